From an optimization exercise on the open Yosys and OpenROAD flow, aimed at small area, a short achievable clock period and few clock cycles per item; shortcuts taken in it are not production practice.
RTL that was checked went through simulation tests only; none was proved equivalent to the original.
The runs stand in the order in which they began. Some may have run side by side, so a run need not build on the results above it, and the first need not be the original design.
The series may have gaps, and a smaller design here may also do less where the tests do not look.
Only the layout flow was run in runs 4 to 11, 19, 20, 25, 31 and 32; the RTL was not checked for function there.
In runs 16 to 43 the design's own scripts or RTL, not TritonCTS, make the clock network.
The clock port is modelled as an ideal driver, which makes a skipped or thinned clock tree look cheaper than it is; a real chip needs a root buffer or a tree.

==> design.v <==
module atrlp_core #(
	parameter int COUNT_BITS = 16
) (clk, arst_n, in_valid, in_data, in_ready, push_ready, push);
	localparam int MAX_RES = 8;
	localparam int NUM_W   = $clog2(MAX_RES + 1);
	localparam int IDX_W   = $clog2(MAX_RES);
	localparam logic [7:0]  CH_TAB      = 8'h09;
	localparam logic [7:0]  CH_LF       = 8'h0A;
	localparam logic [7:0]  CH_CR       = 8'h0D;
	localparam logic [7:0]  CH_SPACE    = 8'h20;
	localparam logic [7:0]  CH_QUOTE    = 8'h22;
	localparam logic [7:0]  CH_HASH     = 8'h23;
	localparam logic [7:0]  CH_EQ       = 8'h3D;
	localparam logic [7:0]  CH_UA       = 8'h41;
	localparam logic [7:0]  CH_UT       = 8'h54;
	localparam logic [7:0]  CH_BS       = 8'h5C;
	localparam logic [7:0]  CH_LA       = 8'h61;
	localparam logic [7:0]  CH_LN       = 8'h6E;
	localparam logic [7:0]  CH_LR       = 8'h72;
	localparam logic [7:0]  CH_LT       = 8'h74;
	localparam logic [7:0]  CH_LZ       = 8'h7A;
	localparam logic [7:0]  CASE_OFFSET = 8'h20;
	localparam logic [15:0] CRLF        = 16'h0D0A;
	typedef logic [2:0] phase_t;
	localparam phase_t PH_START = 3'd0;
	localparam phase_t PH_ONE   = 3'd1;
	localparam phase_t PH_REQ   = 3'd2;
	localparam phase_t PH_ANS   = 3'd3;
	localparam phase_t PH_SKIP  = 3'd4;
	localparam phase_t PH_BAD   = 3'd5;
	typedef logic [1:0] kind_t;
	localparam kind_t KIND_REQ  = 2'd0;
	localparam kind_t KIND_ANS  = 2'd1;
	localparam kind_t KIND_STAT = 2'd2;
	typedef struct packed {
		phase_t      phase;
		logic [7:0]  first_char;
		logic        quote_open;
		logic [1:0]  marker_progress;
		logic        held_bs;
		logic [7:0]  hold_byte;
		logic [1:0]  hold_cnt;
		logic [15:0] last_two;
		logic        answer_seen;
	} line_state_t;
	localparam line_state_t LINE_RESET = '0;  
	typedef struct packed {
		kind_t      kind;
		logic [7:0] data;
		logic       ok;
	} res_t;
	localparam int RES_W = 11;  
	typedef struct packed {
		logic [MAX_RES*RES_W-1:0] items;  
		logic [NUM_W-1:0]   n;
	} batch_t;
	typedef struct packed {
		line_state_t st;
		batch_t      b;
		logic        bad;
	} work_t;
	typedef struct packed {
		logic        valid;
		batch_t      b;
		logic [15:0] count;
	} push_t;
	input  logic       clk;
	input  logic       arst_n;
	input  logic       in_valid;
	input  logic [7:0] in_data;
	output logic       in_ready;
	input  logic       push_ready;
	output push_t      push;
	logic                  valid_s1;
	logic [7:0]            data_s1;
	line_state_t           line_q;
	logic                  held_cr_q;
	logic [COUNT_BITS-1:0] bad_q;
	work_t                 w;
	logic                  held_cr_d;
	logic [COUNT_BITS-1:0] count_d;
	logic                  advance;
	task automatic put(input logic [1:0] k, input logic [7:0] d, input logic ok);
		for (int i = 0; i < MAX_RES; i++)
			if (w.b.n == NUM_W'(i))
				w.b.items[i*RES_W +: RES_W] = {k, d, ok};
		if (w.b.n < NUM_W'(MAX_RES))
			w.b.n = w.b.n + NUM_W'(1);
	endtask
	task automatic request_out(input logic [7:0] c);
		logic [7:0] ch;
		ch = c;
		if (ch == CH_QUOTE)
			w.st.quote_open = ~w.st.quote_open;
		if (!((ch == CH_SPACE || ch == CH_TAB) && !w.st.quote_open)) begin
			if (!w.st.quote_open && ch >= CH_LA && ch <= CH_LZ)
				ch = ch - CASE_OFFSET;
			put(KIND_REQ, ch, 1'b0);
		end
	endtask
	task automatic answer_put(input logic [7:0] d);
		put(KIND_ANS, d, 1'b0);
		w.st.last_two = {w.st.last_two[7:0], d};
	endtask
	task automatic frame_in(input logic [7:0] d);
		case (w.st.hold_cnt)
			2'd0: begin
				if (d == CH_CR) begin
					w.st.hold_byte = d;
					w.st.hold_cnt = 2'd1;
				end else begin
					answer_put(CH_CR);
					answer_put(CH_LF);
					answer_put(d);
					w.st.hold_cnt = 2'd2;
				end
			end
			2'd1: begin
				answer_put(CH_CR);
				answer_put(CH_LF);
				if (d != CH_LF) begin
					answer_put(w.st.hold_byte);
					answer_put(d);
				end
				w.st.hold_cnt = 2'd2;
			end
			default: begin
				answer_put(d);
			end
		endcase
	endtask
	task automatic decode_in(input logic [7:0] c);
		logic [7:0] e;
		w.st.answer_seen = 1'b1;
		if (w.st.held_bs) begin
			w.st.held_bs = 1'b0;
			case (c)
				CH_LR:    e = CH_CR;
				CH_LN:    e = CH_LF;
				CH_LT:    e = CH_TAB;
				CH_QUOTE: e = CH_QUOTE;
				CH_BS:    e = CH_BS;
				default:  e = CH_BS;
			endcase
			frame_in(e);
			if (!(c == CH_LR || c == CH_LN || c == CH_LT || c == CH_QUOTE || c == CH_BS))
				frame_in(c);
		end else if (c == CH_BS) begin
			w.st.held_bs = 1'b1;
		end else begin
			frame_in(c);
		end
	endtask
	task automatic request_in(input logic [7:0] c);
		if (w.st.marker_progress == 2'd2 && c == CH_EQ) begin
			w.st.marker_progress = 2'd0;
			w.st.phase = PH_ANS;
			w.st.answer_seen = 1'b0;
			w.st.held_bs = 1'b0;
			w.st.hold_cnt = 2'd0;
			w.st.hold_byte = '0;
			w.st.last_two = '0;
		end else if (w.st.marker_progress == 2'd1 && c == CH_LR) begin
			w.st.marker_progress = 2'd2;
		end else begin
			if (w.st.marker_progress != 2'd0)
				request_out(CH_BS);
			if (w.st.marker_progress == 2'd2)
				request_out(CH_LR);
			w.st.marker_progress = 2'd0;
			if (c == CH_BS)
				w.st.marker_progress = 2'd1;
			else
				request_out(c);
		end
	endtask
	task automatic content_in(input logic [7:0] c);
		case (w.st.phase)
			PH_START: begin
				if (c == CH_HASH) begin
					w.st.phase = PH_SKIP;
				end else begin
					w.st.first_char = c;
					w.st.phase = PH_ONE;
				end
			end
			PH_ONE: begin
				if ((w.st.first_char == CH_UA && c == CH_UT) ||
				    (w.st.first_char == CH_LA && c == CH_LT)) begin
					request_out(w.st.first_char);
					request_out(c);
					w.st.phase = PH_REQ;
				end else begin
					w.st.phase = PH_BAD;
				end
			end
			PH_REQ:  request_in(c);
			PH_ANS:  decode_in(c);
			default: ;
		endcase
	endtask
	task automatic end_line();
		if (w.st.phase == PH_START || w.st.phase == PH_SKIP) begin
		end else if (w.st.phase == PH_ANS && w.st.answer_seen) begin
			if (w.st.held_bs) begin
				w.st.held_bs = 1'b0;
				frame_in(CH_BS);
			end
			if (w.st.hold_cnt == 2'd1) begin
				answer_put(CH_CR);
				answer_put(CH_LF);
				answer_put(w.st.hold_byte);
				w.st.hold_cnt = 2'd2;
			end
			if (w.st.last_two != CRLF) begin
				answer_put(CH_CR);
				answer_put(CH_LF);
			end
			put(KIND_STAT, 8'h00, 1'b1);
		end else begin
			w.bad = 1'b1;
			put(KIND_STAT, 8'h00, 1'b0);
		end
		w.st = LINE_RESET;
	endtask
	always_comb begin
		w = '0;
		w.st = line_q;
		held_cr_d = 1'b0;
		if (held_cr_q && data_s1 == CH_LF) begin
			end_line();
		end else begin
			if (held_cr_q)
				content_in(CH_CR);
			if (data_s1 == CH_LF)
				end_line();
			else if (data_s1 == CH_CR)
				held_cr_d = 1'b1;
			else
				content_in(data_s1);
		end
		count_d = bad_q;
		if (w.bad && bad_q != '1)
			count_d = bad_q + COUNT_BITS'(1);
	end
	assign advance  = valid_s1 && (w.b.n == '0 || push_ready);
	assign in_ready = !valid_s1 || advance;
	assign push.valid = advance && w.b.n != '0;
	assign push.b     = w.b;
	assign push.count = 16'(count_d);
	always_ff @(posedge clk or negedge arst_n) begin
		if (!arst_n) begin
			valid_s1  <= 1'b0;
			line_q    <= LINE_RESET;
			held_cr_q <= 1'b0;
			bad_q     <= '0;
		end else begin
			if (in_ready)
				valid_s1 <= in_valid;
			if (advance) begin
				line_q    <= w.st;
				held_cr_q <= held_cr_d;
				bad_q     <= count_d;
			end
		end
	end
	always_ff @(posedge clk) begin
		if (in_ready && in_valid)
			data_s1 <= in_data;
	end
endmodule
module atrlp_outq (clk, arst_n, push, push_ready, out_valid, out_ready, out_kind, out_byte,
	out_line_ok, out_bad_line_count, out_last);
	localparam int MAX_RES = 8;
	localparam int NUM_W   = $clog2(MAX_RES + 1);
	localparam int IDX_W   = $clog2(MAX_RES);
	localparam logic [7:0]  CH_TAB      = 8'h09;
	localparam logic [7:0]  CH_LF       = 8'h0A;
	localparam logic [7:0]  CH_CR       = 8'h0D;
	localparam logic [7:0]  CH_SPACE    = 8'h20;
	localparam logic [7:0]  CH_QUOTE    = 8'h22;
	localparam logic [7:0]  CH_HASH     = 8'h23;
	localparam logic [7:0]  CH_EQ       = 8'h3D;
	localparam logic [7:0]  CH_UA       = 8'h41;
	localparam logic [7:0]  CH_UT       = 8'h54;
	localparam logic [7:0]  CH_BS       = 8'h5C;
	localparam logic [7:0]  CH_LA       = 8'h61;
	localparam logic [7:0]  CH_LN       = 8'h6E;
	localparam logic [7:0]  CH_LR       = 8'h72;
	localparam logic [7:0]  CH_LT       = 8'h74;
	localparam logic [7:0]  CH_LZ       = 8'h7A;
	localparam logic [7:0]  CASE_OFFSET = 8'h20;
	localparam logic [15:0] CRLF        = 16'h0D0A;
	typedef logic [2:0] phase_t;
	localparam phase_t PH_START = 3'd0;
	localparam phase_t PH_ONE   = 3'd1;
	localparam phase_t PH_REQ   = 3'd2;
	localparam phase_t PH_ANS   = 3'd3;
	localparam phase_t PH_SKIP  = 3'd4;
	localparam phase_t PH_BAD   = 3'd5;
	typedef logic [1:0] kind_t;
	localparam kind_t KIND_REQ  = 2'd0;
	localparam kind_t KIND_ANS  = 2'd1;
	localparam kind_t KIND_STAT = 2'd2;
	typedef struct packed {
		phase_t      phase;
		logic [7:0]  first_char;
		logic        quote_open;
		logic [1:0]  marker_progress;
		logic        held_bs;
		logic [7:0]  hold_byte;
		logic [1:0]  hold_cnt;
		logic [15:0] last_two;
		logic        answer_seen;
	} line_state_t;
	localparam line_state_t LINE_RESET = '0;  
	typedef struct packed {
		kind_t      kind;
		logic [7:0] data;
		logic       ok;
	} res_t;
	localparam int RES_W = 11;  
	typedef struct packed {
		logic [MAX_RES*RES_W-1:0] items;  
		logic [NUM_W-1:0]   n;
	} batch_t;
	typedef struct packed {
		line_state_t st;
		batch_t      b;
		logic        bad;
	} work_t;
	typedef struct packed {
		logic        valid;
		batch_t      b;
		logic [15:0] count;
	} push_t;
	input  logic         clk;
	input  logic         arst_n;
	input  push_t        push;
	output logic         push_ready;
	output logic         out_valid;
	input  logic         out_ready;
	output logic [1:0]   out_kind;
	output logic [7:0]   out_byte;
	output logic         out_line_ok;
	output logic [15:0]  out_bad_line_count;
	output logic         out_last;
	batch_t           batch_q;
	logic [15:0]      cnt_q;
	logic [IDX_W-1:0] idx_q;
	logic             full_q;
	res_t cur;
	logic is_last;
	logic fire;
	assign cur     = batch_q.items[idx_q*RES_W +: RES_W];
	assign is_last = ({1'b0, idx_q} + NUM_W'(1)) == batch_q.n;
	assign fire    = full_q && out_ready;
	assign push_ready = !full_q || (fire && is_last);
	assign out_valid          = full_q;
	assign out_kind           = cur.kind;
	assign out_byte           = cur.data;
	assign out_line_ok        = cur.ok;
	assign out_bad_line_count = cnt_q;
	assign out_last           = is_last;
	always_ff @(posedge clk or negedge arst_n) begin
		if (!arst_n) begin
			full_q <= 1'b0;
			idx_q  <= '0;
		end else begin
			if (push.valid) begin
				full_q <= 1'b1;
				idx_q  <= '0;
			end else if (fire) begin
				if (is_last)
					full_q <= 1'b0;
				else
					idx_q <= idx_q + IDX_W'(1);
			end
		end
	end
	always_ff @(posedge clk) begin
		if (push.valid) begin
			batch_q <= push.b;
			cnt_q   <= push.count;
		end
	end
endmodule
module at_response_line_parser_unit #(
	parameter int COUNT_BITS = 16
) (
	input  logic         clk,
	input  logic         arst_n,
	input  logic         in_valid,
	input  logic [7:0]   in_data,
	output logic         in_ready,
	output logic         out_valid,
	input  logic         out_ready,
	output logic [1:0]   out_kind,
	output logic [7:0]   out_byte,
	output logic         out_line_ok,
	output logic [15:0]  out_bad_line_count,
	output logic         out_last
);
	localparam int MAX_RES = 8;
	localparam int NUM_W   = $clog2(MAX_RES + 1);
	localparam int IDX_W   = $clog2(MAX_RES);
	localparam logic [7:0]  CH_TAB      = 8'h09;
	localparam logic [7:0]  CH_LF       = 8'h0A;
	localparam logic [7:0]  CH_CR       = 8'h0D;
	localparam logic [7:0]  CH_SPACE    = 8'h20;
	localparam logic [7:0]  CH_QUOTE    = 8'h22;
	localparam logic [7:0]  CH_HASH     = 8'h23;
	localparam logic [7:0]  CH_EQ       = 8'h3D;
	localparam logic [7:0]  CH_UA       = 8'h41;
	localparam logic [7:0]  CH_UT       = 8'h54;
	localparam logic [7:0]  CH_BS       = 8'h5C;
	localparam logic [7:0]  CH_LA       = 8'h61;
	localparam logic [7:0]  CH_LN       = 8'h6E;
	localparam logic [7:0]  CH_LR       = 8'h72;
	localparam logic [7:0]  CH_LT       = 8'h74;
	localparam logic [7:0]  CH_LZ       = 8'h7A;
	localparam logic [7:0]  CASE_OFFSET = 8'h20;
	localparam logic [15:0] CRLF        = 16'h0D0A;
	typedef logic [2:0] phase_t;
	localparam phase_t PH_START = 3'd0;
	localparam phase_t PH_ONE   = 3'd1;
	localparam phase_t PH_REQ   = 3'd2;
	localparam phase_t PH_ANS   = 3'd3;
	localparam phase_t PH_SKIP  = 3'd4;
	localparam phase_t PH_BAD   = 3'd5;
	typedef logic [1:0] kind_t;
	localparam kind_t KIND_REQ  = 2'd0;
	localparam kind_t KIND_ANS  = 2'd1;
	localparam kind_t KIND_STAT = 2'd2;
	typedef struct packed {
		phase_t      phase;
		logic [7:0]  first_char;
		logic        quote_open;
		logic [1:0]  marker_progress;
		logic        held_bs;
		logic [7:0]  hold_byte;
		logic [1:0]  hold_cnt;
		logic [15:0] last_two;
		logic        answer_seen;
	} line_state_t;
	localparam line_state_t LINE_RESET = '0;  
	typedef struct packed {
		kind_t      kind;
		logic [7:0] data;
		logic       ok;
	} res_t;
	localparam int RES_W = 11;  
	typedef struct packed {
		logic [MAX_RES*RES_W-1:0] items;  
		logic [NUM_W-1:0]   n;
	} batch_t;
	typedef struct packed {
		line_state_t st;
		batch_t      b;
		logic        bad;
	} work_t;
	typedef struct packed {
		logic        valid;
		batch_t      b;
		logic [15:0] count;
	} push_t;
	push_t push;
	logic  push_ready;
	atrlp_core #(
		.COUNT_BITS (COUNT_BITS)
	) u_core (
		.clk        (clk),
		.arst_n     (arst_n),
		.in_valid   (in_valid),
		.in_data    (in_data),
		.in_ready   (in_ready),
		.push_ready (push_ready),
		.push       (push)
	);
	atrlp_outq u_outq (
		.clk                (clk),
		.arst_n             (arst_n),
		.push               (push),
		.push_ready         (push_ready),
		.out_valid          (out_valid),
		.out_ready          (out_ready),
		.out_kind           (out_kind),
		.out_byte           (out_byte),
		.out_line_ok        (out_line_ok),
		.out_bad_line_count (out_bad_line_count),
		.out_last           (out_last)
	);
endmodule
==> run.sh <==
#!/bin/bash
# synth_recipe.tcl (not shown) runs the flow's synth.tcl, then flattens the netlist and writes it again
# the make line also repeats each setting of config.mk as NAME=value (left out here)
make -C /OpenROAD-flow-scripts/flow DESIGN_CONFIG=/design/flow/config.mk WORK_HOME=/design/flow/orfs CLKGATE_MAP_FILE= SYNTH_SCRIPT=/design/flow/synth_recipe.tcl finish
==> config.mk <==
export PLATFORM = sky130hd
export DESIGN_NAME = at_response_line_parser_unit
export DESIGN_NICKNAME = at_response_line_parser_unit
export VERILOG_FILES = /design/flow/design.v
export SDC_FILE = /design/flow/constraint.sdc
export NUM_CORES = 4
export LEC_CHECK = 0
export CAP_MARGIN = 20
export CORE_MARGIN = 2
export CORE_UTILIZATION = 15
export GPL_ROUTABILITY_DRIVEN = 1
export PLACE_DENSITY = 0.25
export SLEW_MARGIN = 20
==> constraint.sdc <==
create_clock -name core_clock -period 14.0 [get_ports {clk}]
set_input_delay 2.8000 -clock core_clock [delete_from_list [all_inputs] [get_ports {clk}]]
set_output_delay 2.8000 -clock core_clock [all_outputs]
set_load 0.01 [all_outputs]
==> key figures, run 1 <==
Run status
  – Outcome: timing/DRC/antenna clean

Critical path
  – Crit-path leading delay family: adder cells
  – CP Capture Type: primary output
  – Cell mode on critical path: ha_1
  – Critical path arrival: 10.65 ns
  – Kind of critical path: flip-flop to primary output
  – Buf+Inv Stages, Crit Path: 5
  – Worst path max stage delay: 0.54 ns
  – Max FO, Critical Path: 9
  – Critical Path RT: 11.20 ns
  – CP Launch Type: flip-flop
  – Cell depth of the worst setup path: 48
  – Slowest CP cell: or4_1
  – Worst r2r path cells: 50

Synthesis
  – Yosys top cell by area: edfxtp_1
  – Synthesized area: 32,800 um^2
  – Synth Instances: 5,123
  – Mean Syn Cell Area: 6.40 um^2
  – Largest cells by area after synthesis: edfxtp_1 11%, a21oi_1 10%, o21ai_0 9.4%, nand2_1 7.4%, nor2_1 5.9%
  – Post-synthesis register bit count: 180
  – Post-synth cell types: 117
  – Post-synth EDFFs: 116
  – Warnings from Yosys: 2
  – Register area share after synthesis: 15.5%
  – Async SR Flop Fraction: 35.6%
  – Most used DFF post-synth: edfxtp_1
  – Synth top area share: 10.6%

Final layout
  – Post-route cell area: 38,700 um^2
  – Layout area overhead: 18.1%
  – Commonest non-fill, non-tap cell in the layout: a21oi_1
  – Final net count: 5,180
  – Most frequent cells in the layout: 662 x a21oi_1, 639 x nand2_1, 603 x o21ai_0
  – Fraction of layout cells with a size suffix above 1: 11.7%

Route
  – Initial DRC Count: 6,880
  – DR vias/cell: 5.93
  – Routed WL per cell: 42.3 um
  – Met2 WL: 137,000 um
  – Met1 WL: 140,000 um
  – TritonRoute pass-1 iters: 6
  – ANT nets after route: 0
  – Via count: 47,200
  – Final WL: 337,000 um
  – DR top layer: met5
  – Drt drc: 0
  – Met3 Wirelength: 35,200 um

Floorplanning
  – Area of the core: 217,000 um^2
  – Initial Utilization: 15.1%
  – Die Height: 471 um
  – Die area: 222,000 um^2
  – Ports: 42
  – DIE WIDTH: 471 um
  – Cell Rows: 171

STA
  – Fin Setup TNS: 0 ns
  – Achievable frequency: 0.0743 GHz
  – Tightest Pin Transition: 1.38 ns
  – Hold WS: 0.474 ns
  – RSZ-0062 raised after global routing: no
  – Crit share post-route: 96.1%
  – Setup Skew: 0.0334 ns
  – Minimum clock period: 13.45 ns
  – Slew headroom: 7.43%
  – Final Slew Violations: 0
  – Final hold violations: 0
  – # setup viols final: 0

Clocking
  – Total clock sinks: 180
  – Clock transition at path regs: 0.09 ns
  – Bufs on Longest Clock Path: 2
  – Htree depth: 4
  – Post-cts hold buffer count: 0
  – Num CTS Buffers: 17
  – Clock Tree Root: clkbuf_16
  – Clock Latency Late Sink: 0.54 ns
  – TritonCTS clock tree: done

Placed design
  – Post-DP HPWL: 256,000 um
  – Placed Area: 38,000 um^2
  – Number of port buffers: 41
  – Routability cong.: 1.06

Min path
  – Min-delay worst type: flip-flop to flip-flop
  – WHS Path Cells: 1

Global routing
  – Largest net degree at the start of global routing: 103
  – Vias in the first global route: 43,500
  – Antenna violations before repair: 50
  – Total GRT Usage: 29.1%
  – First-pass GRT wire length: 439,000 um
  – Overflow left after global routing: 0

Flow run
  – Max-Cap Viols: 0
==> per-stage QoR <==
step	setup slack, ns	std cells	util, %
finish	0.548	7961	17.8
global placement	0.420	7898	17.5
floorplan	0.465	5123	-
detailed placement	0.479	7902	17.5
global route	0.0136	7939	17.8
CTS	0.106	7934	17.8
==> layer usage <==
metal,global-route usage [%],up-vias
met1,37.3,23900
met4,18.3,32
met5,0,-
met2,41.8,3187
li1,-,19300
met3,9.48,757
==> cell type report <==
cell class	instances	area [um^2]
sequential	180	5090
clock buffer	22	485
multi-input combinational	4363	25800
clock inverter	10	81.3
inverter	103	389
timing repair buffer	407	3210
fill	25000	178000
tap	2854	3570
antenna	22	55.1
==> what timing repair did <==
| item | 4_1_cts | 5_1_grt |
|---|---|---|
| pin swaps | 0 | 4 |
| endpoints found under the setup margin | 1 | 1 |
| setup buffers | 0 | 2 |
| resized for setup | 1 | 10 |
==> sequential cells by signal, indices dropped and copies added (netlist names) <==
register and cells:
u_outq.batch_q 92, u_core.line_q 42, u_core.bad_q 16, u_outq.cnt_q 16, u_core.data_s1 8, u_outq.idx_q 3
u_core.held_cr_q 1, u_core.valid_s1 1, u_outq.full_q 1
==> cells by family (layout without fill, tap and decap cells) <==
| family | Yosys count | in the layout | share of synthesized area, % |
|---|---|---|---|
| buf+inv | 580 | 542 | 6.86 |
| compound gates | 2294 | 2294 | 43.5 |
| mux | 82 | 82 | 3.45 |
| fa+ha+maj | 99 | 99 | 3.76 |
| flops | 180 | 180 | 15.5 |
| other cells | 0 | 22 | 0 |
| xor+xnor | 64 | 64 | 1.73 |
| simple gates | 1824 | 1824 | 25.2 |
==> cell usage after synthesis, types with 50 or more instances <==
| cell | number |
|---|---|
| o21ai_0 | 615 |
| nand2_1 | 647 |
| nand3_1 | 239 |
| nor2_1 | 511 |
| nor3_1 | 118 |
| a221oi_1 | 57 |
| a31oi_1 | 107 |
| ha_1 | 96 |
| o211ai_1 | 114 |
| a211oi_1 | 107 |
| o221ai_1 | 51 |
| xnor2_1 | 52 |
| a21oi_1 | 674 |
| a22oi_1 | 50 |
| edfxtp_1 | 116 |
| inv_1 | 94 |
| clkbuf_1 | 406 |
| dfrtp_1 | 64 |
| o22ai_1 | 148 |
==> final timing paths <==
| path | from | end | slack, ns |
|---|---|---|---|
| min in group asynchronous | arst_n | u_core.bad_q[9] | 2.16 |
| worst min-delay path | u_core.bad_q[5] | u_core.bad_q[5] | 0.47 |
| max in group asynchronous | arst_n | u_core.line_q[27] | 10.78 |
| worst max-delay path | u_core.line_q[18] | in_ready | 0.55 |
| worst max register to register | u_core.line_q[18] | u_core.line_q[19] | 2.65 |
| worst min register to register | u_core.bad_q[5] | u_core.bad_q[5] | 0.47 |
Testbench counts, summed over its fixed seeds: cycles 64,936, bytes 57,729.
Power of run 1 is not shown: the default activity estimate is doubtful for this run.
==> run 2, diff against run 1 <==
==> design.v (replaced) <==
module atrlp_core (
	input  logic       clk,
	input  logic       arst_n,
	input  logic       in_valid,
	input  logic [7:0] in_data,
	output logic       in_ready,
	input  logic       adv,
	output logic       emit,
	output logic [1:0] r_kind,
	output logic [7:0] r_byte,
	output logic       r_ok,
	output logic       r_last
);
	localparam logic [7:0] CH_TAB   = 8'h09;
	localparam logic [7:0] CH_LF    = 8'h0A;
	localparam logic [7:0] CH_CR    = 8'h0D;
	localparam logic [7:0] CH_SPACE = 8'h20;
	localparam logic [7:0] CH_QUOTE = 8'h22;
	localparam logic [7:0] CH_HASH  = 8'h23;
	localparam logic [7:0] CH_EQ    = 8'h3D;
	localparam logic [7:0] CH_UA    = 8'h41;
	localparam logic [7:0] CH_UR    = 8'h52;
	localparam logic [7:0] CH_UT    = 8'h54;
	localparam logic [7:0] CH_BS    = 8'h5C;
	localparam logic [7:0] CH_LA    = 8'h61;
	localparam logic [7:0] CH_LN    = 8'h6E;
	localparam logic [7:0] CH_LR    = 8'h72;
	localparam logic [7:0] CH_LT    = 8'h74;
	localparam logic [2:0] PH_START = 3'd0;  
	localparam logic [2:0] PH_ONE_U = 3'd1;  
	localparam logic [2:0] PH_ONE_L = 3'd2;  
	localparam logic [2:0] PH_AT    = 3'd3;  
	localparam logic [2:0] PH_REQ   = 3'd4;  
	localparam logic [2:0] PH_ANS   = 3'd5;  
	localparam logic [2:0] PH_SKIP  = 3'd6;  
	localparam logic [2:0] PH_BAD   = 3'd7;  
	localparam logic [2:0] FS_H0  = 3'd0;
	localparam logic [2:0] FS_H1  = 3'd1;
	localparam logic [2:0] FS_H2  = 3'd2;
	localparam logic [2:0] FS_P1  = 3'd3;
	localparam logic [2:0] FS_P1H = 3'd4;
	localparam logic [2:0] FS_P2H = 3'd5;
	localparam logic [2:0] FS_P3  = 3'd6;
	logic       r0_v, r1_v;
	logic [7:0] r0_d, r1_d;
	logic       consume;
	assign in_ready = !r1_v;
	logic [2:0] ph_q;
	logic       q_q;       
	logic [1:0] mp_q;      
	logic       bs_q;      
	logic [2:0] fs_q;      
	logic       seen_q;    
	logic       lcr_q;     
	logic       l2_q;      
	logic       hcr_q;     
	logic [2:0] ph_d;
	logic       q_d, bs_d, seen_d, lcr_d, l2_d, hcr_d;
	logic [1:0] mp_d;
	logic [2:0] fs_d;
	logic       step;
	logic       fin;       
	logic [7:0] c, x, d;
	logic       eol, virt;
	logic       x_bs, x_blank_out, esc, dfin, fr_emit;
	logic [7:0] fr_byte, e;
	assign c    = r0_d;
	assign eol  = (c == CH_LF);
	assign virt = hcr_q && !eol;           
	assign x    = virt ? CH_CR : c;
	assign x_bs = (x == CH_BS);
	assign x_blank_out = (x == CH_SPACE || x == CH_TAB) && !q_q;
	always_comb begin
		esc = 1'b1;
		case (x)
			CH_LR:    e = CH_CR;
			CH_LN:    e = CH_LF;
			CH_LT:    e = CH_TAB;
			CH_QUOTE: e = CH_QUOTE;
			CH_BS:    e = CH_BS;
			default: begin e = CH_BS; esc = 1'b0; end
		endcase
	end
	assign d = bs_q ? e : x;
	always_comb begin
		fr_emit = 1'b1;
		fr_byte = CH_CR;
		dfin    = 1'b0;
		fs_d    = fs_q;
		case (fs_q)
			FS_H0: begin
				if (d == CH_CR) begin
					fr_emit = 1'b0;
					dfin    = 1'b1;
					fs_d    = FS_H1;
				end else begin
					fs_d = FS_P1;
				end
			end
			FS_H1:  fs_d = FS_P1H;
			FS_P1: begin
				fr_byte = CH_LF;
				fs_d    = FS_P3;
			end
			FS_P1H: begin
				fr_byte = CH_LF;
				if (d == CH_LF) begin
					dfin = 1'b1;
					fs_d = FS_H2;
				end else begin
					fs_d = FS_P2H;
				end
			end
			FS_P2H: fs_d = FS_P3;
			default: begin  
				fr_byte = d;
				dfin    = 1'b1;
				fs_d    = FS_H2;
			end
		endcase
	end
	always_comb begin
		emit   = 1'b0;
		r_kind = 2'd0;
		r_byte = x;
		r_ok   = 1'b0;
		fin    = 1'b1;
		ph_d   = ph_q;
		q_d    = q_q;
		mp_d   = mp_q;
		bs_d   = bs_q;
		seen_d = seen_q;
		lcr_d  = lcr_q;
		l2_d   = l2_q;
		hcr_d  = hcr_q;
		if (eol) begin
			if (ph_q == PH_START || ph_q == PH_SKIP) begin
			end else if (ph_q == PH_ANS && seen_q) begin
				r_kind = 2'd1;
				if (bs_q) begin
					emit   = fr_emit;
					r_byte = fr_byte;
					fin    = 1'b0;
					if (dfin)
						bs_d = 1'b0;
				end else if (fs_q == FS_H1 || fs_q == FS_P1H || fs_q == FS_P2H) begin
					emit   = 1'b1;
					fin    = 1'b0;
					r_byte = (fs_q == FS_P1H) ? CH_LF : CH_CR;
				end else if (fs_q == FS_P1) begin
					emit   = 1'b1;
					fin    = 1'b0;
					r_byte = CH_LF;
				end else if (!l2_q) begin
					emit   = 1'b1;
					fin    = 1'b0;
					r_byte = CH_CR;
				end else begin
					emit   = 1'b1;
					r_kind = 2'd2;
					r_byte = 8'h00;
					r_ok   = 1'b1;
				end
			end else begin
				emit   = 1'b1;
				r_kind = 2'd2;
				r_byte = 8'h00;
				r_ok   = 1'b0;
			end
		end else if (!hcr_q && c == CH_CR) begin
		end else begin
			case (ph_q)
				PH_START: begin
					if (x == CH_HASH)
						ph_d = PH_SKIP;
					else if (x == CH_UA)
						ph_d = PH_ONE_U;
					else if (x == CH_LA)
						ph_d = PH_ONE_L;
					else
						ph_d = PH_BAD;
				end
				PH_ONE_U, PH_ONE_L: begin
					if ((ph_q == PH_ONE_U && x == CH_UT) || (ph_q == PH_ONE_L && x == CH_LT)) begin
						emit   = 1'b1;
						r_byte = CH_UA;
						fin    = 1'b0;
						ph_d   = PH_AT;
					end else begin
						ph_d = PH_BAD;
					end
				end
				PH_AT: begin
					emit   = 1'b1;
					r_byte = CH_UT;
					ph_d   = PH_REQ;
				end
				PH_REQ: begin
					if (mp_q == 2'd2 && x == CH_EQ) begin
						ph_d = PH_ANS;
					end else if (mp_q == 2'd1 && x == CH_LR) begin
						mp_d = 2'd2;
					end else if (mp_q == 2'd2) begin
						emit   = 1'b1;
						r_byte = CH_BS;
						fin    = 1'b0;
						mp_d   = 2'd3;
					end else if (mp_q != 2'd0) begin
						emit   = 1'b1;
						r_byte = (mp_q == 2'd1) ? CH_BS : (q_q ? CH_LR : CH_UR);
						mp_d   = x_bs ? 2'd1 : 2'd0;
						fin    = x_bs || x_blank_out;
					end else if (x_bs) begin
						mp_d = 2'd1;
					end else if (x_blank_out) begin
					end else begin
						emit = 1'b1;
						if (x == CH_QUOTE)
							q_d = !q_q;
						else if (!q_q && x >= 8'h61 && x <= 8'h7A)
							r_byte = x - 8'h20;
					end
				end
				PH_ANS: begin
					seen_d = 1'b1;
					r_kind = 2'd1;
					if (!bs_q && x_bs) begin
						bs_d = 1'b1;
					end else begin
						emit   = fr_emit;
						r_byte = fr_byte;
						fin    = dfin && !(bs_q && !esc);
						if (dfin)
							bs_d = 1'b0;
					end
				end
				default: ;  
			endcase
		end
		if (emit && r_kind == 2'd1) begin
			lcr_d = (r_byte == CH_CR);
			l2_d  = lcr_q && (r_byte == CH_LF);
		end
		if (virt && fin && c != CH_CR) begin
			hcr_d = 1'b0;
			if (ph_d == PH_REQ && (c == CH_BS || ((c == CH_SPACE || c == CH_TAB) && !q_d))) begin
				if (c == CH_BS)
					mp_d = 2'd1;
			end else if (ph_d == PH_ANS && c == CH_BS) begin
				bs_d = 1'b1;
			end else begin
				fin = 1'b0;
			end
		end else if (!virt && !eol && c == CH_CR) begin
			hcr_d = 1'b1;
		end
		if (eol && fin) begin
			ph_d   = PH_START;
			q_d    = 1'b0;
			mp_d   = 2'd0;
			bs_d   = 1'b0;
			seen_d = 1'b0;
			lcr_d  = 1'b0;
			l2_d   = 1'b0;
			hcr_d  = 1'b0;
		end
		if (ph_d == PH_ANS && ph_q == PH_REQ) begin
			bs_d   = 1'b0;
			seen_d = 1'b0;
			lcr_d  = 1'b0;
			l2_d   = 1'b0;
		end
		r_last = fin;
		emit   = emit && step;
	end
	logic [2:0] fs_n;
	always_comb begin
		fs_n = fs_q;
		if (eol && fin)
			fs_n = FS_H0;
		else if (ph_q == PH_REQ && ph_d == PH_ANS)
			fs_n = FS_H0;
		else if (eol && ph_q == PH_ANS && seen_q) begin
			if (bs_q)
				fs_n = fs_d;
			else if (fs_q == FS_H1)
				fs_n = FS_P1H;
			else if (fs_q == FS_P1H)
				fs_n = FS_P2H;
			else if (fs_q == FS_P2H)
				fs_n = FS_H2;
			else if (fs_q == FS_P1)
				fs_n = FS_H2;
			else if (!l2_q)
				fs_n = FS_P1;
		end else if (!eol && ph_q == PH_ANS && (bs_q || !x_bs) && !(!hcr_q && c == CH_CR))
			fs_n = fs_d;
	end
	assign step    = r0_v && adv;
	assign consume = step && fin;
	always_ff @(posedge clk or negedge arst_n) begin
		if (!arst_n) begin
			r0_v   <= 1'b0;
			r1_v   <= 1'b0;
			ph_q   <= PH_START;
			q_q    <= 1'b0;
			mp_q   <= 2'd0;
			bs_q   <= 1'b0;
			fs_q   <= FS_H0;
			seen_q <= 1'b0;
			lcr_q  <= 1'b0;
			l2_q   <= 1'b0;
			hcr_q  <= 1'b0;
		end else begin
			if (!r0_v || consume) begin
				r0_v <= r1_v || in_valid;
				r1_v <= 1'b0;
			end else if (in_valid && !r1_v) begin
				r1_v <= 1'b1;
			end
			if (step) begin
				ph_q   <= ph_d;
				q_q    <= q_d;
				mp_q   <= mp_d;
				bs_q   <= bs_d;
				fs_q   <= fs_n;
				seen_q <= seen_d;
				lcr_q  <= lcr_d;
				l2_q   <= l2_d;
				hcr_q  <= hcr_d;
			end
		end
	end
	always_ff @(posedge clk) begin
		if (!r0_v || consume)
			r0_d <= r1_v ? r1_d : in_data;
		if (!r1_v)
			r1_d <= in_data;
	end
endmodule
module atrlp_outq (
	input  logic        clk,
	input  logic        arst_n,
	input  logic        emit,      
	input  logic [1:0]  r_kind,
	input  logic [7:0]  r_byte,
	input  logic        r_ok,
	input  logic        r_last,
	output logic        adv,       
	output logic        out_valid,
	input  logic        out_ready,
	output logic [1:0]  out_kind,
	output logic [7:0]  out_byte,
	output logic        out_line_ok,
	output logic [15:0] out_bad_line_count,
	output logic        out_last
);
	logic        valid_q;
	logic [1:0]  kind_q;
	logic [7:0]  byte_q;
	logic        ok_q;
	logic        last_q;
	logic [15:0] cnt_q;
	assign adv = !valid_q || out_ready;
	assign out_valid          = valid_q;
	assign out_kind           = kind_q;
	assign out_byte           = byte_q;
	assign out_line_ok        = ok_q;
	assign out_last           = last_q;
	assign out_bad_line_count = cnt_q;
	always_ff @(posedge clk or negedge arst_n) begin
		if (!arst_n) begin
			valid_q <= 1'b0;
			cnt_q   <= '0;
		end else begin
			if (adv)
				valid_q <= emit;
			if (emit && r_kind == 2'd2 && !r_ok && cnt_q != 16'hFFFF)
				cnt_q <= cnt_q + 16'd1;
		end
	end
	always_ff @(posedge clk) begin
		if (emit) begin
			kind_q <= r_kind;
			byte_q <= r_byte;
			ok_q   <= r_ok;
			last_q <= r_last;
		end
	end
endmodule
module at_response_line_parser_unit (
	input  logic         clk,
	input  logic         arst_n,
	input  logic         in_valid,
	input  logic [7:0]   in_data,
	output logic         in_ready,
	output logic         out_valid,
	input  logic         out_ready,
	output logic [1:0]   out_kind,
	output logic [7:0]   out_byte,
	output logic         out_line_ok,
	output logic [15:0]  out_bad_line_count,
	output logic         out_last
);
	logic       adv;
	logic       emit;
	logic [1:0] r_kind;
	logic [7:0] r_byte;
	logic       r_ok;
	logic       r_last;
	atrlp_core u_core (
		.clk      (clk),
		.arst_n   (arst_n),
		.in_valid (in_valid),
		.in_data  (in_data),
		.in_ready (in_ready),
		.adv      (adv),
		.emit     (emit),
		.r_kind   (r_kind),
		.r_byte   (r_byte),
		.r_ok     (r_ok),
		.r_last   (r_last)
	);
	atrlp_outq u_outq (
		.clk                (clk),
		.arst_n             (arst_n),
		.emit               (emit),
		.r_kind             (r_kind),
		.r_byte             (r_byte),
		.r_ok               (r_ok),
		.r_last             (r_last),
		.adv                (adv),
		.out_valid          (out_valid),
		.out_ready          (out_ready),
		.out_kind           (out_kind),
		.out_byte           (out_byte),
		.out_line_ok        (out_line_ok),
		.out_bad_line_count (out_bad_line_count),
		.out_last           (out_last)
	);
endmodule
==> run 2 against run 1 <==
Compared with the run above: still clean; via count is 91% lower; first-iteration DRC count is 94% lower; worst setup slack gained 8.0 ns; die area down 86%; register-to-register slack improved by 7.0 ns; critical path type is now primary input to flip-flop; critical endpoint is now u_outq.cnt_q[1]; largest cell class unchanged.
==> key figures, run 2 <==
Synthesis
  – Main combinational cell family by area after synthesis: simple AND/OR/NAND/NOR gates
  – Synthesized area: 4440 um^2 (-86%)
  – Warnings from Yosys: 2 (unchanged)
  – Mean Syn Cell Area: 8.64 um^2 (+35%)
  – Most used DFF post-synth: dfrtp_1
  – Adder-cell area share of the yosys netlist: 1.07% (-2.7 points)
  – Post-synth cell types: 86 (-26%)
  – Register area share after synthesis: 35.7% (+20 points)
  – Simple-Gate Fraction of Synth Area: 29.6% (+4.4 points)
  – Synth Instances: 514 (-90%)
  – Multiplexer share of the synthesized area: 2.62% (-0.84 points)
  – Cell with the most instances after synthesis: nand2_1
  – Area share of xor/xnor cells in the synthesized design: 3.55% (+1.8 points)
  – Post-synthesis register bit count: 61 (-66%)
  – Most common library cells after synthesis: 41 x nand2_1, 40 x nor2_1, 33 x a21oi_1, 33 x dfrtp_1, 30 x nand3_1
  – Post-synth EDFFs: 20 (-83%)
  – Largest cells by area after synthesis: dfrtp_1 19%, edfxtp_1 14%, a21oi_1 3.7%, dfxtp_1 3.6%, nand2_1 3.5%
  – Yosys top cell by area: dfrtp_1
  – Synth top area share: 18.6% (+8.0 points)
  – Async SR Flop Fraction: 54.1% (+19 points)
  – Post-synthesis compound-gate area fraction: 22.1% (-21 points)

Floorplanning
  – Ports: 42 (unchanged)
  – Die Height: 176 um (-63%)
  – DIE WIDTH: 176 um (-63%)
  – Cell Rows: 63 (-63%)
  – Die area: 31,000 um^2 (-86%)
  – Area of the core: 29,400 um^2 (-86%)
  – Initial Utilization: 15.1% (about the same)

Route
  – Initial DRC Count: 391 (-94%)
  – ANT nets after route: 0 (unchanged)
  – TritonRoute pass-1 iters: 6 (unchanged)
  – Final WL: 18,300 um (-95%)
  – Via count: 4,225 (-91%)
  – Drt drc: 0 (unchanged)
  – Routed WL per cell: 19.6 um (-54%)
  – DR vias/cell: 4.53 (-24%)

Critical path
  – Crit-path leading delay family: compound AO/OA/AOI/OAI gates
  – Reg-to-reg startpoint: u_core.r0_d[5]
  – Max FO, Critical Path: 17 (+8)
  – CP Launch Type: primary input
  – Setup crit start: out_ready
  – Kind of critical path: primary input to flip-flop
  – Crit-path cells: clkdlybuf4s50_1 -> nand2b_1 -> nand2_1 -> a21oi_1 -> o31ai_4 -> a2111oi_4 -> mux2_2
  – Buf+Inv Stages, Crit Path: 1 (-4)
  – Critical path arrival: 5.69 ns (-4.96 ns)
  – Critical Path RT: 14.24 ns (+3.04 ns)
  – Worst path max stage delay: 0.92 ns (+0.38 ns)
  – CP Capture Type: flip-flop
  – Slowest CP cell: a2111oi_4

STA
  – # setup viols final: 0 (unchanged)
  – Final hold violations: 0 (unchanged)
  – RSZ-0062 raised after global routing: no
  – Final Slew Violations: 0 (unchanged)
  – Worst setup margin: 8.55 ns (+8.00 ns)
  – Crit share post-route: 39.0% (-57 points)
  – Hold WS: 0.473 ns (-0.00146 ns)
  – Minimum clock period: 5.45 ns (-8.00 ns)
  – Achievable frequency: 0.183 GHz (+150%)
  – Slew headroom: 35.8% (+28 points)
  – Fin Setup TNS: 0 ns (unchanged)
  – Tightest Pin Transition: 0.964 ns (-0.417 ns)
  – Setup Skew: 0.0125 ns (-0.0209 ns)

Global routing
  – Total GRT Usage: 12.1% (-17 points)
  – First-pass GRT wire length: 28,200 um (-94%)
  – Vias in the first global route: 4,271 (-90%)
  – Antenna violations before repair: 0 (-100%)
  – Overflow left after global routing: 0 (unchanged)
  – Largest net degree at the start of global routing: 34 (-67%)

Final layout
  – N_diodes: 0 (-100%)
  – Fraction of layout cells with a size suffix above 1: 10.5% (-1.2 points)
  – Largest Register: u_outq.cnt_q
  – Layout area overhead: 24.1%
  – Most frequent cells in the layout: 41 x nand2_1, 40 x nor2_1, 40 x clkdlybuf4s50_1
  – Final net count: 552 (-89%)
  – Filler cell count in the final layout: 3,282 (-87%)
  – Number of flip-flops under the largest register name: 16 (-83%)
  – Commonest non-fill, non-tap cell in the layout: nand2_1

Clocking
  – Total clock sinks: 61 (-66%)
  – Htree depth: 3 (-1)
  – TritonCTS clock tree: done
  – Clock Tree Root: clkbuf_16
  – Clock Latency Late Sink: 0.35 ns (-0.19 ns)
  – Post-cts hold buffer count: 0 (unchanged)
  – Num CTS Buffers: 9 (-8)
  – Clock transition at path regs: 0.06 ns (-0.03 ns)
  – Post-CTS sizing: 0 (-1)
  – Bufs on Longest Clock Path: 2 (unchanged)
  – Post-CTS setup buffer count: 0 (unchanged)

Placed design
  – Routability cong.: 0.810 (-23%)
  – Number of port buffers: 41 (unchanged)
  – Post-DP HPWL: 13,600 um (-95%)
  – Pre-CTS WS: 8.17 ns (+7.69 ns)

Min path
  – Hold Path Origin: u_core.r1_d[1]
  – Min-delay worst type: flip-flop to flip-flop

Flow run
  – Max-Cap Viols: 0 (unchanged)

Run status
  – Outcome: timing/DRC/antenna clean
==> run 2: final cells by class <==
cell class | count | area [um^2] | area share [%]
clock inverter | 7 | 75.1 | 1.36
tap | 390 | 488 | 8.86
inverter | 20 | 75.1 | 1.36
sequential | 61 | 1590 | 28.8
clock buffer | 9 | 225 | 4.09
timing repair buffer | 46 | 440 | 7.99
multi-input combinational | 399 | 2620 | 47.5
==> run 2: routing by layer <==
layer  vias up  part of all wire, %  track usage (%)
li1       1995                    -                -
met1      2077                   49             17.2
met2       127                   44             18.0
met3        26                  4.8             2.48
met4         0                  2.4             4.06
met5         -                    0                0
==> run 2: final timing paths <==
path	end	slack, ns	cells after the start
max in group asynchronous	u_core.l2_q	10.91	1
worst max-delay path	u_outq.cnt_q[1]	8.55	7
worst min-delay path	u_core.r1_d[1]	0.47	1
min in group asynchronous	u_outq.cnt_q[4]	2.55	1
worst min register to register	u_core.r1_d[1]	0.47	1
worst max register to register	u_core.r0_d[2]	9.62	7
==> run 2: kinds of logic (layout without fill, tap and decap cells) <==
family                   count (synthesis)  in the layout
AND/OR/NAND/NOR                        232            232
adder cells (fa/ha/maj)                  4              4
AO/OA/AOI/OAI                          135            135
XOR/XNOR                                18             18
multiplexers                            10             10
flip-flops                              61             61
buffers and inverters                   54             82
==> run 2: through the flow <==
| stage | util [%] | std cells | cell area, um^2 |
|---|---|---|---|
| detailed placement | 17.7 | 915 | 5200 |
| CTS | 18.7 | 931 | 5510 |
| global placement | 17.7 | 915 | 5200 |
| finish | 18.7 | 932 | 5510 |
| global route | 18.7 | 932 | 5510 |
| floorplan | - | 514 | 4440 |
Testbench counts for the RTL of run 2, summed over its fixed seeds: cycles 71,637, bytes 57,729.
Power of run 2 is not shown: the default activity estimate is doubtful for this run.
==> run 3, diff against run 2 <==
--- a/config.mk
+++ b/config.mk
@@ -7,7 +7,7 @@
 export LEC_CHECK = 0
 export CAP_MARGIN = 20
 export CORE_MARGIN = 2
-export CORE_UTILIZATION = 15
+export CORE_UTILIZATION = 45
 export GPL_ROUTABILITY_DRIVEN = 1
-export PLACE_DENSITY = 0.25
+export PLACE_DENSITY = 0.6
 export SLEW_MARGIN = 20
==> run 3 against run 2 <==
Compared with the run above: critical path depth did not move; die area fell by 66%; critical path type unchanged; global-route usage rose by 15 points; sequential share of layout area rose by 2.5 points; area after synthesis did not move; final cell count fell by 28%; via count rose by 1.9%; register-to-register slack improved by 0.12 ns; synthesized cell count did not move; clock skew rose by 0.0072 ns; worst setup slack improved by 0.18 ns.
==> key figures, run 3 <==
Synthesis
  – Most common library cells after synthesis: 41 x nand2_1, 40 x nor2_1, 33 x a21oi_1, 33 x dfrtp_1, 30 x nand3_1
  – Post-synthesis compound-gate area fraction: 22.1% (unchanged)
  – Async SR Flop Fraction: 54.1% (unchanged)
  – Synth top area share: 18.6% (unchanged)
  – Post-synth EDFFs: 20 (unchanged)
  – Main combinational cell family by area after synthesis: simple AND/OR/NAND/NOR gates
  – Area share of xor/xnor cells in the synthesized design: 3.55% (unchanged)
  – Cell with the most instances after synthesis: nand2_1
  – Multiplexer share of the synthesized area: 2.62% (unchanged)
  – Post-synthesis register bit count: 61 (unchanged)
  – Yosys top cell by area: dfrtp_1
  – Synth Instances: 514 (unchanged)
  – Most used DFF post-synth: dfrtp_1
  – Register area share after synthesis: 35.7% (unchanged)
  – Adder-cell area share of the yosys netlist: 1.07% (unchanged)
  – Simple-Gate Fraction of Synth Area: 29.6% (unchanged)
  – Warnings from Yosys: 2 (unchanged)
  – Largest cells by area after synthesis: dfrtp_1 19%, edfxtp_1 14%, a21oi_1 3.7%, dfxtp_1 3.6%, nand2_1 3.5%
  – Synthesized area: 4440 um^2 (unchanged)
  – Mean Syn Cell Area: 8.64 um^2 (unchanged)
  – Post-synth cell types: 86 (unchanged)

STA
  – Setup Skew: 0.0196 ns (+0.00715 ns)
  – Tightest Pin Transition: 0.932 ns (-0.0313 ns)
  – # setup viols final: 0 (unchanged)
  – Final Slew Violations: 0 (unchanged)
  – RSZ-0062 raised after global routing: no
  – Achievable frequency: 0.190 GHz (+3.4%)
  – Crit share post-route: 37.7% (-1.3 points)
  – Fin Setup TNS: 0 ns (unchanged)
  – Slew headroom: 37.3% (+1.5 points)
  – Minimum clock period: 5.28 ns (-0.178 ns)
  – Final hold violations: 0 (unchanged)

Critical path
  – Reg-to-reg critical path endpoint: u_core.r0_d[7]
  – CP Capture Type: flip-flop
  – Reg-to-reg startpoint: u_core.hcr_q
  – Critical path arrival: 5.50 ns (-0.19 ns)
  – Max FO, Critical Path: 17 (unchanged)
  – R2R Setup Slk: 9.74 ns (+0.12 ns)
  – Kind of critical path: primary input to flip-flop
  – Critical Path RT: 14.22 ns (-0.02 ns)
  – CP Launch Type: primary input
  – Setup crit start: out_ready
  – Worst r2r path cells: 7 (unchanged)
  – CP Capture Point: u_outq.cnt_q[1]

Floorplanning
  – Area of the core: 9680 um^2 (-67%)
  – Die area: 10,700 um^2 (-66%)
  – Cell Rows: 36 (-43%)
  – DIE WIDTH: 103 um (-41%)
  – Die Height: 103 um (-41%)
  – Ports: 42 (unchanged)
  – Initial Utilization: 45.9% (+31 points)

Final layout
  – Most frequent cells in the layout: 41 x nand2_1, 41 x clkdlybuf4s50_1, 40 x nor2_1
  – Final non-filler cell total: 672 (-28%)
  – Filler cell count in the final layout: 943 (-71%)
  – Number of flip-flops under the largest register name: 16 (unchanged)
  – N_diodes: 0 (unchanged)
  – Final net count: 549 (-0.54%)
  – Layout area overhead: 14.3%
  – Fraction of layout cells with a size suffix above 1: 9.65% (-0.87 points)
  – Largest Register: u_outq.cnt_q

Clocking
  – Clock Tree Root: clkbuf_8
  – Post-cts hold buffer count: 0 (unchanged)
  – Clock transition at path regs: 0.06 ns (about the same)
  – Htree depth: 3 (unchanged)
  – Bufs on Longest Clock Path: 2 (unchanged)
  – Post-CTS sizing: 0 (unchanged)
  – TritonCTS clock tree: done
  – Total clock sinks: 61 (unchanged)
  – Num CTS Buffers: 9 (unchanged)
  – Clock Latency Late Sink: 0.35 ns (about the same)
  – Post-CTS setup buffer count: 0 (unchanged)

Route
  – Initial DRC Count: 427 (+9.2%)
  – DR vias/cell: 6.41 (+41%)
  – Routed WL per cell: 20.1 um (+2.6%)
  – Via count: 4,305 (+1.9%)
  – ANT nets after route: 0 (unchanged)
  – Drt drc: 0 (unchanged)
  – Final WL: 13,500 um (-26%)
  – TritonRoute pass-1 iters: 5 (-1)

Global routing
  – Overflow left after global routing: 0 (unchanged)
  – Total GRT Usage: 26.7% (+15 points)
  – Largest net degree at the start of global routing: 34 (unchanged)
  – Antenna violations before repair: 0 (unchanged)
  – Vias in the first global route: 4,025 (-5.8%)
  – First-pass GRT wire length: 21,500 um (-24%)

Min path
  – Min-delay worst type: flip-flop to flip-flop

Placed design
  – Routability cong.: 0.959 (+18%)
  – Post-DP HPWL: 9820 um (-28%)
  – Number of port buffers: 41 (unchanged)
  – # placed instances: 656 (-28%)

Run status
  – Outcome: timing/DRC/antenna clean

Flow run
  – Max-Cap Viols: 0 (unchanged)
## run 3: cell count changes in the layout (fill, tap and decap cells not counted), moves of 2 or more
cell | previous run | this run
clkbuf_8 | 0 | 11
clkbuf_16 | 9 | 0
buf_4 | 4 | 2
clkinv_4 | 2 | 0
## run 3: critical path, stage by stage
cell and delay (ns):
clkdlybuf4s50_1 0.44, nand2b_1 0.16, nand2_1 0.34, a21oi_1 0.33, o31ai_4 0.14, a2111oi_4 0.86
mux2_2 0.41
## run 3: cell type report
cell class,count,area [um^2],share of cell area [%]
tap,133,166,3.28
clock inverter,4,46.3,0.912
multi-input combinational,399,2620,51.6
inverter,20,75.1,1.48
sequential,61,1590,31.3
clock buffer,12,155,3.06
timing repair buffer,43,425,8.38
## run 3: worst min-delay path by stage
stage                        start              to  slack (ns)  cells after the start
floorplan           u_core.r1_d[0]  u_core.r1_d[0]        0.45                      1
global placement    u_core.r1_d[4]  u_core.r1_d[4]        0.45                      1
detailed placement  u_core.r1_d[2]  u_core.r1_d[2]        0.46                      1
CTS                 u_core.r1_d[4]  u_core.r1_d[4]        0.48                      1
global route        u_core.r1_d[6]  u_core.r1_d[6]        0.49                      1
finish              u_core.r1_d[3]  u_core.r1_d[3]        0.47                      1
## run 3: per-stage QoR
stage          setup WS (ns)  hold slack, ns  util, %  instance area [um^2]
2_1_floorplan           9.47           0.446        -                  4440
3_3_place_gp            8.43           0.451     50.3                  4870
3_5_place_dp            8.38           0.459     50.3                  4870
4_1_cts                 8.74           0.477     52.4                  5070
5_1_grt                 8.51           0.493     52.4                  5070
6_report                8.72           0.474     52.4                  5070
## run 3: logic make-up after synthesis
kind of cell | after synthesis
compound gates | 135
xor+xnor | 18
fa+ha+maj | 4
buf+inv | 54
flops | 61
mux | 10
simple gates | 232
## run 3: per-layer routing
metal / track usage [%] / wire [um]
met1: 37.5 / 5860
met2: 39.1 / 6020
met3: 6.25 / 1130
met4: 11.8 / 506
met5: 0 / 0
Power of run 3 is not shown: the default activity estimate is doubtful for this run.
==> run 4, diff against run 3 <==
--- a/design.v
+++ b/design.v
@@ -5,7 +5,7 @@
 	input  logic [7:0] in_data,
 	output logic       in_ready,
 	input  logic       adv,
-	output logic       emit,
+	output logic       emit,      
 	output logic [1:0] r_kind,
 	output logic [7:0] r_byte,
 	output logic       r_ok,
@@ -271,7 +271,7 @@
 			l2_d   = 1'b0;
 		end
 		r_last = fin;
-		emit   = emit && step;
+		emit   = emit && r0_v;
 	end
 	logic [2:0] fs_n;
 	always_comb begin
@@ -375,12 +375,12 @@
 		end else begin
 			if (adv)
 				valid_q <= emit;
-			if (emit && r_kind == 2'd2 && !r_ok && cnt_q != 16'hFFFF)
+			if (adv && emit && r_kind == 2'd2 && !r_ok && cnt_q != 16'hFFFF)
 				cnt_q <= cnt_q + 16'd1;
 		end
 	end
 	always_ff @(posedge clk) begin
-		if (emit) begin
+		if (adv && emit) begin
 			kind_q <= r_kind;
 			byte_q <= r_byte;
 			ok_q   <= r_ok;
--- a/config.mk
+++ b/config.mk
@@ -7,7 +7,7 @@
 export LEC_CHECK = 0
 export CAP_MARGIN = 20
 export CORE_MARGIN = 2
-export CORE_UTILIZATION = 45
+export CORE_UTILIZATION = 15
 export GPL_ROUTABILITY_DRIVEN = 1
-export PLACE_DENSITY = 0.6
+export PLACE_DENSITY = 0.25
 export SLEW_MARGIN = 20
==> run 4 against run 3 <==
Compared with the run above: still clean on timing, DRC and antenna; register-to-register slack lost 0.06 ns; global-route usage fell by 14 points; clock skew decreased by 0.0056 ns; hold slack better by 0.0020 ns; first-iteration DRC count is 28% lower; sequential cell count did not move; via count is 6.1% lower; synthesized cell count down 3.5%; fmax is 3.5% higher; final cell count up 35%; die area grew to 2.7 times the previous value; core utilization shrank 33 points; largest cell class unchanged.
==> key figures, run 4 <==
Synthesis
  – Synth Instances: 496 (-3.5%)
  – Register area share after synthesis: 37.9% (+2.2 points)
  – Most common library cells after synthesis: 50 x nand2_1, 44 x nor2_1, 36 x a21oi_1
  – Cell with the most instances after synthesis: nand2_1
  – Most used DFF post-synth: dfrtp_1
  – Yosys top cell by area: dfrtp_1
  – Post-synthesis register bit count: 61 (unchanged)
  – Largest cells by area after synthesis: dfrtp_1 20%, edfxtp_1 14%, nand2_1 4.5%, a21oi_1 4.3%, nor2_1 3.9%
  – Synth top area share: 19.7% (+1.1 points)
  – Post-synth cell types: 74 (-14%)
  – Mean Syn Cell Area: 8.44 um^2 (-2.4%)
  – Post-synth EDFFs: 20 (unchanged)
  – Synthesized area: 4190 um^2 (-5.8%)
  – Warnings from Yosys: 2 (unchanged)
  – Async SR Flop Fraction: 54.1% (unchanged)

Placed design
  – Post-DP HPWL: 13,300 um (+35%)
  – Placed Area: 4980 um^2 (+2.1%)
  – Number of port buffers: 41 (unchanged)
  – Routability cong.: 0.837 (-13%)
  – Pre-CTS WS: 8.50 ns (+0.125 ns)

Floorplanning
  – DIE WIDTH: 171 um (+65%)
  – Die Height: 171 um (+65%)
  – Area of the core: 27,600 um^2 (+190%)
  – Die area: 29,300 um^2 (+170%)
  – Initial Utilization: 15.1% (-31 points)
  – Cell Rows: 61 (+69%)
  – Ports: 42 (unchanged)

Clocking
  – Clock transition at path regs: 0.07 ns (about the same)
  – TritonCTS clock tree: done
  – Post-CTS setup buffer count: 0 (unchanged)
  – Post-cts hold buffer count: 0 (unchanged)
  – Total clock sinks: 61 (unchanged)
  – Num CTS Buffers: 9 (unchanged)
  – Post-CTS sizing: 0 (unchanged)
  – Bufs on Longest Clock Path: 2 (unchanged)
  – Htree depth: 3 (unchanged)
  – Clock Tree Root: clkbuf_16
  – Clock Latency Late Sink: 0.35 ns (about the same)

Global routing
  – First-pass GRT wire length: 27,100 um (+26%)
  – Vias in the first global route: 4,080 (+1.4%)
  – Overflow left after global routing: 0 (unchanged)
  – Antenna violations before repair: 0 (unchanged)
  – Total GRT Usage: 12.6% (-14 points)
  – Largest net degree at the start of global routing: 34 (unchanged)

STA
  – Worst setup margin: 8.90 ns (+0.176 ns)
  – # setup viols final: 0 (unchanged)
  – Achievable frequency: 0.196 GHz (+3.5%)
  – RSZ-0062 raised after global routing: no
  – Final Slew Violations: 0 (unchanged)
  – Slew headroom: 16.0% (-21 points)
  – Setup Skew: 0.0140 ns (-0.00558 ns)
  – Minimum clock period: 5.10 ns (-0.176 ns)
  – Crit share post-route: 36.4% (-1.3 points)
  – Fin Setup TNS: 0 ns (unchanged)
  – Final hold violations: 0 (unchanged)
  – Tightest Pin Transition: 1.24 ns (+0.312 ns)

Final layout
  – Final net count: 537 (-2.2%)
  – Final Core Density: 19.1% (-33 points)
  – Post-route cell area: 5280 um^2 (+4.1%)
  – N_diodes: 0 (unchanged)
  – Number of flip-flops under the largest register name: 16 (unchanged)
  – Filler cell count in the final layout: 3,150 (+230%)
  – Fraction of layout cells with a size suffix above 1: 8.16% (-1.5 points)
  – Most frequent cells in the layout: 50 x nand2_1, 44 x nor2_1, 40 x clkdlybuf4s50_1
  – Commonest non-fill, non-tap cell in the layout: nand2_1
  – Largest Register: u_outq.cnt_q
  – Layout area overhead: 26.2%

Critical path
  – Max FO, Critical Path: 15 (-2)
  – Crit-path cells: clkdlybuf4s50_1 -> nand2b_1 -> nand2_1 -> nor4_1 -> and3_1 -> nand2b_1 -> nor3_1 -> xor2_1
  – CP Launch Type: primary input
  – Critical path arrival: 5.37 ns (-0.13 ns)
  – Cell mode on critical path: nand2b_1
  – Critical Path RT: 14.27 ns (+0.05 ns)
  – Slowest CP cell: nor4_1
  – CP Capture Type: flip-flop
  – Worst path max stage delay: 0.79 ns (-0.07 ns)
  – Kind of critical path: primary input to flip-flop

Route
  – Via count: 4,043 (-6.1%)
  – ANT nets after route: 0 (unchanged)
  – Routed WL per cell: 19.5 um (-2.9%)
  – Initial DRC Count: 308 (-28%)
  – DR vias/cell: 4.47 (-30%)
  – Final WL: 17,700 um (+31%)
  – TritonRoute pass-1 iters: 5 (unchanged)
  – Drt drc: 0 (unchanged)

Min path
  – Min-delay worst type: flip-flop to flip-flop

Flow run
  – Max-Cap Viols: 0 (unchanged)

Run status
  – Outcome: timing/DRC/antenna clean
-- run 4: cell types whose count changed after synthesis, moves of 6 or more --
cell / change
xnor2_1: -10
xor2_1: +9
nand2_1: +9
nand3_1: -10
a21boi_0: +6
-- run 4: worst paths after layout --
kind / depth (start not counted) / slack, ns / to / from
max: 8 / 8.90 / u_outq.cnt_q[11] / out_ready
min: 1 / 0.48 / u_core.r1_d[4] / u_core.r1_d[4]
max reg2reg: 8 / 9.68 / u_core.l2_q / u_core.r0_d[3]
min reg2reg: 1 / 0.48 / u_core.r1_d[4] / u_core.r1_d[4]
max in group asynchronous: 1 / 10.90 / u_core.fs_q[2] / arst_n
min in group asynchronous: 1 / 2.55 / u_outq.cnt_q[8] / arst_n
-- run 4: worst max-delay path: cells and delay by family --
family	cells	cell delay (ns)
xor gates and xnor gates	1	0.17
and+or+nand+nor	6	1.95
buffers and inverters	1	0.45
-- run 4: final cells by class --
class | instances | area (um^2) | share of cell area [%]
multi-input cells | 384 | 2390 | 45.3
flip-flops and latches | 61 | 1590 | 30.0
well taps | 378 | 473 | 8.96
repair buffers | 48 | 458 | 8.67
clock buffers | 11 | 264 | 5.00
inverters | 18 | 67.6 | 1.28
clock inverters | 5 | 40.0 | 0.758
-- run 4: per-stage QoR --
stage | hold slack (ns) | instances
finish | 0.476 | 905
global route | 0.490 | 905
CTS | 0.478 | 905
detailed placement | 0.464 | 889
global placement | 0.462 | 888
floorplan | 0.446 | 496
-- run 4: logic make-up after synthesis --
family                     count (synthesis)  share of synthesized area (%)
buffers and inverters                     51                           5.11
AOI/OAI and AO/OA                        136                           21.8
muxes                                     10                           2.66
adders and majority gates                  3                          0.897
and+or+nand+nor                          218                           28.0
DFF                                       61                           37.9
xor gates and xnor gates                  17                           3.56
-- run 4: layer usage --
layer | GRT usage [%] | part of all wire (%) | vias to the layer above
li1 | - | - | 1903
met1 | 17.2 | 49 | 2042
met2 | 20.1 | 46 | 80
met3 | 2.15 | 3.0 | 18
met4 | 3.98 | 1.7 | 0
met5 | 0 | 0 | -
Power of run 4 is not shown: the default activity estimate is doubtful for this run.
==> run 5, diff against run 4 <==
--- a/config.mk
+++ b/config.mk
@@ -5,9 +5,11 @@
 export SDC_FILE = /design/flow/constraint.sdc
 export NUM_CORES = 4
 export LEC_CHECK = 0
+export ABC_AREA = 1
 export CAP_MARGIN = 20
 export CORE_MARGIN = 2
-export CORE_UTILIZATION = 15
+export CORE_UTILIZATION = 40
+export CTS_BUF_LIST = sky130_fd_sc_hd__clkbuf_2 sky130_fd_sc_hd__clkbuf_4
 export GPL_ROUTABILITY_DRIVEN = 1
-export PLACE_DENSITY = 0.25
+export PLACE_DENSITY = 0.6
 export SLEW_MARGIN = 20
==> run 5 against run 4 <==
Compared with the run above: sequential share of layout area up 0.79 points; still clean on timing, DRC and antenna; hold slack got worse by 0.017 ns; core utilization grew 28 points; clock-buffer cell count is 2 lower; register-to-register slack gained 0.40 ns; final cell count fell by 5.5%.
==> key figures, run 5 <==
Run status
  – Outcome: timing/DRC/antenna clean

Floorplanning
  – Initial Utilization: 41.3% (+26 points)
  – Die area: 12,100 um^2 (-59%)
  – Area of the core: 10,900 um^2 (-61%)
  – Cell Rows: 38 (-38%)
  – Ports: 42 (unchanged)
  – Die Height: 110 um (-36%)
  – DIE WIDTH: 110 um (-36%)

Route
  – Routed WL per cell: 15.0 um (-23%)
  – Drt drc: 0 (unchanged)
  – ANT nets after route: 0 (unchanged)
  – Met1 WL: 5890 um (-32%)
  – DR vias/cell: 5.27 (+18%)
  – Met2 WL: 5990 um (-27%)
  – TritonRoute pass-1 iters: 5 (unchanged)
  – Met3 Wirelength: 590 um (+9.7%)
  – Via count: 4,504 (+11%)
  – Initial DRC Count: 337 (+9.4%)
  – Final WL: 12,800 um (-28%)
  – DR top layer: met4

Synthesis
  – Synth top area share: 18.4% (-1.4 points)
  – Synth Instances: 666 (+34%)
  – Synthesized area: 4490 um^2 (+7.4%)
  – Warnings from Yosys: 2 (unchanged)
  – Register area share after synthesis: 35.3% (-2.6 points)
  – Mean Syn Cell Area: 6.75 um^2 (-20%)
  – Cell with the most instances after synthesis: nand2_1
  – Post-synthesis register bit count: 61 (unchanged)
  – Post-synth cell types: 43 (-42%)
  – Largest cells by area after synthesis: dfrtp_1 18%, nand2_1 17%, edfxtp_1 13%, inv_1 7.7%, nor2_1 5.8%
  – Most common library cells after synthesis: 198 x nand2_1, 92 x inv_1, 70 x nor2_1
  – Yosys top cell by area: dfrtp_1
  – Post-synth EDFFs: 20 (unchanged)
  – Most used DFF post-synth: dfrtp_1
  – Async SR Flop Fraction: 54.1% (unchanged)

Critical path
  – Slowest CP cell: nand4_2
  – CP Launch Type: primary input
  – Cell mode on critical path: nand2_1
  – Crit-path leading delay family: simple AND/OR/NAND/NOR gates
  – Critical Path RT: 14.26 ns (about the same)
  – Critical path arrival: 4.93 ns (-0.44 ns)
  – Crit-path cells: clkdlybuf4s50_1 -> inv_1 -> nand2_1 -> nand2_1 -> nor2_1 -> nand4_2 -> xor2_1
  – Kind of critical path: primary input to flip-flop
  – Worst path max stage delay: 0.76 ns (-0.03 ns)
  – Max FO, Critical Path: 29 (+14)
  – CP Capture Type: flip-flop
  – Buf+Inv Stages, Crit Path: 2 (+1)

Placed design
  – Placed Area: 5010 um^2 (+0.73%)
  – Routability cong.: 0.951 (+14%)
  – Pre-CTS WS: 8.88 ns (+0.383 ns)
  – Post-DP HPWL: 9970 um (-25%)
  – Number of port buffers: 41 (unchanged)

Final layout
  – Final net count: 725 (+35%)
  – Final Core Density: 47.3% (+28 points)
  – Layout area overhead: 14.5%
  – Commonest non-fill, non-tap cell in the layout: nand2_1
  – Most frequent cells in the layout: 198 x nand2_1, 92 x inv_1, 70 x nor2_1
  – Largest Register: u_outq.cnt_q
  – Fraction of layout cells with a size suffix above 1: 9.37% (+1.2 points)
  – Number of flip-flops under the largest register name: 16 (unchanged)
  – N_diodes: 0 (unchanged)
  – Post-route cell area: 5150 um^2 (-2.6%)

Global routing
  – Antenna violations before repair: 0 (unchanged)
  – Overflow left after global routing: 0 (unchanged)
  – Largest net degree at the start of global routing: 34 (unchanged)
  – First-pass GRT wire length: 20,900 um (-23%)
  – Vias in the first global route: 4,217 (+3.4%)
  – Total GRT Usage: 22.3% (+9.7 points)

STA
  – Crit share post-route: 33.4% (-3.1 points)
  – Final hold violations: 0 (unchanged)
  – Achievable frequency: 0.214 GHz (+9.2%)
  – Fin Setup TNS: 0 ns (unchanged)
  – Slew headroom: 39.3% (+23 points)
  – Final Slew Violations: 0 (unchanged)
  – Worst setup margin: 9.33 ns (+0.428 ns)
  – RSZ-0062 raised after global routing: no
  – # setup viols final: 0 (unchanged)
  – Minimum clock period: 4.67 ns (-0.428 ns)
  – Tightest Pin Transition: 0.908 ns (-0.336 ns)
  – Setup Skew: 0.0195 ns (+0.00545 ns)

Clocking
  – TritonCTS clock tree: done
  – Clock Tree Root: clkbuf_4
  – Clock Latency Late Sink: 0.41 ns (+0.06 ns)
  – Bufs on Longest Clock Path: 2 (unchanged)
  – Post-CTS setup buffer count: 0 (unchanged)
  – Htree depth: 3 (unchanged)
  – Clock transition at path regs: 0.11 ns (+0.04 ns)
  – Num CTS Buffers: 9 (unchanged)
  – Post-cts hold buffer count: 0 (unchanged)
  – Post-CTS sizing: 0 (unchanged)
  – Total clock sinks: 61 (unchanged)

Flow run
  – Max-Cap Viols: 0 (unchanged)

Min path
  – Min-delay worst type: flip-flop to flip-flop
==> run 5: cell count changes after synthesis, sizes merged, moves of 8 or more <==
cell / delta
nor2: +35
mux2: -9
and3: -8
inv: +82
nand2b: -8
nand3: +31
clkbuf: -20
nand2: +166
o21ai: +15
a21oi: -12
nand4: +9
nor2b: -10
==> run 5: cell type report <==
| class | instances | area [um^2] |
|---|---|---|
| Fill cell | 1179 | 5740 |
| Multi-Input combinational cell | 493 | 2440 |
| Sequential cell | 61 | 1590 |
| Timing Repair Buffer | 43 | 425 |
| Inverter | 102 | 385 |
| Tap cell | 140 | 175 |
| Clock buffer | 9 | 67.6 |
| Clock inverter | 7 | 65.1 |
==> run 5: metrics by stage <==
stage | hold WS (ns) | cells
after global placement | 0.435 | 839
after floorplan | 0.414 | 666
after detailed placement | 0.444 | 839
final | 0.459 | 855
after CTS | 0.466 | 855
after global routing | 0.489 | 855
==> run 5: final timing paths <==
kind	cells past startpoint	start	endpoint	slack, ns
min reg2reg	2	u_core.r1_d[6]	u_core.r1_d[6]	0.46
max in group asynchronous	2	arst_n	u_outq.cnt_q[1]	10.83
max reg2reg	20	u_core.r0_d[4]	u_outq.cnt_q[0]	10.08
min	2	u_core.r1_d[6]	u_core.r1_d[6]	0.46
max	7	out_ready	u_outq.cnt_q[0]	9.33
min in group asynchronous	2	arst_n	u_core.fs_q[1]	2.81
==> run 5: kinds of logic after synthesis <==
family | share of synthesized area (%)
simple gates | 39.3
buf+inv | 10.4
compound gates | 11.1
flops | 35.3
xor+xnor | 3.12
fa+ha+maj | 0.835
==> run 5: tightest hold or removal path, stage by stage, from the launching register on <==
cell and delay, ns:
dfxtp_1 0.32, nand2_1 0.05, nand2_1 0.06
==> run 5: metal layers <==
layer  up-vias  global-route usage, %
met4         0                   8.23
met2       129                   36.8
li1       2240                      -
met3        24                   3.41
met1      2111                   29.7
met5         -                      0
Power of run 5 is not shown: the default activity estimate is doubtful for this run.
==> run 6, diff against run 5 <==
--- a/config.mk
+++ b/config.mk
@@ -5,11 +5,9 @@
 export SDC_FILE = /design/flow/constraint.sdc
 export NUM_CORES = 4
 export LEC_CHECK = 0
-export ABC_AREA = 1
 export CAP_MARGIN = 20
 export CORE_MARGIN = 2
 export CORE_UTILIZATION = 40
-export CTS_BUF_LIST = sky130_fd_sc_hd__clkbuf_2 sky130_fd_sc_hd__clkbuf_4
 export GPL_ROUTABILITY_DRIVEN = 1
 export PLACE_DENSITY = 0.6
 export SLEW_MARGIN = 20
==> run 6 against run 5 <==
Compared with the run above: final cell count is 23% lower; non-clock buffer count is 1 higher; die area is 6.6% lower; area after synthesis is 6.9% lower; wire length is 5.2% higher; critical path type unchanged.
==> key figures, run 6 <==
STA
  – Setup Skew: 0.0131 ns (-0.00641 ns)
  – Achievable frequency: 0.196 GHz (-8.5%)
  – Crit share post-route: 36.5% (+3.1 points)
  – Tightest Pin Transition: 0.915 ns (+0.00628 ns)
  – Final Slew Violations: 0 (unchanged)
  – Final hold violations: 0 (unchanged)
  – # setup viols final: 0 (unchanged)
  – RSZ-0062 raised after global routing: no
  – Slew headroom: 38.2% (-1.1 points)
  – Minimum clock period: 5.11 ns (+0.436 ns)
  – Fin Setup TNS: 0 ns (unchanged)

Synthesis
  – Async SR Flop Fraction: 54.1% (unchanged)
  – Post-synthesis register bit count: 61 (unchanged)
  – Warnings from Yosys: 2 (unchanged)
  – Largest cells by area after synthesis: dfrtp_1 20%, edfxtp_1 14%, nand2_1 4.5%, a21oi_1 4.3%, nor2_1 3.9%
  – Synth top area share: 19.7% (+1.4 points)
  – Mean Syn Cell Area: 8.44 um^2 (+25%)
  – Most common library cells after synthesis: 50 x nand2_1, 44 x nor2_1, 36 x a21oi_1
  – Synth Instances: 496 (-26%)
  – Yosys top cell by area: dfrtp_1
  – Register area share after synthesis: 37.9% (+2.6 points)
  – Most used DFF post-synth: dfrtp_1
  – Cell with the most instances after synthesis: nand2_1
  – Synthesized area: 4190 um^2 (-6.9%)
  – Post-synth cell types: 74 (+72%)
  – Post-synth EDFFs: 20 (unchanged)

Clocking
  – Post-CTS sizing: 0 (unchanged)
  – Clock Latency Late Sink: 0.35 ns (-0.06 ns)
  – Clock transition at path regs: 0.08 ns (-0.03 ns)
  – Clock Tree Root: clkbuf_8
  – Post-CTS setup buffer count: 0 (unchanged)
  – Bufs on Longest Clock Path: 2 (unchanged)
  – Htree depth: 3 (unchanged)
  – Num CTS Buffers: 9 (unchanged)
  – Total clock sinks: 61 (unchanged)
  – Post-cts hold buffer count: 0 (unchanged)
  – TritonCTS clock tree: done

Route
  – TritonRoute pass-1 iters: 6 (+1)
  – Initial DRC Count: 591 (+75%)
  – Via count: 4,156 (-7.7%)
  – Final WL: 13,500 um (+5.2%)
  – Drt drc: 0 (unchanged)
  – DR vias/cell: 6.31 (+20%)
  – ANT nets after route: 0 (unchanged)
  – Routed WL per cell: 20.4 um (+36%)

Floorplanning
  – Die Height: 106 um (-3.4%)
  – Initial Utilization: 40.9% (-0.37 points)
  – DIE WIDTH: 106 um (-3.4%)
  – Area of the core: 10,200 um^2 (-6.0%)
  – Ports: 42 (unchanged)
  – Cell Rows: 37 (-2.6%)
  – Die area: 11,300 um^2 (-6.6%)

Run status
  – Outcome: timing/DRC/antenna clean

Global routing
  – Largest net degree at the start of global routing: 34 (unchanged)
  – First-pass GRT wire length: 21,500 um (+2.8%)
  – Total GRT Usage: 24.6% (+2.3 points)
  – Overflow left after global routing: 0 (unchanged)
  – Vias in the first global route: 3,947 (-6.4%)
  – Antenna violations before repair: 0 (unchanged)

Min path
  – Hold Path Origin: u_core.r1_d[1]
  – Min-delay worst type: flip-flop to flip-flop
  – WHS Path Cells: 1 (-1)
  – Hold EP: u_core.r1_d[1]

Final layout
  – Layout area overhead: 16.4%
  – N_diodes: 0 (unchanged)
  – Most frequent cells in the layout: 50 x nand2_1, 43 x nor2_1, 41 x clkdlybuf4s50_1
  – Final non-filler cell total: 659 (-23%)
  – Final Core Density: 47.6% (+0.34 points)
  – Commonest non-fill, non-tap cell in the layout: nand2_1
  – Seq. cell area: 1590 um^2 (unchanged)
  – Fraction of layout cells with a size suffix above 1: 7.46% (-1.9 points)
  – Multi-input logic area: 2410 um^2 (-1.4%)
  – Largest Register: u_outq.cnt_q
  – Filler cell count in the final layout: 981 (-17%)
  – Number of flip-flops under the largest register name: 16 (unchanged)
  – Final net count: 533 (-26%)

Critical path
  – Worst path max stage delay: 0.77 ns (about the same)
  – Crit-path cells: clkdlybuf4s50_1 -> nand2b_1 -> nand2_1 -> nor4_1 -> and3_1 -> nand2b_1 -> nor3_1 -> xor2_1
  – Slowest CP cell: nor4_1
  – Critical path arrival: 5.38 ns (+0.45 ns)
  – Reg-to-reg critical path endpoint: u_core.r0_d[5]
  – Reg-to-reg startpoint: u_core.r0_d[3]
  – Cell mode on critical path: nand2b_1
  – Worst r2r path cells: 7 (-65%)
  – Critical Path RT: 14.27 ns (about the same)
  – CP Capture Type: flip-flop
  – Max FO, Critical Path: 15 (-48%)
  – CP Launch Type: primary input
  – Kind of critical path: primary input to flip-flop
  – R2R Setup Slk: 9.82 ns (-0.26 ns)

Placed design
  – Number of port buffers: 41 (unchanged)
  – Post-DP HPWL: 9720 um (-2.5%)
  – # placed instances: 643 (-23%)
  – Routability cong.: 0.929 (-2.3%)

Flow run
  – Max-Cap Viols: 0 (unchanged)
[run 6: cell count changes after synthesis, moves of 12 or more]
cell      before  now
nand2_1      198   50
inv_1         92   18
nand3_1       48   20
nor2_1        70   44
clkbuf_1       4   24
nand2_2       15    0
a21oi_1       24   36
[run 6: worst max-delay path by stage]
| stage | startpoint | endpoint | depth (start not counted) |
|---|---|---|---|
| final | out_ready | u_outq.cnt_q[11] | 8 |
| after global routing | out_ready | u_outq.cnt_q[14] | 8 |
| after CTS | out_ready | u_outq.cnt_q[11] | 8 |
| after detailed placement | out_ready | u_outq.cnt_q[11] | 8 |
| after global placement | out_ready | u_outq.cnt_q[11] | 8 |
| after floorplan | out_ready | u_core.r0_d[0] | 3 |
[run 6: layout make-up]
type / instances / area share, %
Clock buffer: 9 / 2.54
Tap cell: 136 / 3.49
Inverter: 18 / 1.39
Timing Repair Buffer: 44 / 8.89
Sequential cell: 61 / 32.6
Clock inverter: 7 / 1.72
Multi-Input combinational cell: 384 / 49.4
[run 6: kinds of logic (layout without fill, tap and decap cells)]
| family | after synthesis | count (layout) | synth area share, % |
|---|---|---|---|
| multiplexers | 10 | 10 | 2.66 |
| flip-flops | 61 | 61 | 37.9 |
| XOR/XNOR | 17 | 17 | 3.56 |
| AND/OR/NAND/NOR | 218 | 218 | 28.0 |
| buffers and inverters | 51 | 78 | 5.11 |
| adder cells (fa/ha/maj) | 3 | 3 | 0.897 |
| AO/OA/AOI/OAI | 136 | 136 | 21.8 |
[run 6: worst max-delay path: cells and delay by family]
kind	cells	cell delay, ns
XOR/XNOR	1	0.17
AND/OR/NAND/NOR	6	1.96
buffers and inverters	1	0.45
[run 6: per-stage QoR]
stage	worst slack (ns)	hold slack (ns)	instance area [um^2]
2_1_floorplan	9.55	0.446	4190
3_3_place_gp	8.66	0.453	4650
3_5_place_dp	8.57	0.460	4650
4_1_cts	8.92	0.479	4860
5_1_grt	8.64	0.497	4870
6_report	8.89	0.474	4870
[run 6: per-layer routing]
metal	part of all wire (%)	routed length [um]	vias to the layer above	track usage, %
li1	-	-	1903	-
met1	42	5640	1968	33.2
met2	46	6250	248	39.4
met3	8.1	1090	37	3.43
met4	3.6	484	0	10.6
met5	0	0	-	0
Power of run 6 is not shown: the default activity estimate is doubtful for this run.
==> run 7, diff against run 6 <==
--- a/config.mk
+++ b/config.mk
@@ -5,6 +5,7 @@
 export SDC_FILE = /design/flow/constraint.sdc
 export NUM_CORES = 4
 export LEC_CHECK = 0
+export ABC_CLOCK_PERIOD_IN_PS = 3000
 export CAP_MARGIN = 20
 export CORE_MARGIN = 2
 export CORE_UTILIZATION = 40
==> run 7 against run 6 <==
Compared with the run above: area after synthesis unchanged; first-iteration DRC count is the same; worst setup slack is the same; die area unchanged; clock skew stayed put; final cell count is the same; fmax stayed put; critical path depth unchanged; critical path type unchanged.
==> key figures, run 7 <==
Clocking
  – Bufs on Longest Clock Path: 2 (unchanged)
  – Htree depth: 3 (unchanged)
  – TritonCTS clock tree: done
  – Clock Latency Late Sink: 0.35 ns (about the same)
  – Post-CTS setup buffer count: 0 (unchanged)
  – Post-cts hold buffer count: 0 (unchanged)
  – Num CTS Buffers: 9 (unchanged)
  – Clock Tree Root: clkbuf_8
  – Clock transition at path regs: 0.08 ns (about the same)
  – Total clock sinks: 61 (unchanged)
  – Post-CTS sizing: 0 (unchanged)

Min path
  – Hold EP: u_core.r1_d[1]
  – WHS Path Cells: 1 (unchanged)
  – Hold Path Origin: u_core.r1_d[1]
  – Min-delay worst type: flip-flop to flip-flop

Synthesis
  – Mean Syn Cell Area: 8.44 um^2 (unchanged)
  – Post-synthesis register bit count: 61 (unchanged)
  – Synth top area share: 19.7% (unchanged)
  – Warnings from Yosys: 2 (unchanged)
  – Async SR Flop Fraction: 54.1% (unchanged)
  – Register area share after synthesis: 37.9% (unchanged)
  – Synthesized area: 4190 um^2 (unchanged)
  – Post-synth cell types: 74 (unchanged)
  – Cell with the most instances after synthesis: nand2_1
  – Most common library cells after synthesis: 50 x nand2_1, 44 x nor2_1, 36 x a21oi_1
  – Post-synth EDFFs: 20 (unchanged)
  – Most used DFF post-synth: dfrtp_1
  – Yosys top cell by area: dfrtp_1
  – Synth Instances: 496 (unchanged)
  – Largest cells by area after synthesis: dfrtp_1 20%, edfxtp_1 14%, nand2_1 4.5%, a21oi_1 4.3%, nor2_1 3.9%

Final layout
  – Fraction of layout cells with a size suffix above 1: 7.46% (unchanged)
  – Commonest non-fill, non-tap cell in the layout: nand2_1
  – Most frequent cells in the layout: 50 x nand2_1, 43 x nor2_1, 41 x clkdlybuf4s50_1
  – Largest Register: u_outq.cnt_q
  – Final net count: 533 (unchanged)
  – Number of flip-flops under the largest register name: 16 (unchanged)
  – N_diodes: 0 (unchanged)
  – Layout area overhead: 16.4% (unchanged)

Route
  – ANT nets after route: 0 (unchanged)
  – Drt drc: 0 (unchanged)
  – DR vias/cell: 6.31 (unchanged)
  – Final WL: 13,500 um (unchanged)
  – TritonRoute pass-1 iters: 6 (unchanged)
  – Initial DRC Count: 591 (unchanged)
  – Routed WL per cell: 20.4 um (unchanged)
  – Via count: 4,156 (unchanged)

STA
  – Setup Skew: 0.0131 ns (unchanged)
  – Fin Setup TNS: 0 ns (unchanged)
  – Achievable frequency: 0.196 GHz (unchanged)
  – Tightest Pin Transition: 0.915 ns (unchanged)
  – RSZ-0062 raised after global routing: no
  – Crit share post-route: 36.5% (unchanged)
  – Slew headroom: 38.2% (unchanged)
  – Final Slew Violations: 0 (unchanged)
  – Minimum clock period: 5.11 ns (unchanged)
  – Final hold violations: 0 (unchanged)
  – # setup viols final: 0 (unchanged)

Critical path
  – Kind of critical path: primary input to flip-flop
  – Critical path arrival: 5.38 ns (about the same)
  – CP Launch Type: primary input
  – Crit-path cells: clkdlybuf4s50_1 -> nand2b_1 -> nand2_1 -> nor4_1 -> and3_1 -> nand2b_1 -> nor3_1 -> xor2_1
  – Buf+Inv Stages, Crit Path: 1 (unchanged)
  – Max FO, Critical Path: 15 (unchanged)
  – CP Capture Type: flip-flop
  – Slowest CP cell: nor4_1
  – Setup crit start: out_ready
  – Worst path max stage delay: 0.77 ns (about the same)
  – R2R Setup Slk: 9.82 ns (about the same)
  – Cell mode on critical path: nand2b_1
  – Worst r2r path cells: 7 (unchanged)
  – Reg-to-reg startpoint: u_core.r0_d[3]
  – Reg-to-reg critical path endpoint: u_core.r0_d[5]
  – Crit-path leading delay family: simple AND/OR/NAND/NOR gates
  – Critical Path RT: 14.27 ns (about the same)

Floorplanning
  – Initial Utilization: 40.9% (unchanged)
  – Ports: 42 (unchanged)
  – Die Height: 106 um (unchanged)
  – Cell Rows: 37 (unchanged)
  – Die area: 11,300 um^2 (unchanged)
  – Area of the core: 10,200 um^2 (unchanged)
  – DIE WIDTH: 106 um (unchanged)

Placed design
  – Post-DP HPWL: 9720 um (unchanged)
  – Number of port buffers: 41 (unchanged)
  – Routability cong.: 0.929 (unchanged)

Run status
  – Outcome: timing/DRC/antenna clean

Flow run
  – Max-Cap Viols: 0 (unchanged)

Global routing
  – Vias in the first global route: 3,947 (unchanged)
  – Overflow left after global routing: 0 (unchanged)
  – Total GRT Usage: 24.6% (unchanged)
  – Antenna violations before repair: 0 (unchanged)
  – Largest net degree at the start of global routing: 34 (unchanged)
  – First-pass GRT wire length: 21,500 um (unchanged)
==> run 7: metrics by stage <==
| step | cell area (um^2) | std cells | setup WS (ns) | util, % | hold slack (ns) |
|---|---|---|---|---|---|
| 2_1_floorplan | 4190 | 496 | 9.55 | - | 0.446 |
| 3_3_place_gp | 4650 | 643 | 8.66 | 45.4 | 0.453 |
| 3_5_place_dp | 4650 | 643 | 8.57 | 45.4 | 0.460 |
| 4_1_cts | 4860 | 659 | 8.92 | 47.5 | 0.479 |
| 5_1_grt | 4870 | 659 | 8.64 | 47.6 | 0.497 |
| 6_report | 4870 | 659 | 8.89 | 47.6 | 0.474 |
==> run 7: cells by family (layout without fill, tap and decap cells) <==
group / count (synthesis) / count (layout) / share of synthesized area (%)
xor gates and xnor gates: 17 / 17 / 3.56
buffers and inverters: 51 / 78 / 5.11
DFF: 61 / 61 / 37.9
AOI/OAI and AO/OA: 136 / 136 / 21.8
muxes: 10 / 10 / 2.66
and+or+nand+nor: 218 / 218 / 28.0
adders and majority gates: 3 / 3 / 0.897
==> run 7: cell type report <==
| class | count | area, um^2 |
|---|---|---|
| clock buffers | 9 | 124 |
| fillers | 981 | 5360 |
| multi-input cells | 384 | 2410 |
| clock inverters | 7 | 83.8 |
| well taps | 136 | 170 |
| repair buffers | 44 | 433 |
| inverters | 18 | 67.6 |
| flip-flops and latches | 61 | 1590 |
==> run 7: routing by layer <==
metal | part of all wire (%) | wire [um] | global-route usage (%) | up-vias
met2 | 46 | 6250 | 39.4 | 248
li1 | - | - | - | 1903
met5 | 0 | 0 | 0 | -
met4 | 3.6 | 484 | 10.6 | 0
met3 | 8.1 | 1090 | 3.43 | 37
met1 | 42 | 5640 | 33.2 | 1968
==> run 7: worst max path at each step <==
stage	cells past startpoint	end	slack, ns
after detailed placement	8	u_outq.cnt_q[11]	8.57
after floorplan	3	u_core.r0_d[0]	9.55
after CTS	8	u_outq.cnt_q[11]	8.92
after global routing	8	u_outq.cnt_q[14]	8.64
after global placement	8	u_outq.cnt_q[11]	8.66
final	8	u_outq.cnt_q[11]	8.89
Power of run 7 is not shown: the default activity estimate is doubtful for this run.
==> run 8, diff against run 7 <==
--- a/design.v
+++ b/design.v
@@ -11,6 +11,106 @@
 	output logic       r_ok,
 	output logic       r_last
 );
+	logic        r0_v;
+	logic [7:0]  r0_d;
+	logic        fin;
+	logic [12:0] st_q, st_d;
+	atrlp_inbuf u_inbuf (
+		.clk      (clk),
+		.arst_n   (arst_n),
+		.in_valid (in_valid),
+		.in_data  (in_data),
+		.in_ready (in_ready),
+		.adv      (adv),
+		.fin      (fin),
+		.r0_v     (r0_v),
+		.r0_d     (r0_d)
+	);
+	atrlp_parse u_parse (
+		.r0_v   (r0_v),
+		.c      (r0_d),
+		.st_q   (st_q),
+		.st_d   (st_d),
+		.fin    (fin),
+		.emit   (emit),
+		.r_kind (r_kind),
+		.r_byte (r_byte),
+		.r_ok   (r_ok)
+	);
+	assign r_last = fin;
+	atrlp_streg #(.W(13)) u_state (
+		.clk    (clk),
+		.arst_n (arst_n),
+		.adv    (adv),
+		.pre    (r0_v),
+		.d      (st_d),
+		.q      (st_q)
+	);
+endmodule
+module atrlp_streg #(
+	parameter int W = 1
+) (
+	input  logic         clk,
+	input  logic         arst_n,
+	input  logic         adv,
+	input  logic         pre,
+	input  logic [W-1:0] d,
+	output logic [W-1:0] q
+);
+	always_ff @(posedge clk or negedge arst_n) begin
+		if (!arst_n)
+			q <= '0;
+		else if (adv && pre)
+			q <= d;
+	end
+endmodule
+module atrlp_inbuf (
+	input  logic       clk,
+	input  logic       arst_n,
+	input  logic       in_valid,
+	input  logic [7:0] in_data,
+	output logic       in_ready,
+	input  logic       adv,
+	input  logic       fin,
+	output logic       r0_v,
+	output logic [7:0] r0_d
+);
+	logic       r1_v;
+	logic [7:0] r1_d;
+	logic       free;
+	assign in_ready = !r1_v;
+	assign free     = !r0_v || (adv && fin);
+	always_ff @(posedge clk or negedge arst_n) begin
+		if (!arst_n) begin
+			r0_v <= 1'b0;
+			r1_v <= 1'b0;
+		end else begin
+			if (free) begin
+				r0_v <= r1_v || in_valid;
+				r1_v <= 1'b0;
+			end else if (in_valid && !r1_v) begin
+				r1_v <= 1'b1;
+			end
+		end
+	end
+	always_ff @(posedge clk) begin
+		if (free)
+			r0_d <= r1_v ? r1_d : in_data;
+		if (!r1_v)
+			r1_d <= in_data;
+	end
+endmodule
+module atrlp_parse (
+	input  logic        r0_v,
+	input  logic [7:0]  c,
+	input  logic [12:0] st_q,
+	output logic [12:0] st_d,
+	output logic        fin,
+	output logic        emit,
+	output logic [1:0]  r_kind,
+	output logic [7:0]  r_byte,
+	output logic        r_ok
+);
 	localparam logic [7:0] CH_TAB   = 8'h09;
 	localparam logic [7:0] CH_LF    = 8'h0A;
 	localparam logic [7:0] CH_CR    = 8'h0D;
@@ -41,35 +141,32 @@
 	localparam logic [2:0] FS_P1H = 3'd4;
 	localparam logic [2:0] FS_P2H = 3'd5;
 	localparam logic [2:0] FS_P3  = 3'd6;
-	logic       r0_v, r1_v;
-	logic [7:0] r0_d, r1_d;
-	logic       consume;
-	assign in_ready = !r1_v;
-	logic [2:0] ph_q;
-	logic       q_q;       
-	logic [1:0] mp_q;      
-	logic       bs_q;      
-	logic [2:0] fs_q;      
-	logic       seen_q;    
-	logic       lcr_q;     
-	logic       l2_q;      
-	logic       hcr_q;     
-	logic [2:0] ph_d;
-	logic       q_d, bs_d, seen_d, lcr_d, l2_d, hcr_d;
-	logic [1:0] mp_d;
-	logic [2:0] fs_d;
-	logic       step;
-	logic       fin;       
-	logic [7:0] c, x, d;
-	logic       eol, virt;
-	logic       x_bs, x_blank_out, esc, dfin, fr_emit;
-	logic [7:0] fr_byte, e;
-	assign c    = r0_d;
-	assign eol  = (c == CH_LF);
-	assign virt = hcr_q && !eol;           
-	assign x    = virt ? CH_CR : c;
-	assign x_bs = (x == CH_BS);
-	assign x_blank_out = (x == CH_SPACE || x == CH_TAB) && !q_q;
+	logic [2:0] ph_q, ph_d;
+	logic       q_q, q_d;      
+	logic [1:0] mp_q, mp_d;    
+	logic       bs_q, bs_d;    
+	logic [2:0] fs_q, fs_d;    
+	logic       lcr_q, lcr_d;  
+	logic       l2_q, l2_d;    
+	logic       hcr_q, hcr_d;  
+	assign {ph_q, q_q, mp_q, bs_q, fs_q, lcr_q, l2_q, hcr_q} = st_q;
+	assign st_d = {ph_d, q_d, mp_d, bs_d, fs_d, lcr_d, l2_d, hcr_d};
+	logic       eol, virt, c_cr, c_bs, c_blank;
+	logic [7:0] x, e, d, up;
+	logic       x_bs, x_blank_out, esc, seen;
+	logic       fr_emit, dfin;
+	logic [7:0] fr_byte;
+	logic [2:0] fr_fs;
+	assign eol     = (c == CH_LF);
+	assign c_cr    = (c == CH_CR);
+	assign c_bs    = (c == CH_BS);
+	assign c_blank = (c == CH_SPACE || c == CH_TAB);
+	assign virt    = hcr_q && !eol;           
+	assign x       = virt ? CH_CR : c;
+	assign x_bs    = !virt && c_bs;
+	assign x_blank_out = !virt && c_blank && !q_q;
+	assign seen    = (fs_q != FS_H0) || bs_q;  
+	assign up = {x[7:6], x[5] & (q_q || !(x[7:5] == 3'b011 && x[4:0] >= 5'd1 && x[4:0] <= 5'd26)), x[4:0]};
 	always_comb begin
 		esc = 1'b1;
 		case (x)
@@ -86,36 +183,36 @@
 		fr_emit = 1'b1;
 		fr_byte = CH_CR;
 		dfin    = 1'b0;
-		fs_d    = fs_q;
+		fr_fs   = fs_q;
 		case (fs_q)
 			FS_H0: begin
 				if (d == CH_CR) begin
 					fr_emit = 1'b0;
 					dfin    = 1'b1;
-					fs_d    = FS_H1;
+					fr_fs   = FS_H1;
 				end else begin
-					fs_d = FS_P1;
+					fr_fs = FS_P1;
 				end
 			end
-			FS_H1:  fs_d = FS_P1H;
+			FS_H1:  fr_fs = FS_P1H;
 			FS_P1: begin
 				fr_byte = CH_LF;
-				fs_d    = FS_P3;
+				fr_fs   = FS_P3;
 			end
 			FS_P1H: begin
 				fr_byte = CH_LF;
 				if (d == CH_LF) begin
-					dfin = 1'b1;
-					fs_d = FS_H2;
+					dfin  = 1'b1;
+					fr_fs = FS_H2;
 				end else begin
-					fs_d = FS_P2H;
+					fr_fs = FS_P2H;
 				end
 			end
-			FS_P2H: fs_d = FS_P3;
+			FS_P2H: fr_fs = FS_P3;
 			default: begin  
 				fr_byte = d;
 				dfin    = 1'b1;
-				fs_d    = FS_H2;
+				fr_fs   = FS_H2;
 			end
 		endcase
 	end
@@ -129,45 +226,50 @@
 		q_d    = q_q;
 		mp_d   = mp_q;
 		bs_d   = bs_q;
-		seen_d = seen_q;
+		fs_d   = fs_q;
 		lcr_d  = lcr_q;
 		l2_d   = l2_q;
 		hcr_d  = hcr_q;
 		if (eol) begin
 			if (ph_q == PH_START || ph_q == PH_SKIP) begin
-			end else if (ph_q == PH_ANS && seen_q) begin
+			end else if (ph_q == PH_ANS && seen) begin
 				r_kind = 2'd1;
+				emit   = 1'b1;
+				fin    = 1'b0;
 				if (bs_q) begin
 					emit   = fr_emit;
 					r_byte = fr_byte;
-					fin    = 1'b0;
+					fs_d   = fr_fs;
 					if (dfin)
 						bs_d = 1'b0;
-				end else if (fs_q == FS_H1 || fs_q == FS_P1H || fs_q == FS_P2H) begin
-					emit   = 1'b1;
-					fin    = 1'b0;
-					r_byte = (fs_q == FS_P1H) ? CH_LF : CH_CR;
+				end else if (fs_q == FS_H1) begin
+					r_byte = CH_CR;
+					fs_d   = FS_P1H;
+				end else if (fs_q == FS_P1H) begin
+					r_byte = CH_LF;
+					fs_d   = FS_P2H;
+				end else if (fs_q == FS_P2H) begin
+					r_byte = CH_CR;
+					fs_d   = FS_H2;
 				end else if (fs_q == FS_P1) begin
-					emit   = 1'b1;
-					fin    = 1'b0;
 					r_byte = CH_LF;
+					fs_d   = FS_H2;
 				end else if (!l2_q) begin
-					emit   = 1'b1;
-					fin    = 1'b0;
 					r_byte = CH_CR;
+					fs_d   = FS_P1;
 				end else begin
-					emit   = 1'b1;
 					r_kind = 2'd2;
 					r_byte = 8'h00;
 					r_ok   = 1'b1;
+					fin    = 1'b1;
 				end
 			end else begin
 				emit   = 1'b1;
 				r_kind = 2'd2;
 				r_byte = 8'h00;
-				r_ok   = 1'b0;
 			end
-		end else if (!hcr_q && c == CH_CR) begin
+		end else if (!hcr_q && c_cr) begin
+			hcr_d = 1'b1;
 		end else begin
 			case (ph_q)
 				PH_START: begin
@@ -214,21 +316,20 @@
 						mp_d = 2'd1;
 					end else if (x_blank_out) begin
 					end else begin
-						emit = 1'b1;
+						emit   = 1'b1;
+						r_byte = up;
 						if (x == CH_QUOTE)
 							q_d = !q_q;
-						else if (!q_q && x >= 8'h61 && x <= 8'h7A)
-							r_byte = x - 8'h20;
 					end
 				end
 				PH_ANS: begin
-					seen_d = 1'b1;
 					r_kind = 2'd1;
 					if (!bs_q && x_bs) begin
 						bs_d = 1'b1;
 					end else begin
 						emit   = fr_emit;
 						r_byte = fr_byte;
+						fs_d   = fr_fs;
 						fin    = dfin && !(bs_q && !esc);
 						if (dfin)
 							bs_d = 1'b0;
@@ -236,106 +337,33 @@
 				end
 				default: ;  
 			endcase
+			if (virt && fin && !c_cr) begin
+				hcr_d = 1'b0;
+				if (ph_d == PH_REQ && (c_bs || (c_blank && !q_d))) begin
+					if (c_bs)
+						mp_d = 2'd1;
+				end else if (ph_d == PH_ANS && c_bs) begin
+					bs_d = 1'b1;
+				end else begin
+					fin = 1'b0;
+				end
+			end
 		end
 		if (emit && r_kind == 2'd1) begin
 			lcr_d = (r_byte == CH_CR);
 			l2_d  = lcr_q && (r_byte == CH_LF);
 		end
-		if (virt && fin && c != CH_CR) begin
-			hcr_d = 1'b0;
-			if (ph_d == PH_REQ && (c == CH_BS || ((c == CH_SPACE || c == CH_TAB) && !q_d))) begin
-				if (c == CH_BS)
-					mp_d = 2'd1;
-			end else if (ph_d == PH_ANS && c == CH_BS) begin
-				bs_d = 1'b1;
-			end else begin
-				fin = 1'b0;
-			end
-		end else if (!virt && !eol && c == CH_CR) begin
-			hcr_d = 1'b1;
-		end
 		if (eol && fin) begin
-			ph_d   = PH_START;
-			q_d    = 1'b0;
-			mp_d   = 2'd0;
-			bs_d   = 1'b0;
-			seen_d = 1'b0;
-			lcr_d  = 1'b0;
-			l2_d   = 1'b0;
-			hcr_d  = 1'b0;
-		end
-		if (ph_d == PH_ANS && ph_q == PH_REQ) begin
-			bs_d   = 1'b0;
-			seen_d = 1'b0;
-			lcr_d  = 1'b0;
-			l2_d   = 1'b0;
-		end
-		r_last = fin;
-		emit   = emit && r0_v;
-	end
-	logic [2:0] fs_n;
-	always_comb begin
-		fs_n = fs_q;
-		if (eol && fin)
-			fs_n = FS_H0;
-		else if (ph_q == PH_REQ && ph_d == PH_ANS)
-			fs_n = FS_H0;
-		else if (eol && ph_q == PH_ANS && seen_q) begin
-			if (bs_q)
-				fs_n = fs_d;
-			else if (fs_q == FS_H1)
-				fs_n = FS_P1H;
-			else if (fs_q == FS_P1H)
-				fs_n = FS_P2H;
-			else if (fs_q == FS_P2H)
-				fs_n = FS_H2;
-			else if (fs_q == FS_P1)
-				fs_n = FS_H2;
-			else if (!l2_q)
-				fs_n = FS_P1;
-		end else if (!eol && ph_q == PH_ANS && (bs_q || !x_bs) && !(!hcr_q && c == CH_CR))
-			fs_n = fs_d;
-	end
-	assign step    = r0_v && adv;
-	assign consume = step && fin;
-	always_ff @(posedge clk or negedge arst_n) begin
-		if (!arst_n) begin
-			r0_v   <= 1'b0;
-			r1_v   <= 1'b0;
-			ph_q   <= PH_START;
-			q_q    <= 1'b0;
-			mp_q   <= 2'd0;
-			bs_q   <= 1'b0;
-			fs_q   <= FS_H0;
-			seen_q <= 1'b0;
-			lcr_q  <= 1'b0;
-			l2_q   <= 1'b0;
-			hcr_q  <= 1'b0;
-		end else begin
-			if (!r0_v || consume) begin
-				r0_v <= r1_v || in_valid;
-				r1_v <= 1'b0;
-			end else if (in_valid && !r1_v) begin
-				r1_v <= 1'b1;
-			end
-			if (step) begin
-				ph_q   <= ph_d;
-				q_q    <= q_d;
-				mp_q   <= mp_d;
-				bs_q   <= bs_d;
-				fs_q   <= fs_n;
-				seen_q <= seen_d;
-				lcr_q  <= lcr_d;
-				l2_q   <= l2_d;
-				hcr_q  <= hcr_d;
-			end
+			ph_d  = PH_START;
+			q_d   = 1'b0;
+			mp_d  = 2'd0;
+			bs_d  = 1'b0;
+			fs_d  = FS_H0;
+			lcr_d = 1'b0;
+			l2_d  = 1'b0;
+			hcr_d = 1'b0;
 		end
-	end
-	always_ff @(posedge clk) begin
-		if (!r0_v || consume)
-			r0_d <= r1_v ? r1_d : in_data;
-		if (!r1_v)
-			r1_d <= in_data;
+		emit = emit && r0_v;
 	end
 endmodule
 module atrlp_outq (
@@ -360,7 +388,8 @@
 	logic [7:0]  byte_q;
 	logic        ok_q;
 	logic        last_q;
-	logic [15:0] cnt_q;
+	logic        inc;
+	logic [15:0] cnt_q, cnt_inc;
 	assign adv = !valid_q || out_ready;
 	assign out_valid          = valid_q;
 	assign out_kind           = kind_q;
@@ -369,15 +398,10 @@
 	assign out_last           = last_q;
 	assign out_bad_line_count = cnt_q;
 	always_ff @(posedge clk or negedge arst_n) begin
-		if (!arst_n) begin
+		if (!arst_n)
 			valid_q <= 1'b0;
-			cnt_q   <= '0;
-		end else begin
-			if (adv)
-				valid_q <= emit;
-			if (adv && emit && r_kind == 2'd2 && !r_ok && cnt_q != 16'hFFFF)
-				cnt_q <= cnt_q + 16'd1;
-		end
+		else if (adv)
+			valid_q <= emit;
 	end
 	always_ff @(posedge clk) begin
 		if (adv && emit) begin
@@ -387,6 +411,33 @@
 			last_q <= r_last;
 		end
 	end
+	atrlp_cntinc u_inc (
+		.emit    (emit),
+		.r_kind  (r_kind),
+		.r_ok    (r_ok),
+		.cnt_q   (cnt_q),
+		.inc     (inc),
+		.cnt_inc (cnt_inc)
+	);
+	atrlp_streg #(.W(16)) u_cnt (
+		.clk    (clk),
+		.arst_n (arst_n),
+		.adv    (adv),
+		.pre    (inc),
+		.d      (cnt_inc),
+		.q      (cnt_q)
+	);
+endmodule
+module atrlp_cntinc (
+	input  logic        emit,
+	input  logic [1:0]  r_kind,
+	input  logic        r_ok,
+	input  logic [15:0] cnt_q,
+	output logic        inc,
+	output logic [15:0] cnt_inc
+);
+	assign inc     = emit && r_kind == 2'd2 && !r_ok && cnt_q != 16'hFFFF;
+	assign cnt_inc = cnt_q + 16'd1;
 endmodule
 module at_response_line_parser_unit (
 	input  logic         clk,
--- a/config.mk
+++ b/config.mk
@@ -5,7 +5,6 @@
 export SDC_FILE = /design/flow/constraint.sdc
 export NUM_CORES = 4
 export LEC_CHECK = 0
-export ABC_CLOCK_PERIOD_IN_PS = 3000
 export CAP_MARGIN = 20
 export CORE_MARGIN = 2
 export CORE_UTILIZATION = 40
==> run 8 against run 7 <==
Compared with the run above: still clean; register-to-register slack worse by 0.25 ns; fmax is 1.0% higher; clock skew is 0.00058 ns lower; wire length is 6.4% lower; first-iteration DRC count is 37% lower; non-clock buffer count is 1 higher; synthesized cell count is 4.0% lower; final cell count is 3.0% lower; clock-buffer cell count is 1 higher; critical path depth stayed put; worst setup slack better by 0.052 ns; die area is 2.0% lower; critical path type unchanged; highest routed layer unchanged.
==> key figures, run 8 <==
Placed design
  – # placed instances: 623 (-3.1%)
  – Post-DP HPWL: 8940 um (-8.1%)
  – Number of port buffers: 41 (unchanged)
  – Routability cong.: 0.950 (+2.3%)

Global routing
  – Overflow left after global routing: 0 (unchanged)
  – Vias in the first global route: 3,877 (-1.8%)
  – Largest net degree at the start of global routing: 33 (-2.9%)
  – Antenna violations before repair: 0 (unchanged)
  – Total GRT Usage: 23.4% (-1.2 points)
  – First-pass GRT wire length: 20,300 um (-5.5%)

Critical path
  – Kind of critical path: primary input to flip-flop
  – CP Capture Type: flip-flop
  – CP Launch Type: primary input
  – Critical path arrival: 5.30 ns (-0.08 ns)
  – Critical Path RT: 14.25 ns (-0.02 ns)
  – Max FO, Critical Path: 8 (-7)

STA
  – Setup Skew: 0.0125 ns (-0.000584 ns)
  – Fin Setup TNS: 0 ns (unchanged)
  – # setup viols final: 0 (unchanged)
  – Achievable frequency: 0.198 GHz (+1.0%)
  – Slew headroom: 20.6% (-18 points)
  – Tightest Pin Transition: 1.18 ns (+0.266 ns)
  – Minimum clock period: 5.06 ns (-0.0524 ns)
  – Crit share post-route: 36.1% (-0.37 points)
  – Final Slew Violations: 0 (unchanged)
  – Final hold violations: 0 (unchanged)
  – RSZ-0062 raised after global routing: no

Synthesis
  – Post-synth EDFFs: 20 (unchanged)
  – Simple-Gate Fraction of Synth Area: 28.7% (+0.61 points)
  – Most used DFF post-synth: dfrtp_1
  – Main combinational cell family by area after synthesis: simple AND/OR/NAND/NOR gates
  – Yosys top cell by area: dfrtp_1
  – Synth top area share: 19.5% (-0.20 points)
  – Largest cells by area after synthesis: dfrtp_1 20%, edfxtp_1 15%, dfxtp_1 3.9%, nand2_1 3.8%, nor2_1 3.6%
  – Post-synthesis register bit count: 60 (-1.6%)
  – Adder-cell area share of the yosys netlist: 0.305% (-0.59 points)
  – Warnings from Yosys: 5 (+3)
  – Synthesized area: 4100 um^2 (-2.0%)
  – Mean Syn Cell Area: 8.61 um^2 (+2.1%)
  – Multiplexer share of the synthesized area: 2.47% (-0.19 points)
  – Async SR Flop Fraction: 53.3% (-0.77 points)
  – Most common library cells after synthesis: 42 x nand2_1, 39 x nor2_1, 32 x dfrtp_1
  – Synth Instances: 476 (-4.0%)
  – Post-synthesis compound-gate area fraction: 22.0% (+0.18 points)
  – Post-synth cell types: 84 (+14%)
  – Cell with the most instances after synthesis: nand2_1
  – Register area share after synthesis: 38.1% (+0.18 points)
  – Area share of xor/xnor cells in the synthesized design: 3.84% (+0.29 points)

Clocking
  – Post-cts hold buffer count: 0 (unchanged)
  – Total clock sinks: 60 (-1.6%)
  – Num CTS Buffers: 9 (unchanged)
  – Htree depth: 3 (unchanged)
  – Post-CTS sizing: 0 (unchanged)
  – Clock transition at path regs: 0.08 ns (about the same)
  – Clock Tree Root: clkbuf_8
  – Bufs on Longest Clock Path: 2 (unchanged)
  – Post-CTS setup buffer count: 0 (unchanged)
  – Clock Latency Late Sink: 0.36 ns (about the same)
  – TritonCTS clock tree: done

Final layout
  – Filler cell count in the final layout: 970 (-1.1%)
  – N_diodes: 0 (unchanged)
  – Final net count: 514 (-3.6%)
  – Commonest non-fill, non-tap cell in the layout: nand2_1
  – Final non-filler cell total: 639 (-3.0%)
  – Layout area overhead: 17.8%
  – Top Registers: u_outq.u_cnt.q x16, u_core.u_state.q x13
  – Largest Register: u_outq.u_cnt.q
  – Number of flip-flops under the largest register name: 16 (unchanged)
  – Most frequent cells in the layout: 42 x nand2_1, 41 x clkdlybuf4s50_1, 38 x nor2_1
  – Fraction of layout cells with a size suffix above 1: 9.49% (+2.0 points)

Route
  – Initial DRC Count: 370 (-37%)
  – Final WL: 12,600 um (-6.4%)
  – Routed WL per cell: 19.7 um (-3.5%)
  – TritonRoute pass-1 iters: 5 (-1)
  – Drt drc: 0 (unchanged)
  – Via count: 4,005 (-3.6%)
  – ANT nets after route: 0 (unchanged)
  – DR vias/cell: 6.27 (-0.62%)

Floorplanning
  – Die Height: 105 um (-0.98%)
  – Area of the core: 9860 um^2 (-3.6%)
  – Cell Rows: 36 (-2.7%)
  – DIE WIDTH: 105 um (-0.98%)
  – Initial Utilization: 41.6% (+0.66 points)
  – Ports: 42 (unchanged)
  – Die area: 11,100 um^2 (-2.0%)

Min path
  – Min-delay worst type: flip-flop to flip-flop

Run status
  – Outcome: timing/DRC/antenna clean

Flow run
  – Max-Cap Viols: 0 (unchanged)
-- run 8: cell types whose count changed in the layout (fill, tap and decap cells not counted), moves of 6 or more --
cell,delta
xnor2_1,+6
nand2_1,-8
a21oi_1,-9
and3_1,-6
-- run 8: final cells by class --
cell class              instances  area (um^2)  area share, %
flip-flops and latches         60         1560           32.3
clock buffers                  10          149           3.08
repair buffers                 45          440           9.12
well taps                     133          166           3.45
clock inverters                 6         92.6           1.92
inverters                      18         67.6           1.40
multi-input cells             367         2350           48.7
-- run 8: worst paths after layout --
path                                        start                      to  slack [ns]  cells past startpoint
max in group asynchronous                  arst_n     u_core.u_state.q[8]       10.82                      2
max                                     out_ready      u_outq.u_cnt.q[15]        8.94                      8
min                        u_core.u_inbuf.r1_d[1]  u_core.u_inbuf.r1_d[1]        0.47                      1
max reg2reg                u_core.u_inbuf.r0_d[5]  u_core.u_inbuf.r0_d[4]        9.57                      8
min in group asynchronous                  arst_n     u_core.u_state.q[2]        2.85                      2
min reg2reg                u_core.u_inbuf.r1_d[1]  u_core.u_inbuf.r1_d[1]        0.47                      1
-- run 8: metal layers --
layer / vias to the layer above / track usage (%) / routed length, um
li1: 1860 / - / -
met1: 1910 / 32.1 / 5590
met2: 196 / 35.4 / 5730
met3: 39 / 3.90 / 801
met4: 0 / 11.8 / 474
met5: - / 0 / 0
-- run 8: through the flow --
step | hold slack [ns] | setup slack, ns | area (um^2) | utilization (%)
global route | 0.499 | 8.68 | 4830 | 48.9
global placement | 0.453 | 8.63 | 4580 | 46.5
floorplan | 0.446 | 9.65 | 4100 | -
detailed placement | 0.459 | 8.57 | 4580 | 46.5
CTS | 0.477 | 8.94 | 4830 | 48.9
finish | 0.474 | 8.94 | 4830 | 48.9
-- run 8: worst max-delay path, stage by stage --
cell,delay [ns]
clkdlybuf4s50_1,0.47
nand2b_1,0.12
nand2_1,0.19
nor4bb_1,0.79
nand4_1,0.27
nor2_1,0.36
nand4_1,0.16
xnor2_1,0.14
-- run 8: logic make-up after synthesis --
family,Yosys count
and+or+nand+nor,209
DFF,60
muxes,9
xor gates and xnor gates,18
AOI/OAI and AO/OA,130
buffers and inverters,49
adders and majority gates,1
Power of run 8 is not shown: the default activity estimate is doubtful for this run.
==> run 9, diff against run 8 <==
--- a/config.mk
+++ b/config.mk
@@ -11,3 +11,5 @@
 export GPL_ROUTABILITY_DRIVEN = 1
 export PLACE_DENSITY = 0.6
 export SLEW_MARGIN = 20
+export SYNTH_HIERARCHICAL = 1
+export SYNTH_MINIMUM_KEEP_SIZE = 0
==> run 9 against run 8 <==
Compared with the run above: first-iteration DRC count increased by 7.0%; fmax grew 16%; die area is 13% higher; clock-buffer cell count increased by 4; wire length grew 2.0%; critical path depth decreased by 6; highest routed layer unchanged.
==> key figures, run 9 <==
Critical path
  – CP Capture Type: primary output
  – Worst r2r path cells: 9 (+1)
  – Kind of critical path: flip-flop to primary output
  – Reg-to-reg startpoint: u_core.u_state.q[0]
  – Reg-to-reg critical path endpoint: u_core.u_inbuf.r0_d[4]
  – CP Capture Point: in_ready
  – R2R Setup Slk: 9.99 ns (+0.42 ns)
  – Critical Path RT: 11.20 ns (-3.05 ns)
  – Slowest CP cell: dfrtp_1
  – Worst path max stage delay: 0.66 ns (-0.13 ns)
  – CP Launch Type: flip-flop
  – Setup crit start: u_core.u_inbuf.r1_v
  – Max FO, Critical Path: 10 (+2)
  – Critical path arrival: 1.55 ns (-3.75 ns)
  – Crit-path cells: inv_1 -> clkdlybuf4s50_1

Floorplanning
  – Initial Utilization: 40.8% (-0.79 points)
  – Ports: 42 (unchanged)
  – DIE WIDTH: 112 um (+6.1%)
  – Die Height: 112 um (+6.1%)
  – Cell Rows: 39 (+8.3%)
  – Area of the core: 11,400 um^2 (+15%)
  – Die area: 12,500 um^2 (+13%)

Route
  – Met3 Wirelength: 989 um (+23%)
  – Met2 WL: 5870 um (+2.4%)
  – Initial DRC Count: 396 (+7.0%)
  – Met1 WL: 5640 um (+0.79%)
  – Drt drc: 0 (unchanged)
  – DR vias/cell: 6.25 (-0.35%)
  – ANT nets after route: 0 (unchanged)
  – DR top layer: met4
  – Routed WL per cell: 19.2 um (-2.9%)
  – Final WL: 12,900 um (+2.0%)
  – TritonRoute pass-1 iters: 6 (+1)
  – Via count: 4,191 (+4.6%)

Final layout
  – Filler cell count in the final layout: 1,125 (+16%)
  – Most frequent cells in the layout: 41 x clkdlybuf4s50_1, 39 x nor2_1, 38 x nand2_1
  – Post-route cell area: 5350 um^2 (+11%)
  – Final non-filler cell total: 671 (+5.0%)
  – Seq. cell area: 1560 um^2 (unchanged)
  – N_diodes: 0 (unchanged)
  – Final Core Density: 47.1% (-1.9 points)
  – Final net count: 536 (+4.3%)
  – Largest Register: u_outq.u_cnt.q
  – Number of flip-flops under the largest register name: 16 (unchanged)
  – Multi-input logic area: 2820 um^2 (+20%)
  – Commonest non-fill, non-tap cell in the layout: clkdlybuf4s50_1
  – Fraction of layout cells with a size suffix above 1: 15.5% (+6.0 points)
  – Layout area overhead: 15.4%
  – Top Registers: u_outq.u_cnt.q x16, u_core.u_state.q x13

Synthesis
  – Synth top area share: 17.3% (-2.3 points)
  – Adder-cell area share of the yosys netlist: 0.270% (-0.035 points)
  – Multiplexer share of the synthesized area: 11.5% (+9.0 points)
  – Mean Syn Cell Area: 9.14 um^2 (+6.1%)
  – Post-synth EDFFs: 20 (unchanged)
  – Main combinational cell family by area after synthesis: simple AND/OR/NAND/NOR gates
  – Cell with the most instances after synthesis: nor2_1
  – Largest cells by area after synthesis: dfrtp_1 17%, edfxtp_1 13%, mux2_4 9.1%, dfxtp_1 3.5%, nor2_1 3.2%
  – Warnings from Yosys: 11 (+6)
  – Most used DFF post-synth: dfrtp_1
  – Yosys top cell by area: dfrtp_1
  – Area share of xor/xnor cells in the synthesized design: 3.59% (-0.26 points)
  – Most common library cells after synthesis: 39 x nor2_1, 38 x nand2_1, 32 x dfrtp_1
  – Async SR Flop Fraction: 53.3% (unchanged)
  – Register area share after synthesis: 33.7% (-4.4 points)
  – Post-synthesis register bit count: 60 (unchanged)
  – Synthesized area: 4640 um^2 (+13%)
  – Simple-Gate Fraction of Synth Area: 26.0% (-2.6 points)
  – Post-synth cell types: 84 (unchanged)
  – Synth Instances: 507 (+6.5%)
  – Post-synthesis compound-gate area fraction: 19.4% (-2.6 points)

Placed design
  – Placed Area: 5040 um^2 (+10%)
  – Post-DP HPWL: 9220 um (+3.2%)
  – Routability cong.: 0.954 (+0.38%)
  – # placed instances: 655 (+5.1%)
  – Number of port buffers: 41 (unchanged)

Global routing
  – Antenna violations before repair: 0 (unchanged)
  – Total GRT Usage: 20.6% (-2.8 points)
  – Vias in the first global route: 3,905 (+0.72%)
  – First-pass GRT wire length: 20,800 um (+2.1%)
  – Largest net degree at the start of global routing: 33 (unchanged)
  – Overflow left after global routing: 0 (unchanged)

Clocking
  – Post-cts hold buffer count: 0 (unchanged)
  – Total clock sinks: 60 (unchanged)
  – Bufs on Longest Clock Path: 2 (unchanged)
  – Htree depth: 3 (unchanged)
  – Clock Tree Root: clkbuf_16
  – Post-CTS setup buffer count: 0 (unchanged)
  – Post-CTS sizing: 0 (unchanged)
  – Clock Latency Late Sink: 0.32 ns (-0.04 ns)
  – Clock transition at path regs: 0.05 ns (-0.03 ns)
  – TritonCTS clock tree: done
  – Num CTS Buffers: 9 (unchanged)

STA
  – Minimum clock period: 4.35 ns (-0.706 ns)
  – Slew headroom: 47.9% (+27 points)
  – Final hold violations: 0 (unchanged)
  – Setup Skew: 0.00422 ns (-0.00828 ns)
  – Tightest Pin Transition: 0.772 ns (-0.408 ns)
  – Final Slew Violations: 0 (unchanged)
  – Crit share post-route: 31.1% (-5.0 points)
  – Achievable frequency: 0.230 GHz (+16%)
  – # setup viols final: 0 (unchanged)
  – Fin Setup TNS: 0 ns (unchanged)
  – RSZ-0062 raised after global routing: no

Flow run
  – Max-Cap Viols: 0 (unchanged)

Min path
  – Min-delay worst type: flip-flop to flip-flop

Run status
  – Outcome: timing/DRC/antenna clean
run 9: worst min path at each step:
| stage | from | cells past startpoint | slack [ns] | to |
|---|---|---|---|---|
| 4_1_cts | u_core.u_inbuf.r1_d[4] | 1 | 0.47 | u_core.u_inbuf.r1_d[4] |
| 2_1_floorplan | u_core.u_inbuf.r1_d[0] | 1 | 0.44 | u_core.u_inbuf.r1_d[0] |
| 5_1_grt | u_core.u_inbuf.r1_d[4] | 1 | 0.48 | u_core.u_inbuf.r1_d[4] |
| 3_3_place_gp | u_core.u_inbuf.r1_d[3] | 1 | 0.45 | u_core.u_inbuf.r1_d[3] |
| 6_report | u_core.u_inbuf.r1_d[1] | 1 | 0.47 | u_core.u_inbuf.r1_d[1] |
| 3_5_place_dp | u_core.u_inbuf.r1_d[6] | 1 | 0.45 | u_core.u_inbuf.r1_d[6] |
run 9: layout make-up:
class,count,area share [%]
multi-input cells,394,52.6
flip-flops and latches,60,29.2
repair buffers,44,8.09
clock buffers,14,5.54
well taps,143,3.34
inverters,14,0.982
clock inverters,2,0.210
run 9: cell families after synthesis:
group           after synthesis
compound gates              130
flops                        60
mux                          38
buf+inv                      53
fa+ha+maj                     1
simple gates                206
xor+xnor                     19
run 9: through the flow:
step           hold WS, ns  setup slack [ns]
2_1_floorplan        0.444             10.31
3_3_place_gp         0.451              9.74
3_5_place_dp         0.454              9.70
4_1_cts              0.469              9.63
5_1_grt              0.476              9.58
6_report             0.467              9.65
run 9: modules after synthesis (local to each module, per instance), excerpt:
module / copies in the design / cell area, um^2
atrlp_parse: 1 / 2130
atrlp_inbuf: 1 / 607
atrlp_outq: 1 / 414
atrlp_cntinc: 1 / 320
run 9: worst max-delay path, delay by kind of cell, from the launching register on:
family,cells,cell delay [ns]
buffers and inverters,2,0.57
DFF,1,0.66
run 9: layer usage:
layer,vias to the layer above,track usage (%)
met4,0,7.57
met1,1983,28.3
met3,43,4.25
li1,1926,-
met5,-,0
met2,239,32.2
Power of run 9 is not shown: the default activity estimate is doubtful for this run.
==> run 10, diff against run 9 <==
==> flow/run.sh (new file) <==
#!/bin/bash
# The standard layout, with plain buffers on the ports instead of the resizer's pick.
set -euo pipefail
export BUFFER_PORTS_ARGS="-buffer_cell sky130_fd_sc_hd__buf_2"
bash standard.sh finish > standard_finish.log 2>&1
==> standard.sh (new file) <==
#!/bin/bash
# synth_recipe.tcl (not shown) runs the flow's synth.tcl, then flattens the netlist and writes it again
# the make line also repeats each setting of config.mk as NAME=value (left out here)
make -C /OpenROAD-flow-scripts/flow DESIGN_CONFIG=/design/flow/config.mk WORK_HOME=/design/flow/orfs CLKGATE_MAP_FILE= SYNTH_SCRIPT=/design/flow/synth_recipe.tcl "${@:-finish}"
--- a/config.mk
+++ b/config.mk
@@ -8,6 +8,9 @@
 export CAP_MARGIN = 20
 export CORE_MARGIN = 2
 export CORE_UTILIZATION = 40
+export CTS_BUF_LIST = sky130_fd_sc_hd__clkbuf_8
+export CTS_CLUSTER_DIAMETER = 200
+export CTS_CLUSTER_SIZE = 64
 export GPL_ROUTABILITY_DRIVEN = 1
 export PLACE_DENSITY = 0.6
 export SLEW_MARGIN = 20
removed: run.sh
==> run 10 against run 9 <==
Compared with the run above: critical path depth unchanged; final cell count decreased by 0.45%; critical endpoint unchanged; non-clock buffer count decreased by 2; sequential share of layout area increased by 1.7 points; via count decreased by 0.26%; fmax increased by 7.7%; die area unchanged; still clean on timing, DRC and antenna.
==> key figures, run 10 <==
Run status
  – Outcome: timing/DRC/antenna clean

Final layout
  – Commonest non-fill, non-tap cell in the layout: buf_2
  – Fraction of layout cells with a size suffix above 1: 23.2% (+7.7 points)
  – Final net count: 534 (-0.37%)
  – Layout area overhead: 9.07%
  – Largest Register: u_outq.u_cnt.q
  – Top Registers: u_outq.u_cnt.q x16, u_core.u_state.q x13
  – Post-route cell area: 5060 um^2 (-5.5%)
  – Number of flip-flops under the largest register name: 16 (unchanged)
  – N_diodes: 0 (unchanged)
  – Most frequent cells in the layout: 41 x buf_2, 39 x nor2_1, 38 x nand2_1

Route
  – DR vias/cell: 6.26 (+0.19%)
  – Via count: 4,180 (-0.26%)
  – Drt drc: 0 (unchanged)
  – TritonRoute pass-1 iters: 5 (-1)
  – Final WL: 12,800 um (-0.60%)
  – Initial DRC Count: 372 (-6.1%)
  – ANT nets after route: 0 (unchanged)
  – Routed WL per cell: 19.1 um (-0.15%)

Synthesis
  – Multiplexer share of the synthesized area: 11.5% (unchanged)
  – Register area share after synthesis: 33.7% (unchanged)
  – Warnings from Yosys: 11 (unchanged)
  – Largest cells by area after synthesis: dfrtp_1 17%, edfxtp_1 13%, mux2_4 9.1%, dfxtp_1 3.5%, nor2_1 3.2%
  – Main combinational cell family by area after synthesis: simple AND/OR/NAND/NOR gates
  – Post-synthesis register bit count: 60 (unchanged)
  – Most common library cells after synthesis: 39 x nor2_1, 38 x nand2_1, 32 x dfrtp_1
  – Cell with the most instances after synthesis: nor2_1
  – Adder-cell area share of the yosys netlist: 0.270% (unchanged)
  – Most used DFF post-synth: dfrtp_1
  – Post-synthesis compound-gate area fraction: 19.4% (unchanged)
  – Post-synth cell types: 84 (unchanged)
  – Simple-Gate Fraction of Synth Area: 26.0% (unchanged)
  – Mean Syn Cell Area: 9.14 um^2 (unchanged)
  – Async SR Flop Fraction: 53.3% (unchanged)
  – Synthesized area: 4640 um^2 (unchanged)
  – Post-synth EDFFs: 20 (unchanged)
  – Area share of xor/xnor cells in the synthesized design: 3.59% (unchanged)
  – Synth top area share: 17.3% (unchanged)
  – Synth Instances: 507 (unchanged)
  – Yosys top cell by area: dfrtp_1

Critical path
  – CP Launch Type: flip-flop
  – Critical Path RT: 11.20 ns (about the same)
  – Kind of critical path: flip-flop to primary output
  – R2R Setup Slk: 10.14 ns (+0.15 ns)
  – Max FO, Critical Path: 10 (unchanged)
  – CP Capture Type: primary output
  – Reg-to-reg critical path endpoint: u_outq.u_cnt.q[5]
  – Reg-to-reg startpoint: u_core.u_state.q[10]
  – Worst r2r path cells: 11 (+2)
  – Critical path arrival: 1.24 ns (-0.31 ns)

Floorplanning
  – Die Height: 112 um (unchanged)
  – Die area: 12,500 um^2 (unchanged)
  – DIE WIDTH: 112 um (unchanged)
  – Cell Rows: 39 (unchanged)
  – Area of the core: 11,400 um^2 (unchanged)
  – Ports: 42 (unchanged)
  – Initial Utilization: 40.8% (unchanged)

Placed design
  – Post-DP HPWL: 9050 um (-1.9%)
  – Pre-CTS WS: 10.04 ns (+0.338 ns)
  – Number of port buffers: 41 (unchanged)
  – Placed Area: 4820 um^2 (-4.4%)
  – Routability cong.: 0.962 (+0.85%)

Clocking
  – Htree depth: 3 (unchanged)
  – Num CTS Buffers: 9 (unchanged)
  – Post-CTS sizing: 0 (unchanged)
  – TritonCTS clock tree: done
  – Clock Latency Late Sink: 0.35 ns (+0.03 ns)
  – Total clock sinks: 60 (unchanged)
  – Clock Tree Root: clkbuf_8
  – Clock transition at path regs: 0.07 ns (+0.02 ns)
  – Post-CTS setup buffer count: 0 (unchanged)
  – Bufs on Longest Clock Path: 2 (unchanged)
  – Post-cts hold buffer count: 0 (unchanged)

STA
  – Fin Setup TNS: 0 ns (unchanged)
  – # setup viols final: 0 (unchanged)
  – Achievable frequency: 0.248 GHz (+7.7%)
  – RSZ-0062 raised after global routing: no
  – Hold WS: 0.472 ns (+0.00452 ns)
  – Final hold violations: 0 (unchanged)
  – Final Slew Violations: 0 (unchanged)
  – Setup Skew: 0.0144 ns (+0.0102 ns)
  – Crit share post-route: 28.8% (-2.2 points)
  – Tightest Pin Transition: 0.759 ns (-0.0127 ns)
  – Minimum clock period: 4.04 ns (-0.311 ns)
  – Slew headroom: 49.4% (+1.5 points)
  – Worst setup margin: 9.96 ns (+0.311 ns)

Global routing
  – Vias in the first global route: 4,007 (+2.6%)
  – Largest net degree at the start of global routing: 33 (unchanged)
  – First-pass GRT wire length: 20,900 um (+0.60%)
  – Overflow left after global routing: 0 (unchanged)
  – Total GRT Usage: 20.6% (-0.044 points)
  – Antenna violations before repair: 0 (unchanged)

Min path
  – Hold Path Origin: u_core.u_inbuf.r1_d[1]
  – Hold EP: u_core.u_inbuf.r1_d[1]
  – Min-delay worst type: flip-flop to flip-flop
  – WHS Path Cells: 1 (unchanged)

Flow run
  – Max-Cap Viols: 0 (unchanged)
==> run 10: cell counts after synthesis <==
No cell type changed its count.
==> run 10: metal layers <==
layer	global-route usage (%)	share of wire (%)	vias to the layer above
met4	6.91	2.3	0
li1	-	-	1918
met2	31.8	45	272
met5	0	0	-
met3	3.76	8.7	28
met1	29.1	44	1962
==> run 10: kinds of logic after synthesis <==
| logic type | count (synthesis) |
|---|---|
| adder cells (fa/ha/maj) | 1 |
| flip-flops | 60 |
| multiplexers | 38 |
| buffers and inverters | 53 |
| AND/OR/NAND/NOR | 206 |
| XOR/XNOR | 19 |
| AO/OA/AOI/OAI | 130 |
==> run 10: Yosys stat by module, one instance, submodules excluded, excerpt <==
module,flip-flops and latches,cells,cell area [um^2]
atrlp_inbuf,18,32,607
atrlp_parse,0,353,2130
atrlp_cntinc,0,44,320
atrlp_outq,13,16,414
==> run 10: how the worst max path moves through the flow <==
stage	start	endpoint
6_report	u_core.u_inbuf.r1_v	in_ready
4_1_cts	u_core.u_inbuf.r1_v	in_ready
3_5_place_dp	out_ready	u_outq.u_cnt.q[13]
3_3_place_gp	out_ready	u_outq.u_cnt.q[1]
2_1_floorplan	out_ready	u_outq.u_cnt.q[10]
5_1_grt	u_core.u_inbuf.r0_d[4]	u_outq.u_cnt.q[7]
==> run 10: stage by stage <==
step           utilization, %  cells
2_1_floorplan               -    507
3_3_place_gp             42.4    653
3_5_place_dp             42.4    653
4_1_cts                  44.5    668
5_1_grt                  44.5    668
6_report                 44.5    668
==> run 10: final cells by class <==
class | instances | area (um^2)
fillers | 1088 | 6310
multi-input cells | 394 | 2820
flip-flops and latches | 60 | 1560
repair buffers | 42 | 213
well taps | 143 | 179
clock buffers | 12 | 165
clock inverters | 3 | 68.8
inverters | 14 | 52.6
==> run 10: worst max-delay path, stage by stage (launching register included) <==
cell,delay [ns]
dfrtp_1,0.67
inv_1,0.07
buf_2,0.15
Power of run 10 is not shown: the default activity estimate is doubtful for this run.
==> run 11, diff against run 10 <==
==> flow/run.sh (replaced) <==
#!/bin/bash
# The standard layout, with plain buffers on the ports instead of the resizer's pick.
set -euo pipefail
export BUFFER_PORTS_ARGS="-buffer_cell sky130_fd_sc_hd__buf_1"
bash standard.sh finish > standard_finish.log 2>&1
--- a/config.mk
+++ b/config.mk
@@ -8,9 +8,6 @@
 export CAP_MARGIN = 20
 export CORE_MARGIN = 2
 export CORE_UTILIZATION = 40
-export CTS_BUF_LIST = sky130_fd_sc_hd__clkbuf_8
-export CTS_CLUSTER_DIAMETER = 200
-export CTS_CLUSTER_SIZE = 64
 export GPL_ROUTABILITY_DRIVEN = 1
 export PLACE_DENSITY = 0.6
 export SLEW_MARGIN = 20
==> run 11 against run 10 <==
Compared with the run above: still clean on timing, DRC and antenna; register-to-register slack improved by 0.02 ns; clock-buffer cell count fell by 2; fmax rose by 0.62%; global-route usage rose by 0.33 points; sequential cell count did not move; sequential share of layout area rose by 0.19 points; die area did not move; worst setup slack improved by 0.025 ns; via count fell by 0.84%; critical path depth did not move; critical endpoint unchanged.
==> key figures, run 11 <==
Critical path
  – Kind of critical path: flip-flop to primary output
  – Max FO, Critical Path: 10 (unchanged)
  – Worst path max stage delay: 0.66 ns (about the same)
  – Reg-to-reg critical path endpoint: u_outq.u_cnt.q[6]
  – Critical Path RT: 11.20 ns (about the same)
  – Reg-to-reg startpoint: u_core.u_inbuf.r0_d[6]
  – Crit-path cells: inv_1 -> buf_1
  – CP Capture Type: primary output
  – Worst r2r path cells: 11 (unchanged)
  – R2R Setup Slk: 10.16 ns (+0.02 ns)
  – Setup crit start: u_core.u_inbuf.r1_v
  – Critical path arrival: 1.21 ns (-0.03 ns)
  – CP Launch Type: flip-flop
  – Slowest CP cell: dfrtp_1

Min path
  – Hold EP: u_core.u_inbuf.r1_d[2]
  – WHS Path Cells: 1 (unchanged)
  – Min-delay worst type: flip-flop to flip-flop
  – Hold Path Origin: u_core.u_inbuf.r1_d[2]

STA
  – # setup viols final: 0 (unchanged)
  – Slew headroom: 33.3% (-16 points)
  – Minimum clock period: 4.01 ns (-0.0249 ns)
  – Hold WS: 0.464 ns (-0.00723 ns)
  – Tightest Pin Transition: 1.00 ns (+0.241 ns)
  – Fin Setup TNS: 0 ns (unchanged)
  – RSZ-0062 raised after global routing: no
  – Achievable frequency: 0.249 GHz (+0.62%)
  – Setup Skew: 0.00749 ns (-0.00694 ns)
  – Final hold violations: 0 (unchanged)
  – Crit share post-route: 28.7% (-0.18 points)
  – Final Slew Violations: 0 (unchanged)

Final layout
  – Largest Register: u_outq.u_cnt.q
  – N_diodes: 0 (unchanged)
  – Most frequent cells in the layout: 40 x buf_1, 39 x nor2_1, 38 x nand2_1
  – Commonest non-fill, non-tap cell in the layout: buf_1
  – Number of flip-flops under the largest register name: 16 (unchanged)
  – Final net count: 533 (-0.19%)
  – Top Registers: u_outq.u_cnt.q x16, u_core.u_state.q x13
  – Final Core Density: 44.2% (-0.28 points)
  – Fraction of layout cells with a size suffix above 1: 15.4% (-7.8 points)
  – Layout area overhead: 8.39%

Synthesis
  – Cell with the most instances after synthesis: nor2_1
  – Most common library cells after synthesis: 39 x nor2_1, 38 x nand2_1, 32 x dfrtp_1
  – Post-synth cell types: 84 (unchanged)
  – Warnings from Yosys: 11 (unchanged)
  – Largest cells by area after synthesis: dfrtp_1 17%, edfxtp_1 13%, mux2_4 9.1%, dfxtp_1 3.5%, nor2_1 3.2%
  – Synthesized area: 4640 um^2 (unchanged)
  – Synth Instances: 507 (unchanged)
  – Mean Syn Cell Area: 9.14 um^2 (unchanged)
  – Register area share after synthesis: 33.7% (unchanged)
  – Most used DFF post-synth: dfrtp_1
  – Async SR Flop Fraction: 53.3% (unchanged)
  – Post-synthesis register bit count: 60 (unchanged)
  – Synth top area share: 17.3% (unchanged)
  – Yosys top cell by area: dfrtp_1
  – Post-synth EDFFs: 20 (unchanged)

Route
  – Initial DRC Count: 362 (-2.7%)
  – TritonRoute pass-1 iters: 5 (unchanged)
  – Final WL: 12,600 um (-1.3%)
  – Via count: 4,145 (-0.84%)
  – DR vias/cell: 6.21 (-0.84%)
  – Drt drc: 0 (unchanged)
  – Routed WL per cell: 18.9 um (-1.3%)
  – ANT nets after route: 0 (unchanged)

Clocking
  – Htree depth: 3 (unchanged)
  – Post-CTS sizing: 0 (unchanged)
  – Post-CTS setup buffer count: 0 (unchanged)
  – Clock Tree Root: clkbuf_16
  – Clock transition at path regs: 0.05 ns (-0.02 ns)
  – Total clock sinks: 60 (unchanged)
  – Post-cts hold buffer count: 0 (unchanged)
  – TritonCTS clock tree: done
  – Clock Latency Late Sink: 0.34 ns (about the same)
  – Num CTS Buffers: 9 (unchanged)
  – Bufs on Longest Clock Path: 2 (unchanged)

Floorplanning
  – Ports: 42 (unchanged)
  – Die Height: 112 um (unchanged)
  – Initial Utilization: 40.8% (unchanged)
  – Area of the core: 11,400 um^2 (unchanged)
  – DIE WIDTH: 112 um (unchanged)
  – Cell Rows: 39 (unchanged)
  – Die area: 12,500 um^2 (unchanged)

Global routing
  – Largest net degree at the start of global routing: 33 (unchanged)
  – Total GRT Usage: 20.9% (+0.33 points)
  – Antenna violations before repair: 0 (unchanged)
  – First-pass GRT wire length: 20,800 um (-0.36%)
  – Vias in the first global route: 3,908 (-2.5%)
  – Overflow left after global routing: 0 (unchanged)

Placed design
  – Routability cong.: 0.947 (-1.6%)
  – Post-DP HPWL: 9230 um (+2.0%)
  – Number of port buffers: 41 (unchanged)

Run status
  – Outcome: timing/DRC/antenna clean

Flow run
  – Max-Cap Viols: 0 (unchanged)
[run 11: worst max-delay path: cells and delay by family, from the launching register on]
family	cells	cell delay, ns
buffers and inverters	2	0.22
DFF	1	0.66
[run 11: stage by stage]
| step | instance area, um^2 | setup slack, ns | instances |
|---|---|---|---|
| 2_1_floorplan | 4640 | 10.31 | 507 |
| 3_3_place_gp | 4760 | 10.08 | 652 |
| 3_5_place_dp | 4760 | 10.06 | 652 |
| 4_1_cts | 5020 | 9.96 | 668 |
| 5_1_grt | 5020 | 9.82 | 668 |
| 6_report | 5020 | 9.99 | 668 |
[run 11: routing by layer]
metal  track usage [%]  vias to the layer above  wire length (um)
met4              8.07                        0               381
met2              31.2                      212              5700
li1                  -                     1923                 -
met5                 0                        -                 0
met3              5.77                       34               950
met1              28.8                     1976              5580
[run 11: layout make-up]
class / count / area (um^2)
flip-flops and latches: 60 / 1560
inverters: 14 / 52.6
multi-input cells: 394 / 2820
fillers: 1114 / 6340
clock inverters: 6 / 31.3
repair buffers: 41 / 155
well taps: 143 / 179
clock buffers: 10 / 229
[run 11: logic make-up (layout without fill, tap and decap cells)]
| logic type | after synthesis | count (layout) | synth area share, % |
|---|---|---|---|
| AND/OR/NAND/NOR | 206 | 206 | 26.0 |
| AO/OA/AOI/OAI | 130 | 130 | 19.4 |
| flip-flops | 60 | 60 | 33.7 |
| buffers and inverters | 53 | 71 | 5.56 |
| multiplexers | 38 | 38 | 11.5 |
| XOR/XNOR | 19 | 19 | 3.59 |
| adder cells (fa/ha/maj) | 1 | 1 | 0.270 |
[run 11: how the worst max path moves through the flow]
stage                     slack, ns            endpoint
after floorplan               10.31  u_outq.u_cnt.q[10]
after global placement        10.08   u_outq.u_cnt.q[1]
after detailed placement      10.06  u_outq.u_cnt.q[13]
after CTS                      9.96            in_ready
after global routing           9.82   u_outq.u_cnt.q[4]
final                          9.99            in_ready
[run 11: Yosys stat by module, one instance, submodules excluded, a selection]
module,flip-flops and latches,times used,cell area (um^2),cells inside
atrlp_cntinc,0,1,320,44
atrlp_inbuf,18,1,607,32
atrlp_parse,0,1,2130,353
atrlp_outq,13,1,414,16
Power of run 11 is not shown: the default activity estimate is doubtful for this run.
==> run 12, diff against run 11 <==
--- a/design.v
+++ b/design.v
@@ -9,7 +9,8 @@
 	output logic [1:0] r_kind,
 	output logic [7:0] r_byte,
 	output logic       r_ok,
-	output logic       r_last
+	output logic       r_last,
+	output logic       rej        
 );
 	logic        r0_v;
 	logic [7:0]  r0_d;
@@ -35,7 +36,8 @@
 		.emit   (emit),
 		.r_kind (r_kind),
 		.r_byte (r_byte),
-		.r_ok   (r_ok)
+		.r_ok   (r_ok),
+		.rej    (rej)
 	);
 	assign r_last = fin;
 	atrlp_streg #(.W(13)) u_state (
@@ -77,19 +79,23 @@
 );
 	logic       r1_v;
 	logic [7:0] r1_d;
+	logic       rdy_q;     
 	logic       free;
-	assign in_ready = !r1_v;
+	assign in_ready = rdy_q;
 	assign free     = !r0_v || (adv && fin);
 	always_ff @(posedge clk or negedge arst_n) begin
 		if (!arst_n) begin
-			r0_v <= 1'b0;
-			r1_v <= 1'b0;
+			r0_v  <= 1'b0;
+			r1_v  <= 1'b0;
+			rdy_q <= 1'b1;
 		end else begin
 			if (free) begin
-				r0_v <= r1_v || in_valid;
-				r1_v <= 1'b0;
+				r0_v  <= r1_v || in_valid;
+				r1_v  <= 1'b0;
+				rdy_q <= 1'b1;
 			end else if (in_valid && !r1_v) begin
-				r1_v <= 1'b1;
+				r1_v  <= 1'b1;
+				rdy_q <= 1'b0;
 			end
 		end
 	end
@@ -109,7 +115,8 @@
 	output logic        emit,
 	output logic [1:0]  r_kind,
 	output logic [7:0]  r_byte,
-	output logic        r_ok
+	output logic        r_ok,
+	output logic        rej
 );
 	localparam logic [7:0] CH_TAB   = 8'h09;
 	localparam logic [7:0] CH_LF    = 8'h0A;
@@ -166,6 +173,7 @@
 	assign x_bs    = !virt && c_bs;
 	assign x_blank_out = !virt && c_blank && !q_q;
 	assign seen    = (fs_q != FS_H0) || bs_q;  
+	assign rej = r0_v && eol && !(ph_q == PH_START || ph_q == PH_SKIP || (ph_q == PH_ANS && seen));
 	assign up = {x[7:6], x[5] & (q_q || !(x[7:5] == 3'b011 && x[4:0] >= 5'd1 && x[4:0] <= 5'd26)), x[4:0]};
 	always_comb begin
 		esc = 1'b1;
@@ -374,6 +382,7 @@
 	input  logic [7:0]  r_byte,
 	input  logic        r_ok,
 	input  logic        r_last,
+	input  logic        rej,       
 	output logic        adv,       
 	output logic        out_valid,
 	input  logic        out_ready,
@@ -412,9 +421,7 @@
 		end
 	end
 	atrlp_cntinc u_inc (
-		.emit    (emit),
-		.r_kind  (r_kind),
-		.r_ok    (r_ok),
+		.rej     (rej),
 		.cnt_q   (cnt_q),
 		.inc     (inc),
 		.cnt_inc (cnt_inc)
@@ -429,15 +436,14 @@
 	);
 endmodule
 module atrlp_cntinc (
-	input  logic        emit,
-	input  logic [1:0]  r_kind,
-	input  logic        r_ok,
+	input  logic        rej,
 	input  logic [15:0] cnt_q,
 	output logic        inc,
 	output logic [15:0] cnt_inc
 );
-	assign inc     = emit && r_kind == 2'd2 && !r_ok && cnt_q != 16'hFFFF;
-	assign cnt_inc = cnt_q + 16'd1;
+	logic carry;
+	assign {carry, cnt_inc} = {1'b0, cnt_q} + 17'd1;
+	assign inc = rej && !carry;
 endmodule
 module at_response_line_parser_unit (
 	input  logic         clk,
@@ -459,6 +465,7 @@
 	logic [7:0] r_byte;
 	logic       r_ok;
 	logic       r_last;
+	logic       rej;
 	atrlp_core u_core (
 		.clk      (clk),
 		.arst_n   (arst_n),
@@ -470,7 +477,8 @@
 		.r_kind   (r_kind),
 		.r_byte   (r_byte),
 		.r_ok     (r_ok),
-		.r_last   (r_last)
+		.r_last   (r_last),
+		.rej      (rej)
 	);
 	atrlp_outq u_outq (
 		.clk                (clk),
@@ -480,6 +488,7 @@
 		.r_byte             (r_byte),
 		.r_ok               (r_ok),
 		.r_last             (r_last),
+		.rej                (rej),
 		.adv                (adv),
 		.out_valid          (out_valid),
 		.out_ready          (out_ready),
==> flow/run.sh (replaced) <==
#!/bin/bash
# The standard layout with two changes:
#  - synthesis maps logic with an area-oriented ABC script (flow/area.abc) instead of
#    ORFS's speed script; everything else in the synthesis (synth_recipe.tcl) is unchanged;
#  - the ports get plain sky130_fd_sc_hd__buf_1 buffers.
set -euo pipefail
work=$PWD
cat > "$work/my_synth.tcl" <<EOT
proc abc {args} {
  set i [lsearch \$args -script]
  if {\$i >= 0} { lset args [expr {\$i + 1}] $work/flow/area.abc }
  yosys abc {*}\$args
}
source $work/synth_recipe.tcl
EOT
sed "s#SYNTH_SCRIPT=[^ ]*#SYNTH_SCRIPT=$work/my_synth.tcl#" standard.sh > my_standard.sh
export BUFFER_PORTS_ARGS="-buffer_cell sky130_fd_sc_hd__buf_1"
bash my_standard.sh finish > flow_finish.log 2>&1
==> flow/area.abc (new file) <==
strash
dch
map -a
topo
stime -c
buffer -c
upsize -c
dnsize -c
==> run 12 against run 11 <==
Compared with the run above: still clean on timing, DRC and antenna; area after synthesis is 6.5% lower; final cell count is 10% higher; worst setup slack worse by 0.63 ns.
==> key figures, run 12 <==
Critical path
  – R2R Setup Slk: 9.36 ns (-0.80 ns)
  – Setup crit start: u_core.u_inbuf.r0_d[7]
  – Reg-to-reg critical path endpoint: u_outq.byte_q[3]
  – CP Capture Point: u_outq.byte_q[3]
  – Kind of critical path: flip-flop to flip-flop
  – Worst r2r path cells: 23 (+12)
  – Max FO, Critical Path: 14 (+4)
  – CP Launch Type: flip-flop
  – CP Capture Type: flip-flop
  – Reg-to-reg startpoint: u_core.u_inbuf.r0_d[7]
  – Critical Path RT: 13.97 ns (+2.77 ns)
  – Critical path arrival: 4.61 ns (+3.40 ns)

Placed design
  – Routability cong.: 0.944 (-0.29%)
  – Number of port buffers: 41 (unchanged)
  – Pre-CTS WS: 9.45 ns (-0.608 ns)
  – Post-DP HPWL: 9410 um (+2.0%)
  – # placed instances: 721 (+11%)

Final layout
  – Commonest non-fill, non-tap cell in the layout: nor2_1
  – Final non-filler cell total: 737 (+10%)
  – Top Registers: u_outq.u_cnt.q x16, u_core.u_state.q x13
  – Largest Register: u_outq.u_cnt.q
  – Filler cell count in the final layout: 1,129 (+1.3%)
  – Layout area overhead: 9.96%
  – Most frequent cells in the layout: 88 x nor2_1, 82 x inv_1, 70 x nand2_1
  – Fraction of layout cells with a size suffix above 1: 13.7% (-1.7 points)
  – Multi-input logic area: 2280 um^2 (-19%)
  – Number of flip-flops under the largest register name: 16 (unchanged)
  – N_diodes: 0 (unchanged)
  – Seq. cell area: 1590 um^2 (+1.7%)
  – Final net count: 605 (+14%)

Synthesis
  – Yosys top cell by area: dfrtp_1
  – Synth Instances: 552 (+8.9%)
  – Most common library cells after synthesis: 88 x nor2_1, 82 x inv_1, 70 x nand2_1
  – Synthesized area: 4330 um^2 (-6.5%)
  – Async SR Flop Fraction: 54.1% (+0.77 points)
  – Mean Syn Cell Area: 7.85 um^2 (-14%)
  – Post-synth cell types: 57 (-32%)
  – Synth top area share: 18.5% (+1.2 points)
  – Cell with the most instances after synthesis: nor2_1
  – Most used DFF post-synth: dfrtp_1
  – Largest cells by area after synthesis: dfrtp_1 18%, edfxtp_1 14%, nor2_1 7.6%, inv_1 7.1%, mux2_4 6.9%
  – Register area share after synthesis: 36.6% (+3.0 points)
  – Post-synth EDFFs: 20 (unchanged)
  – Post-synthesis register bit count: 61 (+1.7%)
  – Warnings from Yosys: 11 (unchanged)

Clocking
  – Bufs on Longest Clock Path: 2 (unchanged)
  – Post-cts hold buffer count: 0 (unchanged)
  – Htree depth: 3 (unchanged)
  – Num CTS Buffers: 9 (unchanged)
  – Clock Latency Late Sink: 0.34 ns (about the same)
  – TritonCTS clock tree: done
  – Clock transition at path regs: 0.07 ns (+0.02 ns)
  – Total clock sinks: 61 (+1.7%)
  – Post-CTS sizing: 0 (unchanged)
  – Post-CTS setup buffer count: 0 (unchanged)
  – Clock Tree Root: clkbuf_8

Global routing
  – Largest net degree at the start of global routing: 34 (+3.0%)
  – First-pass GRT wire length: 19,400 um (-6.7%)
  – Overflow left after global routing: 0 (unchanged)
  – Vias in the first global route: 3,727 (-4.6%)
  – Antenna violations before repair: 0 (unchanged)
  – Total GRT Usage: 21.5% (+0.56 points)

Route
  – TritonRoute pass-1 iters: 6 (+1)
  – Final WL: 12,000 um (-4.9%)
  – Drt drc: 0 (unchanged)
  – Via count: 3,945 (-4.8%)
  – Initial DRC Count: 292 (-19%)
  – ANT nets after route: 0 (unchanged)
  – Routed WL per cell: 16.3 um (-14%)
  – DR vias/cell: 5.35 (-14%)

Floorplanning
  – Die Height: 108 um (-3.2%)
  – Cell Rows: 38 (-2.6%)
  – Initial Utilization: 40.5% (-0.27 points)
  – Area of the core: 10,700 um^2 (-5.9%)
  – DIE WIDTH: 108 um (-3.2%)
  – Ports: 42 (unchanged)
  – Die area: 11,700 um^2 (-6.3%)

STA
  – RSZ-0062 raised after global routing: no
  – Setup Skew: 0.00606 ns (-0.00143 ns)
  – Tightest Pin Transition: 1.04 ns (+0.0359 ns)
  – # setup viols final: 0 (unchanged)
  – Achievable frequency: 0.215 GHz (-14%)
  – Final Slew Violations: 0 (unchanged)
  – Crit share post-route: 33.2% (+4.5 points)
  – Fin Setup TNS: 0 ns (unchanged)
  – Minimum clock period: 4.64 ns (+0.630 ns)
  – Final hold violations: 0 (unchanged)
  – Hold WS: 0.450 ns (-0.0145 ns)
  – Worst setup margin: 9.36 ns (-0.630 ns)
  – Slew headroom: 30.7% (-2.7 points)

Flow run
  – Max-Cap Viols: 0 (unchanged)

Min path
  – Min-delay worst type: flip-flop to flip-flop

Run status
  – Outcome: timing/DRC/antenna clean
==> run 12: cell families (layout without fill, tap and decap cells) <==
group           count (synthesis)  count (layout)  synth area share (%)
mux                            29              29                  9.27
compound gates                100             100                  15.0
xor+xnor                       14              14                  2.83
flops                          61              61                  36.6
buf+inv                       109             154                  10.7
simple gates                  238             238                  25.2
fa+ha+maj                       1               1                 0.289
==> run 12: metrics by stage <==
step | cell area [um^2] | utilization [%]
after floorplan | 4330 | -
after global placement | 4570 | 42.8
after detailed placement | 4580 | 42.8
after CTS | 4760 | 44.5
after global routing | 4760 | 44.5
final | 4760 | 44.5
==> run 12: worst min path at each step <==
stage | from | slack [ns] | cells past startpoint | endpoint
floorplan | u_core.u_inbuf.r1_d[4] | 0.41 | 2 | u_core.u_inbuf.r1_d[4]
detailed placement | u_core.u_inbuf.r1_d[4] | 0.44 | 2 | u_core.u_inbuf.r1_d[4]
finish | u_core.u_inbuf.r1_d[4] | 0.45 | 2 | u_core.u_inbuf.r1_d[4]
global placement | u_core.u_inbuf.r1_d[4] | 0.43 | 2 | u_core.u_inbuf.r1_d[4]
global route | u_core.u_inbuf.r1_d[4] | 0.48 | 2 | u_core.u_inbuf.r1_d[4]
CTS | u_core.u_inbuf.r1_d[4] | 0.45 | 2 | u_core.u_inbuf.r1_d[4]
==> run 12: Yosys stat by module (local to each module, per instance), excerpt <==
module | area [um^2] | times used | cells | flops+latches
atrlp_inbuf | 626 | 1 | 52 | 19
atrlp_parse | 1820 | 1 | 368 | 0
atrlp_cntinc | 322 | 1 | 52 | 0
atrlp_outq | 405 | 1 | 18 | 13
==> run 12: area by class of cell <==
| cell class | instances | area share [%] |
|---|---|---|
| multi-input combinational | 382 | 48.0 |
| sequential | 61 | 33.3 |
| inverter | 96 | 7.72 |
| tap | 140 | 3.68 |
| clock buffer | 13 | 3.57 |
| timing repair buffer | 42 | 3.41 |
| clock inverter | 3 | 0.341 |
==> run 12: routing by layer <==
metal	up-vias	part of all wire, %	global-route usage [%]
li1	1949	-	-
met1	1856	47	30.1
met2	116	45	33.7
met3	24	4.8	3.86
met4	0	2.4	6.68
met5	-	0	0
==> run 12: critical path, cell delays in order (launching register included) <==
cell	delay (ns)
edfxtp_1	0.44
nor2_2	0.14
nand2_1	0.07
inv_2	0.08
nand3_2	0.29
inv_4	0.26
nor2_4	0.10
nor2_1	0.42
nor3_1	0.13
nand3_1	0.21
nand2_1	0.14
o21ai_2	0.20
o21ai_1	0.11
o2111ai_1	0.14
clkinv_1	0.12
nand4_1	0.12
nor2_2	0.06
o211ai_1	0.17
a31oi_1	0.07
o21ai_1	0.17
nand2_1	0.10
nor2_1	0.10
inv_1	0.06
a21oi_2	0.57
Testbench counts for the RTL of run 12, summed over its fixed seeds: cycles 71,637, bytes 57,729.
Power of run 12 is not shown: the default activity estimate is doubtful for this run.
==> run 13, diff against run 12 <==
==> flow/run.sh (replaced) <==
#!/bin/bash
# The standard layout, with plain buffers on the ports instead of the resizer's pick.
set -euo pipefail
export BUFFER_PORTS_ARGS="-buffer_cell sky130_fd_sc_hd__buf_1"
bash standard.sh finish > standard_finish.log 2>&1
removed: flow/area.abc
==> run 13 against run 12 <==
Compared with the run above: area after synthesis increased by 8.3%; critical path depth decreased by 22; global-route usage increased by 0.47 points; fmax increased by 21%; hold slack improved by 0.019 ns; non-clock buffer count unchanged; first-iteration DRC count increased by 57%; critical endpoint is now out_bad_line_count[2]; highest routed layer unchanged.
==> key figures, run 13 <==
Placed design
  – Post-DP HPWL: 9730 um (+3.4%)
  – # placed instances: 665 (-7.8%)
  – Number of port buffers: 41 (unchanged)
  – Routability cong.: 0.995 (+5.4%)
  – Placed Area: 4830 um^2 (+5.5%)

Route
  – Met3 Wirelength: 961 um (+68%)
  – Met1 WL: 5920 um (+4.1%)
  – ANT nets after route: 0 (unchanged)
  – DR vias/cell: 6.25 (+17%)
  – Routed WL per cell: 19.5 um (+20%)
  – DR top layer: met4
  – Final WL: 13,300 um (+11%)
  – Met2 WL: 6000 um (+10%)
  – Drt drc: 0 (unchanged)
  – Initial DRC Count: 458 (+57%)
  – TritonRoute pass-1 iters: 5 (-1)
  – Via count: 4,249 (+7.7%)

Clocking
  – Num CTS Buffers: 9 (unchanged)
  – Htree depth: 3 (unchanged)
  – Post-CTS setup buffer count: 0 (unchanged)
  – Clock Latency Late Sink: 0.34 ns (about the same)
  – Clock Tree Root: clkbuf_16
  – Bufs on Longest Clock Path: 2 (unchanged)
  – Total clock sinks: 61 (unchanged)
  – TritonCTS clock tree: done
  – Post-CTS sizing: 0 (unchanged)
  – Post-cts hold buffer count: 0 (unchanged)
  – Clock transition at path regs: 0.05 ns (-0.02 ns)

Synthesis
  – Synth Instances: 518 (-6.2%)
  – Post-synth EDFFs: 20 (unchanged)
  – Multiplexer share of the synthesized area: 11.1% (+1.8 points)
  – Synth top area share: 17.1% (-1.4 points)
  – Main combinational cell family by area after synthesis: simple AND/OR/NAND/NOR gates
  – Synthesized area: 4690 um^2 (+8.3%)
  – Yosys top cell by area: dfrtp_1
  – Largest cells by area after synthesis: dfrtp_1 17%, edfxtp_1 13%, mux2_4 9.0%, nor2_1 4.2%, nand2_1 3.4%
  – Mean Syn Cell Area: 9.06 um^2 (+15%)
  – Warnings from Yosys: 11 (unchanged)
  – Post-synth cell types: 82 (+44%)
  – Most used DFF post-synth: dfrtp_1
  – Post-synthesis register bit count: 61 (unchanged)
  – Most common library cells after synthesis: 52 x nor2_1, 43 x nand2_1, 32 x a21oi_1, 32 x dfrtp_1, 28 x mux2_4
  – Simple-Gate Fraction of Synth Area: 26.7% (+1.5 points)
  – Area share of xor/xnor cells in the synthesized design: 2.99% (+0.16 points)
  – Cell with the most instances after synthesis: nor2_1
  – Post-synthesis compound-gate area fraction: 19.4% (+4.4 points)
  – Adder-cell area share of the yosys netlist: 0.267% (-0.022 points)
  – Async SR Flop Fraction: 54.1% (unchanged)
  – Register area share after synthesis: 33.8% (-2.8 points)

Final layout
  – Top Registers: u_outq.u_cnt.q x16, u_core.u_state.q x13
  – Post-route cell area: 5120 um^2 (+7.6%)
  – Fraction of layout cells with a size suffix above 1: 14.2% (+0.42 points)
  – Number of flip-flops under the largest register name: 16 (unchanged)
  – Final non-filler cell total: 680 (-7.7%)
  – N_diodes: 0 (unchanged)
  – Commonest non-fill, non-tap cell in the layout: nor2_1
  – Most frequent cells in the layout: 52 x nor2_1, 43 x nand2_1, 40 x buf_1
  – Final net count: 546 (-9.8%)
  – Layout area overhead: 9.20%
  – Largest Register: u_outq.u_cnt.q

Critical path
  – CP Capture Type: primary output
  – Slowest CP cell: dfrtp_1
  – Critical Path RT: 11.20 ns (-2.77 ns)
  – Kind of critical path: flip-flop to primary output
  – Crit-path cells: buf_1
  – Critical path arrival: 1.04 ns (-3.57 ns)
  – Max FO, Critical Path: 7 (-7)
  – Setup crit start: u_outq.u_cnt.q[2]
  – CP Launch Type: flip-flop
  – Buf+Inv Stages, Crit Path: 1 (-3)
  – Reg-to-reg startpoint: u_core.u_inbuf.r0_d[3]
  – Worst path max stage delay: 0.51 ns (-0.06 ns)
  – Crit-path leading delay family: flip-flops

Global routing
  – Total GRT Usage: 21.9% (+0.47 points)
  – First-pass GRT wire length: 21,800 um (+12%)
  – Largest net degree at the start of global routing: 34 (unchanged)
  – Antenna violations before repair: 0 (unchanged)
  – Vias in the first global route: 4,037 (+8.3%)
  – Overflow left after global routing: 0 (unchanged)

STA
  – Fin Setup TNS: 0 ns (unchanged)
  – Achievable frequency: 0.260 GHz (+21%)
  – Setup Skew: 0.0103 ns (+0.00419 ns)
  – Hold WS: 0.469 ns (+0.0190 ns)
  – Final Slew Violations: 0 (unchanged)
  – Tightest Pin Transition: 0.845 ns (-0.192 ns)
  – Crit share post-route: 27.5% (-5.7 points)
  – Minimum clock period: 3.84 ns (-0.800 ns)
  – Slew headroom: 43.7% (+13 points)
  – RSZ-0062 raised after global routing: no
  – Final hold violations: 0 (unchanged)
  – # setup viols final: 0 (unchanged)

Min path
  – Hold Path Origin: u_core.u_inbuf.r1_d[7]
  – Min-delay worst type: flip-flop to flip-flop

Run status
  – Outcome: timing/DRC/antenna clean

Floorplanning
  – Die area: 12,600 um^2 (+8.0%)
  – Die Height: 112 um (+3.9%)
  – Cell Rows: 39 (+2.6%)
  – Area of the core: 11,400 um^2 (+6.7%)
  – Ports: 42 (unchanged)
  – Initial Utilization: 41.1% (+0.60 points)
  – DIE WIDTH: 112 um (+3.9%)

Flow run
  – Max-Cap Viols: 0 (unchanged)
## run 13: modules after synthesis, one instance, submodules excluded, a selection
module / cells / cell area (um^2) / flops+latches / times used
atrlp_parse: 362 / 2150 / 0 / 1
atrlp_inbuf: 34 / 643 / 19 / 1
atrlp_cntinc: 44 / 324 / 0 / 1
atrlp_outq: 16 / 414 / 13 / 1
## run 13: routing by layer
metal	vias to the layer above	global-route usage [%]
li1	1963	-
met1	2075	30.3
met2	180	33.5
met3	31	4.70
met4	0	9.02
met5	-	0
## run 13: worst paths after layout
| check | endpoint | slack [ns] | cells past startpoint |
|---|---|---|---|
| max | out_bad_line_count[2] | 10.16 | 1 |
| min | u_core.u_inbuf.r1_d[7] | 0.47 | 1 |
| max reg2reg | u_outq.byte_q[4] | 10.36 | 8 |
| min reg2reg | u_core.u_inbuf.r1_d[7] | 0.47 | 1 |
| max in group asynchronous | u_core.u_state.q[11] | 10.91 | 1 |
| min in group asynchronous | u_core.u_state.q[2] | 2.55 | 1 |
## run 13: metrics by stage
step                setup slack, ns  utilization, %
finish                        10.16            44.9
floorplan                     10.31               -
CTS                           10.14            44.9
global route                  10.05            44.9
global placement              10.07            42.3
detailed placement            10.05            42.3
## run 13: cell families after synthesis
kind of cell,count (synthesis)
and+or+nand+nor,221
AOI/OAI and AO/OA,128
DFF,61
buffers and inverters,54
muxes,37
xor gates and xnor gates,16
adders and majority gates,1
## run 13: cell type report
type	count	area, um^2
Fill cell	1147	6290
Multi-Input combinational cell	403	2840
Sequential cell	61	1590
Clock buffer	13	283
Tap cell	143	179
Timing Repair Buffer	42	163
Inverter	16	60.1
Clock inverter	2	13.8
Power of run 13 is not shown: the default activity estimate is doubtful for this run.
==> run 14, diff against run 13 <==
--- a/design.v
+++ b/design.v
@@ -397,7 +397,6 @@
 	logic [7:0]  byte_q;
 	logic        ok_q;
 	logic        last_q;
-	logic        inc;
 	logic [15:0] cnt_q, cnt_inc;
 	assign adv = !valid_q || out_ready;
 	assign out_valid          = valid_q;
@@ -420,30 +419,45 @@
 			last_q <= r_last;
 		end
 	end
-	atrlp_cntinc u_inc (
-		.rej     (rej),
-		.cnt_q   (cnt_q),
-		.inc     (inc),
-		.cnt_inc (cnt_inc)
-	);
-	atrlp_streg #(.W(16)) u_cnt (
-		.clk    (clk),
-		.arst_n (arst_n),
-		.adv    (adv),
-		.pre    (inc),
-		.d      (cnt_inc),
-		.q      (cnt_q)
+	logic [16:0] ones;    
+	logic        step;
+	atrlp_cntones u_ones (
+		.cnt_q (cnt_q),
+		.ones  (ones)
 	);
+	assign step = adv && rej && !ones[16];
+	always_ff @(posedge clk or negedge arst_n) begin
+		if (!arst_n)
+			cnt_q <= '0;
+		else
+			cnt_q <= cnt_inc;
+	end
+	for (genvar i = 0; i < 16; i++) begin : g_bit
+		atrlp_cntbit u_bit (
+			.step (step),
+			.ones (ones[i]),
+			.q    (cnt_q[i]),
+			.d    (cnt_inc[i])
+		);
+	end
 endmodule
-module atrlp_cntinc (
-	input  logic        rej,
+module atrlp_cntones (
 	input  logic [15:0] cnt_q,
-	output logic        inc,
-	output logic [15:0] cnt_inc
+	output logic [16:0] ones
+);
+	always_comb begin
+		ones[0] = 1'b1;
+		for (int i = 0; i < 16; i++)
+			ones[i + 1] = ones[i] && cnt_q[i];
+	end
+endmodule
+module atrlp_cntbit (
+	input  logic step,
+	input  logic ones,
+	input  logic q,
+	output logic d
 );
-	logic carry;
-	assign {carry, cnt_inc} = {1'b0, cnt_q} + 17'd1;
-	assign inc = rej && !carry;
+	assign d = q ^ (step && ones);
 endmodule
 module at_response_line_parser_unit (
 	input  logic         clk,
==> run 14 against run 13 <==
Compared with the run above: sequential cell count is the same; wire length shrank 2.9%; via count fell by 1.6%; die area is 3.4% lower; area after synthesis down 3.5%; clock-buffer cell count fell by 2; critical path depth grew 7; clock skew up 0.0015 ns; synthesized cell count is 0.58% higher; worst setup slack worse by 0.036 ns; critical path type is now flip-flop to flip-flop; highest routed layer unchanged.
==> key figures, run 14 <==
Floorplanning
  – Ports: 42 (unchanged)
  – Die area: 12,200 um^2 (-3.4%)
  – Area of the core: 10,900 um^2 (-4.2%)
  – Initial Utilization: 41.4% (+0.32 points)
  – Cell Rows: 38 (-2.6%)
  – DIE WIDTH: 110 um (-1.7%)
  – Die Height: 110 um (-1.7%)

Placed design
  – Post-DP HPWL: 9380 um (-3.7%)
  – Routability cong.: 1.05 (+5.3%)
  – Number of port buffers: 41 (unchanged)

Clocking
  – Htree depth: 3 (unchanged)
  – Clock transition at path regs: 0.05 ns (about the same)
  – Clock Tree Root: clkbuf_16
  – Num CTS Buffers: 9 (unchanged)
  – Clock Latency Late Sink: 0.35 ns (about the same)
  – TritonCTS clock tree: done
  – Post-CTS sizing: 0 (unchanged)
  – Post-CTS setup buffer count: 0 (unchanged)
  – Bufs on Longest Clock Path: 2 (unchanged)
  – Total clock sinks: 61 (unchanged)
  – Post-cts hold buffer count: 0 (unchanged)

STA
  – Slew headroom: 44.3% (+0.56 points)
  – RSZ-0062 raised after global routing: no
  – Fin Setup TNS: 0 ns (unchanged)
  – Tightest Pin Transition: 0.836 ns (-0.00847 ns)
  – Final hold violations: 0 (unchanged)
  – Minimum clock period: 3.88 ns (+0.0363 ns)
  – Crit share post-route: 27.7% (+0.26 points)
  – Achievable frequency: 0.258 GHz (-0.94%)
  – # setup viols final: 0 (unchanged)
  – Final Slew Violations: 0 (unchanged)
  – Setup Skew: 0.0118 ns (+0.00153 ns)

Synthesis
  – Synth top area share: 17.7% (+0.62 points)
  – Cell with the most instances after synthesis: nand2_1
  – Most common library cells after synthesis: 60 x nand2_1, 50 x nor2_1, 32 x a21oi_1, 32 x dfrtp_1, 21 x clkbuf_1
  – Largest cells by area after synthesis: dfrtp_1 18%, edfxtp_1 13%, mux2_4 6.0%, nand2_1 5.0%, nor2_1 4.1%
  – Synth Instances: 521 (+0.58%)
  – Post-synth cell types: 81 (-1.2%)
  – Post-synthesis register bit count: 61 (unchanged)
  – Post-synth EDFFs: 20 (unchanged)
  – Register area share after synthesis: 35.1% (+1.2 points)
  – Warnings from Yosys: 11 (unchanged)
  – Async SR Flop Fraction: 54.1% (unchanged)
  – Mean Syn Cell Area: 8.69 um^2 (-4.0%)
  – Yosys top cell by area: dfrtp_1
  – Most used DFF post-synth: dfrtp_1
  – Synthesized area: 4530 um^2 (-3.5%)

Critical path
  – Max FO, Critical Path: 16 (+9)
  – CP Launch Type: flip-flop
  – Critical Path RT: 13.97 ns (+2.77 ns)
  – Reg-to-reg critical path endpoint: u_outq.byte_q[4]
  – Reg-to-reg startpoint: u_core.u_inbuf.r0_d[3]
  – Critical path arrival: 3.85 ns (+2.81 ns)
  – Worst r2r path cells: 8 (unchanged)
  – CP Capture Type: flip-flop
  – Kind of critical path: flip-flop to flip-flop
  – R2R Setup Slk: 10.12 ns (-0.24 ns)

Global routing
  – Largest net degree at the start of global routing: 34 (unchanged)
  – Total GRT Usage: 21.3% (-0.68 points)
  – First-pass GRT wire length: 21,000 um (-3.7%)
  – Antenna violations before repair: 0 (unchanged)
  – Vias in the first global route: 3,894 (-3.5%)
  – Overflow left after global routing: 0 (unchanged)

Min path
  – Min-delay worst type: flip-flop to flip-flop
  – WHS Path Cells: 1 (unchanged)
  – Hold EP: u_core.u_inbuf.r1_d[6]
  – Hold Path Origin: u_core.u_inbuf.r1_d[6]

Final layout
  – Largest Register: u_outq.cnt_q
  – Commonest non-fill, non-tap cell in the layout: nand2_1
  – Top Registers: u_outq.cnt_q x16, u_core.u_state.q x13
  – Most frequent cells in the layout: 60 x nand2_1, 50 x nor2_1, 40 x buf_1
  – Number of flip-flops under the largest register name: 16 (unchanged)
  – Fraction of layout cells with a size suffix above 1: 10.8% (-3.4 points)
  – Final net count: 546 (unchanged)
  – Layout area overhead: 8.90%
  – N_diodes: 0 (unchanged)

Flow run
  – Max-Cap Viols: 0 (unchanged)

Route
  – ANT nets after route: 0 (unchanged)
  – DR vias/cell: 6.16 (-1.5%)
  – Via count: 4,181 (-1.6%)
  – Routed WL per cell: 19.0 um (-2.7%)
  – Drt drc: 0 (unchanged)
  – Initial DRC Count: 398 (-13%)
  – TritonRoute pass-1 iters: 7 (+2)
  – Final WL: 12,900 um (-2.9%)

Run status
  – Outcome: timing/DRC/antenna clean
[run 14: per-stage QoR]
step | std cells | utilization [%] | setup slack, ns | hold slack, ns | instance area [um^2]
2_1_floorplan | 521 | - | 10.32 | 0.444 | 4530
3_3_place_gp | 663 | 42.5 | 10.03 | 0.452 | 4650
3_5_place_dp | 663 | 42.5 | 9.99 | 0.457 | 4650
4_1_cts | 679 | 45.1 | 10.17 | 0.470 | 4930
5_1_grt | 679 | 45.1 | 9.78 | 0.485 | 4930
6_report | 679 | 45.1 | 10.12 | 0.467 | 4930
[run 14: layout make-up]
cell class | count | area [um^2]
Fill cell | 1104 | 6000
Timing Repair Buffer | 42 | 163
Multi-Input combinational cell | 405 | 2660
Sequential cell | 61 | 1590
Inverter | 15 | 56.3
Tap cell | 140 | 175
Clock inverter | 5 | 32.5
Clock buffer | 11 | 254
[run 14: worst max-delay path by stage]
stage,start,endpoint,cells after the start
2_1_floorplan,out_ready,u_outq.cnt_q[8],4
3_3_place_gp,out_ready,u_outq.cnt_q[0],5
3_5_place_dp,out_ready,u_outq.cnt_q[6],5
4_1_cts,u_core.u_inbuf.r0_d[3],u_outq.byte_q[4],8
5_1_grt,u_core.u_inbuf.r0_d[3],u_outq.byte_q[3],8
6_report,u_core.u_inbuf.r0_d[3],u_outq.byte_q[4],8
[run 14: layer usage]
layer,vias to the layer above,GRT usage [%],part of all wire [%]
met3,44,4.61,6.4
met5,-,0,0
met1,1996,28.9,44
met2,180,31.3,45
met4,0,11.8,4.9
li1,1961,-,-
[run 14: Yosys stat by module (local to each module, per instance), a selection]
module / cell area, um^2 / copies in the design
atrlp_parse: 2150 / 1
atrlp_cntones: 189 / 1
atrlp_cntbit: 12.5 / 16
atrlp_outq: 821 / 1
atrlp_inbuf: 643 / 1
[run 14: kinds of logic (layout without fill, tap and decap cells)]
| group | after synthesis | in the layout | share of synthesized area (%) |
|---|---|---|---|
| AOI/OAI and AO/OA | 127 | 127 | 19.9 |
| muxes | 21 | 21 | 6.71 |
| and+or+nand+nor | 238 | 238 | 28.6 |
| buffers and inverters | 55 | 73 | 6.13 |
| xor gates and xnor gates | 18 | 18 | 3.48 |
| other | 1 | 1 | 0.0828 |
| DFF | 61 | 61 | 35.1 |
[run 14: worst max-delay path, cell delays in order (launching register included)]
cell,delay (ns)
edfxtp_1,0.73
nor4b_1,0.48
and2_1,0.56
o21ai_0,0.39
o21ai_0,0.25
nand4_1,0.17
o211ai_1,0.23
and2_1,0.19
and2_1,0.50
Testbench counts for the RTL of run 14, summed over its fixed seeds: cycles 71,637, bytes 57,729.
Power of run 14 is not shown: the default activity estimate is doubtful for this run.
==> run 15, diff against run 14 <==
==> flow/run.sh (replaced) <==
#!/bin/bash
# The standard layout, with plain buffers on the ports instead of the resizer's pick, and
# timing repair asked to leave 10.4 ns of setup slack at the design's 14 ns clock.
set -euo pipefail
export BUFFER_PORTS_ARGS="-buffer_cell sky130_fd_sc_hd__buf_1"
export SETUP_SLACK_MARGIN=10.4
bash standard.sh finish > standard_finish.log 2>&1
==> run 15 against run 14 <==
Compared with the run above: sequential cell count unchanged; wire length increased by 2.6%; critical path depth decreased by 7; clock skew decreased by 0.0069 ns; fmax increased by 2.9%; synthesized cell count unchanged; highest routed layer unchanged.
==> key figures, run 15 <==
Route
  – TritonRoute pass-1 iters: 5 (-2)
  – Initial DRC Count: 487 (+22%)
  – Via count: 4,319 (+3.3%)
  – Routed WL per cell: 18.5 um (-2.4%)
  – DR vias/cell: 6.05 (-1.8%)
  – Drt drc: 0 (unchanged)
  – ANT nets after route: 0 (unchanged)
  – Final WL: 13,200 um (+2.6%)

STA
  – Crit share post-route: 26.9% (-0.79 points)
  – Final hold violations: 0 (unchanged)
  – Tightest Pin Transition: 0.855 ns (+0.0186 ns)
  – Slew headroom: 43.0% (-1.2 points)
  – Achievable frequency: 0.265 GHz (+2.9%)
  – Setup Skew: 0.00491 ns (-0.00687 ns)
  – RSZ-0062 raised after global routing: yes
  – Minimum clock period: 3.77 ns (-0.111 ns)
  – Final Slew Violations: 0 (unchanged)
  – Fin Setup TNS: 0 ns (unchanged)
  – # setup viols final: 0 (unchanged)

Global routing
  – Antenna violations before repair: 0 (unchanged)
  – Total GRT Usage: 21.4% (+0.18 points)
  – Largest net degree at the start of global routing: 34 (unchanged)
  – Vias in the first global route: 4,027 (+3.4%)
  – Overflow left after global routing: 0 (unchanged)
  – First-pass GRT wire length: 21,500 um (+2.0%)

Synthesis
  – Cell with the most instances after synthesis: nand2_1
  – Most common library cells after synthesis: 60 x nand2_1, 50 x nor2_1, 32 x a21oi_1, 32 x dfrtp_1, 21 x clkbuf_1
  – Post-synth EDFFs: 20 (unchanged)
  – Warnings from Yosys: 11 (unchanged)
  – Synth top area share: 17.7% (unchanged)
  – Synthesized area: 4530 um^2 (unchanged)
  – Most used DFF post-synth: dfrtp_1
  – Mean Syn Cell Area: 8.69 um^2 (unchanged)
  – Async SR Flop Fraction: 54.1% (unchanged)
  – Synth Instances: 521 (unchanged)
  – Largest cells by area after synthesis: dfrtp_1 18%, edfxtp_1 13%, mux2_4 6.0%, nand2_1 5.0%, nor2_1 4.1%
  – Register area share after synthesis: 35.1% (unchanged)
  – Post-synthesis register bit count: 61 (unchanged)
  – Yosys top cell by area: dfrtp_1
  – Post-synth cell types: 81 (unchanged)

Critical path
  – Crit-path leading delay family: flip-flops
  – Max FO, Critical Path: 2 (-14)
  – Kind of critical path: flip-flop to primary output
  – Buf+Inv Stages, Crit Path: 1 (+1)
  – Crit-path cells: buf_6
  – CP Capture Type: primary output
  – Critical path arrival: 0.97 ns (-2.88 ns)
  – CP Launch Type: flip-flop
  – Critical Path RT: 11.20 ns (-2.77 ns)
  – Worst path max stage delay: 0.54 ns (-0.19 ns)
  – Slowest CP cell: dfstp_2

Clocking
  – TritonCTS clock tree: done
  – Total clock sinks: 61 (unchanged)
  – Clock transition at path regs: 0.05 ns (about the same)
  – Clock Latency Late Sink: 0.33 ns (-0.02 ns)
  – Num CTS Buffers: 9 (unchanged)
  – Bufs on Longest Clock Path: 2 (unchanged)
  – Clock Tree Root: clkbuf_16
  – Htree depth: 3 (unchanged)

Run status
  – Outcome: timing/DRC/antenna clean

Final layout
  – Number of flip-flops under the largest register name: 16 (unchanged)
  – Final net count: 581 (+6.4%)
  – Fraction of layout cells with a size suffix above 1: 23.0% (+12 points)
  – Filler cell count in the final layout: 1,075 (-2.6%)
  – Largest Register: u_outq.cnt_q
  – Commonest non-fill, non-tap cell in the layout: nand2_1
  – Post-route cell area: 5290 um^2 (+7.2%)
  – Top Registers: u_outq.cnt_q x16, u_core.u_state.q x13
  – Final Core Density: 48.4% (+3.2 points)
  – Layout area overhead: 16.7%
  – Most frequent cells in the layout: 60 x nand2_1, 49 x nor2_1, 36 x buf_4
  – N_diodes: 0 (unchanged)

Floorplanning
  – DIE WIDTH: 110 um (unchanged)
  – Ports: 42 (unchanged)
  – Area of the core: 10,900 um^2 (unchanged)
  – Die Height: 110 um (unchanged)
  – Cell Rows: 38 (unchanged)
  – Die area: 12,200 um^2 (unchanged)
  – Initial Utilization: 41.4% (unchanged)

Placed design
  – Routability cong.: 0.969 (-7.5%)
  – Number of port buffers: 41 (unchanged)
  – Post-DP HPWL: 9150 um (-2.4%)
  – Placed Area: 4650 um^2 (unchanged)

Min path
  – Min-delay worst type: flip-flop to flip-flop

Flow run
  – Max-Cap Viols: 0 (unchanged)
==> run 15: worst paths after layout <==
kind                                              from                endpoint  slack (ns)  depth (start not counted)
worst max-delay path              u_core.u_inbuf.rdy_q                in_ready       10.23                          1
min in group asynchronous                       arst_n     u_core.u_state.q[1]        2.57                          1
worst min register to register  u_core.u_inbuf.r1_d[7]  u_core.u_inbuf.r1_d[7]        0.47                          1
worst min-delay path            u_core.u_inbuf.r1_d[7]  u_core.u_inbuf.r1_d[7]        0.47                          1
worst max register to register  u_core.u_inbuf.r0_d[0]     u_core.u_state.q[6]       10.59                          9
max in group asynchronous                       arst_n    u_core.u_state.q[10]       10.84                          1
==> run 15: per-layer routing <==
layer  GRT usage, %  vias up  wire length [um]  share of wire [%]
met5              0        -                 0                  0
met4           7.33        0               308                2.3
met3           3.62       31              1000                7.6
met2           33.9      225              6080                 46
met1           29.8     2039              5850                 44
li1               -     2024                 -                  -
==> run 15: logic make-up (layout without fill, tap and decap cells) <==
| group | Yosys count | count (layout) | synth area share [%] |
|---|---|---|---|
| xor gates and xnor gates | 18 | 18 | 3.48 |
| muxes | 21 | 21 | 6.71 |
| DFF | 61 | 61 | 35.1 |
| other | 1 | 1 | 0.0828 |
| buffers and inverters | 55 | 108 | 6.13 |
| AOI/OAI and AO/OA | 127 | 127 | 19.9 |
| and+or+nand+nor | 238 | 238 | 28.6 |
==> run 15: area by class of cell <==
cell class	instances	area, um^2	area share (%)
clock buffer	13	272	5.13
sequential	61	1600	30.2
clock inverter	3	16.3	0.308
tap	140	175	3.31
timing repair buffer	77	472	8.92
multi-input combinational	405	2700	51.1
inverter	15	56.3	1.06
==> run 15: repair_timing <==
action	CTS	global route
hold buffers	0	0
resized for setup	12	30
setup endpoints to repair	42	57
setup buffers	17	19
pin swaps	0	2
==> run 15: modules after synthesis, one instance, submodules excluded, a selection <==
module	cells	area (um^2)	flops+latches
atrlp_outq	33	821	29
atrlp_inbuf	34	643	19
atrlp_cntones	32	189	0
atrlp_cntbit	2	12.5	0
atrlp_parse	362	2150	0
==> run 15: per-stage QoR <==
step	setup slack, ns	std cells	hold slack [ns]
final	10.23	714	0.470
after global routing	10.20	714	0.479
after CTS	10.22	695	0.474
after detailed placement	10.19	662	0.458
after global placement	10.23	662	0.453
after floorplan	10.40	521	0.444
==> run 15: worst reg2reg max path: stages (launching register included) <==
cell	delay (ns)
edfxtp_1	0.64
nor2_2	0.31
nand4b_1	0.31
o21ai_0	0.29
o221ai_1	0.27
o21ai_1	0.36
a21oi_1	0.15
o41a_1	0.33
or3_1	0.35
mux2_4	0.27
Power of run 15 is not shown: the default activity estimate is doubtful for this run.
==> run 16, diff against run 15 <==
==> flow/run.sh (replaced) <==
#!/bin/bash
# The standard layout with these changes:
#  - the ports get plain sky130_fd_sc_hd__buf_1 buffers;
#  - the clock tree is one level: the flip-flops are split into 4 groups by position and
#    each group gets a clkbuf_16 driven from the clock port (flow/clock_tree.tcl), in
#    place of ORFS's CTS step.
set -euo pipefail
work=$PWD
export BUFFER_PORTS_ARGS="-buffer_cell sky130_fd_sc_hd__buf_1"
bash standard.sh place > flow_place.log 2>&1
RESULTS_DIR=$work/orfs/results/sky130hd/at_response_line_parser_unit/base \
LIB_FILE=$FLOW_HOME/platforms/sky130hd/lib/sky130_fd_sc_hd__tt_025C_1v80.lib \
PLATFORM_DIR=$FLOW_HOME/platforms/sky130hd \
CLK_GROUPS=4 CLK_CELL=sky130_fd_sc_hd__clkbuf_16 \
  openroad -no_init -exit flow/clock_tree.tcl > flow_clock_tree.log 2>&1
bash standard.sh finish > flow_finish.log 2>&1
==> flow/clock_tree.tcl (new file) <==
# Clock distribution: the flip-flops are split into K groups by position (k-means) and each
# group gets one clock buffer at its centre, driven straight from the clock port.
proc my_clock_tree {K cell} {
  set block [ord::get_db_block]
  set clknet [$block findNet clk]
  set pts {}
  set its [$clknet getITerms]
  foreach it $its {
    set bb [[$it getInst] getBBox]
    lappend pts [list [expr {([$bb xMin] + [$bb xMax]) / 2}] [expr {([$bb yMin] + [$bb yMax]) / 2}]]
  }
  set n [llength $pts]
  # initial centres: sorted by x+y, evenly spaced
  set order [lsort -integer -indices [lmap p $pts {expr {[lindex $p 0] + [lindex $p 1]}}]]
  set ctr {}
  for {set k 0} {$k < $K} {incr k} {
    lappend ctr [lindex $pts [lindex $order [expr {int(($k + 0.5) * $n / $K)}]]]
  }
  for {set iter 0} {$iter < 50} {incr iter} {
    set asg {}
    foreach p $pts {
      set best 0; set bd 1e30
      for {set k 0} {$k < $K} {incr k} {
        set c [lindex $ctr $k]
        set d [expr {abs([lindex $p 0] - [lindex $c 0]) + abs([lindex $p 1] - [lindex $c 1])}]
        if {$d < $bd} { set bd $d; set best $k }
      }
      lappend asg $best
    }
    set new {}
    for {set k 0} {$k < $K} {incr k} {
      set sx 0; set sy 0; set m 0
      foreach p $pts a $asg { if {$a == $k} { incr sx [lindex $p 0]; incr sy [lindex $p 1]; incr m } }
      if {$m > 0} { lappend new [list [expr {$sx / $m}] [expr {$sy / $m}]] } else { lappend new [lindex $ctr $k] }
    }
    set ctr $new
  }
  set master [[ord::get_db] findMaster $cell]
  for {set k 0} {$k < $K} {incr k} {
    set buf [odb::dbInst_create $block $master clkbuf_leaf_$k]
    set net [odb::dbNet_create $block clknet_leaf_$k]
    $net setSigType CLOCK
    [$buf findITerm A] connect $clknet
    [$buf findITerm X] connect $net
    set c [lindex $ctr $k]
    $buf setLocation [lindex $c 0] [lindex $c 1]
    $buf setPlacementStatus PLACED
    foreach it $its a $asg { if {$a == $k} { $it disconnect; $it connect $net } }
  }
}

# Replaces the CTS step: reads the placed design, adds the clock buffers, legalizes and
# writes the CTS results the later ORFS steps read.
set R $::env(RESULTS_DIR)
read_db $R/3_place.odb
read_liberty $::env(LIB_FILE)
read_sdc $R/3_place.sdc
source $::env(PLATFORM_DIR)/setRC.tcl
my_clock_tree $::env(CLK_GROUPS) $::env(CLK_CELL)
detailed_placement
check_placement -verbose
set_propagated_clock [all_clocks]
estimate_parasitics -placement
report_clock_latency
report_checks -path_delay max -group_path_count 5 -format end
write_db $R/4_1_cts.odb
write_db $R/4_cts.odb
write_sdc $R/4_cts.sdc
==> run 16 against run 15 <==
Compared with the run above: still clean; sequential share of layout area increased by 3.3 points; wire length decreased by 4.4%; worst setup slack got worse by 0.19 ns; final cell count decreased by 6.6%; sequential cell count unchanged; first-iteration DRC count decreased by 25%; hold slack improved by 0.0016 ns; register-to-register slack got worse by 0.54 ns; die area unchanged; clock skew increased by 0.0098 ns.
==> key figures, run 16 <==
Critical path
  – CP Launch Type: flip-flop
  – CP Capture Type: flip-flop
  – Critical Path RT: 13.77 ns (+2.57 ns)
  – Critical path arrival: 3.73 ns (+2.76 ns)
  – Max FO, Critical Path: 16 (+14)
  – Kind of critical path: flip-flop to flip-flop

STA
  – Fin Setup TNS: 0 ns (unchanged)
  – # setup viols final: 0 (unchanged)
  – Setup Skew: 0.0148 ns (+0.00985 ns)
  – Crit share post-route: 28.2% (+1.3 points)
  – Slew headroom: 45.4% (+2.4 points)
  – RSZ-0062 raised after global routing: no
  – Tightest Pin Transition: 0.819 ns (-0.0357 ns)
  – Final hold violations: 0 (unchanged)
  – Achievable frequency: 0.253 GHz (-4.7%)
  – Minimum clock period: 3.95 ns (+0.185 ns)
  – Final Slew Violations: 0 (unchanged)

Route
  – DR vias/cell: 6.13 (+1.3%)
  – Final WL: 12,700 um (-4.4%)
  – TritonRoute pass-1 iters: 4 (-1)
  – Met3 Wirelength: 749 um (-25%)
  – Drt drc: 0 (unchanged)
  – Met1 WL: 5640 um (-3.6%)
  – Initial DRC Count: 364 (-25%)
  – Met2 WL: 5710 um (-6.0%)
  – DR top layer: met4
  – ANT nets after route: 0 (unchanged)
  – Via count: 4,086 (-5.4%)
  – Routed WL per cell: 19.0 um (+2.4%)

Placed design
  – Routability cong.: 1.05 (+8.1%)
  – Post-DP HPWL: 9380 um (+2.5%)
  – Placed Area: 4650 um^2 (unchanged)
  – Number of port buffers: 41 (unchanged)

Synthesis
  – Synth top area share: 17.7% (unchanged)
  – Warnings from Yosys: 11 (unchanged)
  – Register area share after synthesis: 35.1% (unchanged)
  – Most common library cells after synthesis: 60 x nand2_1, 50 x nor2_1, 32 x a21oi_1, 32 x dfrtp_1, 21 x clkbuf_1
  – Most used DFF post-synth: dfrtp_1
  – Mean Syn Cell Area: 8.69 um^2 (unchanged)
  – Cell with the most instances after synthesis: nand2_1
  – Async SR Flop Fraction: 54.1% (unchanged)
  – Post-synthesis register bit count: 61 (unchanged)
  – Post-synth EDFFs: 20 (unchanged)
  – Synthesized area: 4530 um^2 (unchanged)
  – Post-synth cell types: 81 (unchanged)
  – Synth Instances: 521 (unchanged)
  – Yosys top cell by area: dfrtp_1
  – Largest cells by area after synthesis: dfrtp_1 18%, edfxtp_1 13%, mux2_4 6.0%, nand2_1 5.0%, nor2_1 4.1%

Clocking
  – Clock Latency Late Sink: 0.14 ns (-0.19 ns)
  – Clock transition at path regs: 0.07 ns (+0.02 ns)

Floorplanning
  – Ports: 42 (unchanged)
  – Die area: 12,200 um^2 (unchanged)
  – Initial Utilization: 41.4% (unchanged)
  – Cell Rows: 38 (unchanged)
  – Area of the core: 10,900 um^2 (unchanged)
  – Die Height: 110 um (unchanged)
  – DIE WIDTH: 110 um (unchanged)

Flow run
  – Max-Cap Viols: 0 (unchanged)

Global routing
  – Total GRT Usage: 19.9% (-1.5 points)
  – First-pass GRT wire length: 20,700 um (-3.5%)
  – Antenna violations before repair: 0 (unchanged)
  – Vias in the first global route: 3,831 (-4.9%)
  – Overflow left after global routing: 0 (unchanged)
  – Largest net degree at the start of global routing: 34 (unchanged)

Min path
  – Min-delay worst type: flip-flop to flip-flop

Final layout
  – N_diodes: 0 (unchanged)
  – Layout area overhead: 4.78%
  – Top Registers: u_outq.cnt_q x16, u_core.u_state.q x13
  – Filler cell count in the final layout: 1,117 (+3.9%)
  – Post-route cell area: 4750 um^2 (-10%)
  – Most frequent cells in the layout: 60 x nand2_1, 50 x nor2_1, 40 x buf_1
  – Number of flip-flops under the largest register name: 16 (unchanged)
  – Fraction of layout cells with a size suffix above 1: 8.92% (-14 points)
  – Largest Register: u_outq.cnt_q
  – Commonest non-fill, non-tap cell in the layout: nand2_1
  – Final net count: 541 (-6.9%)
  – Final Core Density: 43.4% (-5.0 points)

Run status
  – Outcome: timing/DRC/antenna clean
[run 16: changes by cell type in the layout (fill, tap and decap cells not counted), sizes merged]
cell and delta:
clkbuf -29, clkinv -2, inv -1, buf -15
[run 16: final cells by class]
| type | count | area [um^2] | share of cell area, % |
|---|---|---|---|
| plain buffers | 4 | 100 | 2.11 |
| inverters | 15 | 56.3 | 1.19 |
| multi-input cells | 405 | 2660 | 56.1 |
| flip-flops and latches | 61 | 1590 | 33.5 |
| well taps | 140 | 175 | 3.69 |
| repair buffers | 42 | 163 | 3.43 |
[run 16: cell families after synthesis]
logic type             count (synthesis)  synth area share [%]
AND/OR/NAND/NOR                      238                  28.6
AO/OA/AOI/OAI                        127                  19.9
flip-flops                            61                  35.1
buffers and inverters                 55                  6.13
multiplexers                          21                  6.71
XOR/XNOR                              18                  3.48
other                                  1                0.0828
[run 16: worst paths after layout]
| kind | from | end | slack [ns] | depth (start not counted) |
|---|---|---|---|---|
| max in group asynchronous | arst_n | u_core.u_state.q[0] | 10.73 | 1 |
| min reg2reg | u_core.u_inbuf.r1_d[6] | u_core.u_inbuf.r1_d[6] | 0.47 | 1 |
| max reg2reg | u_core.u_inbuf.r0_d[3] | u_outq.byte_q[4] | 10.05 | 8 |
| min | u_core.u_inbuf.r1_d[6] | u_core.u_inbuf.r1_d[6] | 0.47 | 1 |
| max | u_core.u_inbuf.r0_d[3] | u_outq.byte_q[4] | 10.05 | 8 |
| min in group asynchronous | arst_n | u_core.u_state.q[2] | 2.75 | 1 |
[run 16: critical path, stage by stage (launching register included)]
cell,delay (ns)
edfxtp_1,0.74
nor4b_1,0.51
and2_1,0.58
o21ai_0,0.40
o21ai_0,0.25
nand4_1,0.18
o211ai_1,0.24
and2_1,0.19
and2_1,0.49
[run 16: per-layer routing]
metal  vias up  track usage, %
met5         -               0
met4         0            7.67
met3        32            1.37
met2       165            31.4
met1      1952            28.6
li1       1937               -
[run 16: per-stage QoR]
stage	hold WS [ns]	worst slack, ns	cells
finish	0.472	10.05	667
global route	0.486	9.78	667
detailed placement	0.457	9.99	663
global placement	0.452	10.03	663
floorplan	0.444	10.32	521
[run 16: per-module statistics from Yosys (local to each module, per instance), excerpt]
module,cell area [um^2],flops+latches,cells inside,copies in the design
atrlp_parse,2150,0,362,1
atrlp_outq,821,29,33,1
atrlp_inbuf,643,19,34,1
atrlp_cntones,189,0,32,1
atrlp_cntbit,12.5,0,2,16
Power of run 16 is not shown: the default activity estimate is doubtful for this run.
==> run 17, diff against run 16 <==
==> flow/run.sh (replaced) <==
#!/bin/bash
# The standard layout with these changes:
#  - the ports get plain sky130_fd_sc_hd__buf_1 buffers;
#  - the clock tree is one level: the flip-flops are split into 4 groups by position and
#    each group gets a clkbuf_16 driven from the clock port (flow/clock_tree.tcl), in
#    place of ORFS's CTS step;
#  - timing repair after placement and after global routing only resizes gates, and aims
#    at 10.5 ns of setup slack at the design's 14 ns clock (ORFS's own repair aims at
#    0 ns, which every path meets with room to spare).
set -euo pipefail
work=$PWD
export BUFFER_PORTS_ARGS="-buffer_cell sky130_fd_sc_hd__buf_1"
bash standard.sh place > flow_place.log 2>&1
export SETUP_SLACK_MARGIN=10.5
export SETUP_MOVE_SEQUENCE=sizeup,swap
RESULTS_DIR=$work/orfs/results/sky130hd/at_response_line_parser_unit/base \
LIB_FILE=$FLOW_HOME/platforms/sky130hd/lib/sky130_fd_sc_hd__tt_025C_1v80.lib \
PLATFORM_DIR=$FLOW_HOME/platforms/sky130hd \
DONT_USE_CELLS="$(make -s -C $FLOW_HOME DESIGN_CONFIG=$work/config.mk WORK_HOME=$work/orfs print-DONT_USE_CELLS | sed 's/^DONT_USE_CELLS: //')" \
CLK_GROUPS=4 CLK_CELL=sky130_fd_sc_hd__clkbuf_16 \
  openroad -no_init -exit flow/clock_tree.tcl > flow_clock_tree.log 2>&1
bash standard.sh finish > flow_finish.log 2>&1
--- a/flow/clock_tree.tcl
+++ b/flow/clock_tree.tcl
@@ -58,8 +58,12 @@
 source $::env(PLATFORM_DIR)/setRC.tcl
 my_clock_tree $::env(CLK_GROUPS) $::env(CLK_CELL)
 detailed_placement
+set_propagated_clock [all_clocks]
+estimate_parasitics -placement
+set_dont_use $::env(DONT_USE_CELLS)
+repair_timing -setup -setup_margin $::env(SETUP_SLACK_MARGIN) -sequence $::env(SETUP_MOVE_SEQUENCE) -skip_last_gasp
+detailed_placement
 check_placement -verbose
-set_propagated_clock [all_clocks]
 estimate_parasitics -placement
 report_clock_latency
 report_checks -path_delay max -group_path_count 5 -format end
==> run 17 against run 16 <==
Compared with the run above: register-to-register slack improved by 0.52 ns; clock skew rose by 0.0039 ns; critical endpoint is now u_core.u_state.q[11]; first-iteration DRC count fell by 6.6%; wire length rose by 0.96%; synthesized cell count did not move.
==> key figures, run 17 <==
Global routing
  – Largest net degree at the start of global routing: 34 (unchanged)
  – Antenna violations before repair: 0 (unchanged)
  – Total GRT Usage: 20.0% (+0.11 points)
  – Vias in the first global route: 3,849 (+0.47%)
  – Overflow left after global routing: 0 (unchanged)
  – First-pass GRT wire length: 20,800 um (+0.50%)

Placed design
  – Post-DP HPWL: 9380 um (unchanged)
  – Placed Area: 4650 um^2 (unchanged)
  – Routability cong.: 1.05 (unchanged)
  – Number of port buffers: 41 (unchanged)
  – Pre-CTS WS: 9.99 ns (unchanged)

Synthesis
  – Yosys top cell by area: dfrtp_1
  – Cell with the most instances after synthesis: nand2_1
  – Warnings from Yosys: 11 (unchanged)
  – Post-synth cell types: 81 (unchanged)
  – Most common library cells after synthesis: 60 x nand2_1, 50 x nor2_1, 32 x a21oi_1, 32 x dfrtp_1, 21 x clkbuf_1
  – Mean Syn Cell Area: 8.69 um^2 (unchanged)
  – Largest cells by area after synthesis: dfrtp_1 18%, edfxtp_1 13%, mux2_4 6.0%, nand2_1 5.0%, nor2_1 4.1%
  – Post-synth EDFFs: 20 (unchanged)
  – Most used DFF post-synth: dfrtp_1
  – Synthesized area: 4530 um^2 (unchanged)
  – Async SR Flop Fraction: 54.1% (unchanged)
  – Synth Instances: 521 (unchanged)
  – Register area share after synthesis: 35.1% (unchanged)
  – Post-synthesis register bit count: 61 (unchanged)
  – Synth top area share: 17.7% (unchanged)

Critical path
  – Kind of critical path: primary input to flip-flop
  – Max FO, Critical Path: 13 (-3)
  – CP Capture Type: flip-flop
  – Critical path arrival: 3.65 ns (-0.08 ns)
  – Critical Path RT: 14.03 ns (+0.26 ns)
  – CP Launch Type: primary input

STA
  – Slew headroom: 49.1% (+3.8 points)
  – Minimum clock period: 3.61 ns (-0.342 ns)
  – Final Slew Violations: 0 (unchanged)
  – Tightest Pin Transition: 0.763 ns (-0.0563 ns)
  – Crit share post-route: 25.8% (-2.4 points)
  – Setup Skew: 0.0186 ns (+0.00387 ns)
  – Worst setup margin: 10.39 ns (+0.342 ns)
  – Hold WS: 0.472 ns (+0.00000100 ns)
  – # setup viols final: 0 (unchanged)
  – RSZ-0062 raised after global routing: yes
  – Fin Setup TNS: 0 ns (unchanged)
  – Final hold violations: 0 (unchanged)
  – Achievable frequency: 0.277 GHz (+9.5%)

Final layout
  – Top Registers: u_outq.cnt_q x16, u_core.u_state.q x13
  – Final net count: 541 (unchanged)
  – Most frequent cells in the layout: 58 x nand2_1, 49 x nor2_1, 32 x a21oi_1
  – Layout area overhead: 7.27%
  – Fraction of layout cells with a size suffix above 1: 15.6% (+6.6 points)
  – Post-route cell area: 4860 um^2 (+2.4%)
  – Commonest non-fill, non-tap cell in the layout: nand2_1
  – Largest Register: u_outq.cnt_q
  – N_diodes: 0 (unchanged)
  – Number of flip-flops under the largest register name: 16 (unchanged)

Clocking
  – Clock Latency Late Sink: 0.14 ns (about the same)
  – Clock transition at path regs: 0.08 ns (about the same)

Run status
  – Outcome: timing/DRC/antenna clean

Route
  – Via count: 4,150 (+1.6%)
  – DR vias/cell: 6.22 (+1.6%)
  – Routed WL per cell: 19.1 um (+0.96%)
  – ANT nets after route: 0 (unchanged)
  – TritonRoute pass-1 iters: 5 (+1)
  – Drt drc: 0 (unchanged)
  – Final WL: 12,800 um (+0.96%)
  – Initial DRC Count: 340 (-6.6%)

Floorplanning
  – Initial Utilization: 41.4% (unchanged)
  – DIE WIDTH: 110 um (unchanged)
  – Die Height: 110 um (unchanged)
  – Area of the core: 10,900 um^2 (unchanged)
  – Die area: 12,200 um^2 (unchanged)
  – Ports: 42 (unchanged)
  – Cell Rows: 38 (unchanged)

Flow run
  – Max-Cap Viols: 0 (unchanged)

Min path
  – Min-delay worst type: flip-flop to flip-flop
==> run 17: cell counts after synthesis <==
No cell type changed its count.
==> run 17: path summary, 6_finish.rpt <==
check / depth (start not counted) / end / start / slack [ns]
setup / recovery: 4 / u_core.u_state.q[11] / out_ready / 10.39
hold / removal: 1 / u_core.u_inbuf.r1_d[6] / u_core.u_inbuf.r1_d[6] / 0.47
setup reg to reg: 9 / u_core.u_state.q[6] / u_core.u_inbuf.r0_d[5] / 10.57
hold reg to reg: 1 / u_core.u_inbuf.r1_d[6] / u_core.u_inbuf.r1_d[6] / 0.47
max in group asynchronous: 1 / u_outq.cnt_q[10] / arst_n / 10.74
min in group asynchronous: 1 / u_core.u_state.q[10] / arst_n / 2.72
==> run 17: layout make-up <==
type	instances	area (um^2)
inverter	15	56.3
sequential	61	1600
multi-input combinational	405	2710
timing repair buffer	42	221
buffer	4	100
fill	1105	6080
tap	140	175
==> run 17: cell families (layout without fill, tap and decap cells) <==
kind of cell | after synthesis | count (layout) | synth area share, %
muxes | 21 | 21 | 6.71
buffers and inverters | 55 | 61 | 6.13
DFF | 61 | 61 | 35.1
other | 1 | 1 | 0.0828
AOI/OAI and AO/OA | 127 | 127 | 19.9
xor gates and xnor gates | 18 | 18 | 3.48
and+or+nand+nor | 238 | 238 | 28.6
==> run 17: stage by stage <==
stage          cells  utilization, %
2_1_floorplan    521               -
3_3_place_gp     663            42.5
3_5_place_dp     663            42.5
5_1_grt          667            44.4
6_report         667            44.4
==> run 17: metal layers <==
layer	track usage (%)	routed length, um	up-vias
li1	-	-	1935
met1	28.7	5600	1977
met2	31.6	5770	201
met3	1.43	837	37
met4	7.67	557	0
met5	0	0	-
==> run 17: per-module statistics from Yosys (local to each module, per instance), excerpt <==
module | cells inside | times used | area (um^2)
atrlp_outq | 33 | 1 | 821
atrlp_parse | 362 | 1 | 2150
atrlp_inbuf | 34 | 1 | 643
atrlp_cntbit | 2 | 16 | 12.5
atrlp_cntones | 32 | 1 | 189
==> run 17: critical path, stage by stage <==
cell and delay [ns]:
buf_1 0.08, nand2b_4 0.16, nand2_4 0.23, mux2_2 0.37
Power of run 17 is not shown: the default activity estimate is doubtful for this run.
==> run 18, diff against run 17 <==
--- a/flow/run.sh
+++ b/flow/run.sh
@@ -1,5 +1,6 @@
 #!/bin/bash
 # The standard layout with these changes:
+#  - synthesis maps logic with an area-oriented ABC script (flow/area.abc);
 #  - the ports get plain sky130_fd_sc_hd__buf_1 buffers;
 #  - the clock tree is one level: the flip-flops are split into 4 groups by position and
 #    each group gets a clkbuf_16 driven from the clock port (flow/clock_tree.tcl), in
@@ -9,8 +10,18 @@
 #    0 ns, which every path meets with room to spare).
 set -euo pipefail
 work=$PWD
+# Synthesis: the standard flow's script, with the logic mapped by an area-oriented ABC script.
+cat > "$work/my_synth.tcl" <<EOT
+proc abc {args} {
+  set i [lsearch \$args -script]
+  if {\$i >= 0} { lset args [expr {\$i + 1}] $work/flow/area.abc }
+  yosys abc {*}\$args
+}
+source $work/synth_recipe.tcl
+EOT
+sed "s#SYNTH_SCRIPT=[^ ]*#SYNTH_SCRIPT=$work/my_synth.tcl#" standard.sh > my_standard.sh
 export BUFFER_PORTS_ARGS="-buffer_cell sky130_fd_sc_hd__buf_1"
-bash standard.sh place > flow_place.log 2>&1
+bash my_standard.sh place > flow_place.log 2>&1
 export SETUP_SLACK_MARGIN=10.5
 export SETUP_MOVE_SEQUENCE=sizeup,swap
 RESULTS_DIR=$work/orfs/results/sky130hd/at_response_line_parser_unit/base \
@@ -19,4 +30,4 @@
 DONT_USE_CELLS="$(make -s -C $FLOW_HOME DESIGN_CONFIG=$work/config.mk WORK_HOME=$work/orfs print-DONT_USE_CELLS | sed 's/^DONT_USE_CELLS: //')" \
 CLK_GROUPS=4 CLK_CELL=sky130_fd_sc_hd__clkbuf_16 \
   openroad -no_init -exit flow/clock_tree.tcl > flow_clock_tree.log 2>&1
-bash standard.sh finish > flow_finish.log 2>&1
+bash my_standard.sh finish > flow_finish.log 2>&1
==> flow/area.abc (new file) <==
strash
dch
map -a
topo
stime -c
buffer -c
upsize -c
dnsize -c
==> run 18 against run 17 <==
Compared with the run above: area after synthesis fell by 7.7%; worst setup slack got worse by 0.61 ns; via count fell by 8.5%; hold slack got worse by 0.024 ns; final cell count rose by 6.9%; global-route usage fell by 0.052 points; synthesized cell count rose by 4.6%; core utilization rose by 2.9 points; die area fell by 7.4%; fmax fell by 15%; highest routed layer unchanged.
==> key figures, run 18 <==
Route
  – Final WL: 11,200 um (-12%)
  – DR vias/cell: 5.33 (-14%)
  – ANT nets after route: 0 (unchanged)
  – Via count: 3,799 (-8.5%)
  – Drt drc: 0 (unchanged)
  – Routed WL per cell: 15.8 um (-18%)
  – TritonRoute pass-1 iters: 5 (unchanged)
  – Initial DRC Count: 214 (-37%)

Critical path
  – R2R Setup Slk: 9.77 ns (-0.80 ns)
  – Critical Path RT: 14.03 ns (about the same)
  – Slowest CP cell: edfxtp_1
  – Worst path max stage delay: 0.43 ns (+0.06 ns)
  – Critical path arrival: 4.25 ns (+0.60 ns)
  – Reg-to-reg startpoint: u_core.u_inbuf.r0_d[7]
  – CP Launch Type: flip-flop
  – Worst r2r path cells: 29 (+20)
  – Max FO, Critical Path: 14 (+1)
  – Setup crit start: u_core.u_inbuf.r0_d[7]
  – Reg-to-reg critical path endpoint: u_core.u_state.q[8]
  – Cell mode on critical path: inv_2
  – Kind of critical path: flip-flop to flip-flop
  – CP Capture Type: flip-flop
  – CP Capture Point: u_core.u_state.q[8]

STA
  – Achievable frequency: 0.237 GHz (-15%)
  – RSZ-0062 raised after global routing: yes
  – Hold WS: 0.448 ns (-0.0238 ns)
  – Final Slew Violations: 0 (unchanged)
  – Final hold violations: 0 (unchanged)
  – Minimum clock period: 4.23 ns (+0.615 ns)
  – # setup viols final: 0 (unchanged)
  – Crit share post-route: 30.2% (+4.4 points)
  – Slew headroom: 32.3% (-17 points)
  – Fin Setup TNS: 0 ns (unchanged)
  – Tightest Pin Transition: 1.01 ns (+0.249 ns)
  – Setup Skew: 0.0271 ns (+0.00849 ns)

Synthesis
  – Cell with the most instances after synthesis: nor2_1
  – Synth top area share: 19.1% (+1.5 points)
  – Register area share after synthesis: 38.0% (+2.9 points)
  – Synth Instances: 545 (+4.6%)
  – Async SR Flop Fraction: 54.1% (unchanged)
  – Mean Syn Cell Area: 7.67 um^2 (-12%)
  – Post-synth EDFFs: 20 (unchanged)
  – Most common library cells after synthesis: 87 x nor2_1, 82 x nand2_1, 77 x inv_1
  – Warnings from Yosys: 11 (unchanged)
  – Largest cells by area after synthesis: dfrtp_1 19%, edfxtp_1 14%, nor2_1 7.8%, nand2_1 7.4%, inv_1 6.9%
  – Yosys top cell by area: dfrtp_1
  – Post-synth cell types: 59 (-27%)
  – Post-synthesis register bit count: 61 (unchanged)
  – Most used DFF post-synth: dfrtp_1
  – Synthesized area: 4180 um^2 (-7.7%)

Global routing
  – First-pass GRT wire length: 18,500 um (-11%)
  – Vias in the first global route: 3,697 (-3.9%)
  – Largest net degree at the start of global routing: 34 (unchanged)
  – Overflow left after global routing: 0 (unchanged)
  – Antenna violations before repair: 0 (unchanged)
  – Total GRT Usage: 20.0% (-0.052 points)

Final layout
  – Most frequent cells in the layout: 81 x nor2_1, 77 x inv_1, 63 x nand2_1
  – Final net count: 591 (+9.2%)
  – Top Registers: u_outq.cnt_q x16, u_core.u_state.q x13
  – Layout area overhead: 15.7%
  – Largest Register: u_outq.cnt_q
  – N_diodes: 0 (unchanged)
  – Fraction of layout cells with a size suffix above 1: 24.1% (+8.5 points)
  – Final non-filler cell total: 713 (+6.9%)
  – Commonest non-fill, non-tap cell in the layout: nor2_1
  – Number of flip-flops under the largest register name: 16 (unchanged)

Floorplanning
  – DIE WIDTH: 106 um (-3.8%)
  – Area of the core: 10,200 um^2 (-6.4%)
  – Die area: 11,300 um^2 (-7.4%)
  – Initial Utilization: 40.9% (-0.54 points)
  – Cell Rows: 37 (-2.6%)
  – Ports: 42 (unchanged)
  – Die Height: 106 um (-3.8%)

Clocking
  – Clock Latency Late Sink: 0.14 ns (about the same)
  – Clock transition at path regs: 0.08 ns (about the same)

Min path
  – WHS Path Cells: 2 (+1)
  – Min-delay worst type: flip-flop to flip-flop

Run status
  – Outcome: timing/DRC/antenna clean

Placed design
  – Post-DP HPWL: 8750 um (-6.7%)
  – # placed instances: 709 (+6.9%)
  – Number of port buffers: 41 (unchanged)
  – Routability cong.: 1.00 (-4.2%)

Flow run
  – Max-Cap Viols: 0 (unchanged)
[run 18: modules after synthesis (local to each module, per instance), a selection]
module         flip-flops and latches  area, um^2
atrlp_cntbit                        0        12.5
atrlp_cntones                       0         189
atrlp_inbuf                        19         626
atrlp_outq                         29         823
atrlp_parse                         0        1820
[run 18: routing by layer]
| layer | up-vias | share of wire, % | GRT usage (%) |
|---|---|---|---|
| met1 | 1769 | 46 | 28.0 |
| met2 | 129 | 46 | 32.6 |
| met5 | - | 0 | 0 |
| met4 | 0 | 3.3 | 6.58 |
| met3 | 30 | 4.9 | 1.66 |
| li1 | 1871 | - | - |
[run 18: final cells by class]
type	instances	area [um^2]
fillers	1037	5390
multi-input cells	376	2390
inverters	94	370
flip-flops and latches	61	1590
well taps	136	170
repair buffers	42	221
plain buffers	4	100
[run 18: cells by family after synthesis]
logic type	share of synthesized area, %
buffers and inverters	11.0
xor gates and xnor gates	3.35
muxes	4.40
AOI/OAI and AO/OA	15.3
and+or+nand+nor	27.9
other	0.0897
DFF	38.0
[run 18: how the worst min path moves through the flow]
stage                           start                     end  slack [ns]
2_1_floorplan  u_core.u_inbuf.r1_d[4]  u_core.u_inbuf.r1_d[4]        0.41
3_3_place_gp   u_core.u_inbuf.r1_d[4]  u_core.u_inbuf.r1_d[4]        0.43
3_5_place_dp   u_core.u_inbuf.r1_d[4]  u_core.u_inbuf.r1_d[4]        0.44
5_1_grt        u_core.u_inbuf.r1_d[4]  u_core.u_inbuf.r1_d[4]        0.47
6_report       u_core.u_inbuf.r1_d[4]  u_core.u_inbuf.r1_d[4]        0.45
[run 18: critical path, delay by kind of cell, from the launching register on]
kind / cells / cell delay, ns
buffers and inverters: 6 / 0.60
multiplexers: 1 / 0.31
flip-flops: 1 / 0.43
AO/OA/AOI/OAI: 7 / 0.76
AND/OR/NAND/NOR: 15 / 1.98
[run 18: through the flow]
step | worst slack, ns | area, um^2 | util [%]
floorplan | 10.25 | 4180 | -
global placement | 9.00 | 4420 | 43.2
detailed placement | 9.09 | 4420 | 43.2
global route | 9.47 | 4840 | 47.3
finish | 9.77 | 4840 | 47.3
Power of run 18 is not shown: the default activity estimate is doubtful for this run.
==> run 19, diff against run 18 <==
--- a/design.v
+++ b/design.v
@@ -393,16 +393,15 @@
 	output logic        out_last
 );
 	logic        valid_q;
-	logic [1:0]  kind_q;
+	logic [1:0]  kind_q;    
 	logic [7:0]  byte_q;
-	logic        ok_q;
 	logic        last_q;
 	logic [15:0] cnt_q, cnt_inc;
 	assign adv = !valid_q || out_ready;
 	assign out_valid          = valid_q;
-	assign out_kind           = kind_q;
+	assign out_kind           = {kind_q[1], kind_q[0] && !kind_q[1]};
 	assign out_byte           = byte_q;
-	assign out_line_ok        = ok_q;
+	assign out_line_ok        = kind_q[1] && kind_q[0];
 	assign out_last           = last_q;
 	assign out_bad_line_count = cnt_q;
 	always_ff @(posedge clk or negedge arst_n) begin
@@ -412,19 +411,15 @@
 			valid_q <= emit;
 	end
 	always_ff @(posedge clk) begin
-		if (adv && emit) begin
-			kind_q <= r_kind;
+		if (adv) begin
+			kind_q <= {r_kind[1], r_kind[0] || r_ok};
 			byte_q <= r_byte;
-			ok_q   <= r_ok;
 			last_q <= r_last;
 		end
 	end
 	logic [16:0] ones;    
 	logic        step;
-	atrlp_cntones u_ones (
-		.cnt_q (cnt_q),
-		.ones  (ones)
-	);
+	assign ones[0] = 1'b1;
 	assign step = adv && rej && !ones[16];
 	always_ff @(posedge clk or negedge arst_n) begin
 		if (!arst_n)
@@ -434,30 +429,23 @@
 	end
 	for (genvar i = 0; i < 16; i++) begin : g_bit
 		atrlp_cntbit u_bit (
-			.step (step),
-			.ones (ones[i]),
-			.q    (cnt_q[i]),
-			.d    (cnt_inc[i])
+			.step  (step),
+			.ones  (ones[i]),
+			.q     (cnt_q[i]),
+			.d     (cnt_inc[i]),
+			.ones1 (ones[i + 1])
 		);
 	end
 endmodule
-module atrlp_cntones (
-	input  logic [15:0] cnt_q,
-	output logic [16:0] ones
-);
-	always_comb begin
-		ones[0] = 1'b1;
-		for (int i = 0; i < 16; i++)
-			ones[i + 1] = ones[i] && cnt_q[i];
-	end
-endmodule
 module atrlp_cntbit (
 	input  logic step,
 	input  logic ones,
 	input  logic q,
-	output logic d
+	output logic d,
+	output logic ones1
 );
-	assign d = q ^ (step && ones);
+	assign d     = q ^ (step && ones);
+	assign ones1 = ones && q;
 endmodule
 module at_response_line_parser_unit (
 	input  logic         clk,
==> flow/run.sh (replaced) <==
#!/bin/bash
# The standard layout with these changes:
#  - the ports get plain sky130_fd_sc_hd__buf_1 buffers;
#  - the clock tree is one level: the flip-flops are split into 4 groups by position and
#    each group gets a clkbuf_16 driven from the clock port (flow/clock_tree.tcl), in
#    place of ORFS's CTS step;
#  - timing repair after placement and after global routing only resizes gates, and aims
#    at 10.5 ns of setup slack at the design's 14 ns clock (ORFS's own repair aims at
#    0 ns, which every path meets with room to spare).
set -euo pipefail
work=$PWD
export BUFFER_PORTS_ARGS="-buffer_cell sky130_fd_sc_hd__buf_1"
bash standard.sh place > flow_place.log 2>&1
export SETUP_SLACK_MARGIN=10.5
export SETUP_MOVE_SEQUENCE=sizeup,swap
RESULTS_DIR=$work/orfs/results/sky130hd/at_response_line_parser_unit/base \
LIB_FILE=$FLOW_HOME/platforms/sky130hd/lib/sky130_fd_sc_hd__tt_025C_1v80.lib \
PLATFORM_DIR=$FLOW_HOME/platforms/sky130hd \
DONT_USE_CELLS="$(make -s -C $FLOW_HOME DESIGN_CONFIG=$work/config.mk WORK_HOME=$work/orfs print-DONT_USE_CELLS | sed 's/^DONT_USE_CELLS: //')" \
CLK_GROUPS=4 CLK_CELL=sky130_fd_sc_hd__clkbuf_16 \
  openroad -no_init -exit flow/clock_tree.tcl > flow_clock_tree.log 2>&1
bash standard.sh finish > flow_finish.log 2>&1
removed: flow/area.abc
==> run 19 against run 18 <==
Compared with the run above: still clean; hold slack better by 0.022 ns; synthesized cell count down 6.8%; area after synthesis up 6.5%; clock skew down 0.012 ns; cell area down 1.3%; register-to-register slack better by 0.51 ns; first-iteration DRC count up 83%; final cell count down 8.0%; fmax up 12%; critical endpoint is now u_outq.cnt_q[3].
==> key figures, run 19 <==
Critical path
  – Max FO, Critical Path: 16 (+2)
  – Critical Path RT: 14.01 ns (-0.02 ns)
  – Critical path arrival: 3.77 ns (-0.48 ns)
  – CP Capture Type: flip-flop
  – Kind of critical path: primary input to flip-flop
  – R2R Setup Slk: 10.28 ns (+0.51 ns)
  – CP Launch Type: primary input

Route
  – Via count: 3,981 (+4.8%)
  – DR top layer: met4
  – Initial DRC Count: 392 (+83%)
  – Met1 WL: 5280 um (+2.5%)
  – Met2 WL: 5560 um (+7.5%)
  – TritonRoute pass-1 iters: 7 (+2)
  – Final WL: 12,100 um (+7.7%)
  – DR vias/cell: 6.07 (+14%)
  – Drt drc: 0 (unchanged)
  – Met3 Wirelength: 800 um (+45%)
  – Routed WL per cell: 18.5 um (+17%)
  – ANT nets after route: 0 (unchanged)

STA
  – Achievable frequency: 0.266 GHz (+12%)
  – Slew headroom: 45.2% (+13 points)
  – Final Slew Violations: 0 (unchanged)
  – Fin Setup TNS: 0 ns (unchanged)
  – # setup viols final: 0 (unchanged)
  – Final hold violations: 0 (unchanged)
  – RSZ-0062 raised after global routing: yes
  – Tightest Pin Transition: 0.822 ns (-0.190 ns)
  – Crit share post-route: 26.9% (-3.3 points)
  – Setup Skew: 0.0147 ns (-0.0124 ns)
  – Minimum clock period: 3.76 ns (-0.467 ns)

Global routing
  – Overflow left after global routing: 0 (unchanged)
  – Antenna violations before repair: 0 (unchanged)
  – Vias in the first global route: 3,733 (+0.97%)
  – Total GRT Usage: 20.4% (+0.47 points)
  – Largest net degree at the start of global routing: 34 (unchanged)
  – First-pass GRT wire length: 19,700 um (+6.3%)

Min path
  – Min-delay worst type: flip-flop to flip-flop

Synthesis
  – Synth Instances: 508 (-6.8%)
  – Post-synthesis register bit count: 60 (-1.6%)
  – Post-synth cell types: 80 (+36%)
  – Multiplexer share of the synthesized area: 6.83% (+2.4 points)
  – Cell with the most instances after synthesis: nand2_1
  – Adder-cell area share of the yosys netlist: 0% (unchanged)
  – Area share of xor/xnor cells in the synthesized design: 3.54% (+0.19 points)
  – Synthesized area: 4450 um^2 (+6.5%)
  – Async SR Flop Fraction: 55.0% (+0.90 points)
  – Most used DFF post-synth: dfrtp_1
  – Simple-Gate Fraction of Synth Area: 28.8% (+0.88 points)
  – Register area share after synthesis: 35.0% (-3.0 points)
  – Post-synthesis compound-gate area fraction: 20.3% (+5.0 points)
  – Mean Syn Cell Area: 8.77 um^2 (+14%)
  – Yosys top cell by area: dfrtp_1
  – Synth top area share: 18.0% (-1.2 points)
  – Warnings from Yosys: 10 (-1)
  – Largest cells by area after synthesis: dfrtp_1 18%, edfxtp_1 13%, mux2_4 6.1%, nand2_1 4.7%, nor2_1 4.0%
  – Most common library cells after synthesis: 56 x nand2_1, 48 x nor2_1, 32 x a21oi_1, 32 x dfrtp_1, 21 x clkbuf_1
  – Post-synth EDFFs: 19 (-5.0%)
  – Main combinational cell family by area after synthesis: simple AND/OR/NAND/NOR gates

Floorplanning
  – Ports: 42 (unchanged)
  – DIE WIDTH: 110 um (+3.1%)
  – Cell Rows: 38 (+2.7%)
  – Initial Utilization: 41.1% (+0.21 points)
  – Die Height: 110 um (+3.1%)
  – Area of the core: 10,800 um^2 (+6.0%)
  – Die area: 12,000 um^2 (+6.2%)

Final layout
  – Commonest non-fill, non-tap cell in the layout: nand2_1
  – Final net count: 530 (-10%)
  – Largest Register: u_outq.cnt_q
  – Top Registers: u_outq.cnt_q x16, u_core.u_state.q x13
  – Layout area overhead: 7.22%
  – Number of flip-flops under the largest register name: 16 (unchanged)
  – N_diodes: 0 (unchanged)
  – Fraction of layout cells with a size suffix above 1: 16.9% (-7.2 points)
  – Post-route cell area: 4780 um^2 (-1.3%)
  – Final Core Density: 44.1% (-3.2 points)
  – Most frequent cells in the layout: 52 x nand2_1, 48 x nor2_1, 32 x a21oi_1

Clocking
  – Clock transition at path regs: 0.06 ns (-0.02 ns)
  – Clock Latency Late Sink: 0.14 ns (about the same)

Run status
  – Outcome: timing/DRC/antenna clean

Placed design
  – Post-DP HPWL: 9010 um (+2.9%)
  – Placed Area: 4590 um^2 (+3.9%)
  – Number of port buffers: 41 (unchanged)
  – Routability cong.: 0.944 (-6.0%)

Flow run
  – Max-Cap Viols: 0 (unchanged)
-- run 19: changes by cell type in the layout (fill, tap and decap cells not counted), moves of 7 or more --
cell	before	now
a21oi_1	17	32
and2_4	0	13
inv_1	77	10
inv_2	14	0
nand2_1	63	52
nand2_2	21	4
nand2b_1	0	12
nor2_1	81	48
nor2_2	13	0
nor2_4	7	0
nor2b_1	0	10
o21ai_2	7	0
-- run 19: logic make-up after synthesis --
kind of cell / count (synthesis)
XOR/XNOR: 18
buffers and inverters: 49
flip-flops: 60
multiplexers: 21
AO/OA/AOI/OAI: 127
AND/OR/NAND/NOR: 232
other: 1
-- run 19: critical path, stage by stage --
cell,delay (ns)
buf_1,0.06
nand2b_4,0.27
and3b_4,0.38
nand2_2,0.10
xnor2_2,0.15
-- run 19: per-module statistics from Yosys, one instance, submodules excluded, excerpt --
| module | times used | flops+latches | area [um^2] | cells |
|---|---|---|---|---|
| atrlp_outq | 1 | 28 | 815 | 36 |
| atrlp_parse | 1 | 0 | 2150 | 362 |
| atrlp_inbuf | 1 | 19 | 643 | 34 |
| atrlp_cntbit | 16 | 0 | 20.0 | 3 |
-- run 19: per-layer routing --
| layer | GRT usage, % | vias to the layer above |
|---|---|---|
| li1 | - | 1875 |
| met1 | 28.8 | 1898 |
| met2 | 32.8 | 174 |
| met3 | 1.90 | 34 |
| met4 | 6.96 | 0 |
| met5 | 0 | - |
-- run 19: worst paths after layout --
check / depth (start not counted) / endpoint / startpoint
min in group asynchronous: 1 / u_core.u_state.q[4] / arst_n
setup / recovery: 5 / u_outq.cnt_q[3] / out_ready
max in group asynchronous: 1 / u_core.u_state.q[0] / arst_n
setup reg to reg: 19 / u_outq.cnt_q[3] / u_outq.cnt_q[0]
hold reg to reg: 1 / u_core.u_inbuf.r1_d[7] / u_core.u_inbuf.r1_d[7]
hold / removal: 1 / u_core.u_inbuf.r1_d[7] / u_core.u_inbuf.r1_d[7]
-- run 19: final cells by class --
cell class / instances / area [um^2]
Sequential cell: 60 / 1560
Timing Repair Buffer: 41 / 186
Tap cell: 140 / 175
Multi-Input combinational cell: 400 / 2710
Fill cell: 1104 / 6060
Inverter: 11 / 41.3
Buffer: 4 / 100
-- run 19: metrics by stage --
stage,worst slack [ns],hold WS [ns],cells
2_1_floorplan,9.86,0.444,509
3_3_place_gp,9.72,0.453,652
3_5_place_dp,9.66,0.452,652
5_1_grt,10.15,0.478,656
6_report,10.24,0.470,656
Power of run 19 is not shown: the default activity estimate is doubtful for this run.
==> run 20, diff against run 19 <==
--- a/design.v
+++ b/design.v
@@ -4,7 +4,8 @@
 	input  logic       in_valid,
 	input  logic [7:0] in_data,
 	output logic       in_ready,
-	input  logic       adv,
+	input  logic       ov,        
+	input  logic       ordy,      
 	output logic       emit,      
 	output logic [1:0] r_kind,
 	output logic [7:0] r_byte,
@@ -22,7 +23,8 @@
 		.in_valid (in_valid),
 		.in_data  (in_data),
 		.in_ready (in_ready),
-		.adv      (adv),
+		.ov       (ov),
+		.ordy     (ordy),
 		.fin      (fin),
 		.r0_v     (r0_v),
 		.r0_d     (r0_d)
@@ -43,7 +45,8 @@
 	atrlp_streg #(.W(13)) u_state (
 		.clk    (clk),
 		.arst_n (arst_n),
-		.adv    (adv),
+		.ov     (ov),
+		.ordy   (ordy),
 		.pre    (r0_v),
 		.d      (st_d),
 		.q      (st_q)
@@ -54,7 +57,8 @@
 ) (
 	input  logic         clk,
 	input  logic         arst_n,
-	input  logic         adv,
+	input  logic         ov,
+	input  logic         ordy,
 	input  logic         pre,
 	input  logic [W-1:0] d,
 	output logic [W-1:0] q
@@ -62,7 +66,7 @@
 	always_ff @(posedge clk or negedge arst_n) begin
 		if (!arst_n)
 			q <= '0;
-		else if (adv && pre)
+		else if ((!ov || ordy) && pre)
 			q <= d;
 	end
 endmodule
@@ -72,7 +76,8 @@
 	input  logic       in_valid,
 	input  logic [7:0] in_data,
 	output logic       in_ready,
-	input  logic       adv,
+	input  logic       ov,
+	input  logic       ordy,
 	input  logic       fin,
 	output logic       r0_v,
 	output logic [7:0] r0_d
@@ -82,7 +87,7 @@
 	logic       rdy_q;     
 	logic       free;
 	assign in_ready = rdy_q;
-	assign free     = !r0_v || (adv && fin);
+	assign free     = !r0_v || ((!ov || ordy) && fin);
 	always_ff @(posedge clk or negedge arst_n) begin
 		if (!arst_n) begin
 			r0_v  <= 1'b0;
@@ -383,7 +388,6 @@
 	input  logic        r_ok,
 	input  logic        r_last,
 	input  logic        rej,       
-	output logic        adv,       
 	output logic        out_valid,
 	input  logic        out_ready,
 	output logic [1:0]  out_kind,
@@ -394,57 +398,68 @@
 );
 	logic        valid_q;
 	logic [1:0]  kind_q;    
-	logic [7:0]  byte_q;
-	logic        last_q;
-	logic [15:0] cnt_q, cnt_inc;
-	assign adv = !valid_q || out_ready;
+	logic [15:0] cnt_q, cnt_d;
 	assign out_valid          = valid_q;
 	assign out_kind           = {kind_q[1], kind_q[0] && !kind_q[1]};
-	assign out_byte           = byte_q;
 	assign out_line_ok        = kind_q[1] && kind_q[0];
-	assign out_last           = last_q;
 	assign out_bad_line_count = cnt_q;
 	always_ff @(posedge clk or negedge arst_n) begin
 		if (!arst_n)
 			valid_q <= 1'b0;
-		else if (adv)
+		else if (!valid_q || out_ready)
 			valid_q <= emit;
 	end
-	always_ff @(posedge clk) begin
-		if (adv) begin
-			kind_q <= {r_kind[1], r_kind[0] || r_ok};
-			byte_q <= r_byte;
-			last_q <= r_last;
-		end
-	end
+	atrlp_oreg u_oreg (
+		.clk    (clk),
+		.ov     (valid_q),
+		.ordy   (out_ready),
+		.d      ({r_kind[1], r_kind[0] || r_ok, r_byte, r_last}),
+		.q      ({kind_q, out_byte, out_last})
+	);
 	logic [16:0] ones;    
-	logic        step;
+	logic        rs;      
+	logic        take;
 	assign ones[0] = 1'b1;
-	assign step = adv && rej && !ones[16];
+	assign rs      = rej && !ones[16];
+	assign take    = !valid_q || out_ready;
 	always_ff @(posedge clk or negedge arst_n) begin
 		if (!arst_n)
 			cnt_q <= '0;
 		else
-			cnt_q <= cnt_inc;
+			cnt_q <= cnt_d;
 	end
 	for (genvar i = 0; i < 16; i++) begin : g_bit
 		atrlp_cntbit u_bit (
-			.step  (step),
+			.take  (take),
+			.rs    (rs),
 			.ones  (ones[i]),
 			.q     (cnt_q[i]),
-			.d     (cnt_inc[i]),
+			.d     (cnt_d[i]),
 			.ones1 (ones[i + 1])
 		);
 	end
 endmodule
+module atrlp_oreg (
+	input  logic        clk,
+	input  logic        ov,
+	input  logic        ordy,
+	input  logic [10:0] d,
+	output logic [10:0] q
+);
+	always_ff @(posedge clk) begin
+		if (!ov || ordy)
+			q <= d;
+	end
+endmodule
 module atrlp_cntbit (
-	input  logic step,
+	input  logic take,
+	input  logic rs,
 	input  logic ones,
 	input  logic q,
 	output logic d,
 	output logic ones1
 );
-	assign d     = q ^ (step && ones);
+	assign d     = q ^ (take && rs && ones);
 	assign ones1 = ones && q;
 endmodule
 module at_response_line_parser_unit (
@@ -461,7 +476,6 @@
 	output logic [15:0]  out_bad_line_count,
 	output logic         out_last
 );
-	logic       adv;
 	logic       emit;
 	logic [1:0] r_kind;
 	logic [7:0] r_byte;
@@ -474,7 +488,8 @@
 		.in_valid (in_valid),
 		.in_data  (in_data),
 		.in_ready (in_ready),
-		.adv      (adv),
+		.ov       (out_valid),
+		.ordy     (out_ready),
 		.emit     (emit),
 		.r_kind   (r_kind),
 		.r_byte   (r_byte),
@@ -491,7 +506,6 @@
 		.r_ok               (r_ok),
 		.r_last             (r_last),
 		.rej                (rej),
-		.adv                (adv),
 		.out_valid          (out_valid),
 		.out_ready          (out_ready),
 		.out_kind           (out_kind),
==> run 20 against run 19 <==
Compared with the run above: die area grew 1.3%; core utilization grew 2.1 points; critical path depth grew 14; worst setup slack lost 0.018 ns; wire length grew 5.0%; highest routed layer unchanged.
==> key figures, run 20 <==
Run status
  – Outcome: timing/DRC/antenna clean

STA
  – Achievable frequency: 0.265 GHz (-0.47%)
  – Final hold violations: 0 (unchanged)
  – Tightest Pin Transition: 0.746 ns (-0.0759 ns)
  – Setup Skew: 0.0139 ns (-0.000788 ns)
  – RSZ-0062 raised after global routing: yes
  – Crit share post-route: 27.0% (+0.13 points)
  – Slew headroom: 50.2% (+5.1 points)
  – # setup viols final: 0 (unchanged)
  – Fin Setup TNS: 0 ns (unchanged)
  – Minimum clock period: 3.78 ns (+0.0178 ns)
  – Final Slew Violations: 0 (unchanged)

Critical path
  – Slowest CP cell: nor2b_4
  – Worst path max stage delay: 0.44 ns (+0.06 ns)
  – Critical path arrival: 3.80 ns (+0.03 ns)
  – CP Capture Type: flip-flop
  – Crit-path leading delay family: simple AND/OR/NAND/NOR gates
  – Critical Path RT: 14.02 ns (about the same)
  – Crit-path cells: and2_4 -> and2_4 -> and2_4 -> and2_4 -> and2_4 -> and2_4 -> and2_4 -> and2_4 -> and2_4 -> and2_4 -> and2_4 -> and2_4 -> and2_4 -> and2_4 -> and2_4 -> and2_4 -> nor2b_4 -> nand3_2 -> xnor2_2
  – Max FO, Critical Path: 16 (unchanged)
  – Kind of critical path: flip-flop to flip-flop
  – Buf+Inv Stages, Crit Path: 0 (-1)
  – CP Launch Type: flip-flop
  – Cell mode on critical path: and2_4

Route
  – TritonRoute pass-1 iters: 5 (-2)
  – Final WL: 12,700 um (+5.0%)
  – Drt drc: 0 (unchanged)
  – DR vias/cell: 6.15 (+1.4%)
  – Initial DRC Count: 370 (-5.6%)
  – Routed WL per cell: 19.3 um (+4.4%)
  – ANT nets after route: 0 (unchanged)
  – Via count: 4,060 (+2.0%)

Synthesis
  – Synth top area share: 17.7% (-0.23 points)
  – Mean Syn Cell Area: 8.83 um^2 (+0.73%)
  – Post-synthesis compound-gate area fraction: 20.3% (+0.068 points)
  – Warnings from Yosys: 11 (+1)
  – Adder-cell area share of the yosys netlist: 0% (unchanged)
  – Register area share after synthesis: 34.5% (-0.46 points)
  – Simple-Gate Fraction of Synth Area: 29.2% (+0.40 points)
  – Post-synthesis register bit count: 60 (unchanged)
  – Area share of xor/xnor cells in the synthesized design: 3.49% (-0.046 points)
  – Cell with the most instances after synthesis: nor2_1
  – Most common library cells after synthesis: 48 x nor2_1, 40 x nand2_1, 32 x a21oi_1, 32 x dfrtp_1, 32 x nand3_1
  – Most used DFF post-synth: dfrtp_1
  – Synthesized area: 4510 um^2 (+1.3%)
  – Multiplexer share of the synthesized area: 6.74% (-0.089 points)
  – Async SR Flop Fraction: 55.0% (unchanged)
  – Largest cells by area after synthesis: dfrtp_1 18%, edfxtp_1 13%, mux2_4 6.0%, nor2_1 4.0%, a21oi_1 3.5%
  – Main combinational cell family by area after synthesis: simple AND/OR/NAND/NOR gates
  – Synth Instances: 511 (+0.59%)
  – Post-synth cell types: 82 (+2.5%)
  – Post-synth EDFFs: 19 (unchanged)
  – Yosys top cell by area: dfrtp_1

Clocking
  – Clock Latency Late Sink: 0.14 ns (about the same)
  – Clock transition at path regs: 0.07 ns (about the same)

Placed design
  – Number of port buffers: 41 (unchanged)
  – Post-DP HPWL: 9180 um (+1.9%)
  – Routability cong.: 0.977 (+3.6%)

Final layout
  – N_diodes: 0 (unchanged)
  – Layout area overhead: 11.8%
  – Final net count: 534 (+0.75%)
  – Fraction of layout cells with a size suffix above 1: 22.1% (+5.3 points)
  – Largest Register: u_outq.cnt_q
  – Most frequent cells in the layout: 47 x nor2_1, 40 x nand2_1, 30 x a21oi_1, 30 x dfrtp_1, 21 x mux2_4
  – Commonest non-fill, non-tap cell in the layout: nor2_1
  – Top Registers: u_outq.cnt_q x16, u_core.u_state.q x13, u_outq.u_oreg.q x11
  – Number of flip-flops under the largest register name: 16 (unchanged)

Floorplanning
  – Ports: 42 (unchanged)
  – DIE WIDTH: 110 um (+0.63%)
  – Initial Utilization: 41.3% (+0.18 points)
  – Die Height: 110 um (+0.63%)
  – Die area: 12,100 um^2 (+1.3%)
  – Cell Rows: 38 (unchanged)
  – Area of the core: 10,900 um^2 (+0.88%)

Global routing
  – Vias in the first global route: 3,718 (-0.40%)
  – First-pass GRT wire length: 20,100 um (+2.1%)
  – Total GRT Usage: 20.8% (+0.31 points)
  – Overflow left after global routing: 0 (unchanged)
  – Largest net degree at the start of global routing: 34 (unchanged)
  – Antenna violations before repair: 0 (unchanged)

Min path
  – Min-delay worst type: flip-flop to flip-flop

Flow run
  – Max-Cap Viols: 0 (unchanged)
run 20: metal layers:
layer / global-route usage (%) / vias up / part of all wire, %
met4: 5.71 / 0 / 3.2
met3: 1.76 / 30 / 6.4
li1: - / 1897 / -
met5: 0 / - / 0
met2: 33.3 / 168 / 45
met1: 30.0 / 1965 / 45
run 20: layout make-up:
class | instances | area [um^2]
Tap cell | 140 | 175
Inverter | 13 | 48.8
Sequential cell | 60 | 1560
Buffer | 4 | 100
Timing Repair Buffer | 41 | 220
Multi-Input combinational cell | 402 | 2940
Fill cell | 1101 | 5890
run 20: kinds of logic (layout without fill, tap and decap cells):
kind of cell	count (synthesis)	in the layout
buffers and inverters	50	58
DFF	60	60
AOI/OAI and AO/OA	128	128
muxes	21	21
other	1	2
and+or+nand+nor	233	233
xor gates and xnor gates	18	18
run 20: metrics by stage:
stage / util, % / hold slack, ns / area (um^2) / instances / worst slack, ns
3_5_place_dp: 42.5 / 0.454 / 4640 / 656 / 9.31
6_report: 46.1 / 0.471 / 5040 / 660 / 10.22
3_3_place_gp: 42.5 / 0.453 / 4640 / 656 / 9.39
5_1_grt: 46.1 / 0.481 / 5040 / 660 / 10.10
2_1_floorplan: - / 0.444 / 4520 / 512 / 9.64
run 20: Yosys stat by module (local to each module, per instance), a selection:
| module | cell area, um^2 | flip-flops and latches | cells |
|---|---|---|---|
| atrlp_oreg | 337 | 11 | 12 |
| atrlp_inbuf | 659 | 19 | 36 |
| atrlp_parse | 2150 | 0 | 362 |
| atrlp_cntbit | 21.3 | 0 | 3 |
| atrlp_outq | 478 | 17 | 24 |
run 20: worst register-to-register path: stages, from the launching register on:
cell     delay, ns
dfrtp_1       0.41
and2_4        0.16
and2_4        0.15
and2_4        0.16
and2_4        0.16
and2_4        0.16
and2_4        0.15
and2_4        0.15
and2_4        0.15
and2_4        0.15
and2_4        0.15
and2_4        0.15
and2_4        0.16
and2_4        0.15
and2_4        0.15
and2_4        0.16
and2_4        0.16
nor2b_4       0.44
nand3_2       0.17
xnor2_2       0.17
run 20: worst paths after layout:
kind	from	to	slack, ns	cells past startpoint
min reg2reg	u_core.u_inbuf.r1_d[7]	u_core.u_inbuf.r1_d[7]	0.47	1
max reg2reg	u_outq.cnt_q[0]	u_outq.cnt_q[4]	10.22	19
min in group asynchronous	arst_n	u_core.u_state.q[2]	2.64	1
max in group asynchronous	arst_n	u_core.u_state.q[0]	10.99	1
min	u_core.u_inbuf.r1_d[7]	u_core.u_inbuf.r1_d[7]	0.47	1
max	u_outq.cnt_q[0]	u_outq.cnt_q[4]	10.22	19
Power of run 20 is not shown: the default activity estimate is doubtful for this run.
==> run 21, diff against run 20 <==
--- a/design.v
+++ b/design.v
@@ -16,7 +16,7 @@
 	logic        r0_v;
 	logic [7:0]  r0_d;
 	logic        fin;
-	logic [12:0] st_q, st_d;
+	logic [9:0]  st_q, st_d;
 	atrlp_inbuf u_inbuf (
 		.clk      (clk),
 		.arst_n   (arst_n),
@@ -42,14 +42,23 @@
 		.rej    (rej)
 	);
 	assign r_last = fin;
-	atrlp_streg #(.W(13)) u_state (
+	atrlp_streg #(.W(4)) u_state_ph (
 		.clk    (clk),
 		.arst_n (arst_n),
 		.ov     (ov),
 		.ordy   (ordy),
 		.pre    (r0_v),
-		.d      (st_d),
-		.q      (st_q)
+		.d      (st_d[9:6]),
+		.q      (st_q[9:6])
+	);
+	atrlp_streg #(.W(6)) u_state_sub (
+		.clk    (clk),
+		.arst_n (arst_n),
+		.ov     (ov),
+		.ordy   (ordy),
+		.pre    (r0_v),
+		.d      (st_d[5:0]),
+		.q      (st_q[5:0])
 	);
 endmodule
 module atrlp_streg #(
@@ -114,8 +123,8 @@
 module atrlp_parse (
 	input  logic        r0_v,
 	input  logic [7:0]  c,
-	input  logic [12:0] st_q,
-	output logic [12:0] st_d,
+	input  logic [9:0]  st_q,
+	output logic [9:0]  st_d,
 	output logic        fin,
 	output logic        emit,
 	output logic [1:0]  r_kind,
@@ -161,13 +170,24 @@
 	logic       lcr_q, lcr_d;  
 	logic       l2_q, l2_d;    
 	logic       hcr_q, hcr_d;  
-	assign {ph_q, q_q, mp_q, bs_q, fs_q, lcr_q, l2_q, hcr_q} = st_q;
-	assign st_d = {ph_d, q_d, mp_d, bs_d, fs_d, lcr_d, l2_d, hcr_d};
+	logic [5:0] sub_q, sub_d;  
+	assign {ph_q, hcr_q, sub_q} = st_q;
+	assign {bs_q, fs_q, lcr_q, l2_q} = sub_q;
+	assign mp_q = sub_q[2:1];
+	assign q_q  = sub_q[0];
+	assign st_d = {ph_d, hcr_d, sub_d};
+	always_comb begin
+		if (ph_q == PH_REQ)
+			sub_d = (ph_d == PH_REQ) ? {3'b000, mp_d, q_d} : 6'b000000;
+		else
+			sub_d = {bs_d, fs_d, lcr_d, l2_d};
+	end
 	logic       eol, virt, c_cr, c_bs, c_blank;
 	logic [7:0] x, e, d, up;
 	logic       x_bs, x_blank_out, esc, seen;
 	logic       fr_emit, dfin;
 	logic [7:0] fr_byte;
+	logic       fr_cr, fr_lf, d_cr, d_lf, t_cr, t_lf;
 	logic [2:0] fr_fs;
 	assign eol     = (c == CH_LF);
 	assign c_cr    = (c == CH_CR);
@@ -191,10 +211,14 @@
 			default: begin e = CH_BS; esc = 1'b0; end
 		endcase
 	end
-	assign d = bs_q ? e : x;
+	assign d    = bs_q ? e : x;
+	assign d_cr = bs_q ? (x == CH_LR) : (x == CH_CR);
+	assign d_lf = bs_q ? (x == CH_LN) : (x == CH_LF);
 	always_comb begin
 		fr_emit = 1'b1;
 		fr_byte = CH_CR;
+		fr_cr   = 1'b1;
+		fr_lf   = 1'b0;
 		dfin    = 1'b0;
 		fr_fs   = fs_q;
 		case (fs_q)
@@ -210,10 +234,14 @@
 			FS_H1:  fr_fs = FS_P1H;
 			FS_P1: begin
 				fr_byte = CH_LF;
+				fr_cr   = 1'b0;
+				fr_lf   = 1'b1;
 				fr_fs   = FS_P3;
 			end
 			FS_P1H: begin
 				fr_byte = CH_LF;
+				fr_cr   = 1'b0;
+				fr_lf   = 1'b1;
 				if (d == CH_LF) begin
 					dfin  = 1'b1;
 					fr_fs = FS_H2;
@@ -224,6 +252,8 @@
 			FS_P2H: fr_fs = FS_P3;
 			default: begin  
 				fr_byte = d;
+				fr_cr   = d_cr;
+				fr_lf   = d_lf;
 				dfin    = 1'b1;
 				fr_fs   = FS_H2;
 			end
@@ -234,6 +264,8 @@
 		r_kind = 2'd0;
 		r_byte = x;
 		r_ok   = 1'b0;
+		t_cr   = 1'b0;    
+		t_lf   = 1'b0;
 		fin    = 1'b1;
 		ph_d   = ph_q;
 		q_d    = q_q;
@@ -252,23 +284,30 @@
 				if (bs_q) begin
 					emit   = fr_emit;
 					r_byte = fr_byte;
+					t_cr   = fr_cr;
+					t_lf   = fr_lf;
 					fs_d   = fr_fs;
 					if (dfin)
 						bs_d = 1'b0;
 				end else if (fs_q == FS_H1) begin
 					r_byte = CH_CR;
+					t_cr   = 1'b1;
 					fs_d   = FS_P1H;
 				end else if (fs_q == FS_P1H) begin
 					r_byte = CH_LF;
+					t_lf   = 1'b1;
 					fs_d   = FS_P2H;
 				end else if (fs_q == FS_P2H) begin
 					r_byte = CH_CR;
+					t_cr   = 1'b1;
 					fs_d   = FS_H2;
 				end else if (fs_q == FS_P1) begin
 					r_byte = CH_LF;
+					t_lf   = 1'b1;
 					fs_d   = FS_H2;
 				end else if (!l2_q) begin
 					r_byte = CH_CR;
+					t_cr   = 1'b1;
 					fs_d   = FS_P1;
 				end else begin
 					r_kind = 2'd2;
@@ -342,6 +381,8 @@
 					end else begin
 						emit   = fr_emit;
 						r_byte = fr_byte;
+						t_cr   = fr_cr;
+						t_lf   = fr_lf;
 						fs_d   = fr_fs;
 						fin    = dfin && !(bs_q && !esc);
 						if (dfin)
@@ -363,8 +404,8 @@
 			end
 		end
 		if (emit && r_kind == 2'd1) begin
-			lcr_d = (r_byte == CH_CR);
-			l2_d  = lcr_q && (r_byte == CH_LF);
+			lcr_d = t_cr;
+			l2_d  = lcr_q && t_lf;
 		end
 		if (eol && fin) begin
 			ph_d  = PH_START;
@@ -397,11 +438,12 @@
 	output logic        out_last
 );
 	logic        valid_q;
-	logic [1:0]  kind_q;    
+	logic [1:0]  kind_q;
+	logic        ok_q;
 	logic [15:0] cnt_q, cnt_d;
 	assign out_valid          = valid_q;
-	assign out_kind           = {kind_q[1], kind_q[0] && !kind_q[1]};
-	assign out_line_ok        = kind_q[1] && kind_q[0];
+	assign out_kind           = kind_q;
+	assign out_line_ok        = ok_q;
 	assign out_bad_line_count = cnt_q;
 	always_ff @(posedge clk or negedge arst_n) begin
 		if (!arst_n)
@@ -413,14 +455,14 @@
 		.clk    (clk),
 		.ov     (valid_q),
 		.ordy   (out_ready),
-		.d      ({r_kind[1], r_kind[0] || r_ok, r_byte, r_last}),
-		.q      ({kind_q, out_byte, out_last})
+		.d      ({r_kind, r_ok, r_byte, r_last}),
+		.q      ({kind_q, ok_q, out_byte, out_last})
 	);
 	logic [16:0] ones;    
 	logic        rs;      
 	logic        take;
 	assign ones[0] = 1'b1;
-	assign rs      = rej && !ones[16];
+	assign rs      = rej && !(&cnt_q);
 	assign take    = !valid_q || out_ready;
 	always_ff @(posedge clk or negedge arst_n) begin
 		if (!arst_n)
@@ -443,8 +485,8 @@
 	input  logic        clk,
 	input  logic        ov,
 	input  logic        ordy,
-	input  logic [10:0] d,
-	output logic [10:0] q
+	input  logic [11:0] d,
+	output logic [11:0] q
 );
 	always_ff @(posedge clk) begin
 		if (!ov || ordy)
==> run 21 against run 20 <==
Compared with the run above: clock skew grew 0.0039 ns; hold slack is essentially flat; final cell count shrank 3.3%; critical path depth shrank 18; via count shrank 4.9%; wire length shrank 3.9%; critical path type is now flip-flop to primary output.
==> key figures, run 21 <==
Final layout
  – Fraction of layout cells with a size suffix above 1: 18.9% (-3.2 points)
  – Most frequent cells in the layout: 46 x nand2_1, 38 x nor2_1, 29 x nand3_1
  – Layout area overhead: 11.6%
  – Commonest non-fill, non-tap cell in the layout: nand2_1
  – Post-route cell area: 4670 um^2 (-7.4%)
  – Top Registers: u_outq.cnt_q x16, u_outq.u_oreg.q x12
  – N_diodes: 0 (unchanged)
  – Seq. cell area: 1510 um^2 (-3.0%)
  – Final net count: 516 (-3.4%)
  – Filler cell count in the final layout: 1,031 (-6.4%)
  – Number of flip-flops under the largest register name: 16 (unchanged)
  – Multi-input logic area: 2630 um^2 (-11%)
  – Largest Register: u_outq.cnt_q

Critical path
  – Max FO, Critical Path: 2 (-14)
  – Buf+Inv Stages, Crit Path: 1 (+1)
  – R2R Setup Slk: 10.48 ns (+0.26 ns)
  – Worst path max stage delay: 0.54 ns (+0.10 ns)
  – Critical Path RT: 11.20 ns (-2.82 ns)
  – Critical path arrival: 0.77 ns (-3.03 ns)
  – CP Launch Type: flip-flop
  – Slowest CP cell: dfstp_2
  – CP Capture Type: primary output
  – Kind of critical path: flip-flop to primary output
  – Worst r2r path cells: 10 (-9)
  – Crit-path cells: buf_6
  – Cell depth of the worst setup path: 1 (-18)
  – Crit-path leading delay family: flip-flops

STA
  – Final hold violations: 0 (unchanged)
  – Crit share post-route: 25.5% (-1.5 points)
  – Hold WS: 0.471 ns (-0.000173 ns)
  – Achievable frequency: 0.280 GHz (+5.9%)
  – Fin Setup TNS: 0 ns (unchanged)
  – RSZ-0062 raised after global routing: yes
  – Tightest Pin Transition: 1.07 ns (+0.319 ns)
  – Setup Skew: 0.0177 ns (+0.00387 ns)
  – Minimum clock period: 3.57 ns (-0.210 ns)
  – Slew headroom: 28.6% (-22 points)
  – # setup viols final: 0 (unchanged)
  – Final Slew Violations: 0 (unchanged)

Global routing
  – Overflow left after global routing: 0 (unchanged)
  – First-pass GRT wire length: 19,700 um (-2.0%)
  – Total GRT Usage: 21.5% (+0.74 points)
  – Antenna violations before repair: 0 (unchanged)
  – Largest net degree at the start of global routing: 31 (-8.8%)
  – Vias in the first global route: 3,698 (-0.54%)

Route
  – Routed WL per cell: 19.2 um (-0.62%)
  – Via count: 3,861 (-4.9%)
  – Final WL: 12,200 um (-3.9%)
  – DR vias/cell: 6.05 (-1.6%)
  – ANT nets after route: 0 (unchanged)
  – Initial DRC Count: 316 (-15%)
  – Drt drc: 0 (unchanged)
  – TritonRoute pass-1 iters: 5 (unchanged)

Run status
  – Outcome: timing/DRC/antenna clean

Floorplanning
  – Initial Utilization: 40.9% (-0.37 points)
  – Ports: 42 (unchanged)
  – Die area: 11,300 um^2 (-7.0%)
  – Area of the core: 10,200 um^2 (-6.4%)
  – Cell Rows: 37 (-2.6%)
  – DIE WIDTH: 106 um (-3.6%)
  – Die Height: 106 um (-3.6%)

Synthesis
  – Synthesized area: 4180 um^2 (-7.3%)
  – Synth Instances: 484 (-5.3%)
  – Warnings from Yosys: 12 (+1)
  – Mean Syn Cell Area: 8.64 um^2 (-2.1%)

Placed design
  – Routability cong.: 1.01 (+3.8%)
  – Number of port buffers: 41 (unchanged)
  – Post-DP HPWL: 8950 um (-2.5%)
  – Placed Area: 4380 um^2 (-5.6%)

Clocking
  – Clock Latency Late Sink: 0.14 ns (about the same)
  – Clock transition at path regs: 0.06 ns (about the same)

Flow run
  – Max-Cap Viols: 0 (unchanged)

Min path
  – WHS Path Cells: 1 (unchanged)
  – Min-delay worst type: flip-flop to flip-flop
## run 21: worst register-to-register path, stage by stage, from the launching register on
cell	delay, ns
edfxtp_1	0.60
nor4_4	0.63
nand2_1	0.14
a21o_4	0.26
a211o_4	0.31
o21a_1	0.21
o211ai_1	0.19
a31oi_2	0.17
o211ai_1	0.26
inv_1	0.11
o21ai_4	0.32
## run 21: final cells by class
class	count	area share, %
timing repair buffer	41	4.29
inverter	15	1.21
tap	136	3.65
sequential	58	32.4
buffer	4	2.14
multi-input combinational	384	56.3
## run 21: worst paths after layout
kind                                        start                 endpoint
hold / removal             u_core.u_inbuf.r1_d[3]   u_core.u_inbuf.r1_d[3]
hold reg to reg            u_core.u_inbuf.r1_d[3]   u_core.u_inbuf.r1_d[3]
max in group asynchronous                  arst_n           u_outq.valid_q
setup / recovery             u_core.u_inbuf.rdy_q                 in_ready
min in group asynchronous                  arst_n  u_core.u_state_sub.q[2]
setup reg to reg           u_core.u_inbuf.r0_d[6]   u_core.u_inbuf.r0_d[4]
## run 21: stage by stage
stage / cells / util, % / worst slack, ns
finish: 638 / 45.6 / 10.43
global route: 638 / 45.6 / 10.22
detailed placement: 634 / 42.8 / 9.86
floorplan: 485 / - / 10.44
global placement: 634 / 42.8 / 9.92
## run 21: per-layer routing
metal | track usage [%] | vias up | share of wire (%)
met5 | 0 | - | 0
met4 | 8.55 | 0 | 4.4
met3 | 1.90 | 36 | 6.9
met2 | 34.2 | 171 | 45
met1 | 30.2 | 1840 | 43
li1 | - | 1814 | -
Testbench counts for the RTL of run 21, summed over its fixed seeds: cycles 71,637, bytes 57,729.
Power of run 21 is not shown: the default activity estimate is doubtful for this run.
==> run 22, diff against run 21 <==
--- a/design.v
+++ b/design.v
@@ -42,23 +42,14 @@
 		.rej    (rej)
 	);
 	assign r_last = fin;
-	atrlp_streg #(.W(4)) u_state_ph (
+	atrlp_streg #(.W(10)) u_state (
 		.clk    (clk),
 		.arst_n (arst_n),
 		.ov     (ov),
 		.ordy   (ordy),
 		.pre    (r0_v),
-		.d      (st_d[9:6]),
-		.q      (st_q[9:6])
-	);
-	atrlp_streg #(.W(6)) u_state_sub (
-		.clk    (clk),
-		.arst_n (arst_n),
-		.ov     (ov),
-		.ordy   (ordy),
-		.pre    (r0_v),
-		.d      (st_d[5:0]),
-		.q      (st_q[5:0])
+		.d      (st_d),
+		.q      (st_q)
 	);
 endmodule
 module atrlp_streg #(
@@ -438,12 +429,11 @@
 	output logic        out_last
 );
 	logic        valid_q;
-	logic [1:0]  kind_q;
-	logic        ok_q;
+	logic [1:0]  kind_q;    
 	logic [15:0] cnt_q, cnt_d;
 	assign out_valid          = valid_q;
-	assign out_kind           = kind_q;
-	assign out_line_ok        = ok_q;
+	assign out_kind           = {kind_q[1], kind_q[0] && !kind_q[1]};
+	assign out_line_ok        = kind_q[1] && kind_q[0];
 	assign out_bad_line_count = cnt_q;
 	always_ff @(posedge clk or negedge arst_n) begin
 		if (!arst_n)
@@ -455,8 +445,8 @@
 		.clk    (clk),
 		.ov     (valid_q),
 		.ordy   (out_ready),
-		.d      ({r_kind, r_ok, r_byte, r_last}),
-		.q      ({kind_q, ok_q, out_byte, out_last})
+		.d      ({r_kind[1], r_kind[0] || r_ok, r_byte, r_last}),
+		.q      ({kind_q, out_byte, out_last})
 	);
 	logic [16:0] ones;    
 	logic        rs;      
@@ -485,8 +475,8 @@
 	input  logic        clk,
 	input  logic        ov,
 	input  logic        ordy,
-	input  logic [11:0] d,
-	output logic [11:0] q
+	input  logic [10:0] d,
+	output logic [10:0] q
 );
 	always_ff @(posedge clk) begin
 		if (!ov || ordy)
==> run 22 against run 21 <==
Compared with the run above: clock skew up 0.016 ns; final cell count rose by 0.16%; first-iteration DRC count up 24%; worst setup slack worse by 0.13 ns; via count is 1.1% higher; core utilization rose by 0.16 points; critical path depth is 2 higher; die area down 0.72%; cell area fell by 0.11%; critical path type is now primary input to flip-flop; critical endpoint is now u_core.u_state.q[2]; largest cell class unchanged.
==> key figures, run 22 <==
STA
  – Minimum clock period: 3.70 ns (+0.128 ns)
  – Final Slew Violations: 0 (unchanged)
  – # setup viols final: 0 (unchanged)
  – Slew headroom: 44.2% (+16 points)
  – Final hold violations: 0 (unchanged)
  – Crit share post-route: 26.4% (+0.91 points)
  – Setup Skew: 0.0339 ns (+0.0162 ns)
  – Achievable frequency: 0.271 GHz (-3.5%)
  – Fin Setup TNS: 0 ns (unchanged)
  – RSZ-0062 raised after global routing: yes
  – Tightest Pin Transition: 0.831 ns (-0.234 ns)

Final layout
  – N_diodes: 0 (unchanged)
  – Layout area overhead: 12.3%
  – Number of flip-flops under the largest register name: 16 (unchanged)
  – Final Core Density: 45.8% (+0.16 points)
  – Most frequent cells in the layout: 46 x nand2_1, 38 x nor2_1, 29 x nand3_1
  – Top Registers: u_outq.cnt_q x16, u_outq.u_oreg.q x11, u_core.u_state.q x10
  – Commonest non-fill, non-tap cell in the layout: nand2_1
  – Largest Register: u_outq.cnt_q
  – Fraction of layout cells with a size suffix above 1: 19.5% (+0.56 points)
  – Final net count: 517 (+0.19%)

Floorplanning
  – DIE WIDTH: 106 um (-0.36%)
  – Cell Rows: 37 (unchanged)
  – Die Height: 106 um (-0.36%)
  – Die area: 11,200 um^2 (-0.72%)
  – Area of the core: 10,200 um^2 (-0.45%)
  – Initial Utilization: 40.8% (-0.12 points)
  – Ports: 42 (unchanged)

Route
  – ANT nets after route: 0 (unchanged)
  – TritonRoute pass-1 iters: 5 (unchanged)
  – DR vias/cell: 6.11 (+0.93%)
  – Routed WL per cell: 18.6 um (-3.0%)
  – Via count: 3,903 (+1.1%)
  – Drt drc: 0 (unchanged)
  – Final WL: 11,900 um (-2.8%)
  – Initial DRC Count: 391 (+24%)

Global routing
  – Total GRT Usage: 20.4% (-1.1 points)
  – Overflow left after global routing: 0 (unchanged)
  – Vias in the first global route: 3,651 (-1.3%)
  – Largest net degree at the start of global routing: 31 (unchanged)
  – Antenna violations before repair: 0 (unchanged)
  – First-pass GRT wire length: 19,100 um (-3.1%)

Placed design
  – Number of port buffers: 41 (unchanged)
  – Post-DP HPWL: 8600 um (-3.9%)
  – Routability cong.: 0.966 (-4.7%)

Run status
  – Outcome: timing/DRC/antenna clean

Critical path
  – Buf+Inv Stages, Crit Path: 1 (unchanged)
  – Reg-to-reg critical path endpoint: u_core.u_inbuf.r0_d[0]
  – Worst path max stage delay: 0.40 ns (-0.14 ns)
  – Crit-path leading delay family: compound AO/OA/AOI/OAI gates
  – Reg-to-reg startpoint: u_core.u_inbuf.r0_d[6]
  – CP Launch Type: primary input
  – R2R Setup Slk: 10.42 ns (-0.06 ns)
  – Kind of critical path: primary input to flip-flop
  – Max FO, Critical Path: 10 (+8)
  – Slowest CP cell: o21ai_4
  – Critical path arrival: 3.69 ns (+2.92 ns)
  – CP Capture Type: flip-flop
  – Crit-path cells: buf_8 -> o21ai_4 -> mux2_2
  – Critical Path RT: 14.00 ns (+2.80 ns)
  – Worst r2r path cells: 10 (unchanged)

Min path
  – Hold EP: u_core.u_inbuf.r1_d[1]
  – WHS Path Cells: 1 (unchanged)
  – Min-delay worst type: flip-flop to flip-flop
  – Hold Path Origin: u_core.u_inbuf.r1_d[1]

Synthesis
  – Mean Syn Cell Area: 8.58 um^2 (-0.75%)
  – Warnings from Yosys: 11 (-1)
  – Synthesized area: 4150 um^2 (-0.75%)
  – Synth Instances: 484 (unchanged)

Flow run
  – Max-Cap Viols: 0 (unchanged)

Clocking
  – Clock Latency Late Sink: 0.15 ns (about the same)
  – Clock transition at path regs: 0.08 ns (+0.02 ns)
## run 22: cell count changes in the layout (fill, tap and decap cells not counted), sizes merged
cell | previous run | this run
o21ai | 31 | 30
inv | 15 | 14
or2 | 4 | 5
clkbuf | 20 | 19
edfxtp | 20 | 19
buf | 25 | 27
nor2b | 10 | 11
and2 | 20 | 21
## run 22: area by class of cell
type | instances | area, um^2
repair buffers | 42 | 221
fillers | 1046 | 5520
well taps | 136 | 170
inverters | 14 | 52.6
flip-flops and latches | 57 | 1490
plain buffers | 4 | 100
multi-input cells | 386 | 2630
## run 22: metal layers
layer	wire length, um	track usage, %	vias up	share of wire, %
met4	571	9.49	0	4.8
met3	873	1.35	42	7.3
met2	5470	32.9	214	46
met1	4960	28.2	1836	42
li1	-	-	1811	-
met5	0	0	-	0
## run 22: how the worst max path moves through the flow
| stage | start | to | cells after the start |
|---|---|---|---|
| after floorplan | out_ready | u_outq.cnt_q[0] | 3 |
| after detailed placement | out_ready | u_outq.cnt_q[13] | 4 |
| after global routing | u_core.u_inbuf.r0_d[6] | u_core.u_inbuf.r0_d[5] | 10 |
| after global placement | out_ready | u_outq.cnt_q[0] | 4 |
| final | out_ready | u_core.u_state.q[2] | 3 |
## run 22: per-stage QoR
step	cells	setup slack, ns	hold slack, ns	instance area, um^2
global route	639	10.19	0.487	4660
finish	639	10.30	0.478	4660
global placement	634	10.02	0.455	4350
floorplan	485	10.44	0.444	4160
detailed placement	634	9.99	0.460	4350
Testbench counts for the RTL of run 22, summed over its fixed seeds: cycles 71,637, bytes 57,729.
Power of run 22 is not shown: the default activity estimate is doubtful for this run.
==> run 23, diff against run 22 <==
--- a/design.v
+++ b/design.v
@@ -42,14 +42,23 @@
 		.rej    (rej)
 	);
 	assign r_last = fin;
-	atrlp_streg #(.W(10)) u_state (
+	atrlp_streg #(.W(4)) u_state_ph (
 		.clk    (clk),
 		.arst_n (arst_n),
 		.ov     (ov),
 		.ordy   (ordy),
 		.pre    (r0_v),
-		.d      (st_d),
-		.q      (st_q)
+		.d      (st_d[9:6]),
+		.q      (st_q[9:6])
+	);
+	atrlp_streg #(.W(6)) u_state_sub (
+		.clk    (clk),
+		.arst_n (arst_n),
+		.ov     (ov),
+		.ordy   (ordy),
+		.pre    (r0_v),
+		.d      (st_d[5:0]),
+		.q      (st_q[5:0])
 	);
 endmodule
 module atrlp_streg #(
@@ -429,11 +438,12 @@
 	output logic        out_last
 );
 	logic        valid_q;
-	logic [1:0]  kind_q;    
+	logic [1:0]  kind_q;
+	logic        ok_q;
 	logic [15:0] cnt_q, cnt_d;
 	assign out_valid          = valid_q;
-	assign out_kind           = {kind_q[1], kind_q[0] && !kind_q[1]};
-	assign out_line_ok        = kind_q[1] && kind_q[0];
+	assign out_kind           = kind_q;
+	assign out_line_ok        = ok_q;
 	assign out_bad_line_count = cnt_q;
 	always_ff @(posedge clk or negedge arst_n) begin
 		if (!arst_n)
@@ -445,8 +455,8 @@
 		.clk    (clk),
 		.ov     (valid_q),
 		.ordy   (out_ready),
-		.d      ({r_kind[1], r_kind[0] || r_ok, r_byte, r_last}),
-		.q      ({kind_q, out_byte, out_last})
+		.d      ({r_kind, r_ok, r_byte, r_last}),
+		.q      ({kind_q, ok_q, out_byte, out_last})
 	);
 	logic [16:0] ones;    
 	logic        rs;      
@@ -475,8 +485,8 @@
 	input  logic        clk,
 	input  logic        ov,
 	input  logic        ordy,
-	input  logic [10:0] d,
-	output logic [10:0] q
+	input  logic [11:0] d,
+	output logic [11:0] q
 );
 	always_ff @(posedge clk) begin
 		if (!ov || ordy)
--- a/flow/run.sh
+++ b/flow/run.sh
@@ -1,5 +1,6 @@
 #!/bin/bash
 # The standard layout with these changes:
+#  - synthesis maps logic with ABC's delay-targeted 'map' (flow/map.abc);
 #  - the ports get plain sky130_fd_sc_hd__buf_1 buffers;
 #  - the clock tree is one level: the flip-flops are split into 4 groups by position and
 #    each group gets a clkbuf_16 driven from the clock port (flow/clock_tree.tcl), in
@@ -9,8 +10,19 @@
 #    0 ns, which every path meets with room to spare).
 set -euo pipefail
 work=$PWD
+# Synthesis: the standard flow's script, with the logic mapped by flow/map.abc (delay-targeted 'map')
+# instead of ORFS's abc_speed script.
+cat > "$work/my_synth.tcl" <<EOT
+proc abc {args} {
+  set i [lsearch \$args -script]
+  if {\$i >= 0} { lset args [expr {\$i + 1}] $work/flow/map.abc }
+  yosys abc {*}\$args
+}
+source $work/synth_recipe.tcl
+EOT
+sed "s#SYNTH_SCRIPT=[^ ]*#SYNTH_SCRIPT=$work/my_synth.tcl#" standard.sh > my_standard.sh
 export BUFFER_PORTS_ARGS="-buffer_cell sky130_fd_sc_hd__buf_1"
-bash standard.sh place > flow_place.log 2>&1
+bash my_standard.sh place > flow_place.log 2>&1
 export SETUP_SLACK_MARGIN=10.5
 export SETUP_MOVE_SEQUENCE=sizeup,swap
 RESULTS_DIR=$work/orfs/results/sky130hd/at_response_line_parser_unit/base \
@@ -19,4 +31,4 @@
 DONT_USE_CELLS="$(make -s -C $FLOW_HOME DESIGN_CONFIG=$work/config.mk WORK_HOME=$work/orfs print-DONT_USE_CELLS | sed 's/^DONT_USE_CELLS: //')" \
 CLK_GROUPS=4 CLK_CELL=sky130_fd_sc_hd__clkbuf_16 \
   openroad -no_init -exit flow/clock_tree.tcl > flow_clock_tree.log 2>&1
-bash standard.sh finish > flow_finish.log 2>&1
+bash my_standard.sh finish > flow_finish.log 2>&1
==> flow/map.abc (new file) <==
strash
dch
map -D 1200
topo
stime -c
buffer -c
upsize -c
dnsize -c
==> run 23 against run 22 <==
Compared with the run above: worst setup slack improved by 0.11 ns; global-route usage rose by 1.1 points; still clean; cell area shrank 1.6%; hold slack got worse by 0.024 ns; sequential share of layout area increased by 1.1 points; fmax rose by 3.1%; area after synthesis shrank 0.84%; highest routed layer unchanged; largest cell class unchanged.
==> key figures, run 23 <==
Floorplanning
  – Initial Utilization: 40.6% (-0.16 points)
  – DIE WIDTH: 105 um (-0.41%)
  – Die Height: 105 um (-0.41%)
  – Area of the core: 10,100 um^2 (-0.45%)
  – Cell Rows: 37 (unchanged)
  – Die area: 11,100 um^2 (-0.81%)
  – Ports: 42 (unchanged)

STA
  – Crit share post-route: 25.6% (-0.79 points)
  – Final Slew Violations: 0 (unchanged)
  – Slew headroom: 48.0% (+3.8 points)
  – RSZ-0062 raised after global routing: yes
  – Minimum clock period: 3.59 ns (-0.110 ns)
  – Setup Skew: 0.0304 ns (-0.00353 ns)
  – Final hold violations: 0 (unchanged)
  – Fin Setup TNS: 0 ns (unchanged)
  – Tightest Pin Transition: 0.780 ns (-0.0506 ns)
  – Hold WS: 0.454 ns (-0.0242 ns)
  – Achievable frequency: 0.279 GHz (+3.1%)
  – # setup viols final: 0 (unchanged)

Critical path
  – Worst path max stage delay: 0.54 ns (+0.14 ns)
  – Critical path arrival: 0.79 ns (-2.90 ns)
  – Critical Path RT: 11.20 ns (-2.80 ns)
  – CP Launch Type: flip-flop
  – R2R Setup Slk: 10.65 ns (+0.23 ns)
  – Kind of critical path: flip-flop to primary output
  – Crit-path cells: buf_6
  – Slowest CP cell: dfstp_2
  – Crit-path leading delay family: flip-flops
  – Max FO, Critical Path: 2 (-8)
  – Buf+Inv Stages, Crit Path: 1 (unchanged)
  – CP Capture Type: primary output

Final layout
  – Number of flip-flops under the largest register name: 16 (unchanged)
  – Final net count: 589 (+14%)
  – N_diodes: 0 (unchanged)
  – Top Registers: u_outq.cnt_q x16, u_outq.u_oreg.q x12
  – Layout area overhead: 11.4%
  – Commonest non-fill, non-tap cell in the layout: nand2_1
  – Largest Register: u_outq.cnt_q
  – Most frequent cells in the layout: 87 x nand2_1, 69 x nor2_1, 50 x inv_1
  – Fraction of layout cells with a size suffix above 1: 16.3% (-3.1 points)
  – Filler cell count in the final layout: 1,050 (+0.38%)
  – Final Core Density: 45.3% (-0.53 points)

Clocking
  – Clock Latency Late Sink: 0.15 ns (about the same)
  – Clock transition at path regs: 0.08 ns (about the same)

Placed design
  – Number of port buffers: 41 (unchanged)
  – Post-DP HPWL: 9260 um (+7.6%)
  – Routability cong.: 0.972 (+0.66%)

Global routing
  – Overflow left after global routing: 0 (unchanged)
  – Largest net degree at the start of global routing: 31 (unchanged)
  – Antenna violations before repair: 0 (unchanged)
  – First-pass GRT wire length: 19,900 um (+4.3%)
  – Total GRT Usage: 21.6% (+1.1 points)
  – Vias in the first global route: 3,788 (+3.8%)

Min path
  – Min-delay worst type: flip-flop to flip-flop

Route
  – Final WL: 12,100 um (+2.1%)
  – TritonRoute pass-1 iters: 5 (unchanged)
  – ANT nets after route: 0 (unchanged)
  – Initial DRC Count: 306 (-22%)
  – Routed WL per cell: 17.1 um (-8.2%)
  – Drt drc: 0 (unchanged)
  – DR vias/cell: 5.74 (-6.0%)
  – Via count: 4,083 (+4.6%)

Flow run
  – Max-Cap Viols: 0 (unchanged)

Synthesis
  – Mean Syn Cell Area: 7.67 um^2 (-11%)
  – Synthesized area: 4120 um^2 (-0.84%)
  – Synth Instances: 537 (+11%)
  – Warnings from Yosys: 12 (+1)

Run status
  – Outcome: timing/DRC/antenna clean
[run 23: cell count changes in the layout (fill, tap and decap cells not counted), sizes merged, moves of 6 or more]
cell | previous run | this run
a21o | 7 | 0
and2 | 21 | 15
inv | 14 | 57
mux2 | 18 | 10
nand2 | 47 | 95
nand2b | 12 | 0
nand3 | 31 | 47
nand4 | 6 | 22
nor2 | 38 | 75
nor2b | 11 | 0
nor3b | 6 | 0
or3 | 7 | 0
[run 23: cell type report]
class | instances | area, um^2 | area share, %
Tap cell | 136 | 170 | 3.71
Sequential cell | 58 | 1510 | 33.0
Timing Repair Buffer | 43 | 216 | 4.72
Inverter | 58 | 223 | 4.85
Multi-Input combinational cell | 412 | 2360 | 51.5
Buffer | 4 | 100 | 2.18
[run 23: layer usage]
metal	track usage, %	wire length [um]
met4	4.76	283
met1	31.5	5310
met3	2.35	1040
met2	34.4	5490
met5	0	0
[run 23: worst min-delay path, cell delays in order, from the launching register on]
cell	delay, ns
dfxtp_1	0.31
nand2_1	0.05
nand2_1	0.07
[run 23: path summary, 6_finish.rpt]
check / start / end / cells past startpoint
max: u_core.u_inbuf.rdy_q / in_ready / 1
min: u_core.u_inbuf.r1_d[0] / u_core.u_inbuf.r1_d[0] / 2
max reg2reg: u_outq.cnt_q[0] / u_outq.cnt_q[15] / 17
min reg2reg: u_core.u_inbuf.r1_d[0] / u_core.u_inbuf.r1_d[0] / 2
max in group asynchronous: arst_n / u_outq.valid_q / 1
min in group asynchronous: arst_n / u_outq.cnt_q[0] / 1
[run 23: stage by stage]
stage	cells	area [um^2]	setup WS, ns
floorplan	538	4120	10.49
global placement	707	4390	10.08
detailed placement	707	4390	10.03
global route	711	4590	10.39
finish	711	4590	10.41
Testbench counts for the RTL of run 23, summed over its fixed seeds: cycles 71,637, bytes 57,729.
Power of run 23 is not shown: the default activity estimate is doubtful for this run.
==> run 24, diff against run 23 <==
==> flow/map.abc (replaced) <==
strash
dch
map -D 1500
topo
stime -c
buffer -c
upsize -c
dnsize -c
==> run 24 against run 23 <==
Compared with the run above: still clean; die area is essentially flat; core utilization is 0.83 points higher; cell area grew 2.3%; sequential share of layout area is 0.74 points lower; first-iteration DRC count decreased by 6.5%; critical path depth is the same; register-to-register slack lost 0.05 ns; wire length down 4.3%; worst setup slack got worse by 0.023 ns; via count down 1.8%; synthesized cell count shrank 0.37%; final cell count down 0.42%; highest routed layer unchanged.
==> key figures, run 24 <==
Clocking
  – Clock Latency Late Sink: 0.15 ns (about the same)
  – Clock transition at path regs: 0.09 ns (about the same)

Final layout
  – Most frequent cells in the layout: 75 x nand2_1, 60 x inv_1, 59 x nor2_1
  – Multi-input logic area: 2420 um^2 (+2.4%)
  – Final Core Density: 46.1% (+0.83 points)
  – Final net count: 586 (-0.51%)
  – Commonest non-fill, non-tap cell in the layout: nand2_1
  – Largest Register: u_outq.cnt_q
  – Seq. cell area: 1510 um^2 (unchanged)
  – Layout area overhead: 13.9%
  – N_diodes: 0 (unchanged)
  – Fraction of layout cells with a size suffix above 1: 21.0% (+4.6 points)
  – Top Registers: u_outq.cnt_q x16, u_outq.u_oreg.q x12
  – Number of flip-flops under the largest register name: 16 (unchanged)
  – Filler cell count in the final layout: 1,054 (+0.38%)

STA
  – Crit share post-route: 25.8% (+0.16 points)
  – Tightest Pin Transition: 0.737 ns (-0.0434 ns)
  – Achievable frequency: 0.277 GHz (-0.63%)
  – Minimum clock period: 3.61 ns (+0.0227 ns)
  – Setup Skew: 0.0304 ns (-0.0000313 ns)
  – Final hold violations: 0 (unchanged)
  – Final Slew Violations: 0 (unchanged)
  – Slew headroom: 50.9% (+2.9 points)
  – # setup viols final: 0 (unchanged)
  – RSZ-0062 raised after global routing: yes
  – Fin Setup TNS: 0 ns (unchanged)

Floorplanning
  – Cell Rows: 37 (unchanged)
  – DIE WIDTH: 106 um (about the same)
  – Ports: 42 (unchanged)
  – Area of the core: 10,200 um^2 (+0.46%)
  – Die Height: 106 um (about the same)
  – Die area: 11,100 um^2 (about the same)
  – Initial Utilization: 40.5% (-0.15 points)

Route
  – Drt drc: 0 (unchanged)
  – Via count: 4,010 (-1.8%)
  – ANT nets after route: 0 (unchanged)
  – TritonRoute pass-1 iters: 5 (unchanged)
  – DR vias/cell: 5.66 (-1.4%)
  – Initial DRC Count: 286 (-6.5%)
  – Routed WL per cell: 16.4 um (-3.9%)
  – Final WL: 11,600 um (-4.3%)

Global routing
  – Met1 Usage GRT: 29.4% (-2.1 points)
  – Overflow left after global routing: 0 (unchanged)
  – Vias in the first global route: 3,842 (+1.4%)
  – Met2 Track Usage GR: 33.2% (-1.2 points)
  – Met3 Use GR: 2.66% (+0.31 points)
  – Gr busiest metal: met2
  – Antenna violations before repair: 0 (unchanged)
  – Largest net degree at the start of global routing: 31 (unchanged)
  – First-pass GRT wire length: 19,200 um (-3.7%)
  – Total GRT Usage: 20.8% (-0.82 points)

Critical path
  – Reg-to-reg startpoint: u_outq.cnt_q[0]
  – Kind of critical path: flip-flop to primary output
  – Crit-path cells: buf_6
  – CP Capture Point: out_valid
  – Max FO, Critical Path: 6 (+4)
  – Buf+Inv Stages, Crit Path: 1 (unchanged)
  – CP Capture Type: primary output
  – Setup crit start: u_outq.valid_q
  – Reg-to-reg critical path endpoint: u_outq.cnt_q[15]
  – Worst r2r path cells: 17 (unchanged)
  – Critical Path RT: 11.20 ns (about the same)
  – Slowest CP cell: dfrtp_2
  – CP Launch Type: flip-flop
  – Worst path max stage delay: 0.50 ns (-0.04 ns)
  – R2R Setup Slk: 10.60 ns (-0.05 ns)
  – Critical path arrival: 0.81 ns (+0.02 ns)
  – Crit-path leading delay family: flip-flops
  – Cell depth of the worst setup path: 1 (unchanged)

Run status
  – Outcome: timing/DRC/antenna clean

Synthesis
  – Mean Syn Cell Area: 7.70 um^2 (+0.47%)
  – Warnings from Yosys: 12 (unchanged)
  – Synth Instances: 535 (-0.37%)
  – Synthesized area: 4120 um^2 (about the same)

Min path
  – Min-delay worst type: flip-flop to flip-flop

Flow run
  – Max-Cap Viols: 0 (unchanged)

Placed design
  – Routability cong.: 0.985 (+1.3%)
  – Number of port buffers: 41 (unchanged)
  – Post-DP HPWL: 8840 um (-4.5%)
-- run 24: worst min path at each step --
stage,start,end,slack (ns),depth (start not counted)
floorplan,u_core.u_inbuf.r1_d[4],u_core.u_inbuf.r1_d[4],0.41,2
global placement,u_core.u_inbuf.r1_d[4],u_core.u_inbuf.r1_d[4],0.43,2
detailed placement,u_core.u_inbuf.r1_d[4],u_core.u_inbuf.r1_d[4],0.43,2
global route,u_core.u_inbuf.r1_d[7],u_core.u_inbuf.r1_d[7],0.48,2
finish,u_core.u_inbuf.r1_d[4],u_core.u_inbuf.r1_d[4],0.44,2
-- run 24: cell type report --
cell class	instances	share of cell area, %
flip-flops and latches	58	32.3
repair buffers	43	4.67
inverters	70	5.71
multi-input cells	397	51.6
plain buffers	4	2.13
well taps	136	3.63
-- run 24: per-layer routing --
metal	vias up	routed length, um
met4	0	318
met1	1872	5080
met2	200	5300
li1	1913	-
met3	25	908
met5	-	0
-- run 24: stage by stage --
stage	cells	setup slack [ns]	hold WS, ns	area [um^2]
3_3_place_gp	704	10.04	0.433	4400
3_5_place_dp	704	10.01	0.435	4400
2_1_floorplan	536	10.49	0.414	4130
5_1_grt	708	10.35	0.477	4690
6_report	708	10.39	0.444	4690
-- run 24: tightest hold or removal path: cells and delay by family, from the launching register on --
family / cells / cell delay [ns]
simple gates: 2 / 0.11
flops: 1 / 0.30
Power of run 24 is not shown: the default activity estimate is doubtful for this run.
==> run 25, diff against run 24 <==
--- a/design.v
+++ b/design.v
@@ -16,6 +16,10 @@
 	logic        r0_v;
 	logic [7:0]  r0_d;
 	logic        fin;
+	logic        tbs;       
+	logic        absorb;    
+	logic        tb_ans;    
+	logic [9:0]  st_p;      
 	logic [9:0]  st_q, st_d;
 	atrlp_inbuf u_inbuf (
 		.clk      (clk),
@@ -26,14 +30,18 @@
 		.ov       (ov),
 		.ordy     (ordy),
 		.fin      (fin),
+		.absorb   (absorb),
+		.tbs      (tbs),
 		.r0_v     (r0_v),
 		.r0_d     (r0_d)
 	);
 	atrlp_parse u_parse (
 		.r0_v   (r0_v),
 		.c      (r0_d),
+		.absorb (absorb),
+		.tb_ans (tb_ans),
 		.st_q   (st_q),
-		.st_d   (st_d),
+		.st_d   (st_p),
 		.fin    (fin),
 		.emit   (emit),
 		.r_kind (r_kind),
@@ -42,6 +50,12 @@
 		.rej    (rej)
 	);
 	assign r_last = fin;
+	atrlp_absorb u_absorb (
+		.tb     (tbs && absorb && fin),
+		.tb_ans (tb_ans),
+		.st_p   (st_p),
+		.st_d   (st_d)
+	);
 	atrlp_streg #(.W(4)) u_state_ph (
 		.clk    (clk),
 		.arst_n (arst_n),
@@ -61,6 +75,14 @@
 		.q      (st_q[5:0])
 	);
 endmodule
+module atrlp_absorb (
+	input  logic       tb,
+	input  logic       tb_ans,
+	input  logic [9:0] st_p,
+	output logic [9:0] st_d
+);
+	assign st_d = st_p | {4'b0000, tb && tb_ans, 3'b000, tb && !tb_ans, 1'b0};
+endmodule
 module atrlp_streg #(
 	parameter int W = 1
 ) (
@@ -88,34 +110,49 @@
 	input  logic       ov,
 	input  logic       ordy,
 	input  logic       fin,
+	input  logic       absorb,
+	output logic       tbs,
 	output logic       r0_v,
 	output logic [7:0] r0_d
 );
 	logic       r1_v;
 	logic [7:0] r1_d;
 	logic       rdy_q;     
-	logic       free;
+	logic       done;      
+	logic       free;      
+	logic       swap;      
+	logic       attach;    
 	assign in_ready = rdy_q;
-	assign free     = !r0_v || ((!ov || ordy) && fin);
+	assign done     = (!ov || ordy) && fin;
+	assign free     = !r0_v || (done && (!tbs || absorb));
+	assign swap     = r0_v && done && tbs && !absorb;
+	assign attach   = in_valid && rdy_q && in_data == 8'h5C && r0_v && !done && !tbs;
 	always_ff @(posedge clk or negedge arst_n) begin
 		if (!arst_n) begin
 			r0_v  <= 1'b0;
 			r1_v  <= 1'b0;
 			rdy_q <= 1'b1;
+			tbs   <= 1'b0;
 		end else begin
 			if (free) begin
 				r0_v  <= r1_v || in_valid;
 				r1_v  <= 1'b0;
 				rdy_q <= 1'b1;
-			end else if (in_valid && !r1_v) begin
+			end else if (in_valid && !r1_v && !attach) begin
 				r1_v  <= 1'b1;
 				rdy_q <= 1'b0;
 			end
+			if (free || swap)
+				tbs <= 1'b0;
+			else if (attach)
+				tbs <= 1'b1;
 		end
 	end
 	always_ff @(posedge clk) begin
 		if (free)
 			r0_d <= r1_v ? r1_d : in_data;
+		else if (swap)
+			r0_d <= 8'h5C;
 		if (!r1_v)
 			r1_d <= in_data;
 	end
@@ -123,6 +160,8 @@
 module atrlp_parse (
 	input  logic        r0_v,
 	input  logic [7:0]  c,
+	output logic        absorb,
+	output logic        tb_ans,    
 	input  logic [9:0]  st_q,
 	output logic [9:0]  st_d,
 	output logic        fin,
@@ -176,6 +215,11 @@
 	assign mp_q = sub_q[2:1];
 	assign q_q  = sub_q[0];
 	assign st_d = {ph_d, hcr_d, sub_d};
+	logic to_ans;
+	assign to_ans = (ph_q == PH_REQ) && (mp_q == 2'd2) && (c == CH_EQ) && !hcr_q;
+	assign absorb = !eol && !c_cr && !c_bs &&
+		(ph_q == PH_ANS || (ph_q == PH_REQ && !((mp_q == 2'd1) && (c == CH_LR) && !hcr_q)));
+	assign tb_ans = to_ans || ph_q == PH_ANS;
 	always_comb begin
 		if (ph_q == PH_REQ)
 			sub_d = (ph_d == PH_REQ) ? {3'b000, mp_d, q_d} : 6'b000000;
==> flow/map.abc (replaced) <==
strash
dch
map -D 1200
topo
stime -c
buffer -c
upsize -c
dnsize -c
==> run 25 against run 24 <==
Compared with the run above: via count grew 8.5%; clock skew shrank 0.0082 ns; critical path depth grew 4; synthesized cell count grew 11%; register-to-register slack is essentially flat; sequential share of layout area shrank 1.2 points; global-route usage grew 0.62 points; first-iteration DRC count grew 22%; core utilization shrank 0.34 points; critical path type is now primary input to flip-flop; highest routed layer unchanged.
==> key figures, run 25 <==
Run status
  – Outcome: timing/DRC/antenna clean

Floorplanning
  – Ports: 42 (unchanged)
  – Cell Rows: 38 (+2.7%)
  – Area of the core: 10,800 um^2 (+6.4%)
  – Die Height: 110 um (+3.8%)
  – Die area: 12,000 um^2 (+7.8%)
  – Initial Utilization: 41.1% (+0.62 points)
  – DIE WIDTH: 110 um (+3.8%)

Final layout
  – Layout area overhead: 11.3%
  – Multi-input logic area: 2630 um^2 (+8.4%)
  – Largest Register: u_outq.cnt_q
  – N_diodes: 0 (unchanged)
  – Number of flip-flops under the largest register name: 16 (unchanged)
  – Top Registers: u_outq.cnt_q x16, u_outq.u_oreg.q x12
  – Fraction of layout cells with a size suffix above 1: 20.8% (-0.17 points)
  – Seq. cell area: 1540 um^2 (+1.7%)
  – Filler cell count in the final layout: 1,105 (+4.8%)
  – Final net count: 634 (+8.2%)
  – Commonest non-fill, non-tap cell in the layout: nand2_1
  – Most frequent cells in the layout: 94 x nand2_1, 61 x nor2_1, 55 x inv_1

Critical path
  – Max FO, Critical Path: 2 (-4)
  – Critical Path RT: 14.02 ns (+2.82 ns)
  – CP Launch Type: primary input
  – Kind of critical path: primary input to flip-flop
  – Critical path arrival: 3.86 ns (+3.05 ns)
  – CP Capture Type: flip-flop

Global routing
  – First-pass GRT wire length: 20,800 um (+8.7%)
  – Overflow left after global routing: 0 (unchanged)
  – Vias in the first global route: 4,229 (+10%)
  – Total GRT Usage: 21.4% (+0.62 points)
  – Antenna violations before repair: 0 (unchanged)
  – Largest net degree at the start of global routing: 32 (+3.2%)

STA
  – Tightest Pin Transition: 0.736 ns (-0.00127 ns)
  – Slew headroom: 51.0% (+0.084 points)
  – Final Slew Violations: 0 (unchanged)
  – Minimum clock period: 3.85 ns (+0.238 ns)
  – # setup viols final: 0 (unchanged)
  – Setup Skew: 0.0221 ns (-0.00822 ns)
  – Hold WS: 0.494 ns (+0.0496 ns)
  – Crit share post-route: 27.5% (+1.7 points)
  – Achievable frequency: 0.260 GHz (-6.2%)
  – RSZ-0062 raised after global routing: yes
  – Fin Setup TNS: 0 ns (unchanged)
  – Final hold violations: 0 (unchanged)

Route
  – Initial DRC Count: 348 (+22%)
  – Final WL: 12,600 um (+8.5%)
  – Routed WL per cell: 16.6 um (+1.0%)
  – Drt drc: 0 (unchanged)
  – Via count: 4,349 (+8.5%)
  – DR vias/cell: 5.72 (+1.0%)
  – TritonRoute pass-1 iters: 5 (unchanged)
  – ANT nets after route: 0 (unchanged)

Placed design
  – Post-DP HPWL: 9740 um (+10%)
  – Number of port buffers: 41 (unchanged)
  – Routability cong.: 0.981 (-0.42%)

Clocking
  – Clock transition at path regs: 0.06 ns (-0.03 ns)
  – Clock Latency Late Sink: 0.15 ns (about the same)

Synthesis
  – Warnings from Yosys: 12 (unchanged)
  – Synth Instances: 594 (+11%)
  – Mean Syn Cell Area: 7.50 um^2 (-2.7%)
  – Synthesized area: 4450 um^2 (+8.1%)

Min path
  – Min-delay worst type: flip-flop to flip-flop

Flow run
  – Max-Cap Viols: 0 (unchanged)
run 25: layer usage:
| layer | GRT usage, % | up-vias | share of wire, % |
|---|---|---|---|
| li1 | - | 2079 | - |
| met1 | 29.8 | 2048 | 45 |
| met2 | 35.0 | 190 | 46 |
| met3 | 2.37 | 32 | 7.0 |
| met4 | 6.15 | 0 | 2.8 |
| met5 | 0 | - | 0 |
run 25: final cells by class:
type,count,share of cell area (%)
Buffer,4,2.02
Sequential cell,59,31.1
Inverter,75,5.73
Multi-Input combinational cell,441,52.9
Tap cell,140,3.53
Timing Repair Buffer,41,4.72
run 25: worst paths after layout:
path,start,to,slack [ns],cells past startpoint
max in group asynchronous,arst_n,u_outq.valid_q,10.79,1
min,u_core.u_inbuf.rdy_q,u_core.u_inbuf.rdy_q,0.49,2
max reg2reg,u_outq.cnt_q[0],u_outq.cnt_q[15],10.61,17
min in group asynchronous,arst_n,u_core.u_state_sub.q[4],2.70,1
min reg2reg,u_core.u_inbuf.rdy_q,u_core.u_inbuf.rdy_q,0.49,2
max,in_data[4],u_core.u_inbuf.r1_v,10.15,5
run 25: through the flow:
| stage | instance area [um^2] | utilization, % | worst slack [ns] | std cells |
|---|---|---|---|---|
| floorplan | 4460 | - | 10.17 | 595 |
| global placement | 4650 | 42.9 | 9.98 | 756 |
| detailed placement | 4650 | 42.9 | 9.94 | 756 |
| global route | 4960 | 45.7 | 10.11 | 760 |
| finish | 4960 | 45.7 | 10.15 | 760 |
run 25: critical path, stage by stage:
cell      delay, ns
clkbuf_2       0.09
nand4_1        0.09
or4_4          0.51
o311ai_4       0.27
a21oi_2        0.10
Power of run 25 is not shown: the default activity estimate is doubtful for this run.
==> run 26, diff against run 25 <==
==> design.v: back to that of run 21 <==
--- a/config.mk
+++ b/config.mk
@@ -7,9 +7,9 @@
 export LEC_CHECK = 0
 export CAP_MARGIN = 20
 export CORE_MARGIN = 2
-export CORE_UTILIZATION = 40
+export CORE_UTILIZATION = 65
 export GPL_ROUTABILITY_DRIVEN = 1
-export PLACE_DENSITY = 0.6
+export PLACE_DENSITY = 0.8
 export SLEW_MARGIN = 20
 export SYNTH_HIERARCHICAL = 1
 export SYNTH_MINIMUM_KEEP_SIZE = 0
==> run 26 against run 25 <==
Compared with the run above: hold slack worse by 0.035 ns; die area shrank 42%; clock skew rose by 0.0035 ns; cell area shrank 8.0%; global-route usage increased by 11 points; synthesized cell count is 9.6% lower; sequential share of layout area rose by 2.3 points; fmax rose by 6.9%; area after synthesis decreased by 7.6%.
==> key figures, run 26 <==
Final layout
  – Fraction of layout cells with a size suffix above 1: 17.4% (-3.4 points)
  – Multi-input logic area: 2380 um^2 (-9.4%)
  – Commonest non-fill, non-tap cell in the layout: nand2_1
  – Number of flip-flops under the largest register name: 16 (unchanged)
  – Seq. cell area: 1520 um^2 (-1.3%)
  – Final non-filler cell total: 650 (-14%)
  – N_diodes: 0 (unchanged)
  – Layout area overhead: 10.8%
  – Final Core Density: 75.7% (+30 points)
  – Top Registers: u_outq.cnt_q x16, u_outq.u_oreg.q x12
  – Largest Register: u_outq.cnt_q
  – Final net count: 589 (-7.1%)
  – Filler cell count in the final layout: 458 (-59%)
  – Post-route cell area: 4560 um^2 (-8.0%)
  – Most frequent cells in the layout: 87 x nand2_1, 69 x nor2_1, 49 x inv_1

Clocking
  – Clock transition at path regs: 0.08 ns (+0.02 ns)
  – Clock Latency Late Sink: 0.14 ns (about the same)

Synthesis
  – Synth Instances: 537 (-9.6%)
  – Warnings from Yosys: 12 (unchanged)
  – Synthesized area: 4120 um^2 (-7.6%)
  – Mean Syn Cell Area: 7.67 um^2 (+2.3%)

Critical path
  – Slowest CP cell: dfstp_2
  – CP Capture Type: primary output
  – Crit-path cells: buf_6
  – Critical Path RT: 11.20 ns (-2.82 ns)
  – Critical path arrival: 0.80 ns (-3.06 ns)
  – Buf+Inv Stages, Crit Path: 1 (unchanged)
  – Kind of critical path: flip-flop to primary output
  – Crit-path leading delay family: flip-flops
  – Max FO, Critical Path: 2 (unchanged)
  – CP Launch Type: flip-flop
  – Worst path max stage delay: 0.55 ns (+0.04 ns)

Min path
  – Min-delay worst type: flip-flop to flip-flop

Route
  – Routed WL per cell: 18.3 um (+11%)
  – TritonRoute pass-1 iters: 6 (+1)
  – Final WL: 11,900 um (-5.3%)
  – Via count: 4,308 (-0.94%)
  – Initial DRC Count: 694 (+99%)
  – DR vias/cell: 6.63 (+16%)
  – ANT nets after route: 0 (unchanged)
  – Drt drc: 0 (unchanged)

Placed design
  – Routability cong.: 1.06 (+8.6%)
  – Post-DP HPWL: 8830 um (-9.4%)
  – Placed Area: 4310 um^2 (-7.3%)
  – Number of port buffers: 41 (unchanged)
  – # placed instances: 646 (-15%)

Global routing
  – Largest net degree at the start of global routing: 31 (-3.1%)
  – Overflow left after global routing: 0 (unchanged)
  – First-pass GRT wire length: 19,200 um (-8.1%)
  – Antenna violations before repair: 0 (unchanged)
  – Total GRT Usage: 32.8% (+11 points)
  – Vias in the first global route: 3,922 (-7.3%)

Flow run
  – Max-Cap Viols: 0 (unchanged)

Floorplanning
  – Die area: 6990 um^2 (-42%)
  – Ports: 42 (unchanged)
  – Initial Utilization: 68.3% (+27 points)
  – DIE WIDTH: 83.6 um (-24%)
  – Die Height: 83.6 um (-24%)
  – Cell Rows: 28 (-26%)
  – Area of the core: 6030 um^2 (-44%)

STA
  – Crit share post-route: 25.7% (-1.8 points)
  – Tightest Pin Transition: 0.750 ns (+0.0141 ns)
  – Setup Skew: 0.0256 ns (+0.00347 ns)
  – Achievable frequency: 0.278 GHz (+6.9%)
  – Minimum clock period: 3.60 ns (-0.250 ns)
  – Final hold violations: 0 (unchanged)
  – # setup viols final: 0 (unchanged)
  – Slew headroom: 49.8% (-1.1 points)
  – Final Slew Violations: 0 (unchanged)
  – Fin Setup TNS: 0 ns (unchanged)
  – RSZ-0062 raised after global routing: yes

Run status
  – Outcome: timing/DRC/antenna clean
==> run 26: final cells by class <==
| type | count | share of cell area, % |
|---|---|---|
| Inverter | 58 | 4.88 |
| Multi-Input combinational cell | 412 | 52.1 |
| Timing Repair Buffer | 43 | 5.43 |
| Sequential cell | 58 | 33.3 |
| Tap cell | 75 | 2.06 |
| Buffer | 4 | 2.19 |
==> run 26: final timing paths <==
check / start / to / slack, ns / depth (start not counted)
max: u_core.u_inbuf.rdy_q / in_ready / 10.40 / 1
min: u_core.u_inbuf.r1_d[0] / u_core.u_inbuf.r1_d[0] / 0.46 / 2
max reg2reg: u_outq.cnt_q[0] / u_outq.cnt_q[15] / 10.42 / 17
min reg2reg: u_core.u_inbuf.r1_d[0] / u_core.u_inbuf.r1_d[0] / 0.46 / 2
max in group asynchronous: arst_n / u_outq.cnt_q[6] / 10.76 / 1
min in group asynchronous: arst_n / u_outq.cnt_q[0] / 2.71 / 1
==> run 26: routing by layer <==
layer | vias to the layer above | GRT usage (%) | wire length (um)
met5 | - | 0 | 0
met4 | 0 | 12.5 | 606
met3 | 64 | 3.46 | 1270
met2 | 334 | 54.5 | 5510
met1 | 1948 | 44.4 | 4540
li1 | 1962 | - | -
==> run 26: through the flow <==
step,hold slack (ns),worst slack (ns)
floorplan,0.414,10.49
global placement,0.429,10.11
detailed placement,0.443,10.00
global route,0.476,10.35
finish,0.458,10.40
Testbench counts for the RTL of run 26, summed over its fixed seeds: cycles 71,637, bytes 57,729.
Power of run 26 is not shown: the default activity estimate is doubtful for this run.
==> run 27, diff against run 26 <==
--- a/flow/run.sh
+++ b/flow/run.sh
@@ -6,7 +6,7 @@
 #    each group gets a clkbuf_16 driven from the clock port (flow/clock_tree.tcl), in
 #    place of ORFS's CTS step;
 #  - timing repair after placement and after global routing only resizes gates, and aims
-#    at 10.5 ns of setup slack at the design's 14 ns clock (ORFS's own repair aims at
+#    at 10.7 ns of setup slack at the design's 14 ns clock (ORFS's own repair aims at
 #    0 ns, which every path meets with room to spare).
 set -euo pipefail
 work=$PWD
@@ -23,7 +23,7 @@
 sed "s#SYNTH_SCRIPT=[^ ]*#SYNTH_SCRIPT=$work/my_synth.tcl#" standard.sh > my_standard.sh
 export BUFFER_PORTS_ARGS="-buffer_cell sky130_fd_sc_hd__buf_1"
 bash my_standard.sh place > flow_place.log 2>&1
-export SETUP_SLACK_MARGIN=10.5
+export SETUP_SLACK_MARGIN=10.7
 export SETUP_MOVE_SEQUENCE=sizeup,swap
 RESULTS_DIR=$work/orfs/results/sky130hd/at_response_line_parser_unit/base \
 LIB_FILE=$FLOW_HOME/platforms/sky130hd/lib/sky130_fd_sc_hd__tt_025C_1v80.lib \
--- a/config.mk
+++ b/config.mk
@@ -7,9 +7,9 @@
 export LEC_CHECK = 0
 export CAP_MARGIN = 20
 export CORE_MARGIN = 2
-export CORE_UTILIZATION = 65
+export CORE_UTILIZATION = 40
 export GPL_ROUTABILITY_DRIVEN = 1
-export PLACE_DENSITY = 0.8
+export PLACE_DENSITY = 0.6
 export SLEW_MARGIN = 20
 export SYNTH_HIERARCHICAL = 1
 export SYNTH_MINIMUM_KEEP_SIZE = 0
==> run 27 against run 26 <==
Compared with the run above: via count shrank 3.9%; clock skew grew 0.0038 ns; final cell count grew 9.4%; sequential cell count is the same; critical path depth is the same; area after synthesis is the same; wire length grew 2.4%; cell area grew 2.1%; global-route usage shrank 11 points; core utilization shrank 30 points; first-iteration DRC count shrank 60%; sequential share of layout area shrank 0.81 points; critical endpoint unchanged; largest cell class unchanged.
==> key figures, run 27 <==
Final layout
  – Largest Register: u_outq.cnt_q
  – Fraction of layout cells with a size suffix above 1: 18.6% (+1.2 points)
  – Most frequent cells in the layout: 87 x nand2_1, 67 x nor2_1, 49 x inv_1
  – Final net count: 589 (unchanged)
  – Filler cell count in the final layout: 1,044 (+130%)
  – Multi-input logic area: 2410 um^2 (+1.3%)
  – Commonest non-fill, non-tap cell in the layout: nand2_1
  – Final Core Density: 45.9% (-30 points)
  – Post-route cell area: 4660 um^2 (+2.1%)
  – Seq. cell area: 1510 um^2 (-0.41%)
  – Layout area overhead: 13.1%
  – Top Registers: u_outq.cnt_q x16, u_outq.u_oreg.q x12
  – Number of flip-flops under the largest register name: 16 (unchanged)
  – N_diodes: 0 (unchanged)

Route
  – Routed WL per cell: 17.2 um (-6.4%)
  – ANT nets after route: 0 (unchanged)
  – Via count: 4,142 (-3.9%)
  – DR vias/cell: 5.83 (-12%)
  – TritonRoute pass-1 iters: 5 (-1)
  – Drt drc: 0 (unchanged)
  – Final WL: 12,200 um (+2.4%)
  – Initial DRC Count: 277 (-60%)

STA
  – Minimum clock period: 3.59 ns (-0.0111 ns)
  – Final hold violations: 0 (unchanged)
  – Setup Skew: 0.0294 ns (+0.00377 ns)
  – Achievable frequency: 0.279 GHz (+0.31%)
  – Fin Setup TNS: 0 ns (unchanged)
  – Tightest Pin Transition: 0.703 ns (-0.0465 ns)
  – Crit share post-route: 25.6% (-0.079 points)
  – Worst setup margin: 10.41 ns (+0.0111 ns)
  – Slew headroom: 52.9% (+3.1 points)
  – Final Slew Violations: 0 (unchanged)
  – # setup viols final: 0 (unchanged)
  – RSZ-0062 raised after global routing: yes

Critical path
  – Kind of critical path: flip-flop to primary output
  – CP Launch Type: flip-flop
  – Crit-path cells: buf_6
  – CP Capture Type: primary output
  – Crit-path leading delay family: flip-flops
  – Slowest CP cell: dfstp_2
  – Worst path max stage delay: 0.54 ns (about the same)
  – Critical Path RT: 11.20 ns (about the same)
  – Max FO, Critical Path: 2 (unchanged)
  – Critical path arrival: 0.79 ns (about the same)
  – Buf+Inv Stages, Crit Path: 1 (unchanged)

Global routing
  – Total GRT Usage: 21.7% (-11 points)
  – Antenna violations before repair: 0 (unchanged)
  – Vias in the first global route: 3,810 (-2.9%)
  – Largest net degree at the start of global routing: 31 (unchanged)
  – First-pass GRT wire length: 20,000 um (+4.4%)
  – Overflow left after global routing: 0 (unchanged)

Run status
  – Outcome: timing/DRC/antenna clean

Clocking
  – Clock Latency Late Sink: 0.15 ns (about the same)
  – Clock transition at path regs: 0.08 ns (about the same)

Min path
  – Min-delay worst type: flip-flop to flip-flop

Synthesis
  – Mean Syn Cell Area: 7.67 um^2 (unchanged)
  – Synth Instances: 537 (unchanged)
  – Warnings from Yosys: 12 (unchanged)
  – Synthesized area: 4120 um^2 (unchanged)

Floorplanning
  – Ports: 42 (unchanged)
  – Area of the core: 10,100 um^2 (+68%)
  – Initial Utilization: 40.6% (-28 points)
  – Die Height: 105 um (+26%)
  – Cell Rows: 37 (+32%)
  – Die area: 11,100 um^2 (+59%)
  – DIE WIDTH: 105 um (+26%)

Placed design
  – Routability cong.: 0.972 (-8.7%)
  – Pre-CTS WS: 10.03 ns (+0.0235 ns)
  – Placed Area: 4390 um^2 (+1.8%)
  – Post-DP HPWL: 9260 um (+4.8%)
  – Number of port buffers: 41 (unchanged)

Flow run
  – Max-Cap Viols: 0 (unchanged)
run 27: changes by cell type in the layout (fill, tap and decap cells not counted), sizes merged:
| cell | before | now |
|---|---|---|
| buf | 33 | 18 |
| clkbuf | 14 | 29 |
run 27: area by class of cell:
cell class	count	area share, %
buffer	4	2.15
inverter	58	4.89
multi-input combinational	412	51.7
sequential	58	32.5
tap	136	3.65
timing repair buffer	43	5.08
run 27: worst paths after layout:
check                                          to  cells past startpoint  slack [ns]              startpoint
min                        u_core.u_inbuf.r1_d[0]                      2        0.45  u_core.u_inbuf.r1_d[0]
min in group asynchronous         u_outq.cnt_q[0]                      1        2.62                  arst_n
max in group asynchronous          u_outq.valid_q                      1       11.05                  arst_n
max                                      in_ready                      1       10.41    u_core.u_inbuf.rdy_q
max reg2reg                      u_outq.cnt_q[15]                     17       10.63         u_outq.cnt_q[0]
min reg2reg                u_core.u_inbuf.r1_d[0]                      2        0.45  u_core.u_inbuf.r1_d[0]
run 27: routing by layer:
layer	share of wire [%]	GRT usage [%]	vias up
li1	-	-	1959
met1	43	31.6	1930
met2	45	34.7	231
met3	9.7	2.35	22
met4	2.2	4.76	0
met5	0	0	-
run 27: per-stage QoR:
step / hold WS [ns] / std cells
floorplan: 0.414 / 538
global placement: 0.432 / 707
detailed placement: 0.439 / 707
global route: 0.477 / 711
finish: 0.454 / 711
Power of run 27 is not shown: the default activity estimate is doubtful for this run.
==> run 28, diff against run 27 <==
--- a/flow/run.sh
+++ b/flow/run.sh
@@ -3,10 +3,10 @@
 #  - synthesis maps logic with ABC's delay-targeted 'map' (flow/map.abc);
 #  - the ports get plain sky130_fd_sc_hd__buf_1 buffers;
 #  - the clock tree is one level: the flip-flops are split into 4 groups by position and
-#    each group gets a clkbuf_16 driven from the clock port (flow/clock_tree.tcl), in
+#    each group gets a clkbuf_8 driven from the clock port (flow/clock_tree.tcl), in
 #    place of ORFS's CTS step;
 #  - timing repair after placement and after global routing only resizes gates, and aims
-#    at 10.7 ns of setup slack at the design's 14 ns clock (ORFS's own repair aims at
+#    at 10.5 ns of setup slack at the design's 14 ns clock (ORFS's own repair aims at
 #    0 ns, which every path meets with room to spare).
 set -euo pipefail
 work=$PWD
@@ -23,12 +23,12 @@
 sed "s#SYNTH_SCRIPT=[^ ]*#SYNTH_SCRIPT=$work/my_synth.tcl#" standard.sh > my_standard.sh
 export BUFFER_PORTS_ARGS="-buffer_cell sky130_fd_sc_hd__buf_1"
 bash my_standard.sh place > flow_place.log 2>&1
-export SETUP_SLACK_MARGIN=10.7
+export SETUP_SLACK_MARGIN=10.5
 export SETUP_MOVE_SEQUENCE=sizeup,swap
 RESULTS_DIR=$work/orfs/results/sky130hd/at_response_line_parser_unit/base \
 LIB_FILE=$FLOW_HOME/platforms/sky130hd/lib/sky130_fd_sc_hd__tt_025C_1v80.lib \
 PLATFORM_DIR=$FLOW_HOME/platforms/sky130hd \
 DONT_USE_CELLS="$(make -s -C $FLOW_HOME DESIGN_CONFIG=$work/config.mk WORK_HOME=$work/orfs print-DONT_USE_CELLS | sed 's/^DONT_USE_CELLS: //')" \
-CLK_GROUPS=4 CLK_CELL=sky130_fd_sc_hd__clkbuf_16 \
+CLK_GROUPS=4 CLK_CELL=sky130_fd_sc_hd__clkbuf_8 \
   openroad -no_init -exit flow/clock_tree.tcl > flow_clock_tree.log 2>&1
 bash my_standard.sh finish > flow_finish.log 2>&1
==> run 28 against run 27 <==
Compared with the run above: fmax decreased by 1.0%; first-iteration DRC count up 36%; worst setup slack got worse by 0.037 ns; synthesized cell count unchanged; area after synthesis unchanged; largest cell class unchanged; sequential cell count did not move; critical endpoint unchanged.
==> key figures, run 28 <==
Critical path
  – Setup crit start: u_core.u_inbuf.rdy_q
  – Buf+Inv Stages, Crit Path: 1 (unchanged)
  – Max FO, Critical Path: 2 (unchanged)
  – Cell depth of the worst setup path: 1 (unchanged)
  – Worst r2r path cells: 17 (unchanged)
  – CP Capture Point: in_ready
  – CP Launch Type: flip-flop
  – Crit-path leading delay family: flip-flops
  – Critical path arrival: 0.82 ns (+0.03 ns)
  – CP Capture Type: primary output
  – Worst path max stage delay: 0.56 ns (+0.02 ns)
  – Reg-to-reg critical path endpoint: u_outq.cnt_q[15]
  – Critical Path RT: 11.20 ns (about the same)
  – Slowest CP cell: dfstp_2
  – R2R Setup Slk: 10.64 ns (about the same)
  – Crit-path cells: buf_6
  – Reg-to-reg startpoint: u_outq.cnt_q[0]
  – Kind of critical path: flip-flop to primary output

Global routing
  – Overflow left after global routing: 0 (unchanged)
  – First-pass GRT wire length: 19,800 um (-0.83%)
  – Antenna violations before repair: 0 (unchanged)
  – Total GRT Usage: 21.5% (-0.16 points)
  – Vias in the first global route: 3,791 (-0.50%)
  – Largest net degree at the start of global routing: 31 (unchanged)

Clocking
  – Clock transition at path regs: 0.12 ns (+0.04 ns)
  – Clock Latency Late Sink: 0.17 ns (+0.02 ns)

Route
  – DR vias/cell: 5.79 (-0.58%)
  – Final WL: 12,200 um (about the same)
  – Drt drc: 0 (unchanged)
  – Initial DRC Count: 378 (+36%)
  – Routed WL per cell: 17.2 um (about the same)
  – Via count: 4,118 (-0.58%)
  – ANT nets after route: 0 (unchanged)
  – TritonRoute pass-1 iters: 5 (unchanged)

STA
  – Setup Skew: 0.0465 ns (+0.0172 ns)
  – Final hold violations: 0 (unchanged)
  – Fin Setup TNS: 0 ns (unchanged)
  – Tightest Pin Transition: 0.768 ns (+0.0643 ns)
  – Achievable frequency: 0.276 GHz (-1.0%)
  – # setup viols final: 0 (unchanged)
  – RSZ-0062 raised after global routing: yes
  – Slew headroom: 48.8% (-4.1 points)
  – Hold WS: 0.463 ns (+0.00860 ns)
  – Crit share post-route: 25.9% (+0.27 points)
  – Final Slew Violations: 0 (unchanged)
  – Minimum clock period: 3.62 ns (+0.0374 ns)

Final layout
  – Number of flip-flops under the largest register name: 16 (unchanged)
  – Commonest non-fill, non-tap cell in the layout: nand2_1
  – Most frequent cells in the layout: 87 x nand2_1, 69 x nor2_1, 50 x inv_1
  – N_diodes: 0 (unchanged)
  – Top Registers: u_outq.cnt_q x16, u_outq.u_oreg.q x12
  – Largest Register: u_outq.cnt_q
  – Filler cell count in the final layout: 1,053 (+0.86%)
  – Post-route cell area: 4540 um^2 (-2.4%)
  – Layout area overhead: 10.3%
  – Final net count: 589 (unchanged)
  – Fraction of layout cells with a size suffix above 1: 16.3% (-2.3 points)

Placed design
  – Post-DP HPWL: 9260 um (unchanged)
  – Placed Area: 4390 um^2 (unchanged)
  – Number of port buffers: 41 (unchanged)
  – Routability cong.: 0.972 (unchanged)

Min path
  – Min-delay worst type: flip-flop to flip-flop
  – Hold Path Origin: u_core.u_inbuf.r1_d[0]

Synthesis
  – Synth Instances: 537 (unchanged)
  – Synthesized area: 4120 um^2 (unchanged)
  – Warnings from Yosys: 12 (unchanged)
  – Mean Syn Cell Area: 7.67 um^2 (unchanged)

Floorplanning
  – Ports: 42 (unchanged)
  – Cell Rows: 37 (unchanged)
  – Die Height: 105 um (unchanged)
  – Area of the core: 10,100 um^2 (unchanged)
  – Initial Utilization: 40.6% (unchanged)
  – DIE WIDTH: 105 um (unchanged)
  – Die area: 11,100 um^2 (unchanged)

Flow run
  – Max-Cap Viols: 0 (unchanged)

Run status
  – Outcome: timing/DRC/antenna clean
-- run 28: layout make-up --
type	instances	area, um^2	share of cell area [%]
Buffer	4	55.1	1.21
Inverter	58	223	4.90
Multi-Input combinational cell	412	2360	52.1
Sequential cell	58	1510	33.3
Tap cell	136	170	3.75
Timing Repair Buffer	43	216	4.76
-- run 28: per-stage QoR --
| step | utilization [%] | setup slack, ns | cells |
|---|---|---|---|
| floorplan | - | 10.49 | 538 |
| global placement | 43.3 | 10.08 | 707 |
| detailed placement | 43.3 | 10.03 | 707 |
| global route | 44.8 | 10.35 | 711 |
| finish | 44.8 | 10.38 | 711 |
-- run 28: worst min-delay path by stage --
| stage | end | slack, ns | depth (start not counted) |
|---|---|---|---|
| floorplan | u_core.u_inbuf.r1_d[4] | 0.41 | 2 |
| global route | u_core.u_inbuf.r1_d[7] | 0.48 | 2 |
| global placement | u_core.u_inbuf.r1_d[4] | 0.43 | 2 |
| detailed placement | u_core.u_inbuf.r1_d[0] | 0.44 | 2 |
| finish | u_core.u_inbuf.r1_d[0] | 0.46 | 2 |
-- run 28: per-layer routing --
metal,global-route usage [%],wire [um]
met1,31.3,5430
met2,34.5,5460
met3,2.35,997
met4,4.76,321
met5,0,0
Power of run 28 is not shown: the default activity estimate is doubtful for this run.
==> run 29, diff against run 28 <==
--- a/design.v
+++ b/design.v
@@ -150,7 +150,6 @@
 	localparam logic [2:0] PH_START = 3'd0;  
 	localparam logic [2:0] PH_ONE_U = 3'd1;  
 	localparam logic [2:0] PH_ONE_L = 3'd2;  
-	localparam logic [2:0] PH_AT    = 3'd3;  
 	localparam logic [2:0] PH_REQ   = 3'd4;  
 	localparam logic [2:0] PH_ANS   = 3'd5;  
 	localparam logic [2:0] PH_SKIP  = 3'd6;  
@@ -339,16 +338,11 @@
 						emit   = 1'b1;
 						r_byte = CH_UA;
 						fin    = 1'b0;
-						ph_d   = PH_AT;
+						ph_d   = PH_REQ;
 					end else begin
 						ph_d = PH_BAD;
 					end
 				end
-				PH_AT: begin
-					emit   = 1'b1;
-					r_byte = CH_UT;
-					ph_d   = PH_REQ;
-				end
 				PH_REQ: begin
 					if (mp_q == 2'd2 && x == CH_EQ) begin
 						ph_d = PH_ANS;
--- a/flow/run.sh
+++ b/flow/run.sh
@@ -3,7 +3,7 @@
 #  - synthesis maps logic with ABC's delay-targeted 'map' (flow/map.abc);
 #  - the ports get plain sky130_fd_sc_hd__buf_1 buffers;
 #  - the clock tree is one level: the flip-flops are split into 4 groups by position and
-#    each group gets a clkbuf_8 driven from the clock port (flow/clock_tree.tcl), in
+#    each group gets a clkbuf_16 driven from the clock port (flow/clock_tree.tcl), in
 #    place of ORFS's CTS step;
 #  - timing repair after placement and after global routing only resizes gates, and aims
 #    at 10.5 ns of setup slack at the design's 14 ns clock (ORFS's own repair aims at
@@ -29,6 +29,6 @@
 LIB_FILE=$FLOW_HOME/platforms/sky130hd/lib/sky130_fd_sc_hd__tt_025C_1v80.lib \
 PLATFORM_DIR=$FLOW_HOME/platforms/sky130hd \
 DONT_USE_CELLS="$(make -s -C $FLOW_HOME DESIGN_CONFIG=$work/config.mk WORK_HOME=$work/orfs print-DONT_USE_CELLS | sed 's/^DONT_USE_CELLS: //')" \
-CLK_GROUPS=4 CLK_CELL=sky130_fd_sc_hd__clkbuf_8 \
+CLK_GROUPS=4 CLK_CELL=sky130_fd_sc_hd__clkbuf_16 \
   openroad -no_init -exit flow/clock_tree.tcl > flow_clock_tree.log 2>&1
 bash my_standard.sh finish > flow_finish.log 2>&1
==> run 29 against run 28 <==
Compared with the run above: core utilization is 1.1 points higher; first-iteration DRC count decreased by 21%; register-to-register slack worse by 0.08 ns; cell area down 0.25%; final cell count down 1.5%; global-route usage fell by 0.84 points; clock skew fell by 0.026 ns; fmax up 1.1%; sequential share of layout area up 0.083 points; wire length is 8.0% lower; area after synthesis is 0.67% lower.
==> key figures, run 29 <==
Final layout
  – Fraction of layout cells with a size suffix above 1: 17.8% (+1.5 points)
  – Top Registers: u_outq.cnt_q x16, u_outq.u_oreg.q x12
  – N_diodes: 0 (unchanged)
  – Most frequent cells in the layout: 102 x nand2_1, 58 x nand3_1, 49 x nor2_1
  – Layout area overhead: 10.8%
  – Filler cell count in the final layout: 1,022 (-2.9%)
  – Number of flip-flops under the largest register name: 16 (unchanged)
  – Post-route cell area: 4530 um^2 (-0.25%)
  – Commonest non-fill, non-tap cell in the layout: nand2_1
  – Final net count: 581 (-1.4%)
  – Largest Register: u_outq.cnt_q

Run status
  – Outcome: timing/DRC/antenna clean

Clocking
  – Clock transition at path regs: 0.07 ns (-0.05 ns)
  – Clock Latency Late Sink: 0.14 ns (-0.03 ns)

Flow run
  – Max-Cap Viols: 0 (unchanged)

STA
  – Fin Setup TNS: 0 ns (unchanged)
  – Minimum clock period: 3.58 ns (-0.0409 ns)
  – RSZ-0062 raised after global routing: yes
  – Final Slew Violations: 0 (unchanged)
  – Setup Skew: 0.0209 ns (-0.0256 ns)
  – Crit share post-route: 25.6% (-0.29 points)
  – Tightest Pin Transition: 0.746 ns (-0.0212 ns)
  – Slew headroom: 50.2% (+1.4 points)
  – Achievable frequency: 0.279 GHz (+1.1%)
  – Final hold violations: 0 (unchanged)
  – # setup viols final: 0 (unchanged)

Route
  – Initial DRC Count: 298 (-21%)
  – Met1 WL: 5210 um (-3.9%)
  – Via count: 3,925 (-4.7%)
  – ANT nets after route: 0 (unchanged)
  – DR vias/cell: 5.61 (-3.2%)
  – Drt drc: 0 (unchanged)
  – Met2 WL: 5030 um (-7.9%)
  – DR top layer: met4
  – Final WL: 11,200 um (-8.0%)
  – TritonRoute pass-1 iters: 5 (unchanged)
  – Routed WL per cell: 16.0 um (-6.5%)
  – Met3 Wirelength: 688 um (-31%)

Global routing
  – First-pass GRT wire length: 19,200 um (-3.4%)
  – Largest net degree at the start of global routing: 31 (unchanged)
  – Overflow left after global routing: 0 (unchanged)
  – Vias in the first global route: 3,748 (-1.1%)
  – Antenna violations before repair: 0 (unchanged)
  – Total GRT Usage: 20.7% (-0.84 points)

Floorplanning
  – DIE WIDTH: 105 um (-0.32%)
  – Ports: 42 (unchanged)
  – Initial Utilization: 41.5% (+0.85 points)
  – Die area: 11,100 um^2 (-0.64%)
  – Cell Rows: 36 (-2.7%)
  – Area of the core: 9860 um^2 (-2.7%)
  – Die Height: 105 um (-0.32%)

Critical path
  – Crit-path leading delay family: flip-flops
  – R2R Setup Slk: 10.56 ns (-0.08 ns)
  – Worst path max stage delay: 0.49 ns (-0.07 ns)
  – Kind of critical path: flip-flop to primary output
  – Buf+Inv Stages, Crit Path: 1 (unchanged)
  – Critical Path RT: 11.20 ns (about the same)
  – CP Capture Type: primary output
  – Max FO, Critical Path: 6 (+4)
  – Crit-path cells: buf_6
  – Slowest CP cell: dfrtp_2
  – CP Launch Type: flip-flop
  – Critical path arrival: 0.78 ns (-0.04 ns)

Placed design
  – Number of port buffers: 41 (unchanged)
  – Routability cong.: 0.959 (-1.3%)
  – Placed Area: 4350 um^2 (-1.0%)
  – Post-DP HPWL: 8540 um (-7.7%)

Synthesis
  – Warnings from Yosys: 12 (unchanged)
  – Synth Instances: 534 (-0.56%)
  – Synthesized area: 4090 um^2 (-0.67%)
  – Mean Syn Cell Area: 7.66 um^2 (-0.11%)

Min path
  – Min-delay worst type: flip-flop to flip-flop
[run 29: cell types whose count changed in the layout (fill, tap and decap cells not counted), moves of 5 or more]
cell | before | now
a31oi_1 | 11 | 2
o21ai_1 | 6 | 12
inv_1 | 50 | 41
nand2_1 | 87 | 102
o22ai_1 | 8 | 1
nor3_1 | 13 | 20
nand3_1 | 45 | 58
nor2_1 | 69 | 49
inv_2 | 5 | 12
nand4_1 | 20 | 15
[run 29: layout make-up]
type / count / area [um^2] / share of cell area [%]
plain buffers: 4 / 100 / 2.21
inverters: 55 / 211 / 4.67
multi-input cells: 408 / 2330 / 51.4
flip-flops and latches: 58 / 1510 / 33.4
well taps: 133 / 166 / 3.67
repair buffers: 42 / 209 / 4.61
[run 29: metal layers]
layer,up-vias,global-route usage (%)
li1,1916,-
met1,1816,30.1
met2,164,33.3
met3,29,1.62
met4,0,5.14
met5,-,0
[run 29: worst paths after layout]
| check | startpoint | depth (start not counted) | to |
|---|---|---|---|
| max | u_outq.valid_q | 1 | out_valid |
| min | u_core.u_inbuf.r1_d[3] | 2 | u_core.u_inbuf.r1_d[3] |
| max reg2reg | u_outq.cnt_q[0] | 17 | u_outq.cnt_q[15] |
| min reg2reg | u_core.u_inbuf.r1_d[3] | 2 | u_core.u_inbuf.r1_d[3] |
| max in group asynchronous | arst_n | 1 | u_outq.valid_q |
| min in group asynchronous | arst_n | 1 | u_outq.cnt_q[13] |
[run 29: per-stage QoR]
stage | instances | hold slack (ns) | worst slack, ns | utilization (%)
after floorplan | 535 | 0.414 | 10.49 | -
after global placement | 696 | 0.432 | 10.04 | 44.1
after detailed placement | 696 | 0.436 | 10.01 | 44.1
after global routing | 700 | 0.476 | 10.39 | 45.9
final | 700 | 0.450 | 10.42 | 45.9
Testbench counts for the RTL of run 29, summed over its fixed seeds: cycles 71,637, bytes 57,729.
Power of run 29 is not shown: the default activity estimate is doubtful for this run.
==> run 30, diff against run 29 <==
--- a/flow/run.sh
+++ b/flow/run.sh
@@ -1,6 +1,7 @@
 #!/bin/bash
 # The standard layout with these changes:
-#  - synthesis maps logic with ABC's delay-targeted 'map' (flow/map.abc);
+#  - synthesis restructures the logic with ABC's &deepsyn and maps it with ABC's
+#    delay-targeted 'map' (flow/map.abc);
 #  - the ports get plain sky130_fd_sc_hd__buf_1 buffers;
 #  - the clock tree is one level: the flip-flops are split into 4 groups by position and
 #    each group gets a clkbuf_16 driven from the clock port (flow/clock_tree.tcl), in
==> flow/map.abc (replaced) <==
strash
&get -n
&deepsyn -I 2 -J 50
&put
dch
map -D 1200
topo
stime -c
buffer -c
upsize -c
dnsize -c
==> run 30 against run 29 <==
Compared with the run above: worst setup slack better by 0.0010 ns; synthesized cell count down 29%; hold slack worse by 0.0056 ns; still clean on timing, DRC and antenna; clock skew down 0.0018 ns; critical path depth unchanged; largest cell class unchanged; fmax about the same; core utilization up 0.97 points; register-to-register slack worse by 0.03 ns.
==> key figures, run 30 <==
Run status
  – Outcome: timing/DRC/antenna clean

Floorplanning
  – Cell Rows: 33 (-8.3%)
  – Die Height: 95.8 um (-8.9%)
  – Area of the core: 8180 um^2 (-17%)
  – Ports: 42 (unchanged)
  – Die area: 9180 um^2 (-17%)
  – Initial Utilization: 41.2% (-0.23 points)
  – DIE WIDTH: 95.8 um (-8.9%)

Placed design
  – Pre-CTS WS: 10.05 ns (+0.0378 ns)
  – Post-DP HPWL: 6280 um (-27%)
  – Number of port buffers: 41 (unchanged)
  – Routability cong.: 0.949 (-1.0%)

STA
  – Final Slew Violations: 0 (unchanged)
  – Crit share post-route: 25.6% (about the same)
  – # setup viols final: 0 (unchanged)
  – Fin Setup TNS: 0 ns (unchanged)
  – RSZ-0062 raised after global routing: yes
  – Minimum clock period: 3.58 ns (-0.00100 ns)
  – Slew headroom: 54.3% (+4.1 points)
  – Final hold violations: 0 (unchanged)
  – Tightest Pin Transition: 0.686 ns (-0.0602 ns)
  – Worst setup margin: 10.42 ns (+0.00100 ns)
  – Achievable frequency: 0.279 GHz (about the same)
  – Setup Skew: 0.0192 ns (-0.00179 ns)

Route
  – Initial DRC Count: 276 (-7.4%)
  – TritonRoute pass-1 iters: 5 (unchanged)
  – Via count: 2,881 (-27%)
  – DR vias/cell: 5.47 (-2.5%)
  – Routed WL per cell: 15.6 um (-2.9%)
  – ANT nets after route: 0 (unchanged)
  – Final WL: 8210 um (-27%)
  – Drt drc: 0 (unchanged)

Critical path
  – CP Launch Type: flip-flop
  – Crit-path leading delay family: flip-flops
  – Reg-to-reg startpoint: u_outq.cnt_q[0]
  – R2R Setup Slk: 10.53 ns (-0.03 ns)
  – Slowest CP cell: dfrtp_2
  – Critical path arrival: 0.78 ns (about the same)
  – Crit-path cells: buf_6
  – Critical Path RT: 11.20 ns (about the same)
  – Buf+Inv Stages, Crit Path: 1 (unchanged)
  – Max FO, Critical Path: 6 (unchanged)
  – Worst r2r path cells: 17 (unchanged)
  – Reg-to-reg critical path endpoint: u_outq.cnt_q[15]
  – CP Capture Type: primary output
  – Kind of critical path: flip-flop to primary output
  – Worst path max stage delay: 0.49 ns (about the same)

Clocking
  – Clock Latency Late Sink: 0.14 ns (about the same)
  – Clock transition at path regs: 0.08 ns (about the same)

Min path
  – Min-delay worst type: flip-flop to flip-flop
  – Hold Path Origin: u_core.u_inbuf.r1_d[4]
  – WHS Path Cells: 2 (unchanged)
  – Hold EP: u_core.u_inbuf.r1_d[4]

Final layout
  – Top Registers: u_outq.cnt_q x16, u_outq.u_oreg.q x12
  – Filler cell count in the final layout: 820 (-20%)
  – N_diodes: 0 (unchanged)
  – Largest Register: u_outq.cnt_q
  – Commonest non-fill, non-tap cell in the layout: nand2_1
  – Number of flip-flops under the largest register name: 16 (unchanged)
  – Fraction of layout cells with a size suffix above 1: 21.6% (+3.8 points)
  – Final net count: 436 (-25%)
  – Most frequent cells in the layout: 63 x nand2_1, 35 x nand3_1, 32 x inv_1
  – Layout area overhead: 13.8%
  – Final Core Density: 46.9% (+0.97 points)

Global routing
  – Antenna violations before repair: 0 (unchanged)
  – Total GRT Usage: 18.5% (-2.2 points)
  – Vias in the first global route: 2,831 (-24%)
  – Largest net degree at the start of global routing: 31 (unchanged)
  – First-pass GRT wire length: 13,800 um (-28%)
  – Overflow left after global routing: 0 (unchanged)

Synthesis
  – Warnings from Yosys: 12 (unchanged)
  – Synthesized area: 3370 um^2 (-18%)
  – Synth Instances: 380 (-29%)
  – Mean Syn Cell Area: 8.87 um^2 (+16%)

Flow run
  – Max-Cap Viols: 0 (unchanged)
run 30: layer usage:
layer	routed length, um	GRT usage [%]
met1	3820	26.3
met2	3650	30.1
met3	482	1.41
met4	252	5.48
met5	0	0
run 30: worst max path at each step:
stage / cells past startpoint / startpoint / end
after floorplan: 4 / out_ready / u_outq.cnt_q[0]
after global placement: 5 / out_ready / u_outq.cnt_q[15]
after detailed placement: 5 / out_ready / u_outq.cnt_q[14]
final: 1 / u_outq.valid_q / out_valid
after global routing: 1 / u_outq.valid_q / out_valid
run 30: layout make-up:
| class | count | area (um^2) | area share [%] |
|---|---|---|---|
| multi-input cells | 281 | 1740 | 45.3 |
| flip-flops and latches | 58 | 1510 | 39.5 |
| repair buffers | 42 | 209 | 5.45 |
| inverters | 37 | 144 | 3.75 |
| well taps | 105 | 131 | 3.43 |
| plain buffers | 4 | 100 | 2.61 |
run 30: metrics by stage:
stage          cell area [um^2]  hold WS (ns)  std cells
5_1_grt                    3830         0.474        527
3_3_place_gp               3630         0.430        523
2_1_floorplan              3370         0.414        381
3_5_place_dp               3630         0.434        523
6_report                   3830         0.444        527
Power of run 30 is not shown: the default activity estimate is doubtful for this run.
==> run 31, diff against run 30 <==
--- a/design.v
+++ b/design.v
@@ -452,26 +452,24 @@
 		.d      ({r_kind, r_ok, r_byte, r_last}),
 		.q      ({kind_q, ok_q, out_byte, out_last})
 	);
-	logic [16:0] ones;    
-	logic        rs;      
-	logic        take;
-	assign ones[0] = 1'b1;
-	assign rs      = rej && !(&cnt_q);
-	assign take    = !valid_q || out_ready;
+	logic [8:0] ones;     
+	logic       rs;       
+	logic       take;
+	assign rs   = rej && !(&cnt_q);
+	assign take = !valid_q || out_ready;
 	always_ff @(posedge clk or negedge arst_n) begin
 		if (!arst_n)
 			cnt_q <= '0;
 		else
 			cnt_q <= cnt_d;
 	end
-	for (genvar i = 0; i < 16; i++) begin : g_bit
-		atrlp_cntbit u_bit (
-			.take  (take),
-			.rs    (rs),
-			.ones  (ones[i]),
-			.q     (cnt_q[i]),
-			.d     (cnt_d[i]),
-			.ones1 (ones[i + 1])
+	assign ones[0] = 1'b1;
+	for (genvar b = 0; b < 8; b++) begin : g_blk
+		assign ones[b + 1] = ones[b] && (&cnt_q[2 * b +: 2]);
+		atrlp_cntblk u_blk (
+			.inc (take && rs && ones[b]),
+			.q   (cnt_q[2 * b +: 2]),
+			.d   (cnt_d[2 * b +: 2])
 		);
 	end
 endmodule
@@ -487,16 +485,12 @@
 			q <= d;
 	end
 endmodule
-module atrlp_cntbit (
-	input  logic take,
-	input  logic rs,
-	input  logic ones,
-	input  logic q,
-	output logic d,
-	output logic ones1
+module atrlp_cntblk (
+	input  logic       inc,
+	input  logic [1:0] q,
+	output logic [1:0] d
 );
-	assign d     = q ^ (take && rs && ones);
-	assign ones1 = ones && q;
+	assign d = q + {1'b0, inc};
 endmodule
 module at_response_line_parser_unit (
 	input  logic         clk,
==> run 31 against run 30 <==
Compared with the run above: still clean; sequential share of layout area is 0.83 points higher; fmax is 3.0% lower; sequential cell count stayed put; core utilization is 0.50 points lower; worst setup slack worse by 0.11 ns; wire length is 4.0% lower; critical endpoint is now u_outq.cnt_q[15]; largest cell class unchanged; highest routed layer unchanged.
==> key figures, run 31 <==
Synthesis
  – Main combinational cell family by area after synthesis: simple AND/OR/NAND/NOR gates
  – Area share of xor/xnor cells in the synthesized design: 2.39%
  – Most used DFF post-synth: dfrtp_1
  – Async SR Flop Fraction: 51.7%
  – Largest cells by area after synthesis: dfrtp_1 22%, edfxtp_1 18%, nand2_1 7.4%, dfxtp_1 4.9%, inv_1 4.0%
  – Post-synthesis compound-gate area fraction: 14.2%
  – Multiplexer share of the synthesized area: 3.72%
  – Synth Instances: 361 (-5.0%)
  – Adder-cell area share of the yosys netlist: 3.04%
  – Post-synth EDFFs: 20
  – Yosys top cell by area: dfrtp_1
  – Post-synth cell types: 52
  – Cell with the most instances after synthesis: nand2_1
  – Warnings from Yosys: 12 (unchanged)
  – Simple-Gate Fraction of Synth Area: 25.1%
  – Register area share after synthesis: 45.9%
  – Post-synthesis register bit count: 58
  – Synthesized area: 3290 um^2 (-2.3%)
  – Most common library cells after synthesis: 65 x nand2_1, 35 x inv_1, 33 x nor2_1
  – Mean Syn Cell Area: 9.12 um^2 (+2.8%)
  – Synth top area share: 22.0%

Critical path
  – Worst path max stage delay: 0.19 ns (-0.30 ns)
  – Kind of critical path: primary input to flip-flop
  – Worst r2r path cells: 10 (-7)
  – Critical Path RT: 14.05 ns (+2.85 ns)
  – Crit-path cells: buf_8 -> o21ai_2 -> a21oi_2 -> nand2_2 -> nor2_2 -> and3_4 -> ha_4 -> xor2_1
  – Critical path arrival: 3.75 ns (+2.97 ns)
  – CP Capture Type: flip-flop
  – CP Launch Type: primary input
  – Max FO, Critical Path: 6 (unchanged)
  – Slowest CP cell: and3_4

STA
  – Final Slew Violations: 0 (unchanged)
  – Worst setup margin: 10.31 ns (-0.111 ns)
  – # setup viols final: 0 (unchanged)
  – Setup Skew: 0.0154 ns (-0.00378 ns)
  – RSZ-0062 raised after global routing: yes
  – Fin Setup TNS: 0 ns (unchanged)
  – Tightest Pin Transition: 0.729 ns (+0.0425 ns)
  – Slew headroom: 51.4% (-2.8 points)
  – Final hold violations: 0 (unchanged)
  – Minimum clock period: 3.69 ns (+0.111 ns)
  – Hold WS: 0.449 ns (+0.00478 ns)
  – Crit share post-route: 26.4% (+0.80 points)
  – Achievable frequency: 0.271 GHz (-3.0%)

Floorplanning
  – Ports: 42 (unchanged)
  – Die area: 8970 um^2 (-2.2%)
  – Cell Rows: 33 (unchanged)
  – Initial Utilization: 40.7% (-0.54 points)
  – Die Height: 94.7 um (-1.1%)
  – DIE WIDTH: 94.7 um (-1.1%)
  – Area of the core: 8090 um^2 (-1.0%)

Route
  – DR vias/cell: 5.46 (-0.12%)
  – Via count: 2,763 (-4.1%)
  – Drt drc: 0 (unchanged)
  – ANT nets after route: 0 (unchanged)
  – TritonRoute pass-1 iters: 5 (unchanged)
  – Initial DRC Count: 194 (-30%)
  – Final WL: 7880 um (-4.0%)
  – Routed WL per cell: 15.6 um (about the same)

Final layout
  – Filler cell count in the final layout: 773 (-5.7%)
  – Multi-input logic area: 1660 um^2 (-4.4%)
  – Final net count: 423 (-3.0%)
  – Number of flip-flops under the largest register name: 16 (unchanged)
  – Fraction of layout cells with a size suffix above 1: 21.4% (-0.12 points)
  – N_diodes: 0 (unchanged)
  – Top Registers: u_outq.cnt_q x16, u_outq.u_oreg.q x12
  – Seq. cell area: 1510 um^2 (unchanged)
  – Layout area overhead: 14.1%
  – Commonest non-fill, non-tap cell in the layout: nand2_1
  – Most frequent cells in the layout: 64 x nand2_1, 34 x inv_1, 33 x nor2_1
  – Largest Register: u_outq.cnt_q
  – Final Core Density: 46.4% (-0.50 points)

Placed design
  – Post-DP HPWL: 6170 um (-1.8%)
  – Routability cong.: 0.956 (+0.66%)
  – Pre-CTS WS: 9.90 ns (-0.146 ns)
  – Number of port buffers: 41 (unchanged)

Clocking
  – Clock transition at path regs: 0.07 ns (about the same)
  – Clock Latency Late Sink: 0.14 ns (about the same)

Global routing
  – First-pass GRT wire length: 13,100 um (-5.2%)
  – Antenna violations before repair: 0 (unchanged)
  – Largest net degree at the start of global routing: 31 (unchanged)
  – Overflow left after global routing: 0 (unchanged)
  – Vias in the first global route: 2,659 (-6.1%)
  – Total GRT Usage: 18.1% (-0.37 points)

Flow run
  – Max-Cap Viols: 0 (unchanged)

Run status
  – Outcome: timing/DRC/antenna clean

Min path
  – Min-delay worst type: flip-flop to flip-flop
  – WHS Path Cells: 2 (unchanged)
## run 31: cell type report
class / count / area share (%)
multi-input cells: 260 / 44.2
well taps: 105 / 3.50
repair buffers: 41 / 5.36
inverters: 38 / 3.96
flip-flops and latches: 58 / 40.3
plain buffers: 4 / 2.66
## run 31: per-stage QoR
stage	instance area, um^2	std cells
2_1_floorplan	3290	361
3_3_place_gp	3540	502
3_5_place_dp	3540	502
5_1_grt	3760	506
6_report	3760	506
## run 31: critical path: cells and delay by family
kind	cells	cell delay (ns)
buf+inv	1	0.09
simple gates	3	0.40
xor+xnor	1	0.12
fa+ha+maj	1	0.12
compound gates	2	0.23
## run 31: kinds of logic after synthesis
family          Yosys count
xor+xnor                  9
simple gates            167
buf+inv                  43
mux                      11
compound gates           65
fa+ha+maj                 8
flops                    58
## run 31: path summary, 6_finish.rpt
check | to | startpoint | slack, ns
worst max-delay path | u_outq.cnt_q[15] | out_ready | 10.31
min in group asynchronous | u_outq.cnt_q[11] | arst_n | 2.70
worst min register to register | u_core.u_inbuf.r1_d[4] | u_core.u_inbuf.r1_d[4] | 0.45
max in group asynchronous | u_outq.valid_q | arst_n | 10.79
worst max register to register | u_core.u_inbuf.r0_d[7] | u_core.u_state_ph.q[0] | 10.72
worst min-delay path | u_core.u_inbuf.r1_d[4] | u_core.u_inbuf.r1_d[4] | 0.45
## run 31: modules after synthesis, one instance, submodules excluded, excerpt
module,flip-flops and latches,times used
atrlp_cntblk,0,8
atrlp_inbuf,19,1
atrlp_oreg,12,1
atrlp_outq,17,1
atrlp_parse,0,1
## run 31: routing by layer
layer	GRT usage (%)	wire length (um)	vias to the layer above
met5	0	0	-
met4	4.23	181	0
met3	1.52	453	17
met2	31.0	3680	95
met1	25.0	3560	1321
li1	-	-	1330
Power of run 31 is not shown: the default activity estimate is doubtful for this run.
==> run 32, diff against run 31 <==
--- a/design.v
+++ b/design.v
@@ -467,7 +467,8 @@
 	for (genvar b = 0; b < 8; b++) begin : g_blk
 		assign ones[b + 1] = ones[b] && (&cnt_q[2 * b +: 2]);
 		atrlp_cntblk u_blk (
-			.inc (take && rs && ones[b]),
+			.take (take),
+			.pre  (rs && ones[b]),
 			.q   (cnt_q[2 * b +: 2]),
 			.d   (cnt_d[2 * b +: 2])
 		);
@@ -486,11 +487,12 @@
 	end
 endmodule
 module atrlp_cntblk (
-	input  logic       inc,
+	input  logic       take,
+	input  logic       pre,
 	input  logic [1:0] q,
 	output logic [1:0] d
 );
-	assign d = q + {1'b0, inc};
+	assign d = q + {1'b0, take && pre};
 endmodule
 module at_response_line_parser_unit (
 	input  logic         clk,
==> run 32 against run 31 <==
Compared with the run above: worst setup slack improved by 0.11 ns; synthesized cell count increased by 3.0%; cell area increased by 1.9%; clock skew decreased by 0.0038 ns; fmax increased by 3.1%; register-to-register slack improved by 0.10 ns; die area increased by 1.4%; largest cell class unchanged; still clean on timing, DRC and antenna; area after synthesis increased by 1.5%; sequential cell count unchanged; first-iteration DRC count increased by 6.2%.
==> key figures, run 32 <==
Floorplanning
  – Ports: 42 (unchanged)
  – DIE WIDTH: 95.4 um (+0.71%)
  – Die Height: 95.4 um (+0.71%)
  – Initial Utilization: 40.9% (+0.19 points)
  – Area of the core: 8180 um^2 (+1.0%)
  – Cell Rows: 33 (unchanged)
  – Die area: 9100 um^2 (+1.4%)

Route
  – DR vias/cell: 5.47 (+0.14%)
  – Via count: 2,827 (+2.3%)
  – Routed WL per cell: 15.9 um (+2.3%)
  – Final WL: 8230 um (+4.5%)
  – ANT nets after route: 0 (unchanged)
  – TritonRoute pass-1 iters: 5 (unchanged)
  – Drt drc: 0 (unchanged)
  – Initial DRC Count: 206 (+6.2%)

Final layout
  – Multi-input logic area: 1720 um^2 (+3.5%)
  – Seq. cell area: 1510 um^2 (unchanged)
  – Most frequent cells in the layout: 66 x nand2_1, 34 x inv_1, 34 x nor2_1
  – Final net count: 434 (+2.6%)
  – Commonest non-fill, non-tap cell in the layout: nand2_1
  – Largest Register: u_outq.cnt_q
  – Number of flip-flops under the largest register name: 16 (unchanged)
  – Top Registers: u_outq.cnt_q x16, u_outq.u_oreg.q x12
  – Layout area overhead: 14.6%
  – N_diodes: 0 (unchanged)
  – Fraction of layout cells with a size suffix above 1: 22.3% (+0.88 points)
  – Filler cell count in the final layout: 825 (+6.7%)

Synthesis
  – Post-synthesis register bit count: 58 (unchanged)
  – Yosys top cell by area: dfrtp_1
  – Adder-cell area share of the yosys netlist: 3.00% (-0.044 points)
  – Largest cells by area after synthesis: dfrtp_1 22%, edfxtp_1 18%, nand2_1 7.6%, dfxtp_1 4.8%, inv_1 4.2%
  – Warnings from Yosys: 12 (unchanged)
  – Main combinational cell family by area after synthesis: simple AND/OR/NAND/NOR gates
  – Register area share after synthesis: 45.3% (-0.67 points)
  – Mean Syn Cell Area: 8.98 um^2 (-1.5%)
  – Cell with the most instances after synthesis: nand2_1
  – Simple-Gate Fraction of Synth Area: 26.5% (+1.4 points)
  – Synth top area share: 21.7% (-0.32 points)
  – Synthesized area: 3340 um^2 (+1.5%)
  – Multiplexer share of the synthesized area: 3.67% (-0.054 points)
  – Synth Instances: 372 (+3.0%)
  – Most common library cells after synthesis: 68 x nand2_1, 37 x inv_1, 34 x nor2_1
  – Post-synth cell types: 53 (+1.9%)
  – Post-synthesis compound-gate area fraction: 13.6% (-0.69 points)
  – Post-synth EDFFs: 20 (unchanged)
  – Most used DFF post-synth: dfrtp_1
  – Async SR Flop Fraction: 51.7% (unchanged)
  – Area share of xor/xnor cells in the synthesized design: 2.36% (-0.035 points)

STA
  – Minimum clock period: 3.58 ns (-0.111 ns)
  – Fin Setup TNS: 0 ns (unchanged)
  – Crit share post-route: 25.6% (-0.79 points)
  – Achievable frequency: 0.279 GHz (+3.1%)
  – Setup Skew: 0.0115 ns (-0.00384 ns)
  – Final hold violations: 0 (unchanged)
  – Slew headroom: 48.8% (-2.6 points)
  – RSZ-0062 raised after global routing: yes
  – Tightest Pin Transition: 0.768 ns (+0.0397 ns)
  – # setup viols final: 0 (unchanged)
  – Final Slew Violations: 0 (unchanged)

Min path
  – Min-delay worst type: flip-flop to flip-flop

Critical path
  – Critical path arrival: 0.78 ns (-2.97 ns)
  – CP Capture Type: primary output
  – Worst path max stage delay: 0.49 ns (+0.30 ns)
  – Cell depth of the worst setup path: 1 (-7)
  – CP Launch Type: flip-flop
  – CP Capture Point: out_valid
  – Critical Path RT: 11.20 ns (-2.85 ns)
  – R2R Setup Slk: 10.82 ns (+0.10 ns)
  – Max FO, Critical Path: 6 (unchanged)
  – Reg-to-reg critical path endpoint: u_core.u_inbuf.r0_d[7]
  – Crit-path leading delay family: flip-flops
  – Crit-path cells: buf_6
  – Setup crit start: u_outq.valid_q
  – Reg-to-reg startpoint: u_core.u_state_ph.q[0]
  – Slowest CP cell: dfrtp_2
  – Buf+Inv Stages, Crit Path: 1 (unchanged)
  – Kind of critical path: flip-flop to primary output
  – Worst r2r path cells: 12 (+2)

Global routing
  – Antenna violations before repair: 0 (unchanged)
  – Overflow left after global routing: 0 (unchanged)
  – Vias in the first global route: 2,730 (+2.7%)
  – Total GRT Usage: 18.5% (+0.43 points)
  – Largest net degree at the start of global routing: 31 (unchanged)
  – First-pass GRT wire length: 13,400 um (+2.6%)

Clocking
  – Clock Latency Late Sink: 0.14 ns (about the same)
  – Clock transition at path regs: 0.07 ns (about the same)

Placed design
  – Routability cong.: 0.937 (-2.0%)
  – Post-DP HPWL: 6200 um (+0.62%)
  – Number of port buffers: 41 (unchanged)

Run status
  – Outcome: timing/DRC/antenna clean

Flow run
  – Max-Cap Viols: 0 (unchanged)
[run 32: cells by family after synthesis]
family                   count (synthesis)
multiplexers                            11
flip-flops                              58
adder cells (fa/ha/maj)                  8
buffers and inverters                   45
XOR/XNOR                                 9
AO/OA/AOI/OAI                           63
AND/OR/NAND/NOR                        178
[run 32: stage by stage]
stage	instances	setup slack (ns)	hold WS, ns	utilization, %	area, um^2
finish	517	10.42	0.450	46.8	3830
global route	517	10.39	0.483	46.8	3830
detailed placement	513	10.14	0.434	43.9	3590
global placement	513	10.13	0.430	43.9	3590
floorplan	372	10.43	0.414	-	3340
[run 32: per-module statistics from Yosys (local to each module, per instance), a selection]
| module | cells | copies in the design | cell area (um^2) |
|---|---|---|---|
| atrlp_parse | 215 | 1 | 1150 |
| atrlp_inbuf | 53 | 1 | 631 |
| atrlp_outq | 42 | 1 | 564 |
| atrlp_cntblk | 3 | 8 | 27.5 |
| atrlp_oreg | 14 | 1 | 368 |
[run 32: how the worst min path moves through the flow]
| stage | start | depth (start not counted) | slack (ns) | endpoint |
|---|---|---|---|---|
| after floorplan | u_core.u_inbuf.r1_d[4] | 2 | 0.41 | u_core.u_inbuf.r1_d[4] |
| after global placement | u_core.u_inbuf.r1_d[4] | 2 | 0.43 | u_core.u_inbuf.r1_d[4] |
| after detailed placement | u_core.u_inbuf.r1_d[4] | 2 | 0.43 | u_core.u_inbuf.r1_d[4] |
| after global routing | u_core.u_inbuf.r1_d[6] | 2 | 0.48 | u_core.u_inbuf.r1_d[6] |
| final | u_core.u_inbuf.r1_d[2] | 2 | 0.45 | u_core.u_inbuf.r1_d[2] |
[run 32: layout make-up]
class                      instances  area share, %
multi-input combinational        269           44.9
sequential                        58           39.5
timing repair buffer              41           5.42
inverter                          40           4.12
tap                              105           3.43
buffer                             4           2.61
[run 32: routing by layer]
| metal | global-route usage [%] | vias to the layer above | share of wire, % |
|---|---|---|---|
| met1 | 26.5 | 1340 | 45 |
| met2 | 29.9 | 109 | 46 |
| met3 | 2.29 | 17 | 7.3 |
| met4 | 4.76 | 0 | 2.0 |
| li1 | - | 1361 | - |
| met5 | 0 | - | 0 |
Power of run 32 is not shown: the default activity estimate is doubtful for this run.
==> run 33, diff against run 32 <==
--- a/design.v
+++ b/design.v
@@ -16,7 +16,7 @@
 	logic        r0_v;
 	logic [7:0]  r0_d;
 	logic        fin;
-	logic [9:0]  st_q, st_d;
+	logic [8:0]  st_q, st_d;
 	atrlp_inbuf u_inbuf (
 		.clk      (clk),
 		.arst_n   (arst_n),
@@ -48,17 +48,17 @@
 		.ov     (ov),
 		.ordy   (ordy),
 		.pre    (r0_v),
-		.d      (st_d[9:6]),
-		.q      (st_q[9:6])
+		.d      (st_d[8:5]),
+		.q      (st_q[8:5])
 	);
-	atrlp_streg #(.W(6)) u_state_sub (
+	atrlp_streg #(.W(5)) u_state_sub (
 		.clk    (clk),
 		.arst_n (arst_n),
 		.ov     (ov),
 		.ordy   (ordy),
 		.pre    (r0_v),
-		.d      (st_d[5:0]),
-		.q      (st_q[5:0])
+		.d      (st_d[4:0]),
+		.q      (st_q[4:0])
 	);
 endmodule
 module atrlp_streg #(
@@ -123,8 +123,8 @@
 module atrlp_parse (
 	input  logic        r0_v,
 	input  logic [7:0]  c,
-	input  logic [9:0]  st_q,
-	output logic [9:0]  st_d,
+	input  logic [8:0]  st_q,
+	output logic [8:0]  st_d,
 	output logic        fin,
 	output logic        emit,
 	output logic [1:0]  r_kind,
@@ -154,40 +154,40 @@
 	localparam logic [2:0] PH_ANS   = 3'd5;  
 	localparam logic [2:0] PH_SKIP  = 3'd6;  
 	localparam logic [2:0] PH_BAD   = 3'd7;  
-	localparam logic [2:0] FS_H0  = 3'd0;
-	localparam logic [2:0] FS_H1  = 3'd1;
-	localparam logic [2:0] FS_H2  = 3'd2;
-	localparam logic [2:0] FS_P1  = 3'd3;
-	localparam logic [2:0] FS_P1H = 3'd4;
-	localparam logic [2:0] FS_P2H = 3'd5;
-	localparam logic [2:0] FS_P3  = 3'd6;
+	localparam logic [3:0] FR_H0  = 4'd0;
+	localparam logic [3:0] FR_H1  = 4'd1;
+	localparam logic [3:0] FR_P1  = 4'd2;
+	localparam logic [3:0] FR_P1H = 4'd3;
+	localparam logic [3:0] FR_P2H = 4'd4;
+	localparam logic [3:0] FR_P3  = 4'd5;
+	localparam logic [3:0] FR_N   = 4'd6;
+	localparam logic [3:0] FR_C   = 4'd7;
+	localparam logic [3:0] FR_L   = 4'd8;
 	logic [2:0] ph_q, ph_d;
 	logic       q_q, q_d;      
 	logic [1:0] mp_q, mp_d;    
 	logic       bs_q, bs_d;    
-	logic [2:0] fs_q, fs_d;    
-	logic       lcr_q, lcr_d;  
-	logic       l2_q, l2_d;    
+	logic [3:0] fr_q, fr_d;    
 	logic       hcr_q, hcr_d;  
-	logic [5:0] sub_q, sub_d;  
+	logic [4:0] sub_q, sub_d;  
 	assign {ph_q, hcr_q, sub_q} = st_q;
-	assign {bs_q, fs_q, lcr_q, l2_q} = sub_q;
+	assign {bs_q, fr_q} = sub_q;
 	assign mp_q = sub_q[2:1];
 	assign q_q  = sub_q[0];
 	assign st_d = {ph_d, hcr_d, sub_d};
 	always_comb begin
 		if (ph_q == PH_REQ)
-			sub_d = (ph_d == PH_REQ) ? {3'b000, mp_d, q_d} : 6'b000000;
+			sub_d = (ph_d == PH_REQ) ? {2'b00, mp_d, q_d} : 5'b00000;
 		else
-			sub_d = {bs_d, fs_d, lcr_d, l2_d};
+			sub_d = {bs_d, fr_d};
 	end
 	logic       eol, virt, c_cr, c_bs, c_blank;
 	logic [7:0] x, e, d, up;
 	logic       x_bs, x_blank_out, esc, seen;
 	logic       fr_emit, dfin;
 	logic [7:0] fr_byte;
-	logic       fr_cr, fr_lf, d_cr, d_lf, t_cr, t_lf;
-	logic [2:0] fr_fs;
+	logic       d_cr, d_lf;
+	logic [3:0] fr_fs;
 	assign eol     = (c == CH_LF);
 	assign c_cr    = (c == CH_CR);
 	assign c_bs    = (c == CH_BS);
@@ -196,7 +196,7 @@
 	assign x       = virt ? CH_CR : c;
 	assign x_bs    = !virt && c_bs;
 	assign x_blank_out = !virt && c_blank && !q_q;
-	assign seen    = (fs_q != FS_H0) || bs_q;  
+	assign seen    = (fr_q != FR_H0) || bs_q;  
 	assign rej = r0_v && eol && !(ph_q == PH_START || ph_q == PH_SKIP || (ph_q == PH_ANS && seen));
 	assign up = {x[7:6], x[5] & (q_q || !(x[7:5] == 3'b011 && x[4:0] >= 5'd1 && x[4:0] <= 5'd26)), x[4:0]};
 	always_comb begin
@@ -216,45 +216,37 @@
 	always_comb begin
 		fr_emit = 1'b1;
 		fr_byte = CH_CR;
-		fr_cr   = 1'b1;
-		fr_lf   = 1'b0;
 		dfin    = 1'b0;
-		fr_fs   = fs_q;
-		case (fs_q)
-			FS_H0: begin
-				if (d == CH_CR) begin
+		fr_fs   = fr_q;
+		case (fr_q)
+			FR_H0: begin
+				if (d_cr) begin
 					fr_emit = 1'b0;
 					dfin    = 1'b1;
-					fr_fs   = FS_H1;
+					fr_fs   = FR_H1;
 				end else begin
-					fr_fs = FS_P1;
+					fr_fs = FR_P1;
 				end
 			end
-			FS_H1:  fr_fs = FS_P1H;
-			FS_P1: begin
+			FR_H1:  fr_fs = FR_P1H;
+			FR_P1: begin
 				fr_byte = CH_LF;
-				fr_cr   = 1'b0;
-				fr_lf   = 1'b1;
-				fr_fs   = FS_P3;
+				fr_fs   = FR_P3;
 			end
-			FS_P1H: begin
+			FR_P1H: begin
 				fr_byte = CH_LF;
-				fr_cr   = 1'b0;
-				fr_lf   = 1'b1;
-				if (d == CH_LF) begin
+				if (d_lf) begin
 					dfin  = 1'b1;
-					fr_fs = FS_H2;
+					fr_fs = FR_L;
 				end else begin
-					fr_fs = FS_P2H;
+					fr_fs = FR_P2H;
 				end
 			end
-			FS_P2H: fr_fs = FS_P3;
+			FR_P2H: fr_fs = FR_P3;
 			default: begin  
 				fr_byte = d;
-				fr_cr   = d_cr;
-				fr_lf   = d_lf;
 				dfin    = 1'b1;
-				fr_fs   = FS_H2;
+				fr_fs   = d_cr ? FR_C : ((d_lf && fr_q == FR_C) ? FR_L : FR_N);
 			end
 		endcase
 	end
@@ -263,16 +255,12 @@
 		r_kind = 2'd0;
 		r_byte = x;
 		r_ok   = 1'b0;
-		t_cr   = 1'b0;    
-		t_lf   = 1'b0;
 		fin    = 1'b1;
 		ph_d   = ph_q;
 		q_d    = q_q;
 		mp_d   = mp_q;
 		bs_d   = bs_q;
-		fs_d   = fs_q;
-		lcr_d  = lcr_q;
-		l2_d   = l2_q;
+		fr_d   = fr_q;
 		hcr_d  = hcr_q;
 		if (eol) begin
 			if (ph_q == PH_START || ph_q == PH_SKIP) begin
@@ -283,31 +271,24 @@
 				if (bs_q) begin
 					emit   = fr_emit;
 					r_byte = fr_byte;
-					t_cr   = fr_cr;
-					t_lf   = fr_lf;
-					fs_d   = fr_fs;
+					fr_d   = fr_fs;
 					if (dfin)
 						bs_d = 1'b0;
-				end else if (fs_q == FS_H1) begin
+				end else if (fr_q == FR_H1) begin
 					r_byte = CH_CR;
-					t_cr   = 1'b1;
-					fs_d   = FS_P1H;
-				end else if (fs_q == FS_P1H) begin
+					fr_d   = FR_P1H;
+				end else if (fr_q == FR_P1H) begin
 					r_byte = CH_LF;
-					t_lf   = 1'b1;
-					fs_d   = FS_P2H;
-				end else if (fs_q == FS_P2H) begin
+					fr_d   = FR_P2H;
+				end else if (fr_q == FR_P2H) begin
 					r_byte = CH_CR;
-					t_cr   = 1'b1;
-					fs_d   = FS_H2;
-				end else if (fs_q == FS_P1) begin
+					fr_d   = FR_C;
+				end else if (fr_q == FR_P1) begin
 					r_byte = CH_LF;
-					t_lf   = 1'b1;
-					fs_d   = FS_H2;
-				end else if (!l2_q) begin
+					fr_d   = FR_L;
+				end else if (fr_q != FR_L) begin
 					r_byte = CH_CR;
-					t_cr   = 1'b1;
-					fs_d   = FS_P1;
+					fr_d   = FR_P1;
 				end else begin
 					r_kind = 2'd2;
 					r_byte = 8'h00;
@@ -375,9 +356,7 @@
 					end else begin
 						emit   = fr_emit;
 						r_byte = fr_byte;
-						t_cr   = fr_cr;
-						t_lf   = fr_lf;
-						fs_d   = fr_fs;
+						fr_d   = fr_fs;
 						fin    = dfin && !(bs_q && !esc);
 						if (dfin)
 							bs_d = 1'b0;
@@ -397,18 +376,12 @@
 				end
 			end
 		end
-		if (emit && r_kind == 2'd1) begin
-			lcr_d = t_cr;
-			l2_d  = lcr_q && t_lf;
-		end
 		if (eol && fin) begin
 			ph_d  = PH_START;
 			q_d   = 1'b0;
 			mp_d  = 2'd0;
 			bs_d  = 1'b0;
-			fs_d  = FS_H0;
-			lcr_d = 1'b0;
-			l2_d  = 1'b0;
+			fr_d  = FR_H0;
 			hcr_d = 1'b0;
 		end
 		emit = emit && r0_v;
@@ -452,25 +425,26 @@
 		.d      ({r_kind, r_ok, r_byte, r_last}),
 		.q      ({kind_q, ok_q, out_byte, out_last})
 	);
-	logic [8:0] ones;     
-	logic       rs;       
-	logic       take;
-	assign rs   = rej && !(&cnt_q);
-	assign take = !valid_q || out_ready;
+	logic [16:0] ones;    
+	logic        rs;      
+	logic        take;
+	assign ones[0] = 1'b1;
+	assign rs      = rej && !(&cnt_q);
+	assign take    = !valid_q || out_ready;
 	always_ff @(posedge clk or negedge arst_n) begin
 		if (!arst_n)
 			cnt_q <= '0;
 		else
 			cnt_q <= cnt_d;
 	end
-	assign ones[0] = 1'b1;
-	for (genvar b = 0; b < 8; b++) begin : g_blk
-		assign ones[b + 1] = ones[b] && (&cnt_q[2 * b +: 2]);
-		atrlp_cntblk u_blk (
-			.take (take),
-			.pre  (rs && ones[b]),
-			.q   (cnt_q[2 * b +: 2]),
-			.d   (cnt_d[2 * b +: 2])
+	for (genvar i = 0; i < 16; i++) begin : g_bit
+		atrlp_cntbit u_bit (
+			.take  (take),
+			.rs    (rs),
+			.ones  (ones[i]),
+			.q     (cnt_q[i]),
+			.d     (cnt_d[i]),
+			.ones1 (ones[i + 1])
 		);
 	end
 endmodule
@@ -486,13 +460,16 @@
 			q <= d;
 	end
 endmodule
-module atrlp_cntblk (
-	input  logic       take,
-	input  logic       pre,
-	input  logic [1:0] q,
-	output logic [1:0] d
+module atrlp_cntbit (
+	input  logic take,
+	input  logic rs,
+	input  logic ones,
+	input  logic q,
+	output logic d,
+	output logic ones1
 );
-	assign d = q + {1'b0, take && pre};
+	assign d     = q ^ (take && rs && ones);
+	assign ones1 = ones && q;
 endmodule
 module at_response_line_parser_unit (
 	input  logic         clk,
--- a/config.mk
+++ b/config.mk
@@ -11,5 +11,3 @@
 export GPL_ROUTABILITY_DRIVEN = 1
 export PLACE_DENSITY = 0.6
 export SLEW_MARGIN = 20
-export SYNTH_HIERARCHICAL = 1
-export SYNTH_MINIMUM_KEEP_SIZE = 0
==> run 33 against run 32 <==
Compared with the run above: synthesized cell count is 12% higher; critical path depth grew 10; still clean on timing, DRC and antenna; worst setup slack got worse by 0.80 ns; via count increased by 5.8%; final cell count increased by 5.0%; first-iteration DRC count grew 50%; cell area fell by 2.9%; global-route usage up 0.84 points; register-to-register slack worse by 0.02 ns; die area rose by 1.0%; hold slack got worse by 0.0014 ns; sequential share of layout area rose by 0.60 points.
==> key figures, run 33 <==
Global routing
  – Largest net degree at the start of global routing: 30 (-3.2%)
  – First-pass GRT wire length: 14,300 um (+6.1%)
  – Total GRT Usage: 19.4% (+0.84 points)
  – Vias in the first global route: 2,838 (+4.0%)
  – Overflow left after global routing: 0 (unchanged)
  – Antenna violations before repair: 0 (unchanged)

Route
  – TritonRoute pass-1 iters: 5 (unchanged)
  – Initial DRC Count: 310 (+50%)
  – DR vias/cell: 5.51 (+0.70%)
  – Drt drc: 0 (unchanged)
  – Final WL: 8630 um (+4.8%)
  – ANT nets after route: 0 (unchanged)
  – Via count: 2,990 (+5.8%)
  – Routed WL per cell: 15.9 um (-0.17%)

Placed design
  – Post-DP HPWL: 6680 um (+7.6%)
  – Number of port buffers: 41 (unchanged)
  – Routability cong.: 1.03 (+9.9%)

STA
  – Slew headroom: 44.3% (-4.4 points)
  – # setup viols final: 0 (unchanged)
  – Fin Setup TNS: 0 ns (unchanged)
  – Setup Skew: 0.0380 ns (+0.0265 ns)
  – Minimum clock period: 4.38 ns (+0.803 ns)
  – Tightest Pin Transition: 0.827 ns (+0.0589 ns)
  – RSZ-0062 raised after global routing: yes
  – Final Slew Violations: 0 (unchanged)
  – Final hold violations: 0 (unchanged)
  – Crit share post-route: 31.3% (+5.7 points)
  – Achievable frequency: 0.228 GHz (-18%)

Clocking
  – Clock Latency Late Sink: 0.14 ns (about the same)
  – Clock transition at path regs: 0.08 ns (about the same)

Floorplanning
  – Initial Utilization: 41.1% (+0.24 points)
  – DIE WIDTH: 95.9 um (+0.52%)
  – Die Height: 95.9 um (+0.52%)
  – Area of the core: 8220 um^2 (+0.51%)
  – Ports: 42 (unchanged)
  – Cell Rows: 33 (unchanged)
  – Die area: 9200 um^2 (+1.0%)

Synthesis
  – Most common library cells after synthesis: 77 x nand2_1, 50 x inv_1, 50 x nor2_1
  – Warnings from Yosys: 6 (-6)
  – Largest cells by area after synthesis: dfrtp_1 21%, edfxtp_1 18%, nand2_1 8.6%, inv_1 5.6%, nor2_1 5.6%
  – Main combinational cell family by area after synthesis: simple AND/OR/NAND/NOR gates
  – Area share of xor/xnor cells in the synthesized design: 1.04% (-1.3 points)
  – Most used DFF post-synth: dfrtp_1
  – Post-synth EDFFs: 20 (unchanged)
  – Adder-cell area share of the yosys netlist: 0.370% (-2.6 points)
  – Synth top area share: 20.7% (-0.97 points)
  – Async SR Flop Fraction: 50.9% (-0.85 points)
  – Synth Instances: 415 (+12%)
  – Register area share after synthesis: 44.0% (-1.2 points)
  – Simple-Gate Fraction of Synth Area: 29.1% (+2.6 points)
  – Post-synth cell types: 53 (unchanged)
  – Mean Syn Cell Area: 8.14 um^2 (-9.4%)
  – Post-synthesis register bit count: 57 (-1.7%)
  – Yosys top cell by area: dfrtp_1
  – Synthesized area: 3380 um^2 (+1.1%)
  – Post-synthesis compound-gate area fraction: 14.7% (+1.2 points)
  – Multiplexer share of the synthesized area: 0% (-3.7 points)
  – Cell with the most instances after synthesis: nand2_1

Critical path
  – Critical path arrival: 4.44 ns (+3.66 ns)
  – CP Launch Type: primary input
  – Critical Path RT: 14.06 ns (+2.86 ns)
  – Max FO, Critical Path: 14 (+8)
  – Kind of critical path: primary input to flip-flop
  – CP Capture Type: flip-flop

Final layout
  – Final net count: 453 (+4.4%)
  – Number of flip-flops under the largest register name: 16 (unchanged)
  – N_diodes: 0 (unchanged)
  – Final Core Density: 45.3% (-1.6 points)
  – Most frequent cells in the layout: 75 x nand2_1, 49 x inv_1, 48 x nor2_1
  – Top Registers: u_outq.cnt_q x16, u_outq.u_oreg.q x12
  – Layout area overhead: 10.1%
  – Fraction of layout cells with a size suffix above 1: 14.2% (-8.2 points)
  – Largest Register: u_outq.cnt_q
  – Commonest non-fill, non-tap cell in the layout: nand2_1

Flow run
  – Max-Cap Viols: 0 (unchanged)

Run status
  – Outcome: timing/DRC/antenna clean

Min path
  – Min-delay worst type: flip-flop to flip-flop
==> run 33: changes by cell type after synthesis, sizes merged, moves of 5 or more <==
cell	before	now
inv	40	54
xor2	9	4
nand2	74	80
mux2	10	0
and2	9	0
nand3	23	17
nand4	8	17
buf	3	19
ha	8	1
nor2	37	55
==> run 33: through the flow <==
stage | hold WS [ns] | setup WS, ns | cell area, um^2 | cells
floorplan | 0.414 | 9.47 | 3380 | 415
global placement | 0.434 | 9.08 | 3510 | 539
detailed placement | 0.438 | 8.95 | 3510 | 539
global route | 0.474 | 9.48 | 3720 | 543
finish | 0.448 | 9.62 | 3720 | 543
==> run 33: cells by family after synthesis <==
logic type / Yosys count
DFF: 57
xor gates and xnor gates: 4
buffers and inverters: 78
AOI/OAI and AO/OA: 78
adders and majority gates: 1
and+or+nand+nor: 197
==> run 33: metal layers <==
| metal | wire [um] | GRT usage, % |
|---|---|---|
| met5 | 0 | 0 |
| met4 | 325 | 6.31 |
| met3 | 523 | 1.96 |
| met2 | 3870 | 30.4 |
| met1 | 3910 | 28.1 |
==> run 33: layout make-up <==
cell class,count,area (um^2)
Timing Repair Buffer,41,205
Sequential cell,57,1490
Buffer,4,100
Multi-Input combinational cell,280,1580
Inverter,56,214
Tap cell,105,131
Fill cell,823,4500
==> run 33: critical path, cell delays in order <==
cell and delay (ns):
buf_6 0.07, nor2_4 0.04, clkinvlp_4 0.28, nand2_4 0.11
nor3b_4 0.28, nand4_4 0.13, nor2_4 0.15, nand2_4 0.10
nor2_4 0.13, nand4_4 0.12, o31ai_2 0.24
==> run 33: worst paths after layout <==
kind | startpoint | end | slack [ns] | cells past startpoint
min in group asynchronous | arst_n | u_core.u_state_sub.q[2] | 2.71 | 1
hold reg to reg | u_core.u_inbuf.r1_d[6] | u_core.u_inbuf.r1_d[6] | 0.45 | 2
hold / removal | u_core.u_inbuf.r1_d[6] | u_core.u_inbuf.r1_d[6] | 0.45 | 2
setup reg to reg | u_core.u_state_ph.q[0] | u_core.u_inbuf.r0_d[0] | 10.80 | 10
max in group asynchronous | arst_n | u_outq.cnt_q[2] | 10.77 | 1
setup / recovery | out_ready | u_outq.cnt_q[15] | 9.62 | 11
Testbench counts for the RTL of run 33, summed over its fixed seeds: cycles 71,637, bytes 57,729.
Power of run 33 is not shown: the default activity estimate is doubtful for this run.
==> run 34, diff against run 33 <==
--- a/config.mk
+++ b/config.mk
@@ -11,3 +11,5 @@
 export GPL_ROUTABILITY_DRIVEN = 1
 export PLACE_DENSITY = 0.6
 export SLEW_MARGIN = 20
+export SYNTH_HIERARCHICAL = 1
+export SYNTH_MINIMUM_KEEP_SIZE = 0
==> run 34 against run 33 <==
Compared with the run above: register-to-register slack lost 0.16 ns; die area down 1.3%; first-iteration DRC count decreased by 28%; sequential share of layout area fell by 1.2 points; core utilization grew 1.7 points; sequential cell count stayed put; global-route usage is 0.67 points lower; cell area rose by 2.7%.
==> key figures, run 34 <==
Run status
  – Outcome: timing/DRC/antenna clean

Route
  – ANT nets after route: 0 (unchanged)
  – TritonRoute pass-1 iters: 5 (unchanged)
  – Final WL: 8260 um (-4.3%)
  – Initial DRC Count: 224 (-28%)
  – DR vias/cell: 5.60 (+1.7%)
  – Via count: 2,896 (-3.1%)
  – Drt drc: 0 (unchanged)
  – Routed WL per cell: 16.0 um (+0.53%)

Floorplanning
  – Die area: 9080 um^2 (-1.3%)
  – Cell Rows: 33 (unchanged)
  – Initial Utilization: 41.0% (-0.14 points)
  – Area of the core: 8130 um^2 (-1.0%)
  – DIE WIDTH: 95.3 um (-0.64%)
  – Die Height: 95.3 um (-0.64%)
  – Ports: 42 (unchanged)

Final layout
  – Most frequent cells in the layout: 47 x nand2_1, 34 x inv_1, 31 x nand3_1
  – Top Registers: u_outq.cnt_q x16, u_outq.u_oreg.q x12
  – Final non-filler cell total: 517 (-4.8%)
  – Final net count: 426 (-6.0%)
  – Post-route cell area: 3820 um^2 (+2.7%)
  – N_diodes: 0 (unchanged)
  – Number of flip-flops under the largest register name: 16 (unchanged)
  – Fraction of layout cells with a size suffix above 1: 25.5% (+11 points)
  – Commonest non-fill, non-tap cell in the layout: nand2_1
  – Layout area overhead: 14.6%
  – Filler cell count in the final layout: 784 (-4.7%)
  – Largest Register: u_outq.cnt_q

Clocking
  – Clock transition at path regs: 0.06 ns (-0.02 ns)
  – Clock Latency Late Sink: 0.15 ns (about the same)

Critical path
  – Buf+Inv Stages, Crit Path: 1 (-1)
  – CP Capture Type: primary output
  – Crit-path cells: buf_6
  – Crit-path leading delay family: flip-flops
  – Critical Path RT: 11.20 ns (-2.86 ns)
  – Kind of critical path: flip-flop to primary output
  – Critical path arrival: 0.77 ns (-3.67 ns)
  – Worst path max stage delay: 0.49 ns (+0.21 ns)
  – CP Launch Type: flip-flop
  – Slowest CP cell: dfrtp_2
  – Max FO, Critical Path: 6 (-8)

STA
  – # setup viols final: 0 (unchanged)
  – Fin Setup TNS: 0 ns (unchanged)
  – Minimum clock period: 3.57 ns (-0.813 ns)
  – RSZ-0062 raised after global routing: yes
  – Setup Skew: 0.0244 ns (-0.0136 ns)
  – Achievable frequency: 0.280 GHz (+23%)
  – Final Slew Violations: 0 (unchanged)
  – Final hold violations: 0 (unchanged)
  – Crit share post-route: 25.5% (-5.8 points)

Global routing
  – Antenna violations before repair: 0 (unchanged)
  – Met3 Use GR: 2.45% (+0.49 points)
  – Met2 Track Usage GR: 30.9% (+0.51 points)
  – Vias in the first global route: 2,743 (-3.3%)
  – Met1 Usage GRT: 26.3% (-1.8 points)
  – Largest net degree at the start of global routing: 30 (unchanged)
  – Overflow left after global routing: 0 (unchanged)
  – First-pass GRT wire length: 13,700 um (-3.7%)
  – Gr busiest metal: met2
  – Total GRT Usage: 18.7% (-0.67 points)

Flow run
  – Max-Cap Viols: 0 (unchanged)

Placed design
  – Placed Area: 3600 um^2 (+2.5%)
  – Post-DP HPWL: 6280 um (-5.9%)
  – Number of port buffers: 41 (unchanged)
  – Routability cong.: 0.946 (-8.1%)
  – # placed instances: 513 (-4.8%)

Synthesis
  – Synth Instances: 369 (-11%)
  – Warnings from Yosys: 12 (+6)
  – Synthesized area: 3330 um^2 (-1.3%)
  – Mean Syn Cell Area: 9.03 um^2 (+11%)

Min path
  – Min-delay worst type: flip-flop to flip-flop
## run 34: through the flow
step	util [%]	hold WS (ns)	setup WS (ns)
floorplan	-	0.414	10.49
global placement	44.2	0.433	10.10
detailed placement	44.2	0.434	10.04
global route	47.0	0.470	10.40
finish	47.0	0.451	10.43
## run 34: worst register-to-register path: stages (launching register included)
cell,delay [ns]
dfrtp_1,0.42
and2_4,0.16
and2_2,0.19
and2_2,0.19
and2_2,0.19
and2_2,0.19
and2_4,0.15
and2_4,0.15
and2_2,0.19
and2_2,0.19
and2_2,0.19
and2_2,0.19
and2_4,0.15
and2_2,0.19
and2_2,0.19
and2_2,0.19
nand3_2,0.07
xnor2_2,0.11
## run 34: metal layers
metal	share of wire (%)	up-vias
met5	0	-
met3	7.9	16
met1	43	1356
met4	2.1	0
met2	47	150
li1	-	1374
## run 34: final timing paths
path / from / to / slack (ns) / cells past startpoint
setup / recovery: u_outq.valid_q / out_valid / 10.43 / 1
hold / removal: u_core.u_inbuf.r1_d[7] / u_core.u_inbuf.r1_d[7] / 0.45 / 2
setup reg to reg: u_outq.cnt_q[0] / u_outq.cnt_q[15] / 10.64 / 17
hold reg to reg: u_core.u_inbuf.r1_d[7] / u_core.u_inbuf.r1_d[7] / 0.45 / 2
max in group asynchronous: arst_n / u_core.u_inbuf.rdy_q / 11.03 / 2
min in group asynchronous: arst_n / u_outq.cnt_q[15] / 2.64 / 2
## run 34: area by class of cell
type	count	area, um^2	share of cell area, %
tap	105	131	3.44
multi-input combinational	263	1710	44.7
sequential	57	1490	39.0
inverter	46	178	4.65
buffer	4	100	2.62
timing repair buffer	42	215	5.63
Power of run 34 is not shown: the default activity estimate is doubtful for this run.
==> run 35, diff against run 34 <==
==> flow/map.abc (replaced) <==
strash
&get -n
&deepsyn -I 2 -J 50
&put
dch
map -D 2000
topo
stime -c
buffer -c
upsize -c
dnsize -c
==> run 35 against run 34 <==
Compared with the run above: die area increased by 0.94%; final cell count increased by 1.2%; synthesized cell count grew 1.9%; sequential share of layout area about the same; global-route usage fell by 1.5 points; worst setup slack lost 0.0041 ns; via count is 3.7% lower; wire length shrank 5.7%; register-to-register slack worse by 0.09 ns; core utilization fell by 0.25 points; highest routed layer unchanged.
==> key figures, run 35 <==
Run status
  – Outcome: timing/DRC/antenna clean

Placed design
  – Post-DP HPWL: 6090 um (-3.1%)
  – Number of port buffers: 41 (unchanged)
  – Routability cong.: 0.947 (about the same)

Clocking
  – Clock transition at path regs: 0.07 ns (about the same)
  – Clock Latency Late Sink: 0.14 ns (about the same)

STA
  – Fin Setup TNS: 0 ns (unchanged)
  – Final hold violations: 0 (unchanged)
  – Tightest Pin Transition: 0.627 ns
  – Final Slew Violations: 0 (unchanged)
  – RSZ-0062 raised after global routing: yes
  – Crit share post-route: 25.5% (+0.029 points)
  – Minimum clock period: 3.58 ns (+0.00410 ns)
  – Achievable frequency: 0.280 GHz (-0.12%)
  – Setup Skew: 0.0164 ns (-0.00795 ns)
  – # setup viols final: 0 (unchanged)
  – Slew headroom: 58.2%

Synthesis
  – Synthesized area: 3370 um^2 (+0.98%)
  – Warnings from Yosys: 12 (unchanged)
  – Mean Syn Cell Area: 8.95 um^2 (-0.90%)
  – Synth Instances: 376 (+1.9%)

Critical path
  – Crit-path leading delay family: flip-flops
  – Worst r2r path cells: 17 (unchanged)
  – Max FO, Critical Path: 2 (-4)
  – Reg-to-reg startpoint: u_outq.cnt_q[0]
  – Kind of critical path: flip-flop to primary output
  – Critical Path RT: 11.20 ns (about the same)
  – CP Launch Type: flip-flop
  – Worst path max stage delay: 0.54 ns (+0.05 ns)
  – Reg-to-reg critical path endpoint: u_outq.cnt_q[15]
  – Critical path arrival: 0.78 ns (about the same)
  – CP Capture Type: primary output
  – Buf+Inv Stages, Crit Path: 1 (unchanged)
  – Slowest CP cell: dfstp_2
  – R2R Setup Slk: 10.55 ns (-0.09 ns)
  – Crit-path cells: buf_6

Final layout
  – Number of flip-flops under the largest register name: 16 (unchanged)
  – Top Registers: u_outq.cnt_q x16, u_outq.u_oreg.q x12
  – Fraction of layout cells with a size suffix above 1: 27.8% (+2.3 points)
  – N_diodes: 0 (unchanged)
  – Layout area overhead: 13.5%
  – Filler cell count in the final layout: 812 (+3.6%)
  – Most frequent cells in the layout: 43 x nand2_1, 36 x nor2_1, 34 x inv_1
  – Largest Register: u_outq.cnt_q
  – Commonest non-fill, non-tap cell in the layout: nand2_1
  – Final net count: 432 (+1.4%)

Min path
  – Hold EP: u_core.u_inbuf.r1_d[7]
  – Min-delay worst type: flip-flop to flip-flop
  – WHS Path Cells: 2 (unchanged)
  – Hold Path Origin: u_core.u_inbuf.r1_d[7]

Floorplanning
  – Die Height: 95.7 um (+0.47%)
  – Cell Rows: 33 (unchanged)
  – Initial Utilization: 41.2% (+0.19 points)
  – DIE WIDTH: 95.7 um (+0.47%)
  – Ports: 42 (unchanged)
  – Area of the core: 8180 um^2 (+0.51%)
  – Die area: 9160 um^2 (+0.94%)

Route
  – Drt drc: 0 (unchanged)
  – Initial DRC Count: 153 (-32%)
  – DR vias/cell: 5.33 (-4.8%)
  – ANT nets after route: 0 (unchanged)
  – Routed WL per cell: 14.9 um (-6.7%)
  – TritonRoute pass-1 iters: 4 (-1)
  – Final WL: 7790 um (-5.7%)
  – Via count: 2,788 (-3.7%)

Global routing
  – Overflow left after global routing: 0 (unchanged)
  – Total GRT Usage: 17.2% (-1.5 points)
  – Antenna violations before repair: 0 (unchanged)
  – Largest net degree at the start of global routing: 30 (unchanged)
  – First-pass GRT wire length: 12,800 um (-6.8%)
  – Vias in the first global route: 2,621 (-4.4%)

Flow run
  – Max-Cap Viols: 0 (unchanged)
## run 35: final cells by class
class | instances | area [um^2] | area share, %
Inverter | 54 | 215 | 5.64
Timing Repair Buffer | 42 | 214 | 5.60
Tap cell | 105 | 131 | 3.44
Multi-Input combinational cell | 261 | 1670 | 43.7
Sequential cell | 57 | 1490 | 39.0
Buffer | 4 | 100 | 2.62
## run 35: worst max path at each step
stage | start | cells after the start | endpoint
after floorplan | out_ready | 4 | u_outq.cnt_q[0]
after global placement | out_ready | 5 | u_outq.cnt_q[15]
after detailed placement | out_ready | 5 | u_outq.cnt_q[14]
after global routing | u_core.u_inbuf.rdy_q | 1 | in_ready
final | u_core.u_inbuf.rdy_q | 1 | in_ready
## run 35: tightest hold or removal path: cells and delay by family, from the launching register on
family / cells / cell delay, ns
flip-flops: 1 / 0.31
AND/OR/NAND/NOR: 2 / 0.11
## run 35: routing by layer
| metal | routed length (um) | vias up | GRT usage (%) |
|---|---|---|---|
| met5 | 0 | - | 0 |
| met4 | 120 | 0 | 2.98 |
| met3 | 479 | 13 | 1.88 |
| met2 | 3620 | 115 | 28.3 |
| met1 | 3570 | 1304 | 24.7 |
| li1 | - | 1356 | - |
## run 35: per-stage QoR
stage / hold slack (ns) / std cells / setup WS [ns] / cell area, um^2 / utilization, %
floorplan: 0.414 / 377 / 10.49 / 3370 / -
global placement: 0.433 / 519 / 10.10 / 3630 / 44.4
detailed placement: 0.432 / 519 / 10.07 / 3630 / 44.4
global route: 0.486 / 523 / 10.40 / 3820 / 46.7
finish: 0.451 / 523 / 10.42 / 3820 / 46.7
Power of run 35 is not shown: the default activity estimate is doubtful for this run.
==> run 36, diff against run 35 <==
==> flow/map.abc (replaced) <==
strash
&get -n
&deepsyn -I 2 -J 50
&put
dch
map -D 1400
topo
stime -c
buffer -c
upsize -c
dnsize -c
==> run 36 against run 35 <==
Compared with the run above: still clean; global-route usage rose by 0.42 points; cell area fell by 0.33%; worst setup slack got worse by 0.0075 ns; first-iteration DRC count rose by 9.2%; via count rose by 0.75%; final cell count fell by 1.3%; die area fell by 1.1%; wire length rose by 2.0%; core utilization rose by 0.083 points; largest cell class unchanged.
==> key figures, run 36 <==
Synthesis
  – Synthesized area: 3330 um^2 (-1.2%)
  – Warnings from Yosys: 12 (unchanged)
  – Synth Instances: 367 (-2.4%)
  – Mean Syn Cell Area: 9.07 um^2 (+1.3%)

Floorplanning
  – Area of the core: 8130 um^2 (-0.51%)
  – Die Height: 95.2 um (-0.55%)
  – Ports: 42 (unchanged)
  – DIE WIDTH: 95.2 um (-0.55%)
  – Initial Utilization: 40.9% (-0.27 points)
  – Die area: 9060 um^2 (-1.1%)
  – Cell Rows: 33 (unchanged)

Global routing
  – Total GRT Usage: 17.6% (+0.42 points)
  – Antenna violations before repair: 0 (unchanged)
  – First-pass GRT wire length: 13,000 um (+1.3%)
  – Overflow left after global routing: 0 (unchanged)
  – Largest net degree at the start of global routing: 30 (unchanged)
  – Vias in the first global route: 2,638 (+0.65%)

Route
  – Drt drc: 0 (unchanged)
  – DR vias/cell: 5.44 (+2.1%)
  – ANT nets after route: 0 (unchanged)
  – Routed WL per cell: 15.4 um (+3.4%)
  – Final WL: 7950 um (+2.0%)
  – Initial DRC Count: 167 (+9.2%)
  – Via count: 2,809 (+0.75%)
  – TritonRoute pass-1 iters: 4 (unchanged)

Final layout
  – Seq. cell area: 1490 um^2 (unchanged)
  – Largest Register: u_outq.cnt_q
  – Filler cell count in the final layout: 810 (-0.25%)
  – Final non-filler cell total: 516 (-1.3%)
  – Multi-input logic area: 1700 um^2 (+2.0%)
  – Number of flip-flops under the largest register name: 16 (unchanged)
  – N_diodes: 0 (unchanged)
  – Fraction of layout cells with a size suffix above 1: 23.8% (-3.9 points)
  – Layout area overhead: 14.4%
  – Final net count: 425 (-1.6%)
  – Commonest non-fill, non-tap cell in the layout: nand2_1
  – Post-route cell area: 3810 um^2 (-0.33%)
  – Most frequent cells in the layout: 52 x nand2_1, 37 x inv_1, 33 x nand3_1
  – Top Registers: u_outq.cnt_q x16, u_outq.u_oreg.q x12

Critical path
  – Crit-path leading delay family: flip-flops
  – Critical path arrival: 0.78 ns (about the same)
  – CP Capture Type: primary output
  – Buf+Inv Stages, Crit Path: 1 (unchanged)
  – Worst path max stage delay: 0.49 ns (-0.05 ns)
  – CP Launch Type: flip-flop
  – Critical Path RT: 11.20 ns (about the same)
  – Slowest CP cell: dfrtp_2
  – Kind of critical path: flip-flop to primary output
  – Crit-path cells: buf_6
  – Max FO, Critical Path: 6 (+4)

Placed design
  – # placed instances: 512 (-1.3%)
  – Routability cong.: 0.964 (+1.8%)
  – Number of port buffers: 41 (unchanged)
  – Placed Area: 3600 um^2 (-0.83%)
  – Post-DP HPWL: 6090 um (about the same)

STA
  – Hold WS: 0.447 ns (-0.00376 ns)
  – Tightest Pin Transition: 0.552 ns (-0.0751 ns)
  – RSZ-0062 raised after global routing: yes
  – Setup Skew: 0.00929 ns (-0.00714 ns)
  – Crit share post-route: 25.6% (+0.054 points)
  – Slew headroom: 62.3% (+4.1 points)
  – Final Slew Violations: 0 (unchanged)
  – # setup viols final: 0 (unchanged)
  – Minimum clock period: 3.58 ns (+0.00750 ns)
  – Final hold violations: 0 (unchanged)
  – Fin Setup TNS: 0 ns (unchanged)
  – Achievable frequency: 0.279 GHz (-0.21%)

Clocking
  – Clock transition at path regs: 0.07 ns (about the same)
  – Clock Latency Late Sink: 0.13 ns (about the same)

Run status
  – Outcome: timing/DRC/antenna clean

Flow run
  – Max-Cap Viols: 0 (unchanged)

Min path
  – Min-delay worst type: flip-flop to flip-flop
[run 36: final cells by class]
| cell class | count | area share [%] |
|---|---|---|
| well taps | 105 | 3.45 |
| plain buffers | 4 | 2.63 |
| repair buffers | 42 | 5.62 |
| flip-flops and latches | 57 | 39.2 |
| multi-input cells | 264 | 44.7 |
| inverters | 44 | 4.47 |
[run 36: path summary, 6_finish.rpt]
kind | start | endpoint | slack, ns | cells after the start
min in group asynchronous | arst_n | u_outq.cnt_q[14] | 2.66 | 2
worst min-delay path | u_core.u_inbuf.r1_d[4] | u_core.u_inbuf.r1_d[4] | 0.45 | 2
max in group asynchronous | arst_n | u_core.u_inbuf.rdy_q | 11.02 | 2
worst max register to register | u_outq.cnt_q[0] | u_outq.cnt_q[15] | 10.61 | 17
worst max-delay path | u_outq.valid_q | out_valid | 10.42 | 1
worst min register to register | u_core.u_inbuf.r1_d[4] | u_core.u_inbuf.r1_d[4] | 0.45 | 2
[run 36: stage by stage]
stage / setup WS, ns / utilization, %
floorplan: 10.49 / -
global placement: 10.10 / 44.3
detailed placement: 10.03 / 44.3
global route: 10.39 / 46.8
finish: 10.42 / 46.8
[run 36: routing by layer]
| metal | track usage [%] | routed length [um] | vias up |
|---|---|---|---|
| met5 | 0 | 0 | - |
| met4 | 3.99 | 185 | 0 |
| met3 | 2.45 | 560 | 16 |
| met2 | 27.7 | 3600 | 116 |
| met1 | 25.7 | 3600 | 1316 |
| li1 | - | - | 1361 |
Power of run 36 is not shown: the default activity estimate is doubtful for this run.
==> run 37, diff against run 36 <==
==> flow/map.abc (replaced) <==
strash
&get -n
&deepsyn -I 2 -J 50
&put
dch
map -D 2600
topo
stime -c
buffer -c
upsize -c
dnsize -c
==> run 37 against run 36 <==
Compared with the run above: still clean; core utilization is 0.083 points lower; area after synthesis grew 1.2%; sequential share of layout area is 0.13 points lower; largest cell class unchanged.
==> key figures, run 37 <==
Placed design
  – Post-DP HPWL: 6090 um (about the same)
  – Number of port buffers: 41 (unchanged)
  – Routability cong.: 0.947 (-1.8%)

STA
  – Minimum clock period: 3.58 ns (-0.00750 ns)
  – Final Slew Violations: 0 (unchanged)
  – Final hold violations: 0 (unchanged)
  – # setup viols final: 0 (unchanged)
  – Tightest Pin Transition: 0.627 ns (+0.0751 ns)
  – Crit share post-route: 25.5% (-0.054 points)
  – Slew headroom: 58.2% (-4.1 points)
  – Setup Skew: 0.0164 ns (+0.00714 ns)
  – Achievable frequency: 0.280 GHz (+0.21%)
  – RSZ-0062 raised after global routing: yes
  – Fin Setup TNS: 0 ns (unchanged)

Critical path
  – Slowest CP cell: dfstp_2
  – R2R Setup Slk: 10.55 ns (-0.06 ns)
  – Critical path arrival: 0.78 ns (about the same)
  – CP Capture Type: primary output
  – Critical Path RT: 11.20 ns (about the same)
  – Worst r2r path cells: 17 (unchanged)
  – Setup crit start: u_core.u_inbuf.rdy_q
  – Crit-path cells: buf_6
  – Worst path max stage delay: 0.54 ns (+0.05 ns)
  – Buf+Inv Stages, Crit Path: 1 (unchanged)
  – Crit-path leading delay family: flip-flops
  – Reg-to-reg startpoint: u_outq.cnt_q[0]
  – Kind of critical path: flip-flop to primary output
  – Max FO, Critical Path: 2 (-4)
  – CP Launch Type: flip-flop
  – Reg-to-reg critical path endpoint: u_outq.cnt_q[15]

Clocking
  – Clock Latency Late Sink: 0.14 ns (about the same)
  – Clock transition at path regs: 0.07 ns (about the same)

Floorplanning
  – Area of the core: 8180 um^2 (+0.51%)
  – Die area: 9160 um^2 (+1.1%)
  – Initial Utilization: 41.2% (+0.27 points)
  – DIE WIDTH: 95.7 um (+0.56%)
  – Cell Rows: 33 (unchanged)
  – Ports: 42 (unchanged)
  – Die Height: 95.7 um (+0.56%)

Final layout
  – Layout area overhead: 13.5%
  – Top Registers: u_outq.cnt_q x16, u_outq.u_oreg.q x12
  – Final net count: 432 (+1.6%)
  – Most frequent cells in the layout: 43 x nand2_1, 36 x nor2_1, 34 x inv_1
  – Commonest non-fill, non-tap cell in the layout: nand2_1
  – N_diodes: 0 (unchanged)
  – Fraction of layout cells with a size suffix above 1: 27.8% (+3.9 points)
  – Largest Register: u_outq.cnt_q
  – Number of flip-flops under the largest register name: 16 (unchanged)

Route
  – ANT nets after route: 0 (unchanged)
  – Drt drc: 0 (unchanged)
  – Initial DRC Count: 153 (-8.4%)
  – Via count: 2,788 (-0.75%)
  – TritonRoute pass-1 iters: 4 (unchanged)
  – Routed WL per cell: 14.9 um (-3.3%)
  – DR vias/cell: 5.33 (-2.1%)
  – Final WL: 7790 um (-1.9%)

Global routing
  – First-pass GRT wire length: 12,800 um (-1.3%)
  – Vias in the first global route: 2,621 (-0.64%)
  – Largest net degree at the start of global routing: 30 (unchanged)
  – Total GRT Usage: 17.2% (-0.42 points)
  – Antenna violations before repair: 0 (unchanged)
  – Overflow left after global routing: 0 (unchanged)

Synthesis
  – Warnings from Yosys: 12 (unchanged)
  – Synthesized area: 3370 um^2 (+1.2%)
  – Synth Instances: 376 (+2.5%)
  – Mean Syn Cell Area: 8.95 um^2 (-1.3%)

Min path
  – WHS Path Cells: 2 (unchanged)
  – Hold EP: u_core.u_inbuf.r1_d[7]
  – Min-delay worst type: flip-flop to flip-flop
  – Hold Path Origin: u_core.u_inbuf.r1_d[7]

Run status
  – Outcome: timing/DRC/antenna clean

Flow run
  – Max-Cap Viols: 0 (unchanged)
## run 37: changes by cell type in the layout (fill, tap and decap cells not counted), moves of 3 or more
cell	change
and2_2	+3
inv_2	+10
o31ai_1	+3
o21ai_0	+3
a21oi_2	+3
nor2_2	+6
and2_4	-3
nand3_1	-4
inv_1	-3
nand2_1	-9
nor3_2	-3
nor2_1	+11
## run 37: metal layers
layer	part of all wire, %	up-vias	track usage [%]
li1	-	1356	-
met1	46	1304	24.7
met2	46	115	28.3
met3	6.1	13	1.88
met4	1.5	0	2.98
met5	0	-	0
## run 37: area by class of cell
cell class,instances,area (um^2)
Buffer,4,100
Timing Repair Buffer,42,214
Sequential cell,57,1490
Tap cell,105,131
Multi-Input combinational cell,261,1670
Inverter,54,215
Fill cell,812,4360
## run 37: how the worst max path moves through the flow
stage                     slack, ns  depth (start not counted)          endpoint
after global placement        10.10                          5  u_outq.cnt_q[15]
after floorplan               10.49                          4   u_outq.cnt_q[0]
final                         10.42                          1          in_ready
after global routing          10.40                          1          in_ready
after detailed placement      10.07                          5  u_outq.cnt_q[14]
## run 37: through the flow
stage	setup WS (ns)	util, %	std cells	instance area (um^2)	hold slack [ns]
finish	10.42	46.7	523	3820	0.451
floorplan	10.49	-	377	3370	0.414
detailed placement	10.07	44.4	519	3630	0.432
global placement	10.10	44.4	519	3630	0.433
global route	10.40	46.7	523	3820	0.486
Power of run 37 is not shown: the default activity estimate is doubtful for this run.
==> run 38, diff against run 37 <==
--- a/flow/run.sh
+++ b/flow/run.sh
@@ -1,7 +1,7 @@
 #!/bin/bash
 # The standard layout with these changes:
 #  - synthesis restructures the logic with ABC's &deepsyn and maps it with ABC's
-#    delay-targeted 'map' (flow/map.abc);
+#    area-oriented 'map -a' (flow/map.abc);
 #  - the ports get plain sky130_fd_sc_hd__buf_1 buffers;
 #  - the clock tree is one level: the flip-flops are split into 4 groups by position and
 #    each group gets a clkbuf_16 driven from the clock port (flow/clock_tree.tcl), in
==> flow/map.abc (replaced) <==
strash
&get -n
&deepsyn -I 2 -J 50
&put
dch
map -a
topo
stime -c
buffer -c
upsize -c
dnsize -c
==> run 38 against run 37 <==
Compared with the run above: area after synthesis stayed put; core utilization unchanged; sequential cell count did not move; clock skew unchanged; final cell count stayed put; synthesized cell count unchanged; cell area is the same; worst setup slack stayed put; largest cell class unchanged.
==> key figures, run 38 <==
Run status
  – Outcome: timing/DRC/antenna clean

Critical path
  – Critical Path RT: 11.20 ns (about the same)
  – CP Launch Type: flip-flop
  – Slowest CP cell: dfstp_2
  – CP Capture Type: primary output
  – Kind of critical path: flip-flop to primary output
  – Critical path arrival: 0.78 ns (about the same)
  – Worst path max stage delay: 0.54 ns (about the same)
  – Crit-path leading delay family: flip-flops
  – Max FO, Critical Path: 2 (unchanged)
  – Crit-path cells: buf_6
  – Buf+Inv Stages, Crit Path: 1 (unchanged)

Floorplanning
  – Area of the core: 8180 um^2 (unchanged)
  – DIE WIDTH: 95.7 um (unchanged)
  – Ports: 42 (unchanged)
  – Die Height: 95.7 um (unchanged)
  – Initial Utilization: 41.2% (unchanged)
  – Die area: 9160 um^2 (unchanged)
  – Cell Rows: 33 (unchanged)

STA
  – Final hold violations: 0 (unchanged)
  – Tightest Pin Transition: 0.627 ns (unchanged)
  – Achievable frequency: 0.280 GHz (unchanged)
  – # setup viols final: 0 (unchanged)
  – Setup Skew: 0.0164 ns (unchanged)
  – Minimum clock period: 3.58 ns (unchanged)
  – Slew headroom: 58.2% (unchanged)
  – Crit share post-route: 25.5% (unchanged)
  – Fin Setup TNS: 0 ns (unchanged)
  – RSZ-0062 raised after global routing: yes
  – Final Slew Violations: 0 (unchanged)

Global routing
  – Gr busiest metal: met2
  – Met2 Track Usage GR: 28.3% (unchanged)
  – Antenna violations before repair: 0 (unchanged)
  – Met1 Usage GRT: 24.7% (unchanged)
  – Overflow left after global routing: 0 (unchanged)
  – Total GRT Usage: 17.2% (unchanged)
  – Largest net degree at the start of global routing: 30 (unchanged)
  – Vias in the first global route: 2,621 (unchanged)
  – Met3 Use GR: 1.88% (unchanged)
  – First-pass GRT wire length: 12,800 um (unchanged)

Route
  – TritonRoute pass-1 iters: 4 (unchanged)
  – Final WL: 7790 um (unchanged)
  – Routed WL per cell: 14.9 um (unchanged)
  – ANT nets after route: 0 (unchanged)
  – Via count: 2,788 (unchanged)
  – Drt drc: 0 (unchanged)
  – DR vias/cell: 5.33 (unchanged)
  – Initial DRC Count: 153 (unchanged)

Synthesis
  – Mean Syn Cell Area: 8.95 um^2 (unchanged)
  – Synthesized area: 3370 um^2 (unchanged)
  – Warnings from Yosys: 12 (unchanged)
  – Synth Instances: 376 (unchanged)

Flow run
  – Max-Cap Viols: 0 (unchanged)

Final layout
  – Fraction of layout cells with a size suffix above 1: 27.8% (unchanged)
  – N_diodes: 0 (unchanged)
  – Final net count: 432 (unchanged)
  – Top Registers: u_outq.cnt_q x16, u_outq.u_oreg.q x12
  – Layout area overhead: 13.5% (unchanged)
  – Number of flip-flops under the largest register name: 16 (unchanged)
  – Commonest non-fill, non-tap cell in the layout: nand2_1
  – Filler cell count in the final layout: 812 (unchanged)
  – Most frequent cells in the layout: 43 x nand2_1, 36 x nor2_1, 34 x inv_1
  – Largest Register: u_outq.cnt_q

Min path
  – Min-delay worst type: flip-flop to flip-flop

Clocking
  – Clock transition at path regs: 0.07 ns (about the same)
  – Clock Latency Late Sink: 0.14 ns (about the same)

Placed design
  – Post-DP HPWL: 6090 um (unchanged)
  – Routability cong.: 0.947 (unchanged)
  – Number of port buffers: 41 (unchanged)
## run 38: layout make-up
cell class	instances	area [um^2]	share of cell area, %
Tap cell	105	131	3.44
Timing Repair Buffer	42	214	5.60
Buffer	4	100	2.62
Multi-Input combinational cell	261	1670	43.7
Sequential cell	57	1490	39.0
Inverter	54	215	5.64
## run 38: path summary, 6_finish.rpt
check / startpoint / end / slack, ns / cells past startpoint
max: u_core.u_inbuf.rdy_q / in_ready / 10.42 / 1
min: u_core.u_inbuf.r1_d[7] / u_core.u_inbuf.r1_d[7] / 0.45 / 2
max reg2reg: u_outq.cnt_q[0] / u_outq.cnt_q[15] / 10.55 / 17
min reg2reg: u_core.u_inbuf.r1_d[7] / u_core.u_inbuf.r1_d[7] / 0.45 / 2
max in group asynchronous: arst_n / u_core.u_inbuf.rdy_q / 11.04 / 2
min in group asynchronous: arst_n / u_core.u_state_sub.q[2] / 2.65 / 2
## run 38: layer usage
| metal | up-vias | wire length [um] | part of all wire [%] |
|---|---|---|---|
| li1 | 1356 | - | - |
| met1 | 1304 | 3570 | 46 |
| met2 | 115 | 3620 | 46 |
| met3 | 13 | 479 | 6.1 |
| met4 | 0 | 120 | 1.5 |
| met5 | - | 0 | 0 |
## run 38: through the flow
stage                     setup slack, ns  std cells  cell area (um^2)  hold slack [ns]  util, %
final                               10.42        523              3820            0.451     46.7
after global routing                10.40        523              3820            0.486     46.7
after detailed placement            10.07        519              3630            0.432     44.4
after global placement              10.10        519              3630            0.433     44.4
after floorplan                     10.49        377              3370            0.414        -
Power of run 38 is not shown: the default activity estimate is doubtful for this run.
==> run 39, diff against run 38 <==
--- a/flow/run.sh
+++ b/flow/run.sh
@@ -1,7 +1,7 @@
 #!/bin/bash
 # The standard layout with these changes:
 #  - synthesis restructures the logic with ABC's &deepsyn and maps it with ABC's
-#    area-oriented 'map -a' (flow/map.abc);
+#    delay-targeted 'map' (flow/map.abc);
 #  - the ports get plain sky130_fd_sc_hd__buf_1 buffers;
 #  - the clock tree is one level: the flip-flops are split into 4 groups by position and
 #    each group gets a clkbuf_16 driven from the clock port (flow/clock_tree.tcl), in
==> flow/map.abc (replaced) <==
strash
&get -n
&deepsyn -I 2 -J 50
&put
dch
map -D 1600
topo
stime -c
buffer -c
upsize -c
dnsize -c
==> run 39 against run 38 <==
Compared with the run above: worst setup slack worse by 0.0015 ns; clock skew down 0.0024 ns; synthesized cell count shrank 2.9%; cell area shrank 3.0%; wire length increased by 2.7%; area after synthesis down 3.4%; still clean; register-to-register slack improved by 0.03 ns.
==> key figures, run 39 <==
STA
  – Crit share post-route: 25.6% (about the same)
  – Slew headroom: 61.1% (+2.9 points)
  – Achievable frequency: 0.280 GHz (about the same)
  – Fin Setup TNS: 0 ns (unchanged)
  – # setup viols final: 0 (unchanged)
  – Tightest Pin Transition: 0.579 ns (-0.0484 ns)
  – Final hold violations: 0 (unchanged)
  – Final Slew Violations: 0 (unchanged)
  – RSZ-0062 raised after global routing: yes
  – Setup Skew: 0.0140 ns (-0.00242 ns)
  – Minimum clock period: 3.58 ns (+0.00150 ns)

Placed design
  – # placed instances: 505 (-2.7%)
  – Post-DP HPWL: 6040 um (-0.75%)
  – Routability cong.: 0.945 (-0.22%)
  – Number of port buffers: 41 (unchanged)

Critical path
  – Kind of critical path: flip-flop to primary output
  – CP Launch Type: flip-flop
  – Crit-path cells: buf_6
  – Slowest CP cell: dfstp_2
  – Max FO, Critical Path: 2 (unchanged)
  – Critical path arrival: 0.78 ns (about the same)
  – CP Capture Type: primary output
  – Worst path max stage delay: 0.54 ns (about the same)
  – Crit-path leading delay family: flip-flops
  – Critical Path RT: 11.20 ns (about the same)
  – Buf+Inv Stages, Crit Path: 1 (unchanged)

Synthesis
  – Warnings from Yosys: 12 (unchanged)
  – Mean Syn Cell Area: 8.91 um^2 (-0.47%)
  – Synthesized area: 3250 um^2 (-3.4%)
  – Synth Instances: 365 (-2.9%)

Global routing
  – Largest net degree at the start of global routing: 30 (unchanged)
  – Overflow left after global routing: 0 (unchanged)
  – Vias in the first global route: 2,636 (+0.57%)
  – First-pass GRT wire length: 13,100 um (+2.8%)
  – Antenna violations before repair: 0 (unchanged)
  – Total GRT Usage: 18.2% (+1.0 points)

Final layout
  – Final net count: 421 (-2.5%)
  – Final Core Density: 47.4% (+0.73 points)
  – N_diodes: 0 (unchanged)
  – Layout area overhead: 13.9%
  – Fraction of layout cells with a size suffix above 1: 21.6% (-6.1 points)
  – Most frequent cells in the layout: 53 x nand2_1, 38 x inv_1, 35 x nor2_1
  – Final non-filler cell total: 509 (-2.7%)
  – Number of flip-flops under the largest register name: 16 (unchanged)
  – Top Registers: u_outq.cnt_q x16, u_outq.u_oreg.q x12
  – Commonest non-fill, non-tap cell in the layout: nand2_1
  – Largest Register: u_outq.cnt_q

Route
  – Via count: 2,793 (+0.18%)
  – Drt drc: 0 (unchanged)
  – ANT nets after route: 0 (unchanged)
  – Final WL: 8010 um (+2.7%)
  – Routed WL per cell: 15.7 um (+5.6%)
  – Initial DRC Count: 193 (+26%)
  – DR vias/cell: 5.49 (+2.9%)
  – TritonRoute pass-1 iters: 5 (+1)

Min path
  – Min-delay worst type: flip-flop to flip-flop

Floorplanning
  – Die Height: 94.2 um (-1.6%)
  – Cell Rows: 32 (-3.0%)
  – Area of the core: 7810 um^2 (-4.5%)
  – Initial Utilization: 41.7% (+0.48 points)
  – DIE WIDTH: 94.2 um (-1.6%)
  – Die area: 8870 um^2 (-3.2%)
  – Ports: 42 (unchanged)

Clocking
  – Clock transition at path regs: 0.07 ns (about the same)
  – Clock Latency Late Sink: 0.14 ns (about the same)

Flow run
  – Max-Cap Viols: 0 (unchanged)

Run status
  – Outcome: timing/DRC/antenna clean
-- run 39: layout make-up --
class / instances / area, um^2
inverters: 42 / 163
well taps: 102 / 128
fillers: 777 / 4100
repair buffers: 42 / 208
multi-input cells: 262 / 1620
plain buffers: 4 / 100
flip-flops and latches: 57 / 1490
-- run 39: path summary, 6_finish.rpt --
check | start | end | slack, ns | depth (start not counted)
setup / recovery | u_core.u_inbuf.rdy_q | in_ready | 10.42 | 1
hold reg to reg | u_core.u_inbuf.r1_d[4] | u_core.u_inbuf.r1_d[4] | 0.45 | 2
min in group asynchronous | arst_n | u_outq.cnt_q[15] | 2.65 | 2
setup reg to reg | u_outq.cnt_q[0] | u_outq.cnt_q[15] | 10.58 | 17
hold / removal | u_core.u_inbuf.r1_d[4] | u_core.u_inbuf.r1_d[4] | 0.45 | 2
max in group asynchronous | arst_n | u_core.u_inbuf.rdy_q | 11.03 | 2
-- run 39: stage by stage --
step           hold WS (ns)  setup slack [ns]  cell area [um^2]
2_1_floorplan         0.414             10.49              3260
3_3_place_gp          0.435             10.10              3510
3_5_place_dp          0.437             10.05              3510
5_1_grt               0.469             10.40              3700
6_report              0.448             10.42              3700
-- run 39: routing by layer --
layer	global-route usage, %	vias to the layer above	part of all wire [%]
met2	29.3	100	47
met5	0	-	0
met1	26.2	1337	45
met3	2.81	11	6.2
li1	-	1345	-
met4	3.14	0	1.8
Power of run 39 is not shown: the default activity estimate is doubtful for this run.
==> run 40, diff against run 39 <==
--- a/flow/run.sh
+++ b/flow/run.sh
@@ -3,7 +3,7 @@
 #  - synthesis restructures the logic with ABC's &deepsyn and maps it with ABC's
 #    delay-targeted 'map' (flow/map.abc);
 #  - the ports get plain sky130_fd_sc_hd__buf_1 buffers;
-#  - the clock tree is one level: the flip-flops are split into 4 groups by position and
+#  - the clock tree is one level: the flip-flops are split into 3 groups by position and
 #    each group gets a clkbuf_16 driven from the clock port (flow/clock_tree.tcl), in
 #    place of ORFS's CTS step;
 #  - timing repair after placement and after global routing only resizes gates, and aims
@@ -30,6 +30,6 @@
 LIB_FILE=$FLOW_HOME/platforms/sky130hd/lib/sky130_fd_sc_hd__tt_025C_1v80.lib \
 PLATFORM_DIR=$FLOW_HOME/platforms/sky130hd \
 DONT_USE_CELLS="$(make -s -C $FLOW_HOME DESIGN_CONFIG=$work/config.mk WORK_HOME=$work/orfs print-DONT_USE_CELLS | sed 's/^DONT_USE_CELLS: //')" \
-CLK_GROUPS=4 CLK_CELL=sky130_fd_sc_hd__clkbuf_16 \
+CLK_GROUPS=3 CLK_CELL=sky130_fd_sc_hd__clkbuf_16 \
   openroad -no_init -exit flow/clock_tree.tcl > flow_clock_tree.log 2>&1
 bash my_standard.sh finish > flow_finish.log 2>&1
==> run 40 against run 39 <==
Compared with the run above: critical path type unchanged; critical path depth is the same; largest cell class unchanged; area after synthesis is the same; clock skew shrank 0.00099 ns.
==> key figures, run 40 <==
Placed design
  – Routability cong.: 0.945 (unchanged)
  – Number of port buffers: 41 (unchanged)
  – Post-DP HPWL: 6040 um (unchanged)

Synthesis
  – Warnings from Yosys: 12 (unchanged)
  – Synth Instances: 365 (unchanged)
  – Mean Syn Cell Area: 8.91 um^2 (unchanged)
  – Synthesized area: 3250 um^2 (unchanged)

Final layout
  – Most frequent cells in the layout: 53 x nand2_1, 38 x inv_1, 35 x nor2_1
  – Top Registers: u_outq.cnt_q x16, u_outq.u_oreg.q x12
  – N_diodes: 0 (unchanged)
  – Largest Register: u_outq.cnt_q
  – Final net count: 420 (-0.24%)
  – Filler cell count in the final layout: 772 (-0.64%)
  – Layout area overhead: 13.2%
  – Number of flip-flops under the largest register name: 16 (unchanged)
  – Commonest non-fill, non-tap cell in the layout: nand2_1
  – Fraction of layout cells with a size suffix above 1: 21.7% (+0.053 points)

Critical path
  – Worst path max stage delay: 0.55 ns (about the same)
  – Buf+Inv Stages, Crit Path: 1 (unchanged)
  – Max FO, Critical Path: 2 (unchanged)
  – Crit-path leading delay family: flip-flops
  – CP Launch Type: flip-flop
  – Reg-to-reg critical path endpoint: u_outq.cnt_q[15]
  – CP Capture Type: primary output
  – Crit-path cells: buf_6
  – Critical Path RT: 11.20 ns (about the same)
  – R2R Setup Slk: 10.61 ns (+0.03 ns)
  – Kind of critical path: flip-flop to primary output
  – Slowest CP cell: dfstp_2
  – Worst r2r path cells: 17 (unchanged)
  – Critical path arrival: 0.80 ns (+0.02 ns)
  – Reg-to-reg startpoint: u_outq.cnt_q[0]

Clocking
  – Clock transition at path regs: 0.08 ns (about the same)
  – Clock Latency Late Sink: 0.15 ns (about the same)

STA
  – Final Slew Violations: 0 (unchanged)
  – Slew headroom: 58.7% (-2.4 points)
  – # setup viols final: 0 (unchanged)
  – Tightest Pin Transition: 0.615 ns (+0.0362 ns)
  – Achievable frequency: 0.278 GHz (-0.51%)
  – Setup Skew: 0.0130 ns (-0.000993 ns)
  – RSZ-0062 raised after global routing: yes
  – Minimum clock period: 3.60 ns (+0.0184 ns)
  – Fin Setup TNS: 0 ns (unchanged)
  – Final hold violations: 0 (unchanged)
  – Crit share post-route: 25.7% (+0.13 points)

Floorplanning
  – Die area: 8870 um^2 (unchanged)
  – Cell Rows: 32 (unchanged)
  – Area of the core: 7810 um^2 (unchanged)
  – Ports: 42 (unchanged)
  – DIE WIDTH: 94.2 um (unchanged)
  – Initial Utilization: 41.7% (unchanged)
  – Die Height: 94.2 um (unchanged)

Min path
  – WHS Path Cells: 2 (unchanged)
  – Hold Path Origin: u_core.u_inbuf.r1_d[4]
  – Hold EP: u_core.u_inbuf.r1_d[4]
  – Min-delay worst type: flip-flop to flip-flop

Global routing
  – Total GRT Usage: 18.2% (-0.051 points)
  – Vias in the first global route: 2,630 (-0.23%)
  – Largest net degree at the start of global routing: 30 (unchanged)
  – Overflow left after global routing: 0 (unchanged)
  – Antenna violations before repair: 0 (unchanged)
  – First-pass GRT wire length: 13,100 um (-0.42%)

Run status
  – Outcome: timing/DRC/antenna clean

Route
  – Initial DRC Count: 183 (-5.2%)
  – Routed WL per cell: 15.8 um (+0.16%)
  – Drt drc: 0 (unchanged)
  – ANT nets after route: 0 (unchanged)
  – DR vias/cell: 5.50 (+0.16%)
  – Final WL: 8000 um (about the same)
  – Via count: 2,792 (-0.036%)
  – TritonRoute pass-1 iters: 4 (-1)

Flow run
  – Max-Cap Viols: 0 (unchanged)
[run 40: metrics by stage]
| stage | util [%] | worst slack, ns | hold slack, ns | std cells | instance area [um^2] |
|---|---|---|---|---|---|
| after detailed placement | 44.9 | 10.05 | 0.437 | 505 | 3510 |
| after global placement | 44.9 | 10.10 | 0.435 | 505 | 3510 |
| after global routing | 47.1 | 10.38 | 0.473 | 508 | 3680 |
| after floorplan | - | 10.49 | 0.414 | 366 | 3260 |
| final | 47.1 | 10.40 | 0.452 | 508 | 3680 |
[run 40: cell type report]
cell class                 instances  area (um^2)  share of cell area [%]
multi-input combinational        262         1620                    43.9
sequential                        57         1490                    40.4
inverter                          42          163                    4.42
timing repair buffer              42          209                    5.68
tap                              102          128                    3.47
buffer                             3         75.1                    2.04
[run 40: how the worst max path moves through the flow]
| stage | start | to | slack [ns] | depth (start not counted) |
|---|---|---|---|---|
| after floorplan | out_ready | u_outq.cnt_q[0] | 10.49 | 4 |
| final | u_core.u_inbuf.rdy_q | in_ready | 10.40 | 1 |
| after global placement | out_ready | u_outq.cnt_q[13] | 10.10 | 5 |
| after global routing | u_core.u_inbuf.rdy_q | in_ready | 10.38 | 1 |
| after detailed placement | out_ready | u_outq.cnt_q[1] | 10.05 | 5 |
[run 40: worst register-to-register path: cells and delay by family, from the launching register on]
family | cells | cell delay (ns)
DFF | 1 | 0.43
and+or+nand+nor | 16 | 2.78
xor gates and xnor gates | 1 | 0.11
[run 40: routing by layer]
layer,wire [um],up-vias,GRT usage [%]
li1,-,1342,-
met1,3620,1338,26.0
met2,3780,100,29.7
met3,480,12,2.81
met4,125,0,2.54
met5,0,-,0
Power of run 40 is not shown: the default activity estimate is doubtful for this run.
==> run 41, diff against run 40 <==
--- a/flow/run.sh
+++ b/flow/run.sh
@@ -3,7 +3,7 @@
 #  - synthesis restructures the logic with ABC's &deepsyn and maps it with ABC's
 #    delay-targeted 'map' (flow/map.abc);
 #  - the ports get plain sky130_fd_sc_hd__buf_1 buffers;
-#  - the clock tree is one level: the flip-flops are split into 3 groups by position and
+#  - the clock tree is one level: the flip-flops are split into 4 groups by position and
 #    each group gets a clkbuf_16 driven from the clock port (flow/clock_tree.tcl), in
 #    place of ORFS's CTS step;
 #  - timing repair after placement and after global routing only resizes gates, and aims
@@ -30,6 +30,6 @@
 LIB_FILE=$FLOW_HOME/platforms/sky130hd/lib/sky130_fd_sc_hd__tt_025C_1v80.lib \
 PLATFORM_DIR=$FLOW_HOME/platforms/sky130hd \
 DONT_USE_CELLS="$(make -s -C $FLOW_HOME DESIGN_CONFIG=$work/config.mk WORK_HOME=$work/orfs print-DONT_USE_CELLS | sed 's/^DONT_USE_CELLS: //')" \
-CLK_GROUPS=3 CLK_CELL=sky130_fd_sc_hd__clkbuf_16 \
+CLK_GROUPS=4 CLK_CELL=sky130_fd_sc_hd__clkbuf_16 \
   openroad -no_init -exit flow/clock_tree.tcl > flow_clock_tree.log 2>&1
 bash my_standard.sh finish > flow_finish.log 2>&1
==> flow/map.abc (replaced) <==
strash
&get -n
&deepsyn -I 2 -J 50
&put
dch -f
map -D 1600
topo
stime -c
buffer -c
upsize -c
dnsize -c
==> run 41 against run 40 <==
Compared with the run above: critical endpoint unchanged; critical path depth did not move; wire length fell by 0.47%; still clean on timing, DRC and antenna; fmax rose by 0.57%; area after synthesis rose by 1.4%; sequential share of layout area fell by 0.93 points.
==> key figures, run 41 <==
Final layout
  – Multi-input logic area: 1680 um^2 (+3.6%)
  – Fraction of layout cells with a size suffix above 1: 24.2% (+2.5 points)
  – Most frequent cells in the layout: 54 x nand2_1, 32 x inv_1, 31 x nor2_1
  – Top Registers: u_outq.cnt_q x16, u_outq.u_oreg.q x12
  – Number of flip-flops under the largest register name: 16 (unchanged)
  – Largest Register: u_outq.cnt_q
  – Seq. cell area: 1490 um^2 (+0.17%)
  – Layout area overhead: 14.5%
  – N_diodes: 0 (unchanged)
  – Commonest non-fill, non-tap cell in the layout: nand2_1
  – Final net count: 423 (+0.71%)
  – Filler cell count in the final layout: 817 (+5.8%)

Route
  – ANT nets after route: 0 (unchanged)
  – Final WL: 7970 um (-0.47%)
  – Via count: 2,790 (-0.072%)
  – TritonRoute pass-1 iters: 4 (unchanged)
  – Drt drc: 0 (unchanged)
  – Routed WL per cell: 15.5 um (-1.6%)
  – Initial DRC Count: 199 (+8.7%)
  – DR vias/cell: 5.43 (-1.2%)

Synthesis
  – Warnings from Yosys: 12 (unchanged)
  – Synth Instances: 367 (+0.55%)
  – Mean Syn Cell Area: 8.98 um^2 (+0.83%)
  – Synthesized area: 3300 um^2 (+1.4%)

Flow run
  – Max-Cap Viols: 0 (unchanged)

STA
  – Minimum clock period: 3.58 ns (-0.0205 ns)
  – Final Slew Violations: 0 (unchanged)
  – Fin Setup TNS: 0 ns (unchanged)
  – Final hold violations: 0 (unchanged)
  – Setup Skew: 0.0165 ns (+0.00346 ns)
  – Slew headroom: 67.0% (+8.3 points)
  – Tightest Pin Transition: 0.492 ns (-0.123 ns)
  – RSZ-0062 raised after global routing: yes
  – Crit share post-route: 25.5% (-0.15 points)
  – # setup viols final: 0 (unchanged)
  – Achievable frequency: 0.280 GHz (+0.57%)

Critical path
  – CP Capture Type: primary output
  – Buf+Inv Stages, Crit Path: 1 (unchanged)
  – CP Launch Type: flip-flop
  – CP Capture Point: in_ready
  – Worst path max stage delay: 0.54 ns (about the same)
  – Cell depth of the worst setup path: 1 (unchanged)
  – Crit-path cells: buf_6
  – Slowest CP cell: dfstp_2
  – Worst r2r path cells: 17 (unchanged)
  – R2R Setup Slk: 10.58 ns (-0.03 ns)
  – Reg-to-reg critical path endpoint: u_outq.cnt_q[15]
  – Reg-to-reg startpoint: u_outq.cnt_q[0]
  – Critical Path RT: 11.20 ns (about the same)
  – Critical path arrival: 0.78 ns (-0.02 ns)
  – Kind of critical path: flip-flop to primary output
  – Setup crit start: u_core.u_inbuf.rdy_q
  – Crit-path leading delay family: flip-flops
  – Max FO, Critical Path: 2 (unchanged)

Run status
  – Outcome: timing/DRC/antenna clean

Floorplanning
  – Cell Rows: 33 (+3.1%)
  – Area of the core: 8090 um^2 (+3.7%)
  – Ports: 42 (unchanged)
  – Initial Utilization: 40.7% (-0.91 points)
  – Die Height: 94.8 um (+0.66%)
  – Die area: 8980 um^2 (+1.3%)
  – DIE WIDTH: 94.8 um (+0.66%)

Global routing
  – Largest net degree at the start of global routing: 30 (unchanged)
  – First-pass GRT wire length: 13,200 um (+0.73%)
  – Vias in the first global route: 2,626 (-0.15%)
  – Overflow left after global routing: 0 (unchanged)
  – Total GRT Usage: 18.2% (+0.069 points)
  – Antenna violations before repair: 0 (unchanged)

Placed design
  – Post-DP HPWL: 6220 um (+3.0%)
  – Number of port buffers: 41 (unchanged)
  – Routability cong.: 0.951 (+0.61%)

Min path
  – Min-delay worst type: flip-flop to flip-flop

Clocking
  – Clock Latency Late Sink: 0.14 ns (about the same)
  – Clock transition at path regs: 0.07 ns (about the same)
==> run 41: cell type report <==
| class | count | share of cell area (%) |
|---|---|---|
| inverters | 40 | 4.11 |
| multi-input cells | 266 | 44.4 |
| flip-flops and latches | 57 | 39.5 |
| repair buffers | 42 | 5.84 |
| well taps | 105 | 3.48 |
| plain buffers | 4 | 2.65 |
==> run 41: worst min path at each step <==
stage	end	depth (start not counted)	start
floorplan	u_core.u_inbuf.r1_d[4]	2	u_core.u_inbuf.r1_d[4]
global placement	u_core.u_inbuf.r1_d[4]	2	u_core.u_inbuf.r1_d[4]
detailed placement	u_core.u_inbuf.r1_d[4]	2	u_core.u_inbuf.r1_d[4]
global route	u_core.u_inbuf.r1_d[1]	2	u_core.u_inbuf.r1_d[1]
finish	u_core.u_inbuf.r1_d[4]	2	u_core.u_inbuf.r1_d[4]
==> run 41: metrics by stage <==
step                std cells  utilization [%]  hold slack [ns]  setup WS, ns  cell area (um^2)
finish                    514             46.6            0.447         10.42              3770
detailed placement        510             43.9            0.433         10.05              3550
floorplan                 368                -            0.414         10.49              3300
global placement          510             43.9            0.432         10.10              3550
global route              514             46.6            0.479         10.41              3770
==> run 41: worst reg2reg max path, stage by stage, from the launching register on <==
cell and delay [ns]:
dfrtp_2 0.45, and2_4 0.15, and2_2 0.19, and2_4 0.15, and2_4 0.15, and2_2 0.18
and2_2 0.19, and2_2 0.19, and2_4 0.16, and2_2 0.19, and2_2 0.20, and2_2 0.19
and2_2 0.19, and2_2 0.19, and2_2 0.19, and2_2 0.19, nand3_2 0.07, xnor2_2 0.11
==> run 41: metal layers <==
layer / GRT usage [%] / vias up / routed length (um)
met5: 0 / - / 0
met4: 5.43 / 0 / 201
met3: 1.20 / 18 / 480
met2: 29.1 / 90 / 3660
met1: 26.6 / 1327 / 3620
li1: - / 1355 / -
Power of run 41 is not shown: the default activity estimate is doubtful for this run.
==> run 42, diff against run 41 <==
==> flow/map.abc (replaced) <==
strash
&get -n
&deepsyn -I 2 -J 50
&put
dch
map -D 1600
topo
stime -c
buffer -c
upsize -c
dnsize -c
--- a/config.mk
+++ b/config.mk
@@ -7,7 +7,7 @@
 export LEC_CHECK = 0
 export CAP_MARGIN = 20
 export CORE_MARGIN = 2
-export CORE_UTILIZATION = 40
+export CORE_UTILIZATION = 50
 export GPL_ROUTABILITY_DRIVEN = 1
 export PLACE_DENSITY = 0.6
 export SLEW_MARGIN = 20
==> run 42 against run 41 <==
Compared with the run above: via count shrank 1.1%; largest cell class unchanged; still clean; hold slack better by 0.0033 ns; sequential share of layout area is 1.0 points higher; critical path type unchanged; global-route usage increased by 3.6 points; synthesized cell count shrank 0.54%; sequential cell count is the same; register-to-register slack gained 0.05 ns; die area is 20% lower.
==> key figures, run 42 <==
Final layout
  – Multi-input logic area: 1620 um^2 (-3.4%)
  – Commonest non-fill, non-tap cell in the layout: nand2_1
  – Largest Register: u_outq.cnt_q
  – Final net count: 421 (-0.47%)
  – Fraction of layout cells with a size suffix above 1: 21.4% (-2.8 points)
  – Layout area overhead: 13.0%
  – Filler cell count in the final layout: 582 (-29%)
  – Number of flip-flops under the largest register name: 16 (unchanged)
  – N_diodes: 0 (unchanged)
  – Most frequent cells in the layout: 53 x nand2_1, 38 x inv_1, 35 x nor2_1
  – Top Registers: u_outq.cnt_q x16, u_outq.u_oreg.q x12
  – Seq. cell area: 1490 um^2 (-0.17%)
  – Final Core Density: 58.2% (+12 points)
  – Post-route cell area: 3670 um^2 (-2.7%)

STA
  – # setup viols final: 0 (unchanged)
  – Final hold violations: 0 (unchanged)
  – Fin Setup TNS: 0 ns (unchanged)
  – Setup Skew: 0.0229 ns (+0.00645 ns)
  – Final Slew Violations: 0 (unchanged)
  – RSZ-0062 raised after global routing: yes
  – Achievable frequency: 0.279 GHz (-0.27%)
  – Minimum clock period: 3.58 ns (+0.00960 ns)
  – Slew headroom: 62.5% (-4.5 points)
  – Crit share post-route: 25.6% (+0.069 points)
  – Tightest Pin Transition: 0.549 ns (+0.0574 ns)

Clocking
  – Clock Latency Late Sink: 0.14 ns (about the same)
  – Clock transition at path regs: 0.07 ns (about the same)

Floorplanning
  – DIE WIDTH: 84.6 um (-11%)
  – Die Height: 84.6 um (-11%)
  – Initial Utilization: 51.5% (+11 points)
  – Ports: 42 (unchanged)
  – Area of the core: 6310 um^2 (-22%)
  – Die area: 7160 um^2 (-20%)
  – Cell Rows: 29 (-12%)

Critical path
  – Worst r2r path cells: 17 (unchanged)
  – Kind of critical path: flip-flop to primary output
  – Critical Path RT: 11.20 ns (about the same)
  – Worst path max stage delay: 0.49 ns (-0.05 ns)
  – Crit-path leading delay family: flip-flops
  – CP Capture Type: primary output
  – Max FO, Critical Path: 6 (+4)
  – Critical path arrival: 0.78 ns (about the same)
  – CP Launch Type: flip-flop
  – Cell depth of the worst setup path: 1 (unchanged)
  – Slowest CP cell: dfrtp_2
  – Reg-to-reg startpoint: u_outq.cnt_q[0]
  – Buf+Inv Stages, Crit Path: 1 (unchanged)
  – Setup crit start: u_outq.valid_q
  – Crit-path cells: buf_6

Global routing
  – Total GRT Usage: 21.9% (+3.6 points)
  – Antenna violations before repair: 0 (unchanged)
  – First-pass GRT wire length: 13,100 um (-0.78%)
  – Largest net degree at the start of global routing: 30 (unchanged)
  – Overflow left after global routing: 0 (unchanged)
  – Vias in the first global route: 2,615 (-0.42%)

Placed design
  – Post-DP HPWL: 5880 um (-5.4%)
  – Placed Area: 3470 um^2 (-2.3%)
  – Number of port buffers: 41 (unchanged)
  – Routability cong.: 0.965 (+1.5%)

Min path
  – Min-delay worst type: flip-flop to flip-flop
  – WHS Path Cells: 2 (unchanged)
  – Hold Path Origin: u_core.u_inbuf.r1_d[2]

Route
  – Final WL: 7780 um (-2.3%)
  – Drt drc: 0 (unchanged)
  – DR vias/cell: 5.70 (+5.1%)
  – Initial DRC Count: 246 (+24%)
  – Via count: 2,760 (-1.1%)
  – TritonRoute pass-1 iters: 5 (+1)
  – ANT nets after route: 0 (unchanged)
  – Routed WL per cell: 16.1 um (+3.7%)

Synthesis
  – Synthesized area: 3250 um^2 (-1.4%)
  – Synth Instances: 365 (-0.54%)
  – Warnings from Yosys: 12 (unchanged)
  – Mean Syn Cell Area: 8.91 um^2 (-0.83%)

Flow run
  – Max-Cap Viols: 0 (unchanged)

Run status
  – Outcome: timing/DRC/antenna clean
[run 42: worst paths after layout]
kind | endpoint | slack (ns)
min in group asynchronous | u_outq.cnt_q[15] | 2.66
worst min-delay path | u_core.u_inbuf.r1_d[2] | 0.45
max in group asynchronous | u_core.u_inbuf.rdy_q | 11.03
worst min register to register | u_core.u_inbuf.r1_d[2] | 0.45
worst max register to register | u_outq.cnt_q[15] | 10.63
worst max-delay path | out_valid | 10.42
[run 42: layout make-up]
type / count / area share [%]
multi-input combinational: 262 / 44.0
sequential: 57 / 40.5
timing repair buffer: 42 / 5.65
inverter: 42 / 4.43
buffer: 4 / 2.72
tap: 77 / 2.62
[run 42: per-layer routing]
| layer | vias up | wire length [um] | global-route usage (%) |
|---|---|---|---|
| li1 | 1339 | - | - |
| met3 | 15 | 489 | 1.67 |
| met2 | 111 | 3620 | 35.2 |
| met4 | 0 | 173 | 3.46 |
| met5 | - | 0 | 0 |
| met1 | 1295 | 3490 | 33.1 |
[run 42: metrics by stage]
stage / cells / setup WS [ns] / hold WS, ns
after floorplan: 366 / 10.49 / 0.414
after global placement: 480 / 10.09 / 0.429
after detailed placement: 480 / 10.06 / 0.439
after global routing: 484 / 10.40 / 0.461
final: 484 / 10.42 / 0.450
Power of run 42 is not shown: the default activity estimate is doubtful for this run.
==> run 43, diff against run 42 <==
--- a/config.mk
+++ b/config.mk
@@ -7,7 +7,7 @@
 export LEC_CHECK = 0
 export CAP_MARGIN = 20
 export CORE_MARGIN = 2
-export CORE_UTILIZATION = 50
+export CORE_UTILIZATION = 30
 export GPL_ROUTABILITY_DRIVEN = 1
 export PLACE_DENSITY = 0.6
 export SLEW_MARGIN = 20
==> run 43 against run 42 <==
Compared with the run above: cell area grew 2.0%; area after synthesis did not move; highest routed layer unchanged; via count increased by 1.8%; wire length up 4.6%; critical path depth is the same; hold slack improved by 0.00084 ns; register-to-register slack got worse by 0.02 ns; core utilization decreased by 23 points; sequential share of layout area is 0.79 points lower; first-iteration DRC count decreased by 11%; fmax fell by 0.70%; synthesized cell count unchanged.
==> key figures, run 43 <==
STA
  – Setup Skew: 0.0506 ns (+0.0276 ns)
  – # setup viols final: 0 (unchanged)
  – Crit share post-route: 25.8% (+0.18 points)
  – Minimum clock period: 3.61 ns (+0.0251 ns)
  – Tightest Pin Transition: 0.583 ns (+0.0344 ns)
  – Achievable frequency: 0.277 GHz (-0.70%)
  – Fin Setup TNS: 0 ns (unchanged)
  – RSZ-0062 raised after global routing: yes
  – Final hold violations: 0 (unchanged)
  – Slew headroom: 60.8% (-1.7 points)
  – Final Slew Violations: 0 (unchanged)

Floorplanning
  – Ports: 42 (unchanged)
  – Die area: 11,700 um^2 (+63%)
  – DIE WIDTH: 108 um (+28%)
  – Initial Utilization: 30.4% (-21 points)
  – Cell Rows: 38 (+31%)
  – Die Height: 108 um (+28%)
  – Area of the core: 10,700 um^2 (+69%)

Final layout
  – Fraction of layout cells with a size suffix above 1: 21.6% (+0.25 points)
  – Number of flip-flops under the largest register name: 16 (unchanged)
  – N_diodes: 0 (unchanged)
  – Final non-filler cell total: 547 (+13%)
  – Final net count: 421 (unchanged)
  – Largest Register: u_outq.cnt_q
  – Most frequent cells in the layout: 53 x nand2_1, 37 x inv_1, 35 x nor2_1
  – Commonest non-fill, non-tap cell in the layout: nand2_1
  – Layout area overhead: 15.2%
  – Top Registers: u_outq.cnt_q x16, u_outq.u_oreg.q x12
  – Filler cell count in the final layout: 1,147 (+97%)

Placed design
  – Routability cong.: 0.939 (-2.7%)
  – # placed instances: 543 (+13%)
  – Number of port buffers: 41 (unchanged)
  – Post-DP HPWL: 6210 um (+5.6%)

Critical path
  – Cell depth of the worst setup path: 1 (unchanged)
  – Setup crit start: u_outq.valid_q
  – Buf+Inv Stages, Crit Path: 1 (unchanged)
  – Max FO, Critical Path: 6 (unchanged)
  – R2R Setup Slk: 10.61 ns (-0.02 ns)
  – Reg-to-reg startpoint: u_outq.cnt_q[0]
  – Reg-to-reg critical path endpoint: u_outq.cnt_q[15]
  – CP Launch Type: flip-flop
  – Critical Path RT: 11.20 ns (about the same)
  – Slowest CP cell: dfrtp_2
  – Critical path arrival: 0.81 ns (+0.03 ns)
  – Worst path max stage delay: 0.50 ns (about the same)
  – CP Capture Point: out_valid
  – CP Capture Type: primary output
  – Kind of critical path: flip-flop to primary output
  – Crit-path cells: buf_6
  – Worst r2r path cells: 17 (unchanged)
  – Crit-path leading delay family: flip-flops

Route
  – Via count: 2,809 (+1.8%)
  – Initial DRC Count: 218 (-11%)
  – Final WL: 8140 um (+4.6%)
  – ANT nets after route: 0 (unchanged)
  – Routed WL per cell: 14.9 um (-7.4%)
  – DR vias/cell: 5.14 (-9.9%)
  – TritonRoute pass-1 iters: 5 (unchanged)
  – Drt drc: 0 (unchanged)

Run status
  – Outcome: timing/DRC/antenna clean

Clocking
  – Clock transition at path regs: 0.10 ns (+0.03 ns)
  – Clock Latency Late Sink: 0.16 ns (+0.02 ns)

Flow run
  – Max-Cap Viols: 0 (unchanged)

Min path
  – Min-delay worst type: flip-flop to flip-flop

Synthesis
  – Synth Instances: 365 (unchanged)
  – Mean Syn Cell Area: 8.91 um^2 (unchanged)
  – Warnings from Yosys: 12 (unchanged)
  – Synthesized area: 3250 um^2 (unchanged)

Global routing
  – Antenna violations before repair: 0 (unchanged)
  – Largest net degree at the start of global routing: 30 (unchanged)
  – Total GRT Usage: 13.6% (-8.3 points)
  – First-pass GRT wire length: 13,100 um (-0.11%)
  – Overflow left after global routing: 0 (unchanged)
  – Vias in the first global route: 2,591 (-0.92%)
-- run 43: layout make-up --
class	instances	area, um^2	area share, %
multi-input combinational	262	1620	43.2
sequential	57	1490	39.7
timing repair buffer	42	205	5.48
tap	140	175	4.68
inverter	42	160	4.28
buffer	4	100	2.67
-- run 43: worst min path at each step --
stage,slack (ns),end,from,cells after the start
3_3_place_gp,0.43,u_core.u_inbuf.r1_d[4],u_core.u_inbuf.r1_d[4],2
3_5_place_dp,0.44,u_core.u_inbuf.r1_d[1],u_core.u_inbuf.r1_d[1],2
2_1_floorplan,0.41,u_core.u_inbuf.r1_d[4],u_core.u_inbuf.r1_d[4],2
5_1_grt,0.48,u_core.u_inbuf.r1_d[4],u_core.u_inbuf.r1_d[4],2
6_report,0.45,u_core.u_inbuf.r1_d[4],u_core.u_inbuf.r1_d[4],2
-- run 43: stage by stage --
step / utilization (%) / setup slack [ns] / hold WS (ns) / area [um^2]
3_3_place_gp: 33.2 / 10.11 / 0.433 / 3550
5_1_grt: 35.0 / 10.37 / 0.477 / 3750
6_report: 35.0 / 10.39 / 0.451 / 3750
3_5_place_dp: 33.2 / 10.08 / 0.438 / 3550
2_1_floorplan: - / 10.49 / 0.414 / 3260
-- run 43: layer usage --
metal  track usage [%]  wire length (um)
met1              19.5              3600
met2              22.2              3760
met3              1.57               625
met4              2.75               146
met5                 0                 0
Power of run 43 is not shown: the default activity estimate is doubtful for this run.

[separate check: timing with driven ports]
How much do the figures lean on ideal ports? The routed layouts below were timed once more, with nothing changed but the port constraints. Step 1, drivers: a clkbuf_16 drives clk and a buf_2 each remaining input, both assumed. Step 2 adds t to the input delays and takes it off the output delays; t is the mean of the earliest and latest rising clock arrival at the registers after step 1. Input paths then give back, and output paths get back, about the clock's delay inside the block. Three values: no drivers, after step 1, after step 2; two values: the first two.
run | shift t [ns] | setup slack, ns | worst hold slack (ns) | pins driven straight from the clock port
run 1 | 0.607 | 0.548 / 0.461 / 1.067 | 0.474 / 0.474 / 0.474 | 1
run 2 | 0.388 | 8.546 / 8.567 / 8.179 | 0.473 / 0.473 / 0.473 | 1
run 3 | 0.373 | 8.724 / 8.730 / 8.357 | 0.474 / 0.474 / 0.474 | 1
run 4 | 0.386 | 8.900 / 8.923 / 8.537 | 0.476 / 0.476 / 0.476 | 1
run 5 | 0.430 | 9.328 / 9.334 / 8.904 | 0.459 / 0.459 / 0.459 | 1
run 6 | 0.377 | 8.892 / 8.902 / 8.525 | 0.474 / 0.474 / 0.474 | 1
run 7 | 0.377 | 8.892 / 8.902 / 8.525 | 0.474 / 0.474 / 0.474 | 1
run 8 | 0.385 | 8.944 / 8.955 / 8.570 | 0.474 / 0.474 / 0.474 | 1
run 9 | 0.358 | 9.651 / 9.612 / 9.698 | 0.467 / 0.467 / 0.467 | 1
run 10 | 0.378 | 9.961 / 9.928 / 10.040 | 0.472 / 0.472 / 0.472 | 1
run 11 | 0.372 | 9.986 / 9.949 / 10.045 | 0.464 / 0.464 / 0.464 | 1
run 12 | 0.373 | 9.357 / 9.357 / 9.357 | 0.450 / 0.450 / 0.450 | 1
run 13 | 0.377 | 10.156 / 10.118 / 10.050 | 0.469 / 0.469 / 0.469 | 1
run 14 | 0.378 | 10.120 / 10.120 / 9.994 | 0.467 / 0.467 / 0.467 | 1
run 15 | 0.370 | 10.231 / 10.191 / 10.190 | 0.470 / 0.470 / 0.470 | 1
run 16 | 0.221 | 10.045 / 10.045 / 9.999 | 0.472 / 0.472 / 0.472 | 4
run 17 | 0.224 | 10.388 / 10.321 / 10.231 | 0.472 / 0.472 / 0.472 | 4
run 18 | 0.214 | 9.773 / 9.773 / 9.773 | 0.448 / 0.448 / 0.448 | 4
run 19 | 0.221 | 10.240 / 10.275 / 10.080 | 0.470 / 0.470 / 0.470 | 4
run 20 | 0.216 | 10.222 / 10.222 / 10.073 | 0.471 / 0.471 / 0.471 | 4
run 21 | 0.213 | 10.432 / 10.352 / 10.294 | 0.471 / 0.471 / 0.471 | 4
run 22 | 0.212 | 10.304 / 10.329 / 10.130 | 0.478 / 0.478 / 0.478 | 4
run 23 | 0.219 | 10.414 / 10.326 / 10.292 | 0.454 / 0.454 / 0.454 | 4
run 24 | 0.219 | 10.392 / 10.309 / 10.279 | 0.444 / 0.444 / 0.444 | 4
run 25 | 0.216 | 10.153 / 10.198 / 9.981 | 0.494 / 0.494 / 0.494 | 4
run 26 | 0.215 | 10.403 / 10.320 / 10.245 | 0.458 / 0.458 / 0.458 | 4
run 27 | 0.220 | 10.414 / 10.326 / 10.284 | 0.454 / 0.454 / 0.454 | 4
run 28 | 0.220 | 10.377 / 10.303 / 10.295 | 0.463 / 0.463 / 0.463 | 4
run 29 | 0.214 | 10.418 / 10.333 / 10.266 | 0.450 / 0.450 / 0.450 | 4
run 30 | 0.211 | 10.419 / 10.341 / 10.286 | 0.444 / 0.444 / 0.444 | 4
run 31 | 0.211 | 10.307 / 10.324 / 10.113 | 0.449 / 0.449 / 0.449 | 4
run 32 | 0.212 | 10.418 / 10.336 / 10.247 | 0.450 / 0.450 / 0.450 | 4
run 33 | 0.206 | 9.615 / 9.659 / 9.453 | 0.448 / 0.448 / 0.448 | 4
run 34 | 0.214 | 10.428 / 10.349 / 10.278 | 0.451 / 0.451 / 0.451 | 4
run 35 | 0.204 | 10.424 / 10.348 / 10.321 | 0.451 / 0.451 / 0.451 | 4
run 36 | 0.206 | 10.417 / 10.341 / 10.314 | 0.447 / 0.447 / 0.447 | 4
run 37 | 0.204 | 10.424 / 10.348 / 10.321 | 0.451 / 0.451 / 0.451 | 4
run 38 | 0.204 | 10.424 / 10.348 / 10.321 | 0.451 / 0.451 / 0.451 | 4
run 39 | 0.211 | 10.423 / 10.343 / 10.316 | 0.448 / 0.448 / 0.448 | 4
run 40 | 0.206 | 10.404 / 10.340 / 10.290 | 0.452 / 0.452 / 0.452 | 3
run 41 | 0.208 | 10.425 / 10.345 / 10.292 | 0.447 / 0.447 / 0.447 | 4
run 42 | 0.210 | 10.415 / 10.336 / 10.334 | 0.450 / 0.450 / 0.450 | 4
run 43 | 0.218 | 10.390 / 10.307 / 10.334 | 0.451 / 0.451 / 0.451 | 4
After both steps every run listed still meets setup and hold. For run 5, which loses most, drivers alone change the setup slack by +0.006 ns; drivers and shift together by -0.424 ns.
